What follows belongs to an exercise in optimizing a design on an open flow for small area, a short achievable clock period and few clock cycles per item; a production flow would make more cautious choices.
In this exercise RTL edits were held to simulation tests only and were not proved equivalent to the original.
Order is by start time. A run may have started before the one above it ended, and the first run may already hold edits.
Not every run is shown, and edits may drop behaviour that the tests do not exercise.
No activity file was given, so power comes from the tool's default toggle rates.

**design.v**
```verilog
module execute_mc #(
  parameter int N      = 64,
  parameter int MUL_EN = 1
) (
  input  logic         clk,
  input  logic         reset,
  input  logic         valid_E,
  input  logic         flush_E,
  input  logic         AluSrc,
  input  logic [3:0]   AluControl,
  input  logic         MulOp,
  input  logic [N-1:0] PC_E,
  input  logic [N-1:0] signImm_E,
  input  logic [N-1:0] readData1_E,
  input  logic [N-1:0] readData2_E,
  output logic         stall_E,
  output logic [N-1:0] PCBranch_M,
  output logic [N-1:0] aluResult_M,
  output logic [N-1:0] writeData_M,
  output logic         zero_M,
  output logic         valid_M
);
  localparam int CW = $clog2(N);
  localparam logic [CW-1:0] LAST_BIT = CW'(N - 1);
  typedef enum logic [1:0] {IDLE, BUSY, DONE} state_t;
  state_t        state_q, state_d;
  logic [CW-1:0] count_q, count_d;
  logic [N-1:0]  a_q, a_d;
  logic [N-1:0]  b_q, b_d;
  logic [N-1:0]  prod_q, prod_d;
  logic          mul_on;
  logic          mul_req;
  logic          accept;
  logic [N-1:0]  alu_b;
  logic [N-1:0]  alu_res;
  logic [N-1:0]  result;
  assign mul_on  = (MUL_EN != 0);
  assign mul_req = mul_on & valid_E & MulOp & ~flush_E;
  assign stall_E = mul_req & (state_q != DONE);
  assign accept  = valid_E & ~stall_E & ~flush_E;
  always_comb begin
    alu_b   = AluSrc ? signImm_E : readData2_E;
    alu_res = '0;
    case (AluControl)
      4'b0000: alu_res = readData1_E & alu_b;
      4'b0001: alu_res = readData1_E | alu_b;
      4'b0010: alu_res = readData1_E + alu_b;
      4'b0110: alu_res = readData1_E - alu_b;
      4'b0111: alu_res = alu_b;
      4'b1100: alu_res = ~(readData1_E | alu_b);
      default: alu_res = '0;
    endcase
    result = (mul_on && state_q == DONE) ? prod_q : alu_res;
  end
  always_comb begin
    state_d = state_q;
    count_d = count_q;
    a_d     = a_q;
    b_d     = b_q;
    prod_d  = prod_q;
    case (state_q)
      IDLE: begin
        if (mul_req) begin
          state_d = BUSY;
          a_d     = readData1_E;
          b_d     = readData2_E;
          prod_d  = '0;
          count_d = '0;
        end
      end
      BUSY: begin
        if (b_q[count_q]) begin
          prod_d = prod_q + (a_q << count_q);
        end
        count_d = count_q + 1'b1;
        if (count_q == LAST_BIT) begin
          state_d = DONE;
        end
      end
      DONE: state_d = IDLE;
      default: state_d = IDLE;
    endcase
    if (flush_E) begin
      state_d = IDLE;
    end
  end
  always_ff @(posedge clk) begin
    if (reset) begin
      state_q <= IDLE;
      count_q <= '0;
      a_q     <= '0;
      b_q     <= '0;
      prod_q  <= '0;
    end else begin
      state_q <= state_d;
      count_q <= count_d;
      a_q     <= a_d;
      b_q     <= b_d;
      prod_q  <= prod_d;
    end
  end
  always_ff @(posedge clk) begin
    if (reset) begin
      aluResult_M <= '0;
      zero_M      <= 1'b0;
      PCBranch_M  <= '0;
      writeData_M <= '0;
      valid_M     <= 1'b0;
    end else begin
      valid_M <= accept;
      if (accept) begin
        aluResult_M <= result;
        zero_M      <= (result == '0);
        PCBranch_M  <= PC_E + (signImm_E << 2);
        writeData_M <= readData2_E;
      end
    end
  end
endmodule
```
**config.mk**
```make
export PLATFORM = sky130hd
export DESIGN_NAME = execute_mc
export DESIGN_NICKNAME = execute_mc
export VERILOG_FILES = /design/flow/design.v
export SDC_FILE = /design/flow/constraint.sdc
export NUM_CORES = 4
export LEC_CHECK = 0
export CAP_MARGIN = 20
export CORE_MARGIN = 2
export CORE_UTILIZATION = 40
export SLEW_MARGIN = 20
```
**constraint.sdc**
```tcl
create_clock -name core_clock -period 7.0 [get_ports {clk}]
set_input_delay 1.4000 -clock core_clock [delete_from_list [all_inputs] [get_ports {clk}]]
set_output_delay 1.4000 -clock core_clock [all_outputs]
set_load 0.01 [all_outputs]
```
**run.sh**
```bash
#!/bin/bash
# synth_recipe.tcl (not shown) runs the flow's synth.tcl, then flattens the netlist and writes it again
# the make line also repeats each setting of config.mk as NAME=value (left out here)
make -C /OpenROAD-flow-scripts/flow DESIGN_CONFIG=/design/flow/config.mk WORK_HOME=/design/flow/orfs CLKGATE_MAP_FILE= SYNTH_SCRIPT=/design/flow/synth_recipe.tcl finish
```
==> results of run 1 <==
[layout make-up]
| cell class | count | area share, % |
|---|---|---|
| multi-input cells | 3862 | 55.3 |
| clock buffers | 71 | 3.20 |
| flip-flops and latches | 394 | 17.4 |
| inverters | 66 | 0.551 |
| clock inverters | 23 | 0.765 |
| well taps | 1134 | 3.12 |
| diodes | 13 | 0.0716 |
| repair buffers | 1023 | 19.7 |
[cells by family after synthesis]
group,Yosys count
XOR/XNOR,199
multiplexers,216
buffers and inverters,393
adder cells (fa/ha/maj),252
AO/OA/AOI/OAI,1423
flip-flops,394
AND/OR/NAND/NOR,1772
[critical path: stages]
cell and delay (ps):
clkdlybuf4s50_1 500, nor3b_2 240, o21ai_2 90, or3_4 390
nor4_4 250, nand2_2 140, nor2_4 190, and3_4 270
a21oi_2 70, xnor2_1 180, ha_2 330, a21oi_2 160
o21a_1 150, inv_1 60, or4_4 550, o22ai_4 190
a211oi_2 70, buf_4 150, o211a_4 250, nor4_4 290
o31ai_2 120, nor4_2 250, nand4_1 240, or4b_1 570
o41ai_2 270
[sequential cells by signal, summed over array words and instances (netlist names)]
| name | flops |
|---|---|
| b_q | 64 |
| aluResult_M | 64 |
| writeData_M | 64 |
| valid_M | 1 |
| PCBranch_M | 64 |
| a_q | 64 |
| count_q | 6 |
| state_q | 2 |
| zero_M | 1 |
| prod_q | 64 |
[layout by cell type, fill, tap and decap left out, types with 35 or more instances in the layout]
cell type | netlist | routed
o22ai_1 | 45 | 44
o21ai_0 | 220 | 202
ha_1 | 191 | 186
nor3_1 | 141 | 136
a21o_1 | 118 | 118
mux2i_1 | 86 | 85
nand3_1 | 95 | 93
maj3_1 | 55 | 55
and3_1 | 39 | 35
xor2_1 | 78 | 78
inv_1 | 64 | 62
a31oi_1 | 63 | 61
nand4_1 | 62 | 62
mux4_2 | 69 | 69
a211oi_1 | 66 | 63
o21bai_1 | 38 | 37
mux2_2 | 59 | 58
clkdlybuf4s50_1 | 0 | 450
a21oi_1 | 593 | 576
xnor2_1 | 121 | 118
buf_4 | 2 | 556
nand2_1 | 808 | 802
dfxtp_1 | 394 | 389
clkbuf_16 | 0 | 52
nor2_1 | 413 | 407
[power groups by stage]
stage | Combinational (uW) | Sequential (uW) | Clock [uW]
2_1_floorplan | 1270 | 2420 | 0
3_3_place_gp | 2500 | 2410 | 0
4_1_cts | 2520 | 2370 | 2900
5_1_grt | 2800 | 2370 | 2970
3_5_place_dp | 2500 | 2410 | 0
6_report | 2630 | 2370 | 2850
[timing repair]
action | 4_1_cts | 5_1_grt
setup endpoints to repair | 1 | 3
pin swaps | 7 | 50
setup buffers | 4 | 15
resized for setup | 11 | 98
[Yosys cell counts (64+ instances only)]
cell,n
a211oi_1,66
a21o_1,118
a21oi_1,593
clkbuf_1,267
dfxtp_1,394
ha_1,191
inv_1,64
mux2i_1,86
mux4_2,69
nand2_1,808
nand3_1,95
nor2_1,413
nor3_1,141
o21ai_0,220
xnor2_1,121
xor2_1,78
[worst min-delay path by stage]
| stage | depth (start not counted) | to | startpoint | slack [ps] |
|---|---|---|---|---|
| finish | 2 | PCBranch_M[12] | PCBranch_M[12] | 450 |
| global route | 2 | writeData_M[10] | writeData_M[10] | 470 |
| CTS | 2 | PCBranch_M[22] | PCBranch_M[22] | 450 |
| detailed placement | 2 | PCBranch_M[22] | PCBranch_M[22] | 440 |
| global placement | 2 | b_q[58] | b_q[58] | 440 |
| floorplan | 2 | b_q[10] | b_q[10] | 430 |
[per-layer routing]
layer	global-route usage, %	wire length, um	vias to the layer above	part of all wire (%)
met5	0	69	-	0.043
li1	-	-	18418	-
met3	4.79	11300	425	7.1
met1	44.3	64600	18557	40
met2	58.0	73100	1711	46
met4	20.4	10600	10	6.6
[through the flow]
| stage | total power [uW] | instance area [um^2] |
|---|---|---|
| floorplan | 3690 | 34100 |
| global placement | 4920 | 43000 |
| detailed placement | 4910 | 43000 |
| CTS | 7790 | 44900 |
| global route | 8150 | 45400 |
| finish | 7840 | 45400 |
==> metrics.md, run 1 <==
| Metric | Value |
|---|---|
| GP Congestion | 1.05 |
| First-pass GRT wire length | between 200 and 250 mm |
| DRC violation count after routing | 0 |
| Max_slew headroom | 32.1% |
| Post-Place Worst Slack | -689 ps |
| Final setup viols | 0 |
| Die H | 296 um |
| Peak VDD IR | 0.149 mV |
| # port buffers | 460 |
| Simple-gate share of the synthesized area | between 20% and 30% |
| Non-Filler Instances | about 6600 |
| Synth Instances | ~4600 |
| Hold-fix buffers at CTS | 0 |
| R2R setup slack | 680 ps |
| Final core occ | 54.1% |
| Placed instance count | ~6500 |
| Worst reg2reg path depth | 19 |
| EDFF count, synth | 0 |
| Slew of the pin with the lowest slew margin | 1020 ps |
| Detailed placer's ending HPWL | between 100 and 150 mm |
| Final min period | ~6900 ps |
| Post-synthesis mux area share | 9.15% |
| CTS tree | built |
| Largest net degree at the start of global routing | 151 |
| Compound-cell area share of the yosys netlist | 25.9% |
| DRT Wirelength | 160 mm |
| Skew-Pair Late Insertion Delay | 630 ps |
| Number of global-route vias before repair | ~37000 |
| Post-synth top area cell | dfxtp_1 |
| Combinational family with the most area after synthesis | compound AO/OA/AOI/OAI gates |
| Top cell type's share of synthesized area | a little under a quarter |
| Core footprint | between 0.08 and 0.09 mm^2 |
| Die area | around 0.087 mm^2 |
| Total Routing Usage GR | 35.3% |
| Worst setup SP type | primary input |
| Fillers | 8305 |
| Sequential power share | 30.2% |
| Largest cells by area after synthesis | dfxtp_1 (23%), nand2_1 (8.9%), a21oi_1 (8.7%) |
| Hold Slack | 448 ps |
| Fin crit share | about 98% |
| Comb pwr share | 33.5% |
| Clock power share | 36.3% |
| Synthesized Nets | 5109 |
| Crit path from | signImm_E[3] |
| Async S/R FF share, synth | 0% |
| Sequential Area | 0.00790 mm^2 |
| Cell Pwr Density | roughly 170 mW/mm^2 |
| Critical path type | primary input to flip-flop |
| Post-synthesis xor/xnor area fraction | 5.13% |
| Clk Tree Root Cell | clkbuf_16 |
| I/O pin count | 461 |
| DRT iter0 DRCs | 3777 |
| MaxCap Viol Count | 0 |
| Remaining global-route overflow | 0 |
| TNS Setup | 0 ps |
| Final ANT Viol Nets | 0 |
| Nets | 5859 |
| Sw Ratio | 33.1% |
| Synth-to-Final Area Change | 33.7% |
| Clock tree buffer depth | 3 |
| Vias after detailed routing | 39121 |
| Reg-to-Reg Start | count_q[0] |
| CP Capture Type | flip-flop |
| Htree depth | 2 |
| Clock sink total | a little under 400 |
| Row cnt | between 100 and 150 |
| Num CTS Buffers | 52 |
| Ratio of cells with drive above 1 in the final layout | 16.8% |
| Synth warn | 1 |
| Vias per cell | 5.94 |
| Syn_area_per_cell | between 7 and 8 um^2 |
| Critical Path AT | 7390 ps |
| Setup crit end | zero_M |
| Final worst slack | 131 ps |
| Adder-cell share of the synthesized area | between 8 and 9% |
| Sequential area share after synthesis | between 20 and 25% |
| Crit path max fanout | 6 |
| P_sw | 2600 uW |
| FF+latch count, synth | 394 |
| Crit path required time | between 7000 and 8000 ps |
| Post-synthesis cell type count | 92 |
| Hold/Removal Path Class | flip-flop to flip-flop |
| Antenna violations before repair | 20 |
| Starting Density | 40.5% |
| Final slew viol count | 0 |
| Int Power | approximately 5200 uW |
| LEAKAGE | around 0.018 uW |
| Reg2reg end | prod_q[61] |
| Drt pass-1 iters | 6 |
| Area of the multi-input gates | 0.0251 mm^2 |
| Top achievable clock speed | 146 MHz |
| Final Hold Viols | 0 |
| Main synth FF type | dfxtp_1 |
| Clock slew at reported path FFs | 60 ps |
| Status | complete, no violations |
| WL/cell | 24.2 um |
| Synth Cell Area | between 0.03 and 0.04 mm^2 |
| Setup Skew | approximately 35 ps |
| Die W | 296 um |
Testbench counts, summed over its fixed seeds: cycles 218,675, instrs 24,000.
==> inputs of run 2 (changes only) <==
==> design.v (replaced) <==
module execute_mc #(
  parameter int N      = 64,
  parameter int MUL_EN = 1
) (
  input  logic         clk,
  input  logic         reset,
  input  logic         valid_E,
  input  logic         flush_E,
  input  logic         AluSrc,
  input  logic [3:0]   AluControl,
  input  logic         MulOp,
  input  logic [N-1:0] PC_E,
  input  logic [N-1:0] signImm_E,
  input  logic [N-1:0] readData1_E,
  input  logic [N-1:0] readData2_E,
  output logic         stall_E,
  output logic [N-1:0] PCBranch_M,
  output logic [N-1:0] aluResult_M,
  output logic [N-1:0] writeData_M,
  output logic         zero_M,
  output logic         valid_M
);
  localparam int K = 5;
  logic [2:0] cnt_q;      
  logic        busy_q;     
  logic        fin_q;      
  logic        valid_q;
  logic [63:0] S_q, C_q, A_q, PCB_q;
  logic        ci_q, P_q;
  logic [5:0]  done_q, dtwo_q, dneg_q;
  logic        mul_go, accept;
  logic [63:0] a, b, bsel;
  assign a = readData1_E;
  assign b = readData2_E;
  assign bsel = AluSrc ? signImm_E : readData2_E;
  assign mul_go  = valid_E & MulOp & ~flush_E & ~reset;
  assign stall_E = MulOp & ~fin_q;
  assign accept  = valid_E & ~flush_E & ~reset & (~MulOp | fin_q);
  assign valid_M     = valid_q;
  assign writeData_M = A_q;
  assign PCBranch_M  = PCB_q;
  assign aluResult_M = S_q + C_q + {63'd0, ci_q};
  logic [63:0] zp, zk;
  assign zp = S_q ^ C_q;
  assign zk = {S_q[62:0] | C_q[62:0], ci_q};
  assign zero_M = &(zp ~^ zk);
  logic [63:0] s_alu, c_alu;
  logic        k_add, k_sub, k_and, k_or, k_nor, k_b;
  assign k_and = (AluControl == 4'b0000);
  assign k_or  = (AluControl == 4'b0001);
  assign k_add = (AluControl == 4'b0010);
  assign k_sub = (AluControl == 4'b0110);
  assign k_b   = (AluControl == 4'b0111);
  assign k_nor = (AluControl == 4'b1100);
  assign s_alu = ({64{k_add | k_sub}} & a)
               | ({64{k_and}} & a & bsel)
               | ({64{k_or}} & (a | bsel))
               | ({64{k_nor}} & ~(a | bsel))
               | ({64{k_b}} & bsel);
  assign c_alu = ({64{k_add}} & bsel) | ({64{k_sub}} & ~bsel);
  function automatic logic [2:0] benc(input logic x2, input logic x1, input logic x0);
    benc = {x2, (x2 & ~x1 & ~x0) | (~x2 & x1 & x0), x1 ^ x0};
  endfunction
  logic [2:0]  e0, e1;
  logic [63:0] r0, r1;
  assign e0 = benc(b[1], b[0], 1'b0);
  assign e1 = benc(b[3], b[2], b[1]);
  assign r0 = (({a[62:0], 1'b0} & {64{e0[1]}}) | (a & {64{e0[0]}})) ^ {64{e0[2]}};
  assign r1 = (({a[62:0], 1'b0} & {64{e1[1]}}) | (a & {64{e1[0]}})) ^ {64{e1[2]}};
  logic [12:0] chunk;
  logic [5:0]  n_one, n_two, n_neg;
  always_comb begin
    chunk = '0;
    case (cnt_q)
      3'd0: chunk = b[15:3];
      3'd1: chunk = b[27:15];
      3'd2: chunk = b[39:27];
      3'd3: chunk = b[51:39];
      3'd4: chunk = b[63:51];
      default: chunk = '0;
    endcase
  end
  genvar gi;
  generate
    for (gi = 0; gi < 6; gi++) begin : g_enc
      assign {n_neg[gi], n_two[gi], n_one[gi]} = benc(chunk[2*gi+2], chunk[2*gi+1], chunk[2*gi]);
    end
  endgenerate
  logic [63:0] pp0;
  logic [63:0] pp1;
  logic [63:0] pp2;
  logic [63:0] pp3;
  logic [63:0] pp4;
  logic [63:0] pp5;
  generate
    for (gi = 0; gi < 64; gi++) begin : g_pp
      if (gi >= 1) assign pp0[gi] = ((A_q[gi-0] & done_q[0]) | (A_q[gi-1] & dtwo_q[0])) ^ dneg_q[0];
      else if (gi == 0) assign pp0[gi] = (A_q[0] & done_q[0]) ^ dneg_q[0];
      else assign pp0[gi] = 1'b0;
      if (gi >= 3) assign pp1[gi] = ((A_q[gi-2] & done_q[1]) | (A_q[gi-3] & dtwo_q[1])) ^ dneg_q[1];
      else if (gi == 2) assign pp1[gi] = (A_q[0] & done_q[1]) ^ dneg_q[1];
      else assign pp1[gi] = 1'b0;
      if (gi >= 5) assign pp2[gi] = ((A_q[gi-4] & done_q[2]) | (A_q[gi-5] & dtwo_q[2])) ^ dneg_q[2];
      else if (gi == 4) assign pp2[gi] = (A_q[0] & done_q[2]) ^ dneg_q[2];
      else assign pp2[gi] = 1'b0;
      if (gi >= 7) assign pp3[gi] = ((A_q[gi-6] & done_q[3]) | (A_q[gi-7] & dtwo_q[3])) ^ dneg_q[3];
      else if (gi == 6) assign pp3[gi] = (A_q[0] & done_q[3]) ^ dneg_q[3];
      else assign pp3[gi] = 1'b0;
      if (gi >= 9) assign pp4[gi] = ((A_q[gi-8] & done_q[4]) | (A_q[gi-9] & dtwo_q[4])) ^ dneg_q[4];
      else if (gi == 8) assign pp4[gi] = (A_q[0] & done_q[4]) ^ dneg_q[4];
      else assign pp4[gi] = 1'b0;
      if (gi >= 11) assign pp5[gi] = ((A_q[gi-10] & done_q[5]) | (A_q[gi-11] & dtwo_q[5])) ^ dneg_q[5];
      else if (gi == 10) assign pp5[gi] = (A_q[0] & done_q[5]) ^ dneg_q[5];
      else assign pp5[gi] = 1'b0;
    end
  endgenerate
  logic hs1;
  logic hc2;
  logic hs3;
  logic hc4;
  logic fs5;
  logic fc6;
  logic hs7;
  logic hc8;
  logic fs9;
  logic fc10;
  logic hs11;
  logic hc12;
  logic fs13;
  logic fc14;
  logic fs15;
  logic fc16;
  logic hs17;
  logic hc18;
  logic fs19;
  logic fc20;
  logic fs21;
  logic fc22;
  logic hs23;
  logic hc24;
  logic fs25;
  logic fc26;
  logic fs27;
  logic fc28;
  logic hs29;
  logic hc30;
  logic fs31;
  logic fc32;
  logic fs33;
  logic fc34;
  logic hs35;
  logic hc36;
  logic fs37;
  logic fc38;
  logic fs39;
  logic fc40;
  logic hs41;
  logic hc42;
  logic fs43;
  logic fc44;
  logic fs45;
  logic fc46;
  logic hs47;
  logic hc48;
  logic fs49;
  logic fc50;
  logic fs51;
  logic fc52;
  logic hs53;
  logic hc54;
  logic fs55;
  logic fc56;
  logic fs57;
  logic fc58;
  logic hs59;
  logic hc60;
  logic fs61;
  logic fc62;
  logic fs63;
  logic fc64;
  logic hs65;
  logic hc66;
  logic fs67;
  logic fc68;
  logic fs69;
  logic fc70;
  logic hs71;
  logic hc72;
  logic fs73;
  logic fc74;
  logic fs75;
  logic fc76;
  logic hs77;
  logic hc78;
  logic fs79;
  logic fc80;
  logic fs81;
  logic fc82;
  logic hs83;
  logic hc84;
  logic fs85;
  logic fc86;
  logic fs87;
  logic fc88;
  logic hs89;
  logic hc90;
  logic fs91;
  logic fc92;
  logic fs93;
  logic fc94;
  logic hs95;
  logic hc96;
  logic fs97;
  logic fc98;
  logic fs99;
  logic fc100;
  logic hs101;
  logic hc102;
  logic fs103;
  logic fc104;
  logic fs105;
  logic fc106;
  logic hs107;
  logic hc108;
  logic fs109;
  logic fc110;
  logic fs111;
  logic fc112;
  logic hs113;
  logic hc114;
  logic fs115;
  logic fc116;
  logic fs117;
  logic fc118;
  logic hs119;
  logic hc120;
  logic fs121;
  logic fc122;
  logic fs123;
  logic fc124;
  logic hs125;
  logic hc126;
  logic fs127;
  logic fc128;
  logic fs129;
  logic fc130;
  logic hs131;
  logic hc132;
  logic fs133;
  logic fc134;
  logic fs135;
  logic fc136;
  logic hs137;
  logic hc138;
  logic fs139;
  logic fc140;
  logic fs141;
  logic fc142;
  logic hs143;
  logic hc144;
  logic fs145;
  logic fc146;
  logic fs147;
  logic fc148;
  logic hs149;
  logic hc150;
  logic fs151;
  logic fc152;
  logic fs153;
  logic fc154;
  logic hs155;
  logic hc156;
  logic fs157;
  logic fc158;
  logic fs159;
  logic fc160;
  logic hs161;
  logic hc162;
  logic fs163;
  logic fc164;
  logic fs165;
  logic fc166;
  logic hs167;
  logic hc168;
  logic fs169;
  logic fc170;
  logic fs171;
  logic fc172;
  logic hs173;
  logic hc174;
  logic fs175;
  logic fc176;
  logic fs177;
  logic fc178;
  logic hs179;
  logic hc180;
  logic fs181;
  logic fc182;
  logic fs183;
  logic fc184;
  logic hs185;
  logic hc186;
  logic fs187;
  logic fc188;
  logic fs189;
  logic fc190;
  logic hs191;
  logic hc192;
  logic fs193;
  logic fc194;
  logic fs195;
  logic fc196;
  logic hs197;
  logic hc198;
  logic fs199;
  logic fc200;
  logic fs201;
  logic fc202;
  logic hs203;
  logic hc204;
  logic fs205;
  logic fc206;
  logic fs207;
  logic fc208;
  logic hs209;
  logic hc210;
  logic fs211;
  logic fc212;
  logic fs213;
  logic fc214;
  logic hs215;
  logic hc216;
  logic fs217;
  logic fc218;
  logic fs219;
  logic fc220;
  logic hs221;
  logic hc222;
  logic fs223;
  logic fc224;
  logic fs225;
  logic fc226;
  logic hs227;
  logic hc228;
  logic fs229;
  logic fc230;
  logic fs231;
  logic fc232;
  logic hs233;
  logic hc234;
  logic fs235;
  logic fc236;
  logic fs237;
  logic fc238;
  logic hs239;
  logic hc240;
  logic fs241;
  logic fc242;
  logic fs243;
  logic fc244;
  logic hs245;
  logic hc246;
  logic fs247;
  logic fc248;
  logic fs249;
  logic fc250;
  logic hs251;
  logic hc252;
  logic fs253;
  logic fc254;
  logic fs255;
  logic fc256;
  logic hs257;
  logic hc258;
  logic fs259;
  logic fc260;
  logic fs261;
  logic fc262;
  logic hs263;
  logic hc264;
  logic fs265;
  logic fc266;
  logic fs267;
  logic fc268;
  logic hs269;
  logic hc270;
  logic fs271;
  logic fc272;
  logic fs273;
  logic fc274;
  logic hs275;
  logic hc276;
  logic fs277;
  logic fc278;
  logic fs279;
  logic fc280;
  logic hs281;
  logic hc282;
  logic fs283;
  logic fc284;
  logic fs285;
  logic fc286;
  logic hs287;
  logic hc288;
  logic fs289;
  logic fc290;
  logic fs291;
  logic fc292;
  logic hs293;
  logic hc294;
  logic fs295;
  logic fc296;
  logic fs297;
  logic fc298;
  logic hs299;
  logic hc300;
  logic fs301;
  logic fc302;
  logic fs303;
  logic fc304;
  logic hs305;
  logic hc306;
  logic fs307;
  logic fc308;
  logic fs309;
  logic fc310;
  logic hs311;
  logic hc312;
  logic fs313;
  logic fc314;
  logic fs315;
  logic fc316;
  logic hs317;
  logic hc318;
  logic fs319;
  logic fc320;
  logic fs321;
  logic fc322;
  logic hs323;
  logic hc324;
  logic fs325;
  logic fc326;
  logic fs327;
  logic fc328;
  logic hs329;
  logic hc330;
  logic fs331;
  logic fs332;
  logic hs333;
  logic fs334;
  logic fc335;
  logic hs336;
  logic hc337;
  logic fs338;
  logic fc339;
  logic hs340;
  logic hc341;
  logic fs342;
  logic fc343;
  logic hs344;
  logic hc345;
  logic fs346;
  logic fc347;
  logic fs348;
  logic fc349;
  logic fs350;
  logic fc351;
  logic fs352;
  logic fc353;
  logic fs354;
  logic fc355;
  logic fs356;
  logic fc357;
  logic fs358;
  logic fc359;
  logic fs360;
  logic fc361;
  logic fs362;
  logic fc363;
  logic fs364;
  logic fc365;
  logic fs366;
  logic fc367;
  logic fs368;
  logic fc369;
  logic fs370;
  logic fc371;
  logic fs372;
  logic fc373;
  logic fs374;
  logic fc375;
  logic fs376;
  logic fc377;
  logic fs378;
  logic fc379;
  logic fs380;
  logic fc381;
  logic fs382;
  logic fc383;
  logic fs384;
  logic fc385;
  logic fs386;
  logic fc387;
  logic fs388;
  logic fc389;
  logic fs390;
  logic fc391;
  logic fs392;
  logic fc393;
  logic fs394;
  logic fc395;
  logic fs396;
  logic fc397;
  logic fs398;
  logic fc399;
  logic fs400;
  logic fc401;
  logic fs402;
  logic fc403;
  logic fs404;
  logic fc405;
  logic fs406;
  logic fc407;
  logic fs408;
  logic fc409;
  logic fs410;
  logic fc411;
  logic fs412;
  logic fc413;
  logic fs414;
  logic fc415;
  logic fs416;
  logic fc417;
  logic fs418;
  logic fc419;
  logic fs420;
  logic fc421;
  logic fs422;
  logic fc423;
  logic fs424;
  logic fc425;
  logic fs426;
  logic fc427;
  logic fs428;
  logic fc429;
  logic fs430;
  logic fc431;
  logic fs432;
  logic fc433;
  logic fs434;
  logic fc435;
  logic fs436;
  logic fc437;
  logic fs438;
  logic fc439;
  logic fs440;
  logic fc441;
  logic fs442;
  logic fc443;
  logic fs444;
  logic fc445;
  logic fs446;
  logic fc447;
  logic fs448;
  logic fc449;
  logic fs450;
  logic fc451;
  logic fs452;
  logic fc453;
  logic fs454;
  logic fc455;
  logic fs456;
  logic fc457;
  logic fs458;
  logic fc459;
  logic fs460;
  logic fc461;
  logic fs462;
  logic fc463;
  logic fs464;
  logic fc465;
  logic fs466;
  logic fc467;
  logic fs468;
  logic fc469;
  logic fs470;
  logic fc471;
  logic fs472;
  logic fc473;
  logic fs474;
  logic fc475;
  logic fs476;
  logic fc477;
  logic fs478;
  logic fc479;
  logic fs480;
  logic fc481;
  logic fs482;
  logic fc483;
  logic fs484;
  logic fc485;
  logic fs486;
  logic fc487;
  logic fs488;
  logic fc489;
  logic fs490;
  logic fc491;
  logic fs492;
  logic fc493;
  logic fs494;
  logic fc495;
  logic fs496;
  logic fc497;
  logic fs498;
  logic fc499;
  logic fs500;
  logic fc501;
  logic fs502;
  logic fc503;
  logic fs504;
  logic fc505;
  logic fs506;
  logic fc507;
  logic fs508;
  logic fc509;
  logic fs510;
  logic fc511;
  logic fs512;
  logic fc513;
  logic fs514;
  logic fc515;
  logic fs516;
  logic fc517;
  logic fs518;
  logic fc519;
  logic fs520;
  logic fc521;
  logic fs522;
  logic fc523;
  logic fs524;
  logic fc525;
  logic fs526;
  logic fc527;
  logic fs528;
  logic fc529;
  logic fs530;
  logic fc531;
  logic fs532;
  logic fc533;
  logic fs534;
  logic fc535;
  logic fs536;
  logic fc537;
  logic fs538;
  logic fc539;
  logic fs540;
  logic fc541;
  logic fs542;
  logic fc543;
  logic fs544;
  logic fc545;
  logic fs546;
  logic fc547;
  logic fs548;
  logic fc549;
  logic fs550;
  logic fc551;
  logic fs552;
  logic fc553;
  logic fs554;
  logic fc555;
  logic fs556;
  logic fc557;
  logic fs558;
  logic fc559;
  logic fs560;
  logic fc561;
  logic fs562;
  logic fc563;
  logic fs564;
  logic fc565;
  logic fs566;
  logic fc567;
  logic fs568;
  logic fc569;
  logic fs570;
  logic fc571;
  logic fs572;
  logic fc573;
  logic fs574;
  logic fs575;
  logic hs576;
  logic hc577;
  logic hs578;
  logic hc579;
  logic fs580;
  logic fc581;
  logic fs582;
  logic fc583;
  logic fs584;
  logic fc585;
  logic fs586;
  logic fc587;
  logic fs588;
  logic fc589;
  logic fs590;
  logic fc591;
  logic fs592;
  logic fc593;
  logic fs594;
  logic fc595;
  logic fs596;
  logic fc597;
  logic fs598;
  logic fc599;
  logic fs600;
  logic fc601;
  logic fs602;
  logic fc603;
  logic fs604;
  logic fc605;
  logic fs606;
  logic fc607;
  logic fs608;
  logic fc609;
  logic fs610;
  logic fc611;
  logic fs612;
  logic fc613;
  logic fs614;
  logic fc615;
  logic fs616;
  logic fc617;
  logic fs618;
  logic fc619;
  logic fs620;
  logic fc621;
  logic fs622;
  logic fc623;
  logic fs624;
  logic fc625;
  logic fs626;
  logic fc627;
  logic fs628;
  logic fc629;
  logic fs630;
  logic fc631;
  logic fs632;
  logic fc633;
  logic fs634;
  logic fc635;
  logic fs636;
  logic fc637;
  logic fs638;
  logic fc639;
  logic fs640;
  logic fc641;
  logic fs642;
  logic fc643;
  logic fs644;
  logic fc645;
  logic fs646;
  logic fc647;
  logic fs648;
  logic fc649;
  logic fs650;
  logic fc651;
  logic fs652;
  logic fc653;
  logic fs654;
  logic fc655;
  logic fs656;
  logic fc657;
  logic fs658;
  logic fc659;
  logic fs660;
  logic fc661;
  logic fs662;
  logic fc663;
  logic fs664;
  logic fc665;
  logic fs666;
  logic fc667;
  logic fs668;
  logic fc669;
  logic fs670;
  logic fc671;
  logic fs672;
  logic fc673;
  logic fs674;
  logic fc675;
  logic fs676;
  logic fc677;
  logic fs678;
  logic fc679;
  logic fs680;
  logic fc681;
  logic fs682;
  logic fc683;
  logic fs684;
  logic fc685;
  logic fs686;
  logic fc687;
  logic fs688;
  logic fc689;
  logic fs690;
  logic fc691;
  logic fs692;
  logic fc693;
  logic fs694;
  logic fc695;
  logic fs696;
  logic fc697;
  logic fs698;
  logic fc699;
  logic fs700;
  logic fc701;
  logic fs702;
  logic hs703;
  logic hc704;
  logic fs705;
  logic fc706;
  logic fs707;
  logic fc708;
  logic fs709;
  logic fc710;
  logic fs711;
  logic fc712;
  logic fs713;
  logic fc714;
  logic fs715;
  logic fc716;
  logic fs717;
  logic fc718;
  logic fs719;
  logic fc720;
  logic fs721;
  logic fc722;
  logic fs723;
  logic fc724;
  logic fs725;
  logic fc726;
  logic fs727;
  logic fc728;
  logic fs729;
  logic fc730;
  logic fs731;
  logic fc732;
  logic fs733;
  logic fc734;
  logic fs735;
  logic fc736;
  logic fs737;
  logic fc738;
  logic fs739;
  logic fc740;
  logic fs741;
  logic fc742;
  logic fs743;
  logic fc744;
  logic fs745;
  logic fc746;
  logic fs747;
  logic fc748;
  logic fs749;
  logic fc750;
  logic fs751;
  logic fc752;
  logic fs753;
  logic fc754;
  logic fs755;
  logic fc756;
  logic fs757;
  logic fc758;
  logic fs759;
  logic fc760;
  logic fs761;
  logic fc762;
  logic fs763;
  logic fc764;
  logic fs765;
  logic fc766;
  logic fs767;
  logic fc768;
  logic fs769;
  logic fc770;
  logic fs771;
  logic fc772;
  logic fs773;
  logic fc774;
  logic fs775;
  logic fc776;
  logic fs777;
  logic fc778;
  logic fs779;
  logic fc780;
  logic fs781;
  logic fc782;
  logic fs783;
  logic fc784;
  logic fs785;
  logic fc786;
  logic fs787;
  logic fc788;
  logic fs789;
  logic fc790;
  logic fs791;
  logic fc792;
  logic fs793;
  logic fc794;
  logic fs795;
  logic fc796;
  logic fs797;
  logic fc798;
  logic fs799;
  logic fc800;
  logic fs801;
  logic fc802;
  logic fs803;
  logic fc804;
  logic fs805;
  logic fc806;
  logic fs807;
  logic fc808;
  logic fs809;
  logic fc810;
  logic fs811;
  logic fc812;
  logic fs813;
  logic fc814;
  logic fs815;
  logic fc816;
  logic fs817;
  logic fc818;
  logic fs819;
  logic fc820;
  logic fs821;
  logic fc822;
  logic fs823;
  logic fc824;
  logic fs825;
  logic fc826;
  logic fs827;
  logic fc828;
  logic fs829;
  assign hs1 = S_q[6] ^ C_q[6];
  assign hc2 = S_q[6] & C_q[6];
  assign hs3 = S_q[7] ^ C_q[7];
  assign hc4 = S_q[7] & C_q[7];
  assign fs5 = S_q[8] ^ C_q[8] ^ pp0[8];
  assign fc6 = (S_q[8] & C_q[8]) | (S_q[8] & pp0[8]) | (C_q[8] & pp0[8]);
  assign hs7 = pp1[8] ^ pp2[8];
  assign hc8 = pp1[8] & pp2[8];
  assign fs9 = S_q[9] ^ C_q[9] ^ pp0[9];
  assign fc10 = (S_q[9] & C_q[9]) | (S_q[9] & pp0[9]) | (C_q[9] & pp0[9]);
  assign hs11 = pp1[9] ^ pp2[9];
  assign hc12 = pp1[9] & pp2[9];
  assign fs13 = S_q[10] ^ C_q[10] ^ pp0[10];
  assign fc14 = (S_q[10] & C_q[10]) | (S_q[10] & pp0[10]) | (C_q[10] & pp0[10]);
  assign fs15 = pp1[10] ^ pp2[10] ^ pp3[10];
  assign fc16 = (pp1[10] & pp2[10]) | (pp1[10] & pp3[10]) | (pp2[10] & pp3[10]);
  assign hs17 = pp4[10] ^ pp5[10];
  assign hc18 = pp4[10] & pp5[10];
  assign fs19 = S_q[11] ^ C_q[11] ^ pp0[11];
  assign fc20 = (S_q[11] & C_q[11]) | (S_q[11] & pp0[11]) | (C_q[11] & pp0[11]);
  assign fs21 = pp1[11] ^ pp2[11] ^ pp3[11];
  assign fc22 = (pp1[11] & pp2[11]) | (pp1[11] & pp3[11]) | (pp2[11] & pp3[11]);
  assign hs23 = pp4[11] ^ pp5[11];
  assign hc24 = pp4[11] & pp5[11];
  assign fs25 = S_q[12] ^ C_q[12] ^ pp0[12];
  assign fc26 = (S_q[12] & C_q[12]) | (S_q[12] & pp0[12]) | (C_q[12] & pp0[12]);
  assign fs27 = pp1[12] ^ pp2[12] ^ pp3[12];
  assign fc28 = (pp1[12] & pp2[12]) | (pp1[12] & pp3[12]) | (pp2[12] & pp3[12]);
  assign hs29 = pp4[12] ^ pp5[12];
  assign hc30 = pp4[12] & pp5[12];
  assign fs31 = S_q[13] ^ C_q[13] ^ pp0[13];
  assign fc32 = (S_q[13] & C_q[13]) | (S_q[13] & pp0[13]) | (C_q[13] & pp0[13]);
  assign fs33 = pp1[13] ^ pp2[13] ^ pp3[13];
  assign fc34 = (pp1[13] & pp2[13]) | (pp1[13] & pp3[13]) | (pp2[13] & pp3[13]);
  assign hs35 = pp4[13] ^ pp5[13];
  assign hc36 = pp4[13] & pp5[13];
  assign fs37 = S_q[14] ^ C_q[14] ^ pp0[14];
  assign fc38 = (S_q[14] & C_q[14]) | (S_q[14] & pp0[14]) | (C_q[14] & pp0[14]);
  assign fs39 = pp1[14] ^ pp2[14] ^ pp3[14];
  assign fc40 = (pp1[14] & pp2[14]) | (pp1[14] & pp3[14]) | (pp2[14] & pp3[14]);
  assign hs41 = pp4[14] ^ pp5[14];
  assign hc42 = pp4[14] & pp5[14];
  assign fs43 = S_q[15] ^ C_q[15] ^ pp0[15];
  assign fc44 = (S_q[15] & C_q[15]) | (S_q[15] & pp0[15]) | (C_q[15] & pp0[15]);
  assign fs45 = pp1[15] ^ pp2[15] ^ pp3[15];
  assign fc46 = (pp1[15] & pp2[15]) | (pp1[15] & pp3[15]) | (pp2[15] & pp3[15]);
  assign hs47 = pp4[15] ^ pp5[15];
  assign hc48 = pp4[15] & pp5[15];
  assign fs49 = S_q[16] ^ C_q[16] ^ pp0[16];
  assign fc50 = (S_q[16] & C_q[16]) | (S_q[16] & pp0[16]) | (C_q[16] & pp0[16]);
  assign fs51 = pp1[16] ^ pp2[16] ^ pp3[16];
  assign fc52 = (pp1[16] & pp2[16]) | (pp1[16] & pp3[16]) | (pp2[16] & pp3[16]);
  assign hs53 = pp4[16] ^ pp5[16];
  assign hc54 = pp4[16] & pp5[16];
  assign fs55 = S_q[17] ^ C_q[17] ^ pp0[17];
  assign fc56 = (S_q[17] & C_q[17]) | (S_q[17] & pp0[17]) | (C_q[17] & pp0[17]);
  assign fs57 = pp1[17] ^ pp2[17] ^ pp3[17];
  assign fc58 = (pp1[17] & pp2[17]) | (pp1[17] & pp3[17]) | (pp2[17] & pp3[17]);
  assign hs59 = pp4[17] ^ pp5[17];
  assign hc60 = pp4[17] & pp5[17];
  assign fs61 = S_q[18] ^ C_q[18] ^ pp0[18];
  assign fc62 = (S_q[18] & C_q[18]) | (S_q[18] & pp0[18]) | (C_q[18] & pp0[18]);
  assign fs63 = pp1[18] ^ pp2[18] ^ pp3[18];
  assign fc64 = (pp1[18] & pp2[18]) | (pp1[18] & pp3[18]) | (pp2[18] & pp3[18]);
  assign hs65 = pp4[18] ^ pp5[18];
  assign hc66 = pp4[18] & pp5[18];
  assign fs67 = S_q[19] ^ C_q[19] ^ pp0[19];
  assign fc68 = (S_q[19] & C_q[19]) | (S_q[19] & pp0[19]) | (C_q[19] & pp0[19]);
  assign fs69 = pp1[19] ^ pp2[19] ^ pp3[19];
  assign fc70 = (pp1[19] & pp2[19]) | (pp1[19] & pp3[19]) | (pp2[19] & pp3[19]);
  assign hs71 = pp4[19] ^ pp5[19];
  assign hc72 = pp4[19] & pp5[19];
  assign fs73 = S_q[20] ^ C_q[20] ^ pp0[20];
  assign fc74 = (S_q[20] & C_q[20]) | (S_q[20] & pp0[20]) | (C_q[20] & pp0[20]);
  assign fs75 = pp1[20] ^ pp2[20] ^ pp3[20];
  assign fc76 = (pp1[20] & pp2[20]) | (pp1[20] & pp3[20]) | (pp2[20] & pp3[20]);
  assign hs77 = pp4[20] ^ pp5[20];
  assign hc78 = pp4[20] & pp5[20];
  assign fs79 = S_q[21] ^ C_q[21] ^ pp0[21];
  assign fc80 = (S_q[21] & C_q[21]) | (S_q[21] & pp0[21]) | (C_q[21] & pp0[21]);
  assign fs81 = pp1[21] ^ pp2[21] ^ pp3[21];
  assign fc82 = (pp1[21] & pp2[21]) | (pp1[21] & pp3[21]) | (pp2[21] & pp3[21]);
  assign hs83 = pp4[21] ^ pp5[21];
  assign hc84 = pp4[21] & pp5[21];
  assign fs85 = S_q[22] ^ C_q[22] ^ pp0[22];
  assign fc86 = (S_q[22] & C_q[22]) | (S_q[22] & pp0[22]) | (C_q[22] & pp0[22]);
  assign fs87 = pp1[22] ^ pp2[22] ^ pp3[22];
  assign fc88 = (pp1[22] & pp2[22]) | (pp1[22] & pp3[22]) | (pp2[22] & pp3[22]);
  assign hs89 = pp4[22] ^ pp5[22];
  assign hc90 = pp4[22] & pp5[22];
  assign fs91 = S_q[23] ^ C_q[23] ^ pp0[23];
  assign fc92 = (S_q[23] & C_q[23]) | (S_q[23] & pp0[23]) | (C_q[23] & pp0[23]);
  assign fs93 = pp1[23] ^ pp2[23] ^ pp3[23];
  assign fc94 = (pp1[23] & pp2[23]) | (pp1[23] & pp3[23]) | (pp2[23] & pp3[23]);
  assign hs95 = pp4[23] ^ pp5[23];
  assign hc96 = pp4[23] & pp5[23];
  assign fs97 = S_q[24] ^ C_q[24] ^ pp0[24];
  assign fc98 = (S_q[24] & C_q[24]) | (S_q[24] & pp0[24]) | (C_q[24] & pp0[24]);
  assign fs99 = pp1[24] ^ pp2[24] ^ pp3[24];
  assign fc100 = (pp1[24] & pp2[24]) | (pp1[24] & pp3[24]) | (pp2[24] & pp3[24]);
  assign hs101 = pp4[24] ^ pp5[24];
  assign hc102 = pp4[24] & pp5[24];
  assign fs103 = S_q[25] ^ C_q[25] ^ pp0[25];
  assign fc104 = (S_q[25] & C_q[25]) | (S_q[25] & pp0[25]) | (C_q[25] & pp0[25]);
  assign fs105 = pp1[25] ^ pp2[25] ^ pp3[25];
  assign fc106 = (pp1[25] & pp2[25]) | (pp1[25] & pp3[25]) | (pp2[25] & pp3[25]);
  assign hs107 = pp4[25] ^ pp5[25];
  assign hc108 = pp4[25] & pp5[25];
  assign fs109 = S_q[26] ^ C_q[26] ^ pp0[26];
  assign fc110 = (S_q[26] & C_q[26]) | (S_q[26] & pp0[26]) | (C_q[26] & pp0[26]);
  assign fs111 = pp1[26] ^ pp2[26] ^ pp3[26];
  assign fc112 = (pp1[26] & pp2[26]) | (pp1[26] & pp3[26]) | (pp2[26] & pp3[26]);
  assign hs113 = pp4[26] ^ pp5[26];
  assign hc114 = pp4[26] & pp5[26];
  assign fs115 = S_q[27] ^ C_q[27] ^ pp0[27];
  assign fc116 = (S_q[27] & C_q[27]) | (S_q[27] & pp0[27]) | (C_q[27] & pp0[27]);
  assign fs117 = pp1[27] ^ pp2[27] ^ pp3[27];
  assign fc118 = (pp1[27] & pp2[27]) | (pp1[27] & pp3[27]) | (pp2[27] & pp3[27]);
  assign hs119 = pp4[27] ^ pp5[27];
  assign hc120 = pp4[27] & pp5[27];
  assign fs121 = S_q[28] ^ C_q[28] ^ pp0[28];
  assign fc122 = (S_q[28] & C_q[28]) | (S_q[28] & pp0[28]) | (C_q[28] & pp0[28]);
  assign fs123 = pp1[28] ^ pp2[28] ^ pp3[28];
  assign fc124 = (pp1[28] & pp2[28]) | (pp1[28] & pp3[28]) | (pp2[28] & pp3[28]);
  assign hs125 = pp4[28] ^ pp5[28];
  assign hc126 = pp4[28] & pp5[28];
  assign fs127 = S_q[29] ^ C_q[29] ^ pp0[29];
  assign fc128 = (S_q[29] & C_q[29]) | (S_q[29] & pp0[29]) | (C_q[29] & pp0[29]);
  assign fs129 = pp1[29] ^ pp2[29] ^ pp3[29];
  assign fc130 = (pp1[29] & pp2[29]) | (pp1[29] & pp3[29]) | (pp2[29] & pp3[29]);
  assign hs131 = pp4[29] ^ pp5[29];
  assign hc132 = pp4[29] & pp5[29];
  assign fs133 = S_q[30] ^ C_q[30] ^ pp0[30];
  assign fc134 = (S_q[30] & C_q[30]) | (S_q[30] & pp0[30]) | (C_q[30] & pp0[30]);
  assign fs135 = pp1[30] ^ pp2[30] ^ pp3[30];
  assign fc136 = (pp1[30] & pp2[30]) | (pp1[30] & pp3[30]) | (pp2[30] & pp3[30]);
  assign hs137 = pp4[30] ^ pp5[30];
  assign hc138 = pp4[30] & pp5[30];
  assign fs139 = S_q[31] ^ C_q[31] ^ pp0[31];
  assign fc140 = (S_q[31] & C_q[31]) | (S_q[31] & pp0[31]) | (C_q[31] & pp0[31]);
  assign fs141 = pp1[31] ^ pp2[31] ^ pp3[31];
  assign fc142 = (pp1[31] & pp2[31]) | (pp1[31] & pp3[31]) | (pp2[31] & pp3[31]);
  assign hs143 = pp4[31] ^ pp5[31];
  assign hc144 = pp4[31] & pp5[31];
  assign fs145 = S_q[32] ^ C_q[32] ^ pp0[32];
  assign fc146 = (S_q[32] & C_q[32]) | (S_q[32] & pp0[32]) | (C_q[32] & pp0[32]);
  assign fs147 = pp1[32] ^ pp2[32] ^ pp3[32];
  assign fc148 = (pp1[32] & pp2[32]) | (pp1[32] & pp3[32]) | (pp2[32] & pp3[32]);
  assign hs149 = pp4[32] ^ pp5[32];
  assign hc150 = pp4[32] & pp5[32];
  assign fs151 = S_q[33] ^ C_q[33] ^ pp0[33];
  assign fc152 = (S_q[33] & C_q[33]) | (S_q[33] & pp0[33]) | (C_q[33] & pp0[33]);
  assign fs153 = pp1[33] ^ pp2[33] ^ pp3[33];
  assign fc154 = (pp1[33] & pp2[33]) | (pp1[33] & pp3[33]) | (pp2[33] & pp3[33]);
  assign hs155 = pp4[33] ^ pp5[33];
  assign hc156 = pp4[33] & pp5[33];
  assign fs157 = S_q[34] ^ C_q[34] ^ pp0[34];
  assign fc158 = (S_q[34] & C_q[34]) | (S_q[34] & pp0[34]) | (C_q[34] & pp0[34]);
  assign fs159 = pp1[34] ^ pp2[34] ^ pp3[34];
  assign fc160 = (pp1[34] & pp2[34]) | (pp1[34] & pp3[34]) | (pp2[34] & pp3[34]);
  assign hs161 = pp4[34] ^ pp5[34];
  assign hc162 = pp4[34] & pp5[34];
  assign fs163 = S_q[35] ^ C_q[35] ^ pp0[35];
  assign fc164 = (S_q[35] & C_q[35]) | (S_q[35] & pp0[35]) | (C_q[35] & pp0[35]);
  assign fs165 = pp1[35] ^ pp2[35] ^ pp3[35];
  assign fc166 = (pp1[35] & pp2[35]) | (pp1[35] & pp3[35]) | (pp2[35] & pp3[35]);
  assign hs167 = pp4[35] ^ pp5[35];
  assign hc168 = pp4[35] & pp5[35];
  assign fs169 = S_q[36] ^ C_q[36] ^ pp0[36];
  assign fc170 = (S_q[36] & C_q[36]) | (S_q[36] & pp0[36]) | (C_q[36] & pp0[36]);
  assign fs171 = pp1[36] ^ pp2[36] ^ pp3[36];
  assign fc172 = (pp1[36] & pp2[36]) | (pp1[36] & pp3[36]) | (pp2[36] & pp3[36]);
  assign hs173 = pp4[36] ^ pp5[36];
  assign hc174 = pp4[36] & pp5[36];
  assign fs175 = S_q[37] ^ C_q[37] ^ pp0[37];
  assign fc176 = (S_q[37] & C_q[37]) | (S_q[37] & pp0[37]) | (C_q[37] & pp0[37]);
  assign fs177 = pp1[37] ^ pp2[37] ^ pp3[37];
  assign fc178 = (pp1[37] & pp2[37]) | (pp1[37] & pp3[37]) | (pp2[37] & pp3[37]);
  assign hs179 = pp4[37] ^ pp5[37];
  assign hc180 = pp4[37] & pp5[37];
  assign fs181 = S_q[38] ^ C_q[38] ^ pp0[38];
  assign fc182 = (S_q[38] & C_q[38]) | (S_q[38] & pp0[38]) | (C_q[38] & pp0[38]);
  assign fs183 = pp1[38] ^ pp2[38] ^ pp3[38];
  assign fc184 = (pp1[38] & pp2[38]) | (pp1[38] & pp3[38]) | (pp2[38] & pp3[38]);
  assign hs185 = pp4[38] ^ pp5[38];
  assign hc186 = pp4[38] & pp5[38];
  assign fs187 = S_q[39] ^ C_q[39] ^ pp0[39];
  assign fc188 = (S_q[39] & C_q[39]) | (S_q[39] & pp0[39]) | (C_q[39] & pp0[39]);
  assign fs189 = pp1[39] ^ pp2[39] ^ pp3[39];
  assign fc190 = (pp1[39] & pp2[39]) | (pp1[39] & pp3[39]) | (pp2[39] & pp3[39]);
  assign hs191 = pp4[39] ^ pp5[39];
  assign hc192 = pp4[39] & pp5[39];
  assign fs193 = S_q[40] ^ C_q[40] ^ pp0[40];
  assign fc194 = (S_q[40] & C_q[40]) | (S_q[40] & pp0[40]) | (C_q[40] & pp0[40]);
  assign fs195 = pp1[40] ^ pp2[40] ^ pp3[40];
  assign fc196 = (pp1[40] & pp2[40]) | (pp1[40] & pp3[40]) | (pp2[40] & pp3[40]);
  assign hs197 = pp4[40] ^ pp5[40];
  assign hc198 = pp4[40] & pp5[40];
  assign fs199 = S_q[41] ^ C_q[41] ^ pp0[41];
  assign fc200 = (S_q[41] & C_q[41]) | (S_q[41] & pp0[41]) | (C_q[41] & pp0[41]);
  assign fs201 = pp1[41] ^ pp2[41] ^ pp3[41];
  assign fc202 = (pp1[41] & pp2[41]) | (pp1[41] & pp3[41]) | (pp2[41] & pp3[41]);
  assign hs203 = pp4[41] ^ pp5[41];
  assign hc204 = pp4[41] & pp5[41];
  assign fs205 = S_q[42] ^ C_q[42] ^ pp0[42];
  assign fc206 = (S_q[42] & C_q[42]) | (S_q[42] & pp0[42]) | (C_q[42] & pp0[42]);
  assign fs207 = pp1[42] ^ pp2[42] ^ pp3[42];
  assign fc208 = (pp1[42] & pp2[42]) | (pp1[42] & pp3[42]) | (pp2[42] & pp3[42]);
  assign hs209 = pp4[42] ^ pp5[42];
  assign hc210 = pp4[42] & pp5[42];
  assign fs211 = S_q[43] ^ C_q[43] ^ pp0[43];
  assign fc212 = (S_q[43] & C_q[43]) | (S_q[43] & pp0[43]) | (C_q[43] & pp0[43]);
  assign fs213 = pp1[43] ^ pp2[43] ^ pp3[43];
  assign fc214 = (pp1[43] & pp2[43]) | (pp1[43] & pp3[43]) | (pp2[43] & pp3[43]);
  assign hs215 = pp4[43] ^ pp5[43];
  assign hc216 = pp4[43] & pp5[43];
  assign fs217 = S_q[44] ^ C_q[44] ^ pp0[44];
  assign fc218 = (S_q[44] & C_q[44]) | (S_q[44] & pp0[44]) | (C_q[44] & pp0[44]);
  assign fs219 = pp1[44] ^ pp2[44] ^ pp3[44];
  assign fc220 = (pp1[44] & pp2[44]) | (pp1[44] & pp3[44]) | (pp2[44] & pp3[44]);
  assign hs221 = pp4[44] ^ pp5[44];
  assign hc222 = pp4[44] & pp5[44];
  assign fs223 = S_q[45] ^ C_q[45] ^ pp0[45];
  assign fc224 = (S_q[45] & C_q[45]) | (S_q[45] & pp0[45]) | (C_q[45] & pp0[45]);
  assign fs225 = pp1[45] ^ pp2[45] ^ pp3[45];
  assign fc226 = (pp1[45] & pp2[45]) | (pp1[45] & pp3[45]) | (pp2[45] & pp3[45]);
  assign hs227 = pp4[45] ^ pp5[45];
  assign hc228 = pp4[45] & pp5[45];
  assign fs229 = S_q[46] ^ C_q[46] ^ pp0[46];
  assign fc230 = (S_q[46] & C_q[46]) | (S_q[46] & pp0[46]) | (C_q[46] & pp0[46]);
  assign fs231 = pp1[46] ^ pp2[46] ^ pp3[46];
  assign fc232 = (pp1[46] & pp2[46]) | (pp1[46] & pp3[46]) | (pp2[46] & pp3[46]);
  assign hs233 = pp4[46] ^ pp5[46];
  assign hc234 = pp4[46] & pp5[46];
  assign fs235 = S_q[47] ^ C_q[47] ^ pp0[47];
  assign fc236 = (S_q[47] & C_q[47]) | (S_q[47] & pp0[47]) | (C_q[47] & pp0[47]);
  assign fs237 = pp1[47] ^ pp2[47] ^ pp3[47];
  assign fc238 = (pp1[47] & pp2[47]) | (pp1[47] & pp3[47]) | (pp2[47] & pp3[47]);
  assign hs239 = pp4[47] ^ pp5[47];
  assign hc240 = pp4[47] & pp5[47];
  assign fs241 = S_q[48] ^ C_q[48] ^ pp0[48];
  assign fc242 = (S_q[48] & C_q[48]) | (S_q[48] & pp0[48]) | (C_q[48] & pp0[48]);
  assign fs243 = pp1[48] ^ pp2[48] ^ pp3[48];
  assign fc244 = (pp1[48] & pp2[48]) | (pp1[48] & pp3[48]) | (pp2[48] & pp3[48]);
  assign hs245 = pp4[48] ^ pp5[48];
  assign hc246 = pp4[48] & pp5[48];
  assign fs247 = S_q[49] ^ C_q[49] ^ pp0[49];
  assign fc248 = (S_q[49] & C_q[49]) | (S_q[49] & pp0[49]) | (C_q[49] & pp0[49]);
  assign fs249 = pp1[49] ^ pp2[49] ^ pp3[49];
  assign fc250 = (pp1[49] & pp2[49]) | (pp1[49] & pp3[49]) | (pp2[49] & pp3[49]);
  assign hs251 = pp4[49] ^ pp5[49];
  assign hc252 = pp4[49] & pp5[49];
  assign fs253 = S_q[50] ^ C_q[50] ^ pp0[50];
  assign fc254 = (S_q[50] & C_q[50]) | (S_q[50] & pp0[50]) | (C_q[50] & pp0[50]);
  assign fs255 = pp1[50] ^ pp2[50] ^ pp3[50];
  assign fc256 = (pp1[50] & pp2[50]) | (pp1[50] & pp3[50]) | (pp2[50] & pp3[50]);
  assign hs257 = pp4[50] ^ pp5[50];
  assign hc258 = pp4[50] & pp5[50];
  assign fs259 = S_q[51] ^ C_q[51] ^ pp0[51];
  assign fc260 = (S_q[51] & C_q[51]) | (S_q[51] & pp0[51]) | (C_q[51] & pp0[51]);
  assign fs261 = pp1[51] ^ pp2[51] ^ pp3[51];
  assign fc262 = (pp1[51] & pp2[51]) | (pp1[51] & pp3[51]) | (pp2[51] & pp3[51]);
  assign hs263 = pp4[51] ^ pp5[51];
  assign hc264 = pp4[51] & pp5[51];
  assign fs265 = S_q[52] ^ C_q[52] ^ pp0[52];
  assign fc266 = (S_q[52] & C_q[52]) | (S_q[52] & pp0[52]) | (C_q[52] & pp0[52]);
  assign fs267 = pp1[52] ^ pp2[52] ^ pp3[52];
  assign fc268 = (pp1[52] & pp2[52]) | (pp1[52] & pp3[52]) | (pp2[52] & pp3[52]);
  assign hs269 = pp4[52] ^ pp5[52];
  assign hc270 = pp4[52] & pp5[52];
  assign fs271 = S_q[53] ^ C_q[53] ^ pp0[53];
  assign fc272 = (S_q[53] & C_q[53]) | (S_q[53] & pp0[53]) | (C_q[53] & pp0[53]);
  assign fs273 = pp1[53] ^ pp2[53] ^ pp3[53];
  assign fc274 = (pp1[53] & pp2[53]) | (pp1[53] & pp3[53]) | (pp2[53] & pp3[53]);
  assign hs275 = pp4[53] ^ pp5[53];
  assign hc276 = pp4[53] & pp5[53];
  assign fs277 = S_q[54] ^ C_q[54] ^ pp0[54];
  assign fc278 = (S_q[54] & C_q[54]) | (S_q[54] & pp0[54]) | (C_q[54] & pp0[54]);
  assign fs279 = pp1[54] ^ pp2[54] ^ pp3[54];
  assign fc280 = (pp1[54] & pp2[54]) | (pp1[54] & pp3[54]) | (pp2[54] & pp3[54]);
  assign hs281 = pp4[54] ^ pp5[54];
  assign hc282 = pp4[54] & pp5[54];
  assign fs283 = S_q[55] ^ C_q[55] ^ pp0[55];
  assign fc284 = (S_q[55] & C_q[55]) | (S_q[55] & pp0[55]) | (C_q[55] & pp0[55]);
  assign fs285 = pp1[55] ^ pp2[55] ^ pp3[55];
  assign fc286 = (pp1[55] & pp2[55]) | (pp1[55] & pp3[55]) | (pp2[55] & pp3[55]);
  assign hs287 = pp4[55] ^ pp5[55];
  assign hc288 = pp4[55] & pp5[55];
  assign fs289 = S_q[56] ^ C_q[56] ^ pp0[56];
  assign fc290 = (S_q[56] & C_q[56]) | (S_q[56] & pp0[56]) | (C_q[56] & pp0[56]);
  assign fs291 = pp1[56] ^ pp2[56] ^ pp3[56];
  assign fc292 = (pp1[56] & pp2[56]) | (pp1[56] & pp3[56]) | (pp2[56] & pp3[56]);
  assign hs293 = pp4[56] ^ pp5[56];
  assign hc294 = pp4[56] & pp5[56];
  assign fs295 = S_q[57] ^ C_q[57] ^ pp0[57];
  assign fc296 = (S_q[57] & C_q[57]) | (S_q[57] & pp0[57]) | (C_q[57] & pp0[57]);
  assign fs297 = pp1[57] ^ pp2[57] ^ pp3[57];
  assign fc298 = (pp1[57] & pp2[57]) | (pp1[57] & pp3[57]) | (pp2[57] & pp3[57]);
  assign hs299 = pp4[57] ^ pp5[57];
  assign hc300 = pp4[57] & pp5[57];
  assign fs301 = S_q[58] ^ C_q[58] ^ pp0[58];
  assign fc302 = (S_q[58] & C_q[58]) | (S_q[58] & pp0[58]) | (C_q[58] & pp0[58]);
  assign fs303 = pp1[58] ^ pp2[58] ^ pp3[58];
  assign fc304 = (pp1[58] & pp2[58]) | (pp1[58] & pp3[58]) | (pp2[58] & pp3[58]);
  assign hs305 = pp4[58] ^ pp5[58];
  assign hc306 = pp4[58] & pp5[58];
  assign fs307 = S_q[59] ^ C_q[59] ^ pp0[59];
  assign fc308 = (S_q[59] & C_q[59]) | (S_q[59] & pp0[59]) | (C_q[59] & pp0[59]);
  assign fs309 = pp1[59] ^ pp2[59] ^ pp3[59];
  assign fc310 = (pp1[59] & pp2[59]) | (pp1[59] & pp3[59]) | (pp2[59] & pp3[59]);
  assign hs311 = pp4[59] ^ pp5[59];
  assign hc312 = pp4[59] & pp5[59];
  assign fs313 = S_q[60] ^ C_q[60] ^ pp0[60];
  assign fc314 = (S_q[60] & C_q[60]) | (S_q[60] & pp0[60]) | (C_q[60] & pp0[60]);
  assign fs315 = pp1[60] ^ pp2[60] ^ pp3[60];
  assign fc316 = (pp1[60] & pp2[60]) | (pp1[60] & pp3[60]) | (pp2[60] & pp3[60]);
  assign hs317 = pp4[60] ^ pp5[60];
  assign hc318 = pp4[60] & pp5[60];
  assign fs319 = S_q[61] ^ C_q[61] ^ pp0[61];
  assign fc320 = (S_q[61] & C_q[61]) | (S_q[61] & pp0[61]) | (C_q[61] & pp0[61]);
  assign fs321 = pp1[61] ^ pp2[61] ^ pp3[61];
  assign fc322 = (pp1[61] & pp2[61]) | (pp1[61] & pp3[61]) | (pp2[61] & pp3[61]);
  assign hs323 = pp4[61] ^ pp5[61];
  assign hc324 = pp4[61] & pp5[61];
  assign fs325 = S_q[62] ^ C_q[62] ^ pp0[62];
  assign fc326 = (S_q[62] & C_q[62]) | (S_q[62] & pp0[62]) | (C_q[62] & pp0[62]);
  assign fs327 = pp1[62] ^ pp2[62] ^ pp3[62];
  assign fc328 = (pp1[62] & pp2[62]) | (pp1[62] & pp3[62]) | (pp2[62] & pp3[62]);
  assign hs329 = pp4[62] ^ pp5[62];
  assign hc330 = pp4[62] & pp5[62];
  assign fs331 = S_q[63] ^ C_q[63] ^ pp0[63];
  assign fs332 = pp1[63] ^ pp2[63] ^ pp3[63];
  assign hs333 = pp4[63] ^ pp5[63];
  assign fs334 = S_q[2] ^ C_q[2] ^ pp0[2];
  assign fc335 = (S_q[2] & C_q[2]) | (S_q[2] & pp0[2]) | (C_q[2] & pp0[2]);
  assign hs336 = S_q[3] ^ C_q[3];
  assign hc337 = S_q[3] & C_q[3];
  assign fs338 = S_q[4] ^ C_q[4] ^ pp0[4];
  assign fc339 = (S_q[4] & C_q[4]) | (S_q[4] & pp0[4]) | (C_q[4] & pp0[4]);
  assign hs340 = pp1[4] ^ pp2[4];
  assign hc341 = pp1[4] & pp2[4];
  assign fs342 = S_q[5] ^ C_q[5] ^ pp0[5];
  assign fc343 = (S_q[5] & C_q[5]) | (S_q[5] & pp0[5]) | (C_q[5] & pp0[5]);
  assign hs344 = pp1[5] ^ pp2[5];
  assign hc345 = pp1[5] & pp2[5];
  assign fs346 = pp0[6] ^ pp1[6] ^ pp2[6];
  assign fc347 = (pp0[6] & pp1[6]) | (pp0[6] & pp2[6]) | (pp1[6] & pp2[6]);
  assign fs348 = pp3[6] ^ dneg_q[3] ^ hs1;
  assign fc349 = (pp3[6] & dneg_q[3]) | (pp3[6] & hs1) | (dneg_q[3] & hs1);
  assign fs350 = pp0[7] ^ pp1[7] ^ pp2[7];
  assign fc351 = (pp0[7] & pp1[7]) | (pp0[7] & pp2[7]) | (pp1[7] & pp2[7]);
  assign fs352 = pp3[7] ^ hc2 ^ hs3;
  assign fc353 = (pp3[7] & hc2) | (pp3[7] & hs3) | (hc2 & hs3);
  assign fs354 = pp3[8] ^ pp4[8] ^ dneg_q[4];
  assign fc355 = (pp3[8] & pp4[8]) | (pp3[8] & dneg_q[4]) | (pp4[8] & dneg_q[4]);
  assign fs356 = hc4 ^ fs5 ^ hs7;
  assign fc357 = (hc4 & fs5) | (hc4 & hs7) | (fs5 & hs7);
  assign fs358 = pp3[9] ^ pp4[9] ^ fc6;
  assign fc359 = (pp3[9] & pp4[9]) | (pp3[9] & fc6) | (pp4[9] & fc6);
  assign fs360 = hc8 ^ fs9 ^ hs11;
  assign fc361 = (hc8 & fs9) | (hc8 & hs11) | (fs9 & hs11);
  assign fs362 = dneg_q[5] ^ fc10 ^ hc12;
  assign fc363 = (dneg_q[5] & fc10) | (dneg_q[5] & hc12) | (fc10 & hc12);
  assign fs364 = fs13 ^ fs15 ^ hs17;
  assign fc365 = (fs13 & fs15) | (fs13 & hs17) | (fs15 & hs17);
  assign fs366 = fc14 ^ fc16 ^ hc18;
  assign fc367 = (fc14 & fc16) | (fc14 & hc18) | (fc16 & hc18);
  assign fs368 = fs19 ^ fs21 ^ hs23;
  assign fc369 = (fs19 & fs21) | (fs19 & hs23) | (fs21 & hs23);
  assign fs370 = fc20 ^ fc22 ^ hc24;
  assign fc371 = (fc20 & fc22) | (fc20 & hc24) | (fc22 & hc24);
  assign fs372 = fs25 ^ fs27 ^ hs29;
  assign fc373 = (fs25 & fs27) | (fs25 & hs29) | (fs27 & hs29);
  assign fs374 = fc26 ^ fc28 ^ hc30;
  assign fc375 = (fc26 & fc28) | (fc26 & hc30) | (fc28 & hc30);
  assign fs376 = fs31 ^ fs33 ^ hs35;
  assign fc377 = (fs31 & fs33) | (fs31 & hs35) | (fs33 & hs35);
  assign fs378 = fc32 ^ fc34 ^ hc36;
  assign fc379 = (fc32 & fc34) | (fc32 & hc36) | (fc34 & hc36);
  assign fs380 = fs37 ^ fs39 ^ hs41;
  assign fc381 = (fs37 & fs39) | (fs37 & hs41) | (fs39 & hs41);
  assign fs382 = fc38 ^ fc40 ^ hc42;
  assign fc383 = (fc38 & fc40) | (fc38 & hc42) | (fc40 & hc42);
  assign fs384 = fs43 ^ fs45 ^ hs47;
  assign fc385 = (fs43 & fs45) | (fs43 & hs47) | (fs45 & hs47);
  assign fs386 = fc44 ^ fc46 ^ hc48;
  assign fc387 = (fc44 & fc46) | (fc44 & hc48) | (fc46 & hc48);
  assign fs388 = fs49 ^ fs51 ^ hs53;
  assign fc389 = (fs49 & fs51) | (fs49 & hs53) | (fs51 & hs53);
  assign fs390 = fc50 ^ fc52 ^ hc54;
  assign fc391 = (fc50 & fc52) | (fc50 & hc54) | (fc52 & hc54);
  assign fs392 = fs55 ^ fs57 ^ hs59;
  assign fc393 = (fs55 & fs57) | (fs55 & hs59) | (fs57 & hs59);
  assign fs394 = fc56 ^ fc58 ^ hc60;
  assign fc395 = (fc56 & fc58) | (fc56 & hc60) | (fc58 & hc60);
  assign fs396 = fs61 ^ fs63 ^ hs65;
  assign fc397 = (fs61 & fs63) | (fs61 & hs65) | (fs63 & hs65);
  assign fs398 = fc62 ^ fc64 ^ hc66;
  assign fc399 = (fc62 & fc64) | (fc62 & hc66) | (fc64 & hc66);
  assign fs400 = fs67 ^ fs69 ^ hs71;
  assign fc401 = (fs67 & fs69) | (fs67 & hs71) | (fs69 & hs71);
  assign fs402 = fc68 ^ fc70 ^ hc72;
  assign fc403 = (fc68 & fc70) | (fc68 & hc72) | (fc70 & hc72);
  assign fs404 = fs73 ^ fs75 ^ hs77;
  assign fc405 = (fs73 & fs75) | (fs73 & hs77) | (fs75 & hs77);
  assign fs406 = fc74 ^ fc76 ^ hc78;
  assign fc407 = (fc74 & fc76) | (fc74 & hc78) | (fc76 & hc78);
  assign fs408 = fs79 ^ fs81 ^ hs83;
  assign fc409 = (fs79 & fs81) | (fs79 & hs83) | (fs81 & hs83);
  assign fs410 = fc80 ^ fc82 ^ hc84;
  assign fc411 = (fc80 & fc82) | (fc80 & hc84) | (fc82 & hc84);
  assign fs412 = fs85 ^ fs87 ^ hs89;
  assign fc413 = (fs85 & fs87) | (fs85 & hs89) | (fs87 & hs89);
  assign fs414 = fc86 ^ fc88 ^ hc90;
  assign fc415 = (fc86 & fc88) | (fc86 & hc90) | (fc88 & hc90);
  assign fs416 = fs91 ^ fs93 ^ hs95;
  assign fc417 = (fs91 & fs93) | (fs91 & hs95) | (fs93 & hs95);
  assign fs418 = fc92 ^ fc94 ^ hc96;
  assign fc419 = (fc92 & fc94) | (fc92 & hc96) | (fc94 & hc96);
  assign fs420 = fs97 ^ fs99 ^ hs101;
  assign fc421 = (fs97 & fs99) | (fs97 & hs101) | (fs99 & hs101);
  assign fs422 = fc98 ^ fc100 ^ hc102;
  assign fc423 = (fc98 & fc100) | (fc98 & hc102) | (fc100 & hc102);
  assign fs424 = fs103 ^ fs105 ^ hs107;
  assign fc425 = (fs103 & fs105) | (fs103 & hs107) | (fs105 & hs107);
  assign fs426 = fc104 ^ fc106 ^ hc108;
  assign fc427 = (fc104 & fc106) | (fc104 & hc108) | (fc106 & hc108);
  assign fs428 = fs109 ^ fs111 ^ hs113;
  assign fc429 = (fs109 & fs111) | (fs109 & hs113) | (fs111 & hs113);
  assign fs430 = fc110 ^ fc112 ^ hc114;
  assign fc431 = (fc110 & fc112) | (fc110 & hc114) | (fc112 & hc114);
  assign fs432 = fs115 ^ fs117 ^ hs119;
  assign fc433 = (fs115 & fs117) | (fs115 & hs119) | (fs117 & hs119);
  assign fs434 = fc116 ^ fc118 ^ hc120;
  assign fc435 = (fc116 & fc118) | (fc116 & hc120) | (fc118 & hc120);
  assign fs436 = fs121 ^ fs123 ^ hs125;
  assign fc437 = (fs121 & fs123) | (fs121 & hs125) | (fs123 & hs125);
  assign fs438 = fc122 ^ fc124 ^ hc126;
  assign fc439 = (fc122 & fc124) | (fc122 & hc126) | (fc124 & hc126);
  assign fs440 = fs127 ^ fs129 ^ hs131;
  assign fc441 = (fs127 & fs129) | (fs127 & hs131) | (fs129 & hs131);
  assign fs442 = fc128 ^ fc130 ^ hc132;
  assign fc443 = (fc128 & fc130) | (fc128 & hc132) | (fc130 & hc132);
  assign fs444 = fs133 ^ fs135 ^ hs137;
  assign fc445 = (fs133 & fs135) | (fs133 & hs137) | (fs135 & hs137);
  assign fs446 = fc134 ^ fc136 ^ hc138;
  assign fc447 = (fc134 & fc136) | (fc134 & hc138) | (fc136 & hc138);
  assign fs448 = fs139 ^ fs141 ^ hs143;
  assign fc449 = (fs139 & fs141) | (fs139 & hs143) | (fs141 & hs143);
  assign fs450 = fc140 ^ fc142 ^ hc144;
  assign fc451 = (fc140 & fc142) | (fc140 & hc144) | (fc142 & hc144);
  assign fs452 = fs145 ^ fs147 ^ hs149;
  assign fc453 = (fs145 & fs147) | (fs145 & hs149) | (fs147 & hs149);
  assign fs454 = fc146 ^ fc148 ^ hc150;
  assign fc455 = (fc146 & fc148) | (fc146 & hc150) | (fc148 & hc150);
  assign fs456 = fs151 ^ fs153 ^ hs155;
  assign fc457 = (fs151 & fs153) | (fs151 & hs155) | (fs153 & hs155);
  assign fs458 = fc152 ^ fc154 ^ hc156;
  assign fc459 = (fc152 & fc154) | (fc152 & hc156) | (fc154 & hc156);
  assign fs460 = fs157 ^ fs159 ^ hs161;
  assign fc461 = (fs157 & fs159) | (fs157 & hs161) | (fs159 & hs161);
  assign fs462 = fc158 ^ fc160 ^ hc162;
  assign fc463 = (fc158 & fc160) | (fc158 & hc162) | (fc160 & hc162);
  assign fs464 = fs163 ^ fs165 ^ hs167;
  assign fc465 = (fs163 & fs165) | (fs163 & hs167) | (fs165 & hs167);
  assign fs466 = fc164 ^ fc166 ^ hc168;
  assign fc467 = (fc164 & fc166) | (fc164 & hc168) | (fc166 & hc168);
  assign fs468 = fs169 ^ fs171 ^ hs173;
  assign fc469 = (fs169 & fs171) | (fs169 & hs173) | (fs171 & hs173);
  assign fs470 = fc170 ^ fc172 ^ hc174;
  assign fc471 = (fc170 & fc172) | (fc170 & hc174) | (fc172 & hc174);
  assign fs472 = fs175 ^ fs177 ^ hs179;
  assign fc473 = (fs175 & fs177) | (fs175 & hs179) | (fs177 & hs179);
  assign fs474 = fc176 ^ fc178 ^ hc180;
  assign fc475 = (fc176 & fc178) | (fc176 & hc180) | (fc178 & hc180);
  assign fs476 = fs181 ^ fs183 ^ hs185;
  assign fc477 = (fs181 & fs183) | (fs181 & hs185) | (fs183 & hs185);
  assign fs478 = fc182 ^ fc184 ^ hc186;
  assign fc479 = (fc182 & fc184) | (fc182 & hc186) | (fc184 & hc186);
  assign fs480 = fs187 ^ fs189 ^ hs191;
  assign fc481 = (fs187 & fs189) | (fs187 & hs191) | (fs189 & hs191);
  assign fs482 = fc188 ^ fc190 ^ hc192;
  assign fc483 = (fc188 & fc190) | (fc188 & hc192) | (fc190 & hc192);
  assign fs484 = fs193 ^ fs195 ^ hs197;
  assign fc485 = (fs193 & fs195) | (fs193 & hs197) | (fs195 & hs197);
  assign fs486 = fc194 ^ fc196 ^ hc198;
  assign fc487 = (fc194 & fc196) | (fc194 & hc198) | (fc196 & hc198);
  assign fs488 = fs199 ^ fs201 ^ hs203;
  assign fc489 = (fs199 & fs201) | (fs199 & hs203) | (fs201 & hs203);
  assign fs490 = fc200 ^ fc202 ^ hc204;
  assign fc491 = (fc200 & fc202) | (fc200 & hc204) | (fc202 & hc204);
  assign fs492 = fs205 ^ fs207 ^ hs209;
  assign fc493 = (fs205 & fs207) | (fs205 & hs209) | (fs207 & hs209);
  assign fs494 = fc206 ^ fc208 ^ hc210;
  assign fc495 = (fc206 & fc208) | (fc206 & hc210) | (fc208 & hc210);
  assign fs496 = fs211 ^ fs213 ^ hs215;
  assign fc497 = (fs211 & fs213) | (fs211 & hs215) | (fs213 & hs215);
  assign fs498 = fc212 ^ fc214 ^ hc216;
  assign fc499 = (fc212 & fc214) | (fc212 & hc216) | (fc214 & hc216);
  assign fs500 = fs217 ^ fs219 ^ hs221;
  assign fc501 = (fs217 & fs219) | (fs217 & hs221) | (fs219 & hs221);
  assign fs502 = fc218 ^ fc220 ^ hc222;
  assign fc503 = (fc218 & fc220) | (fc218 & hc222) | (fc220 & hc222);
  assign fs504 = fs223 ^ fs225 ^ hs227;
  assign fc505 = (fs223 & fs225) | (fs223 & hs227) | (fs225 & hs227);
  assign fs506 = fc224 ^ fc226 ^ hc228;
  assign fc507 = (fc224 & fc226) | (fc224 & hc228) | (fc226 & hc228);
  assign fs508 = fs229 ^ fs231 ^ hs233;
  assign fc509 = (fs229 & fs231) | (fs229 & hs233) | (fs231 & hs233);
  assign fs510 = fc230 ^ fc232 ^ hc234;
  assign fc511 = (fc230 & fc232) | (fc230 & hc234) | (fc232 & hc234);
  assign fs512 = fs235 ^ fs237 ^ hs239;
  assign fc513 = (fs235 & fs237) | (fs235 & hs239) | (fs237 & hs239);
  assign fs514 = fc236 ^ fc238 ^ hc240;
  assign fc515 = (fc236 & fc238) | (fc236 & hc240) | (fc238 & hc240);
  assign fs516 = fs241 ^ fs243 ^ hs245;
  assign fc517 = (fs241 & fs243) | (fs241 & hs245) | (fs243 & hs245);
  assign fs518 = fc242 ^ fc244 ^ hc246;
  assign fc519 = (fc242 & fc244) | (fc242 & hc246) | (fc244 & hc246);
  assign fs520 = fs247 ^ fs249 ^ hs251;
  assign fc521 = (fs247 & fs249) | (fs247 & hs251) | (fs249 & hs251);
  assign fs522 = fc248 ^ fc250 ^ hc252;
  assign fc523 = (fc248 & fc250) | (fc248 & hc252) | (fc250 & hc252);
  assign fs524 = fs253 ^ fs255 ^ hs257;
  assign fc525 = (fs253 & fs255) | (fs253 & hs257) | (fs255 & hs257);
  assign fs526 = fc254 ^ fc256 ^ hc258;
  assign fc527 = (fc254 & fc256) | (fc254 & hc258) | (fc256 & hc258);
  assign fs528 = fs259 ^ fs261 ^ hs263;
  assign fc529 = (fs259 & fs261) | (fs259 & hs263) | (fs261 & hs263);
  assign fs530 = fc260 ^ fc262 ^ hc264;
  assign fc531 = (fc260 & fc262) | (fc260 & hc264) | (fc262 & hc264);
  assign fs532 = fs265 ^ fs267 ^ hs269;
  assign fc533 = (fs265 & fs267) | (fs265 & hs269) | (fs267 & hs269);
  assign fs534 = fc266 ^ fc268 ^ hc270;
  assign fc535 = (fc266 & fc268) | (fc266 & hc270) | (fc268 & hc270);
  assign fs536 = fs271 ^ fs273 ^ hs275;
  assign fc537 = (fs271 & fs273) | (fs271 & hs275) | (fs273 & hs275);
  assign fs538 = fc272 ^ fc274 ^ hc276;
  assign fc539 = (fc272 & fc274) | (fc272 & hc276) | (fc274 & hc276);
  assign fs540 = fs277 ^ fs279 ^ hs281;
  assign fc541 = (fs277 & fs279) | (fs277 & hs281) | (fs279 & hs281);
  assign fs542 = fc278 ^ fc280 ^ hc282;
  assign fc543 = (fc278 & fc280) | (fc278 & hc282) | (fc280 & hc282);
  assign fs544 = fs283 ^ fs285 ^ hs287;
  assign fc545 = (fs283 & fs285) | (fs283 & hs287) | (fs285 & hs287);
  assign fs546 = fc284 ^ fc286 ^ hc288;
  assign fc547 = (fc284 & fc286) | (fc284 & hc288) | (fc286 & hc288);
  assign fs548 = fs289 ^ fs291 ^ hs293;
  assign fc549 = (fs289 & fs291) | (fs289 & hs293) | (fs291 & hs293);
  assign fs550 = fc290 ^ fc292 ^ hc294;
  assign fc551 = (fc290 & fc292) | (fc290 & hc294) | (fc292 & hc294);
  assign fs552 = fs295 ^ fs297 ^ hs299;
  assign fc553 = (fs295 & fs297) | (fs295 & hs299) | (fs297 & hs299);
  assign fs554 = fc296 ^ fc298 ^ hc300;
  assign fc555 = (fc296 & fc298) | (fc296 & hc300) | (fc298 & hc300);
  assign fs556 = fs301 ^ fs303 ^ hs305;
  assign fc557 = (fs301 & fs303) | (fs301 & hs305) | (fs303 & hs305);
  assign fs558 = fc302 ^ fc304 ^ hc306;
  assign fc559 = (fc302 & fc304) | (fc302 & hc306) | (fc304 & hc306);
  assign fs560 = fs307 ^ fs309 ^ hs311;
  assign fc561 = (fs307 & fs309) | (fs307 & hs311) | (fs309 & hs311);
  assign fs562 = fc308 ^ fc310 ^ hc312;
  assign fc563 = (fc308 & fc310) | (fc308 & hc312) | (fc310 & hc312);
  assign fs564 = fs313 ^ fs315 ^ hs317;
  assign fc565 = (fs313 & fs315) | (fs313 & hs317) | (fs315 & hs317);
  assign fs566 = fc314 ^ fc316 ^ hc318;
  assign fc567 = (fc314 & fc316) | (fc314 & hc318) | (fc316 & hc318);
  assign fs568 = fs319 ^ fs321 ^ hs323;
  assign fc569 = (fs319 & fs321) | (fs319 & hs323) | (fs321 & hs323);
  assign fs570 = fc320 ^ fc322 ^ hc324;
  assign fc571 = (fc320 & fc322) | (fc320 & hc324) | (fc322 & hc324);
  assign fs572 = fs325 ^ fs327 ^ hs329;
  assign fc573 = (fs325 & fs327) | (fs325 & hs329) | (fs327 & hs329);
  assign fs574 = fc326 ^ fc328 ^ hc330;
  assign fs575 = fs331 ^ fs332 ^ hs333;
  assign hs576 = S_q[0] ^ C_q[0];
  assign hc577 = S_q[0] & C_q[0];
  assign hs578 = S_q[1] ^ C_q[1];
  assign hc579 = S_q[1] & C_q[1];
  assign fs580 = pp1[2] ^ dneg_q[1] ^ P_q;
  assign fc581 = (pp1[2] & dneg_q[1]) | (pp1[2] & P_q) | (dneg_q[1] & P_q);
  assign fs582 = pp0[3] ^ pp1[3] ^ fc335;
  assign fc583 = (pp0[3] & pp1[3]) | (pp0[3] & fc335) | (pp1[3] & fc335);
  assign fs584 = dneg_q[2] ^ hc337 ^ fs338;
  assign fc585 = (dneg_q[2] & hc337) | (dneg_q[2] & fs338) | (hc337 & fs338);
  assign fs586 = fc339 ^ hc341 ^ fs342;
  assign fc587 = (fc339 & hc341) | (fc339 & fs342) | (hc341 & fs342);
  assign fs588 = fc343 ^ hc345 ^ fs346;
  assign fc589 = (fc343 & hc345) | (fc343 & fs346) | (hc345 & fs346);
  assign fs590 = fc347 ^ fc349 ^ fs350;
  assign fc591 = (fc347 & fc349) | (fc347 & fs350) | (fc349 & fs350);
  assign fs592 = fc351 ^ fc353 ^ fs354;
  assign fc593 = (fc351 & fc353) | (fc351 & fs354) | (fc353 & fs354);
  assign fs594 = fc355 ^ fc357 ^ fs358;
  assign fc595 = (fc355 & fc357) | (fc355 & fs358) | (fc357 & fs358);
  assign fs596 = fc359 ^ fc361 ^ fs362;
  assign fc597 = (fc359 & fc361) | (fc359 & fs362) | (fc361 & fs362);
  assign fs598 = fc363 ^ fc365 ^ fs366;
  assign fc599 = (fc363 & fc365) | (fc363 & fs366) | (fc365 & fs366);
  assign fs600 = fc367 ^ fc369 ^ fs370;
  assign fc601 = (fc367 & fc369) | (fc367 & fs370) | (fc369 & fs370);
  assign fs602 = fc371 ^ fc373 ^ fs374;
  assign fc603 = (fc371 & fc373) | (fc371 & fs374) | (fc373 & fs374);
  assign fs604 = fc375 ^ fc377 ^ fs378;
  assign fc605 = (fc375 & fc377) | (fc375 & fs378) | (fc377 & fs378);
  assign fs606 = fc379 ^ fc381 ^ fs382;
  assign fc607 = (fc379 & fc381) | (fc379 & fs382) | (fc381 & fs382);
  assign fs608 = fc383 ^ fc385 ^ fs386;
  assign fc609 = (fc383 & fc385) | (fc383 & fs386) | (fc385 & fs386);
  assign fs610 = fc387 ^ fc389 ^ fs390;
  assign fc611 = (fc387 & fc389) | (fc387 & fs390) | (fc389 & fs390);
  assign fs612 = fc391 ^ fc393 ^ fs394;
  assign fc613 = (fc391 & fc393) | (fc391 & fs394) | (fc393 & fs394);
  assign fs614 = fc395 ^ fc397 ^ fs398;
  assign fc615 = (fc395 & fc397) | (fc395 & fs398) | (fc397 & fs398);
  assign fs616 = fc399 ^ fc401 ^ fs402;
  assign fc617 = (fc399 & fc401) | (fc399 & fs402) | (fc401 & fs402);
  assign fs618 = fc403 ^ fc405 ^ fs406;
  assign fc619 = (fc403 & fc405) | (fc403 & fs406) | (fc405 & fs406);
  assign fs620 = fc407 ^ fc409 ^ fs410;
  assign fc621 = (fc407 & fc409) | (fc407 & fs410) | (fc409 & fs410);
  assign fs622 = fc411 ^ fc413 ^ fs414;
  assign fc623 = (fc411 & fc413) | (fc411 & fs414) | (fc413 & fs414);
  assign fs624 = fc415 ^ fc417 ^ fs418;
  assign fc625 = (fc415 & fc417) | (fc415 & fs418) | (fc417 & fs418);
  assign fs626 = fc419 ^ fc421 ^ fs422;
  assign fc627 = (fc419 & fc421) | (fc419 & fs422) | (fc421 & fs422);
  assign fs628 = fc423 ^ fc425 ^ fs426;
  assign fc629 = (fc423 & fc425) | (fc423 & fs426) | (fc425 & fs426);
  assign fs630 = fc427 ^ fc429 ^ fs430;
  assign fc631 = (fc427 & fc429) | (fc427 & fs430) | (fc429 & fs430);
  assign fs632 = fc431 ^ fc433 ^ fs434;
  assign fc633 = (fc431 & fc433) | (fc431 & fs434) | (fc433 & fs434);
  assign fs634 = fc435 ^ fc437 ^ fs438;
  assign fc635 = (fc435 & fc437) | (fc435 & fs438) | (fc437 & fs438);
  assign fs636 = fc439 ^ fc441 ^ fs442;
  assign fc637 = (fc439 & fc441) | (fc439 & fs442) | (fc441 & fs442);
  assign fs638 = fc443 ^ fc445 ^ fs446;
  assign fc639 = (fc443 & fc445) | (fc443 & fs446) | (fc445 & fs446);
  assign fs640 = fc447 ^ fc449 ^ fs450;
  assign fc641 = (fc447 & fc449) | (fc447 & fs450) | (fc449 & fs450);
  assign fs642 = fc451 ^ fc453 ^ fs454;
  assign fc643 = (fc451 & fc453) | (fc451 & fs454) | (fc453 & fs454);
  assign fs644 = fc455 ^ fc457 ^ fs458;
  assign fc645 = (fc455 & fc457) | (fc455 & fs458) | (fc457 & fs458);
  assign fs646 = fc459 ^ fc461 ^ fs462;
  assign fc647 = (fc459 & fc461) | (fc459 & fs462) | (fc461 & fs462);
  assign fs648 = fc463 ^ fc465 ^ fs466;
  assign fc649 = (fc463 & fc465) | (fc463 & fs466) | (fc465 & fs466);
  assign fs650 = fc467 ^ fc469 ^ fs470;
  assign fc651 = (fc467 & fc469) | (fc467 & fs470) | (fc469 & fs470);
  assign fs652 = fc471 ^ fc473 ^ fs474;
  assign fc653 = (fc471 & fc473) | (fc471 & fs474) | (fc473 & fs474);
  assign fs654 = fc475 ^ fc477 ^ fs478;
  assign fc655 = (fc475 & fc477) | (fc475 & fs478) | (fc477 & fs478);
  assign fs656 = fc479 ^ fc481 ^ fs482;
  assign fc657 = (fc479 & fc481) | (fc479 & fs482) | (fc481 & fs482);
  assign fs658 = fc483 ^ fc485 ^ fs486;
  assign fc659 = (fc483 & fc485) | (fc483 & fs486) | (fc485 & fs486);
  assign fs660 = fc487 ^ fc489 ^ fs490;
  assign fc661 = (fc487 & fc489) | (fc487 & fs490) | (fc489 & fs490);
  assign fs662 = fc491 ^ fc493 ^ fs494;
  assign fc663 = (fc491 & fc493) | (fc491 & fs494) | (fc493 & fs494);
  assign fs664 = fc495 ^ fc497 ^ fs498;
  assign fc665 = (fc495 & fc497) | (fc495 & fs498) | (fc497 & fs498);
  assign fs666 = fc499 ^ fc501 ^ fs502;
  assign fc667 = (fc499 & fc501) | (fc499 & fs502) | (fc501 & fs502);
  assign fs668 = fc503 ^ fc505 ^ fs506;
  assign fc669 = (fc503 & fc505) | (fc503 & fs506) | (fc505 & fs506);
  assign fs670 = fc507 ^ fc509 ^ fs510;
  assign fc671 = (fc507 & fc509) | (fc507 & fs510) | (fc509 & fs510);
  assign fs672 = fc511 ^ fc513 ^ fs514;
  assign fc673 = (fc511 & fc513) | (fc511 & fs514) | (fc513 & fs514);
  assign fs674 = fc515 ^ fc517 ^ fs518;
  assign fc675 = (fc515 & fc517) | (fc515 & fs518) | (fc517 & fs518);
  assign fs676 = fc519 ^ fc521 ^ fs522;
  assign fc677 = (fc519 & fc521) | (fc519 & fs522) | (fc521 & fs522);
  assign fs678 = fc523 ^ fc525 ^ fs526;
  assign fc679 = (fc523 & fc525) | (fc523 & fs526) | (fc525 & fs526);
  assign fs680 = fc527 ^ fc529 ^ fs530;
  assign fc681 = (fc527 & fc529) | (fc527 & fs530) | (fc529 & fs530);
  assign fs682 = fc531 ^ fc533 ^ fs534;
  assign fc683 = (fc531 & fc533) | (fc531 & fs534) | (fc533 & fs534);
  assign fs684 = fc535 ^ fc537 ^ fs538;
  assign fc685 = (fc535 & fc537) | (fc535 & fs538) | (fc537 & fs538);
  assign fs686 = fc539 ^ fc541 ^ fs542;
  assign fc687 = (fc539 & fc541) | (fc539 & fs542) | (fc541 & fs542);
  assign fs688 = fc543 ^ fc545 ^ fs546;
  assign fc689 = (fc543 & fc545) | (fc543 & fs546) | (fc545 & fs546);
  assign fs690 = fc547 ^ fc549 ^ fs550;
  assign fc691 = (fc547 & fc549) | (fc547 & fs550) | (fc549 & fs550);
  assign fs692 = fc551 ^ fc553 ^ fs554;
  assign fc693 = (fc551 & fc553) | (fc551 & fs554) | (fc553 & fs554);
  assign fs694 = fc555 ^ fc557 ^ fs558;
  assign fc695 = (fc555 & fc557) | (fc555 & fs558) | (fc557 & fs558);
  assign fs696 = fc559 ^ fc561 ^ fs562;
  assign fc697 = (fc559 & fc561) | (fc559 & fs562) | (fc561 & fs562);
  assign fs698 = fc563 ^ fc565 ^ fs566;
  assign fc699 = (fc563 & fc565) | (fc563 & fs566) | (fc565 & fs566);
  assign fs700 = fc567 ^ fc569 ^ fs570;
  assign fc701 = (fc567 & fc569) | (fc567 & fs570) | (fc569 & fs570);
  assign fs702 = fc571 ^ fc573 ^ fs574;
  assign hs703 = pp0[0] ^ dneg_q[0];
  assign hc704 = pp0[0] & dneg_q[0];
  assign fs705 = pp0[1] ^ hc577 ^ hs578;
  assign fc706 = (pp0[1] & hc577) | (pp0[1] & hs578) | (hc577 & hs578);
  assign fs707 = fs334 ^ hc579 ^ fs580;
  assign fc708 = (fs334 & hc579) | (fs334 & fs580) | (hc579 & fs580);
  assign fs709 = hs336 ^ fc581 ^ fs582;
  assign fc710 = (hs336 & fc581) | (hs336 & fs582) | (fc581 & fs582);
  assign fs711 = hs340 ^ fc583 ^ fs584;
  assign fc712 = (hs340 & fc583) | (hs340 & fs584) | (fc583 & fs584);
  assign fs713 = hs344 ^ fc585 ^ fs586;
  assign fc714 = (hs344 & fc585) | (hs344 & fs586) | (fc585 & fs586);
  assign fs715 = fs348 ^ fc587 ^ fs588;
  assign fc716 = (fs348 & fc587) | (fs348 & fs588) | (fc587 & fs588);
  assign fs717 = fs352 ^ fc589 ^ fs590;
  assign fc718 = (fs352 & fc589) | (fs352 & fs590) | (fc589 & fs590);
  assign fs719 = fs356 ^ fc591 ^ fs592;
  assign fc720 = (fs356 & fc591) | (fs356 & fs592) | (fc591 & fs592);
  assign fs721 = fs360 ^ fc593 ^ fs594;
  assign fc722 = (fs360 & fc593) | (fs360 & fs594) | (fc593 & fs594);
  assign fs723 = fs364 ^ fc595 ^ fs596;
  assign fc724 = (fs364 & fc595) | (fs364 & fs596) | (fc595 & fs596);
  assign fs725 = fs368 ^ fc597 ^ fs598;
  assign fc726 = (fs368 & fc597) | (fs368 & fs598) | (fc597 & fs598);
  assign fs727 = fs372 ^ fc599 ^ fs600;
  assign fc728 = (fs372 & fc599) | (fs372 & fs600) | (fc599 & fs600);
  assign fs729 = fs376 ^ fc601 ^ fs602;
  assign fc730 = (fs376 & fc601) | (fs376 & fs602) | (fc601 & fs602);
  assign fs731 = fs380 ^ fc603 ^ fs604;
  assign fc732 = (fs380 & fc603) | (fs380 & fs604) | (fc603 & fs604);
  assign fs733 = fs384 ^ fc605 ^ fs606;
  assign fc734 = (fs384 & fc605) | (fs384 & fs606) | (fc605 & fs606);
  assign fs735 = fs388 ^ fc607 ^ fs608;
  assign fc736 = (fs388 & fc607) | (fs388 & fs608) | (fc607 & fs608);
  assign fs737 = fs392 ^ fc609 ^ fs610;
  assign fc738 = (fs392 & fc609) | (fs392 & fs610) | (fc609 & fs610);
  assign fs739 = fs396 ^ fc611 ^ fs612;
  assign fc740 = (fs396 & fc611) | (fs396 & fs612) | (fc611 & fs612);
  assign fs741 = fs400 ^ fc613 ^ fs614;
  assign fc742 = (fs400 & fc613) | (fs400 & fs614) | (fc613 & fs614);
  assign fs743 = fs404 ^ fc615 ^ fs616;
  assign fc744 = (fs404 & fc615) | (fs404 & fs616) | (fc615 & fs616);
  assign fs745 = fs408 ^ fc617 ^ fs618;
  assign fc746 = (fs408 & fc617) | (fs408 & fs618) | (fc617 & fs618);
  assign fs747 = fs412 ^ fc619 ^ fs620;
  assign fc748 = (fs412 & fc619) | (fs412 & fs620) | (fc619 & fs620);
  assign fs749 = fs416 ^ fc621 ^ fs622;
  assign fc750 = (fs416 & fc621) | (fs416 & fs622) | (fc621 & fs622);
  assign fs751 = fs420 ^ fc623 ^ fs624;
  assign fc752 = (fs420 & fc623) | (fs420 & fs624) | (fc623 & fs624);
  assign fs753 = fs424 ^ fc625 ^ fs626;
  assign fc754 = (fs424 & fc625) | (fs424 & fs626) | (fc625 & fs626);
  assign fs755 = fs428 ^ fc627 ^ fs628;
  assign fc756 = (fs428 & fc627) | (fs428 & fs628) | (fc627 & fs628);
  assign fs757 = fs432 ^ fc629 ^ fs630;
  assign fc758 = (fs432 & fc629) | (fs432 & fs630) | (fc629 & fs630);
  assign fs759 = fs436 ^ fc631 ^ fs632;
  assign fc760 = (fs436 & fc631) | (fs436 & fs632) | (fc631 & fs632);
  assign fs761 = fs440 ^ fc633 ^ fs634;
  assign fc762 = (fs440 & fc633) | (fs440 & fs634) | (fc633 & fs634);
  assign fs763 = fs444 ^ fc635 ^ fs636;
  assign fc764 = (fs444 & fc635) | (fs444 & fs636) | (fc635 & fs636);
  assign fs765 = fs448 ^ fc637 ^ fs638;
  assign fc766 = (fs448 & fc637) | (fs448 & fs638) | (fc637 & fs638);
  assign fs767 = fs452 ^ fc639 ^ fs640;
  assign fc768 = (fs452 & fc639) | (fs452 & fs640) | (fc639 & fs640);
  assign fs769 = fs456 ^ fc641 ^ fs642;
  assign fc770 = (fs456 & fc641) | (fs456 & fs642) | (fc641 & fs642);
  assign fs771 = fs460 ^ fc643 ^ fs644;
  assign fc772 = (fs460 & fc643) | (fs460 & fs644) | (fc643 & fs644);
  assign fs773 = fs464 ^ fc645 ^ fs646;
  assign fc774 = (fs464 & fc645) | (fs464 & fs646) | (fc645 & fs646);
  assign fs775 = fs468 ^ fc647 ^ fs648;
  assign fc776 = (fs468 & fc647) | (fs468 & fs648) | (fc647 & fs648);
  assign fs777 = fs472 ^ fc649 ^ fs650;
  assign fc778 = (fs472 & fc649) | (fs472 & fs650) | (fc649 & fs650);
  assign fs779 = fs476 ^ fc651 ^ fs652;
  assign fc780 = (fs476 & fc651) | (fs476 & fs652) | (fc651 & fs652);
  assign fs781 = fs480 ^ fc653 ^ fs654;
  assign fc782 = (fs480 & fc653) | (fs480 & fs654) | (fc653 & fs654);
  assign fs783 = fs484 ^ fc655 ^ fs656;
  assign fc784 = (fs484 & fc655) | (fs484 & fs656) | (fc655 & fs656);
  assign fs785 = fs488 ^ fc657 ^ fs658;
  assign fc786 = (fs488 & fc657) | (fs488 & fs658) | (fc657 & fs658);
  assign fs787 = fs492 ^ fc659 ^ fs660;
  assign fc788 = (fs492 & fc659) | (fs492 & fs660) | (fc659 & fs660);
  assign fs789 = fs496 ^ fc661 ^ fs662;
  assign fc790 = (fs496 & fc661) | (fs496 & fs662) | (fc661 & fs662);
  assign fs791 = fs500 ^ fc663 ^ fs664;
  assign fc792 = (fs500 & fc663) | (fs500 & fs664) | (fc663 & fs664);
  assign fs793 = fs504 ^ fc665 ^ fs666;
  assign fc794 = (fs504 & fc665) | (fs504 & fs666) | (fc665 & fs666);
  assign fs795 = fs508 ^ fc667 ^ fs668;
  assign fc796 = (fs508 & fc667) | (fs508 & fs668) | (fc667 & fs668);
  assign fs797 = fs512 ^ fc669 ^ fs670;
  assign fc798 = (fs512 & fc669) | (fs512 & fs670) | (fc669 & fs670);
  assign fs799 = fs516 ^ fc671 ^ fs672;
  assign fc800 = (fs516 & fc671) | (fs516 & fs672) | (fc671 & fs672);
  assign fs801 = fs520 ^ fc673 ^ fs674;
  assign fc802 = (fs520 & fc673) | (fs520 & fs674) | (fc673 & fs674);
  assign fs803 = fs524 ^ fc675 ^ fs676;
  assign fc804 = (fs524 & fc675) | (fs524 & fs676) | (fc675 & fs676);
  assign fs805 = fs528 ^ fc677 ^ fs678;
  assign fc806 = (fs528 & fc677) | (fs528 & fs678) | (fc677 & fs678);
  assign fs807 = fs532 ^ fc679 ^ fs680;
  assign fc808 = (fs532 & fc679) | (fs532 & fs680) | (fc679 & fs680);
  assign fs809 = fs536 ^ fc681 ^ fs682;
  assign fc810 = (fs536 & fc681) | (fs536 & fs682) | (fc681 & fs682);
  assign fs811 = fs540 ^ fc683 ^ fs684;
  assign fc812 = (fs540 & fc683) | (fs540 & fs684) | (fc683 & fs684);
  assign fs813 = fs544 ^ fc685 ^ fs686;
  assign fc814 = (fs544 & fc685) | (fs544 & fs686) | (fc685 & fs686);
  assign fs815 = fs548 ^ fc687 ^ fs688;
  assign fc816 = (fs548 & fc687) | (fs548 & fs688) | (fc687 & fs688);
  assign fs817 = fs552 ^ fc689 ^ fs690;
  assign fc818 = (fs552 & fc689) | (fs552 & fs690) | (fc689 & fs690);
  assign fs819 = fs556 ^ fc691 ^ fs692;
  assign fc820 = (fs556 & fc691) | (fs556 & fs692) | (fc691 & fs692);
  assign fs821 = fs560 ^ fc693 ^ fs694;
  assign fc822 = (fs560 & fc693) | (fs560 & fs694) | (fc693 & fs694);
  assign fs823 = fs564 ^ fc695 ^ fs696;
  assign fc824 = (fs564 & fc695) | (fs564 & fs696) | (fc695 & fs696);
  assign fs825 = fs568 ^ fc697 ^ fs698;
  assign fc826 = (fs568 & fc697) | (fs568 & fs698) | (fc697 & fs698);
  assign fs827 = fs572 ^ fc699 ^ fs700;
  assign fc828 = (fs572 & fc699) | (fs572 & fs700) | (fc699 & fs700);
  assign fs829 = fs575 ^ fc701 ^ fs702;
  logic [63:0] tS, tC;
  assign tS = {fc828, fc826, fc824, fc822, fc820, fc818, fc816, fc814, fc812, fc810, fc808, fc806, fc804, fc802, fc800, fc798, fc796, fc794, fc792, fc790, fc788, fc786, fc784, fc782, fc780, fc778, fc776, fc774, fc772, fc770, fc768, fc766, fc764, fc762, fc760, fc758, fc756, fc754, fc752, fc750, fc748, fc746, fc744, fc742, fc740, fc738, fc736, fc734, fc732, fc730, fc728, fc726, fc724, fc722, fc720, fc718, fc716, fc714, fc712, fc710, fc708, fc706, hc704, hs576};
  assign tC = {fs829, fs827, fs825, fs823, fs821, fs819, fs817, fs815, fs813, fs811, fs809, fs807, fs805, fs803, fs801, fs799, fs797, fs795, fs793, fs791, fs789, fs787, fs785, fs783, fs781, fs779, fs777, fs775, fs773, fs771, fs769, fs767, fs765, fs763, fs761, fs759, fs757, fs755, fs753, fs751, fs749, fs747, fs745, fs743, fs741, fs739, fs737, fs735, fs733, fs731, fs729, fs727, fs725, fs723, fs721, fs719, fs717, fs715, fs713, fs711, fs709, fs707, fs705, hs703};
  always_ff @(posedge clk) begin
    if (reset) begin
      cnt_q   <= '0;
      busy_q  <= 1'b0;
      fin_q   <= 1'b0;
      valid_q <= 1'b0;
    end else begin
      valid_q <= accept;
      if (!mul_go || fin_q) begin
        cnt_q  <= '0;
        busy_q <= 1'b0;
        fin_q  <= 1'b0;
      end else begin
        cnt_q  <= cnt_q + 1'b1;
        busy_q <= 1'b1;
        fin_q  <= (cnt_q == 3'd4);
      end
    end
  end
  always_ff @(posedge clk) begin
    PCB_q  <= PC_E + {signImm_E[61:0], 2'b00};
    done_q <= n_one;
    dtwo_q <= n_two;
    dneg_q <= n_neg;
    if (busy_q) begin
      S_q  <= tS;
      C_q  <= tC;
      ci_q <= 1'b0;
      P_q  <= 1'b0;
    end else if (MulOp) begin
      S_q  <= r0;
      C_q  <= {r1[61:0], 1'b0, e0[2]};
      ci_q <= 1'b0;
      P_q  <= e1[2];
    end else begin
      S_q  <= s_alu;
      C_q  <= c_alu;
      ci_q <= k_sub;
      P_q  <= 1'b0;
    end
    if (busy_q && !fin_q) A_q <= A_q << 12;
    else if (!busy_q && MulOp) A_q <= a << 4;
    else A_q <= b;
  end
endmodule
==> run 2 against run 1 <==
Critical path type is now flip-flop to output port. Highest routed layer unchanged. Clock power decreased by 27%. Largest power group is now combinational logic. Combinational power grew to 4.8 times the previous value. Die area increased by 27%. Critical endpoint is now aluResult_M[60]. Area after synthesis rose by 27%. First-iteration DRC count grew 34%. Setup slack better by 540 ps.
==> metrics.md, run 2 <==
| Metric | Value |
|---|---|
| Die area | ~0.11 mm^2 |
| Non-Filler Instances | 6798 |
| Vias after detailed routing | about 43000 |
| Synth-to-Final Area Change | 14.5% |
| WL/cell | 29.0 um |
| DRT Wirelength | 197 mm |
| Crit path from | S_q[0] |
| Comb pwr share | 73.6% |
| Final Hold Viols | 0 |
| Final worst slack | slightly below 700 ps |
| TNS Setup | 0 ps |
| Detailed placer's ending HPWL | 147 mm |
| Synth warn | 1 |
| EDFF count, synth | 0 |
| Sw Ratio | 50.6% |
| Sequential power share | 14.1% |
| Die H | 332 um |
| Post-synthesis mux area share | about 1.8% |
| Synth Cell Area | around 0.043 mm^2 |
| Fin crit share | 90.4% |
| LEAKAGE | 0.0199 uW |
| I/O pin count | 461 |
| Critical path type | flip-flop to output port |
| Peak VDD IR | roughly 0.22 mV |
| Max_slew headroom | 23.1% |
| Syn_area_per_cell | 8.10 um^2 |
| Post-synthesis cell type count | 84 |
| RSZ-0062 raised after global routing | false |
| GP Congestion | around 0.95 |
| Antenna violations before repair | 40 |
| Main synth FF type | dfxtp_1 |
| Cell Pwr Density | 343 mW/mm^2 |
| Worst Hold Launch | cnt_q[0] |
| MaxCap Viol Count | 0 |
| Synthesized Nets | 6193 |
| Remaining global-route overflow | 0 |
| CTS tree | built |
| Die W | 332 um |
| First-pass GRT wire length | 285 mm |
| Final instance area | 0.0494 mm^2 |
| Htree depth | 2 |
| Crit path required time | 5600 ps |
| Clock tree buffer depth | 3 |
| Simple-gate share of the synthesized area | 9.49% |
| Largest net degree at the start of global routing | 155 |
| Most instantiated cells after synthesis | inv_1 (574), a22oi_1 (523), clkbuf_1 (432) |
| DRT iter0 DRCs | 5069 |
| Clock slew at reported path FFs | 60 ps |
| Drt pass-1 iters | 7 |
| Top achievable clock speed | 158 MHz |
| Total Routing Usage GR | 34.4% |
| Final core occ | a little under half |
| Clock power share | 12.3% |
| FF+latch count, synth | 282 |
| P_sw | 8590 uW |
| Slew of the pin with the lowest slew margin | around 1200 ps |
| Post-cts sizing count | 0 |
| Final ANT Viol Nets | 0 |
| Core footprint | 0.107 mm^2 |
| Number of global-route vias before repair | 40508 |
| Commonest non-fill, non-tap cell in the layout | inv_1 |
| Largest cells by area after synthesis | fa_1 (16%), dfxtp_1 (13%), a22oi_1 (9.1%) |
| # port buffers | 460 |
| Post-synth top area cell | fa_1 |
| Starting Density | about 40% |
| Adder-cell share of the synthesized area | 26.3% |
| Top cell type's share of synthesized area | 16.1% |
| Crit path max fanout | 6 |
| Ratio of cells with drive above 1 in the final layout | 5.02% |
| Reg-to-Reg Start | dtwo_q[3] |
| Compound-cell area share of the yosys netlist | 25.8% |
| Post CTS Setup Buffer Count | 0 |
| Most frequent cells in the layout | inv_1 (573), a22oi_1 (523), clkdlybuf4s50_1 (450), xnor2_1 (405), fa_1 (348) |
| Top-count cell post-synth | inv_1 |
| Sequential area share after synthesis | 13.1% |
| Num CTS Buffers | 37 |
| Synth Instances | around 5300 |
| Int Power | roughly 8400 uW |
| Status | complete, no violations |
| Nets | 6219 |
| Async S/R FF share, synth | 0% |
| Clock sink total | ~280 |
| Vias per cell | around 6.3 |
| CP Capture Type | output port |
| Post-synthesis xor/xnor area fraction | a little over an eighth |
| Final slew viol count | 0 |
| Final min period | 6330 ps |
| Row cnt | 120 |
| Setup Skew | 30.3 ps |
| Worst setup SP type | flip-flop |
| Critical Path AT | 4930 ps |
| Post-DP Area | 0.0481 mm^2 |
| Hold-fix buffers at CTS | 0 |
| Skew-Pair Late Insertion Delay | 610 ps |
| Clk Tree Root Cell | clkbuf_16 |
| Placed instance count | 6719 |
| Final setup viols | 0 |
| DRC violation count after routing | 0 |
| Hold/Removal Path Class | flip-flop to flip-flop |
| Fillers | approximately 11000 |
| Post-Place Worst Slack | 1310 ps |
| Combinational family with the most area after synthesis | adder cells |
run 2: cell types whose count changed in the layout (fill, tap and decap cells not counted), moves of 304 or more:
cell / delta
a21oi_1: -304
buf_4: -477
nand2_1: -494
inv_1: +511
fa_1: +345
a22oi_1: +494
run 2: layout make-up:
cell class / count / area (um^2) / area share [%]
Sequential cell: 282 / 5700 / 11.5
Timing Repair Buffer: 540 / 5240 / 10.6
Tap cell: 1403 / 1760 / 3.55
Multi-Input combinational cell: 3919 / 33200 / 67.3
Antenna cell: 13 / 32.5 / 0.0658
Clock buffer: 49 / 1060 / 2.15
Clock inverter: 17 / 225 / 0.456
Inverter: 575 / 2160 / 4.37
run 2: kinds of logic after synthesis:
group,after synthesis
and+or+nand+nor,849
AOI/OAI and AO/OA,1608
xor gates and xnor gates,669
buffers and inverters,1128
adders and majority gates,723
muxes,70
DFF,282
run 2: stage by stage:
step | hold WS (ps) | power (uW)
after global placement | 454 | 14500
final | 477 | 17000
after detailed placement | 463 | 14600
after CTS | 477 | 16800
after floorplan | 433 | 10100
after global routing | 525 | 18400
run 2: final timing paths:
check	slack [ps]	cells after the start	endpoint
worst max-delay path	670	14	aluResult_M[60]
worst min-delay path	480	1	cnt_q[0]
worst max register to register	2370	11	S_q[50]
worst min register to register	480	1	cnt_q[0]
run 2: per-layer routing:
| metal | GRT usage, % | part of all wire [%] | vias up |
|---|---|---|---|
| met5 | 0 | 0.16 | - |
| met4 | 12.9 | 4.3 | 50 |
| met3 | 12.7 | 14 | 461 |
| met2 | 49.7 | 41 | 2857 |
| met1 | 46.4 | 41 | 20704 |
| li1 | - | - | 18695 |
run 2: critical path, stage by stage (launching register included):
cell,delay [ps]
dfxtp_1,330
inv_1,80
fa_1,450
inv_1,80
fa_1,250
a211oi_1,110
o21ai_1,220
nand3_1,100
a31oi_1,630
a21oi_1,430
a22o_1,380
o31a_1,380
o21ai_1,190
xor2_1,160
clkdlybuf4s50_1,550
run 2: power by group through the flow:
stage | registers, uW | logic, uW | clock network, uW
after floorplan | 2110 | 8030 | 0
after global placement | 2390 | 12100 | 0
after detailed placement | 2390 | 12200 | 0
after CTS | 2360 | 12300 | 2100
after global routing | 2400 | 13900 | 2150
final | 2390 | 12500 | 2080
Testbench counts for the RTL of run 2, summed over its fixed seeds: cycles 38,975, instrs 24,000.
==> inputs of run 3 (changes only) <==
--- a/config.mk
+++ b/config.mk
@@ -5,7 +5,9 @@
 export SDC_FILE = /design/flow/constraint.sdc
 export NUM_CORES = 4
 export LEC_CHECK = 0
+export ABC_CLOCK_PERIOD_IN_PS = 3400
 export CAP_MARGIN = 20
 export CORE_MARGIN = 2
 export CORE_UTILIZATION = 40
+export SETUP_SLACK_MARGIN = 3.6
 export SLEW_MARGIN = 20
==> run 3 against run 2 <==
Sequential share of layout area decreased by 1.4 points. Fmax rose by 22%. Hold slack worse by 9.3 ps. Synthesized cell count unchanged. Design area increased by 16%. Highest routed layer unchanged. Flip-flop and latch count unchanged. Area after synthesis unchanged. Critical path type unchanged.
==> metrics.md, run 3 <==
| Metric | Value |
|---|---|
| Status | complete, no violations |
| Sequential area share after synthesis | 13.1% |
| Clock slew at reported path FFs | 60 ps |
| Num CTS Buffers | 37 |
| Core footprint | 0.107 mm^2 |
| EDFF count, synth | 0 |
| DRT Wirelength | 221 mm |
| DRT iter0 DRCs | 5924 |
| Skew-Pair Late Insertion Delay | 610 ps |
| Critical Path AT | 3770 ps |
| Post-Place Worst Slack | 1340 ps |
| Top achievable clock speed | 193 MHz |
| Synth Cell Area | 0.0432 mm^2 |
| Setup Skew | between 20 and 30 ps |
| Comb pwr share | 78.5% |
| Int Power | 9980 uW |
| Clk Tree Root Cell | clkbuf_16 |
| R2R setup slack | 3470 ps |
| # port buffers | 460 |
| Clock tree buffer depth | 3 |
| Commonest non-fill, non-tap cell in the layout | inv_1 |
| Post-DP Area | 0.0484 mm^2 |
| Fin crit share | 73.8% |
| First-pass GRT wire length | 306 mm |
| Drt pass-1 iters | 9 |
| Slew of the pin with the lowest slew margin | around 1200 ps |
| CTS tree | built |
| Cell Pwr Density | 350 mW/mm^2 |
| Top cell type's share of synthesized area | 16.1% |
| Crit path max fanout | 3 |
| Final instance area | 0.0576 mm^2 |
| Starting Density | between 40% and 50% |
| Synth-to-Final Area Change | 33.4% |
| TNS Setup | 0 ps |
| Ratio of cells with drive above 1 in the final layout | 27.1% |
| Post-synthesis cell type count | 84 |
| LEAKAGE | 0.0226 uW |
| Most instantiated cells after synthesis | inv_1 (574), a22oi_1 (523), clkbuf_1 (432) |
| Number of global-route vias before repair | 43085 |
| Largest net degree at the start of global routing | 155 |
| Htree depth | 2 |
| Worst reg2reg path depth | 12 |
| Reg2reg end | S_q[15] |
| Max_slew headroom | approximately 23% |
| I/O pin count | 461 |
| Die W | 332 um |
| Main synth FF type | dfxtp_1 |
| MaxCap Viol Count | 0 |
| RSZ-0062 raised after global routing | true |
| Hold/Removal Path Class | flip-flop to flip-flop |
| WL/cell | 31.2 um |
| Top delay family on crit path | compound AO/OA/AOI/OAI gates |
| CP cell instances | inv_2 -> fa_2 -> inv_2 -> fa_2 -> a211oi_4 -> o21ai_2 -> nand3_2 -> a31oi_4 -> a21oi_4 -> a22o_4 -> o31a_1 -> buf_4 -> o21bai_1 -> xor2_1 -> buf_2 |
| Synth Instances | 5329 |
| Hold Slack | about 470 ps |
| CP max stage delay | around 400 ps |
| Final setup viols | 0 |
| Syn_area_per_cell | ~8.1 um^2 |
| Critical path type | flip-flop to output port |
| Final min period | 5170 ps |
| Reg-to-Reg Start | done_q[0] |
| Final ANT Viol Nets | 0 |
| Final worst slack | 1830 ps |
| Worst Path Buf+Inv | 4 |
| Final slew viol count | 0 |
| Sw Ratio | 50.5% |
| Final core occ | 53.8% |
| Total Routing Usage GR | 37.3% |
| Synth warn | 1 |
| Vias after detailed routing | around 45000 |
| Row cnt | 120 |
| Die H | between 300 and 400 um |
| Hold-fix buffers at CTS | 0 |
| Sequential power share | ~11% |
| Top-count cell post-synth | inv_1 |
| Clock power share | 10.3% |
| Fillers | 9619 |
| Sequential Area | 0.00586 mm^2 |
| Post-synth top area cell | fa_1 |
| GP Congestion | 0.966 |
| Synthesized Nets | 6193 |
| Vias per cell | 6.43 |
| Worst Hold Launch | A_q[1] |
| WHS Path Cells | 2 |
| Worst setup SP type | flip-flop |
| FF+latch count, synth | 282 |
| Die area | 0.111 mm^2 |
| P_sw | 10200 uW |
| Clock sink total | 282 |
| Largest cells by area after synthesis | fa_1 (16%), dfxtp_1 (13%), a22oi_1 (9.1%) |
| CP max stage cell | fa_2 |
| Area of the multi-input gates | ~0.038 mm^2 |
| Detailed placer's ending HPWL | 145 mm |
| Async S/R FF share, synth | 0% |
| Hold Path End | A_q[13] |
| Remaining global-route overflow | 0 |
| Final Hold Viols | 0 |
| Nets | 6484 |
| CP Capture Type | output port |
| Antenna violations before repair | 36 |
| DRC violation count after routing | 0 |
| Crit path required time | 5600 ps |
| Peak VDD IR | 0.231 mV |
| Most frequent cells in the layout | inv_1 (501), a22oi_1 (376), xnor2_1 (358), clkdlybuf4s50_1 (304), nand2_1 (295) |
==> run 3: timing repair <==
action	CTS	global route
gates resized for setup	1100	576
setup buffers	161	99
pin swaps	205	341
endpoints found under the setup margin	262	239
cloned	5	16
==> run 3: power by group through the flow <==
stage	logic [uW]	registers (uW)	clock network [uW]
2_1_floorplan	8130	2120	0
3_3_place_gp	12100	2440	0
3_5_place_dp	12300	2440	0
4_1_cts	14000	2220	2090
5_1_grt	17000	2280	2140
6_report	15800	2260	2080
==> run 3: logic make-up (layout without fill, tap and decap cells) <==
family                   after synthesis  after routing  synth area share [%]
AO/OA/AOI/OAI                       1608           1608                  25.8
XOR/XNOR                             669            669                  13.6
adder cells (fa/ha/maj)              723            723                  26.3
buffers and inverters               1128           1445                  9.95
flip-flops                           282            282                  13.1
multiplexers                          70             70                  1.82
other                                  0             18                     0
AND/OR/NAND/NOR                      849            850                  9.49
==> run 3: worst register-to-register path, cell delays in order (launching register included) <==
cell     delay (ps)
dfxtp_4         390
buf_6           120
buf_12          160
buf_12          150
a22oi_2          80
xor2_1          180
fa_2            370
fa_1            550
inv_2            50
fa_1            500
fa_2            460
a22oi_2         210
o21ai_2         150
==> run 3: per-layer routing <==
metal | share of wire (%) | wire length [um] | track usage (%) | vias to the layer above
li1 | - | - | - | 19256
met1 | 38 | 83000 | 47.8 | 21972
met2 | 41 | 90300 | 53.4 | 3482
met3 | 15 | 33600 | 16.4 | 735
met4 | 6.1 | 13500 | 17.5 | 34
met5 | 0.15 | 339 | 0.434 | -
==> run 3: worst max path at each step <==
stage                     startpoint         endpoint  depth (start not counted)
after floorplan               S_q[8]  aluResult_M[57]                         12
after global placement        S_q[2]  aluResult_M[61]                         12
final                         S_q[0]  aluResult_M[56]                         15
after CTS                     S_q[0]  aluResult_M[42]                         15
after detailed placement      C_q[6]  aluResult_M[51]                         12
after global routing         C_q[14]  aluResult_M[57]                         12
==> run 3: per-stage QoR <==
| stage | instances | total power [uW] |
|---|---|---|
| final | 7068 | 20200 |
| after global routing | 7061 | 21400 |
| after CTS | 6935 | 18300 |
| after detailed placement | 6703 | 14800 |
| after global placement | 6703 | 14600 |
| after floorplan | 5329 | 10200 |
==> run 3: area by class of cell <==
cell class / count / share of cell area (%)
repair buffers: 804 / 14.7
multi-input cells: 3920 / 66.1
clock inverters: 15 / 0.330
well taps: 1403 / 3.05
clock buffers: 51 / 1.84
diodes: 18 / 0.0783
flip-flops and latches: 282 / 10.2
inverters: 575 / 3.76
==> inputs of run 4 (changes only) <==
--- a/config.mk
+++ b/config.mk
@@ -5,6 +5,7 @@
 export SDC_FILE = /design/flow/constraint.sdc
 export NUM_CORES = 4
 export LEC_CHECK = 0
+export ABC_AREA = 1
 export ABC_CLOCK_PERIOD_IN_PS = 3400
 export CAP_MARGIN = 20
 export CORE_MARGIN = 2
==> run 4 against run 3 <==
Critical path depth decreased by 2. Clock power increased by 6%. Count of clock-buffer cells in the layout increased by 7. Cell count increased by 24%. Register-to-register slack got worse by 190 ps. Clock skew decreased by 7.7 ps. Largest cell class unchanged. Largest power group unchanged. Critical endpoint is now aluResult_M[27].
==> metrics.md, run 4 <==
| Metric | Value |
|---|---|
| Synthesized Nets | 7529 |
| Status | complete, no violations |
| Top cell type's share of synthesized area | 15.9% |
| Max_slew headroom | 35.6% |
| Final Hold Viols | 0 |
| Largest net degree at the start of global routing | 94 |
| Worst reg2reg path depth | 12 |
| Post-synthesis cell type count | 47 |
| Clock tree buffer depth | 3 |
| Clock sink total | 282 |
| Row cnt | 121 |
| Setup Skew | 22.0 ps |
| Sequential area share after synthesis | between 10 and 15% |
| Remaining global-route overflow | 0 |
| Main synth FF type | dfxtp_1 |
| Met2 WL | 105 mm |
| Detailed placer's ending HPWL | 180 mm |
| Final min period | 4170 ps |
| DRT Wirelength | 255 mm |
| Final ANT Viol Nets | 0 |
| Clock slew at reported path FFs | 60 ps |
| First-pass GRT wire length | about 350 mm |
| Commonest non-fill, non-tap cell in the layout | nand2_1 |
| GP Congestion | 1.05 |
| Core footprint | 0.109 mm^2 |
| Synth warn | 1 |
| Post-synth top area cell | fa_1 |
| Vias per cell | 6.05 |
| Skew-Pair Late Insertion Delay | 630 ps |
| DRT iter0 DRCs | 7185 |
| Crit path max fanout | 4 |
| Starting Density | 40.3% |
| Slew of the pin with the lowest slew margin | 966 ps |
| LEAKAGE | 0.0282 uW |
| Most frequent cells in the layout | nand2_1 (1193), inv_1 (946), clkdlybuf4s50_1 (388), xor2_1 (368), o22ai_1 (365) |
| Fillers | 10017 |
| CP Capture Type | output port |
| Vias after detailed routing | 53034 |
| RSZ-0062 raised after global routing | true |
| Antenna violations before repair | 38 |
| Worst setup SP type | flip-flop |
| Critical path type | flip-flop to output port |
| Design Power | 21500 uW |
| DRC violation count after routing | 0 |
| Crit path required time | 5600 ps |
| Post-DP Area | 0.0493 mm^2 |
| Top routing layer used | met5 |
| Syn_area_per_cell | 6.57 um^2 |
| Peak VDD IR | 0.227 mV |
| Ratio of cells with drive above 1 in the final layout | 27.8% |
| Most instantiated cells after synthesis | nand2_1 (1432), inv_1 (1208), o22ai_1 (478) |
| Metal3 WL | 38.4 mm |
| WL/cell | just under 30 um |
| Number of global-route vias before repair | approximately 51000 |
| Htree depth | 2 |
| TNS Setup | 0 ps |
| Synth Cell Area | 0.0438 mm^2 |
| Nets | approximately 8200 |
| Non-Filler Instances | 8773 |
| Top-count cell post-synth | nand2_1 |
| Async S/R FF share, synth | 0% |
| Hold/Removal Path Class | flip-flop to flip-flop |
| Cell Pwr Density | around 350 mW/mm^2 |
| Num CTS Buffers | 40 |
| CTS tree | built |
| FF+latch count, synth | 282 |
| Die W | 335 um |
| R2R setup slack | 3280 ps |
| Clk Tree Root Cell | clkbuf_16 |
| EDFF count, synth | 0 |
| WHS Path Cells | 1 |
| Die H | 335 um |
| Final slew viol count | 0 |
| Drt pass-1 iters | 9 |
| Final instance area | 0.0616 mm^2 |
| Critical Path AT | 2770 ps |
| Largest cells by area after synthesis | fa_1 (16%), dfxtp_1 (13%), nand2_1 (12%) |
| Placed instance count | 8253 |
| MaxCap Viol Count | 0 |
| Final setup viols | 0 |
| Hold-fix buffers at CTS | 0 |
| Synth-to-Final Area Change | 40.7% |
| Synth Instances | 6665 |
| Die area | 0.112 mm^2 |
| Top achievable clock speed | 240 MHz |
| M1 wire length | 89.0 mm |
| Total Routing Usage GR | between 40 and 50% |
| Fin crit share | between 50 and 60% |
| I/O pin count | approximately 460 |
| # port buffers | 460 |
run 4: cell count changes after synthesis, sizes merged, moves of 258 or more:
cell | previous run | this run
xnor2 | 405 | 19
a22oi | 524 | 3
nor2 | 134 | 392
inv | 574 | 1220
o22ai | 22 | 478
nand2 | 311 | 1438
run 4: final cells by class:
| class | count | area, um^2 | area share [%] |
|---|---|---|---|
| clock buffers | 58 | 1170 | 1.90 |
| repair buffers | 950 | 9620 | 15.6 |
| diodes | 22 | 55.1 | 0.0893 |
| inverters | 1230 | 5010 | 8.14 |
| flip-flops and latches | 282 | 6060 | 9.83 |
| clock inverters | 10 | 133 | 0.215 |
| multi-input cells | 4806 | 37800 | 61.3 |
| repair inverters | 1 | 8.76 | 0.0142 |
| well taps | 1414 | 1770 | 2.87 |
run 4: repair_timing:
action,4_1_cts,5_1_grt
endpoints found under the setup margin,246,210
pin swaps,400,414
endpoints found under the hold margin,0,0
cloned,23,6
setup buffers,314,87
gates resized for setup,1569,667
run 4: kinds of logic after synthesis:
logic type	after synthesis	synth area share [%]
buf+inv	1578	13.9
flops	282	12.9
xor+xnor	470	9.40
simple gates	2260	21.1
compound gates	1475	19.7
fa+ha+maj	598	23.0
mux	2	0.0514
run 4: worst paths after layout:
path / start / end
worst min register to register: cnt_q[0] / cnt_q[0]
worst max register to register: done_q[3] / C_q[33]
worst max-delay path: ci_q / aluResult_M[27]
worst min-delay path: cnt_q[0] / cnt_q[0]
run 4: layer usage:
metal | vias up | global-route usage, %
met4 | 26 | 27.1
met5 | - | 0
li1 | 22758 | -
met2 | 4295 | 64.4
met1 | 24735 | 50.7
met3 | 1220 | 18.1
run 4: worst max-delay path: stages, from the launching register on:
cell and delay [ps]:
dfxtp_2 320, inv_2 40, fa_2 400, buf_4 160, nor2_4 100, nor2_4 70
buf_12 130, or2_1 230, nand2_2 130, nand2_2 80, nand2_4 100, buf_6 110
xor2_2 140, buf_2 150
run 4: per-stage QoR:
| step | setup WS [ps] | util (%) | hold WS (ps) |
|---|---|---|---|
| after floorplan | 3600 | - | 433 |
| after global placement | 2180 | 45.4 | 453 |
| after detailed placement | 2160 | 45.4 | 462 |
| after CTS | 2840 | 53.5 | 476 |
| after global routing | 2760 | 56.6 | 502 |
| final | 2830 | 56.7 | 481 |
run 4: where the power goes:
part           switching, uW  internal [uW]  total, uW
combinational           9680           7260      16900
sequential               377           1960       2340
clock                    933           1260       2200
==> inputs of run 5 (changes only) <==
--- a/design.v
+++ b/design.v
@@ -20,31 +20,28 @@
   output logic         zero_M,
   output logic         valid_M
 );
-  localparam int K = 5;
   logic [2:0] cnt_q;      
   logic        busy_q;     
   logic        fin_q;      
+  logic        cpa_q;      
   logic        valid_q;
   logic [63:0] S_q, C_q, A_q, PCB_q;
-  logic        ci_q, P_q;
+  logic        P_q;
   logic [5:0]  done_q, dtwo_q, dneg_q;
-  logic        mul_go, accept;
+  logic        mul_go, accept, last_step;
   logic [63:0] a, b, bsel;
-  assign a = readData1_E;
-  assign b = readData2_E;
+  assign a    = readData1_E;
+  assign b    = readData2_E;
   assign bsel = AluSrc ? signImm_E : readData2_E;
   assign mul_go  = valid_E & MulOp & ~flush_E & ~reset;
-  assign stall_E = MulOp & ~fin_q;
-  assign accept  = valid_E & ~flush_E & ~reset & (~MulOp | fin_q);
+  assign stall_E = MulOp & ~cpa_q;
+  assign accept  = valid_E & ~flush_E & ~reset & (~MulOp | cpa_q);
   assign valid_M     = valid_q;
+  assign aluResult_M = S_q;
+  assign zero_M      = ~(|S_q);
   assign writeData_M = A_q;
   assign PCBranch_M  = PCB_q;
-  assign aluResult_M = S_q + C_q + {63'd0, ci_q};
-  logic [63:0] zp, zk;
-  assign zp = S_q ^ C_q;
-  assign zk = {S_q[62:0] | C_q[62:0], ci_q};
-  assign zero_M = &(zp ~^ zk);
-  logic [63:0] s_alu, c_alu;
+  logic [63:0] alu_res, bx;
   logic        k_add, k_sub, k_and, k_or, k_nor, k_b;
   assign k_and = (AluControl == 4'b0000);
   assign k_or  = (AluControl == 4'b0001);
@@ -52,12 +49,1177 @@
   assign k_sub = (AluControl == 4'b0110);
   assign k_b   = (AluControl == 4'b0111);
   assign k_nor = (AluControl == 4'b1100);
-  assign s_alu = ({64{k_add | k_sub}} & a)
-               | ({64{k_and}} & a & bsel)
-               | ({64{k_or}} & (a | bsel))
-               | ({64{k_nor}} & ~(a | bsel))
-               | ({64{k_b}} & bsel);
-  assign c_alu = ({64{k_add}} & bsel) | ({64{k_sub}} & ~bsel);
+  assign bx    = bsel ^ {64{AluControl[2]}};
+  logic [63:0] as_p, as_g, as_s;
+  assign as_p = a ^ bx;
+  assign as_g = a & bx;
+  wire as_g0c = as_g[0] | (as_p[0] & AluControl[2]);
+  wire as_G1 = as_g[1] | (as_p[1] & as_g0c);
+  wire as_P1 = as_p[1] & as_p[0];
+  wire as_G2 = as_g[3] | (as_p[3] & as_g[2]);
+  wire as_P2 = as_p[3] & as_p[2];
+  wire as_G3 = as_g[5] | (as_p[5] & as_g[4]);
+  wire as_P3 = as_p[5] & as_p[4];
+  wire as_G4 = as_g[7] | (as_p[7] & as_g[6]);
+  wire as_P4 = as_p[7] & as_p[6];
+  wire as_G5 = as_g[9] | (as_p[9] & as_g[8]);
+  wire as_P5 = as_p[9] & as_p[8];
+  wire as_G6 = as_g[11] | (as_p[11] & as_g[10]);
+  wire as_P6 = as_p[11] & as_p[10];
+  wire as_G7 = as_g[13] | (as_p[13] & as_g[12]);
+  wire as_P7 = as_p[13] & as_p[12];
+  wire as_G8 = as_g[15] | (as_p[15] & as_g[14]);
+  wire as_P8 = as_p[15] & as_p[14];
+  wire as_G9 = as_g[17] | (as_p[17] & as_g[16]);
+  wire as_P9 = as_p[17] & as_p[16];
+  wire as_G10 = as_g[19] | (as_p[19] & as_g[18]);
+  wire as_P10 = as_p[19] & as_p[18];
+  wire as_G11 = as_g[21] | (as_p[21] & as_g[20]);
+  wire as_P11 = as_p[21] & as_p[20];
+  wire as_G12 = as_g[23] | (as_p[23] & as_g[22]);
+  wire as_P12 = as_p[23] & as_p[22];
+  wire as_G13 = as_g[25] | (as_p[25] & as_g[24]);
+  wire as_P13 = as_p[25] & as_p[24];
+  wire as_G14 = as_g[27] | (as_p[27] & as_g[26]);
+  wire as_P14 = as_p[27] & as_p[26];
+  wire as_G15 = as_g[29] | (as_p[29] & as_g[28]);
+  wire as_P15 = as_p[29] & as_p[28];
+  wire as_G16 = as_g[31] | (as_p[31] & as_g[30]);
+  wire as_P16 = as_p[31] & as_p[30];
+  wire as_G17 = as_g[33] | (as_p[33] & as_g[32]);
+  wire as_P17 = as_p[33] & as_p[32];
+  wire as_G18 = as_g[35] | (as_p[35] & as_g[34]);
+  wire as_P18 = as_p[35] & as_p[34];
+  wire as_G19 = as_g[37] | (as_p[37] & as_g[36]);
+  wire as_P19 = as_p[37] & as_p[36];
+  wire as_G20 = as_g[39] | (as_p[39] & as_g[38]);
+  wire as_P20 = as_p[39] & as_p[38];
+  wire as_G21 = as_g[41] | (as_p[41] & as_g[40]);
+  wire as_P21 = as_p[41] & as_p[40];
+  wire as_G22 = as_g[43] | (as_p[43] & as_g[42]);
+  wire as_P22 = as_p[43] & as_p[42];
+  wire as_G23 = as_g[45] | (as_p[45] & as_g[44]);
+  wire as_P23 = as_p[45] & as_p[44];
+  wire as_G24 = as_g[47] | (as_p[47] & as_g[46]);
+  wire as_P24 = as_p[47] & as_p[46];
+  wire as_G25 = as_g[49] | (as_p[49] & as_g[48]);
+  wire as_P25 = as_p[49] & as_p[48];
+  wire as_G26 = as_g[51] | (as_p[51] & as_g[50]);
+  wire as_P26 = as_p[51] & as_p[50];
+  wire as_G27 = as_g[53] | (as_p[53] & as_g[52]);
+  wire as_P27 = as_p[53] & as_p[52];
+  wire as_G28 = as_g[55] | (as_p[55] & as_g[54]);
+  wire as_P28 = as_p[55] & as_p[54];
+  wire as_G29 = as_g[57] | (as_p[57] & as_g[56]);
+  wire as_P29 = as_p[57] & as_p[56];
+  wire as_G30 = as_g[59] | (as_p[59] & as_g[58]);
+  wire as_P30 = as_p[59] & as_p[58];
+  wire as_G31 = as_g[61] | (as_p[61] & as_g[60]);
+  wire as_P31 = as_p[61] & as_p[60];
+  wire as_G32 = as_g[63] | (as_p[63] & as_g[62]);
+  wire as_P32 = as_p[63] & as_p[62];
+  wire as_G33 = as_g[2] | (as_p[2] & as_G1);
+  wire as_P33 = as_p[2] & as_P1;
+  wire as_G34 = as_G2 | (as_P2 & as_G1);
+  wire as_P34 = as_P2 & as_P1;
+  wire as_G35 = as_g[6] | (as_p[6] & as_G3);
+  wire as_P35 = as_p[6] & as_P3;
+  wire as_G36 = as_G4 | (as_P4 & as_G3);
+  wire as_P36 = as_P4 & as_P3;
+  wire as_G37 = as_g[10] | (as_p[10] & as_G5);
+  wire as_P37 = as_p[10] & as_P5;
+  wire as_G38 = as_G6 | (as_P6 & as_G5);
+  wire as_P38 = as_P6 & as_P5;
+  wire as_G39 = as_g[14] | (as_p[14] & as_G7);
+  wire as_P39 = as_p[14] & as_P7;
+  wire as_G40 = as_G8 | (as_P8 & as_G7);
+  wire as_P40 = as_P8 & as_P7;
+  wire as_G41 = as_g[18] | (as_p[18] & as_G9);
+  wire as_P41 = as_p[18] & as_P9;
+  wire as_G42 = as_G10 | (as_P10 & as_G9);
+  wire as_P42 = as_P10 & as_P9;
+  wire as_G43 = as_g[22] | (as_p[22] & as_G11);
+  wire as_P43 = as_p[22] & as_P11;
+  wire as_G44 = as_G12 | (as_P12 & as_G11);
+  wire as_P44 = as_P12 & as_P11;
+  wire as_G45 = as_g[26] | (as_p[26] & as_G13);
+  wire as_P45 = as_p[26] & as_P13;
+  wire as_G46 = as_G14 | (as_P14 & as_G13);
+  wire as_P46 = as_P14 & as_P13;
+  wire as_G47 = as_g[30] | (as_p[30] & as_G15);
+  wire as_P47 = as_p[30] & as_P15;
+  wire as_G48 = as_G16 | (as_P16 & as_G15);
+  wire as_P48 = as_P16 & as_P15;
+  wire as_G49 = as_g[34] | (as_p[34] & as_G17);
+  wire as_P49 = as_p[34] & as_P17;
+  wire as_G50 = as_G18 | (as_P18 & as_G17);
+  wire as_P50 = as_P18 & as_P17;
+  wire as_G51 = as_g[38] | (as_p[38] & as_G19);
+  wire as_P51 = as_p[38] & as_P19;
+  wire as_G52 = as_G20 | (as_P20 & as_G19);
+  wire as_P52 = as_P20 & as_P19;
+  wire as_G53 = as_g[42] | (as_p[42] & as_G21);
+  wire as_P53 = as_p[42] & as_P21;
+  wire as_G54 = as_G22 | (as_P22 & as_G21);
+  wire as_P54 = as_P22 & as_P21;
+  wire as_G55 = as_g[46] | (as_p[46] & as_G23);
+  wire as_P55 = as_p[46] & as_P23;
+  wire as_G56 = as_G24 | (as_P24 & as_G23);
+  wire as_P56 = as_P24 & as_P23;
+  wire as_G57 = as_g[50] | (as_p[50] & as_G25);
+  wire as_P57 = as_p[50] & as_P25;
+  wire as_G58 = as_G26 | (as_P26 & as_G25);
+  wire as_P58 = as_P26 & as_P25;
+  wire as_G59 = as_g[54] | (as_p[54] & as_G27);
+  wire as_P59 = as_p[54] & as_P27;
+  wire as_G60 = as_G28 | (as_P28 & as_G27);
+  wire as_P60 = as_P28 & as_P27;
+  wire as_G61 = as_g[58] | (as_p[58] & as_G29);
+  wire as_P61 = as_p[58] & as_P29;
+  wire as_G62 = as_G30 | (as_P30 & as_G29);
+  wire as_P62 = as_P30 & as_P29;
+  wire as_G63 = as_g[62] | (as_p[62] & as_G31);
+  wire as_P63 = as_p[62] & as_P31;
+  wire as_G64 = as_G32 | (as_P32 & as_G31);
+  wire as_P64 = as_P32 & as_P31;
+  wire as_G65 = as_g[4] | (as_p[4] & as_G34);
+  wire as_P65 = as_p[4] & as_P34;
+  wire as_G66 = as_G3 | (as_P3 & as_G34);
+  wire as_P66 = as_P3 & as_P34;
+  wire as_G67 = as_G35 | (as_P35 & as_G34);
+  wire as_P67 = as_P35 & as_P34;
+  wire as_G68 = as_G36 | (as_P36 & as_G34);
+  wire as_P68 = as_P36 & as_P34;
+  wire as_G69 = as_g[12] | (as_p[12] & as_G38);
+  wire as_P69 = as_p[12] & as_P38;
+  wire as_G70 = as_G7 | (as_P7 & as_G38);
+  wire as_P70 = as_P7 & as_P38;
+  wire as_G71 = as_G39 | (as_P39 & as_G38);
+  wire as_P71 = as_P39 & as_P38;
+  wire as_G72 = as_G40 | (as_P40 & as_G38);
+  wire as_P72 = as_P40 & as_P38;
+  wire as_G73 = as_g[20] | (as_p[20] & as_G42);
+  wire as_P73 = as_p[20] & as_P42;
+  wire as_G74 = as_G11 | (as_P11 & as_G42);
+  wire as_P74 = as_P11 & as_P42;
+  wire as_G75 = as_G43 | (as_P43 & as_G42);
+  wire as_P75 = as_P43 & as_P42;
+  wire as_G76 = as_G44 | (as_P44 & as_G42);
+  wire as_P76 = as_P44 & as_P42;
+  wire as_G77 = as_g[28] | (as_p[28] & as_G46);
+  wire as_P77 = as_p[28] & as_P46;
+  wire as_G78 = as_G15 | (as_P15 & as_G46);
+  wire as_P78 = as_P15 & as_P46;
+  wire as_G79 = as_G47 | (as_P47 & as_G46);
+  wire as_P79 = as_P47 & as_P46;
+  wire as_G80 = as_G48 | (as_P48 & as_G46);
+  wire as_P80 = as_P48 & as_P46;
+  wire as_G81 = as_g[36] | (as_p[36] & as_G50);
+  wire as_P81 = as_p[36] & as_P50;
+  wire as_G82 = as_G19 | (as_P19 & as_G50);
+  wire as_P82 = as_P19 & as_P50;
+  wire as_G83 = as_G51 | (as_P51 & as_G50);
+  wire as_P83 = as_P51 & as_P50;
+  wire as_G84 = as_G52 | (as_P52 & as_G50);
+  wire as_P84 = as_P52 & as_P50;
+  wire as_G85 = as_g[44] | (as_p[44] & as_G54);
+  wire as_P85 = as_p[44] & as_P54;
+  wire as_G86 = as_G23 | (as_P23 & as_G54);
+  wire as_P86 = as_P23 & as_P54;
+  wire as_G87 = as_G55 | (as_P55 & as_G54);
+  wire as_P87 = as_P55 & as_P54;
+  wire as_G88 = as_G56 | (as_P56 & as_G54);
+  wire as_P88 = as_P56 & as_P54;
+  wire as_G89 = as_g[52] | (as_p[52] & as_G58);
+  wire as_P89 = as_p[52] & as_P58;
+  wire as_G90 = as_G27 | (as_P27 & as_G58);
+  wire as_P90 = as_P27 & as_P58;
+  wire as_G91 = as_G59 | (as_P59 & as_G58);
+  wire as_P91 = as_P59 & as_P58;
+  wire as_G92 = as_G60 | (as_P60 & as_G58);
+  wire as_P92 = as_P60 & as_P58;
+  wire as_G93 = as_g[60] | (as_p[60] & as_G62);
+  wire as_P93 = as_p[60] & as_P62;
+  wire as_G94 = as_G31 | (as_P31 & as_G62);
+  wire as_P94 = as_P31 & as_P62;
+  wire as_G95 = as_G63 | (as_P63 & as_G62);
+  wire as_P95 = as_P63 & as_P62;
+  wire as_G96 = as_G64 | (as_P64 & as_G62);
+  wire as_P96 = as_P64 & as_P62;
+  wire as_G97 = as_g[8] | (as_p[8] & as_G68);
+  wire as_P97 = as_p[8] & as_P68;
+  wire as_G98 = as_G5 | (as_P5 & as_G68);
+  wire as_P98 = as_P5 & as_P68;
+  wire as_G99 = as_G37 | (as_P37 & as_G68);
+  wire as_P99 = as_P37 & as_P68;
+  wire as_G100 = as_G38 | (as_P38 & as_G68);
+  wire as_P100 = as_P38 & as_P68;
+  wire as_G101 = as_G69 | (as_P69 & as_G68);
+  wire as_P101 = as_P69 & as_P68;
+  wire as_G102 = as_G70 | (as_P70 & as_G68);
+  wire as_P102 = as_P70 & as_P68;
+  wire as_G103 = as_G71 | (as_P71 & as_G68);
+  wire as_P103 = as_P71 & as_P68;
+  wire as_G104 = as_G72 | (as_P72 & as_G68);
+  wire as_P104 = as_P72 & as_P68;
+  wire as_G105 = as_g[24] | (as_p[24] & as_G76);
+  wire as_P105 = as_p[24] & as_P76;
+  wire as_G106 = as_G13 | (as_P13 & as_G76);
+  wire as_P106 = as_P13 & as_P76;
+  wire as_G107 = as_G45 | (as_P45 & as_G76);
+  wire as_P107 = as_P45 & as_P76;
+  wire as_G108 = as_G46 | (as_P46 & as_G76);
+  wire as_P108 = as_P46 & as_P76;
+  wire as_G109 = as_G77 | (as_P77 & as_G76);
+  wire as_P109 = as_P77 & as_P76;
+  wire as_G110 = as_G78 | (as_P78 & as_G76);
+  wire as_P110 = as_P78 & as_P76;
+  wire as_G111 = as_G79 | (as_P79 & as_G76);
+  wire as_P111 = as_P79 & as_P76;
+  wire as_G112 = as_G80 | (as_P80 & as_G76);
+  wire as_P112 = as_P80 & as_P76;
+  wire as_G113 = as_g[40] | (as_p[40] & as_G84);
+  wire as_P113 = as_p[40] & as_P84;
+  wire as_G114 = as_G21 | (as_P21 & as_G84);
+  wire as_P114 = as_P21 & as_P84;
+  wire as_G115 = as_G53 | (as_P53 & as_G84);
+  wire as_P115 = as_P53 & as_P84;
+  wire as_G116 = as_G54 | (as_P54 & as_G84);
+  wire as_P116 = as_P54 & as_P84;
+  wire as_G117 = as_G85 | (as_P85 & as_G84);
+  wire as_P117 = as_P85 & as_P84;
+  wire as_G118 = as_G86 | (as_P86 & as_G84);
+  wire as_P118 = as_P86 & as_P84;
+  wire as_G119 = as_G87 | (as_P87 & as_G84);
+  wire as_P119 = as_P87 & as_P84;
+  wire as_G120 = as_G88 | (as_P88 & as_G84);
+  wire as_P120 = as_P88 & as_P84;
+  wire as_G121 = as_g[56] | (as_p[56] & as_G92);
+  wire as_P121 = as_p[56] & as_P92;
+  wire as_G122 = as_G29 | (as_P29 & as_G92);
+  wire as_P122 = as_P29 & as_P92;
+  wire as_G123 = as_G61 | (as_P61 & as_G92);
+  wire as_P123 = as_P61 & as_P92;
+  wire as_G124 = as_G62 | (as_P62 & as_G92);
+  wire as_P124 = as_P62 & as_P92;
+  wire as_G125 = as_G93 | (as_P93 & as_G92);
+  wire as_P125 = as_P93 & as_P92;
+  wire as_G126 = as_G94 | (as_P94 & as_G92);
+  wire as_P126 = as_P94 & as_P92;
+  wire as_G127 = as_G95 | (as_P95 & as_G92);
+  wire as_P127 = as_P95 & as_P92;
+  wire as_G128 = as_G96 | (as_P96 & as_G92);
+  wire as_P128 = as_P96 & as_P92;
+  wire as_G129 = as_g[16] | (as_p[16] & as_G104);
+  wire as_P129 = as_p[16] & as_P104;
+  wire as_G130 = as_G9 | (as_P9 & as_G104);
+  wire as_P130 = as_P9 & as_P104;
+  wire as_G131 = as_G41 | (as_P41 & as_G104);
+  wire as_P131 = as_P41 & as_P104;
+  wire as_G132 = as_G42 | (as_P42 & as_G104);
+  wire as_P132 = as_P42 & as_P104;
+  wire as_G133 = as_G73 | (as_P73 & as_G104);
+  wire as_P133 = as_P73 & as_P104;
+  wire as_G134 = as_G74 | (as_P74 & as_G104);
+  wire as_P134 = as_P74 & as_P104;
+  wire as_G135 = as_G75 | (as_P75 & as_G104);
+  wire as_P135 = as_P75 & as_P104;
+  wire as_G136 = as_G76 | (as_P76 & as_G104);
+  wire as_P136 = as_P76 & as_P104;
+  wire as_G137 = as_G105 | (as_P105 & as_G104);
+  wire as_P137 = as_P105 & as_P104;
+  wire as_G138 = as_G106 | (as_P106 & as_G104);
+  wire as_P138 = as_P106 & as_P104;
+  wire as_G139 = as_G107 | (as_P107 & as_G104);
+  wire as_P139 = as_P107 & as_P104;
+  wire as_G140 = as_G108 | (as_P108 & as_G104);
+  wire as_P140 = as_P108 & as_P104;
+  wire as_G141 = as_G109 | (as_P109 & as_G104);
+  wire as_P141 = as_P109 & as_P104;
+  wire as_G142 = as_G110 | (as_P110 & as_G104);
+  wire as_P142 = as_P110 & as_P104;
+  wire as_G143 = as_G111 | (as_P111 & as_G104);
+  wire as_P143 = as_P111 & as_P104;
+  wire as_G144 = as_G112 | (as_P112 & as_G104);
+  wire as_P144 = as_P112 & as_P104;
+  wire as_G145 = as_g[48] | (as_p[48] & as_G120);
+  wire as_P145 = as_p[48] & as_P120;
+  wire as_G146 = as_G25 | (as_P25 & as_G120);
+  wire as_P146 = as_P25 & as_P120;
+  wire as_G147 = as_G57 | (as_P57 & as_G120);
+  wire as_P147 = as_P57 & as_P120;
+  wire as_G148 = as_G58 | (as_P58 & as_G120);
+  wire as_P148 = as_P58 & as_P120;
+  wire as_G149 = as_G89 | (as_P89 & as_G120);
+  wire as_P149 = as_P89 & as_P120;
+  wire as_G150 = as_G90 | (as_P90 & as_G120);
+  wire as_P150 = as_P90 & as_P120;
+  wire as_G151 = as_G91 | (as_P91 & as_G120);
+  wire as_P151 = as_P91 & as_P120;
+  wire as_G152 = as_G92 | (as_P92 & as_G120);
+  wire as_P152 = as_P92 & as_P120;
+  wire as_G153 = as_G121 | (as_P121 & as_G120);
+  wire as_P153 = as_P121 & as_P120;
+  wire as_G154 = as_G122 | (as_P122 & as_G120);
+  wire as_P154 = as_P122 & as_P120;
+  wire as_G155 = as_G123 | (as_P123 & as_G120);
+  wire as_P155 = as_P123 & as_P120;
+  wire as_G156 = as_G124 | (as_P124 & as_G120);
+  wire as_P156 = as_P124 & as_P120;
+  wire as_G157 = as_G125 | (as_P125 & as_G120);
+  wire as_P157 = as_P125 & as_P120;
+  wire as_G158 = as_G126 | (as_P126 & as_G120);
+  wire as_P158 = as_P126 & as_P120;
+  wire as_G159 = as_G127 | (as_P127 & as_G120);
+  wire as_P159 = as_P127 & as_P120;
+  wire as_G160 = as_G128 | (as_P128 & as_G120);
+  wire as_P160 = as_P128 & as_P120;
+  wire as_G161 = as_g[32] | (as_p[32] & as_G144);
+  wire as_P161 = as_p[32] & as_P144;
+  wire as_G162 = as_G17 | (as_P17 & as_G144);
+  wire as_P162 = as_P17 & as_P144;
+  wire as_G163 = as_G49 | (as_P49 & as_G144);
+  wire as_P163 = as_P49 & as_P144;
+  wire as_G164 = as_G50 | (as_P50 & as_G144);
+  wire as_P164 = as_P50 & as_P144;
+  wire as_G165 = as_G81 | (as_P81 & as_G144);
+  wire as_P165 = as_P81 & as_P144;
+  wire as_G166 = as_G82 | (as_P82 & as_G144);
+  wire as_P166 = as_P82 & as_P144;
+  wire as_G167 = as_G83 | (as_P83 & as_G144);
+  wire as_P167 = as_P83 & as_P144;
+  wire as_G168 = as_G84 | (as_P84 & as_G144);
+  wire as_P168 = as_P84 & as_P144;
+  wire as_G169 = as_G113 | (as_P113 & as_G144);
+  wire as_P169 = as_P113 & as_P144;
+  wire as_G170 = as_G114 | (as_P114 & as_G144);
+  wire as_P170 = as_P114 & as_P144;
+  wire as_G171 = as_G115 | (as_P115 & as_G144);
+  wire as_P171 = as_P115 & as_P144;
+  wire as_G172 = as_G116 | (as_P116 & as_G144);
+  wire as_P172 = as_P116 & as_P144;
+  wire as_G173 = as_G117 | (as_P117 & as_G144);
+  wire as_P173 = as_P117 & as_P144;
+  wire as_G174 = as_G118 | (as_P118 & as_G144);
+  wire as_P174 = as_P118 & as_P144;
+  wire as_G175 = as_G119 | (as_P119 & as_G144);
+  wire as_P175 = as_P119 & as_P144;
+  wire as_G176 = as_G120 | (as_P120 & as_G144);
+  wire as_P176 = as_P120 & as_P144;
+  wire as_G177 = as_G145 | (as_P145 & as_G144);
+  wire as_P177 = as_P145 & as_P144;
+  wire as_G178 = as_G146 | (as_P146 & as_G144);
+  wire as_P178 = as_P146 & as_P144;
+  wire as_G179 = as_G147 | (as_P147 & as_G144);
+  wire as_P179 = as_P147 & as_P144;
+  wire as_G180 = as_G148 | (as_P148 & as_G144);
+  wire as_P180 = as_P148 & as_P144;
+  wire as_G181 = as_G149 | (as_P149 & as_G144);
+  wire as_P181 = as_P149 & as_P144;
+  wire as_G182 = as_G150 | (as_P150 & as_G144);
+  wire as_P182 = as_P150 & as_P144;
+  wire as_G183 = as_G151 | (as_P151 & as_G144);
+  wire as_P183 = as_P151 & as_P144;
+  wire as_G184 = as_G152 | (as_P152 & as_G144);
+  wire as_P184 = as_P152 & as_P144;
+  wire as_G185 = as_G153 | (as_P153 & as_G144);
+  wire as_P185 = as_P153 & as_P144;
+  wire as_G186 = as_G154 | (as_P154 & as_G144);
+  wire as_P186 = as_P154 & as_P144;
+  wire as_G187 = as_G155 | (as_P155 & as_G144);
+  wire as_P187 = as_P155 & as_P144;
+  wire as_G188 = as_G156 | (as_P156 & as_G144);
+  wire as_P188 = as_P156 & as_P144;
+  wire as_G189 = as_G157 | (as_P157 & as_G144);
+  wire as_P189 = as_P157 & as_P144;
+  wire as_G190 = as_G158 | (as_P158 & as_G144);
+  wire as_P190 = as_P158 & as_P144;
+  wire as_G191 = as_G159 | (as_P159 & as_G144);
+  wire as_P191 = as_P159 & as_P144;
+  wire as_G192 = as_G160 | (as_P160 & as_G144);
+  wire as_P192 = as_P160 & as_P144;
+  assign as_s = as_p ^ {as_G191, as_G190, as_G189, as_G188, as_G187, as_G186, as_G185, as_G184, as_G183, as_G182, as_G181, as_G180, as_G179, as_G178, as_G177, as_G176, as_G175, as_G174, as_G173, as_G172, as_G171, as_G170, as_G169, as_G168, as_G167, as_G166, as_G165, as_G164, as_G163, as_G162, as_G161, as_G144, as_G143, as_G142, as_G141, as_G140, as_G139, as_G138, as_G137, as_G136, as_G135, as_G134, as_G133, as_G132, as_G131, as_G130, as_G129, as_G104, as_G103, as_G102, as_G101, as_G100, as_G99, as_G98, as_G97, as_G68, as_G67, as_G66, as_G65, as_G34, as_G33, as_G1, as_g0c, AluControl[2]};
+  logic [63:0] cp_p, cp_g, cp_s;
+  assign cp_p = S_q ^ C_q;
+  assign cp_g = S_q & C_q;
+  wire cp_G1 = cp_g[1] | (cp_p[1] & cp_g[0]);
+  wire cp_P1 = cp_p[1] & cp_p[0];
+  wire cp_G2 = cp_g[3] | (cp_p[3] & cp_g[2]);
+  wire cp_P2 = cp_p[3] & cp_p[2];
+  wire cp_G3 = cp_g[5] | (cp_p[5] & cp_g[4]);
+  wire cp_P3 = cp_p[5] & cp_p[4];
+  wire cp_G4 = cp_g[7] | (cp_p[7] & cp_g[6]);
+  wire cp_P4 = cp_p[7] & cp_p[6];
+  wire cp_G5 = cp_g[9] | (cp_p[9] & cp_g[8]);
+  wire cp_P5 = cp_p[9] & cp_p[8];
+  wire cp_G6 = cp_g[11] | (cp_p[11] & cp_g[10]);
+  wire cp_P6 = cp_p[11] & cp_p[10];
+  wire cp_G7 = cp_g[13] | (cp_p[13] & cp_g[12]);
+  wire cp_P7 = cp_p[13] & cp_p[12];
+  wire cp_G8 = cp_g[15] | (cp_p[15] & cp_g[14]);
+  wire cp_P8 = cp_p[15] & cp_p[14];
+  wire cp_G9 = cp_g[17] | (cp_p[17] & cp_g[16]);
+  wire cp_P9 = cp_p[17] & cp_p[16];
+  wire cp_G10 = cp_g[19] | (cp_p[19] & cp_g[18]);
+  wire cp_P10 = cp_p[19] & cp_p[18];
+  wire cp_G11 = cp_g[21] | (cp_p[21] & cp_g[20]);
+  wire cp_P11 = cp_p[21] & cp_p[20];
+  wire cp_G12 = cp_g[23] | (cp_p[23] & cp_g[22]);
+  wire cp_P12 = cp_p[23] & cp_p[22];
+  wire cp_G13 = cp_g[25] | (cp_p[25] & cp_g[24]);
+  wire cp_P13 = cp_p[25] & cp_p[24];
+  wire cp_G14 = cp_g[27] | (cp_p[27] & cp_g[26]);
+  wire cp_P14 = cp_p[27] & cp_p[26];
+  wire cp_G15 = cp_g[29] | (cp_p[29] & cp_g[28]);
+  wire cp_P15 = cp_p[29] & cp_p[28];
+  wire cp_G16 = cp_g[31] | (cp_p[31] & cp_g[30]);
+  wire cp_P16 = cp_p[31] & cp_p[30];
+  wire cp_G17 = cp_g[33] | (cp_p[33] & cp_g[32]);
+  wire cp_P17 = cp_p[33] & cp_p[32];
+  wire cp_G18 = cp_g[35] | (cp_p[35] & cp_g[34]);
+  wire cp_P18 = cp_p[35] & cp_p[34];
+  wire cp_G19 = cp_g[37] | (cp_p[37] & cp_g[36]);
+  wire cp_P19 = cp_p[37] & cp_p[36];
+  wire cp_G20 = cp_g[39] | (cp_p[39] & cp_g[38]);
+  wire cp_P20 = cp_p[39] & cp_p[38];
+  wire cp_G21 = cp_g[41] | (cp_p[41] & cp_g[40]);
+  wire cp_P21 = cp_p[41] & cp_p[40];
+  wire cp_G22 = cp_g[43] | (cp_p[43] & cp_g[42]);
+  wire cp_P22 = cp_p[43] & cp_p[42];
+  wire cp_G23 = cp_g[45] | (cp_p[45] & cp_g[44]);
+  wire cp_P23 = cp_p[45] & cp_p[44];
+  wire cp_G24 = cp_g[47] | (cp_p[47] & cp_g[46]);
+  wire cp_P24 = cp_p[47] & cp_p[46];
+  wire cp_G25 = cp_g[49] | (cp_p[49] & cp_g[48]);
+  wire cp_P25 = cp_p[49] & cp_p[48];
+  wire cp_G26 = cp_g[51] | (cp_p[51] & cp_g[50]);
+  wire cp_P26 = cp_p[51] & cp_p[50];
+  wire cp_G27 = cp_g[53] | (cp_p[53] & cp_g[52]);
+  wire cp_P27 = cp_p[53] & cp_p[52];
+  wire cp_G28 = cp_g[55] | (cp_p[55] & cp_g[54]);
+  wire cp_P28 = cp_p[55] & cp_p[54];
+  wire cp_G29 = cp_g[57] | (cp_p[57] & cp_g[56]);
+  wire cp_P29 = cp_p[57] & cp_p[56];
+  wire cp_G30 = cp_g[59] | (cp_p[59] & cp_g[58]);
+  wire cp_P30 = cp_p[59] & cp_p[58];
+  wire cp_G31 = cp_g[61] | (cp_p[61] & cp_g[60]);
+  wire cp_P31 = cp_p[61] & cp_p[60];
+  wire cp_G32 = cp_g[63] | (cp_p[63] & cp_g[62]);
+  wire cp_P32 = cp_p[63] & cp_p[62];
+  wire cp_G33 = cp_g[2] | (cp_p[2] & cp_G1);
+  wire cp_P33 = cp_p[2] & cp_P1;
+  wire cp_G34 = cp_G2 | (cp_P2 & cp_G1);
+  wire cp_P34 = cp_P2 & cp_P1;
+  wire cp_G35 = cp_g[6] | (cp_p[6] & cp_G3);
+  wire cp_P35 = cp_p[6] & cp_P3;
+  wire cp_G36 = cp_G4 | (cp_P4 & cp_G3);
+  wire cp_P36 = cp_P4 & cp_P3;
+  wire cp_G37 = cp_g[10] | (cp_p[10] & cp_G5);
+  wire cp_P37 = cp_p[10] & cp_P5;
+  wire cp_G38 = cp_G6 | (cp_P6 & cp_G5);
+  wire cp_P38 = cp_P6 & cp_P5;
+  wire cp_G39 = cp_g[14] | (cp_p[14] & cp_G7);
+  wire cp_P39 = cp_p[14] & cp_P7;
+  wire cp_G40 = cp_G8 | (cp_P8 & cp_G7);
+  wire cp_P40 = cp_P8 & cp_P7;
+  wire cp_G41 = cp_g[18] | (cp_p[18] & cp_G9);
+  wire cp_P41 = cp_p[18] & cp_P9;
+  wire cp_G42 = cp_G10 | (cp_P10 & cp_G9);
+  wire cp_P42 = cp_P10 & cp_P9;
+  wire cp_G43 = cp_g[22] | (cp_p[22] & cp_G11);
+  wire cp_P43 = cp_p[22] & cp_P11;
+  wire cp_G44 = cp_G12 | (cp_P12 & cp_G11);
+  wire cp_P44 = cp_P12 & cp_P11;
+  wire cp_G45 = cp_g[26] | (cp_p[26] & cp_G13);
+  wire cp_P45 = cp_p[26] & cp_P13;
+  wire cp_G46 = cp_G14 | (cp_P14 & cp_G13);
+  wire cp_P46 = cp_P14 & cp_P13;
+  wire cp_G47 = cp_g[30] | (cp_p[30] & cp_G15);
+  wire cp_P47 = cp_p[30] & cp_P15;
+  wire cp_G48 = cp_G16 | (cp_P16 & cp_G15);
+  wire cp_P48 = cp_P16 & cp_P15;
+  wire cp_G49 = cp_g[34] | (cp_p[34] & cp_G17);
+  wire cp_P49 = cp_p[34] & cp_P17;
+  wire cp_G50 = cp_G18 | (cp_P18 & cp_G17);
+  wire cp_P50 = cp_P18 & cp_P17;
+  wire cp_G51 = cp_g[38] | (cp_p[38] & cp_G19);
+  wire cp_P51 = cp_p[38] & cp_P19;
+  wire cp_G52 = cp_G20 | (cp_P20 & cp_G19);
+  wire cp_P52 = cp_P20 & cp_P19;
+  wire cp_G53 = cp_g[42] | (cp_p[42] & cp_G21);
+  wire cp_P53 = cp_p[42] & cp_P21;
+  wire cp_G54 = cp_G22 | (cp_P22 & cp_G21);
+  wire cp_P54 = cp_P22 & cp_P21;
+  wire cp_G55 = cp_g[46] | (cp_p[46] & cp_G23);
+  wire cp_P55 = cp_p[46] & cp_P23;
+  wire cp_G56 = cp_G24 | (cp_P24 & cp_G23);
+  wire cp_P56 = cp_P24 & cp_P23;
+  wire cp_G57 = cp_g[50] | (cp_p[50] & cp_G25);
+  wire cp_P57 = cp_p[50] & cp_P25;
+  wire cp_G58 = cp_G26 | (cp_P26 & cp_G25);
+  wire cp_P58 = cp_P26 & cp_P25;
+  wire cp_G59 = cp_g[54] | (cp_p[54] & cp_G27);
+  wire cp_P59 = cp_p[54] & cp_P27;
+  wire cp_G60 = cp_G28 | (cp_P28 & cp_G27);
+  wire cp_P60 = cp_P28 & cp_P27;
+  wire cp_G61 = cp_g[58] | (cp_p[58] & cp_G29);
+  wire cp_P61 = cp_p[58] & cp_P29;
+  wire cp_G62 = cp_G30 | (cp_P30 & cp_G29);
+  wire cp_P62 = cp_P30 & cp_P29;
+  wire cp_G63 = cp_g[62] | (cp_p[62] & cp_G31);
+  wire cp_P63 = cp_p[62] & cp_P31;
+  wire cp_G64 = cp_G32 | (cp_P32 & cp_G31);
+  wire cp_P64 = cp_P32 & cp_P31;
+  wire cp_G65 = cp_g[4] | (cp_p[4] & cp_G34);
+  wire cp_P65 = cp_p[4] & cp_P34;
+  wire cp_G66 = cp_G3 | (cp_P3 & cp_G34);
+  wire cp_P66 = cp_P3 & cp_P34;
+  wire cp_G67 = cp_G35 | (cp_P35 & cp_G34);
+  wire cp_P67 = cp_P35 & cp_P34;
+  wire cp_G68 = cp_G36 | (cp_P36 & cp_G34);
+  wire cp_P68 = cp_P36 & cp_P34;
+  wire cp_G69 = cp_g[12] | (cp_p[12] & cp_G38);
+  wire cp_P69 = cp_p[12] & cp_P38;
+  wire cp_G70 = cp_G7 | (cp_P7 & cp_G38);
+  wire cp_P70 = cp_P7 & cp_P38;
+  wire cp_G71 = cp_G39 | (cp_P39 & cp_G38);
+  wire cp_P71 = cp_P39 & cp_P38;
+  wire cp_G72 = cp_G40 | (cp_P40 & cp_G38);
+  wire cp_P72 = cp_P40 & cp_P38;
+  wire cp_G73 = cp_g[20] | (cp_p[20] & cp_G42);
+  wire cp_P73 = cp_p[20] & cp_P42;
+  wire cp_G74 = cp_G11 | (cp_P11 & cp_G42);
+  wire cp_P74 = cp_P11 & cp_P42;
+  wire cp_G75 = cp_G43 | (cp_P43 & cp_G42);
+  wire cp_P75 = cp_P43 & cp_P42;
+  wire cp_G76 = cp_G44 | (cp_P44 & cp_G42);
+  wire cp_P76 = cp_P44 & cp_P42;
+  wire cp_G77 = cp_g[28] | (cp_p[28] & cp_G46);
+  wire cp_P77 = cp_p[28] & cp_P46;
+  wire cp_G78 = cp_G15 | (cp_P15 & cp_G46);
+  wire cp_P78 = cp_P15 & cp_P46;
+  wire cp_G79 = cp_G47 | (cp_P47 & cp_G46);
+  wire cp_P79 = cp_P47 & cp_P46;
+  wire cp_G80 = cp_G48 | (cp_P48 & cp_G46);
+  wire cp_P80 = cp_P48 & cp_P46;
+  wire cp_G81 = cp_g[36] | (cp_p[36] & cp_G50);
+  wire cp_P81 = cp_p[36] & cp_P50;
+  wire cp_G82 = cp_G19 | (cp_P19 & cp_G50);
+  wire cp_P82 = cp_P19 & cp_P50;
+  wire cp_G83 = cp_G51 | (cp_P51 & cp_G50);
+  wire cp_P83 = cp_P51 & cp_P50;
+  wire cp_G84 = cp_G52 | (cp_P52 & cp_G50);
+  wire cp_P84 = cp_P52 & cp_P50;
+  wire cp_G85 = cp_g[44] | (cp_p[44] & cp_G54);
+  wire cp_P85 = cp_p[44] & cp_P54;
+  wire cp_G86 = cp_G23 | (cp_P23 & cp_G54);
+  wire cp_P86 = cp_P23 & cp_P54;
+  wire cp_G87 = cp_G55 | (cp_P55 & cp_G54);
+  wire cp_P87 = cp_P55 & cp_P54;
+  wire cp_G88 = cp_G56 | (cp_P56 & cp_G54);
+  wire cp_P88 = cp_P56 & cp_P54;
+  wire cp_G89 = cp_g[52] | (cp_p[52] & cp_G58);
+  wire cp_P89 = cp_p[52] & cp_P58;
+  wire cp_G90 = cp_G27 | (cp_P27 & cp_G58);
+  wire cp_P90 = cp_P27 & cp_P58;
+  wire cp_G91 = cp_G59 | (cp_P59 & cp_G58);
+  wire cp_P91 = cp_P59 & cp_P58;
+  wire cp_G92 = cp_G60 | (cp_P60 & cp_G58);
+  wire cp_P92 = cp_P60 & cp_P58;
+  wire cp_G93 = cp_g[60] | (cp_p[60] & cp_G62);
+  wire cp_P93 = cp_p[60] & cp_P62;
+  wire cp_G94 = cp_G31 | (cp_P31 & cp_G62);
+  wire cp_P94 = cp_P31 & cp_P62;
+  wire cp_G95 = cp_G63 | (cp_P63 & cp_G62);
+  wire cp_P95 = cp_P63 & cp_P62;
+  wire cp_G96 = cp_G64 | (cp_P64 & cp_G62);
+  wire cp_P96 = cp_P64 & cp_P62;
+  wire cp_G97 = cp_g[8] | (cp_p[8] & cp_G68);
+  wire cp_P97 = cp_p[8] & cp_P68;
+  wire cp_G98 = cp_G5 | (cp_P5 & cp_G68);
+  wire cp_P98 = cp_P5 & cp_P68;
+  wire cp_G99 = cp_G37 | (cp_P37 & cp_G68);
+  wire cp_P99 = cp_P37 & cp_P68;
+  wire cp_G100 = cp_G38 | (cp_P38 & cp_G68);
+  wire cp_P100 = cp_P38 & cp_P68;
+  wire cp_G101 = cp_G69 | (cp_P69 & cp_G68);
+  wire cp_P101 = cp_P69 & cp_P68;
+  wire cp_G102 = cp_G70 | (cp_P70 & cp_G68);
+  wire cp_P102 = cp_P70 & cp_P68;
+  wire cp_G103 = cp_G71 | (cp_P71 & cp_G68);
+  wire cp_P103 = cp_P71 & cp_P68;
+  wire cp_G104 = cp_G72 | (cp_P72 & cp_G68);
+  wire cp_P104 = cp_P72 & cp_P68;
+  wire cp_G105 = cp_g[24] | (cp_p[24] & cp_G76);
+  wire cp_P105 = cp_p[24] & cp_P76;
+  wire cp_G106 = cp_G13 | (cp_P13 & cp_G76);
+  wire cp_P106 = cp_P13 & cp_P76;
+  wire cp_G107 = cp_G45 | (cp_P45 & cp_G76);
+  wire cp_P107 = cp_P45 & cp_P76;
+  wire cp_G108 = cp_G46 | (cp_P46 & cp_G76);
+  wire cp_P108 = cp_P46 & cp_P76;
+  wire cp_G109 = cp_G77 | (cp_P77 & cp_G76);
+  wire cp_P109 = cp_P77 & cp_P76;
+  wire cp_G110 = cp_G78 | (cp_P78 & cp_G76);
+  wire cp_P110 = cp_P78 & cp_P76;
+  wire cp_G111 = cp_G79 | (cp_P79 & cp_G76);
+  wire cp_P111 = cp_P79 & cp_P76;
+  wire cp_G112 = cp_G80 | (cp_P80 & cp_G76);
+  wire cp_P112 = cp_P80 & cp_P76;
+  wire cp_G113 = cp_g[40] | (cp_p[40] & cp_G84);
+  wire cp_P113 = cp_p[40] & cp_P84;
+  wire cp_G114 = cp_G21 | (cp_P21 & cp_G84);
+  wire cp_P114 = cp_P21 & cp_P84;
+  wire cp_G115 = cp_G53 | (cp_P53 & cp_G84);
+  wire cp_P115 = cp_P53 & cp_P84;
+  wire cp_G116 = cp_G54 | (cp_P54 & cp_G84);
+  wire cp_P116 = cp_P54 & cp_P84;
+  wire cp_G117 = cp_G85 | (cp_P85 & cp_G84);
+  wire cp_P117 = cp_P85 & cp_P84;
+  wire cp_G118 = cp_G86 | (cp_P86 & cp_G84);
+  wire cp_P118 = cp_P86 & cp_P84;
+  wire cp_G119 = cp_G87 | (cp_P87 & cp_G84);
+  wire cp_P119 = cp_P87 & cp_P84;
+  wire cp_G120 = cp_G88 | (cp_P88 & cp_G84);
+  wire cp_P120 = cp_P88 & cp_P84;
+  wire cp_G121 = cp_g[56] | (cp_p[56] & cp_G92);
+  wire cp_P121 = cp_p[56] & cp_P92;
+  wire cp_G122 = cp_G29 | (cp_P29 & cp_G92);
+  wire cp_P122 = cp_P29 & cp_P92;
+  wire cp_G123 = cp_G61 | (cp_P61 & cp_G92);
+  wire cp_P123 = cp_P61 & cp_P92;
+  wire cp_G124 = cp_G62 | (cp_P62 & cp_G92);
+  wire cp_P124 = cp_P62 & cp_P92;
+  wire cp_G125 = cp_G93 | (cp_P93 & cp_G92);
+  wire cp_P125 = cp_P93 & cp_P92;
+  wire cp_G126 = cp_G94 | (cp_P94 & cp_G92);
+  wire cp_P126 = cp_P94 & cp_P92;
+  wire cp_G127 = cp_G95 | (cp_P95 & cp_G92);
+  wire cp_P127 = cp_P95 & cp_P92;
+  wire cp_G128 = cp_G96 | (cp_P96 & cp_G92);
+  wire cp_P128 = cp_P96 & cp_P92;
+  wire cp_G129 = cp_g[16] | (cp_p[16] & cp_G104);
+  wire cp_P129 = cp_p[16] & cp_P104;
+  wire cp_G130 = cp_G9 | (cp_P9 & cp_G104);
+  wire cp_P130 = cp_P9 & cp_P104;
+  wire cp_G131 = cp_G41 | (cp_P41 & cp_G104);
+  wire cp_P131 = cp_P41 & cp_P104;
+  wire cp_G132 = cp_G42 | (cp_P42 & cp_G104);
+  wire cp_P132 = cp_P42 & cp_P104;
+  wire cp_G133 = cp_G73 | (cp_P73 & cp_G104);
+  wire cp_P133 = cp_P73 & cp_P104;
+  wire cp_G134 = cp_G74 | (cp_P74 & cp_G104);
+  wire cp_P134 = cp_P74 & cp_P104;
+  wire cp_G135 = cp_G75 | (cp_P75 & cp_G104);
+  wire cp_P135 = cp_P75 & cp_P104;
+  wire cp_G136 = cp_G76 | (cp_P76 & cp_G104);
+  wire cp_P136 = cp_P76 & cp_P104;
+  wire cp_G137 = cp_G105 | (cp_P105 & cp_G104);
+  wire cp_P137 = cp_P105 & cp_P104;
+  wire cp_G138 = cp_G106 | (cp_P106 & cp_G104);
+  wire cp_P138 = cp_P106 & cp_P104;
+  wire cp_G139 = cp_G107 | (cp_P107 & cp_G104);
+  wire cp_P139 = cp_P107 & cp_P104;
+  wire cp_G140 = cp_G108 | (cp_P108 & cp_G104);
+  wire cp_P140 = cp_P108 & cp_P104;
+  wire cp_G141 = cp_G109 | (cp_P109 & cp_G104);
+  wire cp_P141 = cp_P109 & cp_P104;
+  wire cp_G142 = cp_G110 | (cp_P110 & cp_G104);
+  wire cp_P142 = cp_P110 & cp_P104;
+  wire cp_G143 = cp_G111 | (cp_P111 & cp_G104);
+  wire cp_P143 = cp_P111 & cp_P104;
+  wire cp_G144 = cp_G112 | (cp_P112 & cp_G104);
+  wire cp_P144 = cp_P112 & cp_P104;
+  wire cp_G145 = cp_g[48] | (cp_p[48] & cp_G120);
+  wire cp_P145 = cp_p[48] & cp_P120;
+  wire cp_G146 = cp_G25 | (cp_P25 & cp_G120);
+  wire cp_P146 = cp_P25 & cp_P120;
+  wire cp_G147 = cp_G57 | (cp_P57 & cp_G120);
+  wire cp_P147 = cp_P57 & cp_P120;
+  wire cp_G148 = cp_G58 | (cp_P58 & cp_G120);
+  wire cp_P148 = cp_P58 & cp_P120;
+  wire cp_G149 = cp_G89 | (cp_P89 & cp_G120);
+  wire cp_P149 = cp_P89 & cp_P120;
+  wire cp_G150 = cp_G90 | (cp_P90 & cp_G120);
+  wire cp_P150 = cp_P90 & cp_P120;
+  wire cp_G151 = cp_G91 | (cp_P91 & cp_G120);
+  wire cp_P151 = cp_P91 & cp_P120;
+  wire cp_G152 = cp_G92 | (cp_P92 & cp_G120);
+  wire cp_P152 = cp_P92 & cp_P120;
+  wire cp_G153 = cp_G121 | (cp_P121 & cp_G120);
+  wire cp_P153 = cp_P121 & cp_P120;
+  wire cp_G154 = cp_G122 | (cp_P122 & cp_G120);
+  wire cp_P154 = cp_P122 & cp_P120;
+  wire cp_G155 = cp_G123 | (cp_P123 & cp_G120);
+  wire cp_P155 = cp_P123 & cp_P120;
+  wire cp_G156 = cp_G124 | (cp_P124 & cp_G120);
+  wire cp_P156 = cp_P124 & cp_P120;
+  wire cp_G157 = cp_G125 | (cp_P125 & cp_G120);
+  wire cp_P157 = cp_P125 & cp_P120;
+  wire cp_G158 = cp_G126 | (cp_P126 & cp_G120);
+  wire cp_P158 = cp_P126 & cp_P120;
+  wire cp_G159 = cp_G127 | (cp_P127 & cp_G120);
+  wire cp_P159 = cp_P127 & cp_P120;
+  wire cp_G160 = cp_G128 | (cp_P128 & cp_G120);
+  wire cp_P160 = cp_P128 & cp_P120;
+  wire cp_G161 = cp_g[32] | (cp_p[32] & cp_G144);
+  wire cp_P161 = cp_p[32] & cp_P144;
+  wire cp_G162 = cp_G17 | (cp_P17 & cp_G144);
+  wire cp_P162 = cp_P17 & cp_P144;
+  wire cp_G163 = cp_G49 | (cp_P49 & cp_G144);
+  wire cp_P163 = cp_P49 & cp_P144;
+  wire cp_G164 = cp_G50 | (cp_P50 & cp_G144);
+  wire cp_P164 = cp_P50 & cp_P144;
+  wire cp_G165 = cp_G81 | (cp_P81 & cp_G144);
+  wire cp_P165 = cp_P81 & cp_P144;
+  wire cp_G166 = cp_G82 | (cp_P82 & cp_G144);
+  wire cp_P166 = cp_P82 & cp_P144;
+  wire cp_G167 = cp_G83 | (cp_P83 & cp_G144);
+  wire cp_P167 = cp_P83 & cp_P144;
+  wire cp_G168 = cp_G84 | (cp_P84 & cp_G144);
+  wire cp_P168 = cp_P84 & cp_P144;
+  wire cp_G169 = cp_G113 | (cp_P113 & cp_G144);
+  wire cp_P169 = cp_P113 & cp_P144;
+  wire cp_G170 = cp_G114 | (cp_P114 & cp_G144);
+  wire cp_P170 = cp_P114 & cp_P144;
+  wire cp_G171 = cp_G115 | (cp_P115 & cp_G144);
+  wire cp_P171 = cp_P115 & cp_P144;
+  wire cp_G172 = cp_G116 | (cp_P116 & cp_G144);
+  wire cp_P172 = cp_P116 & cp_P144;
+  wire cp_G173 = cp_G117 | (cp_P117 & cp_G144);
+  wire cp_P173 = cp_P117 & cp_P144;
+  wire cp_G174 = cp_G118 | (cp_P118 & cp_G144);
+  wire cp_P174 = cp_P118 & cp_P144;
+  wire cp_G175 = cp_G119 | (cp_P119 & cp_G144);
+  wire cp_P175 = cp_P119 & cp_P144;
+  wire cp_G176 = cp_G120 | (cp_P120 & cp_G144);
+  wire cp_P176 = cp_P120 & cp_P144;
+  wire cp_G177 = cp_G145 | (cp_P145 & cp_G144);
+  wire cp_P177 = cp_P145 & cp_P144;
+  wire cp_G178 = cp_G146 | (cp_P146 & cp_G144);
+  wire cp_P178 = cp_P146 & cp_P144;
+  wire cp_G179 = cp_G147 | (cp_P147 & cp_G144);
+  wire cp_P179 = cp_P147 & cp_P144;
+  wire cp_G180 = cp_G148 | (cp_P148 & cp_G144);
+  wire cp_P180 = cp_P148 & cp_P144;
+  wire cp_G181 = cp_G149 | (cp_P149 & cp_G144);
+  wire cp_P181 = cp_P149 & cp_P144;
+  wire cp_G182 = cp_G150 | (cp_P150 & cp_G144);
+  wire cp_P182 = cp_P150 & cp_P144;
+  wire cp_G183 = cp_G151 | (cp_P151 & cp_G144);
+  wire cp_P183 = cp_P151 & cp_P144;
+  wire cp_G184 = cp_G152 | (cp_P152 & cp_G144);
+  wire cp_P184 = cp_P152 & cp_P144;
+  wire cp_G185 = cp_G153 | (cp_P153 & cp_G144);
+  wire cp_P185 = cp_P153 & cp_P144;
+  wire cp_G186 = cp_G154 | (cp_P154 & cp_G144);
+  wire cp_P186 = cp_P154 & cp_P144;
+  wire cp_G187 = cp_G155 | (cp_P155 & cp_G144);
+  wire cp_P187 = cp_P155 & cp_P144;
+  wire cp_G188 = cp_G156 | (cp_P156 & cp_G144);
+  wire cp_P188 = cp_P156 & cp_P144;
+  wire cp_G189 = cp_G157 | (cp_P157 & cp_G144);
+  wire cp_P189 = cp_P157 & cp_P144;
+  wire cp_G190 = cp_G158 | (cp_P158 & cp_G144);
+  wire cp_P190 = cp_P158 & cp_P144;
+  wire cp_G191 = cp_G159 | (cp_P159 & cp_G144);
+  wire cp_P191 = cp_P159 & cp_P144;
+  wire cp_G192 = cp_G160 | (cp_P160 & cp_G144);
+  wire cp_P192 = cp_P160 & cp_P144;
+  assign cp_s = cp_p ^ {cp_G191, cp_G190, cp_G189, cp_G188, cp_G187, cp_G186, cp_G185, cp_G184, cp_G183, cp_G182, cp_G181, cp_G180, cp_G179, cp_G178, cp_G177, cp_G176, cp_G175, cp_G174, cp_G173, cp_G172, cp_G171, cp_G170, cp_G169, cp_G168, cp_G167, cp_G166, cp_G165, cp_G164, cp_G163, cp_G162, cp_G161, cp_G144, cp_G143, cp_G142, cp_G141, cp_G140, cp_G139, cp_G138, cp_G137, cp_G136, cp_G135, cp_G134, cp_G133, cp_G132, cp_G131, cp_G130, cp_G129, cp_G104, cp_G103, cp_G102, cp_G101, cp_G100, cp_G99, cp_G98, cp_G97, cp_G68, cp_G67, cp_G66, cp_G65, cp_G34, cp_G33, cp_G1, cp_g[0], 1'b0};
+  logic [63:0] pc_p, pc_g, pc_s;
+  assign pc_p = PC_E ^ {signImm_E[61:0], 2'b00};
+  assign pc_g = PC_E & {signImm_E[61:0], 2'b00};
+  wire pc_G1 = pc_g[1] | (pc_p[1] & pc_g[0]);
+  wire pc_P1 = pc_p[1] & pc_p[0];
+  wire pc_G2 = pc_g[3] | (pc_p[3] & pc_g[2]);
+  wire pc_P2 = pc_p[3] & pc_p[2];
+  wire pc_G3 = pc_g[5] | (pc_p[5] & pc_g[4]);
+  wire pc_P3 = pc_p[5] & pc_p[4];
+  wire pc_G4 = pc_g[7] | (pc_p[7] & pc_g[6]);
+  wire pc_P4 = pc_p[7] & pc_p[6];
+  wire pc_G5 = pc_g[9] | (pc_p[9] & pc_g[8]);
+  wire pc_P5 = pc_p[9] & pc_p[8];
+  wire pc_G6 = pc_g[11] | (pc_p[11] & pc_g[10]);
+  wire pc_P6 = pc_p[11] & pc_p[10];
+  wire pc_G7 = pc_g[13] | (pc_p[13] & pc_g[12]);
+  wire pc_P7 = pc_p[13] & pc_p[12];
+  wire pc_G8 = pc_g[15] | (pc_p[15] & pc_g[14]);
+  wire pc_P8 = pc_p[15] & pc_p[14];
+  wire pc_G9 = pc_g[17] | (pc_p[17] & pc_g[16]);
+  wire pc_P9 = pc_p[17] & pc_p[16];
+  wire pc_G10 = pc_g[19] | (pc_p[19] & pc_g[18]);
+  wire pc_P10 = pc_p[19] & pc_p[18];
+  wire pc_G11 = pc_g[21] | (pc_p[21] & pc_g[20]);
+  wire pc_P11 = pc_p[21] & pc_p[20];
+  wire pc_G12 = pc_g[23] | (pc_p[23] & pc_g[22]);
+  wire pc_P12 = pc_p[23] & pc_p[22];
+  wire pc_G13 = pc_g[25] | (pc_p[25] & pc_g[24]);
+  wire pc_P13 = pc_p[25] & pc_p[24];
+  wire pc_G14 = pc_g[27] | (pc_p[27] & pc_g[26]);
+  wire pc_P14 = pc_p[27] & pc_p[26];
+  wire pc_G15 = pc_g[29] | (pc_p[29] & pc_g[28]);
+  wire pc_P15 = pc_p[29] & pc_p[28];
+  wire pc_G16 = pc_g[31] | (pc_p[31] & pc_g[30]);
+  wire pc_P16 = pc_p[31] & pc_p[30];
+  wire pc_G17 = pc_g[33] | (pc_p[33] & pc_g[32]);
+  wire pc_P17 = pc_p[33] & pc_p[32];
+  wire pc_G18 = pc_g[35] | (pc_p[35] & pc_g[34]);
+  wire pc_P18 = pc_p[35] & pc_p[34];
+  wire pc_G19 = pc_g[37] | (pc_p[37] & pc_g[36]);
+  wire pc_P19 = pc_p[37] & pc_p[36];
+  wire pc_G20 = pc_g[39] | (pc_p[39] & pc_g[38]);
+  wire pc_P20 = pc_p[39] & pc_p[38];
+  wire pc_G21 = pc_g[41] | (pc_p[41] & pc_g[40]);
+  wire pc_P21 = pc_p[41] & pc_p[40];
+  wire pc_G22 = pc_g[43] | (pc_p[43] & pc_g[42]);
+  wire pc_P22 = pc_p[43] & pc_p[42];
+  wire pc_G23 = pc_g[45] | (pc_p[45] & pc_g[44]);
+  wire pc_P23 = pc_p[45] & pc_p[44];
+  wire pc_G24 = pc_g[47] | (pc_p[47] & pc_g[46]);
+  wire pc_P24 = pc_p[47] & pc_p[46];
+  wire pc_G25 = pc_g[49] | (pc_p[49] & pc_g[48]);
+  wire pc_P25 = pc_p[49] & pc_p[48];
+  wire pc_G26 = pc_g[51] | (pc_p[51] & pc_g[50]);
+  wire pc_P26 = pc_p[51] & pc_p[50];
+  wire pc_G27 = pc_g[53] | (pc_p[53] & pc_g[52]);
+  wire pc_P27 = pc_p[53] & pc_p[52];
+  wire pc_G28 = pc_g[55] | (pc_p[55] & pc_g[54]);
+  wire pc_P28 = pc_p[55] & pc_p[54];
+  wire pc_G29 = pc_g[57] | (pc_p[57] & pc_g[56]);
+  wire pc_P29 = pc_p[57] & pc_p[56];
+  wire pc_G30 = pc_g[59] | (pc_p[59] & pc_g[58]);
+  wire pc_P30 = pc_p[59] & pc_p[58];
+  wire pc_G31 = pc_g[61] | (pc_p[61] & pc_g[60]);
+  wire pc_P31 = pc_p[61] & pc_p[60];
+  wire pc_G32 = pc_g[63] | (pc_p[63] & pc_g[62]);
+  wire pc_P32 = pc_p[63] & pc_p[62];
+  wire pc_G33 = pc_g[2] | (pc_p[2] & pc_G1);
+  wire pc_P33 = pc_p[2] & pc_P1;
+  wire pc_G34 = pc_G2 | (pc_P2 & pc_G1);
+  wire pc_P34 = pc_P2 & pc_P1;
+  wire pc_G35 = pc_g[6] | (pc_p[6] & pc_G3);
+  wire pc_P35 = pc_p[6] & pc_P3;
+  wire pc_G36 = pc_G4 | (pc_P4 & pc_G3);
+  wire pc_P36 = pc_P4 & pc_P3;
+  wire pc_G37 = pc_g[10] | (pc_p[10] & pc_G5);
+  wire pc_P37 = pc_p[10] & pc_P5;
+  wire pc_G38 = pc_G6 | (pc_P6 & pc_G5);
+  wire pc_P38 = pc_P6 & pc_P5;
+  wire pc_G39 = pc_g[14] | (pc_p[14] & pc_G7);
+  wire pc_P39 = pc_p[14] & pc_P7;
+  wire pc_G40 = pc_G8 | (pc_P8 & pc_G7);
+  wire pc_P40 = pc_P8 & pc_P7;
+  wire pc_G41 = pc_g[18] | (pc_p[18] & pc_G9);
+  wire pc_P41 = pc_p[18] & pc_P9;
+  wire pc_G42 = pc_G10 | (pc_P10 & pc_G9);
+  wire pc_P42 = pc_P10 & pc_P9;
+  wire pc_G43 = pc_g[22] | (pc_p[22] & pc_G11);
+  wire pc_P43 = pc_p[22] & pc_P11;
+  wire pc_G44 = pc_G12 | (pc_P12 & pc_G11);
+  wire pc_P44 = pc_P12 & pc_P11;
+  wire pc_G45 = pc_g[26] | (pc_p[26] & pc_G13);
+  wire pc_P45 = pc_p[26] & pc_P13;
+  wire pc_G46 = pc_G14 | (pc_P14 & pc_G13);
+  wire pc_P46 = pc_P14 & pc_P13;
+  wire pc_G47 = pc_g[30] | (pc_p[30] & pc_G15);
+  wire pc_P47 = pc_p[30] & pc_P15;
+  wire pc_G48 = pc_G16 | (pc_P16 & pc_G15);
+  wire pc_P48 = pc_P16 & pc_P15;
+  wire pc_G49 = pc_g[34] | (pc_p[34] & pc_G17);
+  wire pc_P49 = pc_p[34] & pc_P17;
+  wire pc_G50 = pc_G18 | (pc_P18 & pc_G17);
+  wire pc_P50 = pc_P18 & pc_P17;
+  wire pc_G51 = pc_g[38] | (pc_p[38] & pc_G19);
+  wire pc_P51 = pc_p[38] & pc_P19;
+  wire pc_G52 = pc_G20 | (pc_P20 & pc_G19);
+  wire pc_P52 = pc_P20 & pc_P19;
+  wire pc_G53 = pc_g[42] | (pc_p[42] & pc_G21);
+  wire pc_P53 = pc_p[42] & pc_P21;
+  wire pc_G54 = pc_G22 | (pc_P22 & pc_G21);
+  wire pc_P54 = pc_P22 & pc_P21;
+  wire pc_G55 = pc_g[46] | (pc_p[46] & pc_G23);
+  wire pc_P55 = pc_p[46] & pc_P23;
+  wire pc_G56 = pc_G24 | (pc_P24 & pc_G23);
+  wire pc_P56 = pc_P24 & pc_P23;
+  wire pc_G57 = pc_g[50] | (pc_p[50] & pc_G25);
+  wire pc_P57 = pc_p[50] & pc_P25;
+  wire pc_G58 = pc_G26 | (pc_P26 & pc_G25);
+  wire pc_P58 = pc_P26 & pc_P25;
+  wire pc_G59 = pc_g[54] | (pc_p[54] & pc_G27);
+  wire pc_P59 = pc_p[54] & pc_P27;
+  wire pc_G60 = pc_G28 | (pc_P28 & pc_G27);
+  wire pc_P60 = pc_P28 & pc_P27;
+  wire pc_G61 = pc_g[58] | (pc_p[58] & pc_G29);
+  wire pc_P61 = pc_p[58] & pc_P29;
+  wire pc_G62 = pc_G30 | (pc_P30 & pc_G29);
+  wire pc_P62 = pc_P30 & pc_P29;
+  wire pc_G63 = pc_g[62] | (pc_p[62] & pc_G31);
+  wire pc_P63 = pc_p[62] & pc_P31;
+  wire pc_G64 = pc_G32 | (pc_P32 & pc_G31);
+  wire pc_P64 = pc_P32 & pc_P31;
+  wire pc_G65 = pc_g[4] | (pc_p[4] & pc_G34);
+  wire pc_P65 = pc_p[4] & pc_P34;
+  wire pc_G66 = pc_G3 | (pc_P3 & pc_G34);
+  wire pc_P66 = pc_P3 & pc_P34;
+  wire pc_G67 = pc_G35 | (pc_P35 & pc_G34);
+  wire pc_P67 = pc_P35 & pc_P34;
+  wire pc_G68 = pc_G36 | (pc_P36 & pc_G34);
+  wire pc_P68 = pc_P36 & pc_P34;
+  wire pc_G69 = pc_g[12] | (pc_p[12] & pc_G38);
+  wire pc_P69 = pc_p[12] & pc_P38;
+  wire pc_G70 = pc_G7 | (pc_P7 & pc_G38);
+  wire pc_P70 = pc_P7 & pc_P38;
+  wire pc_G71 = pc_G39 | (pc_P39 & pc_G38);
+  wire pc_P71 = pc_P39 & pc_P38;
+  wire pc_G72 = pc_G40 | (pc_P40 & pc_G38);
+  wire pc_P72 = pc_P40 & pc_P38;
+  wire pc_G73 = pc_g[20] | (pc_p[20] & pc_G42);
+  wire pc_P73 = pc_p[20] & pc_P42;
+  wire pc_G74 = pc_G11 | (pc_P11 & pc_G42);
+  wire pc_P74 = pc_P11 & pc_P42;
+  wire pc_G75 = pc_G43 | (pc_P43 & pc_G42);
+  wire pc_P75 = pc_P43 & pc_P42;
+  wire pc_G76 = pc_G44 | (pc_P44 & pc_G42);
+  wire pc_P76 = pc_P44 & pc_P42;
+  wire pc_G77 = pc_g[28] | (pc_p[28] & pc_G46);
+  wire pc_P77 = pc_p[28] & pc_P46;
+  wire pc_G78 = pc_G15 | (pc_P15 & pc_G46);
+  wire pc_P78 = pc_P15 & pc_P46;
+  wire pc_G79 = pc_G47 | (pc_P47 & pc_G46);
+  wire pc_P79 = pc_P47 & pc_P46;
+  wire pc_G80 = pc_G48 | (pc_P48 & pc_G46);
+  wire pc_P80 = pc_P48 & pc_P46;
+  wire pc_G81 = pc_g[36] | (pc_p[36] & pc_G50);
+  wire pc_P81 = pc_p[36] & pc_P50;
+  wire pc_G82 = pc_G19 | (pc_P19 & pc_G50);
+  wire pc_P82 = pc_P19 & pc_P50;
+  wire pc_G83 = pc_G51 | (pc_P51 & pc_G50);
+  wire pc_P83 = pc_P51 & pc_P50;
+  wire pc_G84 = pc_G52 | (pc_P52 & pc_G50);
+  wire pc_P84 = pc_P52 & pc_P50;
+  wire pc_G85 = pc_g[44] | (pc_p[44] & pc_G54);
+  wire pc_P85 = pc_p[44] & pc_P54;
+  wire pc_G86 = pc_G23 | (pc_P23 & pc_G54);
+  wire pc_P86 = pc_P23 & pc_P54;
+  wire pc_G87 = pc_G55 | (pc_P55 & pc_G54);
+  wire pc_P87 = pc_P55 & pc_P54;
+  wire pc_G88 = pc_G56 | (pc_P56 & pc_G54);
+  wire pc_P88 = pc_P56 & pc_P54;
+  wire pc_G89 = pc_g[52] | (pc_p[52] & pc_G58);
+  wire pc_P89 = pc_p[52] & pc_P58;
+  wire pc_G90 = pc_G27 | (pc_P27 & pc_G58);
+  wire pc_P90 = pc_P27 & pc_P58;
+  wire pc_G91 = pc_G59 | (pc_P59 & pc_G58);
+  wire pc_P91 = pc_P59 & pc_P58;
+  wire pc_G92 = pc_G60 | (pc_P60 & pc_G58);
+  wire pc_P92 = pc_P60 & pc_P58;
+  wire pc_G93 = pc_g[60] | (pc_p[60] & pc_G62);
+  wire pc_P93 = pc_p[60] & pc_P62;
+  wire pc_G94 = pc_G31 | (pc_P31 & pc_G62);
+  wire pc_P94 = pc_P31 & pc_P62;
+  wire pc_G95 = pc_G63 | (pc_P63 & pc_G62);
+  wire pc_P95 = pc_P63 & pc_P62;
+  wire pc_G96 = pc_G64 | (pc_P64 & pc_G62);
+  wire pc_P96 = pc_P64 & pc_P62;
+  wire pc_G97 = pc_g[8] | (pc_p[8] & pc_G68);
+  wire pc_P97 = pc_p[8] & pc_P68;
+  wire pc_G98 = pc_G5 | (pc_P5 & pc_G68);
+  wire pc_P98 = pc_P5 & pc_P68;
+  wire pc_G99 = pc_G37 | (pc_P37 & pc_G68);
+  wire pc_P99 = pc_P37 & pc_P68;
+  wire pc_G100 = pc_G38 | (pc_P38 & pc_G68);
+  wire pc_P100 = pc_P38 & pc_P68;
+  wire pc_G101 = pc_G69 | (pc_P69 & pc_G68);
+  wire pc_P101 = pc_P69 & pc_P68;
+  wire pc_G102 = pc_G70 | (pc_P70 & pc_G68);
+  wire pc_P102 = pc_P70 & pc_P68;
+  wire pc_G103 = pc_G71 | (pc_P71 & pc_G68);
+  wire pc_P103 = pc_P71 & pc_P68;
+  wire pc_G104 = pc_G72 | (pc_P72 & pc_G68);
+  wire pc_P104 = pc_P72 & pc_P68;
+  wire pc_G105 = pc_g[24] | (pc_p[24] & pc_G76);
+  wire pc_P105 = pc_p[24] & pc_P76;
+  wire pc_G106 = pc_G13 | (pc_P13 & pc_G76);
+  wire pc_P106 = pc_P13 & pc_P76;
+  wire pc_G107 = pc_G45 | (pc_P45 & pc_G76);
+  wire pc_P107 = pc_P45 & pc_P76;
+  wire pc_G108 = pc_G46 | (pc_P46 & pc_G76);
+  wire pc_P108 = pc_P46 & pc_P76;
+  wire pc_G109 = pc_G77 | (pc_P77 & pc_G76);
+  wire pc_P109 = pc_P77 & pc_P76;
+  wire pc_G110 = pc_G78 | (pc_P78 & pc_G76);
+  wire pc_P110 = pc_P78 & pc_P76;
+  wire pc_G111 = pc_G79 | (pc_P79 & pc_G76);
+  wire pc_P111 = pc_P79 & pc_P76;
+  wire pc_G112 = pc_G80 | (pc_P80 & pc_G76);
+  wire pc_P112 = pc_P80 & pc_P76;
+  wire pc_G113 = pc_g[40] | (pc_p[40] & pc_G84);
+  wire pc_P113 = pc_p[40] & pc_P84;
+  wire pc_G114 = pc_G21 | (pc_P21 & pc_G84);
+  wire pc_P114 = pc_P21 & pc_P84;
+  wire pc_G115 = pc_G53 | (pc_P53 & pc_G84);
+  wire pc_P115 = pc_P53 & pc_P84;
+  wire pc_G116 = pc_G54 | (pc_P54 & pc_G84);
+  wire pc_P116 = pc_P54 & pc_P84;
+  wire pc_G117 = pc_G85 | (pc_P85 & pc_G84);
+  wire pc_P117 = pc_P85 & pc_P84;
+  wire pc_G118 = pc_G86 | (pc_P86 & pc_G84);
+  wire pc_P118 = pc_P86 & pc_P84;
+  wire pc_G119 = pc_G87 | (pc_P87 & pc_G84);
+  wire pc_P119 = pc_P87 & pc_P84;
+  wire pc_G120 = pc_G88 | (pc_P88 & pc_G84);
+  wire pc_P120 = pc_P88 & pc_P84;
+  wire pc_G121 = pc_g[56] | (pc_p[56] & pc_G92);
+  wire pc_P121 = pc_p[56] & pc_P92;
+  wire pc_G122 = pc_G29 | (pc_P29 & pc_G92);
+  wire pc_P122 = pc_P29 & pc_P92;
+  wire pc_G123 = pc_G61 | (pc_P61 & pc_G92);
+  wire pc_P123 = pc_P61 & pc_P92;
+  wire pc_G124 = pc_G62 | (pc_P62 & pc_G92);
+  wire pc_P124 = pc_P62 & pc_P92;
+  wire pc_G125 = pc_G93 | (pc_P93 & pc_G92);
+  wire pc_P125 = pc_P93 & pc_P92;
+  wire pc_G126 = pc_G94 | (pc_P94 & pc_G92);
+  wire pc_P126 = pc_P94 & pc_P92;
+  wire pc_G127 = pc_G95 | (pc_P95 & pc_G92);
+  wire pc_P127 = pc_P95 & pc_P92;
+  wire pc_G128 = pc_G96 | (pc_P96 & pc_G92);
+  wire pc_P128 = pc_P96 & pc_P92;
+  wire pc_G129 = pc_g[16] | (pc_p[16] & pc_G104);
+  wire pc_P129 = pc_p[16] & pc_P104;
+  wire pc_G130 = pc_G9 | (pc_P9 & pc_G104);
+  wire pc_P130 = pc_P9 & pc_P104;
+  wire pc_G131 = pc_G41 | (pc_P41 & pc_G104);
+  wire pc_P131 = pc_P41 & pc_P104;
+  wire pc_G132 = pc_G42 | (pc_P42 & pc_G104);
+  wire pc_P132 = pc_P42 & pc_P104;
+  wire pc_G133 = pc_G73 | (pc_P73 & pc_G104);
+  wire pc_P133 = pc_P73 & pc_P104;
+  wire pc_G134 = pc_G74 | (pc_P74 & pc_G104);
+  wire pc_P134 = pc_P74 & pc_P104;
+  wire pc_G135 = pc_G75 | (pc_P75 & pc_G104);
+  wire pc_P135 = pc_P75 & pc_P104;
+  wire pc_G136 = pc_G76 | (pc_P76 & pc_G104);
+  wire pc_P136 = pc_P76 & pc_P104;
+  wire pc_G137 = pc_G105 | (pc_P105 & pc_G104);
+  wire pc_P137 = pc_P105 & pc_P104;
+  wire pc_G138 = pc_G106 | (pc_P106 & pc_G104);
+  wire pc_P138 = pc_P106 & pc_P104;
+  wire pc_G139 = pc_G107 | (pc_P107 & pc_G104);
+  wire pc_P139 = pc_P107 & pc_P104;
+  wire pc_G140 = pc_G108 | (pc_P108 & pc_G104);
+  wire pc_P140 = pc_P108 & pc_P104;
+  wire pc_G141 = pc_G109 | (pc_P109 & pc_G104);
+  wire pc_P141 = pc_P109 & pc_P104;
+  wire pc_G142 = pc_G110 | (pc_P110 & pc_G104);
+  wire pc_P142 = pc_P110 & pc_P104;
+  wire pc_G143 = pc_G111 | (pc_P111 & pc_G104);
+  wire pc_P143 = pc_P111 & pc_P104;
+  wire pc_G144 = pc_G112 | (pc_P112 & pc_G104);
+  wire pc_P144 = pc_P112 & pc_P104;
+  wire pc_G145 = pc_g[48] | (pc_p[48] & pc_G120);
+  wire pc_P145 = pc_p[48] & pc_P120;
+  wire pc_G146 = pc_G25 | (pc_P25 & pc_G120);
+  wire pc_P146 = pc_P25 & pc_P120;
+  wire pc_G147 = pc_G57 | (pc_P57 & pc_G120);
+  wire pc_P147 = pc_P57 & pc_P120;
+  wire pc_G148 = pc_G58 | (pc_P58 & pc_G120);
+  wire pc_P148 = pc_P58 & pc_P120;
+  wire pc_G149 = pc_G89 | (pc_P89 & pc_G120);
+  wire pc_P149 = pc_P89 & pc_P120;
+  wire pc_G150 = pc_G90 | (pc_P90 & pc_G120);
+  wire pc_P150 = pc_P90 & pc_P120;
+  wire pc_G151 = pc_G91 | (pc_P91 & pc_G120);
+  wire pc_P151 = pc_P91 & pc_P120;
+  wire pc_G152 = pc_G92 | (pc_P92 & pc_G120);
+  wire pc_P152 = pc_P92 & pc_P120;
+  wire pc_G153 = pc_G121 | (pc_P121 & pc_G120);
+  wire pc_P153 = pc_P121 & pc_P120;
+  wire pc_G154 = pc_G122 | (pc_P122 & pc_G120);
+  wire pc_P154 = pc_P122 & pc_P120;
+  wire pc_G155 = pc_G123 | (pc_P123 & pc_G120);
+  wire pc_P155 = pc_P123 & pc_P120;
+  wire pc_G156 = pc_G124 | (pc_P124 & pc_G120);
+  wire pc_P156 = pc_P124 & pc_P120;
+  wire pc_G157 = pc_G125 | (pc_P125 & pc_G120);
+  wire pc_P157 = pc_P125 & pc_P120;
+  wire pc_G158 = pc_G126 | (pc_P126 & pc_G120);
+  wire pc_P158 = pc_P126 & pc_P120;
+  wire pc_G159 = pc_G127 | (pc_P127 & pc_G120);
+  wire pc_P159 = pc_P127 & pc_P120;
+  wire pc_G160 = pc_G128 | (pc_P128 & pc_G120);
+  wire pc_P160 = pc_P128 & pc_P120;
+  wire pc_G161 = pc_g[32] | (pc_p[32] & pc_G144);
+  wire pc_P161 = pc_p[32] & pc_P144;
+  wire pc_G162 = pc_G17 | (pc_P17 & pc_G144);
+  wire pc_P162 = pc_P17 & pc_P144;
+  wire pc_G163 = pc_G49 | (pc_P49 & pc_G144);
+  wire pc_P163 = pc_P49 & pc_P144;
+  wire pc_G164 = pc_G50 | (pc_P50 & pc_G144);
+  wire pc_P164 = pc_P50 & pc_P144;
+  wire pc_G165 = pc_G81 | (pc_P81 & pc_G144);
+  wire pc_P165 = pc_P81 & pc_P144;
+  wire pc_G166 = pc_G82 | (pc_P82 & pc_G144);
+  wire pc_P166 = pc_P82 & pc_P144;
+  wire pc_G167 = pc_G83 | (pc_P83 & pc_G144);
+  wire pc_P167 = pc_P83 & pc_P144;
+  wire pc_G168 = pc_G84 | (pc_P84 & pc_G144);
+  wire pc_P168 = pc_P84 & pc_P144;
+  wire pc_G169 = pc_G113 | (pc_P113 & pc_G144);
+  wire pc_P169 = pc_P113 & pc_P144;
+  wire pc_G170 = pc_G114 | (pc_P114 & pc_G144);
+  wire pc_P170 = pc_P114 & pc_P144;
+  wire pc_G171 = pc_G115 | (pc_P115 & pc_G144);
+  wire pc_P171 = pc_P115 & pc_P144;
+  wire pc_G172 = pc_G116 | (pc_P116 & pc_G144);
+  wire pc_P172 = pc_P116 & pc_P144;
+  wire pc_G173 = pc_G117 | (pc_P117 & pc_G144);
+  wire pc_P173 = pc_P117 & pc_P144;
+  wire pc_G174 = pc_G118 | (pc_P118 & pc_G144);
+  wire pc_P174 = pc_P118 & pc_P144;
+  wire pc_G175 = pc_G119 | (pc_P119 & pc_G144);
+  wire pc_P175 = pc_P119 & pc_P144;
+  wire pc_G176 = pc_G120 | (pc_P120 & pc_G144);
+  wire pc_P176 = pc_P120 & pc_P144;
+  wire pc_G177 = pc_G145 | (pc_P145 & pc_G144);
+  wire pc_P177 = pc_P145 & pc_P144;
+  wire pc_G178 = pc_G146 | (pc_P146 & pc_G144);
+  wire pc_P178 = pc_P146 & pc_P144;
+  wire pc_G179 = pc_G147 | (pc_P147 & pc_G144);
+  wire pc_P179 = pc_P147 & pc_P144;
+  wire pc_G180 = pc_G148 | (pc_P148 & pc_G144);
+  wire pc_P180 = pc_P148 & pc_P144;
+  wire pc_G181 = pc_G149 | (pc_P149 & pc_G144);
+  wire pc_P181 = pc_P149 & pc_P144;
+  wire pc_G182 = pc_G150 | (pc_P150 & pc_G144);
+  wire pc_P182 = pc_P150 & pc_P144;
+  wire pc_G183 = pc_G151 | (pc_P151 & pc_G144);
+  wire pc_P183 = pc_P151 & pc_P144;
+  wire pc_G184 = pc_G152 | (pc_P152 & pc_G144);
+  wire pc_P184 = pc_P152 & pc_P144;
+  wire pc_G185 = pc_G153 | (pc_P153 & pc_G144);
+  wire pc_P185 = pc_P153 & pc_P144;
+  wire pc_G186 = pc_G154 | (pc_P154 & pc_G144);
+  wire pc_P186 = pc_P154 & pc_P144;
+  wire pc_G187 = pc_G155 | (pc_P155 & pc_G144);
+  wire pc_P187 = pc_P155 & pc_P144;
+  wire pc_G188 = pc_G156 | (pc_P156 & pc_G144);
+  wire pc_P188 = pc_P156 & pc_P144;
+  wire pc_G189 = pc_G157 | (pc_P157 & pc_G144);
+  wire pc_P189 = pc_P157 & pc_P144;
+  wire pc_G190 = pc_G158 | (pc_P158 & pc_G144);
+  wire pc_P190 = pc_P158 & pc_P144;
+  wire pc_G191 = pc_G159 | (pc_P159 & pc_G144);
+  wire pc_P191 = pc_P159 & pc_P144;
+  wire pc_G192 = pc_G160 | (pc_P160 & pc_G144);
+  wire pc_P192 = pc_P160 & pc_P144;
+  assign pc_s = pc_p ^ {pc_G191, pc_G190, pc_G189, pc_G188, pc_G187, pc_G186, pc_G185, pc_G184, pc_G183, pc_G182, pc_G181, pc_G180, pc_G179, pc_G178, pc_G177, pc_G176, pc_G175, pc_G174, pc_G173, pc_G172, pc_G171, pc_G170, pc_G169, pc_G168, pc_G167, pc_G166, pc_G165, pc_G164, pc_G163, pc_G162, pc_G161, pc_G144, pc_G143, pc_G142, pc_G141, pc_G140, pc_G139, pc_G138, pc_G137, pc_G136, pc_G135, pc_G134, pc_G133, pc_G132, pc_G131, pc_G130, pc_G129, pc_G104, pc_G103, pc_G102, pc_G101, pc_G100, pc_G99, pc_G98, pc_G97, pc_G68, pc_G67, pc_G66, pc_G65, pc_G34, pc_G33, pc_G1, pc_g[0], 1'b0};
+  assign alu_res = ({64{k_add | k_sub}} & as_s)
+                 | ({64{k_and}} & a & bsel)
+                 | ({64{k_or}} & (a | bsel))
+                 | ({64{k_nor}} & ~(a | bsel))
+                 | ({64{k_b}} & bsel);
   function automatic logic [2:0] benc(input logic x2, input logic x1, input logic x0);
     benc = {x2, (x2 & ~x1 & ~x0) | (~x2 & x1 & x0), x1 ^ x0};
   endfunction
@@ -67,11 +1229,20 @@
   assign e1 = benc(b[3], b[2], b[1]);
   assign r0 = (({a[62:0], 1'b0} & {64{e0[1]}}) | (a & {64{e0[0]}})) ^ {64{e0[2]}};
   assign r1 = (({a[62:0], 1'b0} & {64{e1[1]}}) | (a & {64{e1[0]}})) ^ {64{e1[2]}};
+  always_comb begin
+    case (busy_q ? cnt_q : 3'd0)
+      3'd0: last_step = (&b[63:15]) | ~(|b[63:15]);
+      3'd1: last_step = (&b[63:27]) | ~(|b[63:27]);
+      3'd2: last_step = (&b[63:39]) | ~(|b[63:39]);
+      3'd3: last_step = (&b[63:51]) | ~(|b[63:51]);
+      3'd4: last_step = 1'b1;
+      default: last_step = 1'b1;
+    endcase
+  end
   logic [12:0] chunk;
   logic [5:0]  n_one, n_two, n_neg;
   always_comb begin
-    chunk = '0;
-    case (cnt_q)
+    case (busy_q ? cnt_q : 3'd0)
       3'd0: chunk = b[15:3];
       3'd1: chunk = b[27:15];
       3'd2: chunk = b[39:27];
@@ -1780,43 +2951,39 @@
       cnt_q   <= '0;
       busy_q  <= 1'b0;
       fin_q   <= 1'b0;
+      cpa_q   <= 1'b0;
       valid_q <= 1'b0;
     end else begin
       valid_q <= accept;
-      if (!mul_go || fin_q) begin
+      if (!mul_go || cpa_q) begin
         cnt_q  <= '0;
         busy_q <= 1'b0;
         fin_q  <= 1'b0;
+        cpa_q  <= 1'b0;
+      end else if (busy_q && fin_q) begin
+        busy_q <= 1'b0;
+        fin_q  <= 1'b0;
+        cpa_q  <= 1'b1;
       end else begin
-        cnt_q  <= cnt_q + 1'b1;
+        cnt_q  <= busy_q ? cnt_q + 1'b1 : 3'd1;
         busy_q <= 1'b1;
-        fin_q  <= (cnt_q == 3'd4);
+        fin_q  <= last_step;
       end
     end
   end
   always_ff @(posedge clk) begin
-    PCB_q  <= PC_E + {signImm_E[61:0], 2'b00};
+    PCB_q  <= pc_s;
     done_q <= n_one;
     dtwo_q <= n_two;
     dneg_q <= n_neg;
-    if (busy_q) begin
-      S_q  <= tS;
-      C_q  <= tC;
-      ci_q <= 1'b0;
-      P_q  <= 1'b0;
-    end else if (MulOp) begin
-      S_q  <= r0;
-      C_q  <= {r1[61:0], 1'b0, e0[2]};
-      ci_q <= 1'b0;
-      P_q  <= e1[2];
-    end else begin
-      S_q  <= s_alu;
-      C_q  <= c_alu;
-      ci_q <= k_sub;
-      P_q  <= 1'b0;
-    end
-    if (busy_q && !fin_q) A_q <= A_q << 12;
-    else if (!busy_q && MulOp) A_q <= a << 4;
-    else A_q <= b;
+    P_q    <= busy_q ? 1'b0 : e1[2];
+    if (cpa_q)       S_q <= cp_s;
+    else if (busy_q) S_q <= tS;
+    else if (MulOp)  S_q <= r0;
+    else             S_q <= alu_res;
+    C_q <= busy_q ? tC : {r1[61:0], 1'b0, e0[2]};
+    if (busy_q)                A_q <= A_q << 12;
+    else if (MulOp && !cpa_q)  A_q <= a << 4;
+    else                       A_q <= b;
   end
 endmodule
==> config.mk (replaced) <==
export PLATFORM = sky130hd
export DESIGN_NAME = execute_mc
export DESIGN_NICKNAME = execute_mc
export VERILOG_FILES = /design/flow/design.v
export SDC_FILE = /design/flow/constraint.sdc
export NUM_CORES = 4
export LEC_CHECK = 0
export CAP_MARGIN = 20
export CORE_MARGIN = 2
export CORE_UTILIZATION = 55
export SETUP_SLACK_MARGIN = 3.8
export SLEW_MARGIN = 20
export TNS_END_PERCENT = 5
==> run 5 against run 4 <==
Critical path depth did not move. Wire length fell by 30%. Power fell by 29%. Combinational power fell by 36%. Critical path type is now primary input to flip-flop.
==> metrics.md, run 5 <==
| Metric | Value |
|---|---|
| Top-count cell post-synth | nand2_1 |
| Vias per cell | 6.63 |
| Remaining global-route overflow | 0 |
| Total Routing Usage GR | between 40% and 50% |
| Die W | 277 um |
| Final Hold Viols | 0 |
| Peak VDD IR | ~0.23 mV |
| Vias after detailed routing | approximately 41000 |
| Synth warn | 1 |
| Top achievable clock speed | between 200 and 250 MHz |
| Nets | 6091 |
| Reg-to-Reg Start | S_q[0] |
| CP max stage delay | 640 ps |
| Detailed placer's ending HPWL | 129 mm |
| Status | complete, no violations |
| FF+latch count, synth | 282 |
| CP cell instances | dlygate4sd2_1 -> ha_4 -> a211oi_4 -> o211ai_2 -> a41o_4 -> or3_1 -> a21oi_2 -> o21bai_1 -> a31oi_1 -> xor2_1 -> o211ai_1 -> a221oi_1 -> a21oi_1 |
| Post-DP Area | around 0.046 mm^2 |
| Int Power | 7700 uW |
| Sw Ratio | between 40% and 50% |
| MaxCap Viol Count | 0 |
| Worst Hold Launch | cnt_q[2] |
| Synth Cell Area | a little over 0.04 mm^2 |
| Final slew viol count | 0 |
| Commonest non-fill, non-tap cell in the layout | nand2_1 |
| Post-synthesis cell type count | slightly below 90 |
| Post-synth top area cell | fa_1 |
| Crit path from | readData1_E[2] |
| Synthesized Nets | between 5000 and 6000 |
| First-pass GRT wire length | 260 mm |
| Row cnt | 100 |
| Clock sink total | about 280 |
| Die area | between 0.07 and 0.08 mm^2 |
| DRC violation count after routing | 0 |
| Fin crit share | 64.4% |
| Most instantiated cells after synthesis | nand2_1 (459), xnor2_1 (387), a22oi_1 (367) |
| Largest cells by area after synthesis | fa_1 (18%), dfxtp_1 (14%), xnor2_1 (8.2%) |
| Die H | 277 um |
| TNS Setup | 0 ps |
| Max_slew headroom | 24.4% |
| Final instance area | slightly below 0.05 mm^2 |
| Final setup viols | 0 |
| Hold/Removal Path Class | flip-flop to flip-flop |
| Cell Pwr Density | 311 mW/mm^2 |
| Final ANT Viol Nets | 0 |
| I/O pin count | between 400 and 500 |
| Critical Path AT | roughly 5000 ps |
| Sequential area share after synthesis | a little over an eighth |
| Worst setup SP type | primary input |
| LEAKAGE | 0.0199 uW |
| # port buffers | 460 |
| Final min period | 4510 ps |
| Synth Instances | 5014 |
| Syn_area_per_cell | slightly above 8 um^2 |
| Hold-fix buffers at CTS | 0 |
| Clock tree buffer depth | 3 |
| Drt pass-1 iters | 6 |
| RSZ-0062 raised after global routing | true |
| Synth-to-Final Area Change | 19.5% |
| Largest net degree at the start of global routing | 226 |
| Sequential power share | 16.1% |
| Skew-Pair Late Insertion Delay | 600 ps |
| Comb pwr share | 70.9% |
| GP Congestion | slightly above 1 |
| Core footprint | 0.0742 mm^2 |
| Htree depth | 2 |
| Main synth FF type | dfxtp_1 |
| Starting Density | 55.4% |
| Clock slew at reported path FFs | approximately 50 ps |
| Number of global-route vias before repair | between 30000 and 40000 |
| Async S/R FF share, synth | 0% |
| CP max stage cell | dlygate4sd2_1 |
| EDFF count, synth | 0 |
| Setup Skew | 30.6 ps |
| Top cell type's share of synthesized area | ~18% |
| WL/cell | approximately 29 um |
| DRT iter0 DRCs | 5394 |
| Critical path type | primary input to flip-flop |
| Crit path max fanout | 12 |
| Antenna violations before repair | 14 |
| Clk Tree Root Cell | clkbuf_16 |
| Clock power share | 13.0% |
| CTS tree | built |
| DRT Wirelength | 179 mm |
| Slew of the pin with the lowest slew margin | 1130 ps |
| P_sw | 7560 uW |
| Num CTS Buffers | 38 |
| Ratio of cells with drive above 1 in the final layout | 9.24% |
| Most frequent cells in the layout | nand2_1 (456), xnor2_1 (379), a22oi_1 (366), inv_1 (361), fa_1 (358) |
| Crit path required time | around 7500 ps |
| CP Capture Type | flip-flop |
[run 5: worst paths after layout]
check,end,slack [ps],depth (start not counted)
worst max-delay path,S_q[23],2490,13
worst max register to register,S_q[58],2570,14
worst min register to register,cnt_q[2],550,2
worst min-delay path,cnt_q[2],550,2
[run 5: kinds of logic after synthesis]
family,Yosys count,share of synthesized area (%)
AO/OA/AOI/OAI,1434,23.3
AND/OR/NAND/NOR,1000,11.3
buffers and inverters,835,7.66
adder cells (fa/ha/maj),676,26.8
XOR/XNOR,643,13.7
flip-flops,282,13.7
multiplexers,144,3.63
[run 5: cell type report]
cell class | instances | area, um^2
flip-flops and latches | 282 | 5720
fillers | 6406 | 25100
diodes | 8 | 20.0
repair buffers | 633 | 6250
multi-input cells | 3898 | 33300
clock buffers | 53 | 1040
clock inverters | 15 | 158
inverters | 368 | 1400
well taps | 969 | 1210
[run 5: what timing repair did]
item                                    in CTS  in global routing
pin swaps                                   57                 86
resized for setup                          243                163
gates cloned                                 9                  1
endpoints found under the setup margin     223                238
setup buffers                               45                 35
[run 5: routing by layer]
layer,vias up,GRT usage (%),part of all wire [%]
met3,428,18.4,16
met5,-,0,0.039
met4,12,14.0,4.0
met2,2982,62.7,40
li1,17953,-,-
met1,19915,63.0,40
[run 5: per-stage QoR]
| stage | total power [uW] | setup WS, ps | hold WS, ps | cells | util [%] |
|---|---|---|---|---|---|
| final | 15300 | 2490 | 553 | 6226 | 66.2 |
| after global routing | 16400 | 2430 | 581 | 6221 | 66.2 |
| after CTS | 14800 | 2490 | 547 | 6182 | 64.9 |
| after detailed placement | 12500 | 1130 | 532 | 6060 | 61.9 |
| after global placement | 12500 | 1170 | 534 | 6060 | 61.9 |
| after floorplan | 8700 | 2140 | 506 | 5014 | - |
[run 5: worst max-delay path, delay by kind of cell]
family          cells  cell delay, ps
compound gates      9            2020
xor+xnor            1             180
fa+ha+maj           1             320
buf+inv             1             640
simple gates        1             380
[run 5: power by group through the flow]
| stage | combinational [uW] | sequential [uW] | clock (uW) |
|---|---|---|---|
| 2_1_floorplan | 6460 | 2240 | 0 |
| 3_3_place_gp | 10100 | 2460 | 0 |
| 3_5_place_dp | 10100 | 2460 | 0 |
| 4_1_cts | 10400 | 2430 | 1980 |
| 5_1_grt | 11900 | 2470 | 2020 |
| 6_report | 10800 | 2460 | 1980 |
Testbench counts for the RTL of run 5, summed over its fixed seeds: cycles 38,096, instrs 24,000.
==> inputs of run 6 (changes only) <==
==> flow/run.sh (new file) <==
#!/bin/bash
export BUFFER_PORTS_ARGS="-buffer_cell sky130_fd_sc_hd__buf_1"
export RECOVER_POWER=100
bash standard.sh > standard.log 2>&1
==> standard.sh (new file) <==
#!/bin/bash
# synth_recipe.tcl (not shown) runs the flow's synth.tcl, then flattens the netlist and writes it again
# the make line also repeats each setting of config.mk as NAME=value (left out here)
make -C /OpenROAD-flow-scripts/flow DESIGN_CONFIG=/design/flow/config.mk WORK_HOME=/design/flow/orfs CLKGATE_MAP_FILE= SYNTH_SCRIPT=/design/flow/synth_recipe.tcl "${@:-finish}"
removed: run.sh
==> run 6 against run 5 <==
The layout now fails its checks (max-capacitance violations, max-slew violations). Non-clock buffer count decreased by 45. Fmax decreased by 24%. Clock skew barely moved. Core utilization shrank 5.3 points. Sequential share of layout area is 0.99 points higher. Highest routed layer unchanged.
==> metrics.md, run 6 <==
| Metric | Value |
|---|---|
| Status | finished with violations |
| Failing Checks | max-capacitance violations, max-slew violations |
| # port buffers | 460 |
| R2R setup slack | ~1400 ps |
| Number of global-route vias before repair | approximately 38000 |
| Htree depth | 2 |
| LEAKAGE | 0.0179 uW |
| Worst reg2reg path depth | 13 |
| CP Capture Type | flip-flop |
| Peak VDD IR | 0.221 mV |
| Placed instance count | between 6000 and 7000 |
| Clock sink total | ~280 |
| Top cell type's share of synthesized area | 17.6% |
| Vias after detailed routing | 40667 |
| Crit path required time | between 7000 and 8000 ps |
| Final slew viol count | between 100 and 150 |
| Vias per cell | 6.58 |
| WL/cell | between 20 and 30 um |
| Reg-to-Reg Start | done_q[0] |
| Critical Path AT | 6450 ps |
| Final setup viols | 0 |
| Remaining global-route overflow | 0 |
| Final worst slack | 1070 ps |
| Synthesized Nets | 5884 |
| Worst setup SP type | primary input |
| DRT iter0 DRCs | 5538 |
| Post-Place Worst Slack | 1200 ps |
| Largest cells by area after synthesis | fa_1 (18%), dfxtp_1 (14%), xnor2_1 (8.2%) |
| Main synth FF type | dfxtp_1 |
| Slew of the pin with the lowest slew margin | 2220 ps |
| Nets | 6045 |
| Core footprint | 0.0742 mm^2 |
| Syn_area_per_cell | 8.20 um^2 |
| WHS Path Cells | 2 |
| Fillers | 6893 |
| Starting Density | a little under three fifths |
| Hold/Removal Path Class | flip-flop to flip-flop |
| Die W | 277 um |
| Synth-to-Final Area Change | 9.93% |
| Final min period | 5930 ps |
| Critical path type | primary input to flip-flop |
| CTS tree | built |
| Die H | 277 um |
| Clock tree buffer depth | 3 |
| TNS Setup | 0 ps |
| Largest net degree at the start of global routing | ~190 |
| Synth Cell Area | between 0.04 and 0.05 mm^2 |
| MaxCap Viol Count | 4 |
| Synth Instances | 5014 |
| Post-synth top area cell | fa_1 |
| Most frequent cells in the layout | nand2_1 (458), buf_1 (440), xnor2_1 (384), a22oi_1 (366), inv_1 (364) |
| Worst Hold Launch | A_q[10] |
| Num CTS Buffers | 38 |
| Crit path max fanout | 38 |
| Async S/R FF share, synth | 0% |
| Commonest non-fill, non-tap cell in the layout | nand2_1 |
| Total Routing Usage GR | 44.8% |
| Sequential area share after synthesis | between 10 and 15% |
| I/O pin count | between 400 and 500 |
| EDFF count, synth | 0 |
| Drt pass-1 iters | 6 |
| Die area | 0.0769 mm^2 |
| Final Hold Viols | 0 |
| GP Congestion | ~0.98 |
| Setup Skew | 30.9 ps |
| Top achievable clock speed | 169 MHz |
| Most instantiated cells after synthesis | nand2_1 (459), xnor2_1 (387), a22oi_1 (367) |
| Ratio of cells with drive above 1 in the final layout | 5.89% |
| Max_slew headroom | -47.7% |
| Row cnt | 100 |
| RSZ-0062 raised after global routing | true |
| Final ANT Viol Nets | 0 |
| Skew-Pair Late Insertion Delay | 590 ps |
| Synth warn | 1 |
| Sequential Area | 0.00571 mm^2 |
| FF+latch count, synth | 282 |
| Fin crit share | roughly 85% |
| Cell Pwr Density | 337 mW/mm^2 |
| Non-Filler Instances | 6176 |
| Top-count cell post-synth | nand2_1 |
| First-pass GRT wire length | around 260 mm |
| Hold Path End | A_q[22] |
| DRC violation count after routing | 0 |
| DRT Wirelength | 180 mm |
| Hold-fix buffers at CTS | 0 |
| Post-synthesis cell type count | 88 |
| Antenna violations before repair | 13 |
| Design Power | about 15000 uW |
| Reg2reg end | S_q[19] |
| Area of the multi-input gates | 0.0326 mm^2 |
| Detailed placer's ending HPWL | 131 mm |
| Clock slew at reported path FFs | 60 ps |
| Clk Tree Root Cell | clkbuf_16 |
[run 6: cell counts after synthesis]
No cell type changed its count.
[run 6: kinds of logic after synthesis]
family                   after synthesis  synth area share, %
AO/OA/AOI/OAI                       1434                 23.3
XOR/XNOR                             643                 13.7
adder cells (fa/ha/maj)              676                 26.8
buffers and inverters                835                 7.66
flip-flops                           282                 13.7
multiplexers                         144                 3.63
AND/OR/NAND/NOR                     1000                 11.3
[run 6: metal layers]
| metal | wire length, um | track usage, % |
|---|---|---|
| met4 | 7800 | 15.8 |
| met2 | 70700 | 60.6 |
| met1 | 74000 | 65.0 |
| met3 | 27500 | 16.0 |
| met5 | 73 | 0 |
[run 6: power by group]
part           switching [uW]  internal, uW
sequential                585          1900
combinational            6330          4320
clock                     848          1240
total                    7770          7460
[run 6: repair_timing]
action	in CTS	in global routing
pin swaps	27	27
setup buffers	10	22
setup endpoints to repair	200	207
cloned	3	1
resized for setup	67	70
[run 6: final cells by class]
| class | instances | area share (%) |
|---|---|---|
| tap | 969 | 2.68 |
| sequential | 282 | 12.6 |
| clock inverter | 12 | 0.396 |
| inverter | 368 | 3.07 |
| antenna | 8 | 0.0443 |
| timing repair buffer | 588 | 6.55 |
| clock buffer | 52 | 2.42 |
| multi-input combinational | 3897 | 72.2 |
[run 6: stage by stage]
| stage | cell area, um^2 | util (%) | hold slack (ps) |
|---|---|---|---|
| final | 45200 | 60.9 | 505 |
| after global routing | 45200 | 60.9 | 551 |
| after CTS | 44800 | 60.4 | 501 |
| after detailed placement | 43100 | 58.1 | 481 |
| after global placement | 43100 | 58.1 | 457 |
| after floorplan | 41200 | - | 506 |
[run 6: critical path: stages]
cell and delay [ps]:
clkbuf_1 260, clkbuf_1 1490, nand3b_1 670, nor2_1 400, a21o_1 430, clkbuf_1 550
o21ai_0 160, nand3_1 190, a21oi_2 70, nor3_1 630, a221o_1 200
[run 6: worst max-delay path by stage]
stage	start	to	cells past startpoint	slack, ps
final	AluControl[0]	S_q[48]	11	1070
after global routing	AluControl[0]	S_q[48]	11	1190
after CTS	S_q[16]	zero_M	4	2510
after detailed placement	AluSrc	S_q[60]	16	1200
after global placement	AluSrc	S_q[61]	16	1240
after floorplan	AluSrc	S_q[52]	17	2140
==> inputs of run 7 (changes only) <==
==> run.sh (new file) <==
#!/bin/bash
# synth_recipe.tcl (not shown) runs the flow's synth.tcl, then flattens the netlist and writes it again
# the make line also repeats each setting of config.mk as NAME=value (left out here)
make -C /OpenROAD-flow-scripts/flow DESIGN_CONFIG=/design/flow/config.mk WORK_HOME=/design/flow/orfs CLKGATE_MAP_FILE= SYNTH_SCRIPT=/design/flow/synth_recipe.tcl finish
--- a/config.mk
+++ b/config.mk
@@ -5,9 +5,10 @@
 export SDC_FILE = /design/flow/constraint.sdc
 export NUM_CORES = 4
 export LEC_CHECK = 0
+export ABC_AREA = 1
 export CAP_MARGIN = 20
 export CORE_MARGIN = 2
 export CORE_UTILIZATION = 55
-export SETUP_SLACK_MARGIN = 3.8
+export SETUP_SLACK_MARGIN = 3.7
 export SLEW_MARGIN = 20
 export TNS_END_PERCENT = 5
removed: flow/run.sh
removed: standard.sh
==> run 7 against run 6 <==
Now clean on timing, DRC and antenna. Largest cell class unchanged. Count of clock-buffer cells in the layout down 4. Register-to-register slack better by 1800 ps. Via count up 14%. Setup slack better by 2000 ps. Wire length up 5.3%. Core utilization up 8.1 points. Critical endpoint is now zero_M. Area after synthesis up 0.89%. Clock power up 7%. Global-route usage up 2.8 points. Critical path depth down 7. Sequential share of layout area down 1.6 points.
==> metrics.md, run 7 <==
| Metric | Value |
|---|---|
| Top achievable clock speed | approximately 260 MHz |
| LEAKAGE | 0.0241 uW |
| Synthesized Nets | 6685 |
| Most frequent cells in the layout | nand2_1 (988), inv_1 (777), o22ai_1 (489), xor2_1 (484), a21oi_1 (366) |
| Num CTS Buffers | 38 |
| Antenna violations before repair | 12 |
| Ratio of cells with drive above 1 in the final layout | 13.0% |
| CP max stage delay | 540 ps |
| Critical path type | flip-flop to output port |
| Syn_area_per_cell | 7.13 um^2 |
| Clk Tree Root Cell | clkbuf_16 |
| Top cell type's share of synthesized area | 17.5% |
| FF+latch count, synth | 282 |
| Reg2reg end | C_q[32] |
| TNS Setup | 0 ps |
| Cell Pwr Density | 287 mW/mm^2 |
| Top delay family on crit path | simple AND/OR/NAND/NOR gates |
| Vias after detailed routing | 46369 |
| Synth Instances | 5815 |
| Clock slew at reported path FFs | about 50 ps |
| DRT iter0 DRCs | 6310 |
| Total Routing Usage GR | a little under half |
| Met2 Resource Use GR | 68.7% |
| Synth warn | 1 |
| Worst Hold Launch | fin_q |
| Die H | around 280 um |
| WHS Path Cells | 2 |
| Crit path max fanout | 2 |
| # port buffers | 460 |
| Vias per cell | 6.39 |
| Largest cells by area after synthesis | fa_1 (17%), dfxtp_1 (14%), xor2_1 (10%) |
| DRC violation count after routing | 0 |
| Hold Slack | 489 ps |
| Worst Path Buf+Inv | 1 |
| Drt pass-1 iters | 10 |
| Most instantiated cells after synthesis | nand2_1 (1061), inv_1 (849), o22ai_1 (494) |
| Remaining global-route overflow | 0 |
| Commonest non-fill, non-tap cell in the layout | nand2_1 |
| Final slew viol count | 0 |
| Clock sink total | 282 |
| Final ANT Viol Nets | 0 |
| R2R setup slack | about 3200 ps |
| WL/cell | 26.2 um |
| Post-synthesis cell type count | 64 |
| Sequential area share after synthesis | 13.6% |
| Final core occ | 69.0% |
| CP cell instances | nor4_4 -> nand4_1 -> nor4_2 -> buf_2 |
| GR Layer Usage met3 | 20.5% |
| Main synth FF type | dfxtp_1 |
| Slew of the pin with the lowest slew margin | approximately 1100 ps |
| Die W | 279 um |
| Final instance area | 0.0515 mm^2 |
| Peak VDD IR | 0.192 mV |
| Final setup viols | 0 |
| Critical Path AT | 2490 ps |
| Synth Cell Area | 0.0415 mm^2 |
| Final min period | 3890 ps |
| DRT Wirelength | 190 mm |
| Hold/Removal Path Class | flip-flop to flip-flop |
| Nets | 7118 |
| I/O pin count | 461 |
| First-pass GRT wire length | 280 mm |
| CTS tree | built |
| RSZ-0062 raised after global routing | true |
| Routing usage on met1 | approximately three fifths |
| Hold Path End | cpa_q |
| Reg-to-Reg Start | A_q[28] |
| Number of global-route vias before repair | 44706 |
| Async S/R FF share, synth | 0% |
| Max_slew headroom | between 20% and 30% |
| Skew-Pair Late Insertion Delay | ~630 ps |
| Starting Density | 55.6% |
| Htree depth | 2 |
| CP Capture Type | output port |
| Row cnt | 100 |
| Detailed placer's ending HPWL | 132 mm |
| GP Congestion | 1.04 |
| Status | complete, no violations |
| Worst reg2reg path depth | 10 |
| Final Hold Viols | 0 |
| Core footprint | 0.0746 mm^2 |
| Setup Skew | 31.9 ps |
| Fin crit share | 55.6% |
| Post-synth top area cell | fa_1 |
| CP max stage cell | nand4_1 |
| Worst setup SP type | flip-flop |
| Most used routing layer | met2 |
| Post-DP Area | approximately 0.046 mm^2 |
| Die area | 0.0776 mm^2 |
| Fillers | 6300 |
| Crit path required time | 5600 ps |
| Clock tree buffer depth | 3 |
| MaxCap Viol Count | 0 |
| EDFF count, synth | 0 |
| Synth-to-Final Area Change | 24.1% |
| Top-count cell post-synth | nand2_1 |
| Largest net degree at the start of global routing | 84 |
-- run 7: cell types whose count changed after synthesis, sizes merged, moves of 87 or more --
cell,change
nand2,+628
nand3,+254
o21ai,-136
xor2,+233
mux2i,-87
clkbuf,-144
a22oi,-348
o22ai,+493
a21oi,+122
xnor2,-370
inv,+515
nor2,+111
-- run 7: logic make-up (layout without fill, tap and decap cells) --
kind of cell | count (synthesis) | after routing | share of synthesized area (%)
compound gates | 1368 | 1368 | 20.0
xor+xnor | 506 | 506 | 10.7
fa+ha+maj | 604 | 604 | 24.8
buf+inv | 1227 | 1683 | 11.6
flops | 282 | 282 | 13.6
mux | 18 | 18 | 0.441
other cells | 0 | 7 | 0
simple gates | 1810 | 1814 | 18.8
-- run 7: layout make-up --
| class | instances | area [um^2] | share of cell area [%] |
|---|---|---|---|
| repair inverters | 7 | 57.6 | 0.112 |
| well taps | 969 | 1210 | 2.36 |
| diodes | 7 | 17.5 | 0.0340 |
| multi-input cells | 4310 | 32200 | 62.6 |
| clock buffers | 48 | 1070 | 2.08 |
| repair buffers | 717 | 7310 | 14.2 |
| flip-flops and latches | 282 | 5700 | 11.1 |
| clock inverters | 19 | 284 | 0.552 |
| inverters | 892 | 3580 | 6.96 |
-- run 7: worst max-delay path by stage --
stage	depth (start not counted)	to	slack [ps]	from
after CTS	4	zero_M	3200	S_q[62]
after floorplan	24	S_q[33]	2860	AluSrc
after global placement	19	S_q[32]	1460	AluSrc
final	4	zero_M	3110	S_q[62]
after detailed placement	19	S_q[32]	1370	AluSrc
after global routing	18	S_q[32]	3080	signImm_E[29]
-- run 7: tightest hold or removal path: cells and delay by family (launching register included) --
family / cells / cell delay (ps)
flops: 1 / 310
buf+inv: 1 / 90
simple gates: 1 / 50
-- run 7: per-layer routing --
metal | vias up | part of all wire [%]
li1 | 20182 | -
met1 | 21637 | 37
met2 | 3718 | 40
met3 | 818 | 16
met4 | 14 | 6.5
met5 | - | 0.096
-- run 7: metrics by stage --
step	setup WS [ps]	power [uW]	instances
after floorplan	2860	8730	5815
after global placement	1460	11400	6958
after detailed placement	1370	11600	6958
after CTS	3200	14400	7223
after global routing	3080	16000	7247
final	3110	14800	7251
-- run 7: report_power, final --
part / total, uW / internal (uW) / leakage (uW) / switching [uW]
sequential: 2260 / 1900 / 0.00238 / 366
clock: 2230 / 1310 / 0.000650 / 924
combinational: 10300 / 4350 / 0.0211 / 5920
total: 14800 / 7550 / 0.0241 / 7210
-- run 7: what timing repair did --
| item | 4_1_cts | 5_1_grt |
|---|---|---|
| endpoints found under the setup margin | 217 | 186 |
| hold buffers | 0 | 0 |
| pin swaps | 134 | 37 |
| gates cloned | 22 | 2 |
| resized for setup | 593 | 106 |
| setup buffers | 176 | 19 |
==> inputs of run 8 (changes only) <==
==> flow/run.sh (new file) <==
#!/bin/bash
set -euo pipefail
export BUFFER_PORTS_ARGS="-buffer_cell sky130_fd_sc_hd__buf_1"
R=orfs/results/sky130hd/execute_mc/base
bash standard.sh synth > synth.log 2>&1
cp $R/1_2_yosys.v $R/1_2_yosys.synth.v
python3 flow/polarity.py $R/1_2_yosys.synth.v $R/1_2_yosys.v > polarity.log 2>&1
rm -f $R/1_synth.odb
bash standard.sh > finish.log 2>&1
==> flow/polarity.py (new file) <==
#!/usr/bin/env python3
"""Remove inverters around full-adder cells by choosing each full adder's polarity.

A full adder is self-dual: FA(~a, ~b, ~c) = (~cout, ~sum). Synthesis leaves many inverters
between fa cells; this flips full adders (inverting all their inputs and outputs) where that
lowers the number of inverters, then rebuilds the inverters each signal needs.
Registers and all other cells are left as they are. Usage: polarity.py in.v out.v
"""
import re
import sys

src = open(sys.argv[1]).read()
cell_re = re.compile(r'^(\s*)(sky130_fd_sc_hd__\w+)\s+(\S+)\s*\((.*?)\);\n', re.S | re.M)
pin_re = re.compile(r'\.(\w+)\(\s*([^()]*?)\s*\)')

cells = []          # [type, name, {pin: net}, span]
for m in cell_re.finditer(src):
    pins = dict(pin_re.findall(m.group(4)))
    cells.append([m.group(2), m.group(3), pins, m.span()])

OUTP = {'X', 'Y', 'Q', 'Q_N', 'COUT', 'SUM', 'HI', 'LO'}
def is_inv(t):
    return re.match(r'sky130_fd_sc_hd__(clk)?inv_\d+$', t) is not None
def is_fa(t):
    return re.match(r'sky130_fd_sc_hd__fa_\d+$', t) is not None

drv = {}            # net -> cell index
for k, (t, n, pins, _) in enumerate(cells):
    for p, net in pins.items():
        if p in OUTP:
            drv[net] = k

# nets used outside cell pins (assign statements, ports) are protected
body_wo_cells = cell_re.sub('', src)
protected = set()
for m in re.finditer(r'assign\s+(.*?);', body_wo_cells, re.S):
    for tok in re.findall(r'[\\]?[A-Za-z_][\w$\[\]\.]*(?:\s*\[\d+\])?', m.group(1)):
        protected.add(tok.strip())
port_names = set()
for m in re.finditer(r'^\s*(input|output)\s+(?:\[\d+:\d+\]\s*)?(\S+);', src, re.M):
    port_names.add(m.group(2))
def is_port_net(net):
    base = net.split('[')[0].strip()
    return base in port_names

def root(net):
    par = 0
    seen = 0
    while net in drv and is_inv(cells[drv[net]][0]):
        net = cells[drv[net]][2]['A']
        par ^= 1
        seen += 1
        if seen > 100:
            raise SystemExit('inverter loop')
    return net, par

inv_cells = [k for k, c in enumerate(cells) if is_inv(c[0])]
fa_cells = [k for k, c in enumerate(cells) if is_fa(c[0])]

# signals (roots) touching full adders
S = set()
for k in fa_cells:
    pins = cells[k][2]
    for p in ('A', 'B', 'CIN'):
        S.add(root(pins[p])[0])
    for p in ('COUT', 'SUM'):
        if p in pins:
            S.add(pins[p])

# inverter trees of these signals; frozen if any inverter output is protected or a port
tree = {v: [] for v in S}
for k in inv_cells:
    out = cells[k][2]['Y']
    v, par = root(out)
    if v in tree:
        tree[v].append(k)
frozen = set()
for v in S:
    if v in protected or is_port_net(v):
        pass
    for k in tree[v]:
        out = cells[k][2]['Y']
        if out in protected or is_port_net(out):
            frozen.add(v)

# consumers of each signal: (cell index, pin, parity)
cons = {v: [] for v in S}
for k, (t, n, pins, _) in enumerate(cells):
    if is_inv(t):
        continue
    for p, net in pins.items():
        if p in OUTP:
            continue
        v, par = root(net)
        if v in cons:
            cons[v].append((k, p, par))

xflip = {k: 0 for k in fa_cells}
fa_out = {}         # signal -> fa cell driving it
for k in fa_cells:
    for p in ('COUT', 'SUM'):
        if p in cells[k][2]:
            fa_out[cells[k][2][p]] = k
fixed = set()
for v in frozen:
    if v in fa_out:
        fixed.add(fa_out[v])
    for (k, p, par) in cons[v]:
        if k in xflip:
            fixed.add(k)

def phys(v):
    return xflip[fa_out[v]] if v in fa_out else 0
def need_inv(v):
    pv = phys(v)
    for (k, p, par) in cons[v]:
        q = par ^ (xflip[k] if k in xflip else 0)
        if q != pv:
            return 1
    return 0
def touched(k):
    pins = cells[k][2]
    sig = set(root(pins[p])[0] for p in ('A', 'B', 'CIN'))
    for p in ('COUT', 'SUM'):
        if p in pins:
            sig.add(pins[p])
    return sig

before = sum(need_inv(v) for v in S if v not in frozen)
orig_invs = sum(len(tree[v]) for v in S if v not in frozen)
improved = True
passes = 0
while improved and passes < 50:
    improved = False
    passes += 1
    for k in fa_cells:
        if k in fixed:
            continue
        sig = [v for v in touched(k) if v not in frozen]
        c0 = sum(need_inv(v) for v in sig)
        xflip[k] ^= 1
        c1 = sum(need_inv(v) for v in sig)
        if c1 < c0:
            improved = True
        else:
            xflip[k] ^= 1
after = sum(need_inv(v) for v in S if v not in frozen)
sys.stderr.write(f"polarity: {len(fa_cells)} full adders, {sum(xflip.values())} flipped; "
                 f"inverters on their signals {orig_invs} -> {after} (before flips {before})\n")

def esc(net):
    return net + ' ' if net.startswith('\\') else net

# rebuild
new_pins = {}       # cell index -> {pin: net}
remove = set()
add_cells = []
add_wires = []
nid = 0
for v in S:
    if v in frozen:
        continue
    for k in tree[v]:
        remove.add(k)
    pv = phys(v)
    vbar = None
    if need_inv(v):
        # reuse an existing first-level inverter's name if there is one
        for k in tree[v]:
            if cells[k][2]['A'] == v:
                vbar = cells[k][2]['Y']
                iname = cells[k][1]
                break
        if vbar is None:
            nid += 1
            vbar = f"_polinv_{nid}_"
            iname = f"_polinv_cell_{nid}_"
            add_wires.append(vbar)
        add_cells.append(f"  sky130_fd_sc_hd__inv_1 {iname} (\n    .A({esc(v)}),\n    .Y({esc(vbar)})\n  );\n")
    for (k, p, par) in cons[v]:
        q = par ^ (xflip[k] if k in xflip else 0)
        new_pins.setdefault(k, {})[p] = v if q == pv else vbar

out = []
last = 0
for k, (t, n, pins, span) in enumerate(cells):
    out.append(src[last:span[0]])
    last = span[1]
    if k in remove:
        continue
    if k in new_pins:
        pins = dict(pins)
        pins.update(new_pins[k])
        plist = ",\n".join(f"    .{p}({esc(net)})" for p, net in pins.items())
        out.append(f"  {t} {n} (\n{plist}\n  );\n")
    else:
        out.append(src[span[0]:span[1]])
    if k == len(cells) - 1:
        out.extend(add_cells)
out.append(src[last:])
res = "".join(out)
if add_wires:
    decl = "".join(f"  wire {w};\n" for w in add_wires)
    res = re.sub(r'(module execute_mc\(.*?\);\n)', lambda m: m.group(1) + decl, res, count=1, flags=re.S)
open(sys.argv[2], 'w').write(res)
==> standard.sh (new file) <==
#!/bin/bash
# synth_recipe.tcl (not shown) runs the flow's synth.tcl, then flattens the netlist and writes it again
# the make line also repeats each setting of config.mk as NAME=value (left out here)
make -C /OpenROAD-flow-scripts/flow DESIGN_CONFIG=/design/flow/config.mk WORK_HOME=/design/flow/orfs CLKGATE_MAP_FILE= SYNTH_SCRIPT=/design/flow/synth_recipe.tcl "${@:-finish}"
removed: run.sh
==> run 8 against run 7 <==
First-iteration DRC count decreased by 21%. Critical path type unchanged. Core utilization decreased by 7.1 points. Sequential share of layout area increased by 1.4 points. Power decreased by 8.2%. Sequential power about the same. Critical endpoint unchanged. Flip-flop and latch count unchanged. Combinational power decreased by 11%. Area after synthesis decreased by 1.7%. Count of clock-buffer cells in the layout increased by 2.
==> metrics.md, run 8 <==
| Metric | Value |
|---|---|
| Status | complete, no violations |
| Synth Instances | 5622 |
| Clk Tree Root Cell | clkbuf_16 |
| I/O pin count | ~460 |
| Drt pass-1 iters | 8 |
| Nets | slightly below 7000 |
| Cell Pwr Density | 300 mW/mm^2 |
| DRC violation count after routing | 0 |
| Fin crit share | between 50% and 60% |
| Most frequent cells in the layout | nand2_1 (1032), inv_1 (645), o22ai_1 (493), xor2_1 (488), buf_1 (444) |
| Top achievable clock speed | 251 MHz |
| Hold/Removal Path Class | flip-flop to flip-flop |
| Synth Cell Area | 0.0407 mm^2 |
| Setup Skew | 34.1 ps |
| Clock sink total | ~280 |
| Clock tree buffer depth | 3 |
| # port buffers | 460 |
| Worst setup SP type | flip-flop |
| Core footprint | 0.0731 mm^2 |
| Reg-to-Reg Start | done_q[0] |
| Final Hold Viols | 0 |
| LEAKAGE | between 0.02 and 0.025 uW |
| Num CTS Buffers | 39 |
| Ratio of cells with drive above 1 in the final layout | 7.47% |
| Antenna violations before repair | 11 |
| TNS Setup | 0 ps |
| GP Congestion | 0.989 |
| MaxCap Viol Count | 0 |
| Total Routing Usage GR | a little over two fifths |
| Slew of the pin with the lowest slew margin | ~1200 ps |
| Vias after detailed routing | between 40000 and 50000 |
| Starting Density | 55.7% |
| Critical path type | flip-flop to output port |
| Worst Hold Launch | fin_q |
| Vias per cell | 6.27 |
| Critical Path AT | about 2600 ps |
| Synth warn | 1 |
| Syn_area_per_cell | 7.25 um^2 |
| DRT Wirelength | about 170 mm |
| Die W | 276 um |
| Row cnt | 99 |
| Final setup viols | 0 |
| Remaining global-route overflow | 0 |
| Peak VDD IR | just under 0.2 mV |
| Hold-fix buffers at CTS | 0 |
| DRT iter0 DRCs | a little under 5000 |
| WL/cell | 25.1 um |
| Crit path max fanout | 4 |
| Die H | 276 um |
| Fillers | roughly 7000 |
| WHS Path Cells | 2 |
| Clock slew at reported path FFs | ~60 ps |
| Post-Place Worst Slack | 1400 ps |
| Reg2reg end | S_q[28] |
| CTS tree | built |
| Final worst slack | between 3000 and 4000 ps |
| First-pass GRT wire length | 256 mm |
| Synthesized Nets | 6492 |
| Final slew viol count | 0 |
| Max_slew headroom | 22.9% |
| Htree depth | 2 |
| Worst reg2reg path depth | 12 |
| Final core occ | about three fifths |
| Hold Slack | 505 ps |
| Final min period | approximately 4000 ps |
| Final ANT Viol Nets | 0 |
| RSZ-0062 raised after global routing | true |
| Skew-Pair Late Insertion Delay | 600 ps |
| Hold Path End | cpa_q |
| Commonest non-fill, non-tap cell in the layout | nand2_1 |
| Crit path required time | 5600 ps |
| CP Capture Type | output port |
| Synth-to-Final Area Change | 11.0% |
| Largest net degree at the start of global routing | 84 |
| Detailed placer's ending HPWL | 128 mm |
| R2R setup slack | 3090 ps |
| Die area | 0.0763 mm^2 |
| Number of global-route vias before repair | 40803 |
==> run 8: cell types whose count changed in the layout (fill, tap and decap cells not counted), moves of 33 or more <==
| cell | change |
|---|---|
| dlygate4sd2_1 | -69 |
| nand2_2 | -37 |
| buf_1 | +444 |
| buf_12 | -33 |
| nand2_1 | +44 |
| inv_1 | -132 |
| buf_4 | -126 |
| clkdlybuf4s50_1 | -350 |
| clkinvlp_4 | -33 |
==> run 8: worst max-delay path, stage by stage (launching register included) <==
cell,delay (ps)
dfxtp_1,410
nor4_4,460
nand4_1,550
nor4_1,390
buf_1,190
==> run 8: power by group <==
part	internal, uW	switching (uW)	leakage (uW)
clock network	1250	886	0.000645
logic	3740	5430	0.0178
registers	1890	361	0.00238
==> run 8: area by class of cell <==
| cell class | count | area [um^2] | share of cell area (%) |
|---|---|---|---|
| Sequential cell | 282 | 5660 | 12.5 |
| Timing Repair Buffer | 557 | 2730 | 6.04 |
| Antenna cell | 9 | 22.5 | 0.0498 |
| Multi-Input combinational cell | 4308 | 31600 | 69.9 |
| Inverter | 699 | 2690 | 5.95 |
| Clock buffer | 50 | 1060 | 2.34 |
| Tap cell | 959 | 1200 | 2.65 |
| Clock inverter | 20 | 243 | 0.537 |
| Timing Repair inverter | 2 | 17.5 | 0.0387 |
==> run 8: per-layer routing <==
layer / wire length, um / global-route usage, % / part of all wire, % / vias to the layer above
met2: 71500 / 63.6 / 41 / 2804
li1: - / - / - / 19448
met3: 25600 / 17.4 / 15 / 431
met5: 69 / 0 / 0.040 / -
met4: 8020 / 18.2 / 4.6 / 10
met1: 67900 / 58.2 / 39 / 20509
==> run 8: timing repair <==
item	CTS	global route
gates resized for setup	121	87
pin swaps	35	25
gates cloned	9	1
setup endpoints to repair	127	167
setup buffers	31	10
==> run 8: worst max path at each step <==
stage	start	end	cells after the start
global placement	AluSrc	S_q[33]	19
global route	AluSrc	S_q[52]	18
floorplan	AluSrc	S_q[33]	22
CTS	AluSrc	S_q[33]	23
detailed placement	AluSrc	S_q[33]	19
finish	S_q[60]	zero_M	4
==> run 8: metrics by stage <==
step / instances / instance area [um^2] / total power, uW
detailed placement: 6756 / 42700 / 11000
finish: 6886 / 45200 / 13600
global placement: 6756 / 42700 / 11000
global route: 6882 / 45200 / 14900
floorplan: 5622 / 40800 / 8670
CTS: 6866 / 44800 / 13400
==> inputs of run 9 (changes only) <==
==> flow/run.sh (replaced) <==
#!/bin/bash
set -euo pipefail
export BUFFER_PORTS_ARGS="-buffer_cell sky130_fd_sc_hd__buf_1"
R=orfs/results/sky130hd/execute_mc/base
bash standard.sh MATCH_CELL_FOOTPRINT=0 synth > synth.log 2>&1
cp $R/1_2_yosys.v $R/1_2_yosys.synth.v
python3 flow/polarity.py $R/1_2_yosys.synth.v $R/1_2_yosys.v > polarity.log 2>&1
rm -f $R/1_synth.odb
bash standard.sh MATCH_CELL_FOOTPRINT=0 finish > finish.log 2>&1
==> run 9 against run 8 <==
Still clean on timing, DRC and antenna. Sequential share of layout area shrank 0.27 points. Count of clock-buffer cells in the layout is 5 higher. Hold slack worse by 15 ps. Via count increased by 2.8%. Critical path depth up 5. Design area rose by 2.5%. Clock power up 4%. Register-to-register slack better by 30 ps. Core utilization increased by 1.5 points. Synthesized cell count is the same. Fmax grew 1.9%. Critical endpoint is now S_q[20]. Largest cell class unchanged.
==> metrics.md, run 9 <==
| Metric | Value |
|---|---|
| Nets | 6830 |
| Placed instance count | 6751 |
| # port buffers | 460 |
| Largest net degree at the start of global routing | 85 |
| WL/cell | approximately 26 um |
| Vias after detailed routing | around 44000 |
| Syn_area_per_cell | roughly 7.2 um^2 |
| Clock slew at reported path FFs | 60 ps |
| Drt pass-1 iters | 6 |
| Commonest non-fill, non-tap cell in the layout | nand2_1 |
| Non-Filler Instances | ~7000 |
| Vias per cell | 6.39 |
| Number of global-route vias before repair | 41707 |
| Fin crit share | 55.9% |
| Detailed placer's ending HPWL | 128 mm |
| Remaining global-route overflow | 0 |
| Critical path type | primary input to flip-flop |
| Num CTS Buffers | 40 |
| MaxCap Viol Count | 0 |
| DRT iter0 DRCs | 6204 |
| First-pass GRT wire length | 266 mm |
| TNS Setup | 0 ps |
| Max_slew headroom | 25.2% |
| Crit path required time | 7550 ps |
| Die H | 276 um |
| CP Capture Type | flip-flop |
| Htree depth | 2 |
| Clk Tree Root Cell | clkbuf_16 |
| Antenna violations before repair | 8 |
| Core footprint | 0.0731 mm^2 |
| Area of the multi-input gates | 0.0317 mm^2 |
| Die W | 276 um |
| I/O pin count | roughly 460 |
| Final ANT Viol Nets | 0 |
| Status | complete, no violations |
| Clock tree buffer depth | 3 |
| CTS tree | built |
| Crit path max fanout | 35 |
| Worst setup SP type | primary input |
| Final setup viols | 0 |
| Total Routing Usage GR | between 40% and 50% |
| Skew-Pair Late Insertion Delay | approximately 630 ps |
| Sequential Area | 0.00568 mm^2 |
| Starting Density | 55.7% |
| Most frequent cells in the layout | nand2_1 (1029), inv_1 (628), o22ai_1 (493), xor2_1 (486), buf_1 (442) |
| LEAKAGE | 0.0213 uW |
| Peak VDD IR | 0.212 mV |
| Final min period | between 3000 and 4000 ps |
| Fillers | slightly below 7000 |
| Cell Pwr Density | 303 mW/mm^2 |
| GP Congestion | 1.02 |
| Setup Skew | just under 50 ps |
| Hold-fix buffers at CTS | 0 |
| DRC violation count after routing | 0 |
| Die area | 0.0763 mm^2 |
| Hold/Removal Path Class | flip-flop to flip-flop |
| Synth Cell Area | a little over 0.04 mm^2 |
| Slew of the pin with the lowest slew margin | 1120 ps |
| Synthesized Nets | 6492 |
| Final slew viol count | 0 |
| Synth Instances | 5622 |
| Top achievable clock speed | 256 MHz |
| Synth-to-Final Area Change | 13.7% |
| Row cnt | slightly below 100 |
| Hold Slack | 490 ps |
| Final Hold Viols | 0 |
| Ratio of cells with drive above 1 in the final layout | 9.13% |
| Critical Path AT | 4460 ps |
| Clock sink total | 282 |
| Synth warn | 1 |
| RSZ-0062 raised after global routing | true |
| DRT Wirelength | 181 mm |
## run 9: worst paths after layout
check	slack, ps	cells after the start	end	startpoint
worst max-delay path	3090	9	S_q[20]	AluControl[0]
worst min-delay path	490	2	cpa_q	fin_q
worst max register to register	3120	10	C_q[39]	A_q[32]
worst min register to register	490	2	cpa_q	fin_q
## run 9: critical path: stages
cell      delay [ps]
clkbuf_2         460
inv_2            250
nor2_4           780
nor2_4           180
inv_4            440
a21oi_1          140
o21ai_1          180
o211ai_1         400
nand2_1          180
## run 9: through the flow
stage | power [uW] | utilization, % | cell area, um^2 | setup slack (ps)
3_5_place_dp | 11200 | 58.4 | 42700 | 1420
5_1_grt | 15300 | 63.4 | 46300 | 3000
4_1_cts | 13800 | 62.8 | 45900 | 3190
6_report | 14000 | 63.4 | 46300 | 3090
3_3_place_gp | 11100 | 58.4 | 42700 | 1530
2_1_floorplan | 8670 | - | 40800 | 2720
## run 9: power breakdown
group / leakage (uW) / internal, uW / switching (uW) / total, uW
logic: 0.0183 / 3920 / 5640 / 9550
registers: 0.00238 / 1890 / 375 / 2270
clock network: 0.000672 / 1290 / 928 / 2220
total: 0.0213 / 7110 / 6940 / 14000
## run 9: what timing repair did
item	4_1_cts	5_1_grt
hold endpoints to repair	0	0
gates cloned	18	2
gates resized for setup	245	77
setup buffers	90	16
pin swaps	42	29
setup endpoints to repair	154	176
## run 9: per-layer routing
metal	wire length, um	vias to the layer above	GRT usage [%]
met4	9130	12	20.1
met2	74000	3263	66.2
met5	91	-	0
met3	27700	546	16.3
met1	69700	21030	61.8
li1	-	19573	-
## run 9: final cells by class
| type | instances | area share, % |
|---|---|---|
| diodes | 3 | 0.0162 |
| clock buffers | 55 | 2.55 |
| clock inverters | 15 | 0.421 |
| inverters | 699 | 5.95 |
| multi-input cells | 4309 | 68.3 |
| flip-flops and latches | 282 | 12.3 |
| well taps | 959 | 2.59 |
| repair buffers | 623 | 7.81 |
| repair inverters | 5 | 0.0945 |
--- run 10: outline of the changes from run 9 ---
design.v: 2989 -> 2711 lines; modules unchanged: 0
  execute_mc: edited, 2989 -> 2711 lines, shown in part
==> module execute_mc as of run 10, first 54 of 2711 lines <==
module execute_mc #(
  parameter int N      = 64,
  parameter int MUL_EN = 1
) (
  input  logic         clk,
  input  logic         reset,
  input  logic         valid_E,
  input  logic         flush_E,
  input  logic         AluSrc,
  input  logic [3:0]   AluControl,
  input  logic         MulOp,
  input  logic [N-1:0] PC_E,
  input  logic [N-1:0] signImm_E,
  input  logic [N-1:0] readData1_E,
  input  logic [N-1:0] readData2_E,
  output logic         stall_E,
  output logic [N-1:0] PCBranch_M,
  output logic [N-1:0] aluResult_M,
  output logic [N-1:0] writeData_M,
  output logic         zero_M,
  output logic         valid_M
);
  logic [2:0] cnt_q;      
  logic        busy_q;     
  logic        fin_q;      
  logic        cpa_q;      
  logic        valid_q;
  logic [63:0] S_q, C_q, A_q, PCB_q;
  logic        P_q;
  logic [5:0]  done_q, dtwo_q, dneg_q;
  logic        mul_go, accept, last_step;
  logic [63:0] a, b, bsel;
  assign a    = readData1_E;
  assign b    = readData2_E;
  assign bsel = AluSrc ? signImm_E : readData2_E;
  assign mul_go  = valid_E & MulOp & ~flush_E & ~reset;
  assign stall_E = MulOp & ~cpa_q;
  assign accept  = valid_E & ~flush_E & ~reset & (~MulOp | cpa_q);
  assign valid_M     = valid_q;
  assign aluResult_M = S_q;
  assign zero_M      = ~(|S_q);
  assign writeData_M = A_q;
  assign PCBranch_M  = PCB_q;
  logic [63:0] bx;
  logic        k_add, k_sub, k_and, k_or, k_nor, k_b;
  assign k_and = (AluControl == 4'b0000);
  assign k_or  = (AluControl == 4'b0001);
  assign k_add = (AluControl == 4'b0010);
  assign k_sub = (AluControl == 4'b0110);
  assign k_b   = (AluControl == 4'b0111);
  assign k_nor = (AluControl == 4'b1100);
  assign bx    = bsel ^ {64{AluControl[2]}};
  logic [63:0] as_p, as_g, as_s;
  assign as_p = a ^ bx;
==> run 10 against run 9 <==
Highest routed layer unchanged. Largest cell class unchanged. Fmax increased by 0.74%. Setup slack better by 29 ps. Clock skew decreased by 2.3 ps.
==> metrics.md, run 10 <==
| Metric | Value |
|---|---|
| Status | complete, no violations |
| Row cnt | 97 |
| Synthesized Nets | 6012 |
| Sequential power share | 16.2% |
| Final worst slack | 3120 ps |
| Reg2reg end | S_q[10] |
| DRC violation count after routing | 0 |
| Final ANT Viol Nets | 0 |
| Fin crit share | a little under three fifths |
| Commonest non-fill, non-tap cell in the layout | nand2_1 |
| Synth-to-Final Area Change | 18.8% |
| Peak VDD IR | 0.298 mV |
| Drt pass-1 iters | 14 |
| Final setup viols | 0 |
| Worst setup SP type | flip-flop |
| DRT Wirelength | 185 mm |
| Most used routing layer | met2 |
| Clock sink total | 282 |
| Routing usage on met1 | 65.4% |
| TNS Setup | 0 ps |
| Total Routing Usage GR | a little under half |
| Clock slew at reported path FFs | 60 ps |
| Die area | ~0.074 mm^2 |
| Starting Density | 55.8% |
| # port buffers | 460 |
| Clock power share | 14.6% |
| Skew-Pair Late Insertion Delay | a little over 600 ps |
| Final Hold Viols | 0 |
| Synth warn | 1 |
| Most frequent cells in the layout | nand2_1 (695), xor2_1 (500), inv_1 (484), o22ai_1 (439), buf_1 (438) |
| Int Power | 7680 uW |
| Crit path from | S_q[25] |
| Design Power | 15100 uW |
| DRT iter0 DRCs | roughly 6300 |
| Syn_area_per_cell | 7.71 um^2 |
| Setup crit end | zero_M |
| Core footprint | between 0.07 and 0.08 mm^2 |
| GP Congestion | 1.02 |
| LEAKAGE | 0.0205 uW |
| First-pass GRT wire length | 262 mm |
| Clk Tree Root Cell | clkbuf_16 |
| Final slew viol count | 0 |
| Top achievable clock speed | around 260 MHz |
| Final min period | 3880 ps |
| Sw Ratio | 49.1% |
| GR Layer Usage met3 | 19.9% |
| WL/cell | around 28 um |
| Cell Pwr Density | approximately 320 mW/mm^2 |
| R2R setup slack | 3170 ps |
| Antenna violations before repair | 17 |
| Crit path max fanout | 4 |
| Num CTS Buffers | 39 |
| CP Capture Type | output port |
| Critical path type | flip-flop to output port |
| Ratio of cells with drive above 1 in the final layout | 15.0% |
| Largest net degree at the start of global routing | 107 |
| Nets | 6442 |
| Synth Instances | 5095 |
| Number of global-route vias before repair | 39555 |
| P_sw | about 7400 uW |
| Slew of the pin with the lowest slew margin | 1130 ps |
| Max_slew headroom | 24.2% |
| Hold/Removal Path Class | flip-flop to flip-flop |
| Vias per cell | about 6.5 |
| Setup Skew | 46.0 ps |
| Remaining global-route overflow | 0 |
| Htree depth | 2 |
| Vias after detailed routing | 42326 |
| RSZ-0062 raised after global routing | true |
| Reg-to-Reg Start | dneg_q[0] |
| Critical Path AT | 2480 ps |
| Detailed placer's ending HPWL | 131 mm |
| Post-Place Worst Slack | 2140 ps |
| Worst reg2reg path depth | 9 |
| Die H | 271 um |
| Met2 Resource Use GR | approximately two thirds |
| Comb pwr share | 69.2% |
| I/O pin count | approximately 460 |
| Synth Cell Area | between 0.03 and 0.04 mm^2 |
| MaxCap Viol Count | 0 |
| Crit path required time | roughly 5600 ps |
| Die W | 271 um |
| Clock tree buffer depth | 3 |
| CTS tree | built |
-- run 10: area by class of cell --
| class | instances | area, um^2 |
|---|---|---|
| antenna | 11 | 27.5 |
| clock buffer | 54 | 1110 |
| clock inverter | 16 | 228 |
| fill | 6178 | 23700 |
| inverter | 570 | 2460 |
| multi-input combinational | 3911 | 31300 |
| sequential | 282 | 5750 |
| tap | 940 | 1180 |
| timing repair buffer | 709 | 4540 |
| timing repair inverter | 12 | 100 |
-- run 10: repair_timing --
item,in CTS,in global routing
gates resized for setup,423,182
setup buffers,97,84
endpoints found under the setup margin,202,191
hold buffers,0,0
pin swaps,69,78
endpoints found under the hold margin,0,0
cloned,21,12
-- run 10: worst min path at each step --
stage,startpoint,endpoint,depth (start not counted)
2_1_floorplan,fin_q,cpa_q,2
3_3_place_gp,fin_q,cpa_q,2
3_5_place_dp,fin_q,cpa_q,2
4_1_cts,fin_q,cpa_q,2
5_1_grt,fin_q,cpa_q,2
6_report,fin_q,cpa_q,2
-- run 10: per-stage QoR --
stage	hold slack, ps	utilization [%]	instance area [um^2]	instances
2_1_floorplan	469	-	39400	5095
3_3_place_gp	499	58.6	41200	6209
3_5_place_dp	502	58.6	41300	6210
4_1_cts	514	64.0	45000	6398
5_1_grt	547	66.3	46700	6499
6_report	509	66.3	46700	6505
-- run 10: worst max-delay path, cell delays in order, from the launching register on --
cell	delay, ps
dfxtp_1	460
nor4_1	360
nand4_1	380
nor4_4	470
buf_2	200
-- run 10: power by group through the flow --
stage | registers (uW) | logic [uW] | clock network [uW]
6_report | 2440 | 10400 | 2210
5_1_grt | 2450 | 11500 | 2250
4_1_cts | 2400 | 9770 | 2190
3_5_place_dp | 2400 | 9030 | 0
3_3_place_gp | 2400 | 9000 | 0
2_1_floorplan | 2290 | 6270 | 0
-- run 10: routing by layer --
layer	vias to the layer above	part of all wire (%)
li1	18092	-
met1	19842	38
met2	3611	39
met3	769	17
met4	12	6.0
met5	-	0.042
Testbench counts for the RTL of run 10, summed over its fixed seeds: cycles 38,096, instrs 24,000.
==> inputs of run 11 (changes only) <==
--- a/config.mk
+++ b/config.mk
@@ -8,7 +8,7 @@
 export ABC_AREA = 1
 export CAP_MARGIN = 20
 export CORE_MARGIN = 2
-export CORE_UTILIZATION = 55
+export CORE_UTILIZATION = 70
 export SETUP_SLACK_MARGIN = 3.7
 export SLEW_MARGIN = 20
 export TNS_END_PERCENT = 5
==> run 11 against run 10 <==
The flow now stops in 5_1_grt. Area after synthesis stayed put. Synthesized cell count did not move.
==> metrics.md, run 11 <==
| Metric | Value |
|---|---|
| Synthesized Nets | approximately 6000 |
| Detailed placer's ending HPWL | 129 mm |
| Post-DP Area | 0.0410 mm^2 |
| Synth Instances | slightly above 5000 |
| Synth warn | 1 |
| Status | did not finish |
| Number of global-route vias before repair | 52183 |
| Hold-fix buffers at CTS | 0 |
| Num CTS Buffers | 37 |
| First Err | [ERROR GRT-0116] Global routing finished with congestion. Check the congestion regions in the DRC Viewer. |
| I/O pin count | 461 |
| Remaining global-route overflow | 266 |
| Clk Tree Root Cell | clkbuf_16 |
| Synth Cell Area | 0.0393 mm^2 |
| First-pass GRT wire length | between 300 and 400 mm |
| Total Routing Usage GR | 82.6% |
| Starting Density | between 70% and 80% |
| Htree depth | 2 |
| Largest net degree at the start of global routing | 100 |
| Die W | 241 um |
| # port buffers | 460 |
| Die H | 241 um |
| Syn_area_per_cell | 7.71 um^2 |
| Stop stage | 5_1_grt |
| Clock tree buffer depth | 3 |
| GP Congestion | 1.11 |
| Row cnt | 86 |
[run 11: stage by stage]
step / utilization, % / worst slack [ps] / std cells
4_1_cts: 80.6 / 3300 / 6187
3_5_place_dp: 74.1 / 2110 / 6019
3_3_place_gp: 74.1 / 2190 / 6018
2_1_floorplan: - / 3350 / 5095
[run 11: worst max-delay path by stage]
stage	startpoint	endpoint	slack, ps
floorplan	AluSrc	S_q[48]	3350
global placement	AluSrc	S_q[57]	2190
detailed placement	AluSrc	S_q[61]	2110
CTS	S_q[19]	zero_M	3300
[run 11: power groups by stage]
stage / Clock [uW] / Combinational [uW] / Sequential, uW
floorplan: 0 / 6270 / 2290
global placement: 0 / 8770 / 2370
detailed placement: 0 / 9190 / 2380
CTS: 2200 / 10000 / 2380
[run 11: what timing repair did]
action                                  4_1_cts
gates resized for setup                     368
endpoints found under the setup margin      190
setup buffers                                88
pin swaps                                    87
cloned                                       14
[run 11: layer usage]
metal / global-route usage, % / overflow
met5: 60.3 / 6
met4: 72.1 / 52
met2: 93.4 / 96
met1: 85.1 / 43
met3: 74.2 / 69
==> inputs of run 12 (changes only) <==
--- a/design.v
+++ b/design.v
@@ -20,679 +20,425 @@
   output logic         zero_M,
   output logic         valid_M
 );
+  localparam int K = 5;
   logic [2:0] cnt_q;      
   logic        busy_q;     
   logic        fin_q;      
-  logic        cpa_q;      
   logic        valid_q;
   logic [63:0] S_q, C_q, A_q, PCB_q;
-  logic        P_q;
+  logic        ci_q, P_q;
   logic [5:0]  done_q, dtwo_q, dneg_q;
-  logic        mul_go, accept, last_step;
+  logic        mul_go, accept;
+  logic        last_step;
   logic [63:0] a, b, bsel;
-  assign a    = readData1_E;
-  assign b    = readData2_E;
+  assign a = readData1_E;
+  assign b = readData2_E;
   assign bsel = AluSrc ? signImm_E : readData2_E;
   assign mul_go  = valid_E & MulOp & ~flush_E & ~reset;
-  assign stall_E = MulOp & ~cpa_q;
-  assign accept  = valid_E & ~flush_E & ~reset & (~MulOp | cpa_q);
+  assign stall_E = MulOp & ~fin_q;
+  assign accept  = valid_E & ~flush_E & ~reset & (~MulOp | fin_q);
   assign valid_M     = valid_q;
-  assign aluResult_M = S_q;
-  assign zero_M      = ~(|S_q);
   assign writeData_M = A_q;
   assign PCBranch_M  = PCB_q;
-  logic [63:0] bx;
-  logic        k_add, k_sub, k_and, k_or, k_nor, k_b;
-  assign k_and = (AluControl == 4'b0000);
-  assign k_or  = (AluControl == 4'b0001);
-  assign k_add = (AluControl == 4'b0010);
-  assign k_sub = (AluControl == 4'b0110);
-  assign k_b   = (AluControl == 4'b0111);
-  assign k_nor = (AluControl == 4'b1100);
-  assign bx    = bsel ^ {64{AluControl[2]}};
-  logic [63:0] as_p, as_g, as_s;
-  assign as_p = a ^ bx;
-  assign as_g = a & bx;
-  wire as_g0c = as_g[0] | (as_p[0] & AluControl[2]);
-  wire as_G1 = as_g[1] | (as_p[1] & as_g0c);
-  wire as_P1 = as_p[1] & as_p[0];
-  wire as_G2 = as_g[3] | (as_p[3] & as_g[2]);
-  wire as_P2 = as_p[3] & as_p[2];
-  wire as_G3 = as_g[5] | (as_p[5] & as_g[4]);
-  wire as_P3 = as_p[5] & as_p[4];
-  wire as_G4 = as_g[7] | (as_p[7] & as_g[6]);
-  wire as_P4 = as_p[7] & as_p[6];
-  wire as_G5 = as_g[9] | (as_p[9] & as_g[8]);
-  wire as_P5 = as_p[9] & as_p[8];
-  wire as_G6 = as_g[11] | (as_p[11] & as_g[10]);
-  wire as_P6 = as_p[11] & as_p[10];
-  wire as_G7 = as_g[13] | (as_p[13] & as_g[12]);
-  wire as_P7 = as_p[13] & as_p[12];
-  wire as_G8 = as_g[15] | (as_p[15] & as_g[14]);
-  wire as_P8 = as_p[15] & as_p[14];
-  wire as_G9 = as_g[17] | (as_p[17] & as_g[16]);
-  wire as_P9 = as_p[17] & as_p[16];
-  wire as_G10 = as_g[19] | (as_p[19] & as_g[18]);
-  wire as_P10 = as_p[19] & as_p[18];
-  wire as_G11 = as_g[21] | (as_p[21] & as_g[20]);
-  wire as_P11 = as_p[21] & as_p[20];
-  wire as_G12 = as_g[23] | (as_p[23] & as_g[22]);
-  wire as_P12 = as_p[23] & as_p[22];
-  wire as_G13 = as_g[25] | (as_p[25] & as_g[24]);
-  wire as_P13 = as_p[25] & as_p[24];
-  wire as_G14 = as_g[27] | (as_p[27] & as_g[26]);
-  wire as_P14 = as_p[27] & as_p[26];
-  wire as_G15 = as_g[29] | (as_p[29] & as_g[28]);
-  wire as_P15 = as_p[29] & as_p[28];
-  wire as_G16 = as_g[31] | (as_p[31] & as_g[30]);
-  wire as_P16 = as_p[31] & as_p[30];
-  wire as_G17 = as_g[33] | (as_p[33] & as_g[32]);
-  wire as_P17 = as_p[33] & as_p[32];
-  wire as_G18 = as_g[35] | (as_p[35] & as_g[34]);
-  wire as_P18 = as_p[35] & as_p[34];
-  wire as_G19 = as_g[37] | (as_p[37] & as_g[36]);
-  wire as_P19 = as_p[37] & as_p[36];
-  wire as_G20 = as_g[39] | (as_p[39] & as_g[38]);
-  wire as_P20 = as_p[39] & as_p[38];
-  wire as_G21 = as_g[41] | (as_p[41] & as_g[40]);
-  wire as_P21 = as_p[41] & as_p[40];
-  wire as_G22 = as_g[43] | (as_p[43] & as_g[42]);
-  wire as_P22 = as_p[43] & as_p[42];
-  wire as_G23 = as_g[45] | (as_p[45] & as_g[44]);
-  wire as_P23 = as_p[45] & as_p[44];
-  wire as_G24 = as_g[47] | (as_p[47] & as_g[46]);
-  wire as_P24 = as_p[47] & as_p[46];
-  wire as_G25 = as_g[49] | (as_p[49] & as_g[48]);
-  wire as_P25 = as_p[49] & as_p[48];
-  wire as_G26 = as_g[51] | (as_p[51] & as_g[50]);
-  wire as_P26 = as_p[51] & as_p[50];
-  wire as_G27 = as_g[53] | (as_p[53] & as_g[52]);
-  wire as_P27 = as_p[53] & as_p[52];
-  wire as_G28 = as_g[55] | (as_p[55] & as_g[54]);
-  wire as_P28 = as_p[55] & as_p[54];
-  wire as_G29 = as_g[57] | (as_p[57] & as_g[56]);
-  wire as_P29 = as_p[57] & as_p[56];
-  wire as_G30 = as_g[59] | (as_p[59] & as_g[58]);
-  wire as_P30 = as_p[59] & as_p[58];
-  wire as_G31 = as_g[61] | (as_p[61] & as_g[60]);
-  wire as_P31 = as_p[61] & as_p[60];
-  wire as_G32 = as_g[63] | (as_p[63] & as_g[62]);
-  wire as_P32 = as_p[63] & as_p[62];
-  wire as_G33 = as_g[2] | (as_p[2] & as_g[1]);
-  wire as_P33 = as_p[2] & as_p[1];
-  wire as_G34 = as_G33 | (as_P33 & as_g0c);
-  wire as_P34 = as_P33 & as_p[0];
-  wire as_G35 = as_G2 | (as_P2 & as_G1);
-  wire as_P35 = as_P2 & as_P1;
-  wire as_G36 = as_g[6] | (as_p[6] & as_G3);
-  wire as_P36 = as_p[6] & as_P3;
-  wire as_G37 = as_G4 | (as_P4 & as_G3);
-  wire as_P37 = as_P4 & as_P3;
-  wire as_G38 = as_g[10] | (as_p[10] & as_G5);
-  wire as_P38 = as_p[10] & as_P5;
-  wire as_G39 = as_G6 | (as_P6 & as_G5);
-  wire as_P39 = as_P6 & as_P5;
-  wire as_G40 = as_g[14] | (as_p[14] & as_G7);
-  wire as_P40 = as_p[14] & as_P7;
-  wire as_G41 = as_G8 | (as_P8 & as_G7);
-  wire as_P41 = as_P8 & as_P7;
-  wire as_G42 = as_g[18] | (as_p[18] & as_G9);
-  wire as_P42 = as_p[18] & as_P9;
-  wire as_G43 = as_G10 | (as_P10 & as_G9);
-  wire as_P43 = as_P10 & as_P9;
-  wire as_G44 = as_g[22] | (as_p[22] & as_G11);
-  wire as_P44 = as_p[22] & as_P11;
-  wire as_G45 = as_G12 | (as_P12 & as_G11);
-  wire as_P45 = as_P12 & as_P11;
-  wire as_G46 = as_g[26] | (as_p[26] & as_G13);
-  wire as_P46 = as_p[26] & as_P13;
-  wire as_G47 = as_G14 | (as_P14 & as_G13);
-  wire as_P47 = as_P14 & as_P13;
-  wire as_G48 = as_g[30] | (as_p[30] & as_G15);
-  wire as_P48 = as_p[30] & as_P15;
-  wire as_G49 = as_G16 | (as_P16 & as_G15);
-  wire as_P49 = as_P16 & as_P15;
-  wire as_G50 = as_g[34] | (as_p[34] & as_G17);
-  wire as_P50 = as_p[34] & as_P17;
-  wire as_G51 = as_G18 | (as_P18 & as_G17);
-  wire as_P51 = as_P18 & as_P17;
-  wire as_G52 = as_g[38] | (as_p[38] & as_G19);
-  wire as_P52 = as_p[38] & as_P19;
-  wire as_G53 = as_G20 | (as_P20 & as_G19);
-  wire as_P53 = as_P20 & as_P19;
-  wire as_G54 = as_g[42] | (as_p[42] & as_G21);
-  wire as_P54 = as_p[42] & as_P21;
-  wire as_G55 = as_G22 | (as_P22 & as_G21);
-  wire as_P55 = as_P22 & as_P21;
-  wire as_G56 = as_g[46] | (as_p[46] & as_G23);
-  wire as_P56 = as_p[46] & as_P23;
-  wire as_G57 = as_G24 | (as_P24 & as_G23);
-  wire as_P57 = as_P24 & as_P23;
-  wire as_G58 = as_g[50] | (as_p[50] & as_G25);
-  wire as_P58 = as_p[50] & as_P25;
-  wire as_G59 = as_G26 | (as_P26 & as_G25);
-  wire as_P59 = as_P26 & as_P25;
-  wire as_G60 = as_g[54] | (as_p[54] & as_G27);
-  wire as_P60 = as_p[54] & as_P27;
-  wire as_G61 = as_G28 | (as_P28 & as_G27);
-  wire as_P61 = as_P28 & as_P27;
-  wire as_G62 = as_g[58] | (as_p[58] & as_G29);
-  wire as_P62 = as_p[58] & as_P29;
-  wire as_G63 = as_G30 | (as_P30 & as_G29);
-  wire as_P63 = as_P30 & as_P29;
-  wire as_G64 = as_g[62] | (as_p[62] & as_G31);
-  wire as_P64 = as_p[62] & as_P31;
-  wire as_G65 = as_G32 | (as_P32 & as_G31);
-  wire as_P65 = as_P32 & as_P31;
-  wire as_G66 = as_g[4] | (as_p[4] & as_g[3]);
-  wire as_P66 = as_p[4] & as_p[3];
-  wire as_G67 = as_G66 | (as_P66 & as_G34);
-  wire as_P67 = as_P66 & as_P34;
-  wire as_G68 = as_G3 | (as_P3 & as_G35);
-  wire as_P68 = as_P3 & as_P35;
-  wire as_G69 = as_G36 | (as_P36 & as_G35);
-  wire as_P69 = as_P36 & as_P35;
-  wire as_G70 = as_G37 | (as_P37 & as_G35);
-  wire as_P70 = as_P37 & as_P35;
-  wire as_G71 = as_g[12] | (as_p[12] & as_G39);
-  wire as_P71 = as_p[12] & as_P39;
-  wire as_G72 = as_G7 | (as_P7 & as_G39);
-  wire as_P72 = as_P7 & as_P39;
-  wire as_G73 = as_G40 | (as_P40 & as_G39);
-  wire as_P73 = as_P40 & as_P39;
-  wire as_G74 = as_G41 | (as_P41 & as_G39);
-  wire as_P74 = as_P41 & as_P39;
-  wire as_G75 = as_g[20] | (as_p[20] & as_G43);
-  wire as_P75 = as_p[20] & as_P43;
-  wire as_G76 = as_G11 | (as_P11 & as_G43);
-  wire as_P76 = as_P11 & as_P43;
-  wire as_G77 = as_G44 | (as_P44 & as_G43);
-  wire as_P77 = as_P44 & as_P43;
-  wire as_G78 = as_G45 | (as_P45 & as_G43);
-  wire as_P78 = as_P45 & as_P43;
-  wire as_G79 = as_g[28] | (as_p[28] & as_G47);
-  wire as_P79 = as_p[28] & as_P47;
-  wire as_G80 = as_G15 | (as_P15 & as_G47);
-  wire as_P80 = as_P15 & as_P47;
-  wire as_G81 = as_G48 | (as_P48 & as_G47);
-  wire as_P81 = as_P48 & as_P47;
-  wire as_G82 = as_G49 | (as_P49 & as_G47);
-  wire as_P82 = as_P49 & as_P47;
-  wire as_G83 = as_g[36] | (as_p[36] & as_G51);
-  wire as_P83 = as_p[36] & as_P51;
-  wire as_G84 = as_G19 | (as_P19 & as_G51);
-  wire as_P84 = as_P19 & as_P51;
-  wire as_G85 = as_G52 | (as_P52 & as_G51);
-  wire as_P85 = as_P52 & as_P51;
-  wire as_G86 = as_G53 | (as_P53 & as_G51);
-  wire as_P86 = as_P53 & as_P51;
-  wire as_G87 = as_g[44] | (as_p[44] & as_G55);
-  wire as_P87 = as_p[44] & as_P55;
-  wire as_G88 = as_G23 | (as_P23 & as_G55);
-  wire as_P88 = as_P23 & as_P55;
-  wire as_G89 = as_G56 | (as_P56 & as_G55);
-  wire as_P89 = as_P56 & as_P55;
-  wire as_G90 = as_G57 | (as_P57 & as_G55);
-  wire as_P90 = as_P57 & as_P55;
-  wire as_G91 = as_g[52] | (as_p[52] & as_G59);
-  wire as_P91 = as_p[52] & as_P59;
-  wire as_G92 = as_G27 | (as_P27 & as_G59);
-  wire as_P92 = as_P27 & as_P59;
-  wire as_G93 = as_G60 | (as_P60 & as_G59);
-  wire as_P93 = as_P60 & as_P59;
-  wire as_G94 = as_G61 | (as_P61 & as_G59);
-  wire as_P94 = as_P61 & as_P59;
-  wire as_G95 = as_g[60] | (as_p[60] & as_G63);
-  wire as_P95 = as_p[60] & as_P63;
-  wire as_G96 = as_G31 | (as_P31 & as_G63);
-  wire as_P96 = as_P31 & as_P63;
-  wire as_G97 = as_G64 | (as_P64 & as_G63);
-  wire as_P97 = as_P64 & as_P63;
-  wire as_G98 = as_G65 | (as_P65 & as_G63);
-  wire as_P98 = as_P65 & as_P63;
-  wire as_G99 = as_g[8] | (as_p[8] & as_g[7]);
-  wire as_P99 = as_p[8] & as_p[7];
-  wire as_G100 = as_G99 | (as_P99 & as_G69);
-  wire as_P100 = as_P99 & as_P69;
-  wire as_G101 = as_G5 | (as_P5 & as_G70);
-  wire as_P101 = as_P5 & as_P70;
-  wire as_G102 = as_G38 | (as_P38 & as_G70);
-  wire as_P102 = as_P38 & as_P70;
-  wire as_G103 = as_G39 | (as_P39 & as_G70);
-  wire as_P103 = as_P39 & as_P70;
-  wire as_G104 = as_G71 | (as_P71 & as_G70);
-  wire as_P104 = as_P71 & as_P70;
-  wire as_G105 = as_G72 | (as_P72 & as_G70);
-  wire as_P105 = as_P72 & as_P70;
-  wire as_G106 = as_G73 | (as_P73 & as_G70);
-  wire as_P106 = as_P73 & as_P70;
-  wire as_G107 = as_G74 | (as_P74 & as_G70);
-  wire as_P107 = as_P74 & as_P70;
-  wire as_G108 = as_g[24] | (as_p[24] & as_G78);
-  wire as_P108 = as_p[24] & as_P78;
-  wire as_G109 = as_G13 | (as_P13 & as_G78);
-  wire as_P109 = as_P13 & as_P78;
-  wire as_G110 = as_G46 | (as_P46 & as_G78);
-  wire as_P110 = as_P46 & as_P78;
-  wire as_G111 = as_G47 | (as_P47 & as_G78);
-  wire as_P111 = as_P47 & as_P78;
-  wire as_G112 = as_G79 | (as_P79 & as_G78);
-  wire as_P112 = as_P79 & as_P78;
-  wire as_G113 = as_G80 | (as_P80 & as_G78);
-  wire as_P113 = as_P80 & as_P78;
-  wire as_G114 = as_G81 | (as_P81 & as_G78);
-  wire as_P114 = as_P81 & as_P78;
-  wire as_G115 = as_G82 | (as_P82 & as_G78);
-  wire as_P115 = as_P82 & as_P78;
-  wire as_G116 = as_g[40] | (as_p[40] & as_G86);
-  wire as_P116 = as_p[40] & as_P86;
-  wire as_G117 = as_G21 | (as_P21 & as_G86);
-  wire as_P117 = as_P21 & as_P86;
-  wire as_G118 = as_G54 | (as_P54 & as_G86);
-  wire as_P118 = as_P54 & as_P86;
-  wire as_G119 = as_G55 | (as_P55 & as_G86);
-  wire as_P119 = as_P55 & as_P86;
-  wire as_G120 = as_G87 | (as_P87 & as_G86);
-  wire as_P120 = as_P87 & as_P86;
-  wire as_G121 = as_G88 | (as_P88 & as_G86);
-  wire as_P121 = as_P88 & as_P86;
-  wire as_G122 = as_G89 | (as_P89 & as_G86);
-  wire as_P122 = as_P89 & as_P86;
-  wire as_G123 = as_G90 | (as_P90 & as_G86);
-  wire as_P123 = as_P90 & as_P86;
-  wire as_G124 = as_g[56] | (as_p[56] & as_G94);
-  wire as_P124 = as_p[56] & as_P94;
-  wire as_G125 = as_G29 | (as_P29 & as_G94);
-  wire as_P125 = as_P29 & as_P94;
-  wire as_G126 = as_G62 | (as_P62 & as_G94);
-  wire as_P126 = as_P62 & as_P94;
-  wire as_G127 = as_G63 | (as_P63 & as_G94);
-  wire as_P127 = as_P63 & as_P94;
-  wire as_G128 = as_G95 | (as_P95 & as_G94);
-  wire as_P128 = as_P95 & as_P94;
-  wire as_G129 = as_G96 | (as_P96 & as_G94);
-  wire as_P129 = as_P96 & as_P94;
-  wire as_G130 = as_G97 | (as_P97 & as_G94);
-  wire as_P130 = as_P97 & as_P94;
-  wire as_G131 = as_G98 | (as_P98 & as_G94);
-  wire as_P131 = as_P98 & as_P94;
-  wire as_G132 = as_g[16] | (as_p[16] & as_g[15]);
-  wire as_P132 = as_p[16] & as_p[15];
-  wire as_G133 = as_G132 | (as_P132 & as_G106);
-  wire as_P133 = as_P132 & as_P106;
-  wire as_G134 = as_G9 | (as_P9 & as_G107);
-  wire as_P134 = as_P9 & as_P107;
-  wire as_G135 = as_G42 | (as_P42 & as_G107);
-  wire as_P135 = as_P42 & as_P107;
-  wire as_G136 = as_G43 | (as_P43 & as_G107);
-  wire as_P136 = as_P43 & as_P107;
-  wire as_G137 = as_G75 | (as_P75 & as_G107);
-  wire as_P137 = as_P75 & as_P107;
-  wire as_G138 = as_G76 | (as_P76 & as_G107);
-  wire as_P138 = as_P76 & as_P107;
-  wire as_G139 = as_G77 | (as_P77 & as_G107);
-  wire as_P139 = as_P77 & as_P107;
-  wire as_G140 = as_G78 | (as_P78 & as_G107);
-  wire as_P140 = as_P78 & as_P107;
-  wire as_G141 = as_G108 | (as_P108 & as_G107);
-  wire as_P141 = as_P108 & as_P107;
-  wire as_G142 = as_G109 | (as_P109 & as_G107);
-  wire as_P142 = as_P109 & as_P107;
-  wire as_G143 = as_G110 | (as_P110 & as_G107);
-  wire as_P143 = as_P110 & as_P107;
-  wire as_G144 = as_G111 | (as_P111 & as_G107);
-  wire as_P144 = as_P111 & as_P107;
-  wire as_G145 = as_G112 | (as_P112 & as_G107);
-  wire as_P145 = as_P112 & as_P107;
-  wire as_G146 = as_G113 | (as_P113 & as_G107);
-  wire as_P146 = as_P113 & as_P107;
-  wire as_G147 = as_G114 | (as_P114 & as_G107);
-  wire as_P147 = as_P114 & as_P107;
-  wire as_G148 = as_G115 | (as_P115 & as_G107);
-  wire as_P148 = as_P115 & as_P107;
-  wire as_G149 = as_g[48] | (as_p[48] & as_G123);
-  wire as_P149 = as_p[48] & as_P123;
-  wire as_G150 = as_G25 | (as_P25 & as_G123);
-  wire as_P150 = as_P25 & as_P123;
-  wire as_G151 = as_G58 | (as_P58 & as_G123);
-  wire as_P151 = as_P58 & as_P123;
-  wire as_G152 = as_G59 | (as_P59 & as_G123);
-  wire as_P152 = as_P59 & as_P123;
-  wire as_G153 = as_G91 | (as_P91 & as_G123);
-  wire as_P153 = as_P91 & as_P123;
-  wire as_G154 = as_G92 | (as_P92 & as_G123);
-  wire as_P154 = as_P92 & as_P123;
-  wire as_G155 = as_G93 | (as_P93 & as_G123);
-  wire as_P155 = as_P93 & as_P123;
-  wire as_G156 = as_G94 | (as_P94 & as_G123);
-  wire as_P156 = as_P94 & as_P123;
-  wire as_G157 = as_G124 | (as_P124 & as_G123);
-  wire as_P157 = as_P124 & as_P123;
-  wire as_G158 = as_G125 | (as_P125 & as_G123);
-  wire as_P158 = as_P125 & as_P123;
-  wire as_G159 = as_G126 | (as_P126 & as_G123);
-  wire as_P159 = as_P126 & as_P123;
-  wire as_G160 = as_G127 | (as_P127 & as_G123);
-  wire as_P160 = as_P127 & as_P123;
-  wire as_G161 = as_G128 | (as_P128 & as_G123);
-  wire as_P161 = as_P128 & as_P123;
-  wire as_G162 = as_G129 | (as_P129 & as_G123);
-  wire as_P162 = as_P129 & as_P123;
-  wire as_G163 = as_G130 | (as_P130 & as_G123);
-  wire as_P163 = as_P130 & as_P123;
-  wire as_G164 = as_G131 | (as_P131 & as_G123);
-  wire as_P164 = as_P131 & as_P123;
-  wire as_G165 = as_g[32] | (as_p[32] & as_g[31]);
-  wire as_P165 = as_p[32] & as_p[31];
-  wire as_G166 = as_G165 | (as_P165 & as_G147);
-  wire as_P166 = as_P165 & as_P147;
-  wire as_G167 = as_G17 | (as_P17 & as_G148);
-  wire as_P167 = as_P17 & as_P148;
-  wire as_G168 = as_G50 | (as_P50 & as_G148);
-  wire as_P168 = as_P50 & as_P148;
-  wire as_G169 = as_G51 | (as_P51 & as_G148);
-  wire as_P169 = as_P51 & as_P148;
-  wire as_G170 = as_G83 | (as_P83 & as_G148);
-  wire as_P170 = as_P83 & as_P148;
-  wire as_G171 = as_G84 | (as_P84 & as_G148);
-  wire as_P171 = as_P84 & as_P148;
-  wire as_G172 = as_G85 | (as_P85 & as_G148);
-  wire as_P172 = as_P85 & as_P148;
-  wire as_G173 = as_G86 | (as_P86 & as_G148);
-  wire as_P173 = as_P86 & as_P148;
-  wire as_G174 = as_G116 | (as_P116 & as_G148);
-  wire as_P174 = as_P116 & as_P148;
-  wire as_G175 = as_G117 | (as_P117 & as_G148);
-  wire as_P175 = as_P117 & as_P148;
-  wire as_G176 = as_G118 | (as_P118 & as_G148);
-  wire as_P176 = as_P118 & as_P148;
-  wire as_G177 = as_G119 | (as_P119 & as_G148);
-  wire as_P177 = as_P119 & as_P148;
-  wire as_G178 = as_G120 | (as_P120 & as_G148);
-  wire as_P178 = as_P120 & as_P148;
-  wire as_G179 = as_G121 | (as_P121 & as_G148);
-  wire as_P179 = as_P121 & as_P148;
-  wire as_G180 = as_G122 | (as_P122 & as_G148);
-  wire as_P180 = as_P122 & as_P148;
-  wire as_G181 = as_G123 | (as_P123 & as_G148);
-  wire as_P181 = as_P123 & as_P148;
-  wire as_G182 = as_G149 | (as_P149 & as_G148);
-  wire as_P182 = as_P149 & as_P148;
-  wire as_G183 = as_G150 | (as_P150 & as_G148);
-  wire as_P183 = as_P150 & as_P148;
-  wire as_G184 = as_G151 | (as_P151 & as_G148);
-  wire as_P184 = as_P151 & as_P148;
-  wire as_G185 = as_G152 | (as_P152 & as_G148);
-  wire as_P185 = as_P152 & as_P148;
-  wire as_G186 = as_G153 | (as_P153 & as_G148);
-  wire as_P186 = as_P153 & as_P148;
-  wire as_G187 = as_G154 | (as_P154 & as_G148);
-  wire as_P187 = as_P154 & as_P148;
-  wire as_G188 = as_G155 | (as_P155 & as_G148);
-  wire as_P188 = as_P155 & as_P148;
-  wire as_G189 = as_G156 | (as_P156 & as_G148);
-  wire as_P189 = as_P156 & as_P148;
-  wire as_G190 = as_G157 | (as_P157 & as_G148);
-  wire as_P190 = as_P157 & as_P148;
-  wire as_G191 = as_G158 | (as_P158 & as_G148);
-  wire as_P191 = as_P158 & as_P148;
-  wire as_G192 = as_G159 | (as_P159 & as_G148);
-  wire as_P192 = as_P159 & as_P148;
-  wire as_G193 = as_G160 | (as_P160 & as_G148);
-  wire as_P193 = as_P160 & as_P148;
-  wire as_G194 = as_G161 | (as_P161 & as_G148);
-  wire as_P194 = as_P161 & as_P148;
-  wire as_G195 = as_G162 | (as_P162 & as_G148);
-  wire as_P195 = as_P162 & as_P148;
-  wire as_G196 = as_G163 | (as_P163 & as_G148);
-  wire as_P196 = as_P163 & as_P148;
-  wire as_G197 = as_G164 | (as_P164 & as_G148);
-  wire as_P197 = as_P164 & as_P148;
-  assign as_s = as_p ^ {as_G196, as_G195, as_G194, as_G193, as_G192, as_G191, as_G190, as_G189, as_G188, as_G187, as_G186, as_G185, as_G184, as_G183, as_G182, as_G181, as_G180, as_G179, as_G178, as_G177, as_G176, as_G175, as_G174, as_G173, as_G172, as_G171, as_G170, as_G169, as_G168, as_G167, as_G166, as_G148, as_G147, as_G146, as_G145, as_G144, as_G143, as_G142, as_G141, as_G140, as_G139, as_G138, as_G137, as_G136, as_G135, as_G134, as_G133, as_G107, as_G106, as_G105, as_G104, as_G103, as_G102, as_G101, as_G100, as_G70, as_G69, as_G68, as_G67, as_G35, as_G34, as_G1, as_g0c, AluControl[2]};
-  logic [63:0] cp_p, cp_g, cp_s;
-  assign cp_p = S_q ^ C_q;
-  assign cp_g = S_q & C_q;
-  wire cp_G1 = cp_g[1] | (cp_p[1] & cp_g[0]);
-  wire cp_P1 = cp_p[1] & cp_p[0];
-  wire cp_G2 = cp_g[3] | (cp_p[3] & cp_g[2]);
-  wire cp_P2 = cp_p[3] & cp_p[2];
-  wire cp_G3 = cp_g[5] | (cp_p[5] & cp_g[4]);
-  wire cp_P3 = cp_p[5] & cp_p[4];
-  wire cp_G4 = cp_g[7] | (cp_p[7] & cp_g[6]);
-  wire cp_P4 = cp_p[7] & cp_p[6];
-  wire cp_G5 = cp_g[9] | (cp_p[9] & cp_g[8]);
-  wire cp_P5 = cp_p[9] & cp_p[8];
-  wire cp_G6 = cp_g[11] | (cp_p[11] & cp_g[10]);
-  wire cp_P6 = cp_p[11] & cp_p[10];
-  wire cp_G7 = cp_g[13] | (cp_p[13] & cp_g[12]);
-  wire cp_P7 = cp_p[13] & cp_p[12];
-  wire cp_G8 = cp_g[15] | (cp_p[15] & cp_g[14]);
-  wire cp_P8 = cp_p[15] & cp_p[14];
-  wire cp_G9 = cp_g[17] | (cp_p[17] & cp_g[16]);
-  wire cp_P9 = cp_p[17] & cp_p[16];
-  wire cp_G10 = cp_g[19] | (cp_p[19] & cp_g[18]);
-  wire cp_P10 = cp_p[19] & cp_p[18];
-  wire cp_G11 = cp_g[21] | (cp_p[21] & cp_g[20]);
-  wire cp_P11 = cp_p[21] & cp_p[20];
-  wire cp_G12 = cp_g[23] | (cp_p[23] & cp_g[22]);
-  wire cp_P12 = cp_p[23] & cp_p[22];
-  wire cp_G13 = cp_g[25] | (cp_p[25] & cp_g[24]);
-  wire cp_P13 = cp_p[25] & cp_p[24];
-  wire cp_G14 = cp_g[27] | (cp_p[27] & cp_g[26]);
-  wire cp_P14 = cp_p[27] & cp_p[26];
-  wire cp_G15 = cp_g[29] | (cp_p[29] & cp_g[28]);
-  wire cp_P15 = cp_p[29] & cp_p[28];
-  wire cp_G16 = cp_g[31] | (cp_p[31] & cp_g[30]);
-  wire cp_P16 = cp_p[31] & cp_p[30];
-  wire cp_G17 = cp_g[33] | (cp_p[33] & cp_g[32]);
-  wire cp_P17 = cp_p[33] & cp_p[32];
-  wire cp_G18 = cp_g[35] | (cp_p[35] & cp_g[34]);
-  wire cp_P18 = cp_p[35] & cp_p[34];
-  wire cp_G19 = cp_g[37] | (cp_p[37] & cp_g[36]);
-  wire cp_P19 = cp_p[37] & cp_p[36];
-  wire cp_G20 = cp_g[39] | (cp_p[39] & cp_g[38]);
-  wire cp_P20 = cp_p[39] & cp_p[38];
-  wire cp_G21 = cp_g[41] | (cp_p[41] & cp_g[40]);
-  wire cp_P21 = cp_p[41] & cp_p[40];
-  wire cp_G22 = cp_g[43] | (cp_p[43] & cp_g[42]);
-  wire cp_P22 = cp_p[43] & cp_p[42];
-  wire cp_G23 = cp_g[45] | (cp_p[45] & cp_g[44]);
-  wire cp_P23 = cp_p[45] & cp_p[44];
-  wire cp_G24 = cp_g[47] | (cp_p[47] & cp_g[46]);
-  wire cp_P24 = cp_p[47] & cp_p[46];
-  wire cp_G25 = cp_g[49] | (cp_p[49] & cp_g[48]);
-  wire cp_P25 = cp_p[49] & cp_p[48];
-  wire cp_G26 = cp_g[51] | (cp_p[51] & cp_g[50]);
-  wire cp_P26 = cp_p[51] & cp_p[50];
-  wire cp_G27 = cp_g[53] | (cp_p[53] & cp_g[52]);
-  wire cp_P27 = cp_p[53] & cp_p[52];
-  wire cp_G28 = cp_g[55] | (cp_p[55] & cp_g[54]);
-  wire cp_P28 = cp_p[55] & cp_p[54];
-  wire cp_G29 = cp_g[57] | (cp_p[57] & cp_g[56]);
-  wire cp_P29 = cp_p[57] & cp_p[56];
-  wire cp_G30 = cp_g[59] | (cp_p[59] & cp_g[58]);
-  wire cp_P30 = cp_p[59] & cp_p[58];
-  wire cp_G31 = cp_g[61] | (cp_p[61] & cp_g[60]);
-  wire cp_P31 = cp_p[61] & cp_p[60];
-  wire cp_G32 = cp_g[63] | (cp_p[63] & cp_g[62]);
-  wire cp_P32 = cp_p[63] & cp_p[62];
-  wire cp_G33 = cp_G2 | (cp_P2 & cp_G1);
-  wire cp_P33 = cp_P2 & cp_P1;
-  wire cp_G34 = cp_G4 | (cp_P4 & cp_G3);
-  wire cp_P34 = cp_P4 & cp_P3;
-  wire cp_G35 = cp_G6 | (cp_P6 & cp_G5);
-  wire cp_P35 = cp_P6 & cp_P5;
-  wire cp_G36 = cp_G8 | (cp_P8 & cp_G7);
-  wire cp_P36 = cp_P8 & cp_P7;
-  wire cp_G37 = cp_G10 | (cp_P10 & cp_G9);
-  wire cp_P37 = cp_P10 & cp_P9;
-  wire cp_G38 = cp_G12 | (cp_P12 & cp_G11);
-  wire cp_P38 = cp_P12 & cp_P11;
-  wire cp_G39 = cp_G14 | (cp_P14 & cp_G13);
-  wire cp_P39 = cp_P14 & cp_P13;
-  wire cp_G40 = cp_G16 | (cp_P16 & cp_G15);
-  wire cp_P40 = cp_P16 & cp_P15;
-  wire cp_G41 = cp_G18 | (cp_P18 & cp_G17);
-  wire cp_P41 = cp_P18 & cp_P17;
-  wire cp_G42 = cp_G20 | (cp_P20 & cp_G19);
-  wire cp_P42 = cp_P20 & cp_P19;
-  wire cp_G43 = cp_G22 | (cp_P22 & cp_G21);
-  wire cp_P43 = cp_P22 & cp_P21;
-  wire cp_G44 = cp_G24 | (cp_P24 & cp_G23);
-  wire cp_P44 = cp_P24 & cp_P23;
-  wire cp_G45 = cp_G26 | (cp_P26 & cp_G25);
-  wire cp_P45 = cp_P26 & cp_P25;
-  wire cp_G46 = cp_G28 | (cp_P28 & cp_G27);
-  wire cp_P46 = cp_P28 & cp_P27;
-  wire cp_G47 = cp_G30 | (cp_P30 & cp_G29);
-  wire cp_P47 = cp_P30 & cp_P29;
-  wire cp_G48 = cp_G32 | (cp_P32 & cp_G31);
-  wire cp_P48 = cp_P32 & cp_P31;
-  wire cp_G49 = cp_G34 | (cp_P34 & cp_G33);
-  wire cp_P49 = cp_P34 & cp_P33;
-  wire cp_G50 = cp_G36 | (cp_P36 & cp_G35);
-  wire cp_P50 = cp_P36 & cp_P35;
-  wire cp_G51 = cp_G38 | (cp_P38 & cp_G37);
-  wire cp_P51 = cp_P38 & cp_P37;
-  wire cp_G52 = cp_G40 | (cp_P40 & cp_G39);
-  wire cp_P52 = cp_P40 & cp_P39;
-  wire cp_G53 = cp_G42 | (cp_P42 & cp_G41);
-  wire cp_P53 = cp_P42 & cp_P41;
-  wire cp_G54 = cp_G44 | (cp_P44 & cp_G43);
-  wire cp_P54 = cp_P44 & cp_P43;
-  wire cp_G55 = cp_G46 | (cp_P46 & cp_G45);
-  wire cp_P55 = cp_P46 & cp_P45;
-  wire cp_G56 = cp_G48 | (cp_P48 & cp_G47);
-  wire cp_P56 = cp_P48 & cp_P47;
-  wire cp_G57 = cp_G50 | (cp_P50 & cp_G49);
-  wire cp_P57 = cp_P50 & cp_P49;
-  wire cp_G58 = cp_G52 | (cp_P52 & cp_G51);
-  wire cp_P58 = cp_P52 & cp_P51;
-  wire cp_G59 = cp_G54 | (cp_P54 & cp_G53);
-  wire cp_P59 = cp_P54 & cp_P53;
-  wire cp_G60 = cp_G56 | (cp_P56 & cp_G55);
-  wire cp_P60 = cp_P56 & cp_P55;
-  wire cp_G61 = cp_G58 | (cp_P58 & cp_G57);
-  wire cp_P61 = cp_P58 & cp_P57;
-  wire cp_G62 = cp_G60 | (cp_P60 & cp_G59);
-  wire cp_P62 = cp_P60 & cp_P59;
-  wire cp_G63 = cp_G62 | (cp_P62 & cp_G61);
-  wire cp_P63 = cp_P62 & cp_P61;
-  wire cp_G64 = cp_G59 | (cp_P59 & cp_G61);
-  wire cp_P64 = cp_P59 & cp_P61;
-  wire cp_G65 = cp_G51 | (cp_P51 & cp_G57);
-  wire cp_P65 = cp_P51 & cp_P57;
-  wire cp_G66 = cp_G53 | (cp_P53 & cp_G61);
-  wire cp_P66 = cp_P53 & cp_P61;
-  wire cp_G67 = cp_G55 | (cp_P55 & cp_G64);
-  wire cp_P67 = cp_P55 & cp_P64;
-  wire cp_G68 = cp_G35 | (cp_P35 & cp_G49);
-  wire cp_P68 = cp_P35 & cp_P49;
-  wire cp_G69 = cp_G37 | (cp_P37 & cp_G57);
-  wire cp_P69 = cp_P37 & cp_P57;
-  wire cp_G70 = cp_G39 | (cp_P39 & cp_G65);
-  wire cp_P70 = cp_P39 & cp_P65;
-  wire cp_G71 = cp_G41 | (cp_P41 & cp_G61);
-  wire cp_P71 = cp_P41 & cp_P61;
-  wire cp_G72 = cp_G43 | (cp_P43 & cp_G66);
-  wire cp_P72 = cp_P43 & cp_P66;
-  wire cp_G73 = cp_G45 | (cp_P45 & cp_G64);
-  wire cp_P73 = cp_P45 & cp_P64;
-  wire cp_G74 = cp_G47 | (cp_P47 & cp_G67);
-  wire cp_P74 = cp_P47 & cp_P67;
-  wire cp_G75 = cp_G3 | (cp_P3 & cp_G33);
-  wire cp_P75 = cp_P3 & cp_P33;
-  wire cp_G76 = cp_G5 | (cp_P5 & cp_G49);
-  wire cp_P76 = cp_P5 & cp_P49;
-  wire cp_G77 = cp_G7 | (cp_P7 & cp_G68);
-  wire cp_P77 = cp_P7 & cp_P68;
-  wire cp_G78 = cp_G9 | (cp_P9 & cp_G57);
-  wire cp_P78 = cp_P9 & cp_P57;
-  wire cp_G79 = cp_G11 | (cp_P11 & cp_G69);
-  wire cp_P79 = cp_P11 & cp_P69;
-  wire cp_G80 = cp_G13 | (cp_P13 & cp_G65);
-  wire cp_P80 = cp_P13 & cp_P65;
-  wire cp_G81 = cp_G15 | (cp_P15 & cp_G70);
-  wire cp_P81 = cp_P15 & cp_P70;
-  wire cp_G82 = cp_G17 | (cp_P17 & cp_G61);
-  wire cp_P82 = cp_P17 & cp_P61;
-  wire cp_G83 = cp_G19 | (cp_P19 & cp_G71);
-  wire cp_P83 = cp_P19 & cp_P71;
-  wire cp_G84 = cp_G21 | (cp_P21 & cp_G66);
-  wire cp_P84 = cp_P21 & cp_P66;
-  wire cp_G85 = cp_G23 | (cp_P23 & cp_G72);
-  wire cp_P85 = cp_P23 & cp_P72;
-  wire cp_G86 = cp_G25 | (cp_P25 & cp_G64);
-  wire cp_P86 = cp_P25 & cp_P64;
-  wire cp_G87 = cp_G27 | (cp_P27 & cp_G73);
-  wire cp_P87 = cp_P27 & cp_P73;
-  wire cp_G88 = cp_G29 | (cp_P29 & cp_G67);
-  wire cp_P88 = cp_P29 & cp_P67;
-  wire cp_G89 = cp_G31 | (cp_P31 & cp_G74);
-  wire cp_P89 = cp_P31 & cp_P74;
-  wire cp_G90 = cp_g[2] | (cp_p[2] & cp_G1);
-  wire cp_P90 = cp_p[2] & cp_P1;
-  wire cp_G91 = cp_g[4] | (cp_p[4] & cp_G33);
-  wire cp_P91 = cp_p[4] & cp_P33;
-  wire cp_G92 = cp_g[6] | (cp_p[6] & cp_G75);
-  wire cp_P92 = cp_p[6] & cp_P75;
-  wire cp_G93 = cp_g[8] | (cp_p[8] & cp_G49);
-  wire cp_P93 = cp_p[8] & cp_P49;
-  wire cp_G94 = cp_g[10] | (cp_p[10] & cp_G76);
-  wire cp_P94 = cp_p[10] & cp_P76;
-  wire cp_G95 = cp_g[12] | (cp_p[12] & cp_G68);
-  wire cp_P95 = cp_p[12] & cp_P68;
-  wire cp_G96 = cp_g[14] | (cp_p[14] & cp_G77);
-  wire cp_P96 = cp_p[14] & cp_P77;
-  wire cp_G97 = cp_g[16] | (cp_p[16] & cp_G57);
-  wire cp_P97 = cp_p[16] & cp_P57;
-  wire cp_G98 = cp_g[18] | (cp_p[18] & cp_G78);
-  wire cp_P98 = cp_p[18] & cp_P78;
-  wire cp_G99 = cp_g[20] | (cp_p[20] & cp_G69);
-  wire cp_P99 = cp_p[20] & cp_P69;
-  wire cp_G100 = cp_g[22] | (cp_p[22] & cp_G79);
-  wire cp_P100 = cp_p[22] & cp_P79;
-  wire cp_G101 = cp_g[24] | (cp_p[24] & cp_G65);
-  wire cp_P101 = cp_p[24] & cp_P65;
-  wire cp_G102 = cp_g[26] | (cp_p[26] & cp_G80);
-  wire cp_P102 = cp_p[26] & cp_P80;
-  wire cp_G103 = cp_g[28] | (cp_p[28] & cp_G70);
-  wire cp_P103 = cp_p[28] & cp_P70;
-  wire cp_G104 = cp_g[30] | (cp_p[30] & cp_G81);
-  wire cp_P104 = cp_p[30] & cp_P81;
-  wire cp_G105 = cp_g[32] | (cp_p[32] & cp_G61);
-  wire cp_P105 = cp_p[32] & cp_P61;
-  wire cp_G106 = cp_g[34] | (cp_p[34] & cp_G82);
-  wire cp_P106 = cp_p[34] & cp_P82;
-  wire cp_G107 = cp_g[36] | (cp_p[36] & cp_G71);
-  wire cp_P107 = cp_p[36] & cp_P71;
-  wire cp_G108 = cp_g[38] | (cp_p[38] & cp_G83);
-  wire cp_P108 = cp_p[38] & cp_P83;
-  wire cp_G109 = cp_g[40] | (cp_p[40] & cp_G66);
-  wire cp_P109 = cp_p[40] & cp_P66;
-  wire cp_G110 = cp_g[42] | (cp_p[42] & cp_G84);
-  wire cp_P110 = cp_p[42] & cp_P84;
-  wire cp_G111 = cp_g[44] | (cp_p[44] & cp_G72);
-  wire cp_P111 = cp_p[44] & cp_P72;
-  wire cp_G112 = cp_g[46] | (cp_p[46] & cp_G85);
-  wire cp_P112 = cp_p[46] & cp_P85;
-  wire cp_G113 = cp_g[48] | (cp_p[48] & cp_G64);
-  wire cp_P113 = cp_p[48] & cp_P64;
-  wire cp_G114 = cp_g[50] | (cp_p[50] & cp_G86);
-  wire cp_P114 = cp_p[50] & cp_P86;
-  wire cp_G115 = cp_g[52] | (cp_p[52] & cp_G73);
-  wire cp_P115 = cp_p[52] & cp_P73;
-  wire cp_G116 = cp_g[54] | (cp_p[54] & cp_G87);
-  wire cp_P116 = cp_p[54] & cp_P87;
-  wire cp_G117 = cp_g[56] | (cp_p[56] & cp_G67);
-  wire cp_P117 = cp_p[56] & cp_P67;
-  wire cp_G118 = cp_g[58] | (cp_p[58] & cp_G88);
-  wire cp_P118 = cp_p[58] & cp_P88;
-  wire cp_G119 = cp_g[60] | (cp_p[60] & cp_G74);
-  wire cp_P119 = cp_p[60] & cp_P74;
-  wire cp_G120 = cp_g[62] | (cp_p[62] & cp_G89);
-  wire cp_P120 = cp_p[62] & cp_P89;
-  assign cp_s = cp_p ^ {cp_G120, cp_G89, cp_G119, cp_G74, cp_G118, cp_G88, cp_G117, cp_G67, cp_G116, cp_G87, cp_G115, cp_G73, cp_G114, cp_G86, cp_G113, cp_G64, cp_G112, cp_G85, cp_G111, cp_G72, cp_G110, cp_G84, cp_G109, cp_G66, cp_G108, cp_G83, cp_G107, cp_G71, cp_G106, cp_G82, cp_G105, cp_G61, cp_G104, cp_G81, cp_G103, cp_G70, cp_G102, cp_G80, cp_G101, cp_G65, cp_G100, cp_G79, cp_G99, cp_G69, cp_G98, cp_G78, cp_G97, cp_G57, cp_G96, cp_G77, cp_G95, cp_G68, cp_G94, cp_G76, cp_G93, cp_G49, cp_G92, cp_G75, cp_G91, cp_G33, cp_G90, cp_G1, cp_g[0], 1'b0};
+  logic [63:0] os_p, os_g, os_s;
+  assign os_p = S_q ^ C_q;
+  assign os_g = S_q & C_q;
+  wire os_g0c = os_g[0] | (os_p[0] & ci_q);
+  wire os_G1 = os_g[1] | (os_p[1] & os_g[0]) | (os_p[1] & os_p[0] & ci_q);
+  wire os_P1 = os_p[1] & os_p[0];
+  wire os_G2 = os_g[3] | (os_p[3] & os_g[2]);
+  wire os_P2 = os_p[3] & os_p[2];
+  wire os_G3 = os_g[5] | (os_p[5] & os_g[4]);
+  wire os_P3 = os_p[5] & os_p[4];
+  wire os_G4 = os_g[7] | (os_p[7] & os_g[6]);
+  wire os_P4 = os_p[7] & os_p[6];
+  wire os_G5 = os_g[9] | (os_p[9] & os_g[8]);
+  wire os_P5 = os_p[9] & os_p[8];
+  wire os_G6 = os_g[11] | (os_p[11] & os_g[10]);
+  wire os_P6 = os_p[11] & os_p[10];
+  wire os_G7 = os_g[13] | (os_p[13] & os_g[12]);
+  wire os_P7 = os_p[13] & os_p[12];
+  wire os_G8 = os_g[15] | (os_p[15] & os_g[14]);
+  wire os_P8 = os_p[15] & os_p[14];
+  wire os_G9 = os_g[17] | (os_p[17] & os_g[16]);
+  wire os_P9 = os_p[17] & os_p[16];
+  wire os_G10 = os_g[19] | (os_p[19] & os_g[18]);
+  wire os_P10 = os_p[19] & os_p[18];
+  wire os_G11 = os_g[21] | (os_p[21] & os_g[20]);
+  wire os_P11 = os_p[21] & os_p[20];
+  wire os_G12 = os_g[23] | (os_p[23] & os_g[22]);
+  wire os_P12 = os_p[23] & os_p[22];
+  wire os_G13 = os_g[25] | (os_p[25] & os_g[24]);
+  wire os_P13 = os_p[25] & os_p[24];
+  wire os_G14 = os_g[27] | (os_p[27] & os_g[26]);
+  wire os_P14 = os_p[27] & os_p[26];
+  wire os_G15 = os_g[29] | (os_p[29] & os_g[28]);
+  wire os_P15 = os_p[29] & os_p[28];
+  wire os_G16 = os_g[31] | (os_p[31] & os_g[30]);
+  wire os_P16 = os_p[31] & os_p[30];
+  wire os_G17 = os_g[33] | (os_p[33] & os_g[32]);
+  wire os_P17 = os_p[33] & os_p[32];
+  wire os_G18 = os_g[35] | (os_p[35] & os_g[34]);
+  wire os_P18 = os_p[35] & os_p[34];
+  wire os_G19 = os_g[37] | (os_p[37] & os_g[36]);
+  wire os_P19 = os_p[37] & os_p[36];
+  wire os_G20 = os_g[39] | (os_p[39] & os_g[38]);
+  wire os_P20 = os_p[39] & os_p[38];
+  wire os_G21 = os_g[41] | (os_p[41] & os_g[40]);
+  wire os_P21 = os_p[41] & os_p[40];
+  wire os_G22 = os_g[43] | (os_p[43] & os_g[42]);
+  wire os_P22 = os_p[43] & os_p[42];
+  wire os_G23 = os_g[45] | (os_p[45] & os_g[44]);
+  wire os_P23 = os_p[45] & os_p[44];
+  wire os_G24 = os_g[47] | (os_p[47] & os_g[46]);
+  wire os_P24 = os_p[47] & os_p[46];
+  wire os_G25 = os_g[49] | (os_p[49] & os_g[48]);
+  wire os_P25 = os_p[49] & os_p[48];
+  wire os_G26 = os_g[51] | (os_p[51] & os_g[50]);
+  wire os_P26 = os_p[51] & os_p[50];
+  wire os_G27 = os_g[53] | (os_p[53] & os_g[52]);
+  wire os_P27 = os_p[53] & os_p[52];
+  wire os_G28 = os_g[55] | (os_p[55] & os_g[54]);
+  wire os_P28 = os_p[55] & os_p[54];
+  wire os_G29 = os_g[57] | (os_p[57] & os_g[56]);
+  wire os_P29 = os_p[57] & os_p[56];
+  wire os_G30 = os_g[59] | (os_p[59] & os_g[58]);
+  wire os_P30 = os_p[59] & os_p[58];
+  wire os_G31 = os_g[61] | (os_p[61] & os_g[60]);
+  wire os_P31 = os_p[61] & os_p[60];
+  wire os_G32 = os_g[63] | (os_p[63] & os_g[62]);
+  wire os_P32 = os_p[63] & os_p[62];
+  wire os_G33 = os_g[2] | (os_p[2] & os_g[1]);
+  wire os_P33 = os_p[2] & os_p[1];
+  wire os_G34 = os_G33 | (os_P33 & os_g0c);
+  wire os_P34 = os_P33 & os_p[0];
+  wire os_G35 = os_G2 | (os_P2 & os_G1);
+  wire os_P35 = os_P2 & os_P1;
+  wire os_G36 = os_g[6] | (os_p[6] & os_G3);
+  wire os_P36 = os_p[6] & os_P3;
+  wire os_G37 = os_G4 | (os_P4 & os_G3);
+  wire os_P37 = os_P4 & os_P3;
+  wire os_G38 = os_g[10] | (os_p[10] & os_G5);
+  wire os_P38 = os_p[10] & os_P5;
+  wire os_G39 = os_G6 | (os_P6 & os_G5);
+  wire os_P39 = os_P6 & os_P5;
+  wire os_G40 = os_g[14] | (os_p[14] & os_G7);
+  wire os_P40 = os_p[14] & os_P7;
+  wire os_G41 = os_G8 | (os_P8 & os_G7);
+  wire os_P41 = os_P8 & os_P7;
+  wire os_G42 = os_g[18] | (os_p[18] & os_G9);
+  wire os_P42 = os_p[18] & os_P9;
+  wire os_G43 = os_G10 | (os_P10 & os_G9);
+  wire os_P43 = os_P10 & os_P9;
+  wire os_G44 = os_g[22] | (os_p[22] & os_G11);
+  wire os_P44 = os_p[22] & os_P11;
+  wire os_G45 = os_G12 | (os_P12 & os_G11);
+  wire os_P45 = os_P12 & os_P11;
+  wire os_G46 = os_g[26] | (os_p[26] & os_G13);
+  wire os_P46 = os_p[26] & os_P13;
+  wire os_G47 = os_G14 | (os_P14 & os_G13);
+  wire os_P47 = os_P14 & os_P13;
+  wire os_G48 = os_g[30] | (os_p[30] & os_G15);
+  wire os_P48 = os_p[30] & os_P15;
+  wire os_G49 = os_G16 | (os_P16 & os_G15);
+  wire os_P49 = os_P16 & os_P15;
+  wire os_G50 = os_g[34] | (os_p[34] & os_G17);
+  wire os_P50 = os_p[34] & os_P17;
+  wire os_G51 = os_G18 | (os_P18 & os_G17);
+  wire os_P51 = os_P18 & os_P17;
+  wire os_G52 = os_g[38] | (os_p[38] & os_G19);
+  wire os_P52 = os_p[38] & os_P19;
+  wire os_G53 = os_G20 | (os_P20 & os_G19);
+  wire os_P53 = os_P20 & os_P19;
+  wire os_G54 = os_g[42] | (os_p[42] & os_G21);
+  wire os_P54 = os_p[42] & os_P21;
+  wire os_G55 = os_G22 | (os_P22 & os_G21);
+  wire os_P55 = os_P22 & os_P21;
+  wire os_G56 = os_g[46] | (os_p[46] & os_G23);
+  wire os_P56 = os_p[46] & os_P23;
+  wire os_G57 = os_G24 | (os_P24 & os_G23);
+  wire os_P57 = os_P24 & os_P23;
+  wire os_G58 = os_g[50] | (os_p[50] & os_G25);
+  wire os_P58 = os_p[50] & os_P25;
+  wire os_G59 = os_G26 | (os_P26 & os_G25);
+  wire os_P59 = os_P26 & os_P25;
+  wire os_G60 = os_g[54] | (os_p[54] & os_G27);
+  wire os_P60 = os_p[54] & os_P27;
+  wire os_G61 = os_G28 | (os_P28 & os_G27);
+  wire os_P61 = os_P28 & os_P27;
+  wire os_G62 = os_g[58] | (os_p[58] & os_G29);
+  wire os_P62 = os_p[58] & os_P29;
+  wire os_G63 = os_G30 | (os_P30 & os_G29);
+  wire os_P63 = os_P30 & os_P29;
+  wire os_G64 = os_g[62] | (os_p[62] & os_G31);
+  wire os_P64 = os_p[62] & os_P31;
+  wire os_G65 = os_G32 | (os_P32 & os_G31);
+  wire os_P65 = os_P32 & os_P31;
+  wire os_G66 = os_g[4] | (os_p[4] & os_g[3]);
+  wire os_P66 = os_p[4] & os_p[3];
+  wire os_G67 = os_G66 | (os_P66 & os_G34);
+  wire os_P67 = os_P66 & os_P34;
+  wire os_G68 = os_G3 | (os_P3 & os_G35);
+  wire os_P68 = os_P3 & os_P35;
+  wire os_G69 = os_G36 | (os_P36 & os_G35);
+  wire os_P69 = os_P36 & os_P35;
+  wire os_G70 = os_G37 | (os_P37 & os_G35);
+  wire os_P70 = os_P37 & os_P35;
+  wire os_G71 = os_g[12] | (os_p[12] & os_G39);
+  wire os_P71 = os_p[12] & os_P39;
+  wire os_G72 = os_G7 | (os_P7 & os_G39);
+  wire os_P72 = os_P7 & os_P39;
+  wire os_G73 = os_G40 | (os_P40 & os_G39);
+  wire os_P73 = os_P40 & os_P39;
+  wire os_G74 = os_G41 | (os_P41 & os_G39);
+  wire os_P74 = os_P41 & os_P39;
+  wire os_G75 = os_g[20] | (os_p[20] & os_G43);
+  wire os_P75 = os_p[20] & os_P43;
+  wire os_G76 = os_G11 | (os_P11 & os_G43);
+  wire os_P76 = os_P11 & os_P43;
+  wire os_G77 = os_G44 | (os_P44 & os_G43);
+  wire os_P77 = os_P44 & os_P43;
+  wire os_G78 = os_G45 | (os_P45 & os_G43);
+  wire os_P78 = os_P45 & os_P43;
+  wire os_G79 = os_g[28] | (os_p[28] & os_G47);
+  wire os_P79 = os_p[28] & os_P47;
+  wire os_G80 = os_G15 | (os_P15 & os_G47);
+  wire os_P80 = os_P15 & os_P47;
+  wire os_G81 = os_G48 | (os_P48 & os_G47);
+  wire os_P81 = os_P48 & os_P47;
+  wire os_G82 = os_G49 | (os_P49 & os_G47);
+  wire os_P82 = os_P49 & os_P47;
+  wire os_G83 = os_g[36] | (os_p[36] & os_G51);
+  wire os_P83 = os_p[36] & os_P51;
+  wire os_G84 = os_G19 | (os_P19 & os_G51);
+  wire os_P84 = os_P19 & os_P51;
+  wire os_G85 = os_G52 | (os_P52 & os_G51);
+  wire os_P85 = os_P52 & os_P51;
+  wire os_G86 = os_G53 | (os_P53 & os_G51);
+  wire os_P86 = os_P53 & os_P51;
+  wire os_G87 = os_g[44] | (os_p[44] & os_G55);
+  wire os_P87 = os_p[44] & os_P55;
+  wire os_G88 = os_G23 | (os_P23 & os_G55);
+  wire os_P88 = os_P23 & os_P55;
+  wire os_G89 = os_G56 | (os_P56 & os_G55);
+  wire os_P89 = os_P56 & os_P55;
+  wire os_G90 = os_G57 | (os_P57 & os_G55);
+  wire os_P90 = os_P57 & os_P55;
+  wire os_G91 = os_g[52] | (os_p[52] & os_G59);
+  wire os_P91 = os_p[52] & os_P59;
+  wire os_G92 = os_G27 | (os_P27 & os_G59);
+  wire os_P92 = os_P27 & os_P59;
+  wire os_G93 = os_G60 | (os_P60 & os_G59);
+  wire os_P93 = os_P60 & os_P59;
+  wire os_G94 = os_G61 | (os_P61 & os_G59);
+  wire os_P94 = os_P61 & os_P59;
+  wire os_G95 = os_g[60] | (os_p[60] & os_G63);
+  wire os_P95 = os_p[60] & os_P63;
+  wire os_G96 = os_G31 | (os_P31 & os_G63);
+  wire os_P96 = os_P31 & os_P63;
+  wire os_G97 = os_G64 | (os_P64 & os_G63);
+  wire os_P97 = os_P64 & os_P63;
+  wire os_G98 = os_G65 | (os_P65 & os_G63);
+  wire os_P98 = os_P65 & os_P63;
+  wire os_G99 = os_g[8] | (os_p[8] & os_g[7]);
+  wire os_P99 = os_p[8] & os_p[7];
+  wire os_G100 = os_G99 | (os_P99 & os_G69);
+  wire os_P100 = os_P99 & os_P69;
+  wire os_G101 = os_G5 | (os_P5 & os_G70);
+  wire os_P101 = os_P5 & os_P70;
+  wire os_G102 = os_G38 | (os_P38 & os_G70);
+  wire os_P102 = os_P38 & os_P70;
+  wire os_G103 = os_G39 | (os_P39 & os_G70);
+  wire os_P103 = os_P39 & os_P70;
+  wire os_G104 = os_G71 | (os_P71 & os_G70);
+  wire os_P104 = os_P71 & os_P70;
+  wire os_G105 = os_G72 | (os_P72 & os_G70);
+  wire os_P105 = os_P72 & os_P70;
+  wire os_G106 = os_G73 | (os_P73 & os_G70);
+  wire os_P106 = os_P73 & os_P70;
+  wire os_G107 = os_G74 | (os_P74 & os_G70);
+  wire os_P107 = os_P74 & os_P70;
+  wire os_G108 = os_g[24] | (os_p[24] & os_G78);
+  wire os_P108 = os_p[24] & os_P78;
+  wire os_G109 = os_G13 | (os_P13 & os_G78);
+  wire os_P109 = os_P13 & os_P78;
+  wire os_G110 = os_G46 | (os_P46 & os_G78);
+  wire os_P110 = os_P46 & os_P78;
+  wire os_G111 = os_G47 | (os_P47 & os_G78);
+  wire os_P111 = os_P47 & os_P78;
+  wire os_G112 = os_G79 | (os_P79 & os_G78);
+  wire os_P112 = os_P79 & os_P78;
+  wire os_G113 = os_G80 | (os_P80 & os_G78);
+  wire os_P113 = os_P80 & os_P78;
+  wire os_G114 = os_G81 | (os_P81 & os_G78);
+  wire os_P114 = os_P81 & os_P78;
+  wire os_G115 = os_G82 | (os_P82 & os_G78);
+  wire os_P115 = os_P82 & os_P78;
+  wire os_G116 = os_g[40] | (os_p[40] & os_G86);
+  wire os_P116 = os_p[40] & os_P86;
+  wire os_G117 = os_G21 | (os_P21 & os_G86);
+  wire os_P117 = os_P21 & os_P86;
+  wire os_G118 = os_G54 | (os_P54 & os_G86);
+  wire os_P118 = os_P54 & os_P86;
+  wire os_G119 = os_G55 | (os_P55 & os_G86);
+  wire os_P119 = os_P55 & os_P86;
+  wire os_G120 = os_G87 | (os_P87 & os_G86);
+  wire os_P120 = os_P87 & os_P86;
+  wire os_G121 = os_G88 | (os_P88 & os_G86);
+  wire os_P121 = os_P88 & os_P86;
+  wire os_G122 = os_G89 | (os_P89 & os_G86);
+  wire os_P122 = os_P89 & os_P86;
+  wire os_G123 = os_G90 | (os_P90 & os_G86);
+  wire os_P123 = os_P90 & os_P86;
+  wire os_G124 = os_g[56] | (os_p[56] & os_G94);
+  wire os_P124 = os_p[56] & os_P94;
+  wire os_G125 = os_G29 | (os_P29 & os_G94);
+  wire os_P125 = os_P29 & os_P94;
+  wire os_G126 = os_G62 | (os_P62 & os_G94);
+  wire os_P126 = os_P62 & os_P94;
+  wire os_G127 = os_G63 | (os_P63 & os_G94);
+  wire os_P127 = os_P63 & os_P94;
+  wire os_G128 = os_G95 | (os_P95 & os_G94);
+  wire os_P128 = os_P95 & os_P94;
+  wire os_G129 = os_G96 | (os_P96 & os_G94);
+  wire os_P129 = os_P96 & os_P94;
+  wire os_G130 = os_G97 | (os_P97 & os_G94);
+  wire os_P130 = os_P97 & os_P94;
+  wire os_G131 = os_G98 | (os_P98 & os_G94);
+  wire os_P131 = os_P98 & os_P94;
+  wire os_G132 = os_g[16] | (os_p[16] & os_g[15]);
+  wire os_P132 = os_p[16] & os_p[15];
+  wire os_G133 = os_G132 | (os_P132 & os_G106);
+  wire os_P133 = os_P132 & os_P106;
+  wire os_G134 = os_G9 | (os_P9 & os_G107);
+  wire os_P134 = os_P9 & os_P107;
+  wire os_G135 = os_G42 | (os_P42 & os_G107);
+  wire os_P135 = os_P42 & os_P107;
+  wire os_G136 = os_G43 | (os_P43 & os_G107);
+  wire os_P136 = os_P43 & os_P107;
+  wire os_G137 = os_G75 | (os_P75 & os_G107);
+  wire os_P137 = os_P75 & os_P107;
+  wire os_G138 = os_G76 | (os_P76 & os_G107);
+  wire os_P138 = os_P76 & os_P107;
+  wire os_G139 = os_G77 | (os_P77 & os_G107);
+  wire os_P139 = os_P77 & os_P107;
+  wire os_G140 = os_G78 | (os_P78 & os_G107);
+  wire os_P140 = os_P78 & os_P107;
+  wire os_G141 = os_G108 | (os_P108 & os_G107);
+  wire os_P141 = os_P108 & os_P107;
+  wire os_G142 = os_G109 | (os_P109 & os_G107);
+  wire os_P142 = os_P109 & os_P107;
+  wire os_G143 = os_G110 | (os_P110 & os_G107);
+  wire os_P143 = os_P110 & os_P107;
+  wire os_G144 = os_G111 | (os_P111 & os_G107);
+  wire os_P144 = os_P111 & os_P107;
+  wire os_G145 = os_G112 | (os_P112 & os_G107);
+  wire os_P145 = os_P112 & os_P107;
+  wire os_G146 = os_G113 | (os_P113 & os_G107);
+  wire os_P146 = os_P113 & os_P107;
+  wire os_G147 = os_G114 | (os_P114 & os_G107);
+  wire os_P147 = os_P114 & os_P107;
+  wire os_G148 = os_G115 | (os_P115 & os_G107);
+  wire os_P148 = os_P115 & os_P107;
+  wire os_G149 = os_g[48] | (os_p[48] & os_G123);
+  wire os_P149 = os_p[48] & os_P123;
+  wire os_G150 = os_G25 | (os_P25 & os_G123);
+  wire os_P150 = os_P25 & os_P123;
+  wire os_G151 = os_G58 | (os_P58 & os_G123);
+  wire os_P151 = os_P58 & os_P123;
+  wire os_G152 = os_G59 | (os_P59 & os_G123);
+  wire os_P152 = os_P59 & os_P123;
+  wire os_G153 = os_G91 | (os_P91 & os_G123);
+  wire os_P153 = os_P91 & os_P123;
+  wire os_G154 = os_G92 | (os_P92 & os_G123);
+  wire os_P154 = os_P92 & os_P123;
+  wire os_G155 = os_G93 | (os_P93 & os_G123);
+  wire os_P155 = os_P93 & os_P123;
+  wire os_G156 = os_G94 | (os_P94 & os_G123);
+  wire os_P156 = os_P94 & os_P123;
+  wire os_G157 = os_G124 | (os_P124 & os_G123);
+  wire os_P157 = os_P124 & os_P123;
+  wire os_G158 = os_G125 | (os_P125 & os_G123);
+  wire os_P158 = os_P125 & os_P123;
+  wire os_G159 = os_G126 | (os_P126 & os_G123);
+  wire os_P159 = os_P126 & os_P123;
+  wire os_G160 = os_G127 | (os_P127 & os_G123);
+  wire os_P160 = os_P127 & os_P123;
+  wire os_G161 = os_G128 | (os_P128 & os_G123);
+  wire os_P161 = os_P128 & os_P123;
+  wire os_G162 = os_G129 | (os_P129 & os_G123);
+  wire os_P162 = os_P129 & os_P123;
+  wire os_G163 = os_G130 | (os_P130 & os_G123);
+  wire os_P163 = os_P130 & os_P123;
+  wire os_G164 = os_G131 | (os_P131 & os_G123);
+  wire os_P164 = os_P131 & os_P123;
+  wire os_G165 = os_g[32] | (os_p[32] & os_g[31]);
+  wire os_P165 = os_p[32] & os_p[31];
+  wire os_G166 = os_G165 | (os_P165 & os_G147);
+  wire os_P166 = os_P165 & os_P147;
+  wire os_G167 = os_G17 | (os_P17 & os_G148);
+  wire os_P167 = os_P17 & os_P148;
+  wire os_G168 = os_G50 | (os_P50 & os_G148);
+  wire os_P168 = os_P50 & os_P148;
+  wire os_G169 = os_G51 | (os_P51 & os_G148);
+  wire os_P169 = os_P51 & os_P148;
+  wire os_G170 = os_G83 | (os_P83 & os_G148);
+  wire os_P170 = os_P83 & os_P148;
+  wire os_G171 = os_G84 | (os_P84 & os_G148);
+  wire os_P171 = os_P84 & os_P148;
+  wire os_G172 = os_G85 | (os_P85 & os_G148);
+  wire os_P172 = os_P85 & os_P148;
+  wire os_G173 = os_G86 | (os_P86 & os_G148);
+  wire os_P173 = os_P86 & os_P148;
+  wire os_G174 = os_G116 | (os_P116 & os_G148);
+  wire os_P174 = os_P116 & os_P148;
+  wire os_G175 = os_G117 | (os_P117 & os_G148);
+  wire os_P175 = os_P117 & os_P148;
+  wire os_G176 = os_G118 | (os_P118 & os_G148);
+  wire os_P176 = os_P118 & os_P148;
+  wire os_G177 = os_G119 | (os_P119 & os_G148);
+  wire os_P177 = os_P119 & os_P148;
+  wire os_G178 = os_G120 | (os_P120 & os_G148);
+  wire os_P178 = os_P120 & os_P148;
+  wire os_G179 = os_G121 | (os_P121 & os_G148);
+  wire os_P179 = os_P121 & os_P148;
+  wire os_G180 = os_G122 | (os_P122 & os_G148);
+  wire os_P180 = os_P122 & os_P148;
+  wire os_G181 = os_G123 | (os_P123 & os_G148);
+  wire os_P181 = os_P123 & os_P148;
+  wire os_G182 = os_G149 | (os_P149 & os_G148);
+  wire os_P182 = os_P149 & os_P148;
+  wire os_G183 = os_G150 | (os_P150 & os_G148);
+  wire os_P183 = os_P150 & os_P148;
+  wire os_G184 = os_G151 | (os_P151 & os_G148);
+  wire os_P184 = os_P151 & os_P148;
+  wire os_G185 = os_G152 | (os_P152 & os_G148);
+  wire os_P185 = os_P152 & os_P148;
+  wire os_G186 = os_G153 | (os_P153 & os_G148);
+  wire os_P186 = os_P153 & os_P148;
+  wire os_G187 = os_G154 | (os_P154 & os_G148);
+  wire os_P187 = os_P154 & os_P148;
+  wire os_G188 = os_G155 | (os_P155 & os_G148);
+  wire os_P188 = os_P155 & os_P148;
+  wire os_G189 = os_G156 | (os_P156 & os_G148);
+  wire os_P189 = os_P156 & os_P148;
+  wire os_G190 = os_G157 | (os_P157 & os_G148);
+  wire os_P190 = os_P157 & os_P148;
+  wire os_G191 = os_G158 | (os_P158 & os_G148);
+  wire os_P191 = os_P158 & os_P148;
+  wire os_G192 = os_G159 | (os_P159 & os_G148);
+  wire os_P192 = os_P159 & os_P148;
+  wire os_G193 = os_G160 | (os_P160 & os_G148);
+  wire os_P193 = os_P160 & os_P148;
+  wire os_G194 = os_G161 | (os_P161 & os_G148);
+  wire os_P194 = os_P161 & os_P148;
+  wire os_G195 = os_G162 | (os_P162 & os_G148);
+  wire os_P195 = os_P162 & os_P148;
+  wire os_G196 = os_G163 | (os_P163 & os_G148);
+  wire os_P196 = os_P163 & os_P148;
+  wire os_G197 = os_G164 | (os_P164 & os_G148);
+  wire os_P197 = os_P164 & os_P148;
+  assign os_s = os_p ^ {os_G196, os_G195, os_G194, os_G193, os_G192, os_G191, os_G190, os_G189, os_G188, os_G187, os_G186, os_G185, os_G184, os_G183, os_G182, os_G181, os_G180, os_G179, os_G178, os_G177, os_G176, os_G175, os_G174, os_G173, os_G172, os_G171, os_G170, os_G169, os_G168, os_G167, os_G166, os_G148, os_G147, os_G146, os_G145, os_G144, os_G143, os_G142, os_G141, os_G140, os_G139, os_G138, os_G137, os_G136, os_G135, os_G134, os_G133, os_G107, os_G106, os_G105, os_G104, os_G103, os_G102, os_G101, os_G100, os_G70, os_G69, os_G68, os_G67, os_G35, os_G34, os_G1, os_g0c, ci_q};
   logic [63:0] pc_p, pc_g, pc_s;
   assign pc_p = PC_E ^ {signImm_E[61:0], 2'b00};
   assign pc_g = PC_E & {signImm_E[61:0], 2'b00};
@@ -937,14 +683,25 @@
   wire pc_G120 = pc_g[62] | (pc_p[62] & pc_G89);
   wire pc_P120 = pc_p[62] & pc_P89;
   assign pc_s = pc_p ^ {pc_G120, pc_G89, pc_G119, pc_G74, pc_G118, pc_G88, pc_G117, pc_G67, pc_G116, pc_G87, pc_G115, pc_G73, pc_G114, pc_G86, pc_G113, pc_G64, pc_G112, pc_G85, pc_G111, pc_G72, pc_G110, pc_G84, pc_G109, pc_G66, pc_G108, pc_G83, pc_G107, pc_G71, pc_G106, pc_G82, pc_G105, pc_G61, pc_G104, pc_G81, pc_G103, pc_G70, pc_G102, pc_G80, pc_G101, pc_G65, pc_G100, pc_G79, pc_G99, pc_G69, pc_G98, pc_G78, pc_G97, pc_G57, pc_G96, pc_G77, pc_G95, pc_G68, pc_G94, pc_G76, pc_G93, pc_G49, pc_G92, pc_G75, pc_G91, pc_G33, pc_G90, pc_G1, pc_g[0], 1'b0};
-  logic        use_sum;
-  logic [63:0] s_rest, logic_res;
-  assign use_sum   = (k_add | k_sub) & ~MulOp & ~busy_q & ~cpa_q;
-  assign logic_res = ({64{k_and}} & a & bsel)
-                 | ({64{k_or}} & (a | bsel))
-                 | ({64{k_nor}} & ~(a | bsel))
-                 | ({64{k_b}} & bsel);
-  assign s_rest = cpa_q ? cp_s : busy_q ? tS : MulOp ? r0 : logic_res;
+  assign aluResult_M = os_s;
+  logic [63:0] zp, zk;
+  assign zp = S_q ^ C_q;
+  assign zk = {S_q[62:0] | C_q[62:0], ci_q};
+  assign zero_M = &(zp ~^ zk);
+  logic [63:0] s_alu, c_alu;
+  logic        k_add, k_sub, k_and, k_or, k_nor, k_b;
+  assign k_and = (AluControl == 4'b0000);
+  assign k_or  = (AluControl == 4'b0001);
+  assign k_add = (AluControl == 4'b0010);
+  assign k_sub = (AluControl == 4'b0110);
+  assign k_b   = (AluControl == 4'b0111);
+  assign k_nor = (AluControl == 4'b1100);
+  assign s_alu = ({64{k_add | k_sub}} & a)
+               | ({64{k_and}} & a & bsel)
+               | ({64{k_or}} & (a | bsel))
+               | ({64{k_nor}} & ~(a | bsel))
+               | ({64{k_b}} & bsel);
+  assign c_alu = ({64{k_add}} & bsel) | ({64{k_sub}} & ~bsel);
   function automatic logic [2:0] benc(input logic x2, input logic x1, input logic x0);
     benc = {x2, (x2 & ~x1 & ~x0) | (~x2 & x1 & x0), x1 ^ x0};
   endfunction
@@ -955,7 +712,7 @@
   assign r0 = (({a[62:0], 1'b0} & {64{e0[1]}}) | (a & {64{e0[0]}})) ^ {64{e0[2]}};
   assign r1 = (({a[62:0], 1'b0} & {64{e1[1]}}) | (a & {64{e1[0]}})) ^ {64{e1[2]}};
   always_comb begin
-    case (busy_q ? cnt_q : 3'd0)
+    case (cnt_q)
       3'd0: last_step = (&b[63:15]) | ~(|b[63:15]);
       3'd1: last_step = (&b[63:27]) | ~(|b[63:27]);
       3'd2: last_step = (&b[63:39]) | ~(|b[63:39]);
@@ -967,7 +724,8 @@
   logic [12:0] chunk;
   logic [5:0]  n_one, n_two, n_neg;
   always_comb begin
-    case (busy_q ? cnt_q : 3'd0)
+    chunk = '0;
+    case (cnt_q)
       3'd0: chunk = b[15:3];
       3'd1: chunk = b[27:15];
       3'd2: chunk = b[39:27];
@@ -2676,21 +2434,15 @@
       cnt_q   <= '0;
       busy_q  <= 1'b0;
       fin_q   <= 1'b0;
-      cpa_q   <= 1'b0;
       valid_q <= 1'b0;
     end else begin
       valid_q <= accept;
-      if (!mul_go || cpa_q) begin
+      if (!mul_go || fin_q) begin
         cnt_q  <= '0;
         busy_q <= 1'b0;
         fin_q  <= 1'b0;
-        cpa_q  <= 1'b0;
-      end else if (busy_q && fin_q) begin
-        busy_q <= 1'b0;
-        fin_q  <= 1'b0;
-        cpa_q  <= 1'b1;
       end else begin
-        cnt_q  <= busy_q ? cnt_q + 1'b1 : 3'd1;
+        cnt_q  <= cnt_q + 1'b1;
         busy_q <= 1'b1;
         fin_q  <= last_step;
       end
@@ -2701,11 +2453,24 @@
     done_q <= n_one;
     dtwo_q <= n_two;
     dneg_q <= n_neg;
-    P_q    <= busy_q ? 1'b0 : e1[2];
-    S_q <= ({64{use_sum}} & as_s) | s_rest;
-    C_q <= busy_q ? tC : {r1[61:0], 1'b0, e0[2]};
-    if (busy_q)                A_q <= A_q << 12;
-    else if (MulOp && !cpa_q)  A_q <= a << 4;
-    else                       A_q <= b;
+    if (busy_q) begin
+      S_q  <= tS;
+      C_q  <= tC;
+      ci_q <= 1'b0;
+      P_q  <= 1'b0;
+    end else if (MulOp) begin
+      S_q  <= r0;
+      C_q  <= {r1[61:0], 1'b0, e0[2]};
+      ci_q <= 1'b0;
+      P_q  <= e1[2];
+    end else begin
+      S_q  <= s_alu;
+      C_q  <= c_alu;
+      ci_q <= k_sub;
+      P_q  <= 1'b0;
+    end
+    if (busy_q && !fin_q) A_q <= A_q << 12;
+    else if (!busy_q && MulOp) A_q <= a << 4;
+    else A_q <= b;
   end
 endmodule
--- a/config.mk
+++ b/config.mk
@@ -8,7 +8,7 @@
 export ABC_AREA = 1
 export CAP_MARGIN = 20
 export CORE_MARGIN = 2
-export CORE_UTILIZATION = 70
+export CORE_UTILIZATION = 55
 export SETUP_SLACK_MARGIN = 3.7
 export SLEW_MARGIN = 20
 export TNS_END_PERCENT = 5
==> run 12 against run 11 <==
Area after synthesis fell by 2.5%. Synthesized cell count rose by 0.18%. The run now finishes clean.
==> metrics.md, run 12 <==
| Metric | Value |
|---|---|
| Row cnt | 96 |
| RSZ-0062 raised after global routing | true |
| Nets | 6352 |
| Synth Cell Area | roughly 0.038 mm^2 |
| CP Capture Type | output port |
| Cell Pwr Density | 394 mW/mm^2 |
| DRT iter0 DRCs | 6117 |
| Starting Density | approximately 56% |
| Max_slew headroom | 20.5% |
| Reg-to-Reg Start | A_q[23] |
| Detailed placer's ending HPWL | 130 mm |
| Peak VDD IR | 0.251 mV |
| Most frequent cells in the layout | nand2_1 (630), inv_1 (627), o22ai_1 (458), buf_1 (435), xor2_1 (419) |
| LEAKAGE | between 0.015 and 0.02 uW |
| Antenna violations before repair | 14 |
| Worst Path Buf+Inv | 3 |
| Fin crit share | about 60% |
| Critical Path AT | 2830 ps |
| Critical path type | flip-flop to output port |
| Drt pass-1 iters | 9 |
| Final ANT Viol Nets | 0 |
| First-pass GRT wire length | 260 mm |
| Die W | 268 um |
| # port buffers | 460 |
| Clock tree buffer depth | 3 |
| TNS Setup | 0 ps |
| Final min period | around 4200 ps |
| Synth-to-Final Area Change | 17.1% |
| Num CTS Buffers | 37 |
| Slew of the pin with the lowest slew margin | 1180 ps |
| Vias per cell | 6.49 |
| Crit path from | C_q[34] |
| WL/cell | 28.6 um |
| Clock sink total | 282 |
| Htree depth | 2 |
| Synth Instances | 5104 |
| DRT Wirelength | 184 mm |
| Die H | 268 um |
| Top delay family on crit path | simple AND/OR/NAND/NOR gates |
| DRC violation count after routing | 0 |
| Number of global-route vias before repair | 39212 |
| Status | complete, no violations |
| Die area | 0.0717 mm^2 |
| Final worst slack | 2770 ps |
| Synth warn | 1 |
| Hold/Removal Path Class | flip-flop to flip-flop |
| Crit path max fanout | 6 |
| Worst setup SP type | flip-flop |
| Skew-Pair Late Insertion Delay | approximately 590 ps |
| Ratio of cells with drive above 1 in the final layout | a little over an eighth |
| MaxCap Viol Count | 0 |
| Top achievable clock speed | 236 MHz |
| Clock slew at reported path FFs | 60 ps |
| Core footprint | 0.0687 mm^2 |
| Total Routing Usage GR | roughly half |
| Final setup viols | 0 |
| Crit path required time | 5600 ps |
| Cell mode on critical path | nand2_1 |
| Commonest non-fill, non-tap cell in the layout | nand2_1 |
| CP max stage delay | 380 ps |
| CP max stage cell | dfxtp_4 |
| I/O pin count | 461 |
| Remaining global-route overflow | 0 |
| Final Hold Viols | 0 |
| Post-Place Worst Slack | 2010 ps |
| Syn_area_per_cell | approximately 7.5 um^2 |
| Worst Hold Launch | cnt_q[0] |
| Synthesized Nets | approximately 6000 |
| Clk Tree Root Cell | clkbuf_16 |
| Vias after detailed routing | 41747 |
| Setup Skew | 28.1 ps |
| CP cell instances | inv_2 -> ha_4 -> inv_4 -> nor3_4 -> nand2_4 -> nor2_4 -> nand2_4 -> nor2_4 -> nand2_2 -> nor2_4 -> nand2_1 -> nor2_1 -> nand2_1 -> nand2_1 -> nand2_1 -> nand2_1 -> buf_2 |
| CTS tree | built |
| Largest net degree at the start of global routing | 86 |
| Final slew viol count | 0 |
| GP Congestion | 1.03 |
==> run 12: layer usage <==
metal  share of wire (%)  track usage [%]
met5               0.057                0
met4                 5.9             22.5
met3                  19             28.8
met2                  39             67.9
met1                  36             62.0
==> run 12: path summary, 6_finish.rpt <==
| path | end | slack, ps | cells after the start |
|---|---|---|---|
| max | aluResult_M[62] | 2770 | 17 |
| min | cnt_q[0] | 480 | 1 |
| max reg2reg | C_q[30] | 2900 | 10 |
| min reg2reg | cnt_q[0] | 480 | 1 |
==> run 12: metrics by stage <==
stage / hold WS [ps] / total power (uW) / util (%) / cells / instance area [um^2]
floorplan: 433 / 9780 / - / 5104 / 38400
global placement: 451 / 13700 / 58.6 / 6191 / 40200
detailed placement: 463 / 13800 / 58.6 / 6192 / 40300
CTS: 476 / 16700 / 63.1 / 6320 / 43400
global route: 526 / 18800 / 65.2 / 6418 / 44800
finish: 476 / 17700 / 65.2 / 6428 / 44800
==> run 12: cell type report <==
type	instances	area, um^2
diodes	13	32.5
fillers	6268	23900
clock inverters	15	191
inverters	715	2790
multi-input cells	3757	30000
repair buffers	664	3570
clock buffers	48	1020
well taps	931	1160
flip-flops and latches	282	6050
repair inverters	3	18.8
==> run 12: where the power goes <==
group          switching, uW  internal [uW]  leakage, uW
logic                   7720           5390       0.0169
clock network            869           1170     0.000592
registers                528           1990      0.00242
total                   9120           8560       0.0199
==> run 12: timing repair <==
| item | CTS | global route |
|---|---|---|
| resized for setup | 411 | 224 |
| hold buffers | 0 | 0 |
| setup buffers | 62 | 87 |
| endpoints found under the setup margin | 245 | 258 |
| cloned | 3 | 6 |
| pin swaps | 53 | 62 |
Testbench counts for the RTL of run 12, summed over its fixed seeds: cycles 35,101, instrs 24,000.
==> inputs of run 13 (changes only) <==
==> design.v: back to that of run 10 <==
--- a/config.mk
+++ b/config.mk
@@ -9,6 +9,6 @@
 export CAP_MARGIN = 20
 export CORE_MARGIN = 2
 export CORE_UTILIZATION = 55
-export SETUP_SLACK_MARGIN = 3.7
+export SETUP_SLACK_MARGIN = 3.8
 export SLEW_MARGIN = 20
-export TNS_END_PERCENT = 5
+export TNS_END_PERCENT = 30
==> run 13 against run 12 <==
Largest cell class unchanged. Global-route usage up 0.50 points. First-iteration DRC count up 9.3%. Flip-flop and latch count unchanged. Synthesized cell count down 0.18%. Non-clock buffer count up 88. Still clean on timing, DRC and antenna. Critical path depth down 1. Combinational power down 15%. Wire length up 4.3%. Via count up 2.9%. Hold slack better by 42 ps. Clock power up 11%. Critical endpoint is now S_q[17]. Highest routed layer unchanged.
==> metrics.md, run 13 <==
| Metric | Value |
|---|---|
| Status | complete, no violations |
| Hold Path End | cpa_q |
| Skew-Pair Late Insertion Delay | 600 ps |
| Number of global-route vias before repair | 40416 |
| Die H | between 200 and 300 um |
| Final Hold Viols | 0 |
| Synth Instances | 5095 |
| Synth warn | 1 |
| Met2 WL | approximately 76 mm |
| GP Congestion | 1.03 |
| Vias per cell | 6.55 |
| Hold/Removal Path Class | flip-flop to flip-flop |
| Worst setup SP type | flip-flop |
| Crit path max fanout | 5 |
| WL/cell | 29.2 um |
| Die area | 0.0736 mm^2 |
| Most frequent cells in the layout | nand2_1 (667), xor2_1 (477), inv_1 (449), buf_1 (434), o22ai_1 (391) |
| LEAKAGE | 0.0209 uW |
| Sequential Area | ~0.0057 mm^2 |
| Die W | 271 um |
| Fillers | 5760 |
| Clock tree buffer depth | 3 |
| Hold-fix buffers at CTS | 0 |
| Drt pass-1 iters | 8 |
| M1 wire length | 69.7 mm |
| Reg2reg end | S_q[17] |
| Final ANT Viol Nets | 0 |
| Antenna violations before repair | 23 |
| Cell Pwr Density | 328 mW/mm^2 |
| Htree depth | 2 |
| I/O pin count | 461 |
| Final setup viols | 0 |
| # port buffers | between 400 and 500 |
| TNS Setup | 0 ps |
| Num CTS Buffers | 38 |
| Synth-to-Final Area Change | 23.6% |
| RSZ-0062 raised after global routing | true |
| Commonest non-fill, non-tap cell in the layout | nand2_1 |
| Critical path type | flip-flop to flip-flop |
| First-pass GRT wire length | 271 mm |
| Remaining global-route overflow | 0 |
| Clk Tree Root Cell | clkbuf_16 |
| MaxCap Viol Count | 0 |
| Syn_area_per_cell | 7.71 um^2 |
| Vias after detailed routing | 42972 |
| Starting Density | 55.8% |
| Final slew viol count | 0 |
| Clock slew at reported path FFs | 70 ps |
| Final instance area | about 0.049 mm^2 |
| DRT Wirelength | 192 mm |
| Worst Hold Launch | fin_q |
| Max_slew headroom | 13.8% |
| Hold Slack | 519 ps |
| Post-DP Area | 0.0414 mm^2 |
| Crit path required time | 7470 ps |
| Final min period | 3900 ps |
| CP Capture Type | flip-flop |
| Setup Skew | ~31 ps |
| CTS tree | built |
| R2R setup slack | 3100 ps |
| Area of the multi-input gates | 0.0325 mm^2 |
| DRT iter0 DRCs | 6688 |
| Top achievable clock speed | 256 MHz |
| Total Routing Usage GR | 49.9% |
| Top routing layer used | met5 |
| DRC violation count after routing | 0 |
| Row cnt | 97 |
| Nets | between 6000 and 7000 |
| Largest net degree at the start of global routing | 100 |
| Detailed placer's ending HPWL | 130 mm |
| Peak VDD IR | 0.308 mV |
| Worst reg2reg path depth | 16 |
| Slew of the pin with the lowest slew margin | 1290 ps |
| Fin crit share | 55.7% |
| Reg-to-Reg Start | done_q[2] |
| Metal3 WL | 32.8 mm |
| Clock sink total | 282 |
| Ratio of cells with drive above 1 in the final layout | between 20% and 30% |
| Core footprint | 0.0704 mm^2 |
| Critical Path AT | 4370 ps |
| Synth Cell Area | about 0.039 mm^2 |
| Synthesized Nets | 6012 |
| WHS Path Cells | 2 |
## run 13: power breakdown
part           internal (uW)  switching (uW)
sequential              1920             526
clock                   1340             927
combinational           4880            6340
total                   8140            7790
## run 13: timing repair
action	4_1_cts	5_1_grt
resized for setup	750	167
pin swaps	192	96
setup buffers	173	37
setup endpoints to repair	202	186
gates cloned	41	5
## run 13: cell type report
class | instances | area share [%]
timing repair buffer | 752 | 10.4
timing repair inverter | 15 | 0.260
multi-input combinational | 3912 | 67.0
clock buffer | 50 | 2.26
clock inverter | 20 | 0.603
tap | 940 | 2.42
inverter | 570 | 5.19
sequential | 282 | 11.8
antenna | 16 | 0.0825
## run 13: stage by stage
stage          cells  setup WS [ps]  power [uW]  util [%]
3_5_place_dp    6215           2000       11300      58.8
4_1_cts         6499           3230       15000      67.3
5_1_grt         6552           3030       17000      68.9
6_report        6557           3100       15900      68.9
3_3_place_gp    6215           2130       11300      58.8
2_1_floorplan   5095           3350        8580         -
## run 13: worst max-delay path by stage
stage	start	endpoint	slack (ps)
after CTS	S_q[19]	zero_M	3230
after floorplan	AluSrc	S_q[48]	3350
after global routing	done_q[2]	S_q[44]	3030
after global placement	AluSrc	S_q[60]	2130
final	done_q[2]	S_q[17]	3100
after detailed placement	AluSrc	S_q[46]	2000
## run 13: worst max-delay path, cell delays in order, from the launching register on
cell	delay [ps]
dfxtp_4	360
clkinvlp_4	160
buf_6	180
buf_12	120
clkbuf_16	160
o22ai_4	190
xor2_2	110
fa_1	530
inv_1	60
fa_2	350
fa_1	540
fa_2	390
nand2_2	110
o21ai_4	110
o21bai_1	220
inv_1	80
o21ai_2	100
## run 13: metal layers
layer  global-route usage, %  vias up
met5                       0        -
li1                        -    18171
met4                    23.6       18
met3                    22.3      842
met2                    70.2     3703
met1                    65.3    20238
Testbench counts for the RTL of run 13, summed over its fixed seeds: cycles 38,096, instrs 24,000.
==> inputs of run 14 (changes only) <==
--- a/config.mk
+++ b/config.mk
@@ -8,7 +8,7 @@
 export ABC_AREA = 1
 export CAP_MARGIN = 20
 export CORE_MARGIN = 2
-export CORE_UTILIZATION = 55
-export SETUP_SLACK_MARGIN = 3.8
+export CORE_UTILIZATION = 62
+export SETUP_SLACK_MARGIN = 3.7
 export SLEW_MARGIN = 20
-export TNS_END_PERCENT = 30
+export TNS_END_PERCENT = 5
==> run 14 against run 13 <==
Die area decreased by 11%. Highest routed layer unchanged. Critical endpoint is now S_q[14]. First-iteration DRC count shrank 4.9%. Hold slack worse by 24 ps. Core utilization up 2.0 points. Synthesized cell count did not move. Sequential share of layout area rose by 1.0 points. Via count decreased by 2.8%. Wire length decreased by 10%. Clock power is 4% lower.
==> metrics.md, run 14 <==
| Metric | Value |
|---|---|
| Synth warn | 1 |
| Critical path type | flip-flop to flip-flop |
| Final instance area | 0.0446 mm^2 |
| TNS Setup | 0 ps |
| CTS tree | built |
| Slew of the pin with the lowest slew margin | 1050 ps |
| MaxCap Viol Count | 0 |
| Vias per cell | 6.62 |
| Num CTS Buffers | 38 |
| Vias after detailed routing | 41750 |
| Fillers | 5174 |
| Clock tree buffer depth | 3 |
| Number of global-route vias before repair | 39253 |
| Final worst slack | around 3100 ps |
| Skew-Pair Late Insertion Delay | 610 ps |
| GP Congestion | just over 1 |
| Reg2reg end | S_q[14] |
| Setup Skew | 37.7 ps |
| Worst reg2reg path depth | 12 |
| Design Power | 14500 uW |
| WHS Path Cells | 2 |
| # port buffers | 460 |
| Critical Path AT | 4290 ps |
| Detailed placer's ending HPWL | between 100 and 150 mm |
| Worst setup SP type | flip-flop |
| Peak VDD IR | about 0.22 mV |
| Final setup viols | 0 |
| Final slew viol count | 0 |
| Largest net degree at the start of global routing | 100 |
| Final min period | 3890 ps |
| Max_slew headroom | 29.5% |
| First-pass GRT wire length | 251 mm |
| Post-DP Area | about 0.041 mm^2 |
| Commonest non-fill, non-tap cell in the layout | nand2_1 |
| Crit path required time | 7400 ps |
| Die H | between 200 and 300 um |
| Final ANT Viol Nets | 0 |
| Worst Hold Launch | fin_q |
| I/O pin count | 461 |
| R2R setup slack | 3110 ps |
| Die area | 0.0654 mm^2 |
| Synth Instances | between 5000 and 6000 |
| DRT Wirelength | 172 mm |
| Final Hold Viols | 0 |
| Clk Tree Root Cell | clkbuf_16 |
| WL/cell | 27.2 um |
| Hold-fix buffers at CTS | 0 |
| Remaining global-route overflow | 0 |
| Clock slew at reported path FFs | 60 ps |
| Hold/Removal Path Class | flip-flop to flip-flop |
| CP Capture Type | flip-flop |
| Fin crit share | between 50% and 60% |
| Crit path max fanout | 14 |
| Hold Path End | cpa_q |
| Drt pass-1 iters | 12 |
| Antenna violations before repair | 19 |
| Synthesized Nets | between 6000 and 7000 |
| Die W | 256 um |
| Ratio of cells with drive above 1 in the final layout | approximately 10% |
| Starting Density | a little over three fifths |
| LEAKAGE | 0.0198 uW |
| Total Routing Usage GR | 50.9% |
| Synth Cell Area | 0.0393 mm^2 |
| Status | complete, no violations |
| Htree depth | 2 |
| Top achievable clock speed | 257 MHz |
| Reg-to-Reg Start | done_q[3] |
| Core footprint | between 0.06 and 0.07 mm^2 |
| RSZ-0062 raised after global routing | true |
| Post-Place Worst Slack | 2050 ps |
| Synth-to-Final Area Change | 13.4% |
| Syn_area_per_cell | a little under 8 um^2 |
| Most frequent cells in the layout | nand2_1 (701), inv_1 (509), xor2_1 (509), o22ai_1 (464), buf_1 (448) |
| Nets | 6330 |
| Clock sink total | 282 |
| Final core occ | 70.9% |
| Row cnt | between 90 and 100 |
| Cell Pwr Density | 326 mW/mm^2 |
| DRT iter0 DRCs | 6357 |
| DRC violation count after routing | 0 |
[run 14: critical path, stage by stage, from the launching register on]
cell and delay [ps]:
dfxtp_2 360, clkinvlp_4 110, buf_12 160, clkbuf_16 210, o22ai_2 160, xor2_1 120
fa_1 540, inv_1 50, fa_1 410, fa_1 530, fa_1 440, a22oi_2 280
o211ai_1 290
[run 14: how the worst max path moves through the flow]
stage | start | to | slack, ps | cells after the start
6_report | done_q[3] | S_q[14] | 3110 | 12
5_1_grt | done_q[3] | S_q[30] | 3070 | 14
4_1_cts | S_q[19] | zero_M | 3280 | 4
3_5_place_dp | AluSrc | S_q[50] | 2050 | 13
3_3_place_gp | AluSrc | S_q[50] | 2180 | 13
2_1_floorplan | AluSrc | S_q[48] | 3350 | 22
[run 14: repair_timing]
action / 4_1_cts / 5_1_grt
pin swaps: 31 / 31
setup buffers: 53 / 35
cloned: 6 / 5
endpoints found under the setup margin: 149 / 168
gates resized for setup: 247 / 101
[run 14: through the flow]
step           cells  hold WS (ps)
2_1_floorplan   5095           469
3_3_place_gp    6120           480
3_5_place_dp    6120           486
4_1_cts         6249           495
5_1_grt         6298           524
6_report        6306           495
[run 14: cell type report]
type	instances	area (um^2)	share of cell area, %
multi-input cells	3911	30700	68.8
inverters	570	2370	5.32
diodes	17	42.5	0.0955
repair inverters	2	17.5	0.0393
clock buffers	50	1080	2.42
repair buffers	608	3340	7.50
clock inverters	20	268	0.601
flip-flops and latches	282	5720	12.8
well taps	846	1060	2.38
[run 14: report_power, final]
part | total, uW | switching (uW) | leakage (uW) | internal (uW)
clock | 2180 | 904 | 0.000659 | 1280
combinational | 9910 | 5750 | 0.0168 | 4160
sequential | 2410 | 493 | 0.00238 | 1920
total | 14500 | 7150 | 0.0198 | 7360
[run 14: layer usage]
metal	part of all wire, %	GRT usage [%]	up-vias
met5	0.17	2.05	-
met4	5.6	20.4	16
met3	18	24.1	637
met2	40	71.1	3557
met1	37	67.3	19666
li1	-	-	17874
--- run 15: outline of the changes from run 14 ---
design.v: 2711 -> 2459 lines; modules unchanged: 0
  execute_mc: edited, 2711 -> 2459 lines, shown in part
==> module execute_mc, changes in run 15, first 50 of 2211 lines <==
@@ -20,679 +20,425 @@
   output logic         zero_M,
   output logic         valid_M
 );
+  localparam int K = 5;
   logic [2:0] cnt_q;      
   logic        busy_q;     
   logic        fin_q;      
-  logic        cpa_q;      
   logic        valid_q;
-  logic [63:0] S_q, C_q, A_q, PCB_q;
-  logic        P_q;
+  logic [63:0] X_q, Y_q, A_q, PCB_q;    
+  logic        ci_q, P_q;
   logic [5:0]  done_q, dtwo_q, dneg_q;
-  logic        mul_go, accept, last_step;
+  logic        mul_go, accept;
+  logic        last_step;
   logic [63:0] a, b, bsel;
-  assign a    = readData1_E;
-  assign b    = readData2_E;
+  assign a = readData1_E;
+  assign b = readData2_E;
   assign bsel = AluSrc ? signImm_E : readData2_E;
   assign mul_go  = valid_E & MulOp & ~flush_E & ~reset;
-  assign stall_E = MulOp & ~cpa_q;
-  assign accept  = valid_E & ~flush_E & ~reset & (~MulOp | cpa_q);
+  assign stall_E = MulOp & ~fin_q;
+  assign accept  = valid_E & ~flush_E & ~reset & (~MulOp | fin_q);
   assign valid_M     = valid_q;
-  assign aluResult_M = S_q;
-  assign zero_M      = ~(|S_q);
   assign writeData_M = A_q;
   assign PCBranch_M  = PCB_q;
-  logic [63:0] bx;
-  logic        k_add, k_sub, k_and, k_or, k_nor, k_b;
-  assign k_and = (AluControl == 4'b0000);
-  assign k_or  = (AluControl == 4'b0001);
-  assign k_add = (AluControl == 4'b0010);
-  assign k_sub = (AluControl == 4'b0110);
-  assign k_b   = (AluControl == 4'b0111);
-  assign k_nor = (AluControl == 4'b1100);
-  assign bx    = bsel ^ {64{AluControl[2]}};
-  logic [63:0] as_p, as_g, as_s;
-  assign as_p = a ^ bx;
-  assign as_g = a & bx;
-  wire as_g0c = as_g[0] | (as_p[0] & AluControl[2]);
-  wire as_G1 = as_g[1] | (as_p[1] & as_g0c);
-  wire as_P1 = as_p[1] & as_p[0];
-  wire as_G2 = as_g[3] | (as_p[3] & as_g[2]);
==> run 15 against run 14 <==
Still clean. Sequential share of layout area is 0.29 points higher. Fmax is 7.2% lower. Synthesized cell count is 1.4% lower. Count of clock-buffer cells in the layout is 5 higher. First-iteration DRC count is 29% higher. Setup slack worse by 300 ps. Sequential power is about 20% higher. Clock power is 6% lower. Die area is 4.2% lower. Wire length is 3.3% higher. Critical endpoint is now aluResult_M[2].
==> metrics.md, run 15 <==
| Metric | Value |
|---|---|
| Largest registers | A_q: 64 flops, PCB_q: 64 flops, X_q: 64 flops |
| Num CTS Buffers | 37 |
| Worst Hold Launch | cnt_q[0] |
| Final setup viols | 0 |
| DRC violation count after routing | 0 |
| Crit path required time | 5600 ps |
| Final slew viol count | 0 |
| Commonest non-fill, non-tap cell in the layout | nand2_1 |
| Hold Slack | 480 ps |
| Die area | about 0.063 mm^2 |
| Max_slew headroom | 13.5% |
| Vias after detailed routing | roughly 43000 |
| CP Capture Type | output port |
| Status | complete, no violations |
| # port buffers | 460 |
| First-pass GRT wire length | 238 mm |
| Top achievable clock speed | ~240 MHz |
| Synth-to-Final Area Change | 20.6% |
| Cell Pwr Density | 401 mW/mm^2 |
| Crit path max fanout | 3 |
| Final min period | roughly 4200 ps |
| Remaining global-route overflow | 0 |
| Reg-to-Reg Start | A_q[29] |
| Core footprint | 0.0601 mm^2 |
| Non-Filler Instances | ~6300 |
| CTS tree | built |
| MaxCap Viol Count | 0 |
| Critical path type | flip-flop to output port |
| LEAKAGE | ~0.020 uW |
| Placed instance count | 5946 |
| Vias per cell | 6.83 |
| R2R setup slack | around 3000 ps |
| Starting Density | 62.5% |
| Peak VDD IR | roughly 0.24 mV |
| Design Power | roughly 18000 uW |
| Clock tree buffer depth | 3 |
| Hold Path End | cnt_q[0] |
| Synth Cell Area | 0.0376 mm^2 |
| Final ANT Viol Nets | 0 |
| TNS Setup | 0 ps |
| Number of global-route vias before repair | ~38000 |
| Slew of the pin with the lowest slew margin | 1290 ps |
| Fillers | 4548 |
| Reg2reg end | X_q[35] |
| DRT iter0 DRCs | 8232 |
| GP Congestion | 1.03 |
| Sequential Area | 0.00595 mm^2 |
| DRT Wirelength | 177 mm |
| Hold/Removal Path Class | flip-flop to flip-flop |
| Htree depth | 2 |
| Drt pass-1 iters | 11 |
| Synth Instances | 5023 |
| Most frequent cells in the layout | nand2_1 (814), xor2_1 (445), o22ai_1 (441), buf_1 (431), inv_1 (428) |
| Nets | about 6300 |
| Syn_area_per_cell | ~7.5 um^2 |
| Skew-Pair Late Insertion Delay | about 600 ps |
| Worst reg2reg path depth | 11 |
| Final Hold Viols | 0 |
| Clock slew at reported path FFs | around 60 ps |
| Area of the multi-input gates | roughly 0.03 mm^2 |
| Detailed placer's ending HPWL | 119 mm |
| Die W | 250 um |
| Synth warn | 1 |
| Worst setup SP type | flip-flop |
| I/O pin count | 461 |
| Antenna violations before repair | 22 |
| Critical Path AT | around 2800 ps |
| Largest net degree at the start of global routing | 96 |
| Synthesized Nets | ~6000 |
| Row cnt | 90 |
| Fin crit share | 59.8% |
| Setup Skew | 31.0 ps |
| Total Routing Usage GR | just over 50% |
| Clock sink total | 281 |
| Ratio of cells with drive above 1 in the final layout | 15.6% |
| WL/cell | 28.2 um |
| Die H | 250 um |
| Clk Tree Root Cell | clkbuf_16 |
| RSZ-0062 raised after global routing | true |
| WHS Path Cells | 1 |
run 15: worst max-delay path by stage:
stage,from,to,slack (ps),cells after the start
2_1_floorplan,PC_E[2],PCB_q[63],3460,18
3_3_place_gp,done_q[3],X_q[33],2380,11
3_5_place_dp,done_q[3],X_q[34],2260,11
4_1_cts,X_q[41],aluResult_M[55],2900,10
5_1_grt,X_q[1],aluResult_M[50],2840,16
6_report,X_q[1],aluResult_M[2],2810,12
run 15: routing by layer:
metal	part of all wire (%)	vias to the layer above	track usage [%]
li1	-	17914	-
met1	33	19833	64.7
met2	39	4111	69.9
met3	19	1128	24.6
met4	8.4	16	24.8
met5	0.17	-	0
run 15: cell type report:
cell class,count,area share [%]
Multi-Input combinational cell,3881,66.3
Sequential cell,281,13.1
Timing Repair Buffer,755,10.5
Inverter,509,4.86
Clock buffer,55,2.47
Tap cell,782,2.16
Clock inverter,10,0.290
Timing Repair inverter,9,0.163
Antenna cell,17,0.0939
run 15: critical path, cell delays in order, from the launching register on:
cell and delay (ps):
dfxtp_4 350, ha_4 150, nor2_1 120, nand2_1 130
buf_4 160, buf_4 120, buf_4 120, buf_4 120
buf_4 120, buf_4 120, buf_4 120, xor2_1 340
buf_1 230
run 15: metrics by stage:
step           cell area, um^2  util (%)  setup slack, ps
5_1_grt                  45300      75.3             2840
3_5_place_dp             39400      65.5             2260
3_3_place_gp             39400      65.5             2380
2_1_floorplan            37900         -             3460
6_report                 45300      75.4             2810
4_1_cts                  41500      69.0             2900
run 15: repair_timing:
item | in CTS | in global routing
setup buffers | 28 | 214
setup endpoints to repair | 254 | 243
endpoints found under the hold margin | 0 | 0
hold buffers | 0 | 0
pin swaps | 29 | 124
gates cloned | 7 | 21
gates resized for setup | 191 | 467
run 15: power by group:
| part | internal, uW | switching, uW | leakage [uW] |
|---|---|---|---|
| registers | 2090 | 804 | 0.00239 |
| clock network | 1210 | 844 | 0.000613 |
| logic | 5580 | 7630 | 0.0169 |
| total | 8880 | 9280 | 0.0199 |
Testbench counts for the RTL of run 15, summed over its fixed seeds: cycles 35,101, instrs 24,000.
==> inputs of run 16 (changes only) <==
==> design.v: back to that of run 12 <==
==> run 16 against run 15 <==
Still clean. Non-clock buffer count down 103. Combinational power grew 4%. Wire length about the same. Flip-flop and latch count rose by 1. Sequential share of layout area up 0.34 points. Area after synthesis rose by 1.8%. Hold slack got worse by 11 ps. Cell count is 0.25% lower. Via count shrank 1.3%. First-iteration DRC count fell by 13%. Clock skew shrank 14 ps. Setup slack worse by 180 ps. Critical path type unchanged. Largest power group unchanged.
==> metrics.md, run 16 <==
| Metric | Value |
|---|---|
| Core footprint | 0.0614 mm^2 |
| Skew-Pair Late Insertion Delay | 580 ps |
| Syn_area_per_cell | 7.50 um^2 |
| Vias after detailed routing | 42430 |
| Sequential power share | roughly 14% |
| I/O pin count | 461 |
| Total Routing Usage GR | 53.3% |
| Largest net degree at the start of global routing | 73 |
| Number of global-route vias before repair | slightly below 40000 |
| Max_slew headroom | between 20% and 30% |
| Worst reg2reg path depth | 10 |
| DRC violation count after routing | 0 |
| DRT Wirelength | 177 mm |
| Remaining global-route overflow | 0 |
| Fin crit share | 62.4% |
| Final core occ | 72.4% |
| Vias per cell | 6.75 |
| Int Power | slightly below 9000 uW |
| Hold-fix buffers at CTS | 0 |
| Most frequent cells in the layout | inv_1 (649), nand2_1 (627), o22ai_1 (462), buf_1 (431), xor2_1 (422) |
| Final min period | 4370 ps |
| CP Capture Type | output port |
| Comb pwr share | 74.4% |
| WL/cell | 28.2 um |
| Synth Cell Area | 0.0383 mm^2 |
| RSZ-0062 raised after global routing | true |
| Non-Filler Instances | 6283 |
| Slew of the pin with the lowest slew margin | ~1100 ps |
| Sw Ratio | between 50 and 60% |
| Status | complete, no violations |
| Synth Instances | 5104 |
| Crit path required time | ~5600 ps |
| Synthesized Nets | 5996 |
| Top achievable clock speed | 229 MHz |
| Worst setup SP type | flip-flop |
| Die W | between 200 and 300 um |
| # port buffers | 460 |
| MaxCap Viol Count | 0 |
| Nets | between 6000 and 7000 |
| First-pass GRT wire length | about 250 mm |
| Clk Tree Root Cell | clkbuf_16 |
| Clock power share | between 10% and 20% |
| Final ANT Viol Nets | 0 |
| Setup Skew | 16.7 ps |
| DRT iter0 DRCs | 7132 |
| Clock tree buffer depth | 3 |
| CTS tree | built |
| Crit path max fanout | 5 |
| Synth warn | 1 |
| Clock sink total | between 200 and 300 |
| Placed instance count | slightly above 6000 |
| Hold/Removal Path Class | flip-flop to flip-flop |
| Peak VDD IR | 0.244 mV |
| P_sw | ~9600 uW |
| WHS Path Cells | 1 |
| Critical Path AT | 2970 ps |
| Detailed placer's ending HPWL | approximately 130 mm |
| Antenna violations before repair | 25 |
| Row cnt | 91 |
| LEAKAGE | 0.0199 uW |
| Htree depth | 2 |
| Num CTS Buffers | 36 |
| Die H | 252 um |
| Cell Pwr Density | roughly 410 mW/mm^2 |
| Clock slew at reported path FFs | 60 ps |
| Drt pass-1 iters | 10 |
| Starting Density | 62.4% |
| TNS Setup | 0 ps |
| Final slew viol count | 0 |
| GP Congestion | 1.03 |
| Die area | 0.0637 mm^2 |
| Ratio of cells with drive above 1 in the final layout | 12.7% |
| Synth-to-Final Area Change | 16.1% |
| Critical path type | flip-flop to output port |
| Final setup viols | 0 |
| Final Hold Viols | 0 |
| Commonest non-fill, non-tap cell in the layout | inv_1 |
-- run 16: per-stage QoR --
stage	area (um^2)	setup WS (ps)	hold slack (ps)	total power (uW)
floorplan	38400	3470	433	9780
global placement	40100	2480	450	14000
detailed placement	40100	2370	458	14100
CTS	43400	2850	472	17100
global route	44400	2520	501	19300
finish	44400	2630	469	18400
-- run 16: cell type report --
type	instances	area (um^2)
inverters	715	2720
clock inverters	13	226
repair buffers	652	3420
diodes	19	47.5
clock buffers	53	1090
flip-flops and latches	282	5990
repair inverters	1	5.00
multi-input cells	3758	30000
fillers	4939	16900
well taps	790	988
-- run 16: worst paths after layout --
| kind | from | endpoint | slack [ps] |
|---|---|---|---|
| worst max-delay path | S_q[42] | aluResult_M[60] | 2630 |
| worst min-delay path | cnt_q[0] | cnt_q[0] | 470 |
| worst max register to register | A_q[30] | S_q[39] | 2790 |
| worst min register to register | cnt_q[0] | cnt_q[0] | 470 |
-- run 16: timing repair --
item,in CTS,in global routing
pin swaps,58,55
resized for setup,373,149
cloned,5,3
endpoints found under the hold margin,0,0
setup endpoints to repair,204,215
setup buffers,82,51
-- run 16: critical path: stages (launching register included) --
cell and delay [ps]:
dfxtp_4 400, inv_1 80, ha_4 300, inv_2 70
nor2_4 150, nand2_4 80, nor2_4 120, nand2_1 90
nor2_2 160, nand3_2 130, nor2_4 140, nand3_1 120
nor2_1 140, nand2_1 80, nand2_1 70, nand2_1 60
nand2_1 80, clkbuf_2 130
-- run 16: power by group through the flow --
stage                     Sequential [uW]  Combinational (uW)  Clock [uW]
after detailed placement             2450               11600           0
after global routing                 2550               14600        2180
after global placement               2450               11600           0
after CTS                            2460               12500        2130
final                                2560               13700        2150
after floorplan                      2210                7570           0
-- run 16: layer usage --
layer / track usage (%) / routed length, um / share of wire (%)
met3: 32.9 / 35200 / 20
met1: 65.6 / 60900 / 34
met2: 72.5 / 69200 / 39
met4: 25.2 / 11500 / 6.5
met5: 3.09 / 480 / 0.27
Testbench counts for the RTL of run 16, summed over its fixed seeds: cycles 35,101, instrs 24,000.
==> inputs of run 17 (changes only) <==
==> design.v: back to that of run 10 <==
--- a/config.mk
+++ b/config.mk
@@ -8,7 +8,7 @@
 export ABC_AREA = 1
 export CAP_MARGIN = 20
 export CORE_MARGIN = 2
-export CORE_UTILIZATION = 62
+export CORE_UTILIZATION = 66
 export SETUP_SLACK_MARGIN = 3.7
 export SLEW_MARGIN = 20
 export TNS_END_PERCENT = 5
==> run 17 against run 16 <==
The flow now stops in 5_1_grt. Synthesized cell count is 0.18% lower. Area after synthesis is 2.6% higher.
==> metrics.md, run 17 <==
| Metric | Value |
|---|---|
| Total Routing Usage GR | 73.0% |
| Worst endpoint after global-route timing repair | S_q[22]$_DFF_P_/D |
| First Err | [ERROR GRT-0232] Routing congestion too high. Check the congestion heatmap in the GUI. |
| Htree depth | 2 |
| Clk Tree Root Cell | clkbuf_16 |
| Num CTS Buffers | 37 |
| Stop stage | 5_1_grt |
| Row cnt | 89 |
| Hold-fix buffers at CTS | 0 |
| Clock tree buffer depth | 3 |
| GP Congestion | 1.06 |
| Placed instance count | 6042 |
| Synth Cell Area | ~0.04 mm^2 |
| Die W | around 250 um |
| Starting Density | 66.7% |
| Synth Instances | between 5000 and 6000 |
| Worst EP Category | register data pin |
| Die H | 248 um |
| Syn_area_per_cell | approximately 7.7 um^2 |
| # port buffers | 460 |
| Largest net degree at the start of global routing | 100 |
| Synthesized Nets | 6012 |
| Detailed placer's ending HPWL | 125 mm |
| Remaining global-route overflow | between 100 and 150 |
| Antenna violations before repair | 37 |
| Synth warn | 1 |
| I/O pin count | 461 |
| Status | did not finish |
[run 17: per-layer routing]
| metal | overflow | GRT usage [%] |
|---|---|---|
| met4 | 54 | 55.3 |
| met3 | 23 | 59.4 |
| met2 | 45 | 87.2 |
| met5 | 2 | 45.0 |
| met1 | 4 | 79.3 |
[run 17: how the worst min path moves through the flow]
stage               start     to  slack (ps)
floorplan           fin_q  cpa_q         470
global placement    fin_q  cpa_q         480
detailed placement  fin_q  cpa_q         490
CTS                 fin_q  cpa_q         500
[run 17: power by group through the flow]
stage,Sequential [uW],Clock [uW],Combinational (uW)
CTS,2360,2190,9550
global placement,2370,0,8790
detailed placement,2380,0,8940
floorplan,2290,0,6270
[run 17: repair_timing]
item                       CTS
resized for setup          286
setup endpoints to repair  180
pin swaps                   62
setup buffers               49
cloned                      12
[run 17: stage by stage]
step                      setup slack [ps]  area, um^2  total power (uW)  hold slack (ps)
after floorplan                       3350       39400              8560              469
after global placement                2140       41000             11200              480
after detailed placement              2110       41100             11300              488
after CTS                             3270       44000             14100              496
Testbench counts for the RTL of run 17, summed over its fixed seeds: cycles 38,096, instrs 24,000.
==> inputs of run 18 (changes only) <==
==> design.v: back to that of run 15 <==
--- a/config.mk
+++ b/config.mk
@@ -8,7 +8,8 @@
 export ABC_AREA = 1
 export CAP_MARGIN = 20
 export CORE_MARGIN = 2
-export CORE_UTILIZATION = 66
+export CORE_UTILIZATION = 62
+export PLACE_DENSITY = 0.72
 export SETUP_SLACK_MARGIN = 3.7
 export SLEW_MARGIN = 20
 export TNS_END_PERCENT = 5
==> run 18 against run 17 <==
Now clean on timing, DRC and antenna. Area after synthesis is 4.3% lower. Synthesized cell count shrank 1.4%.
==> metrics.md, run 18 <==
| Metric | Value |
|---|---|
| # port buffers | 460 |
| Hold Slack | ~470 ps |
| I/O pin count | 461 |
| Antenna violations before repair | 24 |
| TNS Setup | 0 ps |
| Synthesized Nets | 5889 |
| Vias after detailed routing | 44115 |
| Synth Instances | roughly 5000 |
| Die W | 250 um |
| Worst setup SP type | flip-flop |
| Skew-Pair Late Insertion Delay | 600 ps |
| Vias per cell | 7.03 |
| Synth warn | 1 |
| MaxCap Viol Count | 0 |
| Crit path required time | approximately 5600 ps |
| Row cnt | 90 |
| GP Congestion | 1.01 |
| Num CTS Buffers | 38 |
| Syn_area_per_cell | roughly 7.5 um^2 |
| Final min period | between 4000 and 5000 ps |
| Die area | between 0.06 and 0.07 mm^2 |
| RSZ-0062 raised after global routing | true |
| Final Hold Viols | 0 |
| Clock slew at reported path FFs | 70 ps |
| Fin crit share | 63.8% |
| Hold/Removal Path Class | flip-flop to flip-flop |
| Htree depth | 2 |
| Max_slew headroom | 13.2% |
| Drt pass-1 iters | 14 |
| Top achievable clock speed | 224 MHz |
| CP Capture Type | output port |
| Detailed placer's ending HPWL | around 120 mm |
| Ratio of cells with drive above 1 in the final layout | 15.6% |
| Die H | between 200 and 300 um |
| Peak VDD IR | 0.266 mV |
| Core footprint | 0.0601 mm^2 |
| First-pass GRT wire length | 240 mm |
| Final slew viol count | 0 |
| Number of global-route vias before repair | 38204 |
| Starting Density | 62.5% |
| Synth-to-Final Area Change | 20.9% |
| Most frequent cells in the layout | nand2_1 (812), inv_1 (438), o22ai_1 (436), buf_1 (434), xor2_1 (427) |
| Final ANT Viol Nets | 0 |
| Critical Path AT | around 3000 ps |
| Nets | 6306 |
| Clock sink total | 281 |
| Final setup viols | 0 |
| Fillers | 4395 |
| Crit path max fanout | 3 |
| Total Routing Usage GR | 50.7% |
| Remaining global-route overflow | 0 |
| DRT Wirelength | approximately 180 mm |
| DRC violation count after routing | 0 |
| Largest registers | A_q: 64 flops, PCB_q: 64 flops, X_q: 64 flops |
| Clock tree buffer depth | 3 |
| Setup Skew | about 24 ps |
| CTS tree | built |
| Status | complete, no violations |
| Commonest non-fill, non-tap cell in the layout | nand2_1 |
| Critical path type | flip-flop to output port |
| LEAKAGE | 0.0198 uW |
| WL/cell | approximately 29 um |
| Slew of the pin with the lowest slew margin | 1290 ps |
| Cell Pwr Density | 410 mW/mm^2 |
| DRT iter0 DRCs | a little under 10000 |
| Synth Cell Area | about 0.038 mm^2 |
| Clk Tree Root Cell | clkbuf_16 |
| Largest net degree at the start of global routing | 93 |
run 18: critical path, stage by stage, from the launching register on:
cell     delay, ps
dfxtp_1        570
nor2_1         130
a21oi_1        150
o22ai_1        110
nor4_2         390
nand4_1        490
nor2_1         260
and2_4         200
buf_1          150
run 18: repair_timing:
item | in CTS | in global routing
cloned | 6 | 28
pin swaps | 41 | 163
resized for setup | 204 | 506
setup buffers | 33 | 157
setup endpoints to repair | 200 | 240
hold buffers | 0 | 0
run 18: routing by layer:
metal | vias to the layer above | part of all wire [%] | GRT usage [%] | wire, um
li1 | 17850 | - | - | -
met1 | 20222 | 33 | 65.6 | 61200
met2 | 4538 | 38 | 70.9 | 70800
met3 | 1479 | 19 | 23.4 | 34400
met4 | 26 | 9.5 | 25.1 | 17600
met5 | - | 0.40 | 1.00 | 735
run 18: cell type report:
class,count,area [um^2],share of cell area (%)
Multi-Input combinational cell,3881,30400,67.0
Clock inverter,23,285,0.628
Antenna cell,22,55.1,0.121
Tap cell,782,978,2.15
Timing Repair Buffer,720,4490,9.88
Clock buffer,44,1010,2.23
Inverter,509,2190,4.83
Timing Repair inverter,9,63.8,0.140
Sequential cell,281,5920,13.0
run 18: report_power, final:
part	switching, uW	total [uW]	internal, uW
clock network	893	2160	1260
logic	7890	13600	5680
registers	830	2920	2090
run 18: metrics by stage:
| step | setup WS (ps) | std cells | util [%] | power, uW | area [um^2] |
|---|---|---|---|---|---|
| global route | 2650 | 6261 | 75.5 | 19700 | 45400 |
| detailed placement | 2400 | 5958 | 65.6 | 14000 | 39400 |
| floorplan | 3460 | 5023 | - | 10600 | 37900 |
| CTS | 2910 | 6064 | 69.3 | 16800 | 41700 |
| finish | 2540 | 6271 | 75.6 | 18600 | 45400 |
| global placement | 2490 | 5957 | 65.5 | 14000 | 39400 |
run 18: path summary, 6_finish.rpt:
| check | start | to | slack [ps] | cells past startpoint |
|---|---|---|---|---|
| setup reg to reg | A_q[19] | X_q[27] | 2930 | 11 |
| hold reg to reg | cnt_q[0] | cnt_q[0] | 470 | 1 |
| hold / removal | cnt_q[0] | cnt_q[0] | 470 | 1 |
| setup / recovery | Y_q[35] | zero_M | 2540 | 8 |
Testbench counts for the RTL of run 18, summed over its fixed seeds: cycles 35,101, instrs 24,000.

-- separate check: timing with driven ports --
No port has a modelled driver above. Below, the same layouts with a new extraction and two added sets of constraints.
Step 1 (the two cells are an assumption about what drives the block):
set clk [get_ports {clk}]
set_driving_cell -lib_cell sky130_fd_sc_hd__clkbuf_16 $clk
set_driving_cell -lib_cell sky130_fd_sc_hd__buf_2 [delete_from_list [all_inputs] $clk]
Step 2 moves the port delays by t, midway between the first and last clock arrival at a register: inputs arrive t later, outputs are due t later. That takes back most of the time a late clock gives input paths.
Three values: ideal ports, drivers, drivers and shift; two values: the first two.
| run | shift t [ns] | setup WS [ns] | worst hold slack (ns) | worst slew at a driven data input, ns |
|---|---|---|---|---|
| run 1 | 0.681 | 0.131 / 0.170 / -0.511 | 0.448 / 0.448 / 0.448 | 0.15 |
| run 2 | 0.667 | 0.672 / 0.599 / 1.267 | 0.477 / 0.477 / 0.477 | 0.20 |
| run 3 | 0.667 | 1.831 / 1.759 / 2.426 | 0.467 / 0.467 / 0.467 | 0.22 |
| run 4 | 0.693 | 2.834 / 2.757 / 2.924 | 0.481 / 0.481 / 0.481 | 0.18 |
| run 5 | 0.653 | 2.493 / 2.290 / 1.637 | 0.553 / 0.553 / 0.553 | 0.32 |
| run 6 | 0.641 | 1.070 / 1.098 / 0.456 | 0.505 / 0.505 / 0.505 | 0.22 |
| run 7 | 0.683 | 3.107 / 3.039 / 2.413 | 0.489 / 0.489 / 0.489 | 0.19 |
| run 8 | 0.655 | 3.014 / 2.921 / 2.266 | 0.505 / 0.505 / 0.505 | 0.22 |
| run 9 | 0.675 | 3.088 / 2.957 / 2.282 | 0.490 / 0.490 / 0.490 | 0.25 |
| run 10 | 0.667 | 3.116 / 3.043 / 2.682 | 0.509 / 0.509 / 0.509 | 0.28 |
| run 12 | 0.635 | 2.769 / 2.709 / 2.545 | 0.476 / 0.476 / 0.476 | 0.19 |
| run 13 | 0.660 | 3.099 / 3.099 / 2.561 | 0.519 / 0.519 / 0.519 | 0.34 |
| run 14 | 0.663 | 3.112 / 3.109 / 2.527 | 0.495 / 0.495 / 0.495 | 0.16 |
| run 15 | 0.649 | 2.812 / 2.746 / 2.456 | 0.480 / 0.480 / 0.480 | 0.20 |
| run 16 | 0.637 | 2.635 / 2.571 / 2.645 | 0.469 / 0.469 / 0.469 | 0.12 |
| run 18 | 0.649 | 2.537 / 2.474 / 2.504 | 0.475 / 0.475 / 0.475 | 0.23 |
With both steps, setup timing fails in run 1, where it was met with ideal ports. For run 5, which loses most, drivers alone change the setup slack by -0.203 ns; drivers and shift together by -0.856 ns.
